Context: an optimization exercise on an open-source flow, tuned for small area and a short achievable clock period. The choices shown serve that exercise and are no tape-out recipe.
Where RTL was checked, it was by simulation tests only, not by an equivalence proof against the original.
Order is by start time. A run may have started before the one above it ended, and the first run may already hold edits.
Not every run is shown, and edits may drop behaviour that the tests do not exercise.
The RTL of runs 5 to 9 was laid out without a check of its function.

`config.mk`:
```
export PLATFORM = sky130hd
export DESIGN_NAME = fp32_mult_pipelined
export DESIGN_NICKNAME = fp32_mult_pipelined
export VERILOG_FILES = /design/flow/design.v
export SDC_FILE = /design/flow/constraint.sdc
export NUM_CORES = 4
export LEC_CHECK = 0
export CAP_MARGIN = 20
export CORE_MARGIN = 2
export CORE_UTILIZATION = 40
export SLEW_MARGIN = 20
```
`constraint.sdc`:
```
create_clock -name core_clock -period 7.0 [get_ports {clk}]
set_input_delay 1.4000 -clock core_clock [delete_from_list [all_inputs] [get_ports {clk}]]
set_output_delay 1.4000 -clock core_clock [all_outputs]
set_load 0.01 [all_outputs]
```
`design.v`:
```
package fp32_pkg;
  localparam int unsigned WIDTH   = 32;
  localparam int unsigned EXP_W   = 8;
  localparam int unsigned MAN_W   = 23;
  localparam int unsigned EXPS_W  = 10;
  localparam int unsigned PROD_W  = 48;
  localparam int unsigned BIAS    = 127;
  localparam int unsigned EXP_MAX = 255;
  localparam int unsigned LATENCY = 4;
  localparam logic [WIDTH-1:0] QNAN = 32'h7FC0_0000;
  typedef struct packed {
    logic             sign;
    logic [EXP_W-1:0] exp;
    logic [MAN_W-1:0] man;
  } fp32_t;
  typedef struct packed {
    logic zero;
    logic inf;
    logic nan;
  } fp_class_t;
  function automatic fp_class_t classify(input fp32_t x);
    classify = {(x.exp == '0),
            (x.exp == '1) && (x.man == '0),
            (x.exp == '1) && (x.man != '0)};
  endfunction
endpackage
module fp32_round_ne
(
  input  logic        [fp32_pkg::PROD_W-1:0] prod_i,
  input  logic signed [fp32_pkg::EXPS_W-1:0] exp_i,
  output logic        [fp32_pkg::MAN_W-1:0]  man_o,
  output logic signed [fp32_pkg::EXPS_W-1:0] exp_o
);
  logic [fp32_pkg::MAN_W-1:0]         man_pre;
  logic                     guard, rnd, sticky, up;
  logic signed [fp32_pkg::EXPS_W-1:0] exp_n;
  logic [fp32_pkg::MAN_W:0]           sum;
  always_comb begin
    if (prod_i[47]) begin
      man_pre = prod_i[46:24];
      guard   = prod_i[23];
      rnd     = prod_i[22];
      sticky  = |prod_i[21:0];
      exp_n   = exp_i + 10'sd1;
    end else begin
      man_pre = prod_i[45:23];
      guard   = prod_i[22];
      rnd     = prod_i[21];
      sticky  = |prod_i[20:0];
      exp_n   = exp_i;
    end
    up    = guard & (rnd | sticky | man_pre[0]);
    sum   = {1'b0, man_pre} + {{fp32_pkg::MAN_W{1'b0}}, up};
    man_o = sum[fp32_pkg::MAN_W-1:0];
    exp_o = sum[fp32_pkg::MAN_W] ? exp_n + 10'sd1 : exp_n;
  end
endmodule
module fp32_mult_pipelined
(
  input  logic             clk,
  input  logic             rst_n,
  input  logic             start,
  input  logic [fp32_pkg::WIDTH-1:0] a,
  input  logic [fp32_pkg::WIDTH-1:0] b,
  output logic [fp32_pkg::WIDTH-1:0] result,
  output logic             done,
  output logic             overflow,
  output logic             underflow
);
  logic                     v0_q, v1_q, v2_q, v3_q;
  fp32_pkg::fp32_t                    a0_q, b0_q;
  logic                     sa1_q, sb1_q, s2_q, s3_q;
  logic [fp32_pkg::EXP_W-1:0]         ea1_q, eb1_q;
  logic [fp32_pkg::MAN_W:0]           ma1_q, mb1_q;
  fp32_pkg::fp_class_t                ca, cb, cls1_d, cls1_q, cls2_q, cls3_q;
  logic signed [fp32_pkg::EXPS_W-1:0] e2_d, e2_q, e3_d, e3_q;
  logic [fp32_pkg::PROD_W-1:0]        p2_d, p2_q;
  logic [fp32_pkg::MAN_W-1:0]         m3_d, m3_q;
  logic [fp32_pkg::WIDTH-1:0]         result_d, result_q;
  logic                     ovf_d, ovf_q, unf_d, unf_q, done_q;
  always_comb begin
    ca = fp32_pkg::classify(a0_q);
    cb = fp32_pkg::classify(b0_q);
    cls1_d.nan  = ca.nan | cb.nan | (ca.inf & cb.zero) | (ca.zero & cb.inf);
    cls1_d.inf  = ca.inf | cb.inf;
    cls1_d.zero = ca.zero | cb.zero;
  end
  always_comb begin
    e2_d = $signed({2'b00, ea1_q}) + $signed({2'b00, eb1_q}) - $signed(10'(fp32_pkg::BIAS));
    p2_d = fp32_pkg::PROD_W'(ma1_q) * fp32_pkg::PROD_W'(mb1_q);
  end
  fp32_round_ne u_round (
    .prod_i (p2_q),
    .exp_i  (e2_q),
    .man_o  (m3_d),
    .exp_o  (e3_d)
  );
  always_comb begin
    result_d = result_q;
    ovf_d    = ovf_q;
    unf_d    = unf_q;
    if (v3_q) begin
      ovf_d = 1'b0;
      unf_d = 1'b0;
      if (cls3_q.nan) begin
        result_d = fp32_pkg::QNAN;
      end else if (cls3_q.inf) begin
        result_d = {s3_q, 8'hFF, 23'h0};
      end else if (cls3_q.zero) begin
        result_d = {s3_q, 31'h0};
      end else if (e3_q >= $signed(10'(fp32_pkg::EXP_MAX))) begin
        result_d = {s3_q, 8'hFF, 23'h0};
        ovf_d    = 1'b1;
      end else if (e3_q <= 10'sd0) begin
        result_d = {s3_q, 31'h0};
        unf_d    = 1'b1;
      end else begin
        result_d = {s3_q, e3_q[fp32_pkg::EXP_W-1:0], m3_q};
      end
    end
  end
  always_ff @(posedge clk or negedge rst_n) begin
    if (!rst_n) begin
      v0_q     <= 1'b0;
      a0_q     <= '0;
      b0_q     <= '0;
      v1_q     <= 1'b0;
      sa1_q    <= 1'b0;
      sb1_q    <= 1'b0;
      ea1_q    <= '0;
      eb1_q    <= '0;
      ma1_q    <= '0;
      mb1_q    <= '0;
      cls1_q   <= '0;
      v2_q     <= 1'b0;
      s2_q     <= 1'b0;
      e2_q     <= '0;
      p2_q     <= '0;
      cls2_q   <= '0;
      v3_q     <= 1'b0;
      s3_q     <= 1'b0;
      e3_q     <= '0;
      m3_q     <= '0;
      cls3_q   <= '0;
      result_q <= '0;
      done_q   <= 1'b0;
      ovf_q    <= 1'b0;
      unf_q    <= 1'b0;
    end else begin
      v0_q     <= start;
      a0_q     <= a;
      b0_q     <= b;
      v1_q     <= v0_q;
      sa1_q    <= a0_q.sign;
      sb1_q    <= b0_q.sign;
      ea1_q    <= a0_q.exp;
      eb1_q    <= b0_q.exp;
      ma1_q    <= {1'b1, a0_q.man};
      mb1_q    <= {1'b1, b0_q.man};
      cls1_q   <= cls1_d;
      v2_q     <= v1_q;
      s2_q     <= sa1_q ^ sb1_q;
      e2_q     <= e2_d;
      p2_q     <= p2_d;
      cls2_q   <= cls1_q;
      v3_q     <= v2_q;
      s3_q     <= s2_q;
      e3_q     <= e3_d;
      m3_q     <= m3_d;
      cls3_q   <= cls2_q;
      result_q <= result_d;
      done_q   <= v3_q;
      ovf_q    <= ovf_d;
      unf_q    <= unf_d;
    end
  end
  assign result    = result_q;
  assign done      = done_q;
  assign overflow  = ovf_q;
  assign underflow = unf_q;
endmodule
```
`run.sh`:
```
#!/bin/bash
# synth_recipe.tcl (not shown) runs the flow's synth.tcl, then flattens the netlist and writes it again
# the make line also repeats each setting of config.mk as NAME=value (left out here)
make -C /OpenROAD-flow-scripts/flow DESIGN_CONFIG=/design/flow/config.mk WORK_HOME=/design/flow/orfs CLKGATE_MAP_FILE= SYNTH_SCRIPT=/design/flow/synth_recipe.tcl finish
```
==> impl_metrics.csv, run 1 <==
group,metric,value,unit
sta,tns,0,ns
worst_setup_path,cp_data_arrival_time,7.18,ns
worst_setup_path,crit_buf_inv,7,
sta,tightest_slew,1.01,ns
detailed_routing,firstDrtPassIters,5,
detailed_routing,ant_nets,0,
sta,setup_ws,0.281,ns
worst_setup_path,required,7.46,ns
worst_setup_path,cp-end-kind,"flip-flop",
sta,finalCriticalPeriod,6.72,ns
sta,rsz0062_at_grt,"false",
logic_synthesis,yosysSeqAreaShare,23.7,%
global_routing,gr-total-overflow,0,
sta,hold_violations,0,
worst_setup_path,cpPeakStageDelay,0.56,ns
logic_synthesis,netlist_instances,2875,
die,die_w,271,um
logic_synthesis,synth.area.top_cells,"fa_1, dfrtp_1, ha_1, inv_1, and2_1",
hold_path,worstHoldPathType,"reg2reg",
logic_synthesis,syn-num-nets,3618,
worst_setup_path,crit_top_cell,"fa_1",
place,hpwl,57000,um
logic_synthesis,syn_area,0.0285,mm2
layout,fill_cells,6519,
place,pre_cts_ws,0.0954,ns
sta,period_share,96.0,%
global_routing,grt_antenna_before_repair,2,
layout,layout_common_cells,"inv_1, fa_1, nand2_1, and2_1, dfrtp_1",
clock_tree,clockBufferDepth,3,
die,num_rows,97,
global_routing,grt_first_pass_wirelength,114000,um
place,io_buffers,101,
global_routing,grt_pass1_vias,21600,
layout,final_common_cell,"inv_1",
logic_synthesis,syn_area_per_cell,9.91,um2
detailed_routing,drt_iter0_drc,1043,
worst_setup_path,cp_top_family,"adder cells",
layout,regArea,0.00678,mm2
detailed_routing,vias_per_cell,4.98,
job,max-cap-violations,0,
layout,multi_input_area,0.0191,mm2
die,core-area,0.0703,mm2
clock_tree,clock_sinks,270,
logic_synthesis,synthArstFlopShare,100,%
logic_synthesis,synth.distinct_cells,76,
place,gp_congestion,0.900,
sta,setup_viol,0,
detailed_routing,vias,19700,
clock_tree,cts_buffers,34,
sta,fmax,149,MHz
clock_tree,cts_tree,"built",
logic_synthesis,synth_warnings,2,
clock_tree,insertion_delay,0.56,ns
sta,slew_viol_final,0,
detailed_routing,wl_per_cell,17.5,um
global_routing,track_usage,19.5,%
die,die_h,271,um
worst_setup_path,crit_path_cell_trace,"buf_4 > buf_4 > and2_1 > fa_1 > fa_1 > inv_1 > fa_1 > inv_1 > fa_1 > fa_1 > fa_1 > inv_1 > fa_1 > inv_1 > ha_1 > buf_4 > and4_1 > and3_1 > a311oi_1 > a21o_1 > o211a_1 > o21ai_1 > a21oi_1 > xnor2_1",
sta,clock_skew,0.0322,ns
run_status,status,"timing/DRC/antenna clean",
die,die_area,0.0734,mm2
sta,relSlewSlack,32.5,%
worst_setup_path,worstSetupPathType,"reg2reg",
logic_synthesis,synth.top_cell.area_share,33.9,%
global_routing,grt_max_degree,175,
clock_tree,h-tree-depth,2,
clock_tree,path_clk_slew,0.06,ns
logic_synthesis,yosysTopAreaCell,"fa_1",
worst_setup_path,critPathSlowestCell,"fa_1",
layout,nets,3728,
layout,areaGrowthSynthToFinish,13.8,%
worst_setup_path,startpoint_type,"flip-flop",
logic_synthesis,synth_top_flop_cell,"dfrtp_1",
logic_synthesis,ys_seq_elements,270,
die,initial_core_util,40.6,%
detailed_routing,drc,0,
worst_setup_path,crit_fanout,8,
logic_synthesis,synth_edf_count,0,
die,ioPinCount,102,
detailed_routing,wl,69200,um
clock_tree,root_buffer,"clkbuf_16",
layout,drive_above_1_share,7.38,%
==> routing by layer <==
metal	vias up	routed length [um]	part of all wire (%)	track usage (%)
met5	-	0	0	0
met4	0	1760	2.5	5.47
met3	103	3060	4.4	2.72
met2	484	35000	50	33.7
met1	10200	29500	43	25.5
li1	8904	-	-	-
==> through the flow <==
stage / hold slack (ns) / instance area [um2] / std cells / util (%)
6_report: 0.347 / 32400 / 3951 / 46.2
5_1_grt: 0.362 / 32400 / 3949 / 46.1
4_1_cts: 0.348 / 32300 / 3946 / 46.0
3_5_place_dp: 0.335 / 31100 / 3886 / 44.3
3_3_place_gp: 0.333 / 31100 / 3886 / 44.3
2_1_floorplan: 0.331 / 28500 / 2875 / -
==> logic make-up after synthesis <==
kind of cell,count (synthesis),share of synthesized area [%]
fa+ha+maj,676,42.4
buf+inv,714,9.46
simple gates,866,15.6
other cells,1,0.0132
compound gates,231,5.11
xor+xnor,97,2.98
mux,20,0.746
flops,270,23.7
==> final timing paths <==
path,startpoint,to,slack [ns],depth (start not counted)
worst max-delay path,ma1_q[6]$_DFF_PN0_,p2_q[44]$_DFF_PN0_,0.28,24
worst min-delay path,a0_q[31]$_DFF_PN0_,sa1_q$_DFF_PN0_,0.35,0
worst max register to register,ma1_q[6]$_DFF_PN0_,p2_q[44]$_DFF_PN0_,0.28,24
worst min register to register,a0_q[31]$_DFF_PN0_,sa1_q$_DFF_PN0_,0.35,0
max in group asynchronous,rst_n,ma1_q[22]$_DFF_PN0_,4.64,2
min in group asynchronous,rst_n,a0_q[31]$_DFF_PN0_,0.84,1
==> what timing repair did <==
action / in CTS / in global routing
hold buffers: 0 / 0
resized for setup: 0 / 30
endpoints found under the setup margin: 0 / 16
setup buffers: 0 / 3
==> flip-flops by register name (all words and copies together), names as in the netlist, 3 cells and up <==
| name | count |
|---|---|
| e3_q | 10 |
| a0_q | 32 |
| ea1_q | 8 |
| result_q | 32 |
| mb1_q | 23 |
| cls2_q | 3 |
| ma1_q | 24 |
| cls3_q | 3 |
| b0_q | 32 |
| p2_q | 48 |
| m3_q | 23 |
| eb1_q | 8 |
| e2_q | 10 |
| cls1_q | 3 |
==> worst register-to-register path, cell delays in order, from the launching register on <==
cell	delay [ns]
dfrtp_1	0.47
buf_4	0.22
buf_4	0.18
and2_1	0.16
fa_1	0.42
fa_1	0.55
inv_1	0.05
fa_1	0.47
inv_1	0.06
fa_1	0.42
fa_1	0.48
fa_1	0.56
inv_1	0.06
fa_1	0.49
inv_1	0.06
ha_1	0.29
buf_4	0.17
and4_1	0.19
and3_1	0.21
a311oi_1	0.27
a21o_1	0.27
o211a_1	0.23
o21ai_1	0.07
a21oi_1	0.17
xnor2_1	0.13
==> cell usage after synthesis (3+ instances only) <==
cell      instances
inv_1           579
and2_1          310
a211oi_1          7
nor3b_1           5
buf_1             3
dfrtp_1         270
xor2_1           37
o211ai_1          9
and4_1            6
o21ai_0          59
o21a_1            3
nor2b_1           7
nor3_1           11
clkbuf_1        128
nand4_1          20
nand3_1          27
o21bai_1         13
mux2_2            6
a31oi_1           8
ha_1            193
a21o_1           27
fa_1            483
nand2_1         365
mux2i_1          13
nor2_1           51
or3_1             4
and3_1           16
a21oi_1          70
xnor2_1          60
nand2b_1          3
nor4_1           21
o21ai_1           6
==> layout make-up <==
| type | instances | share of cell area [%] |
|---|---|---|
| clock buffers | 41 | 2.86 |
| well taps | 940 | 3.63 |
| clock inverters | 19 | 0.864 |
| multi-input cells | 1891 | 58.9 |
| diodes | 2 | 0.0154 |
| repair buffers | 209 | 6.17 |
| inverters | 579 | 6.70 |
| flip-flops and latches | 270 | 20.9 |
Power of run 1 is not shown: default switching activity piles up to over one toggle a cycle in this logic, so the estimate is an artifact.
==> run 2: changes to the inputs <==
==> design.v (replaced) <==
package fp32_pkg;
  localparam int unsigned WIDTH   = 32;
  localparam int unsigned EXP_W   = 8;
  localparam int unsigned MAN_W   = 23;
  localparam int unsigned EXPS_W  = 10;
  localparam int unsigned PROD_W  = 48;
  localparam int unsigned BIAS    = 127;
  localparam int unsigned EXP_MAX = 255;
  localparam int unsigned LATENCY = 4;
  localparam logic [WIDTH-1:0] QNAN = 32'h7FC0_0000;
  typedef struct packed {
    logic             sign;
    logic [EXP_W-1:0] exp;
    logic [MAN_W-1:0] man;
  } fp32_t;
  typedef struct packed {
    logic zero;
    logic inf;
    logic nan;
  } fp_class_t;
  function automatic fp_class_t classify(input fp32_t x);
    classify = {(x.exp == '0),
            (x.exp == '1) && (x.man == '0),
            (x.exp == '1) && (x.man != '0)};
  endfunction
endpackage
module fp32_round_ne
(
  input  logic [47:0] x_i,
  input  logic [47:0] y_i,
  output logic [22:0] man_o,
  output logic        hi_o
);
  logic [47:0] t;
  logic [21:0] z;
  logic        low0;      
  logic [22:0] man_a, man_b;
  always_comb begin
    t = x_i + y_i;
    z    = (x_i[21:0] ^ y_i[21:0]) ^ {x_i[20:0] | y_i[20:0], 1'b0};
    low0 = ~|z;
    man_a    = t[45:23];
    man_a[0] = t[23] & ~(~t[22] & low0);
    man_b    = t[46:24] + {22'd0, t[23] & t[22]};
    if (t[23] & t[22] & low0) man_b[0] = 1'b0;
    hi_o  = t[47];
    man_o = hi_o ? man_b : man_a;
  end
endmodule
module fp32_mult_pipelined
(
  input  logic             clk,
  input  logic             rst_n,
  input  logic             start,
  input  logic [fp32_pkg::WIDTH-1:0] a,
  input  logic [fp32_pkg::WIDTH-1:0] b,
  output logic [fp32_pkg::WIDTH-1:0] result,
  output logic             done,
  output logic             overflow,
  output logic             underflow
);
  fp32_pkg::fp_class_t ca, cb;
  logic        sA;
  logic [2:0]  clsA;      
  logic [9:0]  eA;        
  logic [3:0]  rngA;      
  logic [25:0] yb;
  logic [11:0] boneA, btwoA, bnegA;
  always_comb begin
    ca = fp32_pkg::classify(a);
    cb = fp32_pkg::classify(b);
    sA      = a[31] ^ b[31];
    clsA[0] = ca.nan | cb.nan | (ca.inf & cb.zero) | (ca.zero & cb.inf);
    clsA[1] = ca.inf | cb.inf;
    clsA[2] = ca.zero | cb.zero;
    eA      = {2'b00, a[30:23]} + {2'b00, b[30:23]} - 10'd127;
    rngA[0] = $signed(eA) >= $signed(10'd255);
    rngA[1] = eA == 10'd254;
    rngA[2] = $signed(eA) <= -$signed(10'd1);
    rngA[3] = eA == 10'd0;
    yb = {1'b1, b[22:0], 1'b0, 1'b0};    
    yb = {1'b0, 1'b1, b[22:0], 1'b0};
    for (int k = 0; k < 12; k++) begin
      bnegA[k] = yb[2*k+2];
      boneA[k] = yb[2*k+1] ^ yb[2*k];
      btwoA[k] = (yb[2*k+2] & ~yb[2*k+1] & ~yb[2*k]) | (~yb[2*k+2] & yb[2*k+1] & yb[2*k]);
    end
  end
  logic        vA_q, sA_q;
  logic [2:0]  clsA_q;
  logic [9:0]  eA_q;
  logic [3:0]  rngA_q;
  logic [22:0] maA_q;
  logic [11:0] bone, btwo, bneg;
  logic [23:0] ma;
  always_ff @(posedge clk or negedge rst_n) begin
    if (!rst_n) vA_q <= 1'b0;
    else        vA_q <= start;
  end
  always_ff @(posedge clk) begin
    sA_q   <= sA;
    clsA_q <= clsA;
    eA_q   <= eA;
    rngA_q <= rngA;
    maA_q  <= a[22:0];
    bone   <= boneA;
    btwo   <= btwoA;
    bneg   <= bnegA;
  end
  assign ma = {1'b1, maA_q};
  logic bp_0_0, bp_0_1, bp_0_2, bp_0_3, bp_0_4, bp_0_5, bp_0_6, bp_0_7, bp_0_8, bp_0_9, bp_0_10, bp_0_11;
  logic bp_0_12, bp_0_13, bp_0_14, bp_0_15, bp_0_16, bp_0_17, bp_0_18, bp_0_19, bp_0_20, bp_0_21, bp_0_22, bp_0_23;
  logic bp_0_24, bp_1_0, bp_1_1, bp_1_2, bp_1_3, bp_1_4, bp_1_5, bp_1_6, bp_1_7, bp_1_8, bp_1_9, bp_1_10;
  logic bp_1_11, bp_1_12, bp_1_13, bp_1_14, bp_1_15, bp_1_16, bp_1_17, bp_1_18, bp_1_19, bp_1_20, bp_1_21, bp_1_22;
  logic bp_1_23, bp_1_24, bp_2_0, bp_2_1, bp_2_2, bp_2_3, bp_2_4, bp_2_5, bp_2_6, bp_2_7, bp_2_8, bp_2_9;
  logic bp_2_10, bp_2_11, bp_2_12, bp_2_13, bp_2_14, bp_2_15, bp_2_16, bp_2_17, bp_2_18, bp_2_19, bp_2_20, bp_2_21;
  logic bp_2_22, bp_2_23, bp_2_24, bp_3_0, bp_3_1, bp_3_2, bp_3_3, bp_3_4, bp_3_5, bp_3_6, bp_3_7, bp_3_8;
  logic bp_3_9, bp_3_10, bp_3_11, bp_3_12, bp_3_13, bp_3_14, bp_3_15, bp_3_16, bp_3_17, bp_3_18, bp_3_19, bp_3_20;
  logic bp_3_21, bp_3_22, bp_3_23, bp_3_24, bp_4_0, bp_4_1, bp_4_2, bp_4_3, bp_4_4, bp_4_5, bp_4_6, bp_4_7;
  logic bp_4_8, bp_4_9, bp_4_10, bp_4_11, bp_4_12, bp_4_13, bp_4_14, bp_4_15, bp_4_16, bp_4_17, bp_4_18, bp_4_19;
  logic bp_4_20, bp_4_21, bp_4_22, bp_4_23, bp_4_24, bp_5_0, bp_5_1, bp_5_2, bp_5_3, bp_5_4, bp_5_5, bp_5_6;
  logic bp_5_7, bp_5_8, bp_5_9, bp_5_10, bp_5_11, bp_5_12, bp_5_13, bp_5_14, bp_5_15, bp_5_16, bp_5_17, bp_5_18;
  logic bp_5_19, bp_5_20, bp_5_21, bp_5_22, bp_5_23, bp_5_24, bp_6_0, bp_6_1, bp_6_2, bp_6_3, bp_6_4, bp_6_5;
  logic bp_6_6, bp_6_7, bp_6_8, bp_6_9, bp_6_10, bp_6_11, bp_6_12, bp_6_13, bp_6_14, bp_6_15, bp_6_16, bp_6_17;
  logic bp_6_18, bp_6_19, bp_6_20, bp_6_21, bp_6_22, bp_6_23, bp_6_24, bp_7_0, bp_7_1, bp_7_2, bp_7_3, bp_7_4;
  logic bp_7_5, bp_7_6, bp_7_7, bp_7_8, bp_7_9, bp_7_10, bp_7_11, bp_7_12, bp_7_13, bp_7_14, bp_7_15, bp_7_16;
  logic bp_7_17, bp_7_18, bp_7_19, bp_7_20, bp_7_21, bp_7_22, bp_7_23, bp_7_24, bp_8_0, bp_8_1, bp_8_2, bp_8_3;
  logic bp_8_4, bp_8_5, bp_8_6, bp_8_7, bp_8_8, bp_8_9, bp_8_10, bp_8_11, bp_8_12, bp_8_13, bp_8_14, bp_8_15;
  logic bp_8_16, bp_8_17, bp_8_18, bp_8_19, bp_8_20, bp_8_21, bp_8_22, bp_8_23, bp_8_24, bp_9_0, bp_9_1, bp_9_2;
  logic bp_9_3, bp_9_4, bp_9_5, bp_9_6, bp_9_7, bp_9_8, bp_9_9, bp_9_10, bp_9_11, bp_9_12, bp_9_13, bp_9_14;
  logic bp_9_15, bp_9_16, bp_9_17, bp_9_18, bp_9_19, bp_9_20, bp_9_21, bp_9_22, bp_9_23, bp_9_24, bp_10_0, bp_10_1;
  logic bp_10_2, bp_10_3, bp_10_4, bp_10_5, bp_10_6, bp_10_7, bp_10_8, bp_10_9, bp_10_10, bp_10_11, bp_10_12, bp_10_13;
  logic bp_10_14, bp_10_15, bp_10_16, bp_10_17, bp_10_18, bp_10_19, bp_10_20, bp_10_21, bp_10_22, bp_10_23, bp_10_24, bp_11_0;
  logic bp_11_1, bp_11_2, bp_11_3, bp_11_4, bp_11_5, bp_11_6, bp_11_7, bp_11_8, bp_11_9, bp_11_10, bp_11_11, bp_11_12;
  logic bp_11_13, bp_11_14, bp_11_15, bp_11_16, bp_11_17, bp_11_18, bp_11_19, bp_11_20, bp_11_21, bp_11_22, bp_11_23, bp_11_24;
  logic hs0, hc0, hs1, hc1, fs0, fc0, hs2, hc2, fs1, fc1, hs3, hc3;
  logic fs2, fc2, fs3, fc3, hs4, hc4, fs4, fc4, fs5, fc5, hs5, hc5;
  logic fs6, fc6, fs7, fc7, fs8, fc8, fs9, fc9, fs10, fc10, fs11, fc11;
  logic hs6, hc6, fs12, fc12, fs13, fc13, fs14, fc14, fs15, fc15, fs16, fc16;
  logic fs17, fc17, fs18, fc18, fs19, fc19, fs20, fc20, fs21, fc21, fs22, fc22;
  logic fs23, fc23, fs24, fc24, fs25, fc25, fs26, fc26, fs27, fc27, fs28, fc28;
  logic fs29, fc29, fs30, fc30, hs7, hc7, fs31, fc31, fs32, fc32, fs33, fc33;
  logic fs34, fc34, fs35, fc35, hs8, hc8, fs36, fc36, fs37, fc37, fs38, fc38;
  logic hs9, hc9, fs39, fc39, hs10, hc10, hs11, hc11, hs12, hc12, fs40, fc40;
  logic hs13, hc13, fs41, fc41, hs14, hc14, fs42, fc42, fs43, fc43, hs15, hc15;
  logic fs44, fc44, fs45, fc45, hs16, hc16, fs46, fc46, fs47, fc47, fs48, fc48;
  logic fs49, fc49, fs50, fc50, fs51, fc51, fs52, fc52, fs53, fc53, fs54, fc54;
  logic fs55, fc55, fs56, fc56, fs57, fc57, fs58, fc58, fs59, fc59, fs60, fc60;
  logic fs61, fc61, fs62, fc62, fs63, fc63, fs64, fc64, fs65, fc65, fs66, fc66;
  logic fs67, fc67, fs68, fc68, fs69, fc69, fs70, fc70, fs71, fc71, fs72, fc72;
  logic fs73, fc73, fs74, fc74, fs75, fc75, fs76, fc76, fs77, fc77, fs78, fc78;
  logic fs79, fc79, fs80, fc80, fs81, fc81, fs82, fc82, fs83, fc83, fs84, fc84;
  logic fs85, fc85, fs86, fc86, fs87, fc87, fs88, fc88, fs89, fc89, fs90, fc90;
  logic fs91, fc91, fs92, fc92, fs93, fc93, fs94, fc94, fs95, fc95, fs96, fc96;
  logic fs97, fc97, fs98, fc98, fs99, fc99, fs100, fc100, fs101, fc101, fs102, fc102;
  logic fs103, fc103, fs104, fc104, fs105, fc105, fs106, fc106, fs107, fc107, hs17, fs108;
  logic fc108, fs109, fc109, fs110, fc110, hs18, hc18, fs111, fc111, hs19, hc19, hs20;
  logic hc20, hs21, hc21, fs112, fc112, hs22, hc22, fs113, fc113, hs23, hc23, fs114;
  logic fc114, fs115, fc115, fs116, fc116, fs117, fc117, fs118, fc118, fs119, fc119, fs120;
  logic fc120, fs121, fc121, fs122, fc122, fs123, fc123, fs124, fc124, fs125, fc125, fs126;
  logic fc126, fs127, fc127, fs128, fc128, fs129, fc129, fs130, fc130, fs131, fc131, fs132;
  logic fc132, fs133, fc133, fs134, fc134, fs135, fc135, fs136, fc136, fs137, fc137, fs138;
  logic fc138, fs139, fc139, fs140, fc140, fs141, fc141, fs142, fc142, fs143, fc143, fs144;
  logic fc144, fs145, fc145, fs146, fc146, fs147, fc147, fs148, fc148, fs149, fc149, fs150;
  logic fc150, fs151, fc151, fs152, fc152, fs153, fc153, fs154, fc154, fs155, fc155, fs156;
  logic fc156, fs157, fc157, fs158, fc158, fs159, fc159, fs160, fc160, fs161, fc161, fs162;
  logic fc162, fs163, fc163, fs164, fc164, fs165, fc165, fs166, fc166, fs167, fc167, fs168;
  logic fc168, fs169, fc169, fs170, fc170, fs171, fc171, fs172, fc172, fs173, fc173, fs174;
  logic fc174, fs175, fc175, fs176, fc176, fs177, fc177, fs178, fc178, hs24, fs179, fc179;
  logic hs25, hc25, hs26, hc26, hs27, hc27, fs180, fc180, fs181, fc181, fs182, fc182;
  logic fs183, fc183, fs184, fc184, fs185, fc185, fs186, fc186, fs187, fc187, fs188, fc188;
  logic fs189, fc189, fs190, fc190, fs191, fc191, fs192, fc192, fs193, fc193, fs194, fc194;
  logic fs195, fc195, fs196, fc196, fs197, fc197, fs198, fc198, fs199, fc199, fs200, fc200;
  logic fs201, fc201, fs202, fc202, fs203, fc203, fs204, fc204, fs205, fc205, fs206, fc206;
  logic fs207, fc207, fs208, fc208, fs209, fc209, fs210, fc210, fs211, fc211, fs212, fc212;
  logic fs213, fc213, fs214, fc214, fs215, fc215, fs216, fc216, fs217, fc217, fs218, fc218;
  logic fs219, fc219, hs28, hc28, hs29, hc29, hs30, hc30, fs220, fc220, fs221, fc221;
  logic fs222, fc222, fs223, fc223, fs224, fc224, fs225, fc225, fs226, fc226, fs227, fc227;
  logic fs228, fc228, fs229, fc229, fs230, fc230, fs231, fc231, fs232, fc232, fs233, fc233;
  logic fs234, fc234, fs235, fc235, fs236, fc236, fs237, fc237, fs238, fc238, fs239, fc239;
  logic fs240, fc240, fs241, fc241, fs242, fc242, fs243, fc243, fs244, fc244, fs245, fc245;
  logic fs246, fc246, fs247, fc247, fs248, fc248, fs249, fc249, fs250, fc250, fs251, fc251;
  logic fs252, fc252, fs253, fc253, fs254, fc254, fs255, fc255, fs256, fc256, fs257, fc257;
  logic fs258, fc258, fs259, fc259, fs260, fc260, fs261, fc261, fs262, fc262, hs31;
  logic [47:0] xB, yB;
  assign bp_0_0 = ((bone[0] & ma[0])) ^ bneg[0];
  assign bp_0_1 = ((bone[0] & ma[1]) | (btwo[0] & ma[0])) ^ bneg[0];
  assign bp_0_2 = ((bone[0] & ma[2]) | (btwo[0] & ma[1])) ^ bneg[0];
  assign bp_0_3 = ((bone[0] & ma[3]) | (btwo[0] & ma[2])) ^ bneg[0];
  assign bp_0_4 = ((bone[0] & ma[4]) | (btwo[0] & ma[3])) ^ bneg[0];
  assign bp_0_5 = ((bone[0] & ma[5]) | (btwo[0] & ma[4])) ^ bneg[0];
  assign bp_0_6 = ((bone[0] & ma[6]) | (btwo[0] & ma[5])) ^ bneg[0];
  assign bp_0_7 = ((bone[0] & ma[7]) | (btwo[0] & ma[6])) ^ bneg[0];
  assign bp_0_8 = ((bone[0] & ma[8]) | (btwo[0] & ma[7])) ^ bneg[0];
  assign bp_0_9 = ((bone[0] & ma[9]) | (btwo[0] & ma[8])) ^ bneg[0];
  assign bp_0_10 = ((bone[0] & ma[10]) | (btwo[0] & ma[9])) ^ bneg[0];
  assign bp_0_11 = ((bone[0] & ma[11]) | (btwo[0] & ma[10])) ^ bneg[0];
  assign bp_0_12 = ((bone[0] & ma[12]) | (btwo[0] & ma[11])) ^ bneg[0];
  assign bp_0_13 = ((bone[0] & ma[13]) | (btwo[0] & ma[12])) ^ bneg[0];
  assign bp_0_14 = ((bone[0] & ma[14]) | (btwo[0] & ma[13])) ^ bneg[0];
  assign bp_0_15 = ((bone[0] & ma[15]) | (btwo[0] & ma[14])) ^ bneg[0];
  assign bp_0_16 = ((bone[0] & ma[16]) | (btwo[0] & ma[15])) ^ bneg[0];
  assign bp_0_17 = ((bone[0] & ma[17]) | (btwo[0] & ma[16])) ^ bneg[0];
  assign bp_0_18 = ((bone[0] & ma[18]) | (btwo[0] & ma[17])) ^ bneg[0];
  assign bp_0_19 = ((bone[0] & ma[19]) | (btwo[0] & ma[18])) ^ bneg[0];
  assign bp_0_20 = ((bone[0] & ma[20]) | (btwo[0] & ma[19])) ^ bneg[0];
  assign bp_0_21 = ((bone[0] & ma[21]) | (btwo[0] & ma[20])) ^ bneg[0];
  assign bp_0_22 = ((bone[0] & ma[22]) | (btwo[0] & ma[21])) ^ bneg[0];
  assign bp_0_23 = ((bone[0] & ma[23]) | (btwo[0] & ma[22])) ^ bneg[0];
  assign bp_0_24 = ((btwo[0] & ma[23])) ^ bneg[0];
  assign bp_1_0 = ((bone[1] & ma[0])) ^ bneg[1];
  assign bp_1_1 = ((bone[1] & ma[1]) | (btwo[1] & ma[0])) ^ bneg[1];
  assign bp_1_2 = ((bone[1] & ma[2]) | (btwo[1] & ma[1])) ^ bneg[1];
  assign bp_1_3 = ((bone[1] & ma[3]) | (btwo[1] & ma[2])) ^ bneg[1];
  assign bp_1_4 = ((bone[1] & ma[4]) | (btwo[1] & ma[3])) ^ bneg[1];
  assign bp_1_5 = ((bone[1] & ma[5]) | (btwo[1] & ma[4])) ^ bneg[1];
  assign bp_1_6 = ((bone[1] & ma[6]) | (btwo[1] & ma[5])) ^ bneg[1];
  assign bp_1_7 = ((bone[1] & ma[7]) | (btwo[1] & ma[6])) ^ bneg[1];
  assign bp_1_8 = ((bone[1] & ma[8]) | (btwo[1] & ma[7])) ^ bneg[1];
  assign bp_1_9 = ((bone[1] & ma[9]) | (btwo[1] & ma[8])) ^ bneg[1];
  assign bp_1_10 = ((bone[1] & ma[10]) | (btwo[1] & ma[9])) ^ bneg[1];
  assign bp_1_11 = ((bone[1] & ma[11]) | (btwo[1] & ma[10])) ^ bneg[1];
  assign bp_1_12 = ((bone[1] & ma[12]) | (btwo[1] & ma[11])) ^ bneg[1];
  assign bp_1_13 = ((bone[1] & ma[13]) | (btwo[1] & ma[12])) ^ bneg[1];
  assign bp_1_14 = ((bone[1] & ma[14]) | (btwo[1] & ma[13])) ^ bneg[1];
  assign bp_1_15 = ((bone[1] & ma[15]) | (btwo[1] & ma[14])) ^ bneg[1];
  assign bp_1_16 = ((bone[1] & ma[16]) | (btwo[1] & ma[15])) ^ bneg[1];
  assign bp_1_17 = ((bone[1] & ma[17]) | (btwo[1] & ma[16])) ^ bneg[1];
  assign bp_1_18 = ((bone[1] & ma[18]) | (btwo[1] & ma[17])) ^ bneg[1];
  assign bp_1_19 = ((bone[1] & ma[19]) | (btwo[1] & ma[18])) ^ bneg[1];
  assign bp_1_20 = ((bone[1] & ma[20]) | (btwo[1] & ma[19])) ^ bneg[1];
  assign bp_1_21 = ((bone[1] & ma[21]) | (btwo[1] & ma[20])) ^ bneg[1];
  assign bp_1_22 = ((bone[1] & ma[22]) | (btwo[1] & ma[21])) ^ bneg[1];
  assign bp_1_23 = ((bone[1] & ma[23]) | (btwo[1] & ma[22])) ^ bneg[1];
  assign bp_1_24 = ((btwo[1] & ma[23])) ^ bneg[1];
  assign bp_2_0 = ((bone[2] & ma[0])) ^ bneg[2];
  assign bp_2_1 = ((bone[2] & ma[1]) | (btwo[2] & ma[0])) ^ bneg[2];
  assign bp_2_2 = ((bone[2] & ma[2]) | (btwo[2] & ma[1])) ^ bneg[2];
  assign bp_2_3 = ((bone[2] & ma[3]) | (btwo[2] & ma[2])) ^ bneg[2];
  assign bp_2_4 = ((bone[2] & ma[4]) | (btwo[2] & ma[3])) ^ bneg[2];
  assign bp_2_5 = ((bone[2] & ma[5]) | (btwo[2] & ma[4])) ^ bneg[2];
  assign bp_2_6 = ((bone[2] & ma[6]) | (btwo[2] & ma[5])) ^ bneg[2];
  assign bp_2_7 = ((bone[2] & ma[7]) | (btwo[2] & ma[6])) ^ bneg[2];
  assign bp_2_8 = ((bone[2] & ma[8]) | (btwo[2] & ma[7])) ^ bneg[2];
  assign bp_2_9 = ((bone[2] & ma[9]) | (btwo[2] & ma[8])) ^ bneg[2];
  assign bp_2_10 = ((bone[2] & ma[10]) | (btwo[2] & ma[9])) ^ bneg[2];
  assign bp_2_11 = ((bone[2] & ma[11]) | (btwo[2] & ma[10])) ^ bneg[2];
  assign bp_2_12 = ((bone[2] & ma[12]) | (btwo[2] & ma[11])) ^ bneg[2];
  assign bp_2_13 = ((bone[2] & ma[13]) | (btwo[2] & ma[12])) ^ bneg[2];
  assign bp_2_14 = ((bone[2] & ma[14]) | (btwo[2] & ma[13])) ^ bneg[2];
  assign bp_2_15 = ((bone[2] & ma[15]) | (btwo[2] & ma[14])) ^ bneg[2];
  assign bp_2_16 = ((bone[2] & ma[16]) | (btwo[2] & ma[15])) ^ bneg[2];
  assign bp_2_17 = ((bone[2] & ma[17]) | (btwo[2] & ma[16])) ^ bneg[2];
  assign bp_2_18 = ((bone[2] & ma[18]) | (btwo[2] & ma[17])) ^ bneg[2];
  assign bp_2_19 = ((bone[2] & ma[19]) | (btwo[2] & ma[18])) ^ bneg[2];
  assign bp_2_20 = ((bone[2] & ma[20]) | (btwo[2] & ma[19])) ^ bneg[2];
  assign bp_2_21 = ((bone[2] & ma[21]) | (btwo[2] & ma[20])) ^ bneg[2];
  assign bp_2_22 = ((bone[2] & ma[22]) | (btwo[2] & ma[21])) ^ bneg[2];
  assign bp_2_23 = ((bone[2] & ma[23]) | (btwo[2] & ma[22])) ^ bneg[2];
  assign bp_2_24 = ((btwo[2] & ma[23])) ^ bneg[2];
  assign bp_3_0 = ((bone[3] & ma[0])) ^ bneg[3];
  assign bp_3_1 = ((bone[3] & ma[1]) | (btwo[3] & ma[0])) ^ bneg[3];
  assign bp_3_2 = ((bone[3] & ma[2]) | (btwo[3] & ma[1])) ^ bneg[3];
  assign bp_3_3 = ((bone[3] & ma[3]) | (btwo[3] & ma[2])) ^ bneg[3];
  assign bp_3_4 = ((bone[3] & ma[4]) | (btwo[3] & ma[3])) ^ bneg[3];
  assign bp_3_5 = ((bone[3] & ma[5]) | (btwo[3] & ma[4])) ^ bneg[3];
  assign bp_3_6 = ((bone[3] & ma[6]) | (btwo[3] & ma[5])) ^ bneg[3];
  assign bp_3_7 = ((bone[3] & ma[7]) | (btwo[3] & ma[6])) ^ bneg[3];
  assign bp_3_8 = ((bone[3] & ma[8]) | (btwo[3] & ma[7])) ^ bneg[3];
  assign bp_3_9 = ((bone[3] & ma[9]) | (btwo[3] & ma[8])) ^ bneg[3];
  assign bp_3_10 = ((bone[3] & ma[10]) | (btwo[3] & ma[9])) ^ bneg[3];
  assign bp_3_11 = ((bone[3] & ma[11]) | (btwo[3] & ma[10])) ^ bneg[3];
  assign bp_3_12 = ((bone[3] & ma[12]) | (btwo[3] & ma[11])) ^ bneg[3];
  assign bp_3_13 = ((bone[3] & ma[13]) | (btwo[3] & ma[12])) ^ bneg[3];
  assign bp_3_14 = ((bone[3] & ma[14]) | (btwo[3] & ma[13])) ^ bneg[3];
  assign bp_3_15 = ((bone[3] & ma[15]) | (btwo[3] & ma[14])) ^ bneg[3];
  assign bp_3_16 = ((bone[3] & ma[16]) | (btwo[3] & ma[15])) ^ bneg[3];
  assign bp_3_17 = ((bone[3] & ma[17]) | (btwo[3] & ma[16])) ^ bneg[3];
  assign bp_3_18 = ((bone[3] & ma[18]) | (btwo[3] & ma[17])) ^ bneg[3];
  assign bp_3_19 = ((bone[3] & ma[19]) | (btwo[3] & ma[18])) ^ bneg[3];
  assign bp_3_20 = ((bone[3] & ma[20]) | (btwo[3] & ma[19])) ^ bneg[3];
  assign bp_3_21 = ((bone[3] & ma[21]) | (btwo[3] & ma[20])) ^ bneg[3];
  assign bp_3_22 = ((bone[3] & ma[22]) | (btwo[3] & ma[21])) ^ bneg[3];
  assign bp_3_23 = ((bone[3] & ma[23]) | (btwo[3] & ma[22])) ^ bneg[3];
  assign bp_3_24 = ((btwo[3] & ma[23])) ^ bneg[3];
  assign bp_4_0 = ((bone[4] & ma[0])) ^ bneg[4];
  assign bp_4_1 = ((bone[4] & ma[1]) | (btwo[4] & ma[0])) ^ bneg[4];
  assign bp_4_2 = ((bone[4] & ma[2]) | (btwo[4] & ma[1])) ^ bneg[4];
  assign bp_4_3 = ((bone[4] & ma[3]) | (btwo[4] & ma[2])) ^ bneg[4];
  assign bp_4_4 = ((bone[4] & ma[4]) | (btwo[4] & ma[3])) ^ bneg[4];
  assign bp_4_5 = ((bone[4] & ma[5]) | (btwo[4] & ma[4])) ^ bneg[4];
  assign bp_4_6 = ((bone[4] & ma[6]) | (btwo[4] & ma[5])) ^ bneg[4];
  assign bp_4_7 = ((bone[4] & ma[7]) | (btwo[4] & ma[6])) ^ bneg[4];
  assign bp_4_8 = ((bone[4] & ma[8]) | (btwo[4] & ma[7])) ^ bneg[4];
  assign bp_4_9 = ((bone[4] & ma[9]) | (btwo[4] & ma[8])) ^ bneg[4];
  assign bp_4_10 = ((bone[4] & ma[10]) | (btwo[4] & ma[9])) ^ bneg[4];
  assign bp_4_11 = ((bone[4] & ma[11]) | (btwo[4] & ma[10])) ^ bneg[4];
  assign bp_4_12 = ((bone[4] & ma[12]) | (btwo[4] & ma[11])) ^ bneg[4];
  assign bp_4_13 = ((bone[4] & ma[13]) | (btwo[4] & ma[12])) ^ bneg[4];
  assign bp_4_14 = ((bone[4] & ma[14]) | (btwo[4] & ma[13])) ^ bneg[4];
  assign bp_4_15 = ((bone[4] & ma[15]) | (btwo[4] & ma[14])) ^ bneg[4];
  assign bp_4_16 = ((bone[4] & ma[16]) | (btwo[4] & ma[15])) ^ bneg[4];
  assign bp_4_17 = ((bone[4] & ma[17]) | (btwo[4] & ma[16])) ^ bneg[4];
  assign bp_4_18 = ((bone[4] & ma[18]) | (btwo[4] & ma[17])) ^ bneg[4];
  assign bp_4_19 = ((bone[4] & ma[19]) | (btwo[4] & ma[18])) ^ bneg[4];
  assign bp_4_20 = ((bone[4] & ma[20]) | (btwo[4] & ma[19])) ^ bneg[4];
  assign bp_4_21 = ((bone[4] & ma[21]) | (btwo[4] & ma[20])) ^ bneg[4];
  assign bp_4_22 = ((bone[4] & ma[22]) | (btwo[4] & ma[21])) ^ bneg[4];
  assign bp_4_23 = ((bone[4] & ma[23]) | (btwo[4] & ma[22])) ^ bneg[4];
  assign bp_4_24 = ((btwo[4] & ma[23])) ^ bneg[4];
  assign bp_5_0 = ((bone[5] & ma[0])) ^ bneg[5];
  assign bp_5_1 = ((bone[5] & ma[1]) | (btwo[5] & ma[0])) ^ bneg[5];
  assign bp_5_2 = ((bone[5] & ma[2]) | (btwo[5] & ma[1])) ^ bneg[5];
  assign bp_5_3 = ((bone[5] & ma[3]) | (btwo[5] & ma[2])) ^ bneg[5];
  assign bp_5_4 = ((bone[5] & ma[4]) | (btwo[5] & ma[3])) ^ bneg[5];
  assign bp_5_5 = ((bone[5] & ma[5]) | (btwo[5] & ma[4])) ^ bneg[5];
  assign bp_5_6 = ((bone[5] & ma[6]) | (btwo[5] & ma[5])) ^ bneg[5];
  assign bp_5_7 = ((bone[5] & ma[7]) | (btwo[5] & ma[6])) ^ bneg[5];
  assign bp_5_8 = ((bone[5] & ma[8]) | (btwo[5] & ma[7])) ^ bneg[5];
  assign bp_5_9 = ((bone[5] & ma[9]) | (btwo[5] & ma[8])) ^ bneg[5];
  assign bp_5_10 = ((bone[5] & ma[10]) | (btwo[5] & ma[9])) ^ bneg[5];
  assign bp_5_11 = ((bone[5] & ma[11]) | (btwo[5] & ma[10])) ^ bneg[5];
  assign bp_5_12 = ((bone[5] & ma[12]) | (btwo[5] & ma[11])) ^ bneg[5];
  assign bp_5_13 = ((bone[5] & ma[13]) | (btwo[5] & ma[12])) ^ bneg[5];
  assign bp_5_14 = ((bone[5] & ma[14]) | (btwo[5] & ma[13])) ^ bneg[5];
  assign bp_5_15 = ((bone[5] & ma[15]) | (btwo[5] & ma[14])) ^ bneg[5];
  assign bp_5_16 = ((bone[5] & ma[16]) | (btwo[5] & ma[15])) ^ bneg[5];
  assign bp_5_17 = ((bone[5] & ma[17]) | (btwo[5] & ma[16])) ^ bneg[5];
  assign bp_5_18 = ((bone[5] & ma[18]) | (btwo[5] & ma[17])) ^ bneg[5];
  assign bp_5_19 = ((bone[5] & ma[19]) | (btwo[5] & ma[18])) ^ bneg[5];
  assign bp_5_20 = ((bone[5] & ma[20]) | (btwo[5] & ma[19])) ^ bneg[5];
  assign bp_5_21 = ((bone[5] & ma[21]) | (btwo[5] & ma[20])) ^ bneg[5];
  assign bp_5_22 = ((bone[5] & ma[22]) | (btwo[5] & ma[21])) ^ bneg[5];
  assign bp_5_23 = ((bone[5] & ma[23]) | (btwo[5] & ma[22])) ^ bneg[5];
  assign bp_5_24 = ((btwo[5] & ma[23])) ^ bneg[5];
  assign bp_6_0 = ((bone[6] & ma[0])) ^ bneg[6];
  assign bp_6_1 = ((bone[6] & ma[1]) | (btwo[6] & ma[0])) ^ bneg[6];
  assign bp_6_2 = ((bone[6] & ma[2]) | (btwo[6] & ma[1])) ^ bneg[6];
  assign bp_6_3 = ((bone[6] & ma[3]) | (btwo[6] & ma[2])) ^ bneg[6];
  assign bp_6_4 = ((bone[6] & ma[4]) | (btwo[6] & ma[3])) ^ bneg[6];
  assign bp_6_5 = ((bone[6] & ma[5]) | (btwo[6] & ma[4])) ^ bneg[6];
  assign bp_6_6 = ((bone[6] & ma[6]) | (btwo[6] & ma[5])) ^ bneg[6];
  assign bp_6_7 = ((bone[6] & ma[7]) | (btwo[6] & ma[6])) ^ bneg[6];
  assign bp_6_8 = ((bone[6] & ma[8]) | (btwo[6] & ma[7])) ^ bneg[6];
  assign bp_6_9 = ((bone[6] & ma[9]) | (btwo[6] & ma[8])) ^ bneg[6];
  assign bp_6_10 = ((bone[6] & ma[10]) | (btwo[6] & ma[9])) ^ bneg[6];
  assign bp_6_11 = ((bone[6] & ma[11]) | (btwo[6] & ma[10])) ^ bneg[6];
  assign bp_6_12 = ((bone[6] & ma[12]) | (btwo[6] & ma[11])) ^ bneg[6];
  assign bp_6_13 = ((bone[6] & ma[13]) | (btwo[6] & ma[12])) ^ bneg[6];
  assign bp_6_14 = ((bone[6] & ma[14]) | (btwo[6] & ma[13])) ^ bneg[6];
  assign bp_6_15 = ((bone[6] & ma[15]) | (btwo[6] & ma[14])) ^ bneg[6];
  assign bp_6_16 = ((bone[6] & ma[16]) | (btwo[6] & ma[15])) ^ bneg[6];
  assign bp_6_17 = ((bone[6] & ma[17]) | (btwo[6] & ma[16])) ^ bneg[6];
  assign bp_6_18 = ((bone[6] & ma[18]) | (btwo[6] & ma[17])) ^ bneg[6];
  assign bp_6_19 = ((bone[6] & ma[19]) | (btwo[6] & ma[18])) ^ bneg[6];
  assign bp_6_20 = ((bone[6] & ma[20]) | (btwo[6] & ma[19])) ^ bneg[6];
  assign bp_6_21 = ((bone[6] & ma[21]) | (btwo[6] & ma[20])) ^ bneg[6];
  assign bp_6_22 = ((bone[6] & ma[22]) | (btwo[6] & ma[21])) ^ bneg[6];
  assign bp_6_23 = ((bone[6] & ma[23]) | (btwo[6] & ma[22])) ^ bneg[6];
  assign bp_6_24 = ((btwo[6] & ma[23])) ^ bneg[6];
  assign bp_7_0 = ((bone[7] & ma[0])) ^ bneg[7];
  assign bp_7_1 = ((bone[7] & ma[1]) | (btwo[7] & ma[0])) ^ bneg[7];
  assign bp_7_2 = ((bone[7] & ma[2]) | (btwo[7] & ma[1])) ^ bneg[7];
  assign bp_7_3 = ((bone[7] & ma[3]) | (btwo[7] & ma[2])) ^ bneg[7];
  assign bp_7_4 = ((bone[7] & ma[4]) | (btwo[7] & ma[3])) ^ bneg[7];
  assign bp_7_5 = ((bone[7] & ma[5]) | (btwo[7] & ma[4])) ^ bneg[7];
  assign bp_7_6 = ((bone[7] & ma[6]) | (btwo[7] & ma[5])) ^ bneg[7];
  assign bp_7_7 = ((bone[7] & ma[7]) | (btwo[7] & ma[6])) ^ bneg[7];
  assign bp_7_8 = ((bone[7] & ma[8]) | (btwo[7] & ma[7])) ^ bneg[7];
  assign bp_7_9 = ((bone[7] & ma[9]) | (btwo[7] & ma[8])) ^ bneg[7];
  assign bp_7_10 = ((bone[7] & ma[10]) | (btwo[7] & ma[9])) ^ bneg[7];
  assign bp_7_11 = ((bone[7] & ma[11]) | (btwo[7] & ma[10])) ^ bneg[7];
  assign bp_7_12 = ((bone[7] & ma[12]) | (btwo[7] & ma[11])) ^ bneg[7];
  assign bp_7_13 = ((bone[7] & ma[13]) | (btwo[7] & ma[12])) ^ bneg[7];
  assign bp_7_14 = ((bone[7] & ma[14]) | (btwo[7] & ma[13])) ^ bneg[7];
  assign bp_7_15 = ((bone[7] & ma[15]) | (btwo[7] & ma[14])) ^ bneg[7];
  assign bp_7_16 = ((bone[7] & ma[16]) | (btwo[7] & ma[15])) ^ bneg[7];
  assign bp_7_17 = ((bone[7] & ma[17]) | (btwo[7] & ma[16])) ^ bneg[7];
  assign bp_7_18 = ((bone[7] & ma[18]) | (btwo[7] & ma[17])) ^ bneg[7];
  assign bp_7_19 = ((bone[7] & ma[19]) | (btwo[7] & ma[18])) ^ bneg[7];
  assign bp_7_20 = ((bone[7] & ma[20]) | (btwo[7] & ma[19])) ^ bneg[7];
  assign bp_7_21 = ((bone[7] & ma[21]) | (btwo[7] & ma[20])) ^ bneg[7];
  assign bp_7_22 = ((bone[7] & ma[22]) | (btwo[7] & ma[21])) ^ bneg[7];
  assign bp_7_23 = ((bone[7] & ma[23]) | (btwo[7] & ma[22])) ^ bneg[7];
  assign bp_7_24 = ((btwo[7] & ma[23])) ^ bneg[7];
  assign bp_8_0 = ((bone[8] & ma[0])) ^ bneg[8];
  assign bp_8_1 = ((bone[8] & ma[1]) | (btwo[8] & ma[0])) ^ bneg[8];
  assign bp_8_2 = ((bone[8] & ma[2]) | (btwo[8] & ma[1])) ^ bneg[8];
  assign bp_8_3 = ((bone[8] & ma[3]) | (btwo[8] & ma[2])) ^ bneg[8];
  assign bp_8_4 = ((bone[8] & ma[4]) | (btwo[8] & ma[3])) ^ bneg[8];
  assign bp_8_5 = ((bone[8] & ma[5]) | (btwo[8] & ma[4])) ^ bneg[8];
  assign bp_8_6 = ((bone[8] & ma[6]) | (btwo[8] & ma[5])) ^ bneg[8];
  assign bp_8_7 = ((bone[8] & ma[7]) | (btwo[8] & ma[6])) ^ bneg[8];
  assign bp_8_8 = ((bone[8] & ma[8]) | (btwo[8] & ma[7])) ^ bneg[8];
  assign bp_8_9 = ((bone[8] & ma[9]) | (btwo[8] & ma[8])) ^ bneg[8];
  assign bp_8_10 = ((bone[8] & ma[10]) | (btwo[8] & ma[9])) ^ bneg[8];
  assign bp_8_11 = ((bone[8] & ma[11]) | (btwo[8] & ma[10])) ^ bneg[8];
  assign bp_8_12 = ((bone[8] & ma[12]) | (btwo[8] & ma[11])) ^ bneg[8];
  assign bp_8_13 = ((bone[8] & ma[13]) | (btwo[8] & ma[12])) ^ bneg[8];
  assign bp_8_14 = ((bone[8] & ma[14]) | (btwo[8] & ma[13])) ^ bneg[8];
  assign bp_8_15 = ((bone[8] & ma[15]) | (btwo[8] & ma[14])) ^ bneg[8];
  assign bp_8_16 = ((bone[8] & ma[16]) | (btwo[8] & ma[15])) ^ bneg[8];
  assign bp_8_17 = ((bone[8] & ma[17]) | (btwo[8] & ma[16])) ^ bneg[8];
  assign bp_8_18 = ((bone[8] & ma[18]) | (btwo[8] & ma[17])) ^ bneg[8];
  assign bp_8_19 = ((bone[8] & ma[19]) | (btwo[8] & ma[18])) ^ bneg[8];
  assign bp_8_20 = ((bone[8] & ma[20]) | (btwo[8] & ma[19])) ^ bneg[8];
  assign bp_8_21 = ((bone[8] & ma[21]) | (btwo[8] & ma[20])) ^ bneg[8];
  assign bp_8_22 = ((bone[8] & ma[22]) | (btwo[8] & ma[21])) ^ bneg[8];
  assign bp_8_23 = ((bone[8] & ma[23]) | (btwo[8] & ma[22])) ^ bneg[8];
  assign bp_8_24 = ((btwo[8] & ma[23])) ^ bneg[8];
  assign bp_9_0 = ((bone[9] & ma[0])) ^ bneg[9];
  assign bp_9_1 = ((bone[9] & ma[1]) | (btwo[9] & ma[0])) ^ bneg[9];
  assign bp_9_2 = ((bone[9] & ma[2]) | (btwo[9] & ma[1])) ^ bneg[9];
  assign bp_9_3 = ((bone[9] & ma[3]) | (btwo[9] & ma[2])) ^ bneg[9];
  assign bp_9_4 = ((bone[9] & ma[4]) | (btwo[9] & ma[3])) ^ bneg[9];
  assign bp_9_5 = ((bone[9] & ma[5]) | (btwo[9] & ma[4])) ^ bneg[9];
  assign bp_9_6 = ((bone[9] & ma[6]) | (btwo[9] & ma[5])) ^ bneg[9];
  assign bp_9_7 = ((bone[9] & ma[7]) | (btwo[9] & ma[6])) ^ bneg[9];
  assign bp_9_8 = ((bone[9] & ma[8]) | (btwo[9] & ma[7])) ^ bneg[9];
  assign bp_9_9 = ((bone[9] & ma[9]) | (btwo[9] & ma[8])) ^ bneg[9];
  assign bp_9_10 = ((bone[9] & ma[10]) | (btwo[9] & ma[9])) ^ bneg[9];
  assign bp_9_11 = ((bone[9] & ma[11]) | (btwo[9] & ma[10])) ^ bneg[9];
  assign bp_9_12 = ((bone[9] & ma[12]) | (btwo[9] & ma[11])) ^ bneg[9];
  assign bp_9_13 = ((bone[9] & ma[13]) | (btwo[9] & ma[12])) ^ bneg[9];
  assign bp_9_14 = ((bone[9] & ma[14]) | (btwo[9] & ma[13])) ^ bneg[9];
  assign bp_9_15 = ((bone[9] & ma[15]) | (btwo[9] & ma[14])) ^ bneg[9];
  assign bp_9_16 = ((bone[9] & ma[16]) | (btwo[9] & ma[15])) ^ bneg[9];
  assign bp_9_17 = ((bone[9] & ma[17]) | (btwo[9] & ma[16])) ^ bneg[9];
  assign bp_9_18 = ((bone[9] & ma[18]) | (btwo[9] & ma[17])) ^ bneg[9];
  assign bp_9_19 = ((bone[9] & ma[19]) | (btwo[9] & ma[18])) ^ bneg[9];
  assign bp_9_20 = ((bone[9] & ma[20]) | (btwo[9] & ma[19])) ^ bneg[9];
  assign bp_9_21 = ((bone[9] & ma[21]) | (btwo[9] & ma[20])) ^ bneg[9];
  assign bp_9_22 = ((bone[9] & ma[22]) | (btwo[9] & ma[21])) ^ bneg[9];
  assign bp_9_23 = ((bone[9] & ma[23]) | (btwo[9] & ma[22])) ^ bneg[9];
  assign bp_9_24 = ((btwo[9] & ma[23])) ^ bneg[9];
  assign bp_10_0 = ((bone[10] & ma[0])) ^ bneg[10];
  assign bp_10_1 = ((bone[10] & ma[1]) | (btwo[10] & ma[0])) ^ bneg[10];
  assign bp_10_2 = ((bone[10] & ma[2]) | (btwo[10] & ma[1])) ^ bneg[10];
  assign bp_10_3 = ((bone[10] & ma[3]) | (btwo[10] & ma[2])) ^ bneg[10];
  assign bp_10_4 = ((bone[10] & ma[4]) | (btwo[10] & ma[3])) ^ bneg[10];
  assign bp_10_5 = ((bone[10] & ma[5]) | (btwo[10] & ma[4])) ^ bneg[10];
  assign bp_10_6 = ((bone[10] & ma[6]) | (btwo[10] & ma[5])) ^ bneg[10];
  assign bp_10_7 = ((bone[10] & ma[7]) | (btwo[10] & ma[6])) ^ bneg[10];
  assign bp_10_8 = ((bone[10] & ma[8]) | (btwo[10] & ma[7])) ^ bneg[10];
  assign bp_10_9 = ((bone[10] & ma[9]) | (btwo[10] & ma[8])) ^ bneg[10];
  assign bp_10_10 = ((bone[10] & ma[10]) | (btwo[10] & ma[9])) ^ bneg[10];
  assign bp_10_11 = ((bone[10] & ma[11]) | (btwo[10] & ma[10])) ^ bneg[10];
  assign bp_10_12 = ((bone[10] & ma[12]) | (btwo[10] & ma[11])) ^ bneg[10];
  assign bp_10_13 = ((bone[10] & ma[13]) | (btwo[10] & ma[12])) ^ bneg[10];
  assign bp_10_14 = ((bone[10] & ma[14]) | (btwo[10] & ma[13])) ^ bneg[10];
  assign bp_10_15 = ((bone[10] & ma[15]) | (btwo[10] & ma[14])) ^ bneg[10];
  assign bp_10_16 = ((bone[10] & ma[16]) | (btwo[10] & ma[15])) ^ bneg[10];
  assign bp_10_17 = ((bone[10] & ma[17]) | (btwo[10] & ma[16])) ^ bneg[10];
  assign bp_10_18 = ((bone[10] & ma[18]) | (btwo[10] & ma[17])) ^ bneg[10];
  assign bp_10_19 = ((bone[10] & ma[19]) | (btwo[10] & ma[18])) ^ bneg[10];
  assign bp_10_20 = ((bone[10] & ma[20]) | (btwo[10] & ma[19])) ^ bneg[10];
  assign bp_10_21 = ((bone[10] & ma[21]) | (btwo[10] & ma[20])) ^ bneg[10];
  assign bp_10_22 = ((bone[10] & ma[22]) | (btwo[10] & ma[21])) ^ bneg[10];
  assign bp_10_23 = ((bone[10] & ma[23]) | (btwo[10] & ma[22])) ^ bneg[10];
  assign bp_10_24 = ((btwo[10] & ma[23])) ^ bneg[10];
  assign bp_11_0 = ((bone[11] & ma[0])) ^ bneg[11];
  assign bp_11_1 = ((bone[11] & ma[1]) | (btwo[11] & ma[0])) ^ bneg[11];
  assign bp_11_2 = ((bone[11] & ma[2]) | (btwo[11] & ma[1])) ^ bneg[11];
  assign bp_11_3 = ((bone[11] & ma[3]) | (btwo[11] & ma[2])) ^ bneg[11];
  assign bp_11_4 = ((bone[11] & ma[4]) | (btwo[11] & ma[3])) ^ bneg[11];
  assign bp_11_5 = ((bone[11] & ma[5]) | (btwo[11] & ma[4])) ^ bneg[11];
  assign bp_11_6 = ((bone[11] & ma[6]) | (btwo[11] & ma[5])) ^ bneg[11];
  assign bp_11_7 = ((bone[11] & ma[7]) | (btwo[11] & ma[6])) ^ bneg[11];
  assign bp_11_8 = ((bone[11] & ma[8]) | (btwo[11] & ma[7])) ^ bneg[11];
  assign bp_11_9 = ((bone[11] & ma[9]) | (btwo[11] & ma[8])) ^ bneg[11];
  assign bp_11_10 = ((bone[11] & ma[10]) | (btwo[11] & ma[9])) ^ bneg[11];
  assign bp_11_11 = ((bone[11] & ma[11]) | (btwo[11] & ma[10])) ^ bneg[11];
  assign bp_11_12 = ((bone[11] & ma[12]) | (btwo[11] & ma[11])) ^ bneg[11];
  assign bp_11_13 = ((bone[11] & ma[13]) | (btwo[11] & ma[12])) ^ bneg[11];
  assign bp_11_14 = ((bone[11] & ma[14]) | (btwo[11] & ma[13])) ^ bneg[11];
  assign bp_11_15 = ((bone[11] & ma[15]) | (btwo[11] & ma[14])) ^ bneg[11];
  assign bp_11_16 = ((bone[11] & ma[16]) | (btwo[11] & ma[15])) ^ bneg[11];
  assign bp_11_17 = ((bone[11] & ma[17]) | (btwo[11] & ma[16])) ^ bneg[11];
  assign bp_11_18 = ((bone[11] & ma[18]) | (btwo[11] & ma[17])) ^ bneg[11];
  assign bp_11_19 = ((bone[11] & ma[19]) | (btwo[11] & ma[18])) ^ bneg[11];
  assign bp_11_20 = ((bone[11] & ma[20]) | (btwo[11] & ma[19])) ^ bneg[11];
  assign bp_11_21 = ((bone[11] & ma[21]) | (btwo[11] & ma[20])) ^ bneg[11];
  assign bp_11_22 = ((bone[11] & ma[22]) | (btwo[11] & ma[21])) ^ bneg[11];
  assign bp_11_23 = ((bone[11] & ma[23]) | (btwo[11] & ma[22])) ^ bneg[11];
  assign bp_11_24 = ((btwo[11] & ma[23])) ^ bneg[11];
  assign hs0 = bp_0_16 ^ bp_1_14;
  assign hc0 = bp_0_16 & bp_1_14;
  assign hs1 = bp_0_17 ^ bp_1_15;
  assign hc1 = bp_0_17 & bp_1_15;
  assign fs0 = bp_0_18 ^ bp_1_16 ^ bp_2_14;
  assign fc0 = (bp_0_18 & bp_1_16) | (bp_2_14 & (bp_0_18 ^ bp_1_16));
  assign hs2 = bp_3_12 ^ bp_4_10;
  assign hc2 = bp_3_12 & bp_4_10;
  assign fs1 = bp_0_19 ^ bp_1_17 ^ bp_2_15;
  assign fc1 = (bp_0_19 & bp_1_17) | (bp_2_15 & (bp_0_19 ^ bp_1_17));
  assign hs3 = bp_3_13 ^ bp_4_11;
  assign hc3 = bp_3_13 & bp_4_11;
  assign fs2 = bp_0_20 ^ bp_1_18 ^ bp_2_16;
  assign fc2 = (bp_0_20 & bp_1_18) | (bp_2_16 & (bp_0_20 ^ bp_1_18));
  assign fs3 = bp_3_14 ^ bp_4_12 ^ bp_5_10;
  assign fc3 = (bp_3_14 & bp_4_12) | (bp_5_10 & (bp_3_14 ^ bp_4_12));
  assign hs4 = bp_6_8 ^ bp_7_6;
  assign hc4 = bp_6_8 & bp_7_6;
  assign fs4 = bp_0_21 ^ bp_1_19 ^ bp_2_17;
  assign fc4 = (bp_0_21 & bp_1_19) | (bp_2_17 & (bp_0_21 ^ bp_1_19));
  assign fs5 = bp_3_15 ^ bp_4_13 ^ bp_5_11;
  assign fc5 = (bp_3_15 & bp_4_13) | (bp_5_11 & (bp_3_15 ^ bp_4_13));
  assign hs5 = bp_6_9 ^ bp_7_7;
  assign hc5 = bp_6_9 & bp_7_7;
  assign fs6 = bp_0_22 ^ bp_1_20 ^ bp_2_18;
  assign fc6 = (bp_0_22 & bp_1_20) | (bp_2_18 & (bp_0_22 ^ bp_1_20));
  assign fs7 = bp_3_16 ^ bp_4_14 ^ bp_5_12;
  assign fc7 = (bp_3_16 & bp_4_14) | (bp_5_12 & (bp_3_16 ^ bp_4_14));
  assign fs8 = bp_6_10 ^ bp_7_8 ^ bp_8_6;
  assign fc8 = (bp_6_10 & bp_7_8) | (bp_8_6 & (bp_6_10 ^ bp_7_8));
  assign fs9 = bp_0_23 ^ bp_1_21 ^ bp_2_19;
  assign fc9 = (bp_0_23 & bp_1_21) | (bp_2_19 & (bp_0_23 ^ bp_1_21));
  assign fs10 = bp_3_17 ^ bp_4_15 ^ bp_5_13;
  assign fc10 = (bp_3_17 & bp_4_15) | (bp_5_13 & (bp_3_17 ^ bp_4_15));
  assign fs11 = bp_6_11 ^ bp_7_9 ^ bp_8_7;
  assign fc11 = (bp_6_11 & bp_7_9) | (bp_8_7 & (bp_6_11 ^ bp_7_9));
  assign hs6 = bp_9_5 ^ bp_10_3;
  assign hc6 = bp_9_5 & bp_10_3;
  assign fs12 = bp_0_24 ^ bp_1_22 ^ bp_2_20;
  assign fc12 = (bp_0_24 & bp_1_22) | (bp_2_20 & (bp_0_24 ^ bp_1_22));
  assign fs13 = bp_3_18 ^ bp_4_16 ^ bp_5_14;
  assign fc13 = (bp_3_18 & bp_4_16) | (bp_5_14 & (bp_3_18 ^ bp_4_16));
  assign fs14 = bp_6_12 ^ bp_7_10 ^ bp_8_8;
  assign fc14 = (bp_6_12 & bp_7_10) | (bp_8_8 & (bp_6_12 ^ bp_7_10));
  assign fs15 = bp_9_6 ^ bp_10_4 ^ bp_11_2;
  assign fc15 = (bp_9_6 & bp_10_4) | (bp_11_2 & (bp_9_6 ^ bp_10_4));
  assign fs16 = bp_1_23 ^ bp_2_21 ^ bp_3_19;
  assign fc16 = (bp_1_23 & bp_2_21) | (bp_3_19 & (bp_1_23 ^ bp_2_21));
  assign fs17 = bp_4_17 ^ bp_5_15 ^ bp_6_13;
  assign fc17 = (bp_4_17 & bp_5_15) | (bp_6_13 & (bp_4_17 ^ bp_5_15));
  assign fs18 = bp_7_11 ^ bp_8_9 ^ bp_9_7;
  assign fc18 = (bp_7_11 & bp_8_9) | (bp_9_7 & (bp_7_11 ^ bp_8_9));
  assign fs19 = bp_10_5 ^ bp_11_3 ^ ma[1];
  assign fc19 = (bp_10_5 & bp_11_3) | (ma[1] & (bp_10_5 ^ bp_11_3));
  assign fs20 = bp_1_24 ^ bp_2_22 ^ bp_3_20;
  assign fc20 = (bp_1_24 & bp_2_22) | (bp_3_20 & (bp_1_24 ^ bp_2_22));
  assign fs21 = bp_4_18 ^ bp_5_16 ^ bp_6_14;
  assign fc21 = (bp_4_18 & bp_5_16) | (bp_6_14 & (bp_4_18 ^ bp_5_16));
  assign fs22 = bp_7_12 ^ bp_8_10 ^ bp_9_8;
  assign fc22 = (bp_7_12 & bp_8_10) | (bp_9_8 & (bp_7_12 ^ bp_8_10));
  assign fs23 = bp_10_6 ^ bp_11_4 ^ ma[2];
  assign fc23 = (bp_10_6 & bp_11_4) | (ma[2] & (bp_10_6 ^ bp_11_4));
  assign fs24 = ~bneg[1] ^ bp_2_23 ^ bp_3_21;
  assign fc24 = (~bneg[1] & bp_2_23) | (bp_3_21 & (~bneg[1] ^ bp_2_23));
  assign fs25 = bp_4_19 ^ bp_5_17 ^ bp_6_15;
  assign fc25 = (bp_4_19 & bp_5_17) | (bp_6_15 & (bp_4_19 ^ bp_5_17));
  assign fs26 = bp_7_13 ^ bp_8_11 ^ bp_9_9;
  assign fc26 = (bp_7_13 & bp_8_11) | (bp_9_9 & (bp_7_13 ^ bp_8_11));
  assign fs27 = bp_10_7 ^ bp_11_5 ^ ma[3];
  assign fc27 = (bp_10_7 & bp_11_5) | (ma[3] & (bp_10_7 ^ bp_11_5));
  assign fs28 = bp_2_24 ^ bp_3_22 ^ bp_4_20;
  assign fc28 = (bp_2_24 & bp_3_22) | (bp_4_20 & (bp_2_24 ^ bp_3_22));
  assign fs29 = bp_5_18 ^ bp_6_16 ^ bp_7_14;
  assign fc29 = (bp_5_18 & bp_6_16) | (bp_7_14 & (bp_5_18 ^ bp_6_16));
  assign fs30 = bp_8_12 ^ bp_9_10 ^ bp_10_8;
  assign fc30 = (bp_8_12 & bp_9_10) | (bp_10_8 & (bp_8_12 ^ bp_9_10));
  assign hs7 = bp_11_6 ^ ma[4];
  assign hc7 = bp_11_6 & ma[4];
  assign fs31 = ~bneg[2] ^ bp_3_23 ^ bp_4_21;
  assign fc31 = (~bneg[2] & bp_3_23) | (bp_4_21 & (~bneg[2] ^ bp_3_23));
  assign fs32 = bp_5_19 ^ bp_6_17 ^ bp_7_15;
  assign fc32 = (bp_5_19 & bp_6_17) | (bp_7_15 & (bp_5_19 ^ bp_6_17));
  assign fs33 = bp_8_13 ^ bp_9_11 ^ bp_10_9;
  assign fc33 = (bp_8_13 & bp_9_11) | (bp_10_9 & (bp_8_13 ^ bp_9_11));
  assign fs34 = bp_3_24 ^ bp_4_22 ^ bp_5_20;
  assign fc34 = (bp_3_24 & bp_4_22) | (bp_5_20 & (bp_3_24 ^ bp_4_22));
  assign fs35 = bp_6_18 ^ bp_7_16 ^ bp_8_14;
  assign fc35 = (bp_6_18 & bp_7_16) | (bp_8_14 & (bp_6_18 ^ bp_7_16));
  assign hs8 = bp_9_12 ^ bp_10_10;
  assign hc8 = bp_9_12 & bp_10_10;
  assign fs36 = ~bneg[3] ^ bp_4_23 ^ bp_5_21;
  assign fc36 = (~bneg[3] & bp_4_23) | (bp_5_21 & (~bneg[3] ^ bp_4_23));
  assign fs37 = bp_6_19 ^ bp_7_17 ^ bp_8_15;
  assign fc37 = (bp_6_19 & bp_7_17) | (bp_8_15 & (bp_6_19 ^ bp_7_17));
  assign fs38 = bp_4_24 ^ bp_5_22 ^ bp_6_20;
  assign fc38 = (bp_4_24 & bp_5_22) | (bp_6_20 & (bp_4_24 ^ bp_5_22));
  assign hs9 = bp_7_18 ^ bp_8_16;
  assign hc9 = bp_7_18 & bp_8_16;
  assign fs39 = ~bneg[4] ^ bp_5_23 ^ bp_6_21;
  assign fc39 = (~bneg[4] & bp_5_23) | (bp_6_21 & (~bneg[4] ^ bp_5_23));
  assign hs10 = bp_5_24 ^ bp_6_22;
  assign hc10 = bp_5_24 & bp_6_22;
  assign hs11 = bp_0_10 ^ bp_1_8;
  assign hc11 = bp_0_10 & bp_1_8;
  assign hs12 = bp_0_11 ^ bp_1_9;
  assign hc12 = bp_0_11 & bp_1_9;
  assign fs40 = bp_0_12 ^ bp_1_10 ^ bp_2_8;
  assign fc40 = (bp_0_12 & bp_1_10) | (bp_2_8 & (bp_0_12 ^ bp_1_10));
  assign hs13 = bp_3_6 ^ bp_4_4;
  assign hc13 = bp_3_6 & bp_4_4;
  assign fs41 = bp_0_13 ^ bp_1_11 ^ bp_2_9;
  assign fc41 = (bp_0_13 & bp_1_11) | (bp_2_9 & (bp_0_13 ^ bp_1_11));
  assign hs14 = bp_3_7 ^ bp_4_5;
  assign hc14 = bp_3_7 & bp_4_5;
  assign fs42 = bp_0_14 ^ bp_1_12 ^ bp_2_10;
  assign fc42 = (bp_0_14 & bp_1_12) | (bp_2_10 & (bp_0_14 ^ bp_1_12));
  assign fs43 = bp_3_8 ^ bp_4_6 ^ bp_5_4;
  assign fc43 = (bp_3_8 & bp_4_6) | (bp_5_4 & (bp_3_8 ^ bp_4_6));
  assign hs15 = bp_6_2 ^ bp_7_0;
  assign hc15 = bp_6_2 & bp_7_0;
  assign fs44 = bp_0_15 ^ bp_1_13 ^ bp_2_11;
  assign fc44 = (bp_0_15 & bp_1_13) | (bp_2_11 & (bp_0_15 ^ bp_1_13));
  assign fs45 = bp_3_9 ^ bp_4_7 ^ bp_5_5;
  assign fc45 = (bp_3_9 & bp_4_7) | (bp_5_5 & (bp_3_9 ^ bp_4_7));
  assign hs16 = bp_6_3 ^ bp_7_1;
  assign hc16 = bp_6_3 & bp_7_1;
  assign fs46 = bp_2_12 ^ bp_3_10 ^ bp_4_8;
  assign fc46 = (bp_2_12 & bp_3_10) | (bp_4_8 & (bp_2_12 ^ bp_3_10));
  assign fs47 = bp_5_6 ^ bp_6_4 ^ bp_7_2;
  assign fc47 = (bp_5_6 & bp_6_4) | (bp_7_2 & (bp_5_6 ^ bp_6_4));
  assign fs48 = bp_8_0 ^ bneg[8] ^ hs0;
  assign fc48 = (bp_8_0 & bneg[8]) | (hs0 & (bp_8_0 ^ bneg[8]));
  assign fs49 = bp_2_13 ^ bp_3_11 ^ bp_4_9;
  assign fc49 = (bp_2_13 & bp_3_11) | (bp_4_9 & (bp_2_13 ^ bp_3_11));
  assign fs50 = bp_5_7 ^ bp_6_5 ^ bp_7_3;
  assign fc50 = (bp_5_7 & bp_6_5) | (bp_7_3 & (bp_5_7 ^ bp_6_5));
  assign fs51 = bp_8_1 ^ hs1 ^ hc0;
  assign fc51 = (bp_8_1 & hs1) | (hc0 & (bp_8_1 ^ hs1));
  assign fs52 = bp_5_8 ^ bp_6_6 ^ bp_7_4;
  assign fc52 = (bp_5_8 & bp_6_6) | (bp_7_4 & (bp_5_8 ^ bp_6_6));
  assign fs53 = bp_8_2 ^ bp_9_0 ^ bneg[9];
  assign fc53 = (bp_8_2 & bp_9_0) | (bneg[9] & (bp_8_2 ^ bp_9_0));
  assign fs54 = fs0 ^ hs2 ^ hc1;
  assign fc54 = (fs0 & hs2) | (hc1 & (fs0 ^ hs2));
  assign fs55 = bp_5_9 ^ bp_6_7 ^ bp_7_5;
  assign fc55 = (bp_5_9 & bp_6_7) | (bp_7_5 & (bp_5_9 ^ bp_6_7));
  assign fs56 = bp_8_3 ^ bp_9_1 ^ fs1;
  assign fc56 = (bp_8_3 & bp_9_1) | (fs1 & (bp_8_3 ^ bp_9_1));
  assign fs57 = hs3 ^ fc0 ^ hc2;
  assign fc57 = (hs3 & fc0) | (hc2 & (hs3 ^ fc0));
  assign fs58 = bp_8_4 ^ bp_9_2 ^ bp_10_0;
  assign fc58 = (bp_8_4 & bp_9_2) | (bp_10_0 & (bp_8_4 ^ bp_9_2));
  assign fs59 = bneg[10] ^ fs2 ^ fs3;
  assign fc59 = (bneg[10] & fs2) | (fs3 & (bneg[10] ^ fs2));
  assign fs60 = hs4 ^ fc1 ^ hc3;
  assign fc60 = (hs4 & fc1) | (hc3 & (hs4 ^ fc1));
  assign fs61 = bp_8_5 ^ bp_9_3 ^ bp_10_1;
  assign fc61 = (bp_8_5 & bp_9_3) | (bp_10_1 & (bp_8_5 ^ bp_9_3));
  assign fs62 = fs4 ^ fs5 ^ hs5;
  assign fc62 = (fs4 & fs5) | (hs5 & (fs4 ^ fs5));
  assign fs63 = fc2 ^ fc3 ^ hc4;
  assign fc63 = (fc2 & fc3) | (hc4 & (fc2 ^ fc3));
  assign fs64 = bp_9_4 ^ bp_10_2 ^ bp_11_0;
  assign fc64 = (bp_9_4 & bp_10_2) | (bp_11_0 & (bp_9_4 ^ bp_10_2));
  assign fs65 = fs6 ^ fs7 ^ fs8;
  assign fc65 = (fs6 & fs7) | (fs8 & (fs6 ^ fs7));
  assign fs66 = fc4 ^ fc5 ^ hc5;
  assign fc66 = (fc4 & fc5) | (hc5 & (fc4 ^ fc5));
  assign fs67 = bp_11_1 ^ fs9 ^ fs10;
  assign fc67 = (bp_11_1 & fs9) | (fs10 & (bp_11_1 ^ fs9));
  assign fs68 = fs11 ^ hs6 ^ fc6;
  assign fc68 = (fs11 & hs6) | (fc6 & (fs11 ^ hs6));
  assign fs69 = ~(fc7 ^ fc8);
  assign fc69 = fc7 | fc8;
  assign fs70 = ma[0] ^ fs12 ^ fs13;
  assign fc70 = (ma[0] & fs12) | (fs13 & (ma[0] ^ fs12));
  assign fs71 = fs14 ^ fs15 ^ fc9;
  assign fc71 = (fs14 & fs15) | (fc9 & (fs14 ^ fs15));
  assign fs72 = fc10 ^ fc11 ^ hc6;
  assign fc72 = (fc10 & fc11) | (hc6 & (fc10 ^ fc11));
  assign fs73 = bneg[0] ^ fs16 ^ fs17;
  assign fc73 = (bneg[0] & fs16) | (fs17 & (bneg[0] ^ fs16));
  assign fs74 = fs18 ^ fs19 ^ fc12;
  assign fc74 = (fs18 & fs19) | (fc12 & (fs18 ^ fs19));
  assign fs75 = fc13 ^ fc14 ^ fc15;
  assign fc75 = (fc13 & fc14) | (fc15 & (fc13 ^ fc14));
  assign fs76 = bneg[0] ^ fs20 ^ fs21;
  assign fc76 = (bneg[0] & fs20) | (fs21 & (bneg[0] ^ fs20));
  assign fs77 = fs22 ^ fs23 ^ fc16;
  assign fc77 = (fs22 & fs23) | (fc16 & (fs22 ^ fs23));
  assign fs78 = fc17 ^ fc18 ^ fc19;
  assign fc78 = (fc17 & fc18) | (fc19 & (fc17 ^ fc18));
  assign fs79 = ~bneg[0] ^ fs24 ^ fs25;
  assign fc79 = (~bneg[0] & fs24) | (fs25 & (~bneg[0] ^ fs24));
  assign fs80 = fs26 ^ fs27 ^ fc20;
  assign fc80 = (fs26 & fs27) | (fc20 & (fs26 ^ fs27));
  assign fs81 = fc21 ^ fc22 ^ fc23;
  assign fc81 = (fc21 & fc22) | (fc23 & (fc21 ^ fc22));
  assign fs82 = fs28 ^ fs29 ^ fs30;
  assign fc82 = (fs28 & fs29) | (fs30 & (fs28 ^ fs29));
  assign fs83 = hs7 ^ fc24 ^ fc25;
  assign fc83 = (hs7 & fc24) | (fc25 & (hs7 ^ fc24));
  assign fs84 = ~(fc26 ^ fc27);
  assign fc84 = fc26 | fc27;
  assign fs85 = bp_11_7 ^ ma[5] ^ fs31;
  assign fc85 = (bp_11_7 & ma[5]) | (fs31 & (bp_11_7 ^ ma[5]));
  assign fs86 = fs32 ^ fs33 ^ fc28;
  assign fc86 = (fs32 & fs33) | (fc28 & (fs32 ^ fs33));
  assign fs87 = fc29 ^ fc30 ^ hc7;
  assign fc87 = (fc29 & fc30) | (hc7 & (fc29 ^ fc30));
  assign fs88 = bp_11_8 ^ ma[6] ^ fs34;
  assign fc88 = (bp_11_8 & ma[6]) | (fs34 & (bp_11_8 ^ ma[6]));
  assign fs89 = fs35 ^ hs8 ^ fc31;
  assign fc89 = (fs35 & hs8) | (fc31 & (fs35 ^ hs8));
  assign fs90 = ~(fc32 ^ fc33);
  assign fc90 = fc32 | fc33;
  assign fs91 = bp_9_13 ^ bp_10_11 ^ bp_11_9;
  assign fc91 = (bp_9_13 & bp_10_11) | (bp_11_9 & (bp_9_13 ^ bp_10_11));
  assign fs92 = ma[7] ^ fs36 ^ fs37;
  assign fc92 = (ma[7] & fs36) | (fs37 & (ma[7] ^ fs36));
  assign fs93 = fc34 ^ fc35 ^ hc8;
  assign fc93 = (fc34 & fc35) | (hc8 & (fc34 ^ fc35));
  assign fs94 = bp_9_14 ^ bp_10_12 ^ bp_11_10;
  assign fc94 = (bp_9_14 & bp_10_12) | (bp_11_10 & (bp_9_14 ^ bp_10_12));
  assign fs95 = ma[8] ^ fs38 ^ hs9;
  assign fc95 = (ma[8] & fs38) | (hs9 & (ma[8] ^ fs38));
  assign fs96 = ~(fc36 ^ fc37);
  assign fc96 = fc36 | fc37;
  assign fs97 = bp_7_19 ^ bp_8_17 ^ bp_9_15;
  assign fc97 = (bp_7_19 & bp_8_17) | (bp_9_15 & (bp_7_19 ^ bp_8_17));
  assign fs98 = bp_10_13 ^ bp_11_11 ^ ma[9];
  assign fc98 = (bp_10_13 & bp_11_11) | (ma[9] & (bp_10_13 ^ bp_11_11));
  assign fs99 = fs39 ^ fc38 ^ hc9;
  assign fc99 = (fs39 & fc38) | (hc9 & (fs39 ^ fc38));
  assign fs100 = bp_7_20 ^ bp_8_18 ^ bp_9_16;
  assign fc100 = (bp_7_20 & bp_8_18) | (bp_9_16 & (bp_7_20 ^ bp_8_18));
  assign fs101 = bp_10_14 ^ bp_11_12 ^ ma[10];
  assign fc101 = (bp_10_14 & bp_11_12) | (ma[10] & (bp_10_14 ^ bp_11_12));
  assign fs102 = ~(hs10 ^ fc39);
  assign fc102 = hs10 | fc39;
  assign fs103 = ~bneg[5] ^ bp_6_23 ^ bp_7_21;
  assign fc103 = (~bneg[5] & bp_6_23) | (bp_7_21 & (~bneg[5] ^ bp_6_23));
  assign fs104 = bp_8_19 ^ bp_9_17 ^ bp_10_15;
  assign fc104 = (bp_8_19 & bp_9_17) | (bp_10_15 & (bp_8_19 ^ bp_9_17));
  assign fs105 = bp_11_13 ^ ma[11] ^ hc10;
  assign fc105 = (bp_11_13 & ma[11]) | (hc10 & (bp_11_13 ^ ma[11]));
  assign fs106 = bp_6_24 ^ bp_7_22 ^ bp_8_20;
  assign fc106 = (bp_6_24 & bp_7_22) | (bp_8_20 & (bp_6_24 ^ bp_7_22));
  assign fs107 = bp_9_18 ^ bp_10_16 ^ bp_11_14;
  assign fc107 = (bp_9_18 & bp_10_16) | (bp_11_14 & (bp_9_18 ^ bp_10_16));
  assign hs17 = ~ma[12];
  assign fs108 = ~bneg[6] ^ bp_7_23 ^ bp_8_21;
  assign fc108 = (~bneg[6] & bp_7_23) | (bp_8_21 & (~bneg[6] ^ bp_7_23));
  assign fs109 = bp_9_19 ^ bp_10_17 ^ bp_11_15;
  assign fc109 = (bp_9_19 & bp_10_17) | (bp_11_15 & (bp_9_19 ^ bp_10_17));
  assign fs110 = bp_7_24 ^ bp_8_22 ^ bp_9_20;
  assign fc110 = (bp_7_24 & bp_8_22) | (bp_9_20 & (bp_7_24 ^ bp_8_22));
  assign hs18 = bp_10_18 ^ bp_11_16;
  assign hc18 = bp_10_18 & bp_11_16;
  assign fs111 = ~bneg[7] ^ bp_8_23 ^ bp_9_21;
  assign fc111 = (~bneg[7] & bp_8_23) | (bp_9_21 & (~bneg[7] ^ bp_8_23));
  assign hs19 = bp_8_24 ^ bp_9_22;
  assign hc19 = bp_8_24 & bp_9_22;
  assign hs20 = bp_0_6 ^ bp_1_4;
  assign hc20 = bp_0_6 & bp_1_4;
  assign hs21 = bp_0_7 ^ bp_1_5;
  assign hc21 = bp_0_7 & bp_1_5;
  assign fs112 = bp_0_8 ^ bp_1_6 ^ bp_2_4;
  assign fc112 = (bp_0_8 & bp_1_6) | (bp_2_4 & (bp_0_8 ^ bp_1_6));
  assign hs22 = bp_3_2 ^ bp_4_0;
  assign hc22 = bp_3_2 & bp_4_0;
  assign fs113 = bp_0_9 ^ bp_1_7 ^ bp_2_5;
  assign fc113 = (bp_0_9 & bp_1_7) | (bp_2_5 & (bp_0_9 ^ bp_1_7));
  assign hs23 = bp_3_3 ^ bp_4_1;
  assign hc23 = bp_3_3 & bp_4_1;
  assign fs114 = bp_2_6 ^ bp_3_4 ^ bp_4_2;
  assign fc114 = (bp_2_6 & bp_3_4) | (bp_4_2 & (bp_2_6 ^ bp_3_4));
  assign fs115 = bp_5_0 ^ bneg[5] ^ hs11;
  assign fc115 = (bp_5_0 & bneg[5]) | (hs11 & (bp_5_0 ^ bneg[5]));
  assign fs116 = bp_2_7 ^ bp_3_5 ^ bp_4_3;
  assign fc116 = (bp_2_7 & bp_3_5) | (bp_4_3 & (bp_2_7 ^ bp_3_5));
  assign fs117 = bp_5_1 ^ hs12 ^ hc11;
  assign fc117 = (bp_5_1 & hs12) | (hc11 & (bp_5_1 ^ hs12));
  assign fs118 = bp_5_2 ^ bp_6_0 ^ bneg[6];
  assign fc118 = (bp_5_2 & bp_6_0) | (bneg[6] & (bp_5_2 ^ bp_6_0));
  assign fs119 = fs40 ^ hs13 ^ hc12;
  assign fc119 = (fs40 & hs13) | (hc12 & (fs40 ^ hs13));
  assign fs120 = bp_5_3 ^ bp_6_1 ^ fs41;
  assign fc120 = (bp_5_3 & bp_6_1) | (fs41 & (bp_5_3 ^ bp_6_1));
  assign fs121 = hs14 ^ fc40 ^ hc13;
  assign fc121 = (hs14 & fc40) | (hc13 & (hs14 ^ fc40));
  assign fs122 = bneg[7] ^ fs42 ^ fs43;
  assign fc122 = (bneg[7] & fs42) | (fs43 & (bneg[7] ^ fs42));
  assign fs123 = hs15 ^ fc41 ^ hc14;
  assign fc123 = (hs15 & fc41) | (hc14 & (hs15 ^ fc41));
  assign fs124 = fs44 ^ fs45 ^ hs16;
  assign fc124 = (fs44 & fs45) | (hs16 & (fs44 ^ fs45));
  assign fs125 = fc42 ^ fc43 ^ hc15;
  assign fc125 = (fc42 & fc43) | (hc15 & (fc42 ^ fc43));
  assign fs126 = fs46 ^ fs47 ^ fs48;
  assign fc126 = (fs46 & fs47) | (fs48 & (fs46 ^ fs47));
  assign fs127 = fc44 ^ fc45 ^ hc16;
  assign fc127 = (fc44 & fc45) | (hc16 & (fc44 ^ fc45));
  assign fs128 = fs49 ^ fs50 ^ fs51;
  assign fc128 = (fs49 & fs50) | (fs51 & (fs49 ^ fs50));
  assign fs129 = fc46 ^ fc47 ^ fc48;
  assign fc129 = (fc46 & fc47) | (fc48 & (fc46 ^ fc47));
  assign fs130 = fs52 ^ fs53 ^ fs54;
  assign fc130 = (fs52 & fs53) | (fs54 & (fs52 ^ fs53));
  assign fs131 = fc49 ^ fc50 ^ fc51;
  assign fc131 = (fc49 & fc50) | (fc51 & (fc49 ^ fc50));
  assign fs132 = fs55 ^ fs56 ^ fs57;
  assign fc132 = (fs55 & fs56) | (fs57 & (fs55 ^ fs56));
  assign fs133 = fc52 ^ fc53 ^ fc54;
  assign fc133 = (fc52 & fc53) | (fc54 & (fc52 ^ fc53));
  assign fs134 = fs58 ^ fs59 ^ fs60;
  assign fc134 = (fs58 & fs59) | (fs60 & (fs58 ^ fs59));
  assign fs135 = fc55 ^ fc56 ^ fc57;
  assign fc135 = (fc55 & fc56) | (fc57 & (fc55 ^ fc56));
  assign fs136 = fs61 ^ fs62 ^ fs63;
  assign fc136 = (fs61 & fs62) | (fs63 & (fs61 ^ fs62));
  assign fs137 = fc58 ^ fc59 ^ fc60;
  assign fc137 = (fc58 & fc59) | (fc60 & (fc58 ^ fc59));
  assign fs138 = fs64 ^ fs65 ^ fs66;
  assign fc138 = (fs64 & fs65) | (fs66 & (fs64 ^ fs65));
  assign fs139 = fc61 ^ fc62 ^ fc63;
  assign fc139 = (fc61 & fc62) | (fc63 & (fc61 ^ fc62));
  assign fs140 = fs67 ^ fs68 ^ fs69;
  assign fc140 = (fs67 & fs68) | (fs69 & (fs67 ^ fs68));
  assign fs141 = fc64 ^ fc65 ^ fc66;
  assign fc141 = (fc64 & fc65) | (fc66 & (fc64 ^ fc65));
  assign fs142 = fs70 ^ fs71 ^ fs72;
  assign fc142 = (fs70 & fs71) | (fs72 & (fs70 ^ fs71));
  assign fs143 = fc67 ^ fc68 ^ fc69;
  assign fc143 = (fc67 & fc68) | (fc69 & (fc67 ^ fc68));
  assign fs144 = fs73 ^ fs74 ^ fs75;
  assign fc144 = (fs73 & fs74) | (fs75 & (fs73 ^ fs74));
  assign fs145 = fc70 ^ fc71 ^ fc72;
  assign fc145 = (fc70 & fc71) | (fc72 & (fc70 ^ fc71));
  assign fs146 = fs76 ^ fs77 ^ fs78;
  assign fc146 = (fs76 & fs77) | (fs78 & (fs76 ^ fs77));
  assign fs147 = fc73 ^ fc74 ^ fc75;
  assign fc147 = (fc73 & fc74) | (fc75 & (fc73 ^ fc74));
  assign fs148 = fs79 ^ fs80 ^ fs81;
  assign fc148 = (fs79 & fs80) | (fs81 & (fs79 ^ fs80));
  assign fs149 = fc76 ^ fc77 ^ fc78;
  assign fc149 = (fc76 & fc77) | (fc78 & (fc76 ^ fc77));
  assign fs150 = fs82 ^ fs83 ^ fs84;
  assign fc150 = (fs82 & fs83) | (fs84 & (fs82 ^ fs83));
  assign fs151 = fc79 ^ fc80 ^ fc81;
  assign fc151 = (fc79 & fc80) | (fc81 & (fc79 ^ fc80));
  assign fs152 = fs85 ^ fs86 ^ fs87;
  assign fc152 = (fs85 & fs86) | (fs87 & (fs85 ^ fs86));
  assign fs153 = fc82 ^ fc83 ^ fc84;
  assign fc153 = (fc82 & fc83) | (fc84 & (fc82 ^ fc83));
  assign fs154 = fs88 ^ fs89 ^ fs90;
  assign fc154 = (fs88 & fs89) | (fs90 & (fs88 ^ fs89));
  assign fs155 = fc85 ^ fc86 ^ fc87;
  assign fc155 = (fc85 & fc86) | (fc87 & (fc85 ^ fc86));
  assign fs156 = fs91 ^ fs92 ^ fs93;
  assign fc156 = (fs91 & fs92) | (fs93 & (fs91 ^ fs92));
  assign fs157 = fc88 ^ fc89 ^ fc90;
  assign fc157 = (fc88 & fc89) | (fc90 & (fc88 ^ fc89));
  assign fs158 = fs94 ^ fs95 ^ fs96;
  assign fc158 = (fs94 & fs95) | (fs96 & (fs94 ^ fs95));
  assign fs159 = fc91 ^ fc92 ^ fc93;
  assign fc159 = (fc91 & fc92) | (fc93 & (fc91 ^ fc92));
  assign fs160 = fs97 ^ fs98 ^ fs99;
  assign fc160 = (fs97 & fs98) | (fs99 & (fs97 ^ fs98));
  assign fs161 = fc94 ^ fc95 ^ fc96;
  assign fc161 = (fc94 & fc95) | (fc96 & (fc94 ^ fc95));
  assign fs162 = fs100 ^ fs101 ^ fs102;
  assign fc162 = (fs100 & fs101) | (fs102 & (fs100 ^ fs101));
  assign fs163 = fc97 ^ fc98 ^ fc99;
  assign fc163 = (fc97 & fc98) | (fc99 & (fc97 ^ fc98));
  assign fs164 = fs103 ^ fs104 ^ fs105;
  assign fc164 = (fs103 & fs104) | (fs105 & (fs103 ^ fs104));
  assign fs165 = fc100 ^ fc101 ^ fc102;
  assign fc165 = (fc100 & fc101) | (fc102 & (fc100 ^ fc101));
  assign fs166 = fs106 ^ fs107 ^ hs17;
  assign fc166 = (fs106 & fs107) | (hs17 & (fs106 ^ fs107));
  assign fs167 = fc103 ^ fc104 ^ fc105;
  assign fc167 = (fc103 & fc104) | (fc105 & (fc103 ^ fc104));
  assign fs168 = ma[13] ^ fs108 ^ fs109;
  assign fc168 = (ma[13] & fs108) | (fs109 & (ma[13] ^ fs108));
  assign fs169 = fc106 ^ fc107 ^ ma[12];
  assign fc169 = (fc106 & fc107) | (ma[12] & (fc106 ^ fc107));
  assign fs170 = ma[14] ^ fs110 ^ hs18;
  assign fc170 = (ma[14] & fs110) | (hs18 & (ma[14] ^ fs110));
  assign fs171 = ~(fc108 ^ fc109);
  assign fc171 = fc108 | fc109;
  assign fs172 = bp_10_19 ^ bp_11_17 ^ ma[15];
  assign fc172 = (bp_10_19 & bp_11_17) | (ma[15] & (bp_10_19 ^ bp_11_17));
  assign fs173 = fs111 ^ fc110 ^ hc18;
  assign fc173 = (fs111 & fc110) | (hc18 & (fs111 ^ fc110));
  assign fs174 = bp_10_20 ^ bp_11_18 ^ ma[16];
  assign fc174 = (bp_10_20 & bp_11_18) | (ma[16] & (bp_10_20 ^ bp_11_18));
  assign fs175 = ~(hs19 ^ fc111);
  assign fc175 = hs19 | fc111;
  assign fs176 = ~bneg[8] ^ bp_9_23 ^ bp_10_21;
  assign fc176 = (~bneg[8] & bp_9_23) | (bp_10_21 & (~bneg[8] ^ bp_9_23));
  assign fs177 = bp_11_19 ^ ma[17] ^ hc19;
  assign fc177 = (bp_11_19 & ma[17]) | (hc19 & (bp_11_19 ^ ma[17]));
  assign fs178 = bp_9_24 ^ bp_10_22 ^ bp_11_20;
  assign fc178 = (bp_9_24 & bp_10_22) | (bp_11_20 & (bp_9_24 ^ bp_10_22));
  assign hs24 = ~ma[18];
  assign fs179 = ~bneg[9] ^ bp_10_23 ^ bp_11_21;
  assign fc179 = (~bneg[9] & bp_10_23) | (bp_11_21 & (~bneg[9] ^ bp_10_23));
  assign hs25 = bp_10_24 ^ bp_11_22;
  assign hc25 = bp_10_24 & bp_11_22;
  assign hs26 = bp_0_4 ^ bp_1_2;
  assign hc26 = bp_0_4 & bp_1_2;
  assign hs27 = bp_0_5 ^ bp_1_3;
  assign hc27 = bp_0_5 & bp_1_3;
  assign fs180 = bp_2_2 ^ bp_3_0 ^ bneg[3];
  assign fc180 = (bp_2_2 & bp_3_0) | (bneg[3] & (bp_2_2 ^ bp_3_0));
  assign fs181 = bp_2_3 ^ bp_3_1 ^ hs21;
  assign fc181 = (bp_2_3 & bp_3_1) | (hs21 & (bp_2_3 ^ bp_3_1));
  assign fs182 = bneg[4] ^ fs112 ^ hs22;
  assign fc182 = (bneg[4] & fs112) | (hs22 & (bneg[4] ^ fs112));
  assign fs183 = fs113 ^ hs23 ^ fc112;
  assign fc183 = (fs113 & hs23) | (fc112 & (fs113 ^ hs23));
  assign fs184 = fs114 ^ fs115 ^ fc113;
  assign fc184 = (fs114 & fs115) | (fc113 & (fs114 ^ fs115));
  assign fs185 = fs116 ^ fs117 ^ fc114;
  assign fc185 = (fs116 & fs117) | (fc114 & (fs116 ^ fs117));
  assign fs186 = fs118 ^ fs119 ^ fc116;
  assign fc186 = (fs118 & fs119) | (fc116 & (fs118 ^ fs119));
  assign fs187 = fs120 ^ fs121 ^ fc118;
  assign fc187 = (fs120 & fs121) | (fc118 & (fs120 ^ fs121));
  assign fs188 = fs122 ^ fs123 ^ fc120;
  assign fc188 = (fs122 & fs123) | (fc120 & (fs122 ^ fs123));
  assign fs189 = fs124 ^ fs125 ^ fc122;
  assign fc189 = (fs124 & fs125) | (fc122 & (fs124 ^ fs125));
  assign fs190 = fs126 ^ fs127 ^ fc124;
  assign fc190 = (fs126 & fs127) | (fc124 & (fs126 ^ fs127));
  assign fs191 = fs128 ^ fs129 ^ fc126;
  assign fc191 = (fs128 & fs129) | (fc126 & (fs128 ^ fs129));
  assign fs192 = fs130 ^ fs131 ^ fc128;
  assign fc192 = (fs130 & fs131) | (fc128 & (fs130 ^ fs131));
  assign fs193 = fs132 ^ fs133 ^ fc130;
  assign fc193 = (fs132 & fs133) | (fc130 & (fs132 ^ fs133));
  assign fs194 = fs134 ^ fs135 ^ fc132;
  assign fc194 = (fs134 & fs135) | (fc132 & (fs134 ^ fs135));
  assign fs195 = fs136 ^ fs137 ^ fc134;
  assign fc195 = (fs136 & fs137) | (fc134 & (fs136 ^ fs137));
  assign fs196 = fs138 ^ fs139 ^ fc136;
  assign fc196 = (fs138 & fs139) | (fc136 & (fs138 ^ fs139));
  assign fs197 = fs140 ^ fs141 ^ fc138;
  assign fc197 = (fs140 & fs141) | (fc138 & (fs140 ^ fs141));
  assign fs198 = fs142 ^ fs143 ^ fc140;
  assign fc198 = (fs142 & fs143) | (fc140 & (fs142 ^ fs143));
  assign fs199 = fs144 ^ fs145 ^ fc142;
  assign fc199 = (fs144 & fs145) | (fc142 & (fs144 ^ fs145));
  assign fs200 = fs146 ^ fs147 ^ fc144;
  assign fc200 = (fs146 & fs147) | (fc144 & (fs146 ^ fs147));
  assign fs201 = fs148 ^ fs149 ^ fc146;
  assign fc201 = (fs148 & fs149) | (fc146 & (fs148 ^ fs149));
  assign fs202 = fs150 ^ fs151 ^ fc148;
  assign fc202 = (fs150 & fs151) | (fc148 & (fs150 ^ fs151));
  assign fs203 = fs152 ^ fs153 ^ fc150;
  assign fc203 = (fs152 & fs153) | (fc150 & (fs152 ^ fs153));
  assign fs204 = fs154 ^ fs155 ^ fc152;
  assign fc204 = (fs154 & fs155) | (fc152 & (fs154 ^ fs155));
  assign fs205 = fs156 ^ fs157 ^ fc154;
  assign fc205 = (fs156 & fs157) | (fc154 & (fs156 ^ fs157));
  assign fs206 = fs158 ^ fs159 ^ fc156;
  assign fc206 = (fs158 & fs159) | (fc156 & (fs158 ^ fs159));
  assign fs207 = fs160 ^ fs161 ^ fc158;
  assign fc207 = (fs160 & fs161) | (fc158 & (fs160 ^ fs161));
  assign fs208 = fs162 ^ fs163 ^ fc160;
  assign fc208 = (fs162 & fs163) | (fc160 & (fs162 ^ fs163));
  assign fs209 = fs164 ^ fs165 ^ fc162;
  assign fc209 = (fs164 & fs165) | (fc162 & (fs164 ^ fs165));
  assign fs210 = fs166 ^ fs167 ^ fc164;
  assign fc210 = (fs166 & fs167) | (fc164 & (fs166 ^ fs167));
  assign fs211 = fs168 ^ fs169 ^ fc166;
  assign fc211 = (fs168 & fs169) | (fc166 & (fs168 ^ fs169));
  assign fs212 = fs170 ^ fs171 ^ fc168;
  assign fc212 = (fs170 & fs171) | (fc168 & (fs170 ^ fs171));
  assign fs213 = fs172 ^ fs173 ^ fc170;
  assign fc213 = (fs172 & fs173) | (fc170 & (fs172 ^ fs173));
  assign fs214 = fs174 ^ fs175 ^ fc172;
  assign fc214 = (fs174 & fs175) | (fc172 & (fs174 ^ fs175));
  assign fs215 = fs176 ^ fs177 ^ fc174;
  assign fc215 = (fs176 & fs177) | (fc174 & (fs176 ^ fs177));
  assign fs216 = fs178 ^ hs24 ^ fc176;
  assign fc216 = (fs178 & hs24) | (fc176 & (fs178 ^ hs24));
  assign fs217 = ma[19] ^ fs179 ^ fc178;
  assign fc217 = (ma[19] & fs179) | (fc178 & (ma[19] ^ fs179));
  assign fs218 = ma[20] ^ hs25 ^ fc179;
  assign fc218 = (ma[20] & hs25) | (fc179 & (ma[20] ^ hs25));
  assign fs219 = ~bneg[10] ^ bp_11_23 ^ ma[21];
  assign fc219 = (~bneg[10] & bp_11_23) | (ma[21] & (~bneg[10] ^ bp_11_23));
  assign hs28 = bp_11_24 ^ ma[22];
  assign hc28 = bp_11_24 & ma[22];
  assign hs29 = bp_0_2 ^ bp_1_0;
  assign hc29 = bp_0_2 & bp_1_0;
  assign hs30 = bp_0_3 ^ bp_1_1;
  assign hc30 = bp_0_3 & bp_1_1;
  assign fs220 = bp_2_0 ^ bneg[2] ^ hs26;
  assign fc220 = (bp_2_0 & bneg[2]) | (hs26 & (bp_2_0 ^ bneg[2]));
  assign fs221 = bp_2_1 ^ hs27 ^ hc26;
  assign fc221 = (bp_2_1 & hs27) | (hc26 & (bp_2_1 ^ hs27));
  assign fs222 = hs20 ^ fs180 ^ hc27;
  assign fc222 = (hs20 & fs180) | (hc27 & (hs20 ^ fs180));
  assign fs223 = hc20 ^ fs181 ^ fc180;
  assign fc223 = (hc20 & fs181) | (fc180 & (hc20 ^ fs181));
  assign fs224 = hc21 ^ fs182 ^ fc181;
  assign fc224 = (hc21 & fs182) | (fc181 & (hc21 ^ fs182));
  assign fs225 = hc22 ^ fs183 ^ fc182;
  assign fc225 = (hc22 & fs183) | (fc182 & (hc22 ^ fs183));
  assign fs226 = hc23 ^ fs184 ^ fc183;
  assign fc226 = (hc23 & fs184) | (fc183 & (hc23 ^ fs184));
  assign fs227 = fc115 ^ fs185 ^ fc184;
  assign fc227 = (fc115 & fs185) | (fc184 & (fc115 ^ fs185));
  assign fs228 = fc117 ^ fs186 ^ fc185;
  assign fc228 = (fc117 & fs186) | (fc185 & (fc117 ^ fs186));
  assign fs229 = fc119 ^ fs187 ^ fc186;
  assign fc229 = (fc119 & fs187) | (fc186 & (fc119 ^ fs187));
  assign fs230 = fc121 ^ fs188 ^ fc187;
  assign fc230 = (fc121 & fs188) | (fc187 & (fc121 ^ fs188));
  assign fs231 = fc123 ^ fs189 ^ fc188;
  assign fc231 = (fc123 & fs189) | (fc188 & (fc123 ^ fs189));
  assign fs232 = fc125 ^ fs190 ^ fc189;
  assign fc232 = (fc125 & fs190) | (fc189 & (fc125 ^ fs190));
  assign fs233 = fc127 ^ fs191 ^ fc190;
  assign fc233 = (fc127 & fs191) | (fc190 & (fc127 ^ fs191));
  assign fs234 = fc129 ^ fs192 ^ fc191;
  assign fc234 = (fc129 & fs192) | (fc191 & (fc129 ^ fs192));
  assign fs235 = fc131 ^ fs193 ^ fc192;
  assign fc235 = (fc131 & fs193) | (fc192 & (fc131 ^ fs193));
  assign fs236 = fc133 ^ fs194 ^ fc193;
  assign fc236 = (fc133 & fs194) | (fc193 & (fc133 ^ fs194));
  assign fs237 = fc135 ^ fs195 ^ fc194;
  assign fc237 = (fc135 & fs195) | (fc194 & (fc135 ^ fs195));
  assign fs238 = fc137 ^ fs196 ^ fc195;
  assign fc238 = (fc137 & fs196) | (fc195 & (fc137 ^ fs196));
  assign fs239 = fc139 ^ fs197 ^ fc196;
  assign fc239 = (fc139 & fs197) | (fc196 & (fc139 ^ fs197));
  assign fs240 = fc141 ^ fs198 ^ fc197;
  assign fc240 = (fc141 & fs198) | (fc197 & (fc141 ^ fs198));
  assign fs241 = fc143 ^ fs199 ^ fc198;
  assign fc241 = (fc143 & fs199) | (fc198 & (fc143 ^ fs199));
  assign fs242 = fc145 ^ fs200 ^ fc199;
  assign fc242 = (fc145 & fs200) | (fc199 & (fc145 ^ fs200));
  assign fs243 = fc147 ^ fs201 ^ fc200;
  assign fc243 = (fc147 & fs201) | (fc200 & (fc147 ^ fs201));
  assign fs244 = fc149 ^ fs202 ^ fc201;
  assign fc244 = (fc149 & fs202) | (fc201 & (fc149 ^ fs202));
  assign fs245 = fc151 ^ fs203 ^ fc202;
  assign fc245 = (fc151 & fs203) | (fc202 & (fc151 ^ fs203));
  assign fs246 = fc153 ^ fs204 ^ fc203;
  assign fc246 = (fc153 & fs204) | (fc203 & (fc153 ^ fs204));
  assign fs247 = fc155 ^ fs205 ^ fc204;
  assign fc247 = (fc155 & fs205) | (fc204 & (fc155 ^ fs205));
  assign fs248 = fc157 ^ fs206 ^ fc205;
  assign fc248 = (fc157 & fs206) | (fc205 & (fc157 ^ fs206));
  assign fs249 = fc159 ^ fs207 ^ fc206;
  assign fc249 = (fc159 & fs207) | (fc206 & (fc159 ^ fs207));
  assign fs250 = fc161 ^ fs208 ^ fc207;
  assign fc250 = (fc161 & fs208) | (fc207 & (fc161 ^ fs208));
  assign fs251 = fc163 ^ fs209 ^ fc208;
  assign fc251 = (fc163 & fs209) | (fc208 & (fc163 ^ fs209));
  assign fs252 = fc165 ^ fs210 ^ fc209;
  assign fc252 = (fc165 & fs210) | (fc209 & (fc165 ^ fs210));
  assign fs253 = fc167 ^ fs211 ^ fc210;
  assign fc253 = (fc167 & fs211) | (fc210 & (fc167 ^ fs211));
  assign fs254 = fc169 ^ fs212 ^ fc211;
  assign fc254 = (fc169 & fs212) | (fc211 & (fc169 ^ fs212));
  assign fs255 = fc171 ^ fs213 ^ fc212;
  assign fc255 = (fc171 & fs213) | (fc212 & (fc171 ^ fs213));
  assign fs256 = fc173 ^ fs214 ^ fc213;
  assign fc256 = (fc173 & fs214) | (fc213 & (fc173 ^ fs214));
  assign fs257 = fc175 ^ fs215 ^ fc214;
  assign fc257 = (fc175 & fs215) | (fc214 & (fc175 ^ fs215));
  assign fs258 = fc177 ^ fs216 ^ fc215;
  assign fc258 = (fc177 & fs216) | (fc215 & (fc177 ^ fs216));
  assign fs259 = ma[18] ^ fs217 ^ fc216;
  assign fc259 = (ma[18] & fs217) | (fc216 & (ma[18] ^ fs217));
  assign fs260 = ~(fs218 ^ fc217);
  assign fc260 = fs218 | fc217;
  assign fs261 = hc25 ^ fs219 ^ fc218;
  assign fc261 = (hc25 & fs219) | (fc218 & (hc25 ^ fs219));
  assign fs262 = ~(hs28 ^ fc219);
  assign fc262 = hs28 | fc219;
  assign hs31 = ~hc28;
  assign xB = {hs31, fs262, fs261, fs260, fs259, fs258, fs257, fs256, fs255, fs254, fs253, fs252, fs251, fs250, fs249, fs248, fs247, fs246, fs245, fs244, fs243, fs242, fs241, fs240, fs239, fs238, fs237, fs236, fs235, fs234, fs233, fs232, fs231, fs230, fs229, fs228, fs227, fs226, fs225, fs224, fs223, fs222, fs221, fs220, hs30, bneg[1], bp_0_1, bp_0_0};
  assign yB = {fc262, fc261, fc260, fc259, fc258, fc257, fc256, fc255, fc254, fc253, fc252, fc251, fc250, fc249, fc248, fc247, fc246, fc245, fc244, fc243, fc242, fc241, fc240, fc239, fc238, fc237, fc236, fc235, fc234, fc233, fc232, fc231, fc230, fc229, fc228, fc227, fc226, fc225, fc224, fc223, fc222, fc221, fc220, hc30, hc29, hs29, 1'b0, bneg[0]};
  logic v_end_q;
  logic s_end_q;
  logic [2:0] cls_end_q;
  logic [9:0] e_end_q;
  logic [3:0] rng_end_q;
  logic [47:0] xC, yC;
  always_ff @(posedge clk or negedge rst_n) begin
    if (!rst_n) v_end_q <= 1'b0;
    else        v_end_q <= vA_q;
  end
  always_ff @(posedge clk) begin
    s_end_q <= sA_q;
    cls_end_q <= clsA_q;
    e_end_q <= eA_q;
    rng_end_q <= rngA_q;
    xC <= xB;
    yC <= yB;
  end
  logic [22:0] mC;
  logic        hiC;
  logic [31:0] resC;
  logic        ovfC, unfC;
  fp32_round_ne u_round (
    .x_i   (xC),
    .y_i   (yC),
    .man_o (mC),
    .hi_o  (hiC)
  );
  always_comb begin
    logic [7:0] ef;
    ef   = e_end_q[7:0] + {7'd0, hiC};
    ovfC = rng_end_q[0] | (rng_end_q[1] & hiC);
    unfC = rng_end_q[2] | (rng_end_q[3] & ~hiC);
    if (cls_end_q[0]) begin
      resC = fp32_pkg::QNAN;
      ovfC = 1'b0;
      unfC = 1'b0;
    end else if (cls_end_q[1]) begin
      resC = {s_end_q, 8'hFF, 23'h0};
      ovfC = 1'b0;
      unfC = 1'b0;
    end else if (cls_end_q[2]) begin
      resC = {s_end_q, 31'h0};
      ovfC = 1'b0;
      unfC = 1'b0;
    end else if (ovfC) begin
      resC = {s_end_q, 8'hFF, 23'h0};
    end else if (unfC) begin
      resC = {s_end_q, 31'h0};
    end else begin
      resC = {s_end_q, ef, mC};
    end
  end
  logic        vC_q, ovfC_q, unfC_q;
  logic [31:0] resC_q;
  always_ff @(posedge clk or negedge rst_n) begin
    if (!rst_n) vC_q <= 1'b0;
    else        vC_q <= v_end_q;
  end
  always_ff @(posedge clk) begin
    resC_q <= resC;
    ovfC_q <= ovfC;
    unfC_q <= unfC;
  end
  assign result    = resC_q;
  assign done      = vC_q;
  assign overflow  = ovfC_q;
  assign underflow = unfC_q;
endmodule
==> impl_metrics.csv, run 2 <==
group,metric,value,unit
run_status,status,"timing/DRC/antenna clean",
worst_setup_path,cpPeakStageDelay,1.14,ns
clock_tree,path_clk_slew,0.06,ns
die,ioPinCount,102,
die,die_w,236,um
sta,period_share,65.2,%
worst_setup_path,cp-end-kind,"flip-flop",
sta,tns,0,ns
logic_synthesis,yosysSeqAreaShare,20.7,%
sta,relSlewSlack,17.1,%
logic_synthesis,synth.area.top_cells,"fa_1, dfxtp_1, a22oi_1, xor2_1, ha_1",
global_routing,track_usage,23.6,%
detailed_routing,vias_per_cell,5.70,
detailed_routing,drc,0,
logic_synthesis,syn_area_per_cell,9.35,um2
sta,rsz0062_at_grt,"false",
clock_tree,cts-hold-fix-buffers,0,
worst_setup_path,cp_data_arrival_time,4.99,ns
logic_synthesis,netlist_instances,2308,
place,gp_congestion,0.864,
clock_tree,cts_buffers,28,
logic_synthesis,syn_area,0.0216,mm2
sta,clock_skew,0.0208,ns
die,initial_core_util,40.3,%
sta,hold_violations,0,
global_routing,grt_antenna_before_repair,0,
clock_tree,insertion_delay,0.58,ns
die,num_rows,85,
sta,setup_viol,0,
detailed_routing,wl_per_cell,21.8,um
global_routing,gr-total-overflow,0,
layout,largest_register_ff_count,48,
global_routing,grt_pass1_vias,18200,
layout,areaGrowthSynthToFinish,11.8,%
sta,fin_hold_ws,0.319,ns
worst_setup_path,reg2reg_depth,10,
worst_setup_path,startpoint_type,"flip-flop",
layout,nets,2766,
worst_setup_path,crit_fanout,24,
detailed_routing,vias,17300,
sta,finalCriticalPeriod,4.57,ns
layout,regMostFlops,"xC",
worst_setup_path,reg2reg_from,"btwo[0]$_DFF_P_",
layout,n_antenna_cell,0,
layout,final_common_cell,"inv_1",
logic_synthesis,synth.most_common_cell,"inv_1",
sta,fmax,219,MHz
layout,fill_cells,5235,
logic_synthesis,synthArstFlopShare,1.35,%
die,die_h,236,um
worst_setup_path,crit_top_cell,"fa_1",
logic_synthesis,synth_edf_count,0,
hold_path,worstHoldPathType,"reg2reg",
place,hpwl,45600,um
global_routing,grt_first_pass_wirelength,103000,um
clock_tree,h-tree-depth,1,
die,die_area,0.0558,mm2
worst_setup_path,rr_endpoint,"xC[18]$_DFF_P_",
worst_setup_path,worstSetupPathType,"reg2reg",
detailed_routing,drt_iter0_drc,1773,
clock_tree,cts_resized,0,
logic_synthesis,synth.top_cell.area_share,23.1,%
clock_tree,cts_setup_buffers,0,
logic_synthesis,yosysTopAreaCell,"fa_1",
worst_setup_path,critPathSlowestCell,"dfxtp_1",
worst_setup_path,crit_start,"btwo[0]$_DFF_P_",
global_routing,grt_max_degree,30,
detailed_routing,firstDrtPassIters,6,
worst_setup_path,worst-r2r-setup-slack,2.43,ns
clock_tree,clockBufferDepth,3,
logic_synthesis,synth_warnings,2,
detailed_routing,ant_nets,0,
logic_synthesis,synth_top_flop_cell,"dfxtp_1",
sta,slew_viol_final,0,
logic_synthesis,ys_seq_elements,222,
die,core-area,0.0536,mm2
logic_synthesis,syn-num-nets,2750,
layout,largestRegisters,"xC (48), yC (47), resC_q (32)",
job,max-cap-violations,0,
clock_tree,clock_sinks,222,
layout,drive_above_1_share,6.87,%
worst_setup_path,required,7.42,ns
worst_setup_path,setup.worst_path.end,"xC[18]$_DFF_P_",
logic_synthesis,synth_commonest_cells,"inv_1, a22oi_1, fa_1",
logic_synthesis,synth.distinct_cells,89,
clock_tree,root_buffer,"clkbuf_16",
detailed_routing,wl,66400,um
worst_setup_path,crit_path_cell_trace,"a22oi_1 > xor2_1 > fa_1 > inv_1 > fa_1 > inv_1 > fa_1 > fa_1 > inv_1 > fa_1",
layout,layout_common_cells,"inv_1, a22oi_1, fa_1, dfxtp_1, xor2_1",
clock_tree,cts_tree,"built",
place,io_buffers,101,
sta,tightest_slew,1.24,ns
-- run 2: per-stage QoR --
step           setup slack [ns]  std cells  util [%]  instance area, um2
2_1_floorplan              2.85       2308         -               21600
3_3_place_gp               2.54       2990      43.2               23100
3_5_place_dp               2.54       2990      43.2               23100
4_1_cts                    2.54       3040      45.0               24100
5_1_grt                    2.16       3040      45.0               24100
6_report                   2.43       3040      45.0               24100
-- run 2: cell families (layout without fill, tap and decap cells) --
kind of cell,Yosys count,after routing,share of synthesized area (%)
AO/OA/AOI/OAI,507,507,16.4
buffers and inverters,509,545,9.16
AND/OR/NAND/NOR,348,348,9.01
adder cells (fa/ha/maj),375,375,30.4
flip-flops,222,222,20.7
XOR/XNOR,338,338,13.9
multiplexers,9,9,0.446
-- run 2: how the worst min path moves through the flow --
| stage | from | to | slack, ns | cells past startpoint |
|---|---|---|---|---|
| 5_1_grt | eA_q[3]$_DFF_P_ | e_end_q[3]$_DFF_P_ | 0.32 | 0 |
| 2_1_floorplan | clsA_q[0]$_DFF_P_ | cls_end_q[0]$_DFF_P_ | 0.31 | 0 |
| 6_report | eA_q[3]$_DFF_P_ | e_end_q[3]$_DFF_P_ | 0.32 | 0 |
| 3_5_place_dp | eA_q[1]$_DFF_P_ | e_end_q[1]$_DFF_P_ | 0.31 | 0 |
| 3_3_place_gp | eA_q[3]$_DFF_P_ | e_end_q[3]$_DFF_P_ | 0.31 | 0 |
| 4_1_cts | eA_q[3]$_DFF_P_ | e_end_q[3]$_DFF_P_ | 0.32 | 0 |
-- run 2: per-layer routing --
| layer | track usage (%) | share of wire, % |
|---|---|---|
| met4 | 9.13 | 4.3 |
| met1 | 30.9 | 42 |
| met2 | 38.1 | 44 |
| met5 | 0 | 0 |
| met3 | 5.18 | 9.9 |
-- run 2: layout make-up --
class,instances,area [um2],share of cell area (%)
multi-input combinational,1577,15100,62.7
sequential,222,4470,18.5
timing repair buffer,149,1370,5.68
inverter,346,1300,5.38
tap,696,871,3.61
clock buffer,33,771,3.19
clock inverter,17,208,0.861
-- run 2: worst max-delay path, delay by kind of cell (launching register included) --
family                     cells  cell delay (ns)
buffers and inverters          3             0.15
xor gates and xnor gates       1             0.23
DFF                            1             1.14
adders and majority gates      5             2.62
AOI/OAI and AO/OA              1             0.26
Power of run 2 is not shown: the default activity estimate is doubtful for this run.
==> run 3: changes to the inputs <==
--- a/config.mk
+++ b/config.mk
@@ -7,2 +7,3 @@
 export LEC_CHECK = 0
+export ABC_CLOCK_PERIOD_IN_PS = 4000
 export CAP_MARGIN = 20
@@ -10,2 +11,3 @@
 export CORE_UTILIZATION = 40
+export SETUP_SLACK_MARGIN = 3.0
 export SLEW_MARGIN = 20
==> impl_metrics.csv, run 3 <==
group,metric,value,unit
run_status,status,"timing/DRC/antenna clean",
sta,relSlewSlack,42.5,%
hold_path,worstHoldPathType,"reg2reg",
clock_tree,h-tree-depth,1,
logic_synthesis,syn_area_per_cell,9.35,um2
detailed_routing,ant_nets,0,
clock_tree,cts-hold-fix-buffers,0,
sta,period_share,55.8,%
layout,multi_input_area,0.0155,mm2
logic_synthesis,ys_seq_elements,222,
logic_synthesis,syn-num-nets,2750,
die,core-area,0.0536,mm2
worst_setup_path,crit_fanout,27,
worst_setup_path,worstSetupPathType,"reg2reg",
detailed_routing,wl_per_cell,21.7,um
logic_synthesis,synthArstFlopShare,1.35,%
detailed_routing,firstDrtPassIters,6,
logic_synthesis,synth.most_common_cell,"inv_1",
layout,largestRegisters,"xC (48), yC (47), resC_q (32)",
worst_setup_path,cp_data_arrival_time,4.33,ns
worst_setup_path,crit_buf_inv,4,
logic_synthesis,yosysSeqAreaShare,20.7,%
layout,fill_cells,5070,
die,num_rows,85,
worst_setup_path,reg2reg_from,"bneg[1]$_DFF_P_",
sta,setup_viol,0,
logic_synthesis,synth_top_flop_cell,"dfxtp_1",
sta,tightest_slew,0.859,ns
worst_setup_path,crit_path_cell_trace,"buf_4 > xor2_1 > fa_1 > inv_1 > fa_1 > inv_1 > fa_1 > fa_1 > inv_1 > fa_1",
worst_setup_path,cp_top_family,"adder cells",
worst_setup_path,crit_top_cell,"fa_1",
worst_setup_path,critPathSlowestCell,"fa_1",
logic_synthesis,synth.top_cell.area_share,23.1,%
layout,largest_register_ff_count,48,
global_routing,gr-total-overflow,0,
global_routing,grt_antenna_before_repair,0,
layout,nets,2784,
clock_tree,insertion_delay,0.57,ns
clock_tree,cts_tree,"built",
layout,drive_above_1_share,9.69,%
layout,regMostFlops,"xC",
layout,areaGrowthSynthToFinish,14.9,%
layout,layout_common_cells,"inv_1, a22oi_1, fa_1, dfxtp_1, xor2_1",
hold_path,min_from,"eA_q[2]$_DFF_P_",
logic_synthesis,synth_warnings,2,
worst_setup_path,cpPeakStageDelay,0.54,ns
detailed_routing,drt_iter0_drc,1590,
die,die_w,236,um
sta,hold_violations,0,
hold_path,hold_depth,0,
logic_synthesis,synth.distinct_cells,89,
die,die_area,0.0558,mm2
worst_setup_path,reg2reg_depth,10,
worst_setup_path,required,7.42,ns
sta,slew_viol_final,0,
job,max-cap-violations,0,
global_routing,grt_first_pass_wirelength,102000,um
die,die_h,236,um
worst_setup_path,crit_start,"bneg[1]$_DFF_P_",
logic_synthesis,netlist_instances,2308,
die,ioPinCount,102,
detailed_routing,drc,0,
place,hpwl,45400,um
logic_synthesis,syn_area,0.0216,mm2
sta,clock_skew,0.0184,ns
layout,regArea,0.00452,mm2
logic_synthesis,synth_edf_count,0,
clock_tree,clock_sinks,222,
die,initial_core_util,40.3,%
global_routing,grt_max_degree,30,
worst_setup_path,cp-end-kind,"flip-flop",
detailed_routing,wl,66400,um
logic_synthesis,synth.area.top_cells,"fa_1, dfxtp_1, a22oi_1, xor2_1, ha_1",
sta,fmax,256,MHz
clock_tree,root_buffer,"clkbuf_16",
logic_synthesis,yosysTopAreaCell,"fa_1",
layout,final_common_cell,"inv_1",
logic_synthesis,synth_commonest_cells,"inv_1, a22oi_1, fa_1",
worst_setup_path,startpoint_type,"flip-flop",
detailed_routing,vias_per_cell,5.69,
detailed_routing,vias,17400,
place,io_buffers,101,
global_routing,grt_pass1_vias,18000,
sta,tns,0,ns
sta,rsz0062_at_grt,"false",
clock_tree,cts_buffers,28,
layout,n_antenna_cell,0,
clock_tree,path_clk_slew,0.07,ns
place,gp_congestion,0.870,
global_routing,track_usage,23.4,%
clock_tree,clockBufferDepth,3,
worst_setup_path,cp_num_cells,10,
sta,finalCriticalPeriod,3.91,ns
run 3: cell count changes in the layout (fill, tap and decap cells not counted), moves of 5 or more:
cell,change
a21oi_1,-5
buf_6,+16
clkbuf_1,+5
dfxtp_1,-13
dfxtp_4,+15
ha_1,-13
ha_2,+5
ha_4,+8
run 3: final timing paths:
path | endpoint | slack [ns]
worst max-delay path | xC[18]$_DFF_P_ | 3.09
worst min-delay path | e_end_q[2]$_DFF_P_ | 0.31
worst max register to register | xC[18]$_DFF_P_ | 3.09
worst min register to register | e_end_q[2]$_DFF_P_ | 0.31
max in group asynchronous | vA_q$_DFF_PN0_ | 5.86
min in group asynchronous | vC_q$_DFF_PN0_ | 1.01
run 3: layer usage:
layer	wire (um)	track usage, %
met5	0	0.346
met4	2750	7.79
met3	6510	5.47
met2	29500	37.7
met1	27600	30.9
run 3: logic make-up after synthesis:
kind of cell,count (synthesis),synth area share (%)
adder cells (fa/ha/maj),375,30.4
multiplexers,9,0.446
AO/OA/AOI/OAI,507,16.4
XOR/XNOR,338,13.9
buffers and inverters,509,9.16
AND/OR/NAND/NOR,348,9.01
flip-flops,222,20.7
run 3: worst register-to-register path, delay by kind of cell, from the launching register on:
family                   cells  cell delay [ns]
adder cells (fa/ha/maj)      5             2.61
buffers and inverters        4             0.62
flip-flops                   1             0.31
XOR/XNOR                     1             0.21
run 3: through the flow:
stage | std cells | setup slack, ns | util [%] | hold slack (ns) | cell area [um2]
CTS | 3045 | 3.00 | 45.3 | 0.316 | 24300
detailed placement | 2990 | 2.55 | 43.2 | 0.312 | 23100
global placement | 2990 | 2.53 | 43.2 | 0.310 | 23100
global route | 3060 | 2.97 | 46.2 | 0.317 | 24800
floorplan | 2308 | 3.00 | - | 0.310 | 21600
finish | 3060 | 3.09 | 46.2 | 0.313 | 24800
run 3: layout make-up:
cell class / count / area share, %
Multi-Input combinational cell: 1577 / 62.7
Sequential cell: 222 / 18.3
Timing Repair Buffer: 167 / 6.53
Inverter: 346 / 5.31
Tap cell: 696 / 3.51
Clock buffer: 37 / 3.08
Clock inverter: 15 / 0.646
run 3: repair_timing:
item | CTS | global route
resized for setup | 49 | 81
setup buffers | 3 | 14
gates cloned | 0 | 1
pin swaps | 5 | 16
setup endpoints to repair | 64 | 57
Power of run 3 is not shown: the default activity estimate is doubtful for this run.
==> run 4: changes to the inputs <==
--- a/config.mk
+++ b/config.mk
@@ -11,3 +11,3 @@
 export CORE_UTILIZATION = 40
-export SETUP_SLACK_MARGIN = 3.0
+export SETUP_SLACK_MARGIN = 3.5
 export SLEW_MARGIN = 20
==> impl_metrics.csv, run 4 <==
group,metric,value,unit
global_routing,grt_pass1_vias,19500,
hold_path,hold_depth,0,
clock_tree,cts_tree,"built",
worst_setup_path,worstSetupPathType,"reg2reg",
place,io_buffers,101,
logic_synthesis,ys_seq_elements,222,
sta,hold_violations,0,
sta,rsz0062_at_grt,"true",
worst_setup_path,cp-end-kind,"flip-flop",
clock_tree,clockBufferDepth,3,
worst_setup_path,crit_fanout,12,
logic_synthesis,synthArstFlopShare,1.35,%
layout,largest_register_ff_count,48,
logic_synthesis,syn_area_per_cell,9.35,um2
die,die_h,236,um
run_status,status,"timing/DRC/antenna clean",
sta,relSlewSlack,37.9,%
sta,tns,0,ns
detailed_routing,ant_nets,0,
global_routing,track_usage,26.6,%
clock_tree,insertion_delay,0.57,ns
job,max-cap-violations,0,
logic_synthesis,synth.distinct_cells,89,
worst_setup_path,startpoint_type,"flip-flop",
hold_path,worstHoldPathType,"reg2reg",
sta,setup_viol,0,
logic_synthesis,synth_top_flop_cell,"dfxtp_1",
global_routing,grt_antenna_before_repair,3,
die,die_w,236,um
layout,final_common_cell,"inv_1",
logic_synthesis,synth_edf_count,0,
detailed_routing,vias_per_cell,5.80,
sta,tightest_slew,0.928,ns
place,gp_congestion,0.927,
clock_tree,h-tree-depth,1,
clock_tree,cts_buffers,26,
place,placed_area,0.0234,mm2
sta,finalCriticalPeriod,3.76,ns
layout,areaGrowthSynthToFinish,31.0,%
worst_setup_path,reg2reg_depth,10,
global_routing,gr-total-overflow,0,
die,num_rows,85,
logic_synthesis,syn_area,0.0216,mm2
logic_synthesis,synth_warnings,2,
worst_setup_path,cp_data_arrival_time,4.16,ns
layout,nets,2943,
logic_synthesis,yosysSeqAreaShare,20.7,%
sta,period_share,53.7,%
layout,regMostFlops,"xC",
logic_synthesis,synthSimpleGateAreaFrac,9.00,%
layout,layout_common_cells,"inv_1, fa_1, a22oi_1, xor2_1, dfxtp_1",
sta,fmax,266,MHz
global_routing,grt_first_pass_wirelength,115000,um
worst_setup_path,required,7.40,ns
place,hpwl,46000,um
logic_synthesis,syn-num-nets,2750,
clock_tree,root_buffer,"clkbuf_16",
detailed_routing,vias,18700,
clock_tree,path_clk_slew,0.06,ns
die,initial_core_util,40.3,%
logic_synthesis,synth.area.top_cells,"fa_1, dfxtp_1, a22oi_1, xor2_1, ha_1",
layout,n_antenna_cell,0,
logic_synthesis,synth.top_cell.area_share,23.1,%
layout,largestRegisters,"xC (48), yC (47), resC_q (32)",
layout,drive_above_1_share,26.4,%
clock_tree,cts-hold-fix-buffers,0,
layout,design_area,0.0283,mm2
detailed_routing,firstDrtPassIters,7,
logic_synthesis,synth_commonest_cells,"inv_1, a22oi_1, fa_1",
global_routing,grt_max_degree,28,
logic_synthesis,synth_xor_xnor_area_share,13.9,%
sta,clock_skew,0.0112,ns
logic_synthesis,synth.most_common_cell,"inv_1",
die,core-area,0.0536,mm2
die,ioPinCount,102,
clock_tree,clock_sinks,222,
sta,slew_viol_final,0,
detailed_routing,wl,76000,um
logic_synthesis,synth_comb_area_leader,"adder cells",
detailed_routing,drt_iter0_drc,1990,
logic_synthesis,synthMuxAreaShare,0.446,%
detailed_routing,drc,0,
logic_synthesis,synth_fa_ha_area_share,30.4,%
logic_synthesis,netlist_instances,2308,
logic_synthesis,synth_compound_area_share,16.4,%
die,die_area,0.0558,mm2
logic_synthesis,yosysTopAreaCell,"fa_1",
detailed_routing,wl_per_cell,23.6,um
## run 4: cell type report
class                      count  area (um2)
fill                        4680       25300
multi-input combinational   1579       16700
sequential                   222        4630
timing repair buffer         325        3890
inverter                     346        1320
tap                          696         871
clock buffer                  36         748
clock inverter                12         140
timing repair inverter         1        3.75
## run 4: what timing repair did
item / CTS / global route
pin swaps: 116 / 105
setup buffers: 115 / 51
resized for setup: 361 / 157
endpoints found under the setup margin: 88 / 75
cloned: 16 / 5
## run 4: metal layers
layer	vias up	share of wire (%)	global-route usage [%]
li1	8087	-	-
met1	9136	39	32.9
met2	1123	44	41.7
met3	299	11	8.55
met4	6	5.9	13.3
met5	-	0.046	0
## run 4: path summary, 6_finish.rpt
check                             startpoint                 end  slack [ns]
max                        maA_q[14]$_DFF_P_      xC[17]$_DFF_P_        3.24
max in group asynchronous              rst_n      vA_q$_DFF_PN0_        5.85
min                          eA_q[2]$_DFF_P_  e_end_q[2]$_DFF_P_        0.33
min in group asynchronous              rst_n      vC_q$_DFF_PN0_        1.01
max reg2reg                maA_q[14]$_DFF_P_      xC[17]$_DFF_P_        3.24
min reg2reg                  eA_q[2]$_DFF_P_  e_end_q[2]$_DFF_P_        0.33
## run 4: cell families after synthesis
group                      count (synthesis)
muxes                                      9
buffers and inverters                    509
xor gates and xnor gates                 338
adders and majority gates                375
AOI/OAI and AO/OA                        507
DFF                                      222
and+or+nand+nor                          348
## run 4: stage by stage
step	instances	setup WS (ns)	utilization [%]	hold WS (ns)
after global placement	2982	2.52	43.6	0.312
after global routing	3217	3.16	52.7	0.335
final	3217	3.24	52.7	0.326
after CTS	3161	3.34	50.8	0.326
after floorplan	2308	3.39	-	0.310
after detailed placement	2982	2.55	43.6	0.312
## run 4: worst max-delay path, cell delays in order, from the launching register on
cell     delay, ns
dfxtp_4       0.51
buf_8         0.24
a22oi_1       0.13
xnor2_1       0.15
ha_1          0.31
fa_1          0.52
inv_1         0.05
fa_1          0.51
fa_1          0.56
inv_1         0.05
fa_1          0.55
Power of run 4 is not shown: the default activity estimate is doubtful for this run.
==> run 5: changes to the inputs <==
--- a/design.v
+++ b/design.v
@@ -28,4 +28,4 @@
 (
-  input  logic [47:0] x_i,
-  input  logic [47:0] y_i,
+  input  logic [25:0] t_i,
+  input  logic        low0_i,
   output logic [22:0] man_o,
@@ -33,15 +33,9 @@
 );
-  logic [47:0] t;
-  logic [21:0] z;
-  logic        low0;      
   logic [22:0] man_a, man_b;
   always_comb begin
-    t = x_i + y_i;
-    z    = (x_i[21:0] ^ y_i[21:0]) ^ {x_i[20:0] | y_i[20:0], 1'b0};
-    low0 = ~|z;
-    man_a    = t[45:23];
-    man_a[0] = t[23] & ~(~t[22] & low0);
-    man_b    = t[46:24] + {22'd0, t[23] & t[22]};
-    if (t[23] & t[22] & low0) man_b[0] = 1'b0;
-    hi_o  = t[47];
+    man_a    = t_i[23:1];
+    man_a[0] = t_i[1] & ~(~t_i[0] & low0_i);
+    man_b    = t_i[24:2] + {22'd0, t_i[1] & t_i[0]};
+    if (t_i[1] & t_i[0] & low0_i) man_b[0] = 1'b0;
+    hi_o  = t_i[25];
     man_o = hi_o ? man_b : man_a;
@@ -65,3 +59,2 @@
   logic [9:0]  eA;        
-  logic [3:0]  rngA;      
   logic [25:0] yb;
@@ -76,7 +69,2 @@
     eA      = {2'b00, a[30:23]} + {2'b00, b[30:23]} - 10'd127;
-    rngA[0] = $signed(eA) >= $signed(10'd255);
-    rngA[1] = eA == 10'd254;
-    rngA[2] = $signed(eA) <= -$signed(10'd1);
-    rngA[3] = eA == 10'd0;
-    yb = {1'b1, b[22:0], 1'b0, 1'b0};    
     yb = {1'b0, 1'b1, b[22:0], 1'b0};
@@ -91,3 +79,2 @@
   logic [9:0]  eA_q;
-  logic [3:0]  rngA_q;
   logic [22:0] maA_q;
@@ -95,2 +82,3 @@
   logic [23:0] ma;
+  logic [3:0]  rngB;      
   always_ff @(posedge clk or negedge rst_n) begin
@@ -103,3 +91,2 @@
     eA_q   <= eA;
-    rngA_q <= rngA;
     maA_q  <= a[22:0];
@@ -110,2 +97,8 @@
   assign ma = {1'b1, maA_q};
+  always_comb begin
+    rngB[0] = $signed(eA_q) >= $signed(10'd255);
+    rngB[1] = eA_q == 10'd254;
+    rngB[2] = $signed(eA_q) <= -$signed(10'd1);
+    rngB[3] = eA_q == 10'd0;
+  end
   logic bp_0_0, bp_0_1, bp_0_2, bp_0_3, bp_0_4, bp_0_5, bp_0_6, bp_0_7, bp_0_8, bp_0_9, bp_0_10, bp_0_11;
@@ -169,17 +162,32 @@
   logic fc174, fs175, fc175, fs176, fc176, fs177, fc177, fs178, fc178, hs24, fs179, fc179;
-  logic hs25, hc25, hs26, hc26, hs27, hc27, fs180, fc180, fs181, fc181, fs182, fc182;
-  logic fs183, fc183, fs184, fc184, fs185, fc185, fs186, fc186, fs187, fc187, fs188, fc188;
-  logic fs189, fc189, fs190, fc190, fs191, fc191, fs192, fc192, fs193, fc193, fs194, fc194;
-  logic fs195, fc195, fs196, fc196, fs197, fc197, fs198, fc198, fs199, fc199, fs200, fc200;
-  logic fs201, fc201, fs202, fc202, fs203, fc203, fs204, fc204, fs205, fc205, fs206, fc206;
-  logic fs207, fc207, fs208, fc208, fs209, fc209, fs210, fc210, fs211, fc211, fs212, fc212;
-  logic fs213, fc213, fs214, fc214, fs215, fc215, fs216, fc216, fs217, fc217, fs218, fc218;
-  logic fs219, fc219, hs28, hc28, hs29, hc29, hs30, hc30, fs220, fc220, fs221, fc221;
-  logic fs222, fc222, fs223, fc223, fs224, fc224, fs225, fc225, fs226, fc226, fs227, fc227;
-  logic fs228, fc228, fs229, fc229, fs230, fc230, fs231, fc231, fs232, fc232, fs233, fc233;
-  logic fs234, fc234, fs235, fc235, fs236, fc236, fs237, fc237, fs238, fc238, fs239, fc239;
-  logic fs240, fc240, fs241, fc241, fs242, fc242, fs243, fc243, fs244, fc244, fs245, fc245;
-  logic fs246, fc246, fs247, fc247, fs248, fc248, fs249, fc249, fs250, fc250, fs251, fc251;
-  logic fs252, fc252, fs253, fc253, fs254, fc254, fs255, fc255, fs256, fc256, fs257, fc257;
-  logic fs258, fc258, fs259, fc259, fs260, fc260, fs261, fc261, fs262, fc262, hs31;
+  logic hs25, hc25, rt3_0_0_q, rt3_0_1_q, rt3_1_0_q, rt3_2_0_q, rt3_2_1_q, rt3_2_2_q, rt3_3_0_q, rt3_3_1_q, rt3_4_0_q, rt3_4_1_q;
+  logic rt3_4_2_q, rt3_4_3_q, rt3_5_0_q, rt3_5_1_q, rt3_5_2_q, rt3_6_0_q, rt3_6_1_q, rt3_6_2_q, rt3_6_3_q, rt3_7_0_q, rt3_7_1_q, rt3_7_2_q;
+  logic rt3_7_3_q, rt3_8_0_q, rt3_8_1_q, rt3_8_2_q, rt3_8_3_q, rt3_9_0_q, rt3_9_1_q, rt3_9_2_q, rt3_9_3_q, rt3_10_0_q, rt3_10_1_q, rt3_10_2_q;
+  logic rt3_10_3_q, rt3_11_0_q, rt3_11_1_q, rt3_11_2_q, rt3_11_3_q, rt3_12_0_q, rt3_12_1_q, rt3_12_2_q, rt3_12_3_q, rt3_13_0_q, rt3_13_1_q, rt3_13_2_q;
+  logic rt3_13_3_q, rt3_14_0_q, rt3_14_1_q, rt3_14_2_q, rt3_14_3_q, rt3_15_0_q, rt3_15_1_q, rt3_15_2_q, rt3_15_3_q, rt3_16_0_q, rt3_16_1_q, rt3_16_2_q;
+  logic rt3_16_3_q, rt3_17_0_q, rt3_17_1_q, rt3_17_2_q, rt3_17_3_q, rt3_18_0_q, rt3_18_1_q, rt3_18_2_q, rt3_18_3_q, rt3_19_0_q, rt3_19_1_q, rt3_19_2_q;
+  logic rt3_19_3_q, rt3_20_0_q, rt3_20_1_q, rt3_20_2_q, rt3_20_3_q, rt3_21_0_q, rt3_21_1_q, rt3_21_2_q, rt3_21_3_q, rt3_22_0_q, rt3_22_1_q, rt3_22_2_q;
+  logic rt3_22_3_q, rt3_23_0_q, rt3_23_1_q, rt3_23_2_q, rt3_23_3_q, rt3_24_0_q, rt3_24_1_q, rt3_24_2_q, rt3_24_3_q, rt3_25_0_q, rt3_25_1_q, rt3_25_2_q;
+  logic rt3_25_3_q, rt3_26_0_q, rt3_26_1_q, rt3_26_2_q, rt3_26_3_q, rt3_27_0_q, rt3_27_1_q, rt3_27_2_q, rt3_27_3_q, rt3_28_0_q, rt3_28_1_q, rt3_28_2_q;
+  logic rt3_28_3_q, rt3_29_0_q, rt3_29_1_q, rt3_29_2_q, rt3_29_3_q, rt3_30_0_q, rt3_30_1_q, rt3_30_2_q, rt3_30_3_q, rt3_31_0_q, rt3_31_1_q, rt3_31_2_q;
+  logic rt3_31_3_q, rt3_32_0_q, rt3_32_1_q, rt3_32_2_q, rt3_32_3_q, rt3_33_0_q, rt3_33_1_q, rt3_33_2_q, rt3_33_3_q, rt3_34_0_q, rt3_34_1_q, rt3_34_2_q;
+  logic rt3_34_3_q, rt3_35_0_q, rt3_35_1_q, rt3_35_2_q, rt3_35_3_q, rt3_36_0_q, rt3_36_1_q, rt3_36_2_q, rt3_36_3_q, rt3_37_0_q, rt3_37_1_q, rt3_37_2_q;
+  logic rt3_37_3_q, rt3_38_0_q, rt3_38_1_q, rt3_38_2_q, rt3_38_3_q, rt3_39_0_q, rt3_39_1_q, rt3_39_2_q, rt3_39_3_q, rt3_40_0_q, rt3_40_1_q, rt3_40_2_q;
+  logic rt3_40_3_q, rt3_41_0_q, rt3_41_1_q, rt3_41_2_q, rt3_41_3_q, rt3_42_0_q, rt3_42_1_q, rt3_42_2_q, rt3_42_3_q, rt3_43_0_q, rt3_43_1_q, rt3_43_2_q;
+  logic rt3_43_3_q, rt3_44_0_q, rt3_44_2_q, rt3_44_3_q, rt3_45_0_q, rt3_45_1_q, rt3_45_2_q, rt3_45_3_q, rt3_46_0_q, rt3_46_1_q, hs26, hc26;
+  logic hs27, hc27, fs180, fc180, fs181, fc181, fs182, fc182, fs183, fc183, fs184, fc184;
+  logic fs185, fc185, fs186, fc186, fs187, fc187, fs188, fc188, fs189, fc189, fs190, fc190;
+  logic fs191, fc191, fs192, fc192, fs193, fc193, fs194, fc194, fs195, fc195, fs196, fc196;
+  logic fs197, fc197, fs198, fc198, fs199, fc199, fs200, fc200, fs201, fc201, fs202, fc202;
+  logic fs203, fc203, fs204, fc204, fs205, fc205, fs206, fc206, fs207, fc207, fs208, fc208;
+  logic fs209, fc209, fs210, fc210, fs211, fc211, fs212, fc212, fs213, fc213, fs214, fc214;
+  logic fs215, fc215, fs216, fc216, fs217, fc217, fs218, fc218, fs219, fc219, hs28, hc28;
+  logic hs29, hc29, hs30, hc30, fs220, fc220, fs221, fc221, fs222, fc222, fs223, fc223;
+  logic fs224, fc224, fs225, fc225, fs226, fc226, fs227, fc227, fs228, fc228, fs229, fc229;
+  logic fs230, fc230, fs231, fc231, fs232, fc232, fs233, fc233, fs234, fc234, fs235, fc235;
+  logic fs236, fc236, fs237, fc237, fs238, fc238, fs239, fc239, fs240, fc240, fs241, fc241;
+  logic fs242, fc242, fs243, fc243, fs244, fc244, fs245, fc245, fs246, fc246, fs247, fc247;
+  logic fs248, fc248, fs249, fc249, fs250, fc250, fs251, fc251, fs252, fc252, fs253, fc253;
+  logic fs254, fc254, fs255, fc255, fs256, fc256, fs257, fc257, fs258, fc258, fs259, fc259;
+  logic fs260, fc260, fs261, fc261, fs262, fc262, hs31;
   logic [47:0] xB, yB;
@@ -895,176 +903,176 @@
   assign hc25 = bp_10_24 & bp_11_22;
-  assign hs26 = bp_0_4 ^ bp_1_2;
-  assign hc26 = bp_0_4 & bp_1_2;
-  assign hs27 = bp_0_5 ^ bp_1_3;
-  assign hc27 = bp_0_5 & bp_1_3;
-  assign fs180 = bp_2_2 ^ bp_3_0 ^ bneg[3];
-  assign fc180 = (bp_2_2 & bp_3_0) | (bneg[3] & (bp_2_2 ^ bp_3_0));
-  assign fs181 = bp_2_3 ^ bp_3_1 ^ hs21;
-  assign fc181 = (bp_2_3 & bp_3_1) | (hs21 & (bp_2_3 ^ bp_3_1));
-  assign fs182 = bneg[4] ^ fs112 ^ hs22;
-  assign fc182 = (bneg[4] & fs112) | (hs22 & (bneg[4] ^ fs112));
-  assign fs183 = fs113 ^ hs23 ^ fc112;
-  assign fc183 = (fs113 & hs23) | (fc112 & (fs113 ^ hs23));
-  assign fs184 = fs114 ^ fs115 ^ fc113;
-  assign fc184 = (fs114 & fs115) | (fc113 & (fs114 ^ fs115));
-  assign fs185 = fs116 ^ fs117 ^ fc114;
-  assign fc185 = (fs116 & fs117) | (fc114 & (fs116 ^ fs117));
-  assign fs186 = fs118 ^ fs119 ^ fc116;
-  assign fc186 = (fs118 & fs119) | (fc116 & (fs118 ^ fs119));
-  assign fs187 = fs120 ^ fs121 ^ fc118;
-  assign fc187 = (fs120 & fs121) | (fc118 & (fs120 ^ fs121));
-  assign fs188 = fs122 ^ fs123 ^ fc120;
-  assign fc188 = (fs122 & fs123) | (fc120 & (fs122 ^ fs123));
-  assign fs189 = fs124 ^ fs125 ^ fc122;
-  assign fc189 = (fs124 & fs125) | (fc122 & (fs124 ^ fs125));
-  assign fs190 = fs126 ^ fs127 ^ fc124;
-  assign fc190 = (fs126 & fs127) | (fc124 & (fs126 ^ fs127));
-  assign fs191 = fs128 ^ fs129 ^ fc126;
-  assign fc191 = (fs128 & fs129) | (fc126 & (fs128 ^ fs129));
-  assign fs192 = fs130 ^ fs131 ^ fc128;
-  assign fc192 = (fs130 & fs131) | (fc128 & (fs130 ^ fs131));
-  assign fs193 = fs132 ^ fs133 ^ fc130;
-  assign fc193 = (fs132 & fs133) | (fc130 & (fs132 ^ fs133));
-  assign fs194 = fs134 ^ fs135 ^ fc132;
-  assign fc194 = (fs134 & fs135) | (fc132 & (fs134 ^ fs135));
-  assign fs195 = fs136 ^ fs137 ^ fc134;
-  assign fc195 = (fs136 & fs137) | (fc134 & (fs136 ^ fs137));
-  assign fs196 = fs138 ^ fs139 ^ fc136;
-  assign fc196 = (fs138 & fs139) | (fc136 & (fs138 ^ fs139));
-  assign fs197 = fs140 ^ fs141 ^ fc138;
-  assign fc197 = (fs140 & fs141) | (fc138 & (fs140 ^ fs141));
-  assign fs198 = fs142 ^ fs143 ^ fc140;
-  assign fc198 = (fs142 & fs143) | (fc140 & (fs142 ^ fs143));
-  assign fs199 = fs144 ^ fs145 ^ fc142;
-  assign fc199 = (fs144 & fs145) | (fc142 & (fs144 ^ fs145));
-  assign fs200 = fs146 ^ fs147 ^ fc144;
-  assign fc200 = (fs146 & fs147) | (fc144 & (fs146 ^ fs147));
-  assign fs201 = fs148 ^ fs149 ^ fc146;
-  assign fc201 = (fs148 & fs149) | (fc146 & (fs148 ^ fs149));
-  assign fs202 = fs150 ^ fs151 ^ fc148;
-  assign fc202 = (fs150 & fs151) | (fc148 & (fs150 ^ fs151));
-  assign fs203 = fs152 ^ fs153 ^ fc150;
-  assign fc203 = (fs152 & fs153) | (fc150 & (fs152 ^ fs153));
-  assign fs204 = fs154 ^ fs155 ^ fc152;
-  assign fc204 = (fs154 & fs155) | (fc152 & (fs154 ^ fs155));
-  assign fs205 = fs156 ^ fs157 ^ fc154;
-  assign fc205 = (fs156 & fs157) | (fc154 & (fs156 ^ fs157));
-  assign fs206 = fs158 ^ fs159 ^ fc156;
-  assign fc206 = (fs158 & fs159) | (fc156 & (fs158 ^ fs159));
-  assign fs207 = fs160 ^ fs161 ^ fc158;
-  assign fc207 = (fs160 & fs161) | (fc158 & (fs160 ^ fs161));
-  assign fs208 = fs162 ^ fs163 ^ fc160;
-  assign fc208 = (fs162 & fs163) | (fc160 & (fs162 ^ fs163));
-  assign fs209 = fs164 ^ fs165 ^ fc162;
-  assign fc209 = (fs164 & fs165) | (fc162 & (fs164 ^ fs165));
-  assign fs210 = fs166 ^ fs167 ^ fc164;
-  assign fc210 = (fs166 & fs167) | (fc164 & (fs166 ^ fs167));
-  assign fs211 = fs168 ^ fs169 ^ fc166;
-  assign fc211 = (fs168 & fs169) | (fc166 & (fs168 ^ fs169));
-  assign fs212 = fs170 ^ fs171 ^ fc168;
-  assign fc212 = (fs170 & fs171) | (fc168 & (fs170 ^ fs171));
-  assign fs213 = fs172 ^ fs173 ^ fc170;
-  assign fc213 = (fs172 & fs173) | (fc170 & (fs172 ^ fs173));
-  assign fs214 = fs174 ^ fs175 ^ fc172;
-  assign fc214 = (fs174 & fs175) | (fc172 & (fs174 ^ fs175));
-  assign fs215 = fs176 ^ fs177 ^ fc174;
-  assign fc215 = (fs176 & fs177) | (fc174 & (fs176 ^ fs177));
-  assign fs216 = fs178 ^ hs24 ^ fc176;
-  assign fc216 = (fs178 & hs24) | (fc176 & (fs178 ^ hs24));
-  assign fs217 = ma[19] ^ fs179 ^ fc178;
-  assign fc217 = (ma[19] & fs179) | (fc178 & (ma[19] ^ fs179));
-  assign fs218 = ma[20] ^ hs25 ^ fc179;
-  assign fc218 = (ma[20] & hs25) | (fc179 & (ma[20] ^ hs25));
-  assign fs219 = ~bneg[10] ^ bp_11_23 ^ ma[21];
-  assign fc219 = (~bneg[10] & bp_11_23) | (ma[21] & (~bneg[10] ^ bp_11_23));
-  assign hs28 = bp_11_24 ^ ma[22];
-  assign hc28 = bp_11_24 & ma[22];
-  assign hs29 = bp_0_2 ^ bp_1_0;
-  assign hc29 = bp_0_2 & bp_1_0;
-  assign hs30 = bp_0_3 ^ bp_1_1;
-  assign hc30 = bp_0_3 & bp_1_1;
-  assign fs220 = bp_2_0 ^ bneg[2] ^ hs26;
-  assign fc220 = (bp_2_0 & bneg[2]) | (hs26 & (bp_2_0 ^ bneg[2]));
-  assign fs221 = bp_2_1 ^ hs27 ^ hc26;
-  assign fc221 = (bp_2_1 & hs27) | (hc26 & (bp_2_1 ^ hs27));
-  assign fs222 = hs20 ^ fs180 ^ hc27;
-  assign fc222 = (hs20 & fs180) | (hc27 & (hs20 ^ fs180));
-  assign fs223 = hc20 ^ fs181 ^ fc180;
-  assign fc223 = (hc20 & fs181) | (fc180 & (hc20 ^ fs181));
-  assign fs224 = hc21 ^ fs182 ^ fc181;
-  assign fc224 = (hc21 & fs182) | (fc181 & (hc21 ^ fs182));
-  assign fs225 = hc22 ^ fs183 ^ fc182;
-  assign fc225 = (hc22 & fs183) | (fc182 & (hc22 ^ fs183));
-  assign fs226 = hc23 ^ fs184 ^ fc183;
-  assign fc226 = (hc23 & fs184) | (fc183 & (hc23 ^ fs184));
-  assign fs227 = fc115 ^ fs185 ^ fc184;
-  assign fc227 = (fc115 & fs185) | (fc184 & (fc115 ^ fs185));
-  assign fs228 = fc117 ^ fs186 ^ fc185;
-  assign fc228 = (fc117 & fs186) | (fc185 & (fc117 ^ fs186));
-  assign fs229 = fc119 ^ fs187 ^ fc186;
-  assign fc229 = (fc119 & fs187) | (fc186 & (fc119 ^ fs187));
-  assign fs230 = fc121 ^ fs188 ^ fc187;
-  assign fc230 = (fc121 & fs188) | (fc187 & (fc121 ^ fs188));
-  assign fs231 = fc123 ^ fs189 ^ fc188;
-  assign fc231 = (fc123 & fs189) | (fc188 & (fc123 ^ fs189));
-  assign fs232 = fc125 ^ fs190 ^ fc189;
-  assign fc232 = (fc125 & fs190) | (fc189 & (fc125 ^ fs190));
-  assign fs233 = fc127 ^ fs191 ^ fc190;
-  assign fc233 = (fc127 & fs191) | (fc190 & (fc127 ^ fs191));
-  assign fs234 = fc129 ^ fs192 ^ fc191;
-  assign fc234 = (fc129 & fs192) | (fc191 & (fc129 ^ fs192));
-  assign fs235 = fc131 ^ fs193 ^ fc192;
-  assign fc235 = (fc131 & fs193) | (fc192 & (fc131 ^ fs193));
-  assign fs236 = fc133 ^ fs194 ^ fc193;
-  assign fc236 = (fc133 & fs194) | (fc193 & (fc133 ^ fs194));
-  assign fs237 = fc135 ^ fs195 ^ fc194;
-  assign fc237 = (fc135 & fs195) | (fc194 & (fc135 ^ fs195));
-  assign fs238 = fc137 ^ fs196 ^ fc195;
-  assign fc238 = (fc137 & fs196) | (fc195 & (fc137 ^ fs196));
-  assign fs239 = fc139 ^ fs197 ^ fc196;
-  assign fc239 = (fc139 & fs197) | (fc196 & (fc139 ^ fs197));
-  assign fs240 = fc141 ^ fs198 ^ fc197;
-  assign fc240 = (fc141 & fs198) | (fc197 & (fc141 ^ fs198));
-  assign fs241 = fc143 ^ fs199 ^ fc198;
-  assign fc241 = (fc143 & fs199) | (fc198 & (fc143 ^ fs199));
-  assign fs242 = fc145 ^ fs200 ^ fc199;
-  assign fc242 = (fc145 & fs200) | (fc199 & (fc145 ^ fs200));
-  assign fs243 = fc147 ^ fs201 ^ fc200;
-  assign fc243 = (fc147 & fs201) | (fc200 & (fc147 ^ fs201));
-  assign fs244 = fc149 ^ fs202 ^ fc201;
-  assign fc244 = (fc149 & fs202) | (fc201 & (fc149 ^ fs202));
-  assign fs245 = fc151 ^ fs203 ^ fc202;
-  assign fc245 = (fc151 & fs203) | (fc202 & (fc151 ^ fs203));
-  assign fs246 = fc153 ^ fs204 ^ fc203;
-  assign fc246 = (fc153 & fs204) | (fc203 & (fc153 ^ fs204));
-  assign fs247 = fc155 ^ fs205 ^ fc204;
-  assign fc247 = (fc155 & fs205) | (fc204 & (fc155 ^ fs205));
-  assign fs248 = fc157 ^ fs206 ^ fc205;
-  assign fc248 = (fc157 & fs206) | (fc205 & (fc157 ^ fs206));
-  assign fs249 = fc159 ^ fs207 ^ fc206;
-  assign fc249 = (fc159 & fs207) | (fc206 & (fc159 ^ fs207));
-  assign fs250 = fc161 ^ fs208 ^ fc207;
-  assign fc250 = (fc161 & fs208) | (fc207 & (fc161 ^ fs208));
-  assign fs251 = fc163 ^ fs209 ^ fc208;
-  assign fc251 = (fc163 & fs209) | (fc208 & (fc163 ^ fs209));
-  assign fs252 = fc165 ^ fs210 ^ fc209;
-  assign fc252 = (fc165 & fs210) | (fc209 & (fc165 ^ fs210));
-  assign fs253 = fc167 ^ fs211 ^ fc210;
-  assign fc253 = (fc167 & fs211) | (fc210 & (fc167 ^ fs211));
-  assign fs254 = fc169 ^ fs212 ^ fc211;
-  assign fc254 = (fc169 & fs212) | (fc211 & (fc169 ^ fs212));
-  assign fs255 = fc171 ^ fs213 ^ fc212;
-  assign fc255 = (fc171 & fs213) | (fc212 & (fc171 ^ fs213));
-  assign fs256 = fc173 ^ fs214 ^ fc213;
-  assign fc256 = (fc173 & fs214) | (fc213 & (fc173 ^ fs214));
-  assign fs257 = fc175 ^ fs215 ^ fc214;
-  assign fc257 = (fc175 & fs215) | (fc214 & (fc175 ^ fs215));
-  assign fs258 = fc177 ^ fs216 ^ fc215;
-  assign fc258 = (fc177 & fs216) | (fc215 & (fc177 ^ fs216));
-  assign fs259 = ma[18] ^ fs217 ^ fc216;
-  assign fc259 = (ma[18] & fs217) | (fc216 & (ma[18] ^ fs217));
+  assign hs26 = rt3_4_0_q ^ rt3_4_1_q;
+  assign hc26 = rt3_4_0_q & rt3_4_1_q;
+  assign hs27 = rt3_5_0_q ^ rt3_5_1_q;
+  assign hc27 = rt3_5_0_q & rt3_5_1_q;
+  assign fs180 = rt3_6_0_q ^ rt3_6_1_q ^ rt3_6_2_q;
+  assign fc180 = (rt3_6_0_q & rt3_6_1_q) | (rt3_6_2_q & (rt3_6_0_q ^ rt3_6_1_q));
+  assign fs181 = rt3_7_0_q ^ rt3_7_1_q ^ rt3_7_2_q;
+  assign fc181 = (rt3_7_0_q & rt3_7_1_q) | (rt3_7_2_q & (rt3_7_0_q ^ rt3_7_1_q));
+  assign fs182 = rt3_8_0_q ^ rt3_8_1_q ^ rt3_8_2_q;
+  assign fc182 = (rt3_8_0_q & rt3_8_1_q) | (rt3_8_2_q & (rt3_8_0_q ^ rt3_8_1_q));
+  assign fs183 = rt3_9_0_q ^ rt3_9_1_q ^ rt3_9_2_q;
+  assign fc183 = (rt3_9_0_q & rt3_9_1_q) | (rt3_9_2_q & (rt3_9_0_q ^ rt3_9_1_q));
+  assign fs184 = rt3_10_0_q ^ rt3_10_1_q ^ rt3_10_2_q;
+  assign fc184 = (rt3_10_0_q & rt3_10_1_q) | (rt3_10_2_q & (rt3_10_0_q ^ rt3_10_1_q));
+  assign fs185 = rt3_11_0_q ^ rt3_11_1_q ^ rt3_11_2_q;
+  assign fc185 = (rt3_11_0_q & rt3_11_1_q) | (rt3_11_2_q & (rt3_11_0_q ^ rt3_11_1_q));
+  assign fs186 = rt3_12_0_q ^ rt3_12_1_q ^ rt3_12_2_q;
+  assign fc186 = (rt3_12_0_q & rt3_12_1_q) | (rt3_12_2_q & (rt3_12_0_q ^ rt3_12_1_q));
+  assign fs187 = rt3_13_0_q ^ rt3_13_1_q ^ rt3_13_2_q;
+  assign fc187 = (rt3_13_0_q & rt3_13_1_q) | (rt3_13_2_q & (rt3_13_0_q ^ rt3_13_1_q));
+  assign fs188 = rt3_14_0_q ^ rt3_14_1_q ^ rt3_14_2_q;
+  assign fc188 = (rt3_14_0_q & rt3_14_1_q) | (rt3_14_2_q & (rt3_14_0_q ^ rt3_14_1_q));
+  assign fs189 = rt3_15_0_q ^ rt3_15_1_q ^ rt3_15_2_q;
+  assign fc189 = (rt3_15_0_q & rt3_15_1_q) | (rt3_15_2_q & (rt3_15_0_q ^ rt3_15_1_q));
+  assign fs190 = rt3_16_0_q ^ rt3_16_1_q ^ rt3_16_2_q;
+  assign fc190 = (rt3_16_0_q & rt3_16_1_q) | (rt3_16_2_q & (rt3_16_0_q ^ rt3_16_1_q));
+  assign fs191 = rt3_17_0_q ^ rt3_17_1_q ^ rt3_17_2_q;
+  assign fc191 = (rt3_17_0_q & rt3_17_1_q) | (rt3_17_2_q & (rt3_17_0_q ^ rt3_17_1_q));
+  assign fs192 = rt3_18_0_q ^ rt3_18_1_q ^ rt3_18_2_q;
+  assign fc192 = (rt3_18_0_q & rt3_18_1_q) | (rt3_18_2_q & (rt3_18_0_q ^ rt3_18_1_q));
+  assign fs193 = rt3_19_0_q ^ rt3_19_1_q ^ rt3_19_2_q;
+  assign fc193 = (rt3_19_0_q & rt3_19_1_q) | (rt3_19_2_q & (rt3_19_0_q ^ rt3_19_1_q));
+  assign fs194 = rt3_20_0_q ^ rt3_20_1_q ^ rt3_20_2_q;
+  assign fc194 = (rt3_20_0_q & rt3_20_1_q) | (rt3_20_2_q & (rt3_20_0_q ^ rt3_20_1_q));
+  assign fs195 = rt3_21_0_q ^ rt3_21_1_q ^ rt3_21_2_q;
+  assign fc195 = (rt3_21_0_q & rt3_21_1_q) | (rt3_21_2_q & (rt3_21_0_q ^ rt3_21_1_q));
+  assign fs196 = rt3_22_0_q ^ rt3_22_1_q ^ rt3_22_2_q;
+  assign fc196 = (rt3_22_0_q & rt3_22_1_q) | (rt3_22_2_q & (rt3_22_0_q ^ rt3_22_1_q));
+  assign fs197 = rt3_23_0_q ^ rt3_23_1_q ^ rt3_23_2_q;
+  assign fc197 = (rt3_23_0_q & rt3_23_1_q) | (rt3_23_2_q & (rt3_23_0_q ^ rt3_23_1_q));
+  assign fs198 = rt3_24_0_q ^ rt3_24_1_q ^ rt3_24_2_q;
+  assign fc198 = (rt3_24_0_q & rt3_24_1_q) | (rt3_24_2_q & (rt3_24_0_q ^ rt3_24_1_q));
+  assign fs199 = rt3_25_0_q ^ rt3_25_1_q ^ rt3_25_2_q;
+  assign fc199 = (rt3_25_0_q & rt3_25_1_q) | (rt3_25_2_q & (rt3_25_0_q ^ rt3_25_1_q));
+  assign fs200 = rt3_26_0_q ^ rt3_26_1_q ^ rt3_26_2_q;
+  assign fc200 = (rt3_26_0_q & rt3_26_1_q) | (rt3_26_2_q & (rt3_26_0_q ^ rt3_26_1_q));
+  assign fs201 = rt3_27_0_q ^ rt3_27_1_q ^ rt3_27_2_q;
+  assign fc201 = (rt3_27_0_q & rt3_27_1_q) | (rt3_27_2_q & (rt3_27_0_q ^ rt3_27_1_q));
+  assign fs202 = rt3_28_0_q ^ rt3_28_1_q ^ rt3_28_2_q;
+  assign fc202 = (rt3_28_0_q & rt3_28_1_q) | (rt3_28_2_q & (rt3_28_0_q ^ rt3_28_1_q));
+  assign fs203 = rt3_29_0_q ^ rt3_29_1_q ^ rt3_29_2_q;
+  assign fc203 = (rt3_29_0_q & rt3_29_1_q) | (rt3_29_2_q & (rt3_29_0_q ^ rt3_29_1_q));
+  assign fs204 = rt3_30_0_q ^ rt3_30_1_q ^ rt3_30_2_q;
+  assign fc204 = (rt3_30_0_q & rt3_30_1_q) | (rt3_30_2_q & (rt3_30_0_q ^ rt3_30_1_q));
+  assign fs205 = rt3_31_0_q ^ rt3_31_1_q ^ rt3_31_2_q;
+  assign fc205 = (rt3_31_0_q & rt3_31_1_q) | (rt3_31_2_q & (rt3_31_0_q ^ rt3_31_1_q));
+  assign fs206 = rt3_32_0_q ^ rt3_32_1_q ^ rt3_32_2_q;
+  assign fc206 = (rt3_32_0_q & rt3_32_1_q) | (rt3_32_2_q & (rt3_32_0_q ^ rt3_32_1_q));
+  assign fs207 = rt3_33_0_q ^ rt3_33_1_q ^ rt3_33_2_q;
+  assign fc207 = (rt3_33_0_q & rt3_33_1_q) | (rt3_33_2_q & (rt3_33_0_q ^ rt3_33_1_q));
+  assign fs208 = rt3_34_0_q ^ rt3_34_1_q ^ rt3_34_2_q;
+  assign fc208 = (rt3_34_0_q & rt3_34_1_q) | (rt3_34_2_q & (rt3_34_0_q ^ rt3_34_1_q));
+  assign fs209 = rt3_35_0_q ^ rt3_35_1_q ^ rt3_35_2_q;
+  assign fc209 = (rt3_35_0_q & rt3_35_1_q) | (rt3_35_2_q & (rt3_35_0_q ^ rt3_35_1_q));
+  assign fs210 = rt3_36_0_q ^ rt3_36_1_q ^ rt3_36_2_q;
+  assign fc210 = (rt3_36_0_q & rt3_36_1_q) | (rt3_36_2_q & (rt3_36_0_q ^ rt3_36_1_q));
+  assign fs211 = rt3_37_0_q ^ rt3_37_1_q ^ rt3_37_2_q;
+  assign fc211 = (rt3_37_0_q & rt3_37_1_q) | (rt3_37_2_q & (rt3_37_0_q ^ rt3_37_1_q));
+  assign fs212 = rt3_38_0_q ^ rt3_38_1_q ^ rt3_38_2_q;
+  assign fc212 = (rt3_38_0_q & rt3_38_1_q) | (rt3_38_2_q & (rt3_38_0_q ^ rt3_38_1_q));
+  assign fs213 = rt3_39_0_q ^ rt3_39_1_q ^ rt3_39_2_q;
+  assign fc213 = (rt3_39_0_q & rt3_39_1_q) | (rt3_39_2_q & (rt3_39_0_q ^ rt3_39_1_q));
+  assign fs214 = rt3_40_0_q ^ rt3_40_1_q ^ rt3_40_2_q;
+  assign fc214 = (rt3_40_0_q & rt3_40_1_q) | (rt3_40_2_q & (rt3_40_0_q ^ rt3_40_1_q));
+  assign fs215 = rt3_41_0_q ^ rt3_41_1_q ^ rt3_41_2_q;
+  assign fc215 = (rt3_41_0_q & rt3_41_1_q) | (rt3_41_2_q & (rt3_41_0_q ^ rt3_41_1_q));
+  assign fs216 = rt3_42_0_q ^ rt3_42_1_q ^ rt3_42_2_q;
+  assign fc216 = (rt3_42_0_q & rt3_42_1_q) | (rt3_42_2_q & (rt3_42_0_q ^ rt3_42_1_q));
+  assign fs217 = rt3_43_0_q ^ rt3_43_1_q ^ rt3_43_2_q;
+  assign fc217 = (rt3_43_0_q & rt3_43_1_q) | (rt3_43_2_q & (rt3_43_0_q ^ rt3_43_1_q));
+  assign fs218 = rt3_44_0_q ^ rt3_44_2_q ^ rt3_44_3_q;
+  assign fc218 = (rt3_44_0_q & rt3_44_2_q) | (rt3_44_3_q & (rt3_44_0_q ^ rt3_44_2_q));
+  assign fs219 = rt3_45_0_q ^ rt3_45_1_q ^ rt3_45_2_q;
+  assign fc219 = (rt3_45_0_q & rt3_45_1_q) | (rt3_45_2_q & (rt3_45_0_q ^ rt3_45_1_q));
+  assign hs28 = rt3_46_0_q ^ rt3_46_1_q;
+  assign hc28 = rt3_46_0_q & rt3_46_1_q;
+  assign hs29 = rt3_2_0_q ^ rt3_2_1_q;
+  assign hc29 = rt3_2_0_q & rt3_2_1_q;
+  assign hs30 = rt3_3_0_q ^ rt3_3_1_q;
+  assign hc30 = rt3_3_0_q & rt3_3_1_q;
+  assign fs220 = rt3_4_2_q ^ rt3_4_3_q ^ hs26;
+  assign fc220 = (rt3_4_2_q & rt3_4_3_q) | (hs26 & (rt3_4_2_q ^ rt3_4_3_q));
+  assign fs221 = rt3_5_2_q ^ hs27 ^ hc26;
+  assign fc221 = (rt3_5_2_q & hs27) | (hc26 & (rt3_5_2_q ^ hs27));
+  assign fs222 = rt3_6_3_q ^ fs180 ^ hc27;
+  assign fc222 = (rt3_6_3_q & fs180) | (hc27 & (rt3_6_3_q ^ fs180));
+  assign fs223 = rt3_7_3_q ^ fs181 ^ fc180;
+  assign fc223 = (rt3_7_3_q & fs181) | (fc180 & (rt3_7_3_q ^ fs181));
+  assign fs224 = rt3_8_3_q ^ fs182 ^ fc181;
+  assign fc224 = (rt3_8_3_q & fs182) | (fc181 & (rt3_8_3_q ^ fs182));
+  assign fs225 = rt3_9_3_q ^ fs183 ^ fc182;
+  assign fc225 = (rt3_9_3_q & fs183) | (fc182 & (rt3_9_3_q ^ fs183));
+  assign fs226 = rt3_10_3_q ^ fs184 ^ fc183;
+  assign fc226 = (rt3_10_3_q & fs184) | (fc183 & (rt3_10_3_q ^ fs184));
+  assign fs227 = rt3_11_3_q ^ fs185 ^ fc184;
+  assign fc227 = (rt3_11_3_q & fs185) | (fc184 & (rt3_11_3_q ^ fs185));
+  assign fs228 = rt3_12_3_q ^ fs186 ^ fc185;
+  assign fc228 = (rt3_12_3_q & fs186) | (fc185 & (rt3_12_3_q ^ fs186));
+  assign fs229 = rt3_13_3_q ^ fs187 ^ fc186;
+  assign fc229 = (rt3_13_3_q & fs187) | (fc186 & (rt3_13_3_q ^ fs187));
+  assign fs230 = rt3_14_3_q ^ fs188 ^ fc187;
+  assign fc230 = (rt3_14_3_q & fs188) | (fc187 & (rt3_14_3_q ^ fs188));
+  assign fs231 = rt3_15_3_q ^ fs189 ^ fc188;
+  assign fc231 = (rt3_15_3_q & fs189) | (fc188 & (rt3_15_3_q ^ fs189));
+  assign fs232 = rt3_16_3_q ^ fs190 ^ fc189;
+  assign fc232 = (rt3_16_3_q & fs190) | (fc189 & (rt3_16_3_q ^ fs190));
+  assign fs233 = rt3_17_3_q ^ fs191 ^ fc190;
+  assign fc233 = (rt3_17_3_q & fs191) | (fc190 & (rt3_17_3_q ^ fs191));
+  assign fs234 = rt3_18_3_q ^ fs192 ^ fc191;
+  assign fc234 = (rt3_18_3_q & fs192) | (fc191 & (rt3_18_3_q ^ fs192));
+  assign fs235 = rt3_19_3_q ^ fs193 ^ fc192;
+  assign fc235 = (rt3_19_3_q & fs193) | (fc192 & (rt3_19_3_q ^ fs193));
+  assign fs236 = rt3_20_3_q ^ fs194 ^ fc193;
+  assign fc236 = (rt3_20_3_q & fs194) | (fc193 & (rt3_20_3_q ^ fs194));
+  assign fs237 = rt3_21_3_q ^ fs195 ^ fc194;
+  assign fc237 = (rt3_21_3_q & fs195) | (fc194 & (rt3_21_3_q ^ fs195));
+  assign fs238 = rt3_22_3_q ^ fs196 ^ fc195;
+  assign fc238 = (rt3_22_3_q & fs196) | (fc195 & (rt3_22_3_q ^ fs196));
+  assign fs239 = rt3_23_3_q ^ fs197 ^ fc196;
+  assign fc239 = (rt3_23_3_q & fs197) | (fc196 & (rt3_23_3_q ^ fs197));
+  assign fs240 = rt3_24_3_q ^ fs198 ^ fc197;
+  assign fc240 = (rt3_24_3_q & fs198) | (fc197 & (rt3_24_3_q ^ fs198));
+  assign fs241 = rt3_25_3_q ^ fs199 ^ fc198;
+  assign fc241 = (rt3_25_3_q & fs199) | (fc198 & (rt3_25_3_q ^ fs199));
+  assign fs242 = rt3_26_3_q ^ fs200 ^ fc199;
+  assign fc242 = (rt3_26_3_q & fs200) | (fc199 & (rt3_26_3_q ^ fs200));
+  assign fs243 = rt3_27_3_q ^ fs201 ^ fc200;
+  assign fc243 = (rt3_27_3_q & fs201) | (fc200 & (rt3_27_3_q ^ fs201));
+  assign fs244 = rt3_28_3_q ^ fs202 ^ fc201;
+  assign fc244 = (rt3_28_3_q & fs202) | (fc201 & (rt3_28_3_q ^ fs202));
+  assign fs245 = rt3_29_3_q ^ fs203 ^ fc202;
+  assign fc245 = (rt3_29_3_q & fs203) | (fc202 & (rt3_29_3_q ^ fs203));
+  assign fs246 = rt3_30_3_q ^ fs204 ^ fc203;
+  assign fc246 = (rt3_30_3_q & fs204) | (fc203 & (rt3_30_3_q ^ fs204));
+  assign fs247 = rt3_31_3_q ^ fs205 ^ fc204;
+  assign fc247 = (rt3_31_3_q & fs205) | (fc204 & (rt3_31_3_q ^ fs205));
+  assign fs248 = rt3_32_3_q ^ fs206 ^ fc205;
+  assign fc248 = (rt3_32_3_q & fs206) | (fc205 & (rt3_32_3_q ^ fs206));
+  assign fs249 = rt3_33_3_q ^ fs207 ^ fc206;
+  assign fc249 = (rt3_33_3_q & fs207) | (fc206 & (rt3_33_3_q ^ fs207));
+  assign fs250 = rt3_34_3_q ^ fs208 ^ fc207;
+  assign fc250 = (rt3_34_3_q & fs208) | (fc207 & (rt3_34_3_q ^ fs208));
+  assign fs251 = rt3_35_3_q ^ fs209 ^ fc208;
+  assign fc251 = (rt3_35_3_q & fs209) | (fc208 & (rt3_35_3_q ^ fs209));
+  assign fs252 = rt3_36_3_q ^ fs210 ^ fc209;
+  assign fc252 = (rt3_36_3_q & fs210) | (fc209 & (rt3_36_3_q ^ fs210));
+  assign fs253 = rt3_37_3_q ^ fs211 ^ fc210;
+  assign fc253 = (rt3_37_3_q & fs211) | (fc210 & (rt3_37_3_q ^ fs211));
+  assign fs254 = rt3_38_3_q ^ fs212 ^ fc211;
+  assign fc254 = (rt3_38_3_q & fs212) | (fc211 & (rt3_38_3_q ^ fs212));
+  assign fs255 = rt3_39_3_q ^ fs213 ^ fc212;
+  assign fc255 = (rt3_39_3_q & fs213) | (fc212 & (rt3_39_3_q ^ fs213));
+  assign fs256 = rt3_40_3_q ^ fs214 ^ fc213;
+  assign fc256 = (rt3_40_3_q & fs214) | (fc213 & (rt3_40_3_q ^ fs214));
+  assign fs257 = rt3_41_3_q ^ fs215 ^ fc214;
+  assign fc257 = (rt3_41_3_q & fs215) | (fc214 & (rt3_41_3_q ^ fs215));
+  assign fs258 = rt3_42_3_q ^ fs216 ^ fc215;
+  assign fc258 = (rt3_42_3_q & fs216) | (fc215 & (rt3_42_3_q ^ fs216));
+  assign fs259 = rt3_43_3_q ^ fs217 ^ fc216;
+  assign fc259 = (rt3_43_3_q & fs217) | (fc216 & (rt3_43_3_q ^ fs217));
   assign fs260 = ~(fs218 ^ fc217);
   assign fc260 = fs218 | fc217;
-  assign fs261 = hc25 ^ fs219 ^ fc218;
-  assign fc261 = (hc25 & fs219) | (fc218 & (hc25 ^ fs219));
+  assign fs261 = rt3_45_3_q ^ fs219 ^ fc218;
+  assign fc261 = (rt3_45_3_q & fs219) | (fc218 & (rt3_45_3_q ^ fs219));
   assign fs262 = ~(hs28 ^ fc219);
@@ -1072,31 +1080,234 @@
   assign hs31 = ~hc28;
-  assign xB = {hs31, fs262, fs261, fs260, fs259, fs258, fs257, fs256, fs255, fs254, fs253, fs252, fs251, fs250, fs249, fs248, fs247, fs246, fs245, fs244, fs243, fs242, fs241, fs240, fs239, fs238, fs237, fs236, fs235, fs234, fs233, fs232, fs231, fs230, fs229, fs228, fs227, fs226, fs225, fs224, fs223, fs222, fs221, fs220, hs30, bneg[1], bp_0_1, bp_0_0};
-  assign yB = {fc262, fc261, fc260, fc259, fc258, fc257, fc256, fc255, fc254, fc253, fc252, fc251, fc250, fc249, fc248, fc247, fc246, fc245, fc244, fc243, fc242, fc241, fc240, fc239, fc238, fc237, fc236, fc235, fc234, fc233, fc232, fc231, fc230, fc229, fc228, fc227, fc226, fc225, fc224, fc223, fc222, fc221, fc220, hc30, hc29, hs29, 1'b0, bneg[0]};
-  logic v_end_q;
-  logic s_end_q;
-  logic [2:0] cls_end_q;
-  logic [9:0] e_end_q;
-  logic [3:0] rng_end_q;
+  assign xB = {hs31, fs262, fs261, fs260, fs259, fs258, fs257, fs256, fs255, fs254, fs253, fs252, fs251, fs250, fs249, fs248, fs247, fs246, fs245, fs244, fs243, fs242, fs241, fs240, fs239, fs238, fs237, fs236, fs235, fs234, fs233, fs232, fs231, fs230, fs229, fs228, fs227, fs226, fs225, fs224, fs223, fs222, fs221, fs220, hs30, rt3_2_2_q, rt3_1_0_q, rt3_0_0_q};
+  assign yB = {fc262, fc261, fc260, fc259, fc258, fc257, fc256, fc255, fc254, fc253, fc252, fc251, fc250, fc249, fc248, fc247, fc246, fc245, fc244, fc243, fc242, fc241, fc240, fc239, fc238, fc237, fc236, fc235, fc234, fc233, fc232, fc231, fc230, fc229, fc228, fc227, fc226, fc225, fc224, fc223, fc222, fc221, fc220, hc30, hc29, hs29, 1'b0, rt3_0_1_q};
+  logic v_t3_q;
+  logic s_t3_q;
+  logic [2:0] cls_t3_q;
+  logic [9:0] e_t3_q;
+  logic [3:0] rng_t3_q;
+  always_ff @(posedge clk or negedge rst_n) begin
+    if (!rst_n) v_t3_q <= 1'b0;
+    else        v_t3_q <= vA_q;
+  end
+  always_ff @(posedge clk) begin
+    s_t3_q <= sA_q;
+    cls_t3_q <= clsA_q;
+    e_t3_q <= eA_q;
+    rng_t3_q <= rngB;
+    rt3_0_0_q <= bp_0_0;
+    rt3_0_1_q <= bneg[0];
+    rt3_1_0_q <= bp_0_1;
+    rt3_2_0_q <= bp_0_2;
+    rt3_2_1_q <= bp_1_0;
+    rt3_2_2_q <= bneg[1];
+    rt3_3_0_q <= bp_0_3;
+    rt3_3_1_q <= bp_1_1;
+    rt3_4_0_q <= bp_0_4;
+    rt3_4_1_q <= bp_1_2;
+    rt3_4_2_q <= bp_2_0;
+    rt3_4_3_q <= bneg[2];
+    rt3_5_0_q <= bp_0_5;
+    rt3_5_1_q <= bp_1_3;
+    rt3_5_2_q <= bp_2_1;
+    rt3_6_0_q <= bp_2_2;
+    rt3_6_1_q <= bp_3_0;
+    rt3_6_2_q <= bneg[3];
+    rt3_6_3_q <= hs20;
+    rt3_7_0_q <= bp_2_3;
+    rt3_7_1_q <= bp_3_1;
+    rt3_7_2_q <= hs21;
+    rt3_7_3_q <= hc20;
+    rt3_8_0_q <= bneg[4];
+    rt3_8_1_q <= fs112;
+    rt3_8_2_q <= hs22;
+    rt3_8_3_q <= hc21;
+    rt3_9_0_q <= fs113;
+    rt3_9_1_q <= hs23;
+    rt3_9_2_q <= fc112;
+    rt3_9_3_q <= hc22;
+    rt3_10_0_q <= fs114;
+    rt3_10_1_q <= fs115;
+    rt3_10_2_q <= fc113;
+    rt3_10_3_q <= hc23;
+    rt3_11_0_q <= fs116;
+    rt3_11_1_q <= fs117;
+    rt3_11_2_q <= fc114;
+    rt3_11_3_q <= fc115;
+    rt3_12_0_q <= fs118;
+    rt3_12_1_q <= fs119;
+    rt3_12_2_q <= fc116;
+    rt3_12_3_q <= fc117;
+    rt3_13_0_q <= fs120;
+    rt3_13_1_q <= fs121;
+    rt3_13_2_q <= fc118;
+    rt3_13_3_q <= fc119;
+    rt3_14_0_q <= fs122;
+    rt3_14_1_q <= fs123;
+    rt3_14_2_q <= fc120;
+    rt3_14_3_q <= fc121;
+    rt3_15_0_q <= fs124;
+    rt3_15_1_q <= fs125;
+    rt3_15_2_q <= fc122;
+    rt3_15_3_q <= fc123;
+    rt3_16_0_q <= fs126;
+    rt3_16_1_q <= fs127;
+    rt3_16_2_q <= fc124;
+    rt3_16_3_q <= fc125;
+    rt3_17_0_q <= fs128;
+    rt3_17_1_q <= fs129;
+    rt3_17_2_q <= fc126;
+    rt3_17_3_q <= fc127;
+    rt3_18_0_q <= fs130;
+    rt3_18_1_q <= fs131;
+    rt3_18_2_q <= fc128;
+    rt3_18_3_q <= fc129;
+    rt3_19_0_q <= fs132;
+    rt3_19_1_q <= fs133;
+    rt3_19_2_q <= fc130;
+    rt3_19_3_q <= fc131;
+    rt3_20_0_q <= fs134;
+    rt3_20_1_q <= fs135;
+    rt3_20_2_q <= fc132;
+    rt3_20_3_q <= fc133;
+    rt3_21_0_q <= fs136;
+    rt3_21_1_q <= fs137;
+    rt3_21_2_q <= fc134;
+    rt3_21_3_q <= fc135;
+    rt3_22_0_q <= fs138;
+    rt3_22_1_q <= fs139;
+    rt3_22_2_q <= fc136;
+    rt3_22_3_q <= fc137;
+    rt3_23_0_q <= fs140;
+    rt3_23_1_q <= fs141;
+    rt3_23_2_q <= fc138;
+    rt3_23_3_q <= fc139;
+    rt3_24_0_q <= fs142;
+    rt3_24_1_q <= fs143;
+    rt3_24_2_q <= fc140;
+    rt3_24_3_q <= fc141;
+    rt3_25_0_q <= fs144;
+    rt3_25_1_q <= fs145;
+    rt3_25_2_q <= fc142;
+    rt3_25_3_q <= fc143;
+    rt3_26_0_q <= fs146;
+    rt3_26_1_q <= fs147;
+    rt3_26_2_q <= fc144;
+    rt3_26_3_q <= fc145;
+    rt3_27_0_q <= fs148;
+    rt3_27_1_q <= fs149;
+    rt3_27_2_q <= fc146;
+    rt3_27_3_q <= fc147;
+    rt3_28_0_q <= fs150;
+    rt3_28_1_q <= fs151;
+    rt3_28_2_q <= fc148;
+    rt3_28_3_q <= fc149;
+    rt3_29_0_q <= fs152;
+    rt3_29_1_q <= fs153;
+    rt3_29_2_q <= fc150;
+    rt3_29_3_q <= fc151;
+    rt3_30_0_q <= fs154;
+    rt3_30_1_q <= fs155;
+    rt3_30_2_q <= fc152;
+    rt3_30_3_q <= fc153;
+    rt3_31_0_q <= fs156;
+    rt3_31_1_q <= fs157;
+    rt3_31_2_q <= fc154;
+    rt3_31_3_q <= fc155;
+    rt3_32_0_q <= fs158;
+    rt3_32_1_q <= fs159;
+    rt3_32_2_q <= fc156;
+    rt3_32_3_q <= fc157;
+    rt3_33_0_q <= fs160;
+    rt3_33_1_q <= fs161;
+    rt3_33_2_q <= fc158;
+    rt3_33_3_q <= fc159;
+    rt3_34_0_q <= fs162;
+    rt3_34_1_q <= fs163;
+    rt3_34_2_q <= fc160;
+    rt3_34_3_q <= fc161;
+    rt3_35_0_q <= fs164;
+    rt3_35_1_q <= fs165;
+    rt3_35_2_q <= fc162;
+    rt3_35_3_q <= fc163;
+    rt3_36_0_q <= fs166;
+    rt3_36_1_q <= fs167;
+    rt3_36_2_q <= fc164;
+    rt3_36_3_q <= fc165;
+    rt3_37_0_q <= fs168;
+    rt3_37_1_q <= fs169;
+    rt3_37_2_q <= fc166;
+    rt3_37_3_q <= fc167;
+    rt3_38_0_q <= fs170;
+    rt3_38_1_q <= fs171;
+    rt3_38_2_q <= fc168;
+    rt3_38_3_q <= fc169;
+    rt3_39_0_q <= fs172;
+    rt3_39_1_q <= fs173;
+    rt3_39_2_q <= fc170;
+    rt3_39_3_q <= fc171;
+    rt3_40_0_q <= fs174;
+    rt3_40_1_q <= fs175;
+    rt3_40_2_q <= fc172;
+    rt3_40_3_q <= fc173;
+    rt3_41_0_q <= fs176;
+    rt3_41_1_q <= fs177;
+    rt3_41_2_q <= fc174;
+    rt3_41_3_q <= fc175;
+    rt3_42_0_q <= fs178;
+    rt3_42_1_q <= hs24;
+    rt3_42_2_q <= fc176;
+    rt3_42_3_q <= fc177;
+    rt3_43_0_q <= ma[19];
+    rt3_43_1_q <= fs179;
+    rt3_43_2_q <= fc178;
+    rt3_43_3_q <= ma[18];
+    rt3_44_0_q <= ma[20];
+    rt3_44_2_q <= hs25;
+    rt3_44_3_q <= fc179;
+    rt3_45_0_q <= ~bneg[10];
+    rt3_45_1_q <= bp_11_23;
+    rt3_45_2_q <= ma[21];
+    rt3_45_3_q <= hc25;
+    rt3_46_0_q <= bp_11_24;
+    rt3_46_1_q <= ma[22];
+  end
   logic [47:0] xC, yC;
+  assign xC = xB;
+  assign yC = yB;
+  logic [47:0] tC;
+  logic [21:0] zC;
+  logic        low0C;     
+  always_comb begin
+    tC = xC + yC;
+    zC    = (xC[21:0] ^ yC[21:0]) ^ {xC[20:0] | yC[20:0], 1'b0};
+    low0C = ~|zC;
+  end
+  logic [25:0] tD;
+  logic        low0D;
+  logic v_add_q;
+  logic s_add_q;
+  logic [2:0] cls_add_q;
+  logic [9:0] e_add_q;
+  logic [3:0] rng_add_q;
   always_ff @(posedge clk or negedge rst_n) begin
-    if (!rst_n) v_end_q <= 1'b0;
-    else        v_end_q <= vA_q;
+    if (!rst_n) v_add_q <= 1'b0;
+    else        v_add_q <= v_t3_q;
   end
   always_ff @(posedge clk) begin
-    s_end_q <= sA_q;
-    cls_end_q <= clsA_q;
-    e_end_q <= eA_q;
-    rng_end_q <= rngA_q;
-    xC <= xB;
-    yC <= yB;
+    s_add_q <= s_t3_q;
+    cls_add_q <= cls_t3_q;
+    e_add_q <= e_t3_q;
+    rng_add_q <= rng_t3_q;
+    tD <= tC[47:22];
+    low0D <= low0C;
   end
-  logic [22:0] mC;
-  logic        hiC;
-  logic [31:0] resC;
-  logic        ovfC, unfC;
+  logic [22:0] mD;
+  logic        hiD;
+  logic [31:0] resD;
+  logic        ovfD, unfD;
   fp32_round_ne u_round (
-    .x_i   (xC),
-    .y_i   (yC),
-    .man_o (mC),
-    .hi_o  (hiC)
+    .t_i    (tD),
+    .low0_i (low0D),
+    .man_o  (mD),
+    .hi_o   (hiD)
   );
@@ -1104,40 +1315,40 @@
     logic [7:0] ef;
-    ef   = e_end_q[7:0] + {7'd0, hiC};
-    ovfC = rng_end_q[0] | (rng_end_q[1] & hiC);
-    unfC = rng_end_q[2] | (rng_end_q[3] & ~hiC);
-    if (cls_end_q[0]) begin
-      resC = fp32_pkg::QNAN;
-      ovfC = 1'b0;
-      unfC = 1'b0;
-    end else if (cls_end_q[1]) begin
-      resC = {s_end_q, 8'hFF, 23'h0};
-      ovfC = 1'b0;
-      unfC = 1'b0;
-    end else if (cls_end_q[2]) begin
-      resC = {s_end_q, 31'h0};
-      ovfC = 1'b0;
-      unfC = 1'b0;
-    end else if (ovfC) begin
-      resC = {s_end_q, 8'hFF, 23'h0};
-    end else if (unfC) begin
-      resC = {s_end_q, 31'h0};
+    ef   = e_add_q[7:0] + {7'd0, hiD};
+    ovfD = rng_add_q[0] | (rng_add_q[1] & hiD);
+    unfD = rng_add_q[2] | (rng_add_q[3] & ~hiD);
+    if (cls_add_q[0]) begin
+      resD = fp32_pkg::QNAN;
+      ovfD = 1'b0;
+      unfD = 1'b0;
+    end else if (cls_add_q[1]) begin
+      resD = {s_add_q, 8'hFF, 23'h0};
+      ovfD = 1'b0;
+      unfD = 1'b0;
+    end else if (cls_add_q[2]) begin
+      resD = {s_add_q, 31'h0};
+      ovfD = 1'b0;
+      unfD = 1'b0;
+    end else if (ovfD) begin
+      resD = {s_add_q, 8'hFF, 23'h0};
+    end else if (unfD) begin
+      resD = {s_add_q, 31'h0};
     end else begin
-      resC = {s_end_q, ef, mC};
+      resD = {s_add_q, ef, mD};
     end
   end
-  logic        vC_q, ovfC_q, unfC_q;
-  logic [31:0] resC_q;
+  logic        vD_q, ovfD_q, unfD_q;
+  logic [31:0] resD_q;
   always_ff @(posedge clk or negedge rst_n) begin
-    if (!rst_n) vC_q <= 1'b0;
-    else        vC_q <= v_end_q;
+    if (!rst_n) vD_q <= 1'b0;
+    else        vD_q <= v_add_q;
   end
   always_ff @(posedge clk) begin
-    resC_q <= resC;
-    ovfC_q <= ovfC;
-    unfC_q <= unfC;
+    resD_q <= resD;
+    ovfD_q <= ovfD;
+    unfD_q <= unfD;
   end
-  assign result    = resC_q;
-  assign done      = vC_q;
-  assign overflow  = ovfC_q;
-  assign underflow = unfC_q;
+  assign result    = resD_q;
+  assign done      = vD_q;
+  assign overflow  = ovfD_q;
+  assign underflow = unfD_q;
 endmodule
--- a/config.mk
+++ b/config.mk
@@ -7,3 +7,3 @@
 export LEC_CHECK = 0
-export ABC_CLOCK_PERIOD_IN_PS = 4000
+export ABC_CLOCK_PERIOD_IN_PS = 3500
 export CAP_MARGIN = 20
==> impl_metrics.csv, run 5 <==
group,metric,value,unit
worst_setup_path,cp-end-kind,"flip-flop",
die,initial_core_util,40.3,%
global_routing,grt_pass1_vias,18700,
layout,largest_register_ff_count,32,
sta,period_share,50.3,%
detailed_routing,vias_per_cell,5.36,
global_routing,grt_first_pass_wirelength,105000,um
layout,largestRegisters,"resD_q (32), tD (26), maA_q (23)",
logic_synthesis,synth.distinct_cells,76,
logic_synthesis,synth.area.top_cells,"dfxtp_1, fa_1, a22oi_1, inv_1, xnor2_1",
logic_synthesis,synthSimpleGateAreaFrac,6.17,%
sta,tightest_slew,0.907,ns
run_status,status,"timing/DRC/antenna clean",
place,gp_congestion,0.875,
logic_synthesis,syn_area_per_cell,9.74,um2
layout,final_core_util,47.2,%
place,io_buffers,101,
logic_synthesis,synth_edf_count,0,
logic_synthesis,synthArstFlopShare,1.16,%
sta,clock_skew,0.0336,ns
logic_synthesis,yosysSeqAreaShare,29.2,%
global_routing,grt_antenna_before_repair,0,
clock_tree,clock_sinks,345,
sta,fin_hold_ws,0.318,ns
layout,fin_cells,3304,
sta,finalCriticalPeriod,3.52,ns
logic_synthesis,netlist_instances,2435,
worst_setup_path,startpoint_type,"flip-flop",
layout,areaGrowthSynthToFinish,17.0,%
logic_synthesis,synth_compound_area_share,13.9,%
detailed_routing,wl_per_cell,20.4,um
die,num_rows,89,
worst_setup_path,worst-r2r-setup-slack,3.48,ns
logic_synthesis,synth_comb_area_leader,"adder cells",
clock_tree,root_buffer,"clkbuf_16",
logic_synthesis,synth_top_flop_cell,"dfxtp_1",
logic_synthesis,synth_warnings,2,
layout,final_common_cell,"inv_1",
detailed_routing,drt_iter0_drc,1745,
global_routing,track_usage,22.2,%
detailed_routing,ant_nets,0,
detailed_routing,wl,67300,um
worst_setup_path,cp_data_arrival_time,3.99,ns
sta,hold_violations,0,
clock_tree,cts_tree,"built",
die,die_h,248,um
layout,n_antenna_cell,0,
clock_tree,path_clk_slew,0.06,ns
clock_tree,insertion_delay,0.59,ns
sta,tns,0,ns
layout,drive_above_1_share,10.7,%
detailed_routing,drc,0,
logic_synthesis,synth_commonest_cells,"inv_1, dfxtp_1, a22oi_1",
die,die_area,0.0613,mm2
worst_setup_path,worstSetupPathType,"reg2reg",
die,ioPinCount,102,
job,max-cap-violations,0,
worst_setup_path,required,7.47,ns
clock_tree,h-tree-depth,2,
layout,nets,2943,
worst_setup_path,crit_fanout,6,
clock_tree,clockBufferDepth,3,
clock_tree,cts-hold-fix-buffers,0,
layout,fill_cells,5483,
place,hpwl,44000,um
logic_synthesis,synth_xor_xnor_area_share,12.9,%
logic_synthesis,syn-num-nets,2878,
layout,layout_common_cells,"inv_1, dfxtp_1, a22oi_1, fa_1, xnor2_1",
detailed_routing,vias,17700,
die,core-area,0.0588,mm2
layout,regArea,0.00694,mm2
logic_synthesis,synth_fa_ha_area_share,27.8,%
clock_tree,cts_buffers,41,
logic_synthesis,ys_seq_elements,345,
logic_synthesis,synth.most_common_cell,"inv_1",
logic_synthesis,syn_area,0.0237,mm2
hold_path,worstHoldPathType,"reg2reg",
sta,slew_viol_final,0,
place,placed_cells,3212,
die,die_w,248,um
sta,fmax,284,MHz
global_routing,gr-total-overflow,0,
logic_synthesis,synth.top_cell.area_share,28.8,%
global_routing,grt_max_degree,42,
sta,relSlewSlack,39.4,%
logic_synthesis,synthMuxAreaShare,0.274,%
layout,regMostFlops,"resD_q",
sta,rsz0062_at_grt,"true",
layout,multi_input_area,0.0151,mm2
sta,setup_viol,0,
detailed_routing,firstDrtPassIters,6,
logic_synthesis,yosysTopAreaCell,"dfxtp_1",
run 5: critical path, cell delays in order (launching register included):
cell and delay [ns]:
dfxtp_1 0.35, inv_1 0.06, fa_1 0.44, fa_1 0.52, inv_1 0.08, ha_4 0.25, a21oi_2 0.17, and2b_2 0.24
nor2_2 0.11, o2111ai_2 0.13, a31oi_2 0.19, buf_4 0.17, nand4_4 0.14, a311oi_2 0.31, o31ai_2 0.11, xor2_1 0.15
run 5: per-stage QoR:
| stage | setup slack [ns] | instance area [um2] |
|---|---|---|
| floorplan | 3.64 | 23700 |
| global placement | 3.12 | 25500 |
| detailed placement | 3.03 | 25500 |
| CTS | 3.39 | 27300 |
| global route | 3.31 | 27800 |
| finish | 3.48 | 27800 |
run 5: cell type report:
class / count / share of cell area, %
clock inverter: 22 / 1.22
multi-input combinational: 1483 / 54.3
timing repair buffer: 171 / 5.56
inverter: 458 / 6.19
tap: 773 / 3.49
clock buffer: 52 / 4.17
sequential: 345 / 25.0
run 5: final timing paths:
path	from	depth (start not counted)	endpoint
setup reg to reg	rt3_19_2_q$_DFF_P_	15	tD[20]$_DFF_P_
setup / recovery	rt3_19_2_q$_DFF_P_	15	tD[20]$_DFF_P_
hold reg to reg	e_t3_q[0]$_DFF_P_	0	e_add_q[0]$_DFF_P_
hold / removal	e_t3_q[0]$_DFF_P_	0	e_add_q[0]$_DFF_P_
max in group asynchronous	rst_n	1	v_t3_q$_DFF_PN0_
min in group asynchronous	rst_n	1	vD_q$_DFF_PN0_
run 5: cell families after synthesis:
family,count (synthesis)
compound gates,471
xor+xnor,349
fa+ha+maj,376
buf+inv,607
flops,345
mux,6
simple gates,281
run 5: metal layers:
layer  wire, um  GRT usage, %  vias to the layer above  part of all wire [%]
met3       7250          6.39                      194                    11
met4       2280          8.35                        0                   3.4
met2      29500          34.3                      946                    44
met1      28200          29.4                     8593                    42
met5          0             0                        -                     0
li1           -             -                     7984                     -
run 5: timing repair:
item	CTS	global route
endpoints found under the setup margin	20	28
resized for setup	56	79
pin swaps	26	32
hold endpoints to repair	0	0
setup buffers	6	12
Power of run 5 is not shown: default switching activity piles up to over one toggle a cycle in this logic, so the estimate is an artifact.
==> run 6: changes to the inputs <==
--- a/config.mk
+++ b/config.mk
@@ -7,3 +7,3 @@
 export LEC_CHECK = 0
-export ABC_CLOCK_PERIOD_IN_PS = 3500
+export ABC_AREA = 1
 export CAP_MARGIN = 20
@@ -11,3 +11,3 @@
 export CORE_UTILIZATION = 40
-export SETUP_SLACK_MARGIN = 3.5
+export SETUP_SLACK_MARGIN = 3.6
 export SLEW_MARGIN = 20
==> impl_metrics.csv, run 6 <==
group,metric,value,unit
sta,fmax,296,MHz
detailed_routing,wl_per_cell,18.2,um
hold_path,min_from,"e_t3_q[0]$_DFF_P_",
sta,tns,0,ns
clock_tree,cts_tree,"built",
sta,setup_ws,3.62,ns
clock_tree,path_clk_slew,0.06,ns
logic_synthesis,synthArstFlopShare,1.16,%
logic_synthesis,ys_seq_elements,345,
die,die_w,257,um
logic_synthesis,synth_warnings,2,
die,core-area,0.0631,mm2
clock_tree,clockBufferDepth,3,
die,die_area,0.0659,mm2
logic_synthesis,synthSimpleGateAreaFrac,13.7,%
sta,finalCriticalPeriod,3.38,ns
logic_synthesis,syn_area,0.0256,mm2
logic_synthesis,syn_area_per_cell,7.99,um2
clock_tree,root_buffer,"clkbuf_16",
clock_tree,cts_buffers,40,
logic_synthesis,synth.most_common_cell,"inv_1",
worst_setup_path,crit_buf_inv,4,
worst_setup_path,cp_num_cells,9,
layout,areaGrowthSynthToFinish,12.3,%
logic_synthesis,synth_xor_xnor_area_share,10.4,%
logic_synthesis,syn-num-nets,3644,
worst_setup_path,crit_path_cell_trace,"inv_1 > o22ai_1 > xor2_1 > fa_1 > inv_1 > fa_1 > inv_1 > fa_1 > inv_1",
die,initial_core_util,40.5,%
die,ioPinCount,102,
worst_setup_path,cp_top_family,"adder cells",
logic_synthesis,synth_compound_area_share,8.97,%
logic_synthesis,synth_comb_area_leader,"adder cells",
logic_synthesis,synth.distinct_cells,41,
worst_setup_path,cpPeakStageDelay,0.81,ns
place,gp_congestion,0.940,
detailed_routing,firstDrtPassIters,5,
logic_synthesis,netlist_instances,3201,
logic_synthesis,synth_commonest_cells,"inv_1, nand2_1, dfxtp_1",
worst_setup_path,required,7.49,ns
global_routing,grt_pass1_vias,20200,
layout,largestRegisters,"resD_q (32), tD (26), maA_q (23)",
worst_setup_path,reg2reg_depth,9,
layout,largest_register_ff_count,32,
hold_path,worstHoldPathType,"reg2reg",
clock_tree,h-tree-depth,2,
layout,regMostFlops,"resD_q",
worst_setup_path,setup.worst_path.end,"rt3_23_0_q$_DFF_P_",
global_routing,grt_antenna_before_repair,1,
die,num_rows,92,
logic_synthesis,synth.top_cell.area_share,26.7,%
detailed_routing,vias_per_cell,4.96,
sta,tightest_slew,1.15,ns
worst_setup_path,crit_top_cell,"inv_1",
worst_setup_path,crit_fanout,24,
logic_synthesis,synth.area.top_cells,"dfxtp_1, fa_1, inv_1, xor2_1, nand2_1",
worst_setup_path,startpoint_type,"flip-flop",
clock_tree,cts-hold-fix-buffers,0,
sta,clock_skew,0.0387,ns
sta,rsz0062_at_grt,"true",
global_routing,grt_first_pass_wirelength,116000,um
global_routing,gr-total-overflow,0,
worst_setup_path,critPathSlowestCell,"inv_1",
layout,n_antenna_cell,0,
logic_synthesis,synth_top_flop_cell,"dfxtp_1",
clock_tree,insertion_delay,0.58,ns
worst_setup_path,reg2reg_from,"maA_q[19]$_DFF_P_",
global_routing,grt_max_degree,33,
logic_synthesis,synthMuxAreaShare,0.176,%
sta,setup_viol,0,
logic_synthesis,yosysSeqAreaShare,27.1,%
hold_path,hold_depth,0,
detailed_routing,ant_nets,0,
global_routing,track_usage,22.6,%
detailed_routing,wl,74900,um
run_status,status,"timing/DRC/antenna clean",
sta,slew_viol_final,0,
die,die_h,257,um
place,io_buffers,101,
detailed_routing,drt_iter0_drc,1687,
logic_synthesis,yosysTopAreaCell,"dfxtp_1",
worst_setup_path,cp_data_arrival_time,3.87,ns
detailed_routing,vias,20400,
place,placed_cells,4038,
place,pre_cts_ws,3.09,ns
layout,nets,3683,
worst_setup_path,worst-r2r-setup-slack,3.62,ns
layout,final_common_cell,"inv_1",
worst_setup_path,cp-end-kind,"flip-flop",
worst_setup_path,worstSetupPathType,"reg2reg",
worst_setup_path,crit_start,"maA_q[19]$_DFF_P_",
logic_synthesis,synth_fa_ha_area_share,25.8,%
clock_tree,clock_sinks,345,
sta,period_share,48.3,%
detailed_routing,drc,0,
sta,relSlewSlack,23.3,%
sta,hold_violations,0,
worst_setup_path,rr_endpoint,"rt3_23_0_q$_DFF_P_",
job,max-cap-violations,0,
place,hpwl,56000,um
layout,drive_above_1_share,4.28,%
layout,layout_common_cells,"inv_1, nand2_1, dfxtp_1, xor2_1, o22ai_1",
layout,fin_cells,4116,
logic_synthesis,synth_edf_count,0,
run 6: cell types whose count changed in the layout (fill, tap and decap cells not counted), moves of 47 or more:
cell     change
o22ai_1    +266
nor2_1     +142
buf_4       -52
a22oi_1    -254
xnor2_1    -170
nand2_1    +460
inv_1      +335
xor2_1     +126
nand3_1     +47
run 6: area by class of cell:
type | count | area [um2]
multi-input combinational | 1922 | 15100
tap | 846 | 1060
timing repair buffer | 117 | 1130
inverter | 809 | 3060
clock inverter | 17 | 223
sequential | 345 | 6930
clock buffer | 55 | 1160
fill | 6355 | 34400
timing repair inverter | 5 | 27.5
run 6: worst min path at each step:
stage | end | slack, ns
detailed placement | rng_add_q[0]$_DFF_P_ | 0.31
CTS | e_add_q[6]$_DFF_P_ | 0.32
global route | rng_add_q[2]$_DFF_P_ | 0.33
finish | e_add_q[0]$_DFF_P_ | 0.32
floorplan | cls_add_q[0]$_DFF_P_ | 0.31
global placement | e_add_q[7]$_DFF_P_ | 0.31
run 6: what timing repair did:
| item | in CTS | in global routing |
|---|---|---|
| setup buffers | 0 | 1 |
| cloned | 0 | 5 |
| gates resized for setup | 4 | 16 |
| setup endpoints to repair | 42 | 27 |
run 6: logic make-up after synthesis:
group           count (synthesis)
fa+ha+maj                     376
buf+inv                       934
flops                         345
compound gates                377
simple gates                  860
xor+xnor                      305
mux                             4
run 6: metal layers:
| metal | up-vias | GRT usage (%) | share of wire (%) |
|---|---|---|---|
| li1 | 9786 | - | - |
| met4 | 0 | 10.2 | 4.8 |
| met5 | - | 0 | 0 |
| met2 | 925 | 35.3 | 44 |
| met3 | 199 | 4.99 | 8.9 |
| met1 | 9504 | 30.0 | 43 |
run 6: worst reg2reg max path, stage by stage (launching register included):
cell and delay (ns):
dfxtp_1 0.30, inv_1 0.81, o22ai_1 0.28, xor2_1 0.20, fa_1 0.50, inv_1 0.06
fa_1 0.49, inv_1 0.06, fa_1 0.54, inv_1 0.04
run 6: metrics by stage:
stage               utilization, %  hold WS (ns)  area [um2]
floorplan                        -         0.310       25600
global placement              43.2         0.310       27200
finish                        45.5         0.324       28700
CTS                           45.4         0.325       28600
global route                  45.5         0.333       28700
detailed placement            43.2         0.312       27200
Power of run 6 is left out for the same reason.
==> run 7: changes to the inputs <==
--- a/config.mk
+++ b/config.mk
@@ -11,3 +11,3 @@
 export CORE_UTILIZATION = 40
-export SETUP_SLACK_MARGIN = 3.6
+export SETUP_SLACK_MARGIN = 4.0
 export SLEW_MARGIN = 20
==> impl_metrics.csv, run 7 <==
group,metric,value,unit
worst_setup_path,setup.worst_path.end,"rt3_20_0_q$_DFF_P_",
sta,hold_violations,0,
worst_setup_path,reg2reg_depth,6,
sta,relSlewSlack,33.9,%
logic_synthesis,synthArstFlopShare,1.16,%
global_routing,grt_antenna_before_repair,0,
global_routing,grt_pass1_vias,20800,
detailed_routing,wl_per_cell,18.9,um
logic_synthesis,synth_top_flop_cell,"dfxtp_1",
die,die_area,0.0659,mm2
die,core-area,0.0631,mm2
clock_tree,cts-hold-fix-buffers,0,
clock_tree,cts_buffers,40,
worst_setup_path,crit_buf_inv,2,
global_routing,gr-total-overflow,0,
sta,setup_viol,0,
layout,regMostFlops,"resD_q",
sta,clock_skew,0.0254,ns
global_routing,grt_first_pass_wirelength,121000,um
layout,largestRegisters,"resD_q (32), tD (26), maA_q (23)",
sta,tightest_slew,0.990,ns
detailed_routing,wl,79600,um
global_routing,track_usage,23.8,%
run_status,status,"timing/DRC/antenna clean",
logic_synthesis,synth.most_common_cell,"inv_1",
sta,tns,0,ns
die,num_rows,92,
layout,fin_cells,4210,
layout,n_antenna_cell,0,
sta,period_share,43.6,%
worst_setup_path,crit_fanout,11,
worst_setup_path,startpoint_type,"flip-flop",
logic_synthesis,synth_commonest_cells,"inv_1, nand2_1, dfxtp_1",
worst_setup_path,crit_path_cell_trace,"clkinvlp_2 > o22ai_1 > xor2_1 > fa_1 > inv_1 > fa_1",
place,io_buffers,101,
worst_setup_path,cp_top_family,"adder cells",
clock_tree,cts_tree,"built",
detailed_routing,ant_nets,0,
sta,rsz0062_at_grt,"true",
clock_tree,h-tree-depth,2,
global_routing,grt_max_degree,33,
sta,fin_hold_ws,0.321,ns
logic_synthesis,synth.top_cell.area_share,26.7,%
die,die_w,257,um
layout,layout_common_cells,"inv_1, nand2_1, dfxtp_1, xor2_1, o22ai_1",
layout,areaGrowthSynthToFinish,20.1,%
worst_setup_path,crit_start,"bone[8]$_DFF_P_",
logic_synthesis,netlist_instances,3201,
layout,largest_register_ff_count,32,
logic_synthesis,syn_area,0.0256,mm2
detailed_routing,vias,21100,
worst_setup_path,worstSetupPathType,"reg2reg",
worst_setup_path,worst-r2r-setup-slack,3.95,ns
die,initial_core_util,40.5,%
place,gp_congestion,0.946,
logic_synthesis,synth_warnings,2,
die,ioPinCount,102,
die,die_h,257,um
logic_synthesis,syn_area_per_cell,7.99,um2
place,hpwl,56000,um
worst_setup_path,cpPeakStageDelay,0.67,ns
layout,final_common_cell,"inv_1",
sta,finalCriticalPeriod,3.05,ns
worst_setup_path,cp_num_cells,6,
worst_setup_path,reg2reg_from,"bone[8]$_DFF_P_",
sta,fmax,328,MHz
worst_setup_path,required,7.45,ns
clock_tree,insertion_delay,0.58,ns
clock_tree,path_clk_slew,0.06,ns
job,max-cap-violations,0,
logic_synthesis,synth.distinct_cells,41,
clock_tree,clock_sinks,345,
detailed_routing,drt_iter0_drc,1932,
worst_setup_path,cp_data_arrival_time,3.50,ns
worst_setup_path,crit_top_cell,"fa_1",
hold_path,worstHoldPathType,"reg2reg",
clock_tree,clockBufferDepth,3,
logic_synthesis,syn-num-nets,3644,
worst_setup_path,critPathSlowestCell,"clkinvlp_2",
worst_setup_path,cp-end-kind,"flip-flop",
place,placed_cells,4038,
layout,drive_above_1_share,14.9,%
hold_path,min_from,"e_t3_q[5]$_DFF_P_",
logic_synthesis,ys_seq_elements,345,
detailed_routing,firstDrtPassIters,7,
logic_synthesis,synth.area.top_cells,"dfxtp_1, fa_1, inv_1, xor2_1, nand2_1",
detailed_routing,drc,0,
clock_tree,root_buffer,"clkbuf_16",
sta,slew_viol_final,0,
detailed_routing,vias_per_cell,5.01,
logic_synthesis,synth_edf_count,0,
worst_setup_path,rr_endpoint,"rt3_20_0_q$_DFF_P_",
logic_synthesis,yosysTopAreaCell,"dfxtp_1",
layout,nets,3777,
logic_synthesis,yosysSeqAreaShare,27.1,%
==> run 7: worst min path at each step <==
stage                      endpoint  cells past startpoint
2_1_floorplan  cls_add_q[0]$_DFF_P_                      0
3_3_place_gp     e_add_q[2]$_DFF_P_                      0
3_5_place_dp     e_add_q[2]$_DFF_P_                      0
5_1_grt          e_add_q[5]$_DFF_P_                      0
6_report         e_add_q[5]$_DFF_P_                      0
4_1_cts          e_add_q[3]$_DFF_P_                      0
==> run 7: metal layers <==
layer / global-route usage [%] / vias to the layer above / wire length (um)
li1: - / 10000 / -
met1: 30.6 / 9779 / 32700
met2: 37.9 / 1052 / 35000
met3: 5.42 / 262 / 7300
met4: 11.6 / 0 / 4690
met5: 0 / - / 0
==> run 7: cell type report <==
cell class	count	area, um2
clock inverters	22	249
well taps	846	1060
multi-input cells	1922	16200
repair buffers	190	1700
fillers	6137	32400
repair inverters	26	165
clock buffers	50	1120
inverters	809	3180
flip-flops and latches	345	6990
==> run 7: cells by family after synthesis <==
logic type	after synthesis	share of synthesized area, %
xor+xnor	305	10.4
mux	4	0.176
fa+ha+maj	376	25.8
buf+inv	934	13.9
compound gates	377	8.97
flops	345	27.1
simple gates	860	13.7
==> run 7: per-stage QoR <==
stage,utilization (%),instance area (um2),setup WS (ns)
floorplan,-,25600,4.03
global placement,43.2,27200,3.11
detailed placement,43.2,27200,3.06
CTS,46.8,29500,3.94
global route,48.7,30700,3.95
finish,48.7,30700,3.95
==> run 7: repair_timing <==
action,CTS,global route
endpoints found under the setup margin,110,89
gates cloned,22,4
gates resized for setup,121,279
setup buffers,48,26
pin swaps,5,81
Power of run 7 is left out for the same reason.
==> run 8: changes to the inputs <==
--- a/design.v
+++ b/design.v
@@ -162,32 +162,29 @@
   logic fc174, fs175, fc175, fs176, fc176, fs177, fc177, fs178, fc178, hs24, fs179, fc179;
-  logic hs25, hc25, rt3_0_0_q, rt3_0_1_q, rt3_1_0_q, rt3_2_0_q, rt3_2_1_q, rt3_2_2_q, rt3_3_0_q, rt3_3_1_q, rt3_4_0_q, rt3_4_1_q;
-  logic rt3_4_2_q, rt3_4_3_q, rt3_5_0_q, rt3_5_1_q, rt3_5_2_q, rt3_6_0_q, rt3_6_1_q, rt3_6_2_q, rt3_6_3_q, rt3_7_0_q, rt3_7_1_q, rt3_7_2_q;
-  logic rt3_7_3_q, rt3_8_0_q, rt3_8_1_q, rt3_8_2_q, rt3_8_3_q, rt3_9_0_q, rt3_9_1_q, rt3_9_2_q, rt3_9_3_q, rt3_10_0_q, rt3_10_1_q, rt3_10_2_q;
-  logic rt3_10_3_q, rt3_11_0_q, rt3_11_1_q, rt3_11_2_q, rt3_11_3_q, rt3_12_0_q, rt3_12_1_q, rt3_12_2_q, rt3_12_3_q, rt3_13_0_q, rt3_13_1_q, rt3_13_2_q;
-  logic rt3_13_3_q, rt3_14_0_q, rt3_14_1_q, rt3_14_2_q, rt3_14_3_q, rt3_15_0_q, rt3_15_1_q, rt3_15_2_q, rt3_15_3_q, rt3_16_0_q, rt3_16_1_q, rt3_16_2_q;
-  logic rt3_16_3_q, rt3_17_0_q, rt3_17_1_q, rt3_17_2_q, rt3_17_3_q, rt3_18_0_q, rt3_18_1_q, rt3_18_2_q, rt3_18_3_q, rt3_19_0_q, rt3_19_1_q, rt3_19_2_q;
-  logic rt3_19_3_q, rt3_20_0_q, rt3_20_1_q, rt3_20_2_q, rt3_20_3_q, rt3_21_0_q, rt3_21_1_q, rt3_21_2_q, rt3_21_3_q, rt3_22_0_q, rt3_22_1_q, rt3_22_2_q;
-  logic rt3_22_3_q, rt3_23_0_q, rt3_23_1_q, rt3_23_2_q, rt3_23_3_q, rt3_24_0_q, rt3_24_1_q, rt3_24_2_q, rt3_24_3_q, rt3_25_0_q, rt3_25_1_q, rt3_25_2_q;
-  logic rt3_25_3_q, rt3_26_0_q, rt3_26_1_q, rt3_26_2_q, rt3_26_3_q, rt3_27_0_q, rt3_27_1_q, rt3_27_2_q, rt3_27_3_q, rt3_28_0_q, rt3_28_1_q, rt3_28_2_q;
-  logic rt3_28_3_q, rt3_29_0_q, rt3_29_1_q, rt3_29_2_q, rt3_29_3_q, rt3_30_0_q, rt3_30_1_q, rt3_30_2_q, rt3_30_3_q, rt3_31_0_q, rt3_31_1_q, rt3_31_2_q;
-  logic rt3_31_3_q, rt3_32_0_q, rt3_32_1_q, rt3_32_2_q, rt3_32_3_q, rt3_33_0_q, rt3_33_1_q, rt3_33_2_q, rt3_33_3_q, rt3_34_0_q, rt3_34_1_q, rt3_34_2_q;
-  logic rt3_34_3_q, rt3_35_0_q, rt3_35_1_q, rt3_35_2_q, rt3_35_3_q, rt3_36_0_q, rt3_36_1_q, rt3_36_2_q, rt3_36_3_q, rt3_37_0_q, rt3_37_1_q, rt3_37_2_q;
-  logic rt3_37_3_q, rt3_38_0_q, rt3_38_1_q, rt3_38_2_q, rt3_38_3_q, rt3_39_0_q, rt3_39_1_q, rt3_39_2_q, rt3_39_3_q, rt3_40_0_q, rt3_40_1_q, rt3_40_2_q;
-  logic rt3_40_3_q, rt3_41_0_q, rt3_41_1_q, rt3_41_2_q, rt3_41_3_q, rt3_42_0_q, rt3_42_1_q, rt3_42_2_q, rt3_42_3_q, rt3_43_0_q, rt3_43_1_q, rt3_43_2_q;
-  logic rt3_43_3_q, rt3_44_0_q, rt3_44_2_q, rt3_44_3_q, rt3_45_0_q, rt3_45_1_q, rt3_45_2_q, rt3_45_3_q, rt3_46_0_q, rt3_46_1_q, hs26, hc26;
-  logic hs27, hc27, fs180, fc180, fs181, fc181, fs182, fc182, fs183, fc183, fs184, fc184;
-  logic fs185, fc185, fs186, fc186, fs187, fc187, fs188, fc188, fs189, fc189, fs190, fc190;
-  logic fs191, fc191, fs192, fc192, fs193, fc193, fs194, fc194, fs195, fc195, fs196, fc196;
-  logic fs197, fc197, fs198, fc198, fs199, fc199, fs200, fc200, fs201, fc201, fs202, fc202;
-  logic fs203, fc203, fs204, fc204, fs205, fc205, fs206, fc206, fs207, fc207, fs208, fc208;
-  logic fs209, fc209, fs210, fc210, fs211, fc211, fs212, fc212, fs213, fc213, fs214, fc214;
-  logic fs215, fc215, fs216, fc216, fs217, fc217, fs218, fc218, fs219, fc219, hs28, hc28;
-  logic hs29, hc29, hs30, hc30, fs220, fc220, fs221, fc221, fs222, fc222, fs223, fc223;
-  logic fs224, fc224, fs225, fc225, fs226, fc226, fs227, fc227, fs228, fc228, fs229, fc229;
-  logic fs230, fc230, fs231, fc231, fs232, fc232, fs233, fc233, fs234, fc234, fs235, fc235;
-  logic fs236, fc236, fs237, fc237, fs238, fc238, fs239, fc239, fs240, fc240, fs241, fc241;
-  logic fs242, fc242, fs243, fc243, fs244, fc244, fs245, fc245, fs246, fc246, fs247, fc247;
-  logic fs248, fc248, fs249, fc249, fs250, fc250, fs251, fc251, fs252, fc252, fs253, fc253;
-  logic fs254, fc254, fs255, fc255, fs256, fc256, fs257, fc257, fs258, fc258, fs259, fc259;
-  logic fs260, fc260, fs261, fc261, fs262, fc262, hs31;
+  logic hs25, hc25, hs26, hc26, hs27, hc27, fs180, fc180, fs181, fc181, fs182, fc182;
+  logic fs183, fc183, fs184, fc184, fs185, fc185, fs186, fc186, fs187, fc187, fs188, fc188;
+  logic fs189, fc189, fs190, fc190, fs191, fc191, fs192, fc192, fs193, fc193, fs194, fc194;
+  logic fs195, fc195, fs196, fc196, fs197, fc197, fs198, fc198, fs199, fc199, fs200, fc200;
+  logic fs201, fc201, fs202, fc202, fs203, fc203, fs204, fc204, fs205, fc205, fs206, fc206;
+  logic fs207, fc207, fs208, fc208, fs209, fc209, fs210, fc210, fs211, fc211, fs212, fc212;
+  logic fs213, fc213, fs214, fc214, fs215, fc215, fs216, fc216, fs217, fc217, fs218, fc218;
+  logic fs219, fc219, hs28, hc28, rt4_0_0_q, rt4_0_1_q, rt4_1_0_q, rt4_2_0_q, rt4_2_1_q, rt4_2_2_q, rt4_3_0_q, rt4_3_1_q;
+  logic rt4_4_0_q, rt4_4_1_q, rt4_4_2_q, rt4_5_0_q, rt4_5_1_q, rt4_5_2_q, rt4_6_0_q, rt4_6_1_q, rt4_6_2_q, rt4_7_0_q, rt4_7_1_q, rt4_7_2_q;
+  logic rt4_8_0_q, rt4_8_1_q, rt4_8_2_q, rt4_9_0_q, rt4_9_1_q, rt4_9_2_q, rt4_10_0_q, rt4_10_1_q, rt4_10_2_q, rt4_11_0_q, rt4_11_1_q, rt4_11_2_q;
+  logic rt4_12_0_q, rt4_12_1_q, rt4_12_2_q, rt4_13_0_q, rt4_13_1_q, rt4_13_2_q, rt4_14_0_q, rt4_14_1_q, rt4_14_2_q, rt4_15_0_q, rt4_15_1_q, rt4_15_2_q;
+  logic rt4_16_0_q, rt4_16_1_q, rt4_16_2_q, rt4_17_0_q, rt4_17_1_q, rt4_17_2_q, rt4_18_0_q, rt4_18_1_q, rt4_18_2_q, rt4_19_0_q, rt4_19_1_q, rt4_19_2_q;
+  logic rt4_20_0_q, rt4_20_1_q, rt4_20_2_q, rt4_21_0_q, rt4_21_1_q, rt4_21_2_q, rt4_22_0_q, rt4_22_1_q, rt4_22_2_q, rt4_23_0_q, rt4_23_1_q, rt4_23_2_q;
+  logic rt4_24_0_q, rt4_24_1_q, rt4_24_2_q, rt4_25_0_q, rt4_25_1_q, rt4_25_2_q, rt4_26_0_q, rt4_26_1_q, rt4_26_2_q, rt4_27_0_q, rt4_27_1_q, rt4_27_2_q;
+  logic rt4_28_0_q, rt4_28_1_q, rt4_28_2_q, rt4_29_0_q, rt4_29_1_q, rt4_29_2_q, rt4_30_0_q, rt4_30_1_q, rt4_30_2_q, rt4_31_0_q, rt4_31_1_q, rt4_31_2_q;
+  logic rt4_32_0_q, rt4_32_1_q, rt4_32_2_q, rt4_33_0_q, rt4_33_1_q, rt4_33_2_q, rt4_34_0_q, rt4_34_1_q, rt4_34_2_q, rt4_35_0_q, rt4_35_1_q, rt4_35_2_q;
+  logic rt4_36_0_q, rt4_36_1_q, rt4_36_2_q, rt4_37_0_q, rt4_37_1_q, rt4_37_2_q, rt4_38_0_q, rt4_38_1_q, rt4_38_2_q, rt4_39_0_q, rt4_39_1_q, rt4_39_2_q;
+  logic rt4_40_0_q, rt4_40_1_q, rt4_40_2_q, rt4_41_0_q, rt4_41_1_q, rt4_41_2_q, rt4_42_0_q, rt4_42_1_q, rt4_42_2_q, rt4_43_0_q, rt4_43_1_q, rt4_43_2_q;
+  logic rt4_44_1_q, rt4_44_2_q, rt4_45_0_q, rt4_45_1_q, rt4_45_2_q, rt4_46_1_q, rt4_46_2_q, rt4_47_1_q, hs29, hc29, hs30, hc30;
+  logic fs220, fc220, fs221, fc221, fs222, fc222, fs223, fc223, fs224, fc224, fs225, fc225;
+  logic fs226, fc226, fs227, fc227, fs228, fc228, fs229, fc229, fs230, fc230, fs231, fc231;
+  logic fs232, fc232, fs233, fc233, fs234, fc234, fs235, fc235, fs236, fc236, fs237, fc237;
+  logic fs238, fc238, fs239, fc239, fs240, fc240, fs241, fc241, fs242, fc242, fs243, fc243;
+  logic fs244, fc244, fs245, fc245, fs246, fc246, fs247, fc247, fs248, fc248, fs249, fc249;
+  logic fs250, fc250, fs251, fc251, fs252, fc252, fs253, fc253, fs254, fc254, fs255, fc255;
+  logic fs256, fc256, fs257, fc257, fs258, fc258, fs259, fc259, fs260, fc260, fs261, fc261;
+  logic fs262, fc262, hs31;
   logic [47:0] xB, yB;
@@ -903,371 +900,331 @@
   assign hc25 = bp_10_24 & bp_11_22;
-  assign hs26 = rt3_4_0_q ^ rt3_4_1_q;
-  assign hc26 = rt3_4_0_q & rt3_4_1_q;
-  assign hs27 = rt3_5_0_q ^ rt3_5_1_q;
-  assign hc27 = rt3_5_0_q & rt3_5_1_q;
-  assign fs180 = rt3_6_0_q ^ rt3_6_1_q ^ rt3_6_2_q;
-  assign fc180 = (rt3_6_0_q & rt3_6_1_q) | (rt3_6_2_q & (rt3_6_0_q ^ rt3_6_1_q));
-  assign fs181 = rt3_7_0_q ^ rt3_7_1_q ^ rt3_7_2_q;
-  assign fc181 = (rt3_7_0_q & rt3_7_1_q) | (rt3_7_2_q & (rt3_7_0_q ^ rt3_7_1_q));
-  assign fs182 = rt3_8_0_q ^ rt3_8_1_q ^ rt3_8_2_q;
-  assign fc182 = (rt3_8_0_q & rt3_8_1_q) | (rt3_8_2_q & (rt3_8_0_q ^ rt3_8_1_q));
-  assign fs183 = rt3_9_0_q ^ rt3_9_1_q ^ rt3_9_2_q;
-  assign fc183 = (rt3_9_0_q & rt3_9_1_q) | (rt3_9_2_q & (rt3_9_0_q ^ rt3_9_1_q));
-  assign fs184 = rt3_10_0_q ^ rt3_10_1_q ^ rt3_10_2_q;
-  assign fc184 = (rt3_10_0_q & rt3_10_1_q) | (rt3_10_2_q & (rt3_10_0_q ^ rt3_10_1_q));
-  assign fs185 = rt3_11_0_q ^ rt3_11_1_q ^ rt3_11_2_q;
-  assign fc185 = (rt3_11_0_q & rt3_11_1_q) | (rt3_11_2_q & (rt3_11_0_q ^ rt3_11_1_q));
-  assign fs186 = rt3_12_0_q ^ rt3_12_1_q ^ rt3_12_2_q;
-  assign fc186 = (rt3_12_0_q & rt3_12_1_q) | (rt3_12_2_q & (rt3_12_0_q ^ rt3_12_1_q));
-  assign fs187 = rt3_13_0_q ^ rt3_13_1_q ^ rt3_13_2_q;
-  assign fc187 = (rt3_13_0_q & rt3_13_1_q) | (rt3_13_2_q & (rt3_13_0_q ^ rt3_13_1_q));
-  assign fs188 = rt3_14_0_q ^ rt3_14_1_q ^ rt3_14_2_q;
-  assign fc188 = (rt3_14_0_q & rt3_14_1_q) | (rt3_14_2_q & (rt3_14_0_q ^ rt3_14_1_q));
-  assign fs189 = rt3_15_0_q ^ rt3_15_1_q ^ rt3_15_2_q;
-  assign fc189 = (rt3_15_0_q & rt3_15_1_q) | (rt3_15_2_q & (rt3_15_0_q ^ rt3_15_1_q));
-  assign fs190 = rt3_16_0_q ^ rt3_16_1_q ^ rt3_16_2_q;
-  assign fc190 = (rt3_16_0_q & rt3_16_1_q) | (rt3_16_2_q & (rt3_16_0_q ^ rt3_16_1_q));
-  assign fs191 = rt3_17_0_q ^ rt3_17_1_q ^ rt3_17_2_q;
-  assign fc191 = (rt3_17_0_q & rt3_17_1_q) | (rt3_17_2_q & (rt3_17_0_q ^ rt3_17_1_q));
-  assign fs192 = rt3_18_0_q ^ rt3_18_1_q ^ rt3_18_2_q;
-  assign fc192 = (rt3_18_0_q & rt3_18_1_q) | (rt3_18_2_q & (rt3_18_0_q ^ rt3_18_1_q));
-  assign fs193 = rt3_19_0_q ^ rt3_19_1_q ^ rt3_19_2_q;
-  assign fc193 = (rt3_19_0_q & rt3_19_1_q) | (rt3_19_2_q & (rt3_19_0_q ^ rt3_19_1_q));
-  assign fs194 = rt3_20_0_q ^ rt3_20_1_q ^ rt3_20_2_q;
-  assign fc194 = (rt3_20_0_q & rt3_20_1_q) | (rt3_20_2_q & (rt3_20_0_q ^ rt3_20_1_q));
-  assign fs195 = rt3_21_0_q ^ rt3_21_1_q ^ rt3_21_2_q;
-  assign fc195 = (rt3_21_0_q & rt3_21_1_q) | (rt3_21_2_q & (rt3_21_0_q ^ rt3_21_1_q));
-  assign fs196 = rt3_22_0_q ^ rt3_22_1_q ^ rt3_22_2_q;
-  assign fc196 = (rt3_22_0_q & rt3_22_1_q) | (rt3_22_2_q & (rt3_22_0_q ^ rt3_22_1_q));
-  assign fs197 = rt3_23_0_q ^ rt3_23_1_q ^ rt3_23_2_q;
-  assign fc197 = (rt3_23_0_q & rt3_23_1_q) | (rt3_23_2_q & (rt3_23_0_q ^ rt3_23_1_q));
-  assign fs198 = rt3_24_0_q ^ rt3_24_1_q ^ rt3_24_2_q;
-  assign fc198 = (rt3_24_0_q & rt3_24_1_q) | (rt3_24_2_q & (rt3_24_0_q ^ rt3_24_1_q));
-  assign fs199 = rt3_25_0_q ^ rt3_25_1_q ^ rt3_25_2_q;
-  assign fc199 = (rt3_25_0_q & rt3_25_1_q) | (rt3_25_2_q & (rt3_25_0_q ^ rt3_25_1_q));
-  assign fs200 = rt3_26_0_q ^ rt3_26_1_q ^ rt3_26_2_q;
-  assign fc200 = (rt3_26_0_q & rt3_26_1_q) | (rt3_26_2_q & (rt3_26_0_q ^ rt3_26_1_q));
-  assign fs201 = rt3_27_0_q ^ rt3_27_1_q ^ rt3_27_2_q;
-  assign fc201 = (rt3_27_0_q & rt3_27_1_q) | (rt3_27_2_q & (rt3_27_0_q ^ rt3_27_1_q));
-  assign fs202 = rt3_28_0_q ^ rt3_28_1_q ^ rt3_28_2_q;
-  assign fc202 = (rt3_28_0_q & rt3_28_1_q) | (rt3_28_2_q & (rt3_28_0_q ^ rt3_28_1_q));
-  assign fs203 = rt3_29_0_q ^ rt3_29_1_q ^ rt3_29_2_q;
-  assign fc203 = (rt3_29_0_q & rt3_29_1_q) | (rt3_29_2_q & (rt3_29_0_q ^ rt3_29_1_q));
-  assign fs204 = rt3_30_0_q ^ rt3_30_1_q ^ rt3_30_2_q;
-  assign fc204 = (rt3_30_0_q & rt3_30_1_q) | (rt3_30_2_q & (rt3_30_0_q ^ rt3_30_1_q));
-  assign fs205 = rt3_31_0_q ^ rt3_31_1_q ^ rt3_31_2_q;
-  assign fc205 = (rt3_31_0_q & rt3_31_1_q) | (rt3_31_2_q & (rt3_31_0_q ^ rt3_31_1_q));
-  assign fs206 = rt3_32_0_q ^ rt3_32_1_q ^ rt3_32_2_q;
-  assign fc206 = (rt3_32_0_q & rt3_32_1_q) | (rt3_32_2_q & (rt3_32_0_q ^ rt3_32_1_q));
-  assign fs207 = rt3_33_0_q ^ rt3_33_1_q ^ rt3_33_2_q;
-  assign fc207 = (rt3_33_0_q & rt3_33_1_q) | (rt3_33_2_q & (rt3_33_0_q ^ rt3_33_1_q));
-  assign fs208 = rt3_34_0_q ^ rt3_34_1_q ^ rt3_34_2_q;
-  assign fc208 = (rt3_34_0_q & rt3_34_1_q) | (rt3_34_2_q & (rt3_34_0_q ^ rt3_34_1_q));
-  assign fs209 = rt3_35_0_q ^ rt3_35_1_q ^ rt3_35_2_q;
-  assign fc209 = (rt3_35_0_q & rt3_35_1_q) | (rt3_35_2_q & (rt3_35_0_q ^ rt3_35_1_q));
-  assign fs210 = rt3_36_0_q ^ rt3_36_1_q ^ rt3_36_2_q;
-  assign fc210 = (rt3_36_0_q & rt3_36_1_q) | (rt3_36_2_q & (rt3_36_0_q ^ rt3_36_1_q));
-  assign fs211 = rt3_37_0_q ^ rt3_37_1_q ^ rt3_37_2_q;
-  assign fc211 = (rt3_37_0_q & rt3_37_1_q) | (rt3_37_2_q & (rt3_37_0_q ^ rt3_37_1_q));
-  assign fs212 = rt3_38_0_q ^ rt3_38_1_q ^ rt3_38_2_q;
-  assign fc212 = (rt3_38_0_q & rt3_38_1_q) | (rt3_38_2_q & (rt3_38_0_q ^ rt3_38_1_q));
-  assign fs213 = rt3_39_0_q ^ rt3_39_1_q ^ rt3_39_2_q;
-  assign fc213 = (rt3_39_0_q & rt3_39_1_q) | (rt3_39_2_q & (rt3_39_0_q ^ rt3_39_1_q));
-  assign fs214 = rt3_40_0_q ^ rt3_40_1_q ^ rt3_40_2_q;
-  assign fc214 = (rt3_40_0_q & rt3_40_1_q) | (rt3_40_2_q & (rt3_40_0_q ^ rt3_40_1_q));
-  assign fs215 = rt3_41_0_q ^ rt3_41_1_q ^ rt3_41_2_q;
-  assign fc215 = (rt3_41_0_q & rt3_41_1_q) | (rt3_41_2_q & (rt3_41_0_q ^ rt3_41_1_q));
-  assign fs216 = rt3_42_0_q ^ rt3_42_1_q ^ rt3_42_2_q;
-  assign fc216 = (rt3_42_0_q & rt3_42_1_q) | (rt3_42_2_q & (rt3_42_0_q ^ rt3_42_1_q));
-  assign fs217 = rt3_43_0_q ^ rt3_43_1_q ^ rt3_43_2_q;
-  assign fc217 = (rt3_43_0_q & rt3_43_1_q) | (rt3_43_2_q & (rt3_43_0_q ^ rt3_43_1_q));
-  assign fs218 = rt3_44_0_q ^ rt3_44_2_q ^ rt3_44_3_q;
-  assign fc218 = (rt3_44_0_q & rt3_44_2_q) | (rt3_44_3_q & (rt3_44_0_q ^ rt3_44_2_q));
-  assign fs219 = rt3_45_0_q ^ rt3_45_1_q ^ rt3_45_2_q;
-  assign fc219 = (rt3_45_0_q & rt3_45_1_q) | (rt3_45_2_q & (rt3_45_0_q ^ rt3_45_1_q));
-  assign hs28 = rt3_46_0_q ^ rt3_46_1_q;
-  assign hc28 = rt3_46_0_q & rt3_46_1_q;
-  assign hs29 = rt3_2_0_q ^ rt3_2_1_q;
-  assign hc29 = rt3_2_0_q & rt3_2_1_q;
-  assign hs30 = rt3_3_0_q ^ rt3_3_1_q;
-  assign hc30 = rt3_3_0_q & rt3_3_1_q;
-  assign fs220 = rt3_4_2_q ^ rt3_4_3_q ^ hs26;
-  assign fc220 = (rt3_4_2_q & rt3_4_3_q) | (hs26 & (rt3_4_2_q ^ rt3_4_3_q));
-  assign fs221 = rt3_5_2_q ^ hs27 ^ hc26;
-  assign fc221 = (rt3_5_2_q & hs27) | (hc26 & (rt3_5_2_q ^ hs27));
-  assign fs222 = rt3_6_3_q ^ fs180 ^ hc27;
-  assign fc222 = (rt3_6_3_q & fs180) | (hc27 & (rt3_6_3_q ^ fs180));
-  assign fs223 = rt3_7_3_q ^ fs181 ^ fc180;
-  assign fc223 = (rt3_7_3_q & fs181) | (fc180 & (rt3_7_3_q ^ fs181));
-  assign fs224 = rt3_8_3_q ^ fs182 ^ fc181;
-  assign fc224 = (rt3_8_3_q & fs182) | (fc181 & (rt3_8_3_q ^ fs182));
-  assign fs225 = rt3_9_3_q ^ fs183 ^ fc182;
-  assign fc225 = (rt3_9_3_q & fs183) | (fc182 & (rt3_9_3_q ^ fs183));
-  assign fs226 = rt3_10_3_q ^ fs184 ^ fc183;
-  assign fc226 = (rt3_10_3_q & fs184) | (fc183 & (rt3_10_3_q ^ fs184));
-  assign fs227 = rt3_11_3_q ^ fs185 ^ fc184;
-  assign fc227 = (rt3_11_3_q & fs185) | (fc184 & (rt3_11_3_q ^ fs185));
-  assign fs228 = rt3_12_3_q ^ fs186 ^ fc185;
-  assign fc228 = (rt3_12_3_q & fs186) | (fc185 & (rt3_12_3_q ^ fs186));
-  assign fs229 = rt3_13_3_q ^ fs187 ^ fc186;
-  assign fc229 = (rt3_13_3_q & fs187) | (fc186 & (rt3_13_3_q ^ fs187));
-  assign fs230 = rt3_14_3_q ^ fs188 ^ fc187;
-  assign fc230 = (rt3_14_3_q & fs188) | (fc187 & (rt3_14_3_q ^ fs188));
-  assign fs231 = rt3_15_3_q ^ fs189 ^ fc188;
-  assign fc231 = (rt3_15_3_q & fs189) | (fc188 & (rt3_15_3_q ^ fs189));
-  assign fs232 = rt3_16_3_q ^ fs190 ^ fc189;
-  assign fc232 = (rt3_16_3_q & fs190) | (fc189 & (rt3_16_3_q ^ fs190));
-  assign fs233 = rt3_17_3_q ^ fs191 ^ fc190;
-  assign fc233 = (rt3_17_3_q & fs191) | (fc190 & (rt3_17_3_q ^ fs191));
-  assign fs234 = rt3_18_3_q ^ fs192 ^ fc191;
-  assign fc234 = (rt3_18_3_q & fs192) | (fc191 & (rt3_18_3_q ^ fs192));
-  assign fs235 = rt3_19_3_q ^ fs193 ^ fc192;
-  assign fc235 = (rt3_19_3_q & fs193) | (fc192 & (rt3_19_3_q ^ fs193));
-  assign fs236 = rt3_20_3_q ^ fs194 ^ fc193;
-  assign fc236 = (rt3_20_3_q & fs194) | (fc193 & (rt3_20_3_q ^ fs194));
-  assign fs237 = rt3_21_3_q ^ fs195 ^ fc194;
-  assign fc237 = (rt3_21_3_q & fs195) | (fc194 & (rt3_21_3_q ^ fs195));
-  assign fs238 = rt3_22_3_q ^ fs196 ^ fc195;
-  assign fc238 = (rt3_22_3_q & fs196) | (fc195 & (rt3_22_3_q ^ fs196));
-  assign fs239 = rt3_23_3_q ^ fs197 ^ fc196;
-  assign fc239 = (rt3_23_3_q & fs197) | (fc196 & (rt3_23_3_q ^ fs197));
-  assign fs240 = rt3_24_3_q ^ fs198 ^ fc197;
-  assign fc240 = (rt3_24_3_q & fs198) | (fc197 & (rt3_24_3_q ^ fs198));
-  assign fs241 = rt3_25_3_q ^ fs199 ^ fc198;
-  assign fc241 = (rt3_25_3_q & fs199) | (fc198 & (rt3_25_3_q ^ fs199));
-  assign fs242 = rt3_26_3_q ^ fs200 ^ fc199;
-  assign fc242 = (rt3_26_3_q & fs200) | (fc199 & (rt3_26_3_q ^ fs200));
-  assign fs243 = rt3_27_3_q ^ fs201 ^ fc200;
-  assign fc243 = (rt3_27_3_q & fs201) | (fc200 & (rt3_27_3_q ^ fs201));
-  assign fs244 = rt3_28_3_q ^ fs202 ^ fc201;
-  assign fc244 = (rt3_28_3_q & fs202) | (fc201 & (rt3_28_3_q ^ fs202));
-  assign fs245 = rt3_29_3_q ^ fs203 ^ fc202;
-  assign fc245 = (rt3_29_3_q & fs203) | (fc202 & (rt3_29_3_q ^ fs203));
-  assign fs246 = rt3_30_3_q ^ fs204 ^ fc203;
-  assign fc246 = (rt3_30_3_q & fs204) | (fc203 & (rt3_30_3_q ^ fs204));
-  assign fs247 = rt3_31_3_q ^ fs205 ^ fc204;
-  assign fc247 = (rt3_31_3_q & fs205) | (fc204 & (rt3_31_3_q ^ fs205));
-  assign fs248 = rt3_32_3_q ^ fs206 ^ fc205;
-  assign fc248 = (rt3_32_3_q & fs206) | (fc205 & (rt3_32_3_q ^ fs206));
-  assign fs249 = rt3_33_3_q ^ fs207 ^ fc206;
-  assign fc249 = (rt3_33_3_q & fs207) | (fc206 & (rt3_33_3_q ^ fs207));
-  assign fs250 = rt3_34_3_q ^ fs208 ^ fc207;
-  assign fc250 = (rt3_34_3_q & fs208) | (fc207 & (rt3_34_3_q ^ fs208));
-  assign fs251 = rt3_35_3_q ^ fs209 ^ fc208;
-  assign fc251 = (rt3_35_3_q & fs209) | (fc208 & (rt3_35_3_q ^ fs209));
-  assign fs252 = rt3_36_3_q ^ fs210 ^ fc209;
-  assign fc252 = (rt3_36_3_q & fs210) | (fc209 & (rt3_36_3_q ^ fs210));
-  assign fs253 = rt3_37_3_q ^ fs211 ^ fc210;
-  assign fc253 = (rt3_37_3_q & fs211) | (fc210 & (rt3_37_3_q ^ fs211));
-  assign fs254 = rt3_38_3_q ^ fs212 ^ fc211;
-  assign fc254 = (rt3_38_3_q & fs212) | (fc211 & (rt3_38_3_q ^ fs212));
-  assign fs255 = rt3_39_3_q ^ fs213 ^ fc212;
-  assign fc255 = (rt3_39_3_q & fs213) | (fc212 & (rt3_39_3_q ^ fs213));
-  assign fs256 = rt3_40_3_q ^ fs214 ^ fc213;
-  assign fc256 = (rt3_40_3_q & fs214) | (fc213 & (rt3_40_3_q ^ fs214));
-  assign fs257 = rt3_41_3_q ^ fs215 ^ fc214;
-  assign fc257 = (rt3_41_3_q & fs215) | (fc214 & (rt3_41_3_q ^ fs215));
-  assign fs258 = rt3_42_3_q ^ fs216 ^ fc215;
-  assign fc258 = (rt3_42_3_q & fs216) | (fc215 & (rt3_42_3_q ^ fs216));
-  assign fs259 = rt3_43_3_q ^ fs217 ^ fc216;
-  assign fc259 = (rt3_43_3_q & fs217) | (fc216 & (rt3_43_3_q ^ fs217));
-  assign fs260 = ~(fs218 ^ fc217);
-  assign fc260 = fs218 | fc217;
-  assign fs261 = rt3_45_3_q ^ fs219 ^ fc218;
-  assign fc261 = (rt3_45_3_q & fs219) | (fc218 & (rt3_45_3_q ^ fs219));
-  assign fs262 = ~(hs28 ^ fc219);
-  assign fc262 = hs28 | fc219;
-  assign hs31 = ~hc28;
-  assign xB = {hs31, fs262, fs261, fs260, fs259, fs258, fs257, fs256, fs255, fs254, fs253, fs252, fs251, fs250, fs249, fs248, fs247, fs246, fs245, fs244, fs243, fs242, fs241, fs240, fs239, fs238, fs237, fs236, fs235, fs234, fs233, fs232, fs231, fs230, fs229, fs228, fs227, fs226, fs225, fs224, fs223, fs222, fs221, fs220, hs30, rt3_2_2_q, rt3_1_0_q, rt3_0_0_q};
-  assign yB = {fc262, fc261, fc260, fc259, fc258, fc257, fc256, fc255, fc254, fc253, fc252, fc251, fc250, fc249, fc248, fc247, fc246, fc245, fc244, fc243, fc242, fc241, fc240, fc239, fc238, fc237, fc236, fc235, fc234, fc233, fc232, fc231, fc230, fc229, fc228, fc227, fc226, fc225, fc224, fc223, fc222, fc221, fc220, hc30, hc29, hs29, 1'b0, rt3_0_1_q};
-  logic v_t3_q;
-  logic s_t3_q;
-  logic [2:0] cls_t3_q;
-  logic [9:0] e_t3_q;
-  logic [3:0] rng_t3_q;
+  assign hs26 = bp_0_4 ^ bp_1_2;
+  assign hc26 = bp_0_4 & bp_1_2;
+  assign hs27 = bp_0_5 ^ bp_1_3;
+  assign hc27 = bp_0_5 & bp_1_3;
+  assign fs180 = bp_2_2 ^ bp_3_0 ^ bneg[3];
+  assign fc180 = (bp_2_2 & bp_3_0) | (bneg[3] & (bp_2_2 ^ bp_3_0));
+  assign fs181 = bp_2_3 ^ bp_3_1 ^ hs21;
+  assign fc181 = (bp_2_3 & bp_3_1) | (hs21 & (bp_2_3 ^ bp_3_1));
+  assign fs182 = bneg[4] ^ fs112 ^ hs22;
+  assign fc182 = (bneg[4] & fs112) | (hs22 & (bneg[4] ^ fs112));
+  assign fs183 = fs113 ^ hs23 ^ fc112;
+  assign fc183 = (fs113 & hs23) | (fc112 & (fs113 ^ hs23));
+  assign fs184 = fs114 ^ fs115 ^ fc113;
+  assign fc184 = (fs114 & fs115) | (fc113 & (fs114 ^ fs115));
+  assign fs185 = fs116 ^ fs117 ^ fc114;
+  assign fc185 = (fs116 & fs117) | (fc114 & (fs116 ^ fs117));
+  assign fs186 = fs118 ^ fs119 ^ fc116;
+  assign fc186 = (fs118 & fs119) | (fc116 & (fs118 ^ fs119));
+  assign fs187 = fs120 ^ fs121 ^ fc118;
+  assign fc187 = (fs120 & fs121) | (fc118 & (fs120 ^ fs121));
+  assign fs188 = fs122 ^ fs123 ^ fc120;
+  assign fc188 = (fs122 & fs123) | (fc120 & (fs122 ^ fs123));
+  assign fs189 = fs124 ^ fs125 ^ fc122;
+  assign fc189 = (fs124 & fs125) | (fc122 & (fs124 ^ fs125));
+  assign fs190 = fs126 ^ fs127 ^ fc124;
+  assign fc190 = (fs126 & fs127) | (fc124 & (fs126 ^ fs127));
+  assign fs191 = fs128 ^ fs129 ^ fc126;
+  assign fc191 = (fs128 & fs129) | (fc126 & (fs128 ^ fs129));
+  assign fs192 = fs130 ^ fs131 ^ fc128;
+  assign fc192 = (fs130 & fs131) | (fc128 & (fs130 ^ fs131));
+  assign fs193 = fs132 ^ fs133 ^ fc130;
+  assign fc193 = (fs132 & fs133) | (fc130 & (fs132 ^ fs133));
+  assign fs194 = fs134 ^ fs135 ^ fc132;
+  assign fc194 = (fs134 & fs135) | (fc132 & (fs134 ^ fs135));
+  assign fs195 = fs136 ^ fs137 ^ fc134;
+  assign fc195 = (fs136 & fs137) | (fc134 & (fs136 ^ fs137));
+  assign fs196 = fs138 ^ fs139 ^ fc136;
+  assign fc196 = (fs138 & fs139) | (fc136 & (fs138 ^ fs139));
+  assign fs197 = fs140 ^ fs141 ^ fc138;
+  assign fc197 = (fs140 & fs141) | (fc138 & (fs140 ^ fs141));
+  assign fs198 = fs142 ^ fs143 ^ fc140;
+  assign fc198 = (fs142 & fs143) | (fc140 & (fs142 ^ fs143));
+  assign fs199 = fs144 ^ fs145 ^ fc142;
+  assign fc199 = (fs144 & fs145) | (fc142 & (fs144 ^ fs145));
+  assign fs200 = fs146 ^ fs147 ^ fc144;
+  assign fc200 = (fs146 & fs147) | (fc144 & (fs146 ^ fs147));
+  assign fs201 = fs148 ^ fs149 ^ fc146;
+  assign fc201 = (fs148 & fs149) | (fc146 & (fs148 ^ fs149));
+  assign fs202 = fs150 ^ fs151 ^ fc148;
+  assign fc202 = (fs150 & fs151) | (fc148 & (fs150 ^ fs151));
+  assign fs203 = fs152 ^ fs153 ^ fc150;
+  assign fc203 = (fs152 & fs153) | (fc150 & (fs152 ^ fs153));
+  assign fs204 = fs154 ^ fs155 ^ fc152;
+  assign fc204 = (fs154 & fs155) | (fc152 & (fs154 ^ fs155));
+  assign fs205 = fs156 ^ fs157 ^ fc154;
+  assign fc205 = (fs156 & fs157) | (fc154 & (fs156 ^ fs157));
+  assign fs206 = fs158 ^ fs159 ^ fc156;
+  assign fc206 = (fs158 & fs159) | (fc156 & (fs158 ^ fs159));
+  assign fs207 = fs160 ^ fs161 ^ fc158;
+  assign fc207 = (fs160 & fs161) | (fc158 & (fs160 ^ fs161));
+  assign fs208 = fs162 ^ fs163 ^ fc160;
+  assign fc208 = (fs162 & fs163) | (fc160 & (fs162 ^ fs163));
+  assign fs209 = fs164 ^ fs165 ^ fc162;
+  assign fc209 = (fs164 & fs165) | (fc162 & (fs164 ^ fs165));
+  assign fs210 = fs166 ^ fs167 ^ fc164;
+  assign fc210 = (fs166 & fs167) | (fc164 & (fs166 ^ fs167));
+  assign fs211 = fs168 ^ fs169 ^ fc166;
+  assign fc211 = (fs168 & fs169) | (fc166 & (fs168 ^ fs169));
+  assign fs212 = fs170 ^ fs171 ^ fc168;
+  assign fc212 = (fs170 & fs171) | (fc168 & (fs170 ^ fs171));
+  assign fs213 = fs172 ^ fs173 ^ fc170;
+  assign fc213 = (fs172 & fs173) | (fc170 & (fs172 ^ fs173));
+  assign fs214 = fs174 ^ fs175 ^ fc172;
+  assign fc214 = (fs174 & fs175) | (fc172 & (fs174 ^ fs175));
+  assign fs215 = fs176 ^ fs177 ^ fc174;
+  assign fc215 = (fs176 & fs177) | (fc174 & (fs176 ^ fs177));
+  assign fs216 = fs178 ^ hs24 ^ fc176;
+  assign fc216 = (fs178 & hs24) | (fc176 & (fs178 ^ hs24));
+  assign fs217 = ma[19] ^ fs179 ^ fc178;
+  assign fc217 = (ma[19] & fs179) | (fc178 & (ma[19] ^ fs179));
+  assign fs218 = ma[20] ^ hs25 ^ fc179;
+  assign fc218 = (ma[20] & hs25) | (fc179 & (ma[20] ^ hs25));
+  assign fs219 = ~bneg[10] ^ bp_11_23 ^ ma[21];
+  assign fc219 = (~bneg[10] & bp_11_23) | (ma[21] & (~bneg[10] ^ bp_11_23));
+  assign hs28 = bp_11_24 ^ ma[22];
+  assign hc28 = bp_11_24 & ma[22];
+  assign hs29 = rt4_2_0_q ^ rt4_2_1_q;
+  assign hc29 = rt4_2_0_q & rt4_2_1_q;
+  assign hs30 = rt4_3_0_q ^ rt4_3_1_q;
+  assign hc30 = rt4_3_0_q & rt4_3_1_q;
+  assign fs220 = rt4_4_0_q ^ rt4_4_1_q ^ rt4_4_2_q;
+  assign fc220 = (rt4_4_0_q & rt4_4_1_q) | (rt4_4_2_q & (rt4_4_0_q ^ rt4_4_1_q));
+  assign fs221 = rt4_5_0_q ^ rt4_5_1_q ^ rt4_5_2_q;
+  assign fc221 = (rt4_5_0_q & rt4_5_1_q) | (rt4_5_2_q & (rt4_5_0_q ^ rt4_5_1_q));
+  assign fs222 = rt4_6_0_q ^ rt4_6_1_q ^ rt4_6_2_q;
+  assign fc222 = (rt4_6_0_q & rt4_6_1_q) | (rt4_6_2_q & (rt4_6_0_q ^ rt4_6_1_q));
+  assign fs223 = rt4_7_0_q ^ rt4_7_1_q ^ rt4_7_2_q;
+  assign fc223 = (rt4_7_0_q & rt4_7_1_q) | (rt4_7_2_q & (rt4_7_0_q ^ rt4_7_1_q));
+  assign fs224 = rt4_8_0_q ^ rt4_8_1_q ^ rt4_8_2_q;
+  assign fc224 = (rt4_8_0_q & rt4_8_1_q) | (rt4_8_2_q & (rt4_8_0_q ^ rt4_8_1_q));
+  assign fs225 = rt4_9_0_q ^ rt4_9_1_q ^ rt4_9_2_q;
+  assign fc225 = (rt4_9_0_q & rt4_9_1_q) | (rt4_9_2_q & (rt4_9_0_q ^ rt4_9_1_q));
+  assign fs226 = rt4_10_0_q ^ rt4_10_1_q ^ rt4_10_2_q;
+  assign fc226 = (rt4_10_0_q & rt4_10_1_q) | (rt4_10_2_q & (rt4_10_0_q ^ rt4_10_1_q));
+  assign fs227 = rt4_11_0_q ^ rt4_11_1_q ^ rt4_11_2_q;
+  assign fc227 = (rt4_11_0_q & rt4_11_1_q) | (rt4_11_2_q & (rt4_11_0_q ^ rt4_11_1_q));
+  assign fs228 = rt4_12_0_q ^ rt4_12_1_q ^ rt4_12_2_q;
+  assign fc228 = (rt4_12_0_q & rt4_12_1_q) | (rt4_12_2_q & (rt4_12_0_q ^ rt4_12_1_q));
+  assign fs229 = rt4_13_0_q ^ rt4_13_1_q ^ rt4_13_2_q;
+  assign fc229 = (rt4_13_0_q & rt4_13_1_q) | (rt4_13_2_q & (rt4_13_0_q ^ rt4_13_1_q));
+  assign fs230 = rt4_14_0_q ^ rt4_14_1_q ^ rt4_14_2_q;
+  assign fc230 = (rt4_14_0_q & rt4_14_1_q) | (rt4_14_2_q & (rt4_14_0_q ^ rt4_14_1_q));
+  assign fs231 = rt4_15_0_q ^ rt4_15_1_q ^ rt4_15_2_q;
+  assign fc231 = (rt4_15_0_q & rt4_15_1_q) | (rt4_15_2_q & (rt4_15_0_q ^ rt4_15_1_q));
+  assign fs232 = rt4_16_0_q ^ rt4_16_1_q ^ rt4_16_2_q;
+  assign fc232 = (rt4_16_0_q & rt4_16_1_q) | (rt4_16_2_q & (rt4_16_0_q ^ rt4_16_1_q));
+  assign fs233 = rt4_17_0_q ^ rt4_17_1_q ^ rt4_17_2_q;
+  assign fc233 = (rt4_17_0_q & rt4_17_1_q) | (rt4_17_2_q & (rt4_17_0_q ^ rt4_17_1_q));
+  assign fs234 = rt4_18_0_q ^ rt4_18_1_q ^ rt4_18_2_q;
+  assign fc234 = (rt4_18_0_q & rt4_18_1_q) | (rt4_18_2_q & (rt4_18_0_q ^ rt4_18_1_q));
+  assign fs235 = rt4_19_0_q ^ rt4_19_1_q ^ rt4_19_2_q;
+  assign fc235 = (rt4_19_0_q & rt4_19_1_q) | (rt4_19_2_q & (rt4_19_0_q ^ rt4_19_1_q));
+  assign fs236 = rt4_20_0_q ^ rt4_20_1_q ^ rt4_20_2_q;
+  assign fc236 = (rt4_20_0_q & rt4_20_1_q) | (rt4_20_2_q & (rt4_20_0_q ^ rt4_20_1_q));
+  assign fs237 = rt4_21_0_q ^ rt4_21_1_q ^ rt4_21_2_q;
+  assign fc237 = (rt4_21_0_q & rt4_21_1_q) | (rt4_21_2_q & (rt4_21_0_q ^ rt4_21_1_q));
+  assign fs238 = rt4_22_0_q ^ rt4_22_1_q ^ rt4_22_2_q;
+  assign fc238 = (rt4_22_0_q & rt4_22_1_q) | (rt4_22_2_q & (rt4_22_0_q ^ rt4_22_1_q));
+  assign fs239 = rt4_23_0_q ^ rt4_23_1_q ^ rt4_23_2_q;
+  assign fc239 = (rt4_23_0_q & rt4_23_1_q) | (rt4_23_2_q & (rt4_23_0_q ^ rt4_23_1_q));
+  assign fs240 = rt4_24_0_q ^ rt4_24_1_q ^ rt4_24_2_q;
+  assign fc240 = (rt4_24_0_q & rt4_24_1_q) | (rt4_24_2_q & (rt4_24_0_q ^ rt4_24_1_q));
+  assign fs241 = rt4_25_0_q ^ rt4_25_1_q ^ rt4_25_2_q;
+  assign fc241 = (rt4_25_0_q & rt4_25_1_q) | (rt4_25_2_q & (rt4_25_0_q ^ rt4_25_1_q));
+  assign fs242 = rt4_26_0_q ^ rt4_26_1_q ^ rt4_26_2_q;
+  assign fc242 = (rt4_26_0_q & rt4_26_1_q) | (rt4_26_2_q & (rt4_26_0_q ^ rt4_26_1_q));
+  assign fs243 = rt4_27_0_q ^ rt4_27_1_q ^ rt4_27_2_q;
+  assign fc243 = (rt4_27_0_q & rt4_27_1_q) | (rt4_27_2_q & (rt4_27_0_q ^ rt4_27_1_q));
+  assign fs244 = rt4_28_0_q ^ rt4_28_1_q ^ rt4_28_2_q;
+  assign fc244 = (rt4_28_0_q & rt4_28_1_q) | (rt4_28_2_q & (rt4_28_0_q ^ rt4_28_1_q));
+  assign fs245 = rt4_29_0_q ^ rt4_29_1_q ^ rt4_29_2_q;
+  assign fc245 = (rt4_29_0_q & rt4_29_1_q) | (rt4_29_2_q & (rt4_29_0_q ^ rt4_29_1_q));
+  assign fs246 = rt4_30_0_q ^ rt4_30_1_q ^ rt4_30_2_q;
+  assign fc246 = (rt4_30_0_q & rt4_30_1_q) | (rt4_30_2_q & (rt4_30_0_q ^ rt4_30_1_q));
+  assign fs247 = rt4_31_0_q ^ rt4_31_1_q ^ rt4_31_2_q;
+  assign fc247 = (rt4_31_0_q & rt4_31_1_q) | (rt4_31_2_q & (rt4_31_0_q ^ rt4_31_1_q));
+  assign fs248 = rt4_32_0_q ^ rt4_32_1_q ^ rt4_32_2_q;
+  assign fc248 = (rt4_32_0_q & rt4_32_1_q) | (rt4_32_2_q & (rt4_32_0_q ^ rt4_32_1_q));
+  assign fs249 = rt4_33_0_q ^ rt4_33_1_q ^ rt4_33_2_q;
+  assign fc249 = (rt4_33_0_q & rt4_33_1_q) | (rt4_33_2_q & (rt4_33_0_q ^ rt4_33_1_q));
+  assign fs250 = rt4_34_0_q ^ rt4_34_1_q ^ rt4_34_2_q;
+  assign fc250 = (rt4_34_0_q & rt4_34_1_q) | (rt4_34_2_q & (rt4_34_0_q ^ rt4_34_1_q));
+  assign fs251 = rt4_35_0_q ^ rt4_35_1_q ^ rt4_35_2_q;
+  assign fc251 = (rt4_35_0_q & rt4_35_1_q) | (rt4_35_2_q & (rt4_35_0_q ^ rt4_35_1_q));
+  assign fs252 = rt4_36_0_q ^ rt4_36_1_q ^ rt4_36_2_q;
+  assign fc252 = (rt4_36_0_q & rt4_36_1_q) | (rt4_36_2_q & (rt4_36_0_q ^ rt4_36_1_q));
+  assign fs253 = rt4_37_0_q ^ rt4_37_1_q ^ rt4_37_2_q;
+  assign fc253 = (rt4_37_0_q & rt4_37_1_q) | (rt4_37_2_q & (rt4_37_0_q ^ rt4_37_1_q));
+  assign fs254 = rt4_38_0_q ^ rt4_38_1_q ^ rt4_38_2_q;
+  assign fc254 = (rt4_38_0_q & rt4_38_1_q) | (rt4_38_2_q & (rt4_38_0_q ^ rt4_38_1_q));
+  assign fs255 = rt4_39_0_q ^ rt4_39_1_q ^ rt4_39_2_q;
+  assign fc255 = (rt4_39_0_q & rt4_39_1_q) | (rt4_39_2_q & (rt4_39_0_q ^ rt4_39_1_q));
+  assign fs256 = rt4_40_0_q ^ rt4_40_1_q ^ rt4_40_2_q;
+  assign fc256 = (rt4_40_0_q & rt4_40_1_q) | (rt4_40_2_q & (rt4_40_0_q ^ rt4_40_1_q));
+  assign fs257 = rt4_41_0_q ^ rt4_41_1_q ^ rt4_41_2_q;
+  assign fc257 = (rt4_41_0_q & rt4_41_1_q) | (rt4_41_2_q & (rt4_41_0_q ^ rt4_41_1_q));
+  assign fs258 = rt4_42_0_q ^ rt4_42_1_q ^ rt4_42_2_q;
+  assign fc258 = (rt4_42_0_q & rt4_42_1_q) | (rt4_42_2_q & (rt4_42_0_q ^ rt4_42_1_q));
+  assign fs259 = rt4_43_0_q ^ rt4_43_1_q ^ rt4_43_2_q;
+  assign fc259 = (rt4_43_0_q & rt4_43_1_q) | (rt4_43_2_q & (rt4_43_0_q ^ rt4_43_1_q));
+  assign fs260 = ~(rt4_44_1_q ^ rt4_44_2_q);
+  assign fc260 = rt4_44_1_q | rt4_44_2_q;
+  assign fs261 = rt4_45_0_q ^ rt4_45_1_q ^ rt4_45_2_q;
+  assign fc261 = (rt4_45_0_q & rt4_45_1_q) | (rt4_45_2_q & (rt4_45_0_q ^ rt4_45_1_q));
+  assign fs262 = ~(rt4_46_1_q ^ rt4_46_2_q);
+  assign fc262 = rt4_46_1_q | rt4_46_2_q;
+  assign hs31 = ~rt4_47_1_q;
+  assign xB = {hs31, fs262, fs261, fs260, fs259, fs258, fs257, fs256, fs255, fs254, fs253, fs252, fs251, fs250, fs249, fs248, fs247, fs246, fs245, fs244, fs243, fs242, fs241, fs240, fs239, fs238, fs237, fs236, fs235, fs234, fs233, fs232, fs231, fs230, fs229, fs228, fs227, fs226, fs225, fs224, fs223, fs222, fs221, fs220, hs30, rt4_2_2_q, rt4_1_0_q, rt4_0_0_q};
+  assign yB = {fc262, fc261, fc260, fc259, fc258, fc257, fc256, fc255, fc254, fc253, fc252, fc251, fc250, fc249, fc248, fc247, fc246, fc245, fc244, fc243, fc242, fc241, fc240, fc239, fc238, fc237, fc236, fc235, fc234, fc233, fc232, fc231, fc230, fc229, fc228, fc227, fc226, fc225, fc224, fc223, fc222, fc221, fc220, hc30, hc29, hs29, 1'b0, rt4_0_1_q};
+  logic v_t4_q;
+  logic s_t4_q;
+  logic [2:0] cls_t4_q;
+  logic [9:0] e_t4_q;
+  logic [3:0] rng_t4_q;
   always_ff @(posedge clk or negedge rst_n) begin
-    if (!rst_n) v_t3_q <= 1'b0;
-    else        v_t3_q <= vA_q;
+    if (!rst_n) v_t4_q <= 1'b0;
+    else        v_t4_q <= vA_q;
   end
   always_ff @(posedge clk) begin
-    s_t3_q <= sA_q;
-    cls_t3_q <= clsA_q;
-    e_t3_q <= eA_q;
-    rng_t3_q <= rngB;
-    rt3_0_0_q <= bp_0_0;
-    rt3_0_1_q <= bneg[0];
-    rt3_1_0_q <= bp_0_1;
-    rt3_2_0_q <= bp_0_2;
-    rt3_2_1_q <= bp_1_0;
-    rt3_2_2_q <= bneg[1];
-    rt3_3_0_q <= bp_0_3;
-    rt3_3_1_q <= bp_1_1;
-    rt3_4_0_q <= bp_0_4;
-    rt3_4_1_q <= bp_1_2;
-    rt3_4_2_q <= bp_2_0;
-    rt3_4_3_q <= bneg[2];
-    rt3_5_0_q <= bp_0_5;
-    rt3_5_1_q <= bp_1_3;
-    rt3_5_2_q <= bp_2_1;
-    rt3_6_0_q <= bp_2_2;
-    rt3_6_1_q <= bp_3_0;
-    rt3_6_2_q <= bneg[3];
-    rt3_6_3_q <= hs20;
-    rt3_7_0_q <= bp_2_3;
-    rt3_7_1_q <= bp_3_1;
-    rt3_7_2_q <= hs21;
-    rt3_7_3_q <= hc20;
-    rt3_8_0_q <= bneg[4];
-    rt3_8_1_q <= fs112;
-    rt3_8_2_q <= hs22;
-    rt3_8_3_q <= hc21;
-    rt3_9_0_q <= fs113;
-    rt3_9_1_q <= hs23;
-    rt3_9_2_q <= fc112;
-    rt3_9_3_q <= hc22;
-    rt3_10_0_q <= fs114;
-    rt3_10_1_q <= fs115;
-    rt3_10_2_q <= fc113;
-    rt3_10_3_q <= hc23;
-    rt3_11_0_q <= fs116;
-    rt3_11_1_q <= fs117;
-    rt3_11_2_q <= fc114;
-    rt3_11_3_q <= fc115;
-    rt3_12_0_q <= fs118;
-    rt3_12_1_q <= fs119;
-    rt3_12_2_q <= fc116;
-    rt3_12_3_q <= fc117;
-    rt3_13_0_q <= fs120;
-    rt3_13_1_q <= fs121;
-    rt3_13_2_q <= fc118;
-    rt3_13_3_q <= fc119;
-    rt3_14_0_q <= fs122;
-    rt3_14_1_q <= fs123;
-    rt3_14_2_q <= fc120;
-    rt3_14_3_q <= fc121;
-    rt3_15_0_q <= fs124;
-    rt3_15_1_q <= fs125;
-    rt3_15_2_q <= fc122;
-    rt3_15_3_q <= fc123;
-    rt3_16_0_q <= fs126;
-    rt3_16_1_q <= fs127;
-    rt3_16_2_q <= fc124;
-    rt3_16_3_q <= fc125;
-    rt3_17_0_q <= fs128;
-    rt3_17_1_q <= fs129;
-    rt3_17_2_q <= fc126;
-    rt3_17_3_q <= fc127;
-    rt3_18_0_q <= fs130;
-    rt3_18_1_q <= fs131;
-    rt3_18_2_q <= fc128;
-    rt3_18_3_q <= fc129;
-    rt3_19_0_q <= fs132;
-    rt3_19_1_q <= fs133;
-    rt3_19_2_q <= fc130;
-    rt3_19_3_q <= fc131;
-    rt3_20_0_q <= fs134;
-    rt3_20_1_q <= fs135;
-    rt3_20_2_q <= fc132;
-    rt3_20_3_q <= fc133;
-    rt3_21_0_q <= fs136;
-    rt3_21_1_q <= fs137;
-    rt3_21_2_q <= fc134;
-    rt3_21_3_q <= fc135;
-    rt3_22_0_q <= fs138;
-    rt3_22_1_q <= fs139;
-    rt3_22_2_q <= fc136;
-    rt3_22_3_q <= fc137;
-    rt3_23_0_q <= fs140;
-    rt3_23_1_q <= fs141;
-    rt3_23_2_q <= fc138;
-    rt3_23_3_q <= fc139;
-    rt3_24_0_q <= fs142;
-    rt3_24_1_q <= fs143;
-    rt3_24_2_q <= fc140;
-    rt3_24_3_q <= fc141;
-    rt3_25_0_q <= fs144;
-    rt3_25_1_q <= fs145;
-    rt3_25_2_q <= fc142;
-    rt3_25_3_q <= fc143;
-    rt3_26_0_q <= fs146;
-    rt3_26_1_q <= fs147;
-    rt3_26_2_q <= fc144;
-    rt3_26_3_q <= fc145;
-    rt3_27_0_q <= fs148;
-    rt3_27_1_q <= fs149;
-    rt3_27_2_q <= fc146;
-    rt3_27_3_q <= fc147;
-    rt3_28_0_q <= fs150;
-    rt3_28_1_q <= fs151;
-    rt3_28_2_q <= fc148;
-    rt3_28_3_q <= fc149;
-    rt3_29_0_q <= fs152;
-    rt3_29_1_q <= fs153;
-    rt3_29_2_q <= fc150;
-    rt3_29_3_q <= fc151;
-    rt3_30_0_q <= fs154;
-    rt3_30_1_q <= fs155;
-    rt3_30_2_q <= fc152;
-    rt3_30_3_q <= fc153;
-    rt3_31_0_q <= fs156;
-    rt3_31_1_q <= fs157;
-    rt3_31_2_q <= fc154;
-    rt3_31_3_q <= fc155;
-    rt3_32_0_q <= fs158;
-    rt3_32_1_q <= fs159;
-    rt3_32_2_q <= fc156;
-    rt3_32_3_q <= fc157;
-    rt3_33_0_q <= fs160;
-    rt3_33_1_q <= fs161;
-    rt3_33_2_q <= fc158;
-    rt3_33_3_q <= fc159;
-    rt3_34_0_q <= fs162;
-    rt3_34_1_q <= fs163;
-    rt3_34_2_q <= fc160;
-    rt3_34_3_q <= fc161;
-    rt3_35_0_q <= fs164;
-    rt3_35_1_q <= fs165;
-    rt3_35_2_q <= fc162;
-    rt3_35_3_q <= fc163;
-    rt3_36_0_q <= fs166;
-    rt3_36_1_q <= fs167;
-    rt3_36_2_q <= fc164;
-    rt3_36_3_q <= fc165;
-    rt3_37_0_q <= fs168;
-    rt3_37_1_q <= fs169;
-    rt3_37_2_q <= fc166;
-    rt3_37_3_q <= fc167;
-    rt3_38_0_q <= fs170;
-    rt3_38_1_q <= fs171;
-    rt3_38_2_q <= fc168;
-    rt3_38_3_q <= fc169;
-    rt3_39_0_q <= fs172;
-    rt3_39_1_q <= fs173;
-    rt3_39_2_q <= fc170;
-    rt3_39_3_q <= fc171;
-    rt3_40_0_q <= fs174;
-    rt3_40_1_q <= fs175;
-    rt3_40_2_q <= fc172;
-    rt3_40_3_q <= fc173;
-    rt3_41_0_q <= fs176;
-    rt3_41_1_q <= fs177;
-    rt3_41_2_q <= fc174;
-    rt3_41_3_q <= fc175;
-    rt3_42_0_q <= fs178;
-    rt3_42_1_q <= hs24;
-    rt3_42_2_q <= fc176;
-    rt3_42_3_q <= fc177;
-    rt3_43_0_q <= ma[19];
-    rt3_43_1_q <= fs179;
-    rt3_43_2_q <= fc178;
-    rt3_43_3_q <= ma[18];
-    rt3_44_0_q <= ma[20];
-    rt3_44_2_q <= hs25;
-    rt3_44_3_q <= fc179;
-    rt3_45_0_q <= ~bneg[10];
-    rt3_45_1_q <= bp_11_23;
-    rt3_45_2_q <= ma[21];
-    rt3_45_3_q <= hc25;
-    rt3_46_0_q <= bp_11_24;
-    rt3_46_1_q <= ma[22];
+    s_t4_q <= sA_q;
+    cls_t4_q <= clsA_q;
+    e_t4_q <= eA_q;
+    rng_t4_q <= rngB;
+    rt4_0_0_q <= bp_0_0;
+    rt4_0_1_q <= bneg[0];
+    rt4_1_0_q <= bp_0_1;
+    rt4_2_0_q <= bp_0_2;
+    rt4_2_1_q <= bp_1_0;
+    rt4_2_2_q <= bneg[1];
+    rt4_3_0_q <= bp_0_3;
+    rt4_3_1_q <= bp_1_1;
+    rt4_4_0_q <= bp_2_0;
+    rt4_4_1_q <= bneg[2];
+    rt4_4_2_q <= hs26;
+    rt4_5_0_q <= bp_2_1;
+    rt4_5_1_q <= hs27;
+    rt4_5_2_q <= hc26;
+    rt4_6_0_q <= hs20;
+    rt4_6_1_q <= fs180;
+    rt4_6_2_q <= hc27;
+    rt4_7_0_q <= hc20;
+    rt4_7_1_q <= fs181;
+    rt4_7_2_q <= fc180;
+    rt4_8_0_q <= hc21;
+    rt4_8_1_q <= fs182;
+    rt4_8_2_q <= fc181;
+    rt4_9_0_q <= hc22;
+    rt4_9_1_q <= fs183;
+    rt4_9_2_q <= fc182;
+    rt4_10_0_q <= hc23;
+    rt4_10_1_q <= fs184;
+    rt4_10_2_q <= fc183;
+    rt4_11_0_q <= fc115;
+    rt4_11_1_q <= fs185;
+    rt4_11_2_q <= fc184;
+    rt4_12_0_q <= fc117;
+    rt4_12_1_q <= fs186;
+    rt4_12_2_q <= fc185;
+    rt4_13_0_q <= fc119;
+    rt4_13_1_q <= fs187;
+    rt4_13_2_q <= fc186;
+    rt4_14_0_q <= fc121;
+    rt4_14_1_q <= fs188;
+    rt4_14_2_q <= fc187;
+    rt4_15_0_q <= fc123;
+    rt4_15_1_q <= fs189;
+    rt4_15_2_q <= fc188;
+    rt4_16_0_q <= fc125;
+    rt4_16_1_q <= fs190;
+    rt4_16_2_q <= fc189;
+    rt4_17_0_q <= fc127;
+    rt4_17_1_q <= fs191;
+    rt4_17_2_q <= fc190;
+    rt4_18_0_q <= fc129;
+    rt4_18_1_q <= fs192;
+    rt4_18_2_q <= fc191;
+    rt4_19_0_q <= fc131;
+    rt4_19_1_q <= fs193;
+    rt4_19_2_q <= fc192;
+    rt4_20_0_q <= fc133;
+    rt4_20_1_q <= fs194;
+    rt4_20_2_q <= fc193;
+    rt4_21_0_q <= fc135;
+    rt4_21_1_q <= fs195;
+    rt4_21_2_q <= fc194;
+    rt4_22_0_q <= fc137;
+    rt4_22_1_q <= fs196;
+    rt4_22_2_q <= fc195;
+    rt4_23_0_q <= fc139;
+    rt4_23_1_q <= fs197;
+    rt4_23_2_q <= fc196;
+    rt4_24_0_q <= fc141;
+    rt4_24_1_q <= fs198;
+    rt4_24_2_q <= fc197;
+    rt4_25_0_q <= fc143;
+    rt4_25_1_q <= fs199;
+    rt4_25_2_q <= fc198;
+    rt4_26_0_q <= fc145;
+    rt4_26_1_q <= fs200;
+    rt4_26_2_q <= fc199;
+    rt4_27_0_q <= fc147;
+    rt4_27_1_q <= fs201;
+    rt4_27_2_q <= fc200;
+    rt4_28_0_q <= fc149;
+    rt4_28_1_q <= fs202;
+    rt4_28_2_q <= fc201;
+    rt4_29_0_q <= fc151;
+    rt4_29_1_q <= fs203;
+    rt4_29_2_q <= fc202;
+    rt4_30_0_q <= fc153;
+    rt4_30_1_q <= fs204;
+    rt4_30_2_q <= fc203;
+    rt4_31_0_q <= fc155;
+    rt4_31_1_q <= fs205;
+    rt4_31_2_q <= fc204;
+    rt4_32_0_q <= fc157;
+    rt4_32_1_q <= fs206;
+    rt4_32_2_q <= fc205;
+    rt4_33_0_q <= fc159;
+    rt4_33_1_q <= fs207;
+    rt4_33_2_q <= fc206;
+    rt4_34_0_q <= fc161;
+    rt4_34_1_q <= fs208;
+    rt4_34_2_q <= fc207;
+    rt4_35_0_q <= fc163;
+    rt4_35_1_q <= fs209;
+    rt4_35_2_q <= fc208;
+    rt4_36_0_q <= fc165;
+    rt4_36_1_q <= fs210;
+    rt4_36_2_q <= fc209;
+    rt4_37_0_q <= fc167;
+    rt4_37_1_q <= fs211;
+    rt4_37_2_q <= fc210;
+    rt4_38_0_q <= fc169;
+    rt4_38_1_q <= fs212;
+    rt4_38_2_q <= fc211;
+    rt4_39_0_q <= fc171;
+    rt4_39_1_q <= fs213;
+    rt4_39_2_q <= fc212;
+    rt4_40_0_q <= fc173;
+    rt4_40_1_q <= fs214;
+    rt4_40_2_q <= fc213;
+    rt4_41_0_q <= fc175;
+    rt4_41_1_q <= fs215;
+    rt4_41_2_q <= fc214;
+    rt4_42_0_q <= fc177;
+    rt4_42_1_q <= fs216;
+    rt4_42_2_q <= fc215;
+    rt4_43_0_q <= ma[18];
+    rt4_43_1_q <= fs217;
+    rt4_43_2_q <= fc216;
+    rt4_44_1_q <= fs218;
+    rt4_44_2_q <= fc217;
+    rt4_45_0_q <= hc25;
+    rt4_45_1_q <= fs219;
+    rt4_45_2_q <= fc218;
+    rt4_46_1_q <= hs28;
+    rt4_46_2_q <= fc219;
+    rt4_47_1_q <= hc28;
   end
@@ -1286,19 +1243,4 @@
   logic        low0D;
-  logic v_add_q;
-  logic s_add_q;
-  logic [2:0] cls_add_q;
-  logic [9:0] e_add_q;
-  logic [3:0] rng_add_q;
-  always_ff @(posedge clk or negedge rst_n) begin
-    if (!rst_n) v_add_q <= 1'b0;
-    else        v_add_q <= v_t3_q;
-  end
-  always_ff @(posedge clk) begin
-    s_add_q <= s_t3_q;
-    cls_add_q <= cls_t3_q;
-    e_add_q <= e_t3_q;
-    rng_add_q <= rng_t3_q;
-    tD <= tC[47:22];
-    low0D <= low0C;
-  end
+  assign tD    = tC[47:22];
+  assign low0D = low0C;
   logic [22:0] mD;
@@ -1315,6 +1257,6 @@
     logic [7:0] ef;
-    ef   = e_add_q[7:0] + {7'd0, hiD};
-    ovfD = rng_add_q[0] | (rng_add_q[1] & hiD);
-    unfD = rng_add_q[2] | (rng_add_q[3] & ~hiD);
-    if (cls_add_q[0]) begin
+    ef   = e_t4_q[7:0] + {7'd0, hiD};
+    ovfD = rng_t4_q[0] | (rng_t4_q[1] & hiD);
+    unfD = rng_t4_q[2] | (rng_t4_q[3] & ~hiD);
+    if (cls_t4_q[0]) begin
       resD = fp32_pkg::QNAN;
@@ -1322,8 +1264,8 @@
       unfD = 1'b0;
-    end else if (cls_add_q[1]) begin
-      resD = {s_add_q, 8'hFF, 23'h0};
+    end else if (cls_t4_q[1]) begin
+      resD = {s_t4_q, 8'hFF, 23'h0};
       ovfD = 1'b0;
       unfD = 1'b0;
-    end else if (cls_add_q[2]) begin
-      resD = {s_add_q, 31'h0};
+    end else if (cls_t4_q[2]) begin
+      resD = {s_t4_q, 31'h0};
       ovfD = 1'b0;
@@ -1331,7 +1273,7 @@
     end else if (ovfD) begin
-      resD = {s_add_q, 8'hFF, 23'h0};
+      resD = {s_t4_q, 8'hFF, 23'h0};
     end else if (unfD) begin
-      resD = {s_add_q, 31'h0};
+      resD = {s_t4_q, 31'h0};
     end else begin
-      resD = {s_add_q, ef, mD};
+      resD = {s_t4_q, ef, mD};
     end
@@ -1342,3 +1284,3 @@
     if (!rst_n) vD_q <= 1'b0;
-    else        vD_q <= v_add_q;
+    else        vD_q <= v_t4_q;
   end
==> flow/run.sh (new file) <==
#!/bin/bash
# Layout flow: the standard flow (standard.sh) with two changes:
#  - synthesis skips the quick "abc -fast" pass inside Yosys's "synth -run fine:" so the full and
#    half adders written in the RTL reach extract_fa as written (fewer inverters between them);
#    everything else, including the register set, is the standard flow's synthesis script unchanged;
#  - ports are buffered with sky130_fd_sc_hd__buf_1 instead of the default delay buffer.
# Each tool's output goes to its own log here and under orfs/logs.
set -euo pipefail
{
  echo 'proc synth {args} { if {[lsearch -exact $args fine:] >= 0} { yosys synth -nofsm -noshare -noabc {*}$args } else { yosys synth -nofsm -noshare {*}$args } }'
  tail -n +2 synth_recipe.tcl
} > synth_noabc.tcl
bash standard.sh SYNTH_SCRIPT="$PWD/synth_noabc.tcl" BUFFER_PORTS_ARGS="-buffer_cell sky130_fd_sc_hd__buf_1" finish > standard.log 2>&1
==> standard.sh (new file) <==
#!/bin/bash
# synth_recipe.tcl (not shown) runs the flow's synth.tcl, then flattens the netlist and writes it again
# the make line also repeats each setting of config.mk as NAME=value (left out here)
make -C /OpenROAD-flow-scripts/flow DESIGN_CONFIG=/design/flow/config.mk WORK_HOME=/design/flow/orfs CLKGATE_MAP_FILE= SYNTH_SCRIPT=/design/flow/synth_recipe.tcl "${@:-finish}"
--- a/config.mk
+++ b/config.mk
@@ -11,3 +11,3 @@
 export CORE_UTILIZATION = 40
-export SETUP_SLACK_MARGIN = 4.0
+export SETUP_SLACK_MARGIN = 3.5
 export SLEW_MARGIN = 20
removed: run.sh
==> impl_metrics.csv, run 8 <==
group,metric,value,unit
global_routing,gr-total-overflow,0,
logic_synthesis,ys_seq_elements,261,
sta,tightest_slew,0.744,ns
logic_synthesis,synthArstFlopShare,1.15,%
run_status,status,"timing/DRC/antenna clean",
logic_synthesis,synth_top_flop_cell,"dfxtp_1",
logic_synthesis,synth_commonest_cells,"nand2_1, inv_1, xor2_1",
logic_synthesis,syn_area,0.0227,mm2
die,core-area,0.0563,mm2
layout,fill_cells,5443,
detailed_routing,drt_iter0_drc,2140,
layout,layout_common_cells,"nand2_1, inv_1, xor2_1, o22ai_1, fa_1",
global_routing,grt_antenna_before_repair,1,
clock_tree,h-tree-depth,2,
die,die_area,0.0588,mm2
detailed_routing,firstDrtPassIters,6,
sta,fmax,280,MHz
place,io_buffers,101,
sta,slew_viol_final,0,
sta,clock_skew,0.0259,ns
detailed_routing,wl_per_cell,21.6,um
place,hpwl,53500,um
global_routing,grt_max_degree,30,
sta,hold_violations,0,
logic_synthesis,synth_edf_count,0,
worst_setup_path,cp_data_arrival_time,4.02,ns
detailed_routing,vias_per_cell,5.49,
logic_synthesis,synth_warnings,2,
clock_tree,cts-hold-fix-buffers,0,
logic_synthesis,synth.distinct_cells,47,
worst_setup_path,worstSetupPathType,"reg2reg",
worst_setup_path,required,7.46,ns
clock_tree,clockBufferDepth,3,
layout,drive_above_1_share,16.3,%
worst_setup_path,crit_fanout,4,
die,die_w,242,um
worst_setup_path,cp-end-kind,"flip-flop",
clock_tree,path_clk_slew,0.06,ns
layout,areaGrowthSynthToFinish,18.1,%
global_routing,grt_pass1_vias,20600,
sta,finalCriticalPeriod,3.57,ns
sta,relSlewSlack,50.3,%
die,initial_core_util,40.4,%
layout,nets,3342,
logic_synthesis,netlist_instances,2728,
die,num_rows,87,
logic_synthesis,syn-num-nets,3178,
clock_tree,cts_tree,"built",
clock_tree,cts_buffers,34,
layout,largestRegisters,"resD_q (32), maA_q (23)",
layout,regMostFlops,"resD_q",
hold_path,worstHoldPathType,"reg2reg",
detailed_routing,drc,0,
global_routing,track_usage,26.6,%
worst_setup_path,startpoint_type,"flip-flop",
clock_tree,insertion_delay,0.57,ns
sta,period_share,51.0,%
logic_synthesis,syn_area_per_cell,8.34,um2
layout,final_common_cell,"nand2_1",
sta,rsz0062_at_grt,"true",
logic_synthesis,yosysTopAreaCell,"dfxtp_1",
logic_synthesis,yosysSeqAreaShare,23.0,%
logic_synthesis,synth.most_common_cell,"nand2_1",
global_routing,grt_first_pass_wirelength,120000,um
sta,tns,0,ns
die,die_h,242,um
place,gp_congestion,0.976,
logic_synthesis,synth.top_cell.area_share,22.7,%
detailed_routing,ant_nets,0,
detailed_routing,vias,20200,
logic_synthesis,synth.area.top_cells,"dfxtp_1, fa_1, xor2_1, nand2_1, o22ai_1",
layout,largest_register_ff_count,32,
job,max-cap-violations,0,
sta,setup_viol,0,
clock_tree,clock_sinks,261,
layout,n_antenna_cell,0,
clock_tree,root_buffer,"clkbuf_16",
die,ioPinCount,102,
detailed_routing,wl,79500,um
==> run 8: cell count changes after synthesis, moves of 10 or more <==
cell	change
inv_1	-365
dfxtp_1	-83
nand2_1	-41
nor2_1	-41
clkbuf_1	+21
buf_2	-19
nor2_2	+19
xnor2_1	+18
nand2_2	+14
nor4_1	+10
==> run 8: cell type report <==
cell class                 instances  area [um2]  area share [%]
clock buffer                      44         950            3.54
clock inverter                    18         204           0.759
inverter                         440        1790            6.68
multi-input combinational       1896       16000            59.7
sequential                       261        5290            19.7
tap                              756         946            3.52
timing repair buffer             229        1460            5.43
timing repair inverter            30         180           0.671
==> run 8: worst paths after layout <==
kind | start | to | slack, ns | cells past startpoint
max in group asynchronous | rst_n | vD_q$_DFF_PN0_ | 6.22 | 1
max | rt4_15_2_q$_DFF_P_ | resD_q[11]$_SDFF_PP0_ | 3.43 | 23
min | clsA_q[1]$_DFF_P_ | cls_t4_q[1]$_DFF_P_ | 0.33 | 0
max reg2reg | rt4_15_2_q$_DFF_P_ | resD_q[11]$_SDFF_PP0_ | 3.43 | 23
min in group asynchronous | rst_n | v_t4_q$_DFF_PN0_ | 0.62 | 1
min reg2reg | clsA_q[1]$_DFF_P_ | cls_t4_q[1]$_DFF_P_ | 0.33 | 0
==> run 8: repair_timing <==
| item | 4_1_cts | 5_1_grt |
|---|---|---|
| resized for setup | 139 | 116 |
| pin swaps | 34 | 52 |
| hold endpoints to repair | 0 | 0 |
| cloned | 27 | 4 |
| setup endpoints to repair | 65 | 63 |
| setup buffers | 83 | 28 |
==> run 8: layer usage <==
layer  GRT usage (%)  wire [um]  share of wire, %
met1            33.1      30800                39
met2            42.0      34600                44
met3            7.00       8770                11
met4            14.3       5230               6.6
met5               0         13             0.016
==> run 8: critical path: stages, from the launching register on <==
cell and delay (ns):
dfxtp_1 0.32, fa_1 0.60, inv_2 0.07, ha_4 0.30, nand2_1 0.13, nor2_4 0.15, nand2_2 0.10, nor2_1 0.12
nand2_2 0.08, nand3_4 0.11, xnor2_2 0.08, or2_4 0.26, inv_4 0.06, ha_4 0.15, buf_4 0.11, nand2_2 0.06
nor2_4 0.12, nand2_2 0.09, nor2_4 0.17, nand2_2 0.08, nand2_2 0.07, nand2_1 0.05, o21ai_1 0.13, nor2_1 0.06
==> run 8: stage by stage <==
stage | utilization (%) | cells | setup slack, ns | area (um2) | hold WS [ns]
floorplan | - | 2728 | 3.50 | 22800 | 0.310
global placement | 42.1 | 3469 | 2.97 | 23700 | 0.311
detailed placement | 42.1 | 3470 | 2.90 | 23700 | 0.315
CTS | 46.8 | 3642 | 3.41 | 26300 | 0.329
global route | 47.7 | 3674 | 3.28 | 26900 | 0.339
finish | 47.7 | 3674 | 3.43 | 26900 | 0.326
==> run 8: cell families (layout without fill, tap and decap cells) <==
| logic type | after synthesis | after routing | synth area share [%] |
|---|---|---|---|
| AND/OR/NAND/NOR | 821 | 822 | 15.5 |
| multiplexers | 2 | 2 | 0.0990 |
| flip-flops | 261 | 261 | 23.0 |
| XOR/XNOR | 325 | 325 | 12.5 |
| buffers and inverters | 572 | 761 | 9.54 |
| adder cells (fa/ha/maj) | 383 | 383 | 29.5 |
| AO/OA/AOI/OAI | 364 | 364 | 9.83 |
Power of run 8 is left out for the same reason.
==> run 9: changes to the inputs <==
==> design.v: back to that of run 5 <==
--- a/config.mk
+++ b/config.mk
@@ -11,3 +11,3 @@
 export CORE_UTILIZATION = 40
-export SETUP_SLACK_MARGIN = 3.5
+export SETUP_SLACK_MARGIN = 4.0
 export SLEW_MARGIN = 20
==> impl_metrics.csv, run 9 <==
group,metric,value,unit
layout,fill_cells,5807,
clock_tree,clockBufferDepth,3,
sta,rsz0062_at_grt,"true",
sta,setup_ws,3.91,ns
clock_tree,clock_sinks,345,
sta,hold_violations,0,
layout,nets,3405,
detailed_routing,ant_nets,0,
logic_synthesis,yosysSeqAreaShare,28.5,%
logic_synthesis,ys_seq_elements,345,
die,ioPinCount,102,
sta,setup_viol,0,
clock_tree,path_clk_slew,0.06,ns
global_routing,grt_antenna_before_repair,1,
die,core-area,0.0602,mm2
clock_tree,cts_buffers,40,
logic_synthesis,syn-num-nets,3288,
detailed_routing,drc,0,
clock_tree,cts_tree,"built",
worst_setup_path,startpoint_type,"flip-flop",
sta,fmax,324,MHz
sta,period_share,44.1,%
layout,areaGrowthSynthToFinish,15.8,%
worst_setup_path,worst-r2r-setup-slack,3.91,ns
clock_tree,insertion_delay,0.59,ns
logic_synthesis,synth.most_common_cell,"nand2_1",
detailed_routing,wl_per_cell,21.1,um
die,num_rows,90,
sta,clock_skew,0.0515,ns
global_routing,grt_max_degree,34,
clock_tree,cts-hold-fix-buffers,0,
sta,tightest_slew,0.785,ns
layout,regMostFlops,"resD_q",
hold_path,worstHoldPathType,"reg2reg",
die,die_h,251,um
place,hpwl,54500,um
global_routing,grt_pass1_vias,20700,
logic_synthesis,synth.area.top_cells,"dfxtp_1, fa_1, xor2_1, nand2_1, inv_1",
logic_synthesis,synth_edf_count,0,
die,die_w,251,um
die,die_area,0.0628,mm2
detailed_routing,vias,20100,
worst_setup_path,crit_fanout,5,
logic_synthesis,synth.top_cell.area_share,28.1,%
logic_synthesis,synth_commonest_cells,"nand2_1, inv_1, dfxtp_1",
logic_synthesis,syn_area_per_cell,8.56,um2
place,gp_congestion,0.950,
clock_tree,h-tree-depth,2,
detailed_routing,drt_iter0_drc,2267,
layout,final_common_cell,"nand2_1",
place,placed_cells,3609,
logic_synthesis,netlist_instances,2839,
global_routing,track_usage,24.6,%
layout,largestRegisters,"resD_q (32), tD (26), maA_q (23)",
logic_synthesis,synth_warnings,2,
detailed_routing,vias_per_cell,5.35,
place,io_buffers,101,
layout,largest_register_ff_count,32,
worst_setup_path,cp_data_arrival_time,3.51,ns
detailed_routing,wl,79500,um
layout,layout_common_cells,"nand2_1, inv_1, dfxtp_1, xor2_1, o22ai_1",
worst_setup_path,cp-end-kind,"flip-flop",
worst_setup_path,worstSetupPathType,"reg2reg",
detailed_routing,firstDrtPassIters,9,
logic_synthesis,synthArstFlopShare,1.16,%
place,pre_cts_ws,3.73,ns
worst_setup_path,required,7.42,ns
die,initial_core_util,40.3,%
run_status,status,"timing/DRC/antenna clean",
job,max-cap-violations,0,
logic_synthesis,syn_area,0.0243,mm2
logic_synthesis,synth.distinct_cells,42,
sta,finalCriticalPeriod,3.09,ns
clock_tree,root_buffer,"clkbuf_16",
layout,fin_cells,3764,
logic_synthesis,yosysTopAreaCell,"dfxtp_1",
global_routing,gr-total-overflow,0,
layout,drive_above_1_share,12.2,%
logic_synthesis,synth_top_flop_cell,"dfxtp_1",
global_routing,grt_first_pass_wirelength,118000,um
sta,tns,0,ns
sta,relSlewSlack,47.4,%
sta,slew_viol_final,0,
run 9: cell types whose count changed after synthesis, sizes merged, moves of 11 or more:
cell    before  now
dfxtp      258  341
inv        437  470
nand2      512  528
xnor2       32   17
nand3       80   66
buf         30   41
clkbuf     102   91
run 9: area by class of cell:
cell class	count	area, um2	area share, %
multi-input cells	1891	15800	56.1
flip-flops and latches	345	6950	24.7
inverters	471	1890	6.71
clock buffers	57	1210	4.30
repair buffers	177	1020	3.62
well taps	782	978	3.48
repair inverters	30	188	0.667
clock inverters	10	120	0.427
diodes	1	2.50	0.00889
run 9: worst paths after layout:
check,startpoint,to,depth (start not counted)
min,cls_t3_q[2]$_DFF_P_,cls_add_q[2]$_DFF_P_,0
min reg2reg,cls_t3_q[2]$_DFF_P_,cls_add_q[2]$_DFF_P_,0
min in group asynchronous,rst_n,vD_q$_DFF_PN0_,1
max reg2reg,maA_q[7]$_DFF_P_,rt3_29_2_q$_DFF_P_,6
max,maA_q[7]$_DFF_P_,rt3_29_2_q$_DFF_P_,6
max in group asynchronous,rst_n,vA_q$_DFF_PN0_,1
run 9: logic make-up (layout without fill, tap and decap cells):
group,after synthesis,count (layout),share of synthesized area [%]
fa+ha+maj,382,382,27.5
xor+xnor,313,313,11.3
other cells,0,1,0
mux,3,3,0.139
compound gates,368,368,9.21
simple gates,825,825,13.9
buf+inv,603,745,9.46
flops,345,345,28.5
run 9: worst max-delay path, stage by stage (launching register included):
cell	delay, ns
dfxtp_1	0.64
clkinvlp_4	0.32
o22ai_1	0.35
xor2_1	0.22
fa_1	0.45
fa_1	0.48
fa_1	0.46
run 9: stage by stage:
| stage | instance area, um2 | hold WS [ns] | util [%] |
|---|---|---|---|
| floorplan | 24300 | 0.310 | - |
| finish | 28100 | 0.326 | 46.7 |
| global route | 28100 | 0.335 | 46.7 |
| detailed placement | 25300 | 0.312 | 42.0 |
| CTS | 27200 | 0.326 | 45.1 |
| global placement | 25300 | 0.310 | 42.0 |
run 9: timing repair:
action                                  4_1_cts  5_1_grt
endpoints found under the setup margin       73       97
pin swaps                                     2       20
resized for setup                            74      163
setup buffers                                21       36
cloned                                       23        7
run 9: layer usage:
layer / vias up / global-route usage (%) / part of all wire, %
met5: - / 0 / 0
met4: 0 / 13.7 / 7.0
met3: 360 / 6.11 / 9.4
met2: 1173 / 39.6 / 44
met1: 9421 / 30.3 / 40
li1: 9189 / - / -
Power of run 9 is left out for the same reason.
==> run 10: changes to the inputs <==
--- a/design.v
+++ b/design.v
@@ -55,6 +55,2 @@
 );
-  fp32_pkg::fp_class_t ca, cb;
-  logic        sA;
-  logic [2:0]  clsA;      
-  logic [9:0]  eA;        
   logic [25:0] yb;
@@ -62,9 +58,2 @@
   always_comb begin
-    ca = fp32_pkg::classify(a);
-    cb = fp32_pkg::classify(b);
-    sA      = a[31] ^ b[31];
-    clsA[0] = ca.nan | cb.nan | (ca.inf & cb.zero) | (ca.zero & cb.inf);
-    clsA[1] = ca.inf | cb.inf;
-    clsA[2] = ca.zero | cb.zero;
-    eA      = {2'b00, a[30:23]} + {2'b00, b[30:23]} - 10'd127;
     yb = {1'b0, 1'b1, b[22:0], 1'b0};
@@ -76,5 +65,4 @@
   end
-  logic        vA_q, sA_q;
-  logic [2:0]  clsA_q;
-  logic [9:0]  eA_q;
+  logic        vA_q, saA_q, sbA_q, bmzA_q;
+  logic [7:0]  eaA_q, ebA_q;
   logic [22:0] maA_q;
@@ -82,3 +70,2 @@
   logic [23:0] ma;
-  logic [3:0]  rngB;      
   always_ff @(posedge clk or negedge rst_n) begin
@@ -88,5 +75,7 @@
   always_ff @(posedge clk) begin
-    sA_q   <= sA;
-    clsA_q <= clsA;
-    eA_q   <= eA;
+    saA_q  <= a[31];
+    sbA_q  <= b[31];
+    eaA_q  <= a[30:23];
+    ebA_q  <= b[30:23];
+    bmzA_q <= b[22:0] == 23'd0;
     maA_q  <= a[22:0];
@@ -97,7 +86,32 @@
   assign ma = {1'b1, maA_q};
+  logic [11:0] bone2_q, btwo2_q, bneg2_q, bone2, btwo2, bneg2;
+  always_ff @(posedge clk) begin
+    bone2_q <= ~boneA;
+    btwo2_q <= ~btwoA;
+    bneg2_q <= ~bnegA;
+  end
+  assign bone2 = ~bone2_q;
+  assign btwo2 = ~btwo2_q;
+  assign bneg2 = ~bneg2_q;
+  logic        sB;
+  logic [2:0]  clsB;      
+  logic [9:0]  eB;        
+  logic [3:0]  rngB;      
   always_comb begin
-    rngB[0] = $signed(eA_q) >= $signed(10'd255);
-    rngB[1] = eA_q == 10'd254;
-    rngB[2] = $signed(eA_q) <= -$signed(10'd1);
-    rngB[3] = eA_q == 10'd0;
+    logic za, ia, na, zb, ib, nb;
+    za = eaA_q == 8'h00;
+    ia = (eaA_q == 8'hFF) & (maA_q == 23'd0);
+    na = (eaA_q == 8'hFF) & (maA_q != 23'd0);
+    zb = ebA_q == 8'h00;
+    ib = (ebA_q == 8'hFF) & bmzA_q;
+    nb = (ebA_q == 8'hFF) & ~bmzA_q;
+    sB      = saA_q ^ sbA_q;
+    clsB[0] = na | nb | (ia & zb) | (za & ib);
+    clsB[1] = ia | ib;
+    clsB[2] = za | zb;
+    eB      = {2'b00, eaA_q} + {2'b00, ebA_q} - 10'd127;
+    rngB[0] = $signed(eB) >= $signed(10'd255);
+    rngB[1] = eB == 10'd254;
+    rngB[2] = $signed(eB) <= -$signed(10'd1);
+    rngB[3] = eB == 10'd0;
   end
@@ -206,14 +220,14 @@
   assign bp_0_12 = ((bone[0] & ma[12]) | (btwo[0] & ma[11])) ^ bneg[0];
-  assign bp_0_13 = ((bone[0] & ma[13]) | (btwo[0] & ma[12])) ^ bneg[0];
-  assign bp_0_14 = ((bone[0] & ma[14]) | (btwo[0] & ma[13])) ^ bneg[0];
-  assign bp_0_15 = ((bone[0] & ma[15]) | (btwo[0] & ma[14])) ^ bneg[0];
-  assign bp_0_16 = ((bone[0] & ma[16]) | (btwo[0] & ma[15])) ^ bneg[0];
-  assign bp_0_17 = ((bone[0] & ma[17]) | (btwo[0] & ma[16])) ^ bneg[0];
-  assign bp_0_18 = ((bone[0] & ma[18]) | (btwo[0] & ma[17])) ^ bneg[0];
-  assign bp_0_19 = ((bone[0] & ma[19]) | (btwo[0] & ma[18])) ^ bneg[0];
-  assign bp_0_20 = ((bone[0] & ma[20]) | (btwo[0] & ma[19])) ^ bneg[0];
-  assign bp_0_21 = ((bone[0] & ma[21]) | (btwo[0] & ma[20])) ^ bneg[0];
-  assign bp_0_22 = ((bone[0] & ma[22]) | (btwo[0] & ma[21])) ^ bneg[0];
-  assign bp_0_23 = ((bone[0] & ma[23]) | (btwo[0] & ma[22])) ^ bneg[0];
-  assign bp_0_24 = ((btwo[0] & ma[23])) ^ bneg[0];
+  assign bp_0_13 = ((bone2[0] & ma[13]) | (btwo2[0] & ma[12])) ^ bneg2[0];
+  assign bp_0_14 = ((bone2[0] & ma[14]) | (btwo2[0] & ma[13])) ^ bneg2[0];
+  assign bp_0_15 = ((bone2[0] & ma[15]) | (btwo2[0] & ma[14])) ^ bneg2[0];
+  assign bp_0_16 = ((bone2[0] & ma[16]) | (btwo2[0] & ma[15])) ^ bneg2[0];
+  assign bp_0_17 = ((bone2[0] & ma[17]) | (btwo2[0] & ma[16])) ^ bneg2[0];
+  assign bp_0_18 = ((bone2[0] & ma[18]) | (btwo2[0] & ma[17])) ^ bneg2[0];
+  assign bp_0_19 = ((bone2[0] & ma[19]) | (btwo2[0] & ma[18])) ^ bneg2[0];
+  assign bp_0_20 = ((bone2[0] & ma[20]) | (btwo2[0] & ma[19])) ^ bneg2[0];
+  assign bp_0_21 = ((bone2[0] & ma[21]) | (btwo2[0] & ma[20])) ^ bneg2[0];
+  assign bp_0_22 = ((bone2[0] & ma[22]) | (btwo2[0] & ma[21])) ^ bneg2[0];
+  assign bp_0_23 = ((bone2[0] & ma[23]) | (btwo2[0] & ma[22])) ^ bneg2[0];
+  assign bp_0_24 = ((btwo2[0] & ma[23])) ^ bneg2[0];
   assign bp_1_0 = ((bone[1] & ma[0])) ^ bneg[1];
@@ -231,14 +245,14 @@
   assign bp_1_12 = ((bone[1] & ma[12]) | (btwo[1] & ma[11])) ^ bneg[1];
-  assign bp_1_13 = ((bone[1] & ma[13]) | (btwo[1] & ma[12])) ^ bneg[1];
-  assign bp_1_14 = ((bone[1] & ma[14]) | (btwo[1] & ma[13])) ^ bneg[1];
-  assign bp_1_15 = ((bone[1] & ma[15]) | (btwo[1] & ma[14])) ^ bneg[1];
-  assign bp_1_16 = ((bone[1] & ma[16]) | (btwo[1] & ma[15])) ^ bneg[1];
-  assign bp_1_17 = ((bone[1] & ma[17]) | (btwo[1] & ma[16])) ^ bneg[1];
-  assign bp_1_18 = ((bone[1] & ma[18]) | (btwo[1] & ma[17])) ^ bneg[1];
-  assign bp_1_19 = ((bone[1] & ma[19]) | (btwo[1] & ma[18])) ^ bneg[1];
-  assign bp_1_20 = ((bone[1] & ma[20]) | (btwo[1] & ma[19])) ^ bneg[1];
-  assign bp_1_21 = ((bone[1] & ma[21]) | (btwo[1] & ma[20])) ^ bneg[1];
-  assign bp_1_22 = ((bone[1] & ma[22]) | (btwo[1] & ma[21])) ^ bneg[1];
-  assign bp_1_23 = ((bone[1] & ma[23]) | (btwo[1] & ma[22])) ^ bneg[1];
-  assign bp_1_24 = ((btwo[1] & ma[23])) ^ bneg[1];
+  assign bp_1_13 = ((bone2[1] & ma[13]) | (btwo2[1] & ma[12])) ^ bneg2[1];
+  assign bp_1_14 = ((bone2[1] & ma[14]) | (btwo2[1] & ma[13])) ^ bneg2[1];
+  assign bp_1_15 = ((bone2[1] & ma[15]) | (btwo2[1] & ma[14])) ^ bneg2[1];
+  assign bp_1_16 = ((bone2[1] & ma[16]) | (btwo2[1] & ma[15])) ^ bneg2[1];
+  assign bp_1_17 = ((bone2[1] & ma[17]) | (btwo2[1] & ma[16])) ^ bneg2[1];
+  assign bp_1_18 = ((bone2[1] & ma[18]) | (btwo2[1] & ma[17])) ^ bneg2[1];
+  assign bp_1_19 = ((bone2[1] & ma[19]) | (btwo2[1] & ma[18])) ^ bneg2[1];
+  assign bp_1_20 = ((bone2[1] & ma[20]) | (btwo2[1] & ma[19])) ^ bneg2[1];
+  assign bp_1_21 = ((bone2[1] & ma[21]) | (btwo2[1] & ma[20])) ^ bneg2[1];
+  assign bp_1_22 = ((bone2[1] & ma[22]) | (btwo2[1] & ma[21])) ^ bneg2[1];
+  assign bp_1_23 = ((bone2[1] & ma[23]) | (btwo2[1] & ma[22])) ^ bneg2[1];
+  assign bp_1_24 = ((btwo2[1] & ma[23])) ^ bneg2[1];
   assign bp_2_0 = ((bone[2] & ma[0])) ^ bneg[2];
@@ -256,14 +270,14 @@
   assign bp_2_12 = ((bone[2] & ma[12]) | (btwo[2] & ma[11])) ^ bneg[2];
-  assign bp_2_13 = ((bone[2] & ma[13]) | (btwo[2] & ma[12])) ^ bneg[2];
-  assign bp_2_14 = ((bone[2] & ma[14]) | (btwo[2] & ma[13])) ^ bneg[2];
-  assign bp_2_15 = ((bone[2] & ma[15]) | (btwo[2] & ma[14])) ^ bneg[2];
-  assign bp_2_16 = ((bone[2] & ma[16]) | (btwo[2] & ma[15])) ^ bneg[2];
-  assign bp_2_17 = ((bone[2] & ma[17]) | (btwo[2] & ma[16])) ^ bneg[2];
-  assign bp_2_18 = ((bone[2] & ma[18]) | (btwo[2] & ma[17])) ^ bneg[2];
-  assign bp_2_19 = ((bone[2] & ma[19]) | (btwo[2] & ma[18])) ^ bneg[2];
-  assign bp_2_20 = ((bone[2] & ma[20]) | (btwo[2] & ma[19])) ^ bneg[2];
-  assign bp_2_21 = ((bone[2] & ma[21]) | (btwo[2] & ma[20])) ^ bneg[2];
-  assign bp_2_22 = ((bone[2] & ma[22]) | (btwo[2] & ma[21])) ^ bneg[2];
-  assign bp_2_23 = ((bone[2] & ma[23]) | (btwo[2] & ma[22])) ^ bneg[2];
-  assign bp_2_24 = ((btwo[2] & ma[23])) ^ bneg[2];
+  assign bp_2_13 = ((bone2[2] & ma[13]) | (btwo2[2] & ma[12])) ^ bneg2[2];
+  assign bp_2_14 = ((bone2[2] & ma[14]) | (btwo2[2] & ma[13])) ^ bneg2[2];
+  assign bp_2_15 = ((bone2[2] & ma[15]) | (btwo2[2] & ma[14])) ^ bneg2[2];
+  assign bp_2_16 = ((bone2[2] & ma[16]) | (btwo2[2] & ma[15])) ^ bneg2[2];
+  assign bp_2_17 = ((bone2[2] & ma[17]) | (btwo2[2] & ma[16])) ^ bneg2[2];
+  assign bp_2_18 = ((bone2[2] & ma[18]) | (btwo2[2] & ma[17])) ^ bneg2[2];
+  assign bp_2_19 = ((bone2[2] & ma[19]) | (btwo2[2] & ma[18])) ^ bneg2[2];
+  assign bp_2_20 = ((bone2[2] & ma[20]) | (btwo2[2] & ma[19])) ^ bneg2[2];
+  assign bp_2_21 = ((bone2[2] & ma[21]) | (btwo2[2] & ma[20])) ^ bneg2[2];
+  assign bp_2_22 = ((bone2[2] & ma[22]) | (btwo2[2] & ma[21])) ^ bneg2[2];
+  assign bp_2_23 = ((bone2[2] & ma[23]) | (btwo2[2] & ma[22])) ^ bneg2[2];
+  assign bp_2_24 = ((btwo2[2] & ma[23])) ^ bneg2[2];
   assign bp_3_0 = ((bone[3] & ma[0])) ^ bneg[3];
@@ -281,14 +295,14 @@
   assign bp_3_12 = ((bone[3] & ma[12]) | (btwo[3] & ma[11])) ^ bneg[3];
-  assign bp_3_13 = ((bone[3] & ma[13]) | (btwo[3] & ma[12])) ^ bneg[3];
-  assign bp_3_14 = ((bone[3] & ma[14]) | (btwo[3] & ma[13])) ^ bneg[3];
-  assign bp_3_15 = ((bone[3] & ma[15]) | (btwo[3] & ma[14])) ^ bneg[3];
-  assign bp_3_16 = ((bone[3] & ma[16]) | (btwo[3] & ma[15])) ^ bneg[3];
-  assign bp_3_17 = ((bone[3] & ma[17]) | (btwo[3] & ma[16])) ^ bneg[3];
-  assign bp_3_18 = ((bone[3] & ma[18]) | (btwo[3] & ma[17])) ^ bneg[3];
-  assign bp_3_19 = ((bone[3] & ma[19]) | (btwo[3] & ma[18])) ^ bneg[3];
-  assign bp_3_20 = ((bone[3] & ma[20]) | (btwo[3] & ma[19])) ^ bneg[3];
-  assign bp_3_21 = ((bone[3] & ma[21]) | (btwo[3] & ma[20])) ^ bneg[3];
-  assign bp_3_22 = ((bone[3] & ma[22]) | (btwo[3] & ma[21])) ^ bneg[3];
-  assign bp_3_23 = ((bone[3] & ma[23]) | (btwo[3] & ma[22])) ^ bneg[3];
-  assign bp_3_24 = ((btwo[3] & ma[23])) ^ bneg[3];
+  assign bp_3_13 = ((bone2[3] & ma[13]) | (btwo2[3] & ma[12])) ^ bneg2[3];
+  assign bp_3_14 = ((bone2[3] & ma[14]) | (btwo2[3] & ma[13])) ^ bneg2[3];
+  assign bp_3_15 = ((bone2[3] & ma[15]) | (btwo2[3] & ma[14])) ^ bneg2[3];
+  assign bp_3_16 = ((bone2[3] & ma[16]) | (btwo2[3] & ma[15])) ^ bneg2[3];
+  assign bp_3_17 = ((bone2[3] & ma[17]) | (btwo2[3] & ma[16])) ^ bneg2[3];
+  assign bp_3_18 = ((bone2[3] & ma[18]) | (btwo2[3] & ma[17])) ^ bneg2[3];
+  assign bp_3_19 = ((bone2[3] & ma[19]) | (btwo2[3] & ma[18])) ^ bneg2[3];
+  assign bp_3_20 = ((bone2[3] & ma[20]) | (btwo2[3] & ma[19])) ^ bneg2[3];
+  assign bp_3_21 = ((bone2[3] & ma[21]) | (btwo2[3] & ma[20])) ^ bneg2[3];
+  assign bp_3_22 = ((bone2[3] & ma[22]) | (btwo2[3] & ma[21])) ^ bneg2[3];
+  assign bp_3_23 = ((bone2[3] & ma[23]) | (btwo2[3] & ma[22])) ^ bneg2[3];
+  assign bp_3_24 = ((btwo2[3] & ma[23])) ^ bneg2[3];
   assign bp_4_0 = ((bone[4] & ma[0])) ^ bneg[4];
@@ -306,14 +320,14 @@
   assign bp_4_12 = ((bone[4] & ma[12]) | (btwo[4] & ma[11])) ^ bneg[4];
-  assign bp_4_13 = ((bone[4] & ma[13]) | (btwo[4] & ma[12])) ^ bneg[4];
-  assign bp_4_14 = ((bone[4] & ma[14]) | (btwo[4] & ma[13])) ^ bneg[4];
-  assign bp_4_15 = ((bone[4] & ma[15]) | (btwo[4] & ma[14])) ^ bneg[4];
-  assign bp_4_16 = ((bone[4] & ma[16]) | (btwo[4] & ma[15])) ^ bneg[4];
-  assign bp_4_17 = ((bone[4] & ma[17]) | (btwo[4] & ma[16])) ^ bneg[4];
-  assign bp_4_18 = ((bone[4] & ma[18]) | (btwo[4] & ma[17])) ^ bneg[4];
-  assign bp_4_19 = ((bone[4] & ma[19]) | (btwo[4] & ma[18])) ^ bneg[4];
-  assign bp_4_20 = ((bone[4] & ma[20]) | (btwo[4] & ma[19])) ^ bneg[4];
-  assign bp_4_21 = ((bone[4] & ma[21]) | (btwo[4] & ma[20])) ^ bneg[4];
-  assign bp_4_22 = ((bone[4] & ma[22]) | (btwo[4] & ma[21])) ^ bneg[4];
-  assign bp_4_23 = ((bone[4] & ma[23]) | (btwo[4] & ma[22])) ^ bneg[4];
-  assign bp_4_24 = ((btwo[4] & ma[23])) ^ bneg[4];
+  assign bp_4_13 = ((bone2[4] & ma[13]) | (btwo2[4] & ma[12])) ^ bneg2[4];
+  assign bp_4_14 = ((bone2[4] & ma[14]) | (btwo2[4] & ma[13])) ^ bneg2[4];
+  assign bp_4_15 = ((bone2[4] & ma[15]) | (btwo2[4] & ma[14])) ^ bneg2[4];
+  assign bp_4_16 = ((bone2[4] & ma[16]) | (btwo2[4] & ma[15])) ^ bneg2[4];
+  assign bp_4_17 = ((bone2[4] & ma[17]) | (btwo2[4] & ma[16])) ^ bneg2[4];
+  assign bp_4_18 = ((bone2[4] & ma[18]) | (btwo2[4] & ma[17])) ^ bneg2[4];
+  assign bp_4_19 = ((bone2[4] & ma[19]) | (btwo2[4] & ma[18])) ^ bneg2[4];
+  assign bp_4_20 = ((bone2[4] & ma[20]) | (btwo2[4] & ma[19])) ^ bneg2[4];
+  assign bp_4_21 = ((bone2[4] & ma[21]) | (btwo2[4] & ma[20])) ^ bneg2[4];
+  assign bp_4_22 = ((bone2[4] & ma[22]) | (btwo2[4] & ma[21])) ^ bneg2[4];
+  assign bp_4_23 = ((bone2[4] & ma[23]) | (btwo2[4] & ma[22])) ^ bneg2[4];
+  assign bp_4_24 = ((btwo2[4] & ma[23])) ^ bneg2[4];
   assign bp_5_0 = ((bone[5] & ma[0])) ^ bneg[5];
@@ -331,14 +345,14 @@
   assign bp_5_12 = ((bone[5] & ma[12]) | (btwo[5] & ma[11])) ^ bneg[5];
-  assign bp_5_13 = ((bone[5] & ma[13]) | (btwo[5] & ma[12])) ^ bneg[5];
-  assign bp_5_14 = ((bone[5] & ma[14]) | (btwo[5] & ma[13])) ^ bneg[5];
-  assign bp_5_15 = ((bone[5] & ma[15]) | (btwo[5] & ma[14])) ^ bneg[5];
-  assign bp_5_16 = ((bone[5] & ma[16]) | (btwo[5] & ma[15])) ^ bneg[5];
-  assign bp_5_17 = ((bone[5] & ma[17]) | (btwo[5] & ma[16])) ^ bneg[5];
-  assign bp_5_18 = ((bone[5] & ma[18]) | (btwo[5] & ma[17])) ^ bneg[5];
-  assign bp_5_19 = ((bone[5] & ma[19]) | (btwo[5] & ma[18])) ^ bneg[5];
-  assign bp_5_20 = ((bone[5] & ma[20]) | (btwo[5] & ma[19])) ^ bneg[5];
-  assign bp_5_21 = ((bone[5] & ma[21]) | (btwo[5] & ma[20])) ^ bneg[5];
-  assign bp_5_22 = ((bone[5] & ma[22]) | (btwo[5] & ma[21])) ^ bneg[5];
-  assign bp_5_23 = ((bone[5] & ma[23]) | (btwo[5] & ma[22])) ^ bneg[5];
-  assign bp_5_24 = ((btwo[5] & ma[23])) ^ bneg[5];
+  assign bp_5_13 = ((bone2[5] & ma[13]) | (btwo2[5] & ma[12])) ^ bneg2[5];
+  assign bp_5_14 = ((bone2[5] & ma[14]) | (btwo2[5] & ma[13])) ^ bneg2[5];
+  assign bp_5_15 = ((bone2[5] & ma[15]) | (btwo2[5] & ma[14])) ^ bneg2[5];
+  assign bp_5_16 = ((bone2[5] & ma[16]) | (btwo2[5] & ma[15])) ^ bneg2[5];
+  assign bp_5_17 = ((bone2[5] & ma[17]) | (btwo2[5] & ma[16])) ^ bneg2[5];
+  assign bp_5_18 = ((bone2[5] & ma[18]) | (btwo2[5] & ma[17])) ^ bneg2[5];
+  assign bp_5_19 = ((bone2[5] & ma[19]) | (btwo2[5] & ma[18])) ^ bneg2[5];
+  assign bp_5_20 = ((bone2[5] & ma[20]) | (btwo2[5] & ma[19])) ^ bneg2[5];
+  assign bp_5_21 = ((bone2[5] & ma[21]) | (btwo2[5] & ma[20])) ^ bneg2[5];
+  assign bp_5_22 = ((bone2[5] & ma[22]) | (btwo2[5] & ma[21])) ^ bneg2[5];
+  assign bp_5_23 = ((bone2[5] & ma[23]) | (btwo2[5] & ma[22])) ^ bneg2[5];
+  assign bp_5_24 = ((btwo2[5] & ma[23])) ^ bneg2[5];
   assign bp_6_0 = ((bone[6] & ma[0])) ^ bneg[6];
@@ -356,14 +370,14 @@
   assign bp_6_12 = ((bone[6] & ma[12]) | (btwo[6] & ma[11])) ^ bneg[6];
-  assign bp_6_13 = ((bone[6] & ma[13]) | (btwo[6] & ma[12])) ^ bneg[6];
-  assign bp_6_14 = ((bone[6] & ma[14]) | (btwo[6] & ma[13])) ^ bneg[6];
-  assign bp_6_15 = ((bone[6] & ma[15]) | (btwo[6] & ma[14])) ^ bneg[6];
-  assign bp_6_16 = ((bone[6] & ma[16]) | (btwo[6] & ma[15])) ^ bneg[6];
-  assign bp_6_17 = ((bone[6] & ma[17]) | (btwo[6] & ma[16])) ^ bneg[6];
-  assign bp_6_18 = ((bone[6] & ma[18]) | (btwo[6] & ma[17])) ^ bneg[6];
-  assign bp_6_19 = ((bone[6] & ma[19]) | (btwo[6] & ma[18])) ^ bneg[6];
-  assign bp_6_20 = ((bone[6] & ma[20]) | (btwo[6] & ma[19])) ^ bneg[6];
-  assign bp_6_21 = ((bone[6] & ma[21]) | (btwo[6] & ma[20])) ^ bneg[6];
-  assign bp_6_22 = ((bone[6] & ma[22]) | (btwo[6] & ma[21])) ^ bneg[6];
-  assign bp_6_23 = ((bone[6] & ma[23]) | (btwo[6] & ma[22])) ^ bneg[6];
-  assign bp_6_24 = ((btwo[6] & ma[23])) ^ bneg[6];
+  assign bp_6_13 = ((bone2[6] & ma[13]) | (btwo2[6] & ma[12])) ^ bneg2[6];
+  assign bp_6_14 = ((bone2[6] & ma[14]) | (btwo2[6] & ma[13])) ^ bneg2[6];
+  assign bp_6_15 = ((bone2[6] & ma[15]) | (btwo2[6] & ma[14])) ^ bneg2[6];
+  assign bp_6_16 = ((bone2[6] & ma[16]) | (btwo2[6] & ma[15])) ^ bneg2[6];
+  assign bp_6_17 = ((bone2[6] & ma[17]) | (btwo2[6] & ma[16])) ^ bneg2[6];
+  assign bp_6_18 = ((bone2[6] & ma[18]) | (btwo2[6] & ma[17])) ^ bneg2[6];
+  assign bp_6_19 = ((bone2[6] & ma[19]) | (btwo2[6] & ma[18])) ^ bneg2[6];
+  assign bp_6_20 = ((bone2[6] & ma[20]) | (btwo2[6] & ma[19])) ^ bneg2[6];
+  assign bp_6_21 = ((bone2[6] & ma[21]) | (btwo2[6] & ma[20])) ^ bneg2[6];
+  assign bp_6_22 = ((bone2[6] & ma[22]) | (btwo2[6] & ma[21])) ^ bneg2[6];
+  assign bp_6_23 = ((bone2[6] & ma[23]) | (btwo2[6] & ma[22])) ^ bneg2[6];
+  assign bp_6_24 = ((btwo2[6] & ma[23])) ^ bneg2[6];
   assign bp_7_0 = ((bone[7] & ma[0])) ^ bneg[7];
@@ -381,14 +395,14 @@
   assign bp_7_12 = ((bone[7] & ma[12]) | (btwo[7] & ma[11])) ^ bneg[7];
-  assign bp_7_13 = ((bone[7] & ma[13]) | (btwo[7] & ma[12])) ^ bneg[7];
-  assign bp_7_14 = ((bone[7] & ma[14]) | (btwo[7] & ma[13])) ^ bneg[7];
-  assign bp_7_15 = ((bone[7] & ma[15]) | (btwo[7] & ma[14])) ^ bneg[7];
-  assign bp_7_16 = ((bone[7] & ma[16]) | (btwo[7] & ma[15])) ^ bneg[7];
-  assign bp_7_17 = ((bone[7] & ma[17]) | (btwo[7] & ma[16])) ^ bneg[7];
-  assign bp_7_18 = ((bone[7] & ma[18]) | (btwo[7] & ma[17])) ^ bneg[7];
-  assign bp_7_19 = ((bone[7] & ma[19]) | (btwo[7] & ma[18])) ^ bneg[7];
-  assign bp_7_20 = ((bone[7] & ma[20]) | (btwo[7] & ma[19])) ^ bneg[7];
-  assign bp_7_21 = ((bone[7] & ma[21]) | (btwo[7] & ma[20])) ^ bneg[7];
-  assign bp_7_22 = ((bone[7] & ma[22]) | (btwo[7] & ma[21])) ^ bneg[7];
-  assign bp_7_23 = ((bone[7] & ma[23]) | (btwo[7] & ma[22])) ^ bneg[7];
-  assign bp_7_24 = ((btwo[7] & ma[23])) ^ bneg[7];
+  assign bp_7_13 = ((bone2[7] & ma[13]) | (btwo2[7] & ma[12])) ^ bneg2[7];
+  assign bp_7_14 = ((bone2[7] & ma[14]) | (btwo2[7] & ma[13])) ^ bneg2[7];
+  assign bp_7_15 = ((bone2[7] & ma[15]) | (btwo2[7] & ma[14])) ^ bneg2[7];
+  assign bp_7_16 = ((bone2[7] & ma[16]) | (btwo2[7] & ma[15])) ^ bneg2[7];
+  assign bp_7_17 = ((bone2[7] & ma[17]) | (btwo2[7] & ma[16])) ^ bneg2[7];
+  assign bp_7_18 = ((bone2[7] & ma[18]) | (btwo2[7] & ma[17])) ^ bneg2[7];
+  assign bp_7_19 = ((bone2[7] & ma[19]) | (btwo2[7] & ma[18])) ^ bneg2[7];
+  assign bp_7_20 = ((bone2[7] & ma[20]) | (btwo2[7] & ma[19])) ^ bneg2[7];
+  assign bp_7_21 = ((bone2[7] & ma[21]) | (btwo2[7] & ma[20])) ^ bneg2[7];
+  assign bp_7_22 = ((bone2[7] & ma[22]) | (btwo2[7] & ma[21])) ^ bneg2[7];
+  assign bp_7_23 = ((bone2[7] & ma[23]) | (btwo2[7] & ma[22])) ^ bneg2[7];
+  assign bp_7_24 = ((btwo2[7] & ma[23])) ^ bneg2[7];
   assign bp_8_0 = ((bone[8] & ma[0])) ^ bneg[8];
@@ -406,14 +420,14 @@
   assign bp_8_12 = ((bone[8] & ma[12]) | (btwo[8] & ma[11])) ^ bneg[8];
-  assign bp_8_13 = ((bone[8] & ma[13]) | (btwo[8] & ma[12])) ^ bneg[8];
-  assign bp_8_14 = ((bone[8] & ma[14]) | (btwo[8] & ma[13])) ^ bneg[8];
-  assign bp_8_15 = ((bone[8] & ma[15]) | (btwo[8] & ma[14])) ^ bneg[8];
-  assign bp_8_16 = ((bone[8] & ma[16]) | (btwo[8] & ma[15])) ^ bneg[8];
-  assign bp_8_17 = ((bone[8] & ma[17]) | (btwo[8] & ma[16])) ^ bneg[8];
-  assign bp_8_18 = ((bone[8] & ma[18]) | (btwo[8] & ma[17])) ^ bneg[8];
-  assign bp_8_19 = ((bone[8] & ma[19]) | (btwo[8] & ma[18])) ^ bneg[8];
-  assign bp_8_20 = ((bone[8] & ma[20]) | (btwo[8] & ma[19])) ^ bneg[8];
-  assign bp_8_21 = ((bone[8] & ma[21]) | (btwo[8] & ma[20])) ^ bneg[8];
-  assign bp_8_22 = ((bone[8] & ma[22]) | (btwo[8] & ma[21])) ^ bneg[8];
-  assign bp_8_23 = ((bone[8] & ma[23]) | (btwo[8] & ma[22])) ^ bneg[8];
-  assign bp_8_24 = ((btwo[8] & ma[23])) ^ bneg[8];
+  assign bp_8_13 = ((bone2[8] & ma[13]) | (btwo2[8] & ma[12])) ^ bneg2[8];
+  assign bp_8_14 = ((bone2[8] & ma[14]) | (btwo2[8] & ma[13])) ^ bneg2[8];
+  assign bp_8_15 = ((bone2[8] & ma[15]) | (btwo2[8] & ma[14])) ^ bneg2[8];
+  assign bp_8_16 = ((bone2[8] & ma[16]) | (btwo2[8] & ma[15])) ^ bneg2[8];
+  assign bp_8_17 = ((bone2[8] & ma[17]) | (btwo2[8] & ma[16])) ^ bneg2[8];
+  assign bp_8_18 = ((bone2[8] & ma[18]) | (btwo2[8] & ma[17])) ^ bneg2[8];
+  assign bp_8_19 = ((bone2[8] & ma[19]) | (btwo2[8] & ma[18])) ^ bneg2[8];
+  assign bp_8_20 = ((bone2[8] & ma[20]) | (btwo2[8] & ma[19])) ^ bneg2[8];
+  assign bp_8_21 = ((bone2[8] & ma[21]) | (btwo2[8] & ma[20])) ^ bneg2[8];
+  assign bp_8_22 = ((bone2[8] & ma[22]) | (btwo2[8] & ma[21])) ^ bneg2[8];
+  assign bp_8_23 = ((bone2[8] & ma[23]) | (btwo2[8] & ma[22])) ^ bneg2[8];
+  assign bp_8_24 = ((btwo2[8] & ma[23])) ^ bneg2[8];
   assign bp_9_0 = ((bone[9] & ma[0])) ^ bneg[9];
@@ -431,14 +445,14 @@
   assign bp_9_12 = ((bone[9] & ma[12]) | (btwo[9] & ma[11])) ^ bneg[9];
-  assign bp_9_13 = ((bone[9] & ma[13]) | (btwo[9] & ma[12])) ^ bneg[9];
-  assign bp_9_14 = ((bone[9] & ma[14]) | (btwo[9] & ma[13])) ^ bneg[9];
-  assign bp_9_15 = ((bone[9] & ma[15]) | (btwo[9] & ma[14])) ^ bneg[9];
-  assign bp_9_16 = ((bone[9] & ma[16]) | (btwo[9] & ma[15])) ^ bneg[9];
-  assign bp_9_17 = ((bone[9] & ma[17]) | (btwo[9] & ma[16])) ^ bneg[9];
-  assign bp_9_18 = ((bone[9] & ma[18]) | (btwo[9] & ma[17])) ^ bneg[9];
-  assign bp_9_19 = ((bone[9] & ma[19]) | (btwo[9] & ma[18])) ^ bneg[9];
-  assign bp_9_20 = ((bone[9] & ma[20]) | (btwo[9] & ma[19])) ^ bneg[9];
-  assign bp_9_21 = ((bone[9] & ma[21]) | (btwo[9] & ma[20])) ^ bneg[9];
-  assign bp_9_22 = ((bone[9] & ma[22]) | (btwo[9] & ma[21])) ^ bneg[9];
-  assign bp_9_23 = ((bone[9] & ma[23]) | (btwo[9] & ma[22])) ^ bneg[9];
-  assign bp_9_24 = ((btwo[9] & ma[23])) ^ bneg[9];
+  assign bp_9_13 = ((bone2[9] & ma[13]) | (btwo2[9] & ma[12])) ^ bneg2[9];
+  assign bp_9_14 = ((bone2[9] & ma[14]) | (btwo2[9] & ma[13])) ^ bneg2[9];
+  assign bp_9_15 = ((bone2[9] & ma[15]) | (btwo2[9] & ma[14])) ^ bneg2[9];
+  assign bp_9_16 = ((bone2[9] & ma[16]) | (btwo2[9] & ma[15])) ^ bneg2[9];
+  assign bp_9_17 = ((bone2[9] & ma[17]) | (btwo2[9] & ma[16])) ^ bneg2[9];
+  assign bp_9_18 = ((bone2[9] & ma[18]) | (btwo2[9] & ma[17])) ^ bneg2[9];
+  assign bp_9_19 = ((bone2[9] & ma[19]) | (btwo2[9] & ma[18])) ^ bneg2[9];
+  assign bp_9_20 = ((bone2[9] & ma[20]) | (btwo2[9] & ma[19])) ^ bneg2[9];
+  assign bp_9_21 = ((bone2[9] & ma[21]) | (btwo2[9] & ma[20])) ^ bneg2[9];
+  assign bp_9_22 = ((bone2[9] & ma[22]) | (btwo2[9] & ma[21])) ^ bneg2[9];
+  assign bp_9_23 = ((bone2[9] & ma[23]) | (btwo2[9] & ma[22])) ^ bneg2[9];
+  assign bp_9_24 = ((btwo2[9] & ma[23])) ^ bneg2[9];
   assign bp_10_0 = ((bone[10] & ma[0])) ^ bneg[10];
@@ -456,14 +470,14 @@
   assign bp_10_12 = ((bone[10] & ma[12]) | (btwo[10] & ma[11])) ^ bneg[10];
-  assign bp_10_13 = ((bone[10] & ma[13]) | (btwo[10] & ma[12])) ^ bneg[10];
-  assign bp_10_14 = ((bone[10] & ma[14]) | (btwo[10] & ma[13])) ^ bneg[10];
-  assign bp_10_15 = ((bone[10] & ma[15]) | (btwo[10] & ma[14])) ^ bneg[10];
-  assign bp_10_16 = ((bone[10] & ma[16]) | (btwo[10] & ma[15])) ^ bneg[10];
-  assign bp_10_17 = ((bone[10] & ma[17]) | (btwo[10] & ma[16])) ^ bneg[10];
-  assign bp_10_18 = ((bone[10] & ma[18]) | (btwo[10] & ma[17])) ^ bneg[10];
-  assign bp_10_19 = ((bone[10] & ma[19]) | (btwo[10] & ma[18])) ^ bneg[10];
-  assign bp_10_20 = ((bone[10] & ma[20]) | (btwo[10] & ma[19])) ^ bneg[10];
-  assign bp_10_21 = ((bone[10] & ma[21]) | (btwo[10] & ma[20])) ^ bneg[10];
-  assign bp_10_22 = ((bone[10] & ma[22]) | (btwo[10] & ma[21])) ^ bneg[10];
-  assign bp_10_23 = ((bone[10] & ma[23]) | (btwo[10] & ma[22])) ^ bneg[10];
-  assign bp_10_24 = ((btwo[10] & ma[23])) ^ bneg[10];
+  assign bp_10_13 = ((bone2[10] & ma[13]) | (btwo2[10] & ma[12])) ^ bneg2[10];
+  assign bp_10_14 = ((bone2[10] & ma[14]) | (btwo2[10] & ma[13])) ^ bneg2[10];
+  assign bp_10_15 = ((bone2[10] & ma[15]) | (btwo2[10] & ma[14])) ^ bneg2[10];
+  assign bp_10_16 = ((bone2[10] & ma[16]) | (btwo2[10] & ma[15])) ^ bneg2[10];
+  assign bp_10_17 = ((bone2[10] & ma[17]) | (btwo2[10] & ma[16])) ^ bneg2[10];
+  assign bp_10_18 = ((bone2[10] & ma[18]) | (btwo2[10] & ma[17])) ^ bneg2[10];
+  assign bp_10_19 = ((bone2[10] & ma[19]) | (btwo2[10] & ma[18])) ^ bneg2[10];
+  assign bp_10_20 = ((bone2[10] & ma[20]) | (btwo2[10] & ma[19])) ^ bneg2[10];
+  assign bp_10_21 = ((bone2[10] & ma[21]) | (btwo2[10] & ma[20])) ^ bneg2[10];
+  assign bp_10_22 = ((bone2[10] & ma[22]) | (btwo2[10] & ma[21])) ^ bneg2[10];
+  assign bp_10_23 = ((bone2[10] & ma[23]) | (btwo2[10] & ma[22])) ^ bneg2[10];
+  assign bp_10_24 = ((btwo2[10] & ma[23])) ^ bneg2[10];
   assign bp_11_0 = ((bone[11] & ma[0])) ^ bneg[11];
@@ -481,14 +495,14 @@
   assign bp_11_12 = ((bone[11] & ma[12]) | (btwo[11] & ma[11])) ^ bneg[11];
-  assign bp_11_13 = ((bone[11] & ma[13]) | (btwo[11] & ma[12])) ^ bneg[11];
-  assign bp_11_14 = ((bone[11] & ma[14]) | (btwo[11] & ma[13])) ^ bneg[11];
-  assign bp_11_15 = ((bone[11] & ma[15]) | (btwo[11] & ma[14])) ^ bneg[11];
-  assign bp_11_16 = ((bone[11] & ma[16]) | (btwo[11] & ma[15])) ^ bneg[11];
-  assign bp_11_17 = ((bone[11] & ma[17]) | (btwo[11] & ma[16])) ^ bneg[11];
-  assign bp_11_18 = ((bone[11] & ma[18]) | (btwo[11] & ma[17])) ^ bneg[11];
-  assign bp_11_19 = ((bone[11] & ma[19]) | (btwo[11] & ma[18])) ^ bneg[11];
-  assign bp_11_20 = ((bone[11] & ma[20]) | (btwo[11] & ma[19])) ^ bneg[11];
-  assign bp_11_21 = ((bone[11] & ma[21]) | (btwo[11] & ma[20])) ^ bneg[11];
-  assign bp_11_22 = ((bone[11] & ma[22]) | (btwo[11] & ma[21])) ^ bneg[11];
-  assign bp_11_23 = ((bone[11] & ma[23]) | (btwo[11] & ma[22])) ^ bneg[11];
-  assign bp_11_24 = ((btwo[11] & ma[23])) ^ bneg[11];
+  assign bp_11_13 = ((bone2[11] & ma[13]) | (btwo2[11] & ma[12])) ^ bneg2[11];
+  assign bp_11_14 = ((bone2[11] & ma[14]) | (btwo2[11] & ma[13])) ^ bneg2[11];
+  assign bp_11_15 = ((bone2[11] & ma[15]) | (btwo2[11] & ma[14])) ^ bneg2[11];
+  assign bp_11_16 = ((bone2[11] & ma[16]) | (btwo2[11] & ma[15])) ^ bneg2[11];
+  assign bp_11_17 = ((bone2[11] & ma[17]) | (btwo2[11] & ma[16])) ^ bneg2[11];
+  assign bp_11_18 = ((bone2[11] & ma[18]) | (btwo2[11] & ma[17])) ^ bneg2[11];
+  assign bp_11_19 = ((bone2[11] & ma[19]) | (btwo2[11] & ma[18])) ^ bneg2[11];
+  assign bp_11_20 = ((bone2[11] & ma[20]) | (btwo2[11] & ma[19])) ^ bneg2[11];
+  assign bp_11_21 = ((bone2[11] & ma[21]) | (btwo2[11] & ma[20])) ^ bneg2[11];
+  assign bp_11_22 = ((bone2[11] & ma[22]) | (btwo2[11] & ma[21])) ^ bneg2[11];
+  assign bp_11_23 = ((bone2[11] & ma[23]) | (btwo2[11] & ma[22])) ^ bneg2[11];
+  assign bp_11_24 = ((btwo2[11] & ma[23])) ^ bneg2[11];
   assign hs0 = bp_0_16 ^ bp_1_14;
@@ -555,4 +569,4 @@
   assign fc23 = (bp_10_6 & bp_11_4) | (ma[2] & (bp_10_6 ^ bp_11_4));
-  assign fs24 = ~bneg[1] ^ bp_2_23 ^ bp_3_21;
-  assign fc24 = (~bneg[1] & bp_2_23) | (bp_3_21 & (~bneg[1] ^ bp_2_23));
+  assign fs24 = ~bneg2[1] ^ bp_2_23 ^ bp_3_21;
+  assign fc24 = (~bneg2[1] & bp_2_23) | (bp_3_21 & (~bneg2[1] ^ bp_2_23));
   assign fs25 = bp_4_19 ^ bp_5_17 ^ bp_6_15;
@@ -571,4 +585,4 @@
   assign hc7 = bp_11_6 & ma[4];
-  assign fs31 = ~bneg[2] ^ bp_3_23 ^ bp_4_21;
-  assign fc31 = (~bneg[2] & bp_3_23) | (bp_4_21 & (~bneg[2] ^ bp_3_23));
+  assign fs31 = ~bneg2[2] ^ bp_3_23 ^ bp_4_21;
+  assign fc31 = (~bneg2[2] & bp_3_23) | (bp_4_21 & (~bneg2[2] ^ bp_3_23));
   assign fs32 = bp_5_19 ^ bp_6_17 ^ bp_7_15;
@@ -583,4 +597,4 @@
   assign hc8 = bp_9_12 & bp_10_10;
-  assign fs36 = ~bneg[3] ^ bp_4_23 ^ bp_5_21;
-  assign fc36 = (~bneg[3] & bp_4_23) | (bp_5_21 & (~bneg[3] ^ bp_4_23));
+  assign fs36 = ~bneg2[3] ^ bp_4_23 ^ bp_5_21;
+  assign fc36 = (~bneg2[3] & bp_4_23) | (bp_5_21 & (~bneg2[3] ^ bp_4_23));
   assign fs37 = bp_6_19 ^ bp_7_17 ^ bp_8_15;
@@ -591,4 +605,4 @@
   assign hc9 = bp_7_18 & bp_8_16;
-  assign fs39 = ~bneg[4] ^ bp_5_23 ^ bp_6_21;
-  assign fc39 = (~bneg[4] & bp_5_23) | (bp_6_21 & (~bneg[4] ^ bp_5_23));
+  assign fs39 = ~bneg2[4] ^ bp_5_23 ^ bp_6_21;
+  assign fc39 = (~bneg2[4] & bp_5_23) | (bp_6_21 & (~bneg2[4] ^ bp_5_23));
   assign hs10 = bp_5_24 ^ bp_6_22;
@@ -673,4 +687,4 @@
   assign fc72 = (fc10 & fc11) | (hc6 & (fc10 ^ fc11));
-  assign fs73 = bneg[0] ^ fs16 ^ fs17;
-  assign fc73 = (bneg[0] & fs16) | (fs17 & (bneg[0] ^ fs16));
+  assign fs73 = bneg2[0] ^ fs16 ^ fs17;
+  assign fc73 = (bneg2[0] & fs16) | (fs17 & (bneg2[0] ^ fs16));
   assign fs74 = fs18 ^ fs19 ^ fc12;
@@ -679,4 +693,4 @@
   assign fc75 = (fc13 & fc14) | (fc15 & (fc13 ^ fc14));
-  assign fs76 = bneg[0] ^ fs20 ^ fs21;
-  assign fc76 = (bneg[0] & fs20) | (fs21 & (bneg[0] ^ fs20));
+  assign fs76 = bneg2[0] ^ fs20 ^ fs21;
+  assign fc76 = (bneg2[0] & fs20) | (fs21 & (bneg2[0] ^ fs20));
   assign fs77 = fs22 ^ fs23 ^ fc16;
@@ -685,4 +699,4 @@
   assign fc78 = (fc17 & fc18) | (fc19 & (fc17 ^ fc18));
-  assign fs79 = ~bneg[0] ^ fs24 ^ fs25;
-  assign fc79 = (~bneg[0] & fs24) | (fs25 & (~bneg[0] ^ fs24));
+  assign fs79 = ~bneg2[0] ^ fs24 ^ fs25;
+  assign fc79 = (~bneg2[0] & fs24) | (fs25 & (~bneg2[0] ^ fs24));
   assign fs80 = fs26 ^ fs27 ^ fc20;
@@ -733,4 +747,4 @@
   assign fc102 = hs10 | fc39;
-  assign fs103 = ~bneg[5] ^ bp_6_23 ^ bp_7_21;
-  assign fc103 = (~bneg[5] & bp_6_23) | (bp_7_21 & (~bneg[5] ^ bp_6_23));
+  assign fs103 = ~bneg2[5] ^ bp_6_23 ^ bp_7_21;
+  assign fc103 = (~bneg2[5] & bp_6_23) | (bp_7_21 & (~bneg2[5] ^ bp_6_23));
   assign fs104 = bp_8_19 ^ bp_9_17 ^ bp_10_15;
@@ -744,4 +758,4 @@
   assign hs17 = ~ma[12];
-  assign fs108 = ~bneg[6] ^ bp_7_23 ^ bp_8_21;
-  assign fc108 = (~bneg[6] & bp_7_23) | (bp_8_21 & (~bneg[6] ^ bp_7_23));
+  assign fs108 = ~bneg2[6] ^ bp_7_23 ^ bp_8_21;
+  assign fc108 = (~bneg2[6] & bp_7_23) | (bp_8_21 & (~bneg2[6] ^ bp_7_23));
   assign fs109 = bp_9_19 ^ bp_10_17 ^ bp_11_15;
@@ -752,4 +766,4 @@
   assign hc18 = bp_10_18 & bp_11_16;
-  assign fs111 = ~bneg[7] ^ bp_8_23 ^ bp_9_21;
-  assign fc111 = (~bneg[7] & bp_8_23) | (bp_9_21 & (~bneg[7] ^ bp_8_23));
+  assign fs111 = ~bneg2[7] ^ bp_8_23 ^ bp_9_21;
+  assign fc111 = (~bneg2[7] & bp_8_23) | (bp_9_21 & (~bneg2[7] ^ bp_8_23));
   assign hs19 = bp_8_24 ^ bp_9_22;
@@ -892,4 +906,4 @@
   assign fc175 = hs19 | fc111;
-  assign fs176 = ~bneg[8] ^ bp_9_23 ^ bp_10_21;
-  assign fc176 = (~bneg[8] & bp_9_23) | (bp_10_21 & (~bneg[8] ^ bp_9_23));
+  assign fs176 = ~bneg2[8] ^ bp_9_23 ^ bp_10_21;
+  assign fc176 = (~bneg2[8] & bp_9_23) | (bp_10_21 & (~bneg2[8] ^ bp_9_23));
   assign fs177 = bp_11_19 ^ ma[17] ^ hc19;
@@ -899,4 +913,4 @@
   assign hs24 = ~ma[18];
-  assign fs179 = ~bneg[9] ^ bp_10_23 ^ bp_11_21;
-  assign fc179 = (~bneg[9] & bp_10_23) | (bp_11_21 & (~bneg[9] ^ bp_10_23));
+  assign fs179 = ~bneg2[9] ^ bp_10_23 ^ bp_11_21;
+  assign fc179 = (~bneg2[9] & bp_10_23) | (bp_11_21 & (~bneg2[9] ^ bp_10_23));
   assign hs25 = bp_10_24 ^ bp_11_22;
@@ -1092,5 +1106,5 @@
   always_ff @(posedge clk) begin
-    s_t3_q <= sA_q;
-    cls_t3_q <= clsA_q;
-    e_t3_q <= eA_q;
+    s_t3_q <= sB;
+    cls_t3_q <= clsB;
+    e_t3_q <= eB;
     rng_t3_q <= rngB;
@@ -1266,3 +1280,3 @@
     rt3_44_3_q <= fc179;
-    rt3_45_0_q <= ~bneg[10];
+    rt3_45_0_q <= ~bneg2[10];
     rt3_45_1_q <= bp_11_23;
==> impl_metrics.csv, run 10 <==
group,metric,value,unit
sta,slew_viol_final,0,
sta,tightest_slew,1.13,ns
layout,nets,3468,
global_routing,grt_util_met1,29.6,%
global_routing,grt_pass1_vias,20100,
die,ioPinCount,102,
logic_synthesis,netlist_instances,2971,
detailed_routing,wl,74200,um
layout,largestRegisters,"resD_q (32), tD (26), maA_q (23)",
logic_synthesis,synth.most_common_cell,"nand2_1",
layout,fill_cells,6204,
worst_setup_path,crit_fanout,11,
layout,n_antenna_cell,0,
layout,regMostFlops,"resD_q",
detailed_routing,vias_per_cell,5.10,
logic_synthesis,synthArstFlopShare,1.04,%
place,io_buffers,101,
layout,final_common_cell,"nand2_1",
hold_path,hold_depth,0,
global_routing,track_usage,22.3,%
clock_tree,path_clk_slew,0.06,ns
worst_setup_path,rr_endpoint,"rt3_25_0_q$_DFF_P_",
clock_tree,insertion_delay,0.59,ns
layout,layout_common_cells,"nand2_1, inv_1, dfxtp_1, xor2_1, o22ai_1",
detailed_routing,ant_nets,0,
clock_tree,h-tree-depth,2,
logic_synthesis,synth_commonest_cells,"nand2_1, inv_1, dfxtp_1",
global_routing,busiest_layer,"met2",
logic_synthesis,yosysSeqAreaShare,30.2,%
sta,finalCriticalPeriod,2.98,ns
sta,relSlewSlack,24.5,%
sta,hold_violations,0,
clock_tree,cts_buffers,44,
logic_synthesis,synth.area.top_cells,"dfxtp_1, fa_1, xor2_1, nand2_1, inv_1",
run_status,status,"timing/DRC/antenna clean",
sta,setup_viol,0,
logic_synthesis,syn_area_per_cell,8.62,um2
worst_setup_path,cp_data_arrival_time,3.43,ns
logic_synthesis,syn_area,0.0256,mm2
clock_tree,clockBufferDepth,3,
hold_path,holdPathEnd,"rng_add_q[3]$_DFF_P_",
hold_path,min_from,"rng_t3_q[3]$_DFF_P_",
global_routing,gr-usage-met2,34.4,%
layout,areaGrowthSynthToFinish,12.6,%
place,hpwl,53800,um
detailed_routing,wl_per_cell,19.0,um
layout,largest_register_ff_count,32,
logic_synthesis,yosysTopAreaCell,"dfxtp_1",
sta,clock_skew,0.0245,ns
die,num_rows,92,
logic_synthesis,syn-num-nets,3420,
clock_tree,clock_sinks,385,
worst_setup_path,reg2reg_depth,7,
place,gp_congestion,0.899,
worst_setup_path,cp-end-kind,"flip-flop",
die,die_w,257,um
layout,drive_above_1_share,9.00,%
worst_setup_path,worstSetupPathType,"reg2reg",
die,die_h,257,um
global_routing,grt_max_degree,31,
die,initial_core_util,40.5,%
layout,regArea,0.00774,mm2
detailed_routing,drc,0,
sta,tns,0,ns
detailed_routing,drt_iter0_drc,1636,
logic_synthesis,synth_top_flop_cell,"dfxtp_1",
logic_synthesis,synth.top_cell.area_share,29.8,%
sta,fmax,336,MHz
worst_setup_path,reg2reg_from,"bneg2_q[4]$_DFF_P_",
worst_setup_path,required,7.45,ns
worst_setup_path,startpoint_type,"flip-flop",
global_routing,gr-total-overflow,0,
worst_setup_path,crit_start,"bneg2_q[4]$_DFF_P_",
global_routing,grt_antenna_before_repair,0,
worst_setup_path,worst-r2r-setup-slack,4.02,ns
global_routing,grt_first_pass_wirelength,114000,um
hold_path,worstHoldPathType,"reg2reg",
sta,rsz0062_at_grt,"true",
clock_tree,cts_tree,"built",
job,max-cap-violations,0,
logic_synthesis,synth_warnings,2,
layout,multi_input_area,0.0158,mm2
clock_tree,cts-hold-fix-buffers,0,
die,die_area,0.0660,mm2
global_routing,grt_use_met3,5.90,%
detailed_routing,vias,19900,
logic_synthesis,synth_edf_count,0,
die,core-area,0.0632,mm2
clock_tree,root_buffer,"clkbuf_16",
detailed_routing,firstDrtPassIters,5,
sta,period_share,42.5,%
logic_synthesis,synth.distinct_cells,44,
logic_synthesis,ys_seq_elements,385,
run 10: changes by cell type after synthesis, sizes merged, moves of 6 or more:
cell / change
nor2: +17
nand2: +20
nand3: +9
dfxtp: +40
xor2: -9
nor3: +6
inv: +50
nor4: -9
o21ai: +13
clkinv: +10
run 10: layout make-up:
class,count,area share [%]
Clock inverter,27,1.32
Tap cell,846,3.67
Timing Repair Buffer,127,2.12
Inverter,531,7.06
Clock buffer,54,4.20
Multi-Input combinational cell,1925,54.7
Timing Repair inverter,5,0.122
Sequential cell,385,26.8
run 10: routing by layer:
metal / vias to the layer above / routed length (um)
li1: 9402 / -
met1: 9248 / 31500
met2: 999 / 31900
met3: 226 / 7510
met4: 0 / 3280
met5: - / 0
run 10: what timing repair did:
action                                  CTS  global route
resized for setup                        23           102
setup buffers                            11             3
pin swaps                                 0            12
endpoints found under the setup margin   72            67
cloned                                    5             0
run 10: worst max path at each step:
stage	to	slack [ns]	cells past startpoint
2_1_floorplan	rt3_23_0_q$_DFF_P_	4.29	9
3_3_place_gp	rt3_23_0_q$_DFF_P_	3.49	8
3_5_place_dp	rt3_23_0_q$_DFF_P_	3.47	8
4_1_cts	rt3_33_0_q$_DFF_P_	3.98	6
5_1_grt	tD[13]$_DFF_P_	3.93	14
6_report	rt3_25_0_q$_DFF_P_	4.02	7
run 10: kinds of logic (layout without fill, tap and decap cells):
family	Yosys count	after routing	synth area share, %
xor+xnor	302	302	10.3
flops	385	385	30.2
buf+inv	661	744	9.87
simple gates	866	866	14.6
compound gates	375	375	8.89
fa+ha+maj	382	382	26.1
run 10: worst max-delay path, stage by stage, from the launching register on:
cell and delay [ns]:
dfxtp_1 0.49, inv_1 0.41, xor2_1 0.31, fa_1 0.58, inv_1 0.05, fa_1 0.48, inv_1 0.06, fa_1 0.46
run 10: through the flow:
| stage | setup WS [ns] | instances | hold slack, ns | util [%] | area [um2] |
|---|---|---|---|---|---|
| 2_1_floorplan | 4.29 | 2971 | 0.310 | - | 25600 |
| 3_3_place_gp | 3.49 | 3800 | 0.311 | 42.1 | 26600 |
| 3_5_place_dp | 3.47 | 3800 | 0.312 | 42.1 | 26600 |
| 4_1_cts | 3.98 | 3897 | 0.326 | 44.9 | 28400 |
| 5_1_grt | 3.93 | 3900 | 0.330 | 45.6 | 28800 |
| 6_report | 4.02 | 3900 | 0.323 | 45.6 | 28800 |
Power of run 10 is left out for the same reason.
==> run 11: changes to the inputs <==
--- a/config.mk
+++ b/config.mk
@@ -11,3 +11,3 @@
 export CORE_UTILIZATION = 40
-export SETUP_SLACK_MARGIN = 4.0
+export SETUP_SLACK_MARGIN = 4.2
 export SLEW_MARGIN = 20
==> impl_metrics.csv, run 11 <==
group,metric,value,unit
sta,tns,0,ns
clock_tree,clockBufferDepth,3,
detailed_routing,drt_iter0_drc,1767,
layout,n_antenna_cell,0,
layout,nets,3527,
sta,period_share,40.6,%
logic_synthesis,syn_area_per_cell,8.62,um2
logic_synthesis,synth.distinct_cells,44,
worst_setup_path,required,7.45,ns
sta,clock_skew,0.0272,ns
sta,setup_viol,0,
logic_synthesis,synth_edf_count,0,
layout,largest_register_ff_count,32,
logic_synthesis,synth_warnings,2,
detailed_routing,wl,75900,um
die,ioPinCount,102,
logic_synthesis,ys_seq_elements,385,
logic_synthesis,syn_area,0.0256,mm2
clock_tree,insertion_delay,0.60,ns
worst_setup_path,crit_buf_inv,2,
place,gp_congestion,0.899,
sta,relSlewSlack,29.4,%
detailed_routing,vias,20200,
detailed_routing,firstDrtPassIters,6,
global_routing,grt_antenna_before_repair,0,
clock_tree,path_clk_slew,0.06,ns
clock_tree,cts_tree,"built",
global_routing,grt_max_degree,31,
layout,drive_above_1_share,16.8,%
logic_synthesis,synth_top_flop_cell,"dfxtp_1",
die,die_h,257,um
layout,fill_cells,6030,
logic_synthesis,yosysTopAreaCell,"dfxtp_1",
worst_setup_path,cp_data_arrival_time,3.30,ns
detailed_routing,vias_per_cell,5.11,
logic_synthesis,yosysSeqAreaShare,30.2,%
die,die_area,0.0660,mm2
die,core-area,0.0632,mm2
clock_tree,root_buffer,"clkbuf_16",
worst_setup_path,reg2reg_from,"rt3_13_2_q$_DFF_P_",
worst_setup_path,crit_path_cell_trace,"fa_1 > fa_1 > inv_2 > ha_4 > nand2_4 > nor2_4 > nand2_2 > buf_4 > nor3_2 > nor2_1 > nand3_1 > nand2_1",
detailed_routing,wl_per_cell,19.2,um
clock_tree,clock_sinks,385,
die,initial_core_util,40.5,%
layout,areaGrowthSynthToFinish,18.1,%
clock_tree,cts_buffers,44,
logic_synthesis,synthArstFlopShare,1.04,%
logic_synthesis,synth.most_common_cell,"nand2_1",
worst_setup_path,crit_top_cell,"fa_1",
sta,slew_viol_final,0,
global_routing,track_usage,22.6,%
place,hpwl,53800,um
layout,regMostFlops,"resD_q",
detailed_routing,ant_nets,0,
die,die_w,257,um
worst_setup_path,startpoint_type,"flip-flop",
clock_tree,cts-hold-fix-buffers,0,
sta,rsz0062_at_grt,"true",
logic_synthesis,synth.area.top_cells,"dfxtp_1, fa_1, xor2_1, nand2_1, inv_1",
logic_synthesis,synth_commonest_cells,"nand2_1, inv_1, dfxtp_1",
clock_tree,h-tree-depth,2,
global_routing,grt_first_pass_wirelength,116000,um
detailed_routing,drc,0,
worst_setup_path,crit_start,"rt3_13_2_q$_DFF_P_",
place,io_buffers,101,
job,max-cap-violations,0,
global_routing,grt_pass1_vias,20500,
layout,final_common_cell,"inv_1",
die,num_rows,92,
hold_path,worstHoldPathType,"reg2reg",
global_routing,gr-total-overflow,0,
layout,layout_common_cells,"inv_1, nand2_1, dfxtp_1, xor2_1, o22ai_1",
sta,hold_violations,0,
worst_setup_path,worstSetupPathType,"reg2reg",
hold_path,min_from,"rng_t3_q[3]$_DFF_P_",
sta,fmax,351,MHz
worst_setup_path,cp_top_family,"adder cells",
run_status,status,"timing/DRC/antenna clean",
worst_setup_path,crit_fanout,4,
logic_synthesis,netlist_instances,2971,
layout,largestRegisters,"resD_q (32), tD (26), maA_q (23)",
sta,tightest_slew,1.06,ns
worst_setup_path,cpPeakStageDelay,0.63,ns
worst_setup_path,cp-end-kind,"flip-flop",
logic_synthesis,syn-num-nets,3420,
sta,finalCriticalPeriod,2.85,ns
worst_setup_path,critPathSlowestCell,"fa_1",
logic_synthesis,synth.top_cell.area_share,29.8,%
==> run 11: cell counts after synthesis <==
No cell type changed its count.
==> run 11: layout make-up <==
| cell class | instances | area [um2] | area share, % |
|---|---|---|---|
| Tap cell | 846 | 1060 | 3.50 |
| Sequential cell | 385 | 7800 | 25.8 |
| Clock buffer | 54 | 1210 | 4.01 |
| Inverter | 531 | 2190 | 7.24 |
| Multi-Input combinational cell | 1925 | 16500 | 54.4 |
| Clock inverter | 27 | 379 | 1.25 |
| Timing Repair inverter | 5 | 35.0 | 0.116 |
| Timing Repair Buffer | 186 | 1100 | 3.65 |
==> run 11: stage by stage <==
step           worst slack, ns  instance area [um2]  hold slack, ns  utilization, %  std cells
4_1_cts                   4.16                29200           0.326            46.2       3926
3_3_place_gp              3.49                26600           0.311            42.1       3800
5_1_grt                   4.07                30200           0.330            47.8       3959
6_report                  4.15                30200           0.323            47.8       3959
2_1_floorplan             4.29                25600           0.310               -       2971
3_5_place_dp              3.47                26600           0.312            42.1       3800
==> run 11: what timing repair did <==
item                       in CTS  in global routing
pin swaps                      23                 90
setup endpoints to repair     114                 60
setup buffers                  40                 33
gates cloned                    5                  0
gates resized for setup       162                216
==> run 11: logic make-up (layout without fill, tap and decap cells) <==
| logic type | Yosys count | after routing | share of synthesized area (%) |
|---|---|---|---|
| AND/OR/NAND/NOR | 866 | 866 | 14.6 |
| adder cells (fa/ha/maj) | 382 | 382 | 26.1 |
| AO/OA/AOI/OAI | 375 | 375 | 8.89 |
| flip-flops | 385 | 385 | 30.2 |
| XOR/XNOR | 302 | 302 | 10.3 |
| buffers and inverters | 661 | 803 | 9.87 |
==> run 11: routing by layer <==
layer  up-vias  part of all wire (%)  GRT usage (%)
met5         -                     0              0
met4         0                   4.1           9.56
met3       220                   9.8           5.69
met2      1032                    44           34.9
met1      9450                    43           30.2
li1       9523                     -              -
==> run 11: worst paths after layout <==
kind                                        endpoint  depth (start not counted)  slack (ns)
worst min-delay path            rng_add_q[3]$_DFF_P_                          0        0.32
min in group asynchronous          v_add_q$_DFF_PN0_                          1        0.64
max in group asynchronous           v_t3_q$_DFF_PN0_                          1        6.19
worst max-delay path                  tD[15]$_DFF_P_                         12        4.15
worst min register to register  rng_add_q[3]$_DFF_P_                          0        0.32
worst max register to register        tD[15]$_DFF_P_                         12        4.15
Power of run 11 is left out for the same reason.
--- run 12: outline of the changes from run 11 ---
design.v: 1368 -> 1358 lines; modules unchanged: 1
  fp32_mult_pipelined: edited, 1325 -> 1315 lines, shown in part
==> module fp32_mult_pipelined as of run 12, first 62 of 1315 lines <==
module fp32_mult_pipelined
(
  input  logic             clk,
  input  logic             rst_n,
  input  logic             start,
  input  logic [fp32_pkg::WIDTH-1:0] a,
  input  logic [fp32_pkg::WIDTH-1:0] b,
  output logic [fp32_pkg::WIDTH-1:0] result,
  output logic             done,
  output logic             overflow,
  output logic             underflow
);
  logic [25:0] yb;
  logic [11:0] boneA, btwoA, bnegA;
  always_comb begin
    yb = {1'b0, 1'b1, b[22:0], 1'b0};
    for (int k = 0; k < 12; k++) begin
      bnegA[k] = yb[2*k+2];
      boneA[k] = yb[2*k+1] ^ yb[2*k];
      btwoA[k] = (yb[2*k+2] & ~yb[2*k+1] & ~yb[2*k]) | (~yb[2*k+2] & yb[2*k+1] & yb[2*k]);
    end
  end
  logic        vA_q, saA_q, sbA_q, bmzA_q;
  logic [7:0]  eaA_q, ebA_q;
  logic [22:0] maA_q;
  logic [11:0] bone, btwo, bneg;
  logic [23:0] ma;
  always_ff @(posedge clk or negedge rst_n) begin
    if (!rst_n) vA_q <= 1'b0;
    else        vA_q <= start;
  end
  always_ff @(posedge clk) begin
    saA_q  <= a[31];
    sbA_q  <= b[31];
    eaA_q  <= a[30:23];
    ebA_q  <= b[30:23];
    bmzA_q <= b[22:0] == 23'd0;
    maA_q  <= a[22:0];
    bone   <= boneA;
    btwo   <= btwoA;
    bneg   <= bnegA;
  end
  assign ma = {1'b1, maA_q};
  logic [11:0] bone2_q, btwo2_q, bneg2_q, bone2, btwo2, bneg2;
  always_ff @(posedge clk) begin
    bone2_q <= ~boneA;
    btwo2_q <= ~btwoA;
    bneg2_q <= ~bnegA;
  end
  assign bone2 = ~bone2_q;
  assign btwo2 = ~btwo2_q;
  assign bneg2 = ~bneg2_q;
  logic        sB;
  logic [2:0]  clsB;      
  logic [9:0]  eB;        
  logic [3:0]  rngB;      
  always_comb begin
    logic za, ia, na, zb, ib, nb;
    za = eaA_q == 8'h00;
    ia = (eaA_q == 8'hFF) & (maA_q == 23'd0);
    na = (eaA_q == 8'hFF) & (maA_q != 23'd0);
    zb = ebA_q == 8'h00;
--- a/config.mk
+++ b/config.mk
@@ -7,3 +7,2 @@
 export LEC_CHECK = 0
-export ABC_AREA = 1
 export CAP_MARGIN = 20
@@ -11,3 +10,3 @@
 export CORE_UTILIZATION = 40
-export SETUP_SLACK_MARGIN = 4.2
+export SETUP_SLACK_MARGIN = 3.8
 export SLEW_MARGIN = 20
==> impl_metrics.csv, run 12 <==
group,metric,value,unit
logic_synthesis,yosysSeqAreaShare,32.5,%
layout,layout_common_cells,"dfxtp_1, xnor2_1, fa_1, inv_1, a22oi_1",
detailed_routing,drc,0,
logic_synthesis,synthArstFlopShare,1.06,%
worst_setup_path,cpPeakStageDelay,0.55,ns
sta,tns,0,ns
sta,finalCriticalPeriod,3.53,ns
die,die_w,245,um
layout,drive_above_1_share,10.4,%
logic_synthesis,netlist_instances,2208,
clock_tree,cts_buffers,41,
logic_synthesis,syn_area,0.0232,mm2
logic_synthesis,synth.most_common_cell,"dfxtp_1",
logic_synthesis,ys_seq_elements,376,
die,die_area,0.0600,mm2
detailed_routing,ant_nets,0,
worst_setup_path,crit_fanout,7,
run_status,status,"timing/DRC/antenna clean",
logic_synthesis,yosysTopAreaCell,"dfxtp_1",
clock_tree,path_clk_slew,0.06,ns
worst_setup_path,worstSetupPathType,"reg2reg",
worst_setup_path,critPathSlowestCell,"fa_1",
worst_setup_path,crit_top_cell,"fa_1",
logic_synthesis,synth_commonest_cells,"dfxtp_1, xnor2_1, fa_1",
clock_tree,clock_sinks,376,
clock_tree,root_buffer,"clkbuf_16",
worst_setup_path,startpoint_type,"flip-flop",
job,max-cap-violations,0,
global_routing,grt_first_pass_wirelength,98200,um
sta,hold_violations,0,
logic_synthesis,syn_area_per_cell,10.5,um2
layout,nets,2711,
layout,final_common_cell,"dfxtp_1",
worst_setup_path,required,7.45,ns
sta,fmax,283,MHz
detailed_routing,wl,63800,um
die,initial_core_util,40.4,%
global_routing,grt_pass1_vias,17300,
global_routing,gr-total-overflow,0,
clock_tree,clockBufferDepth,3,
sta,setup_viol,0,
logic_synthesis,syn-num-nets,2657,
worst_setup_path,cp-end-kind,"flip-flop",
worst_setup_path,cp_data_arrival_time,3.99,ns
logic_synthesis,synth_warnings,2,
place,gp_congestion,0.897,
clock_tree,cts_tree,"built",
die,ioPinCount,102,
place,hpwl,47000,um
sta,period_share,50.5,%
die,core-area,0.0576,mm2
global_routing,track_usage,20.8,%
sta,relSlewSlack,29.5,%
sta,rsz0062_at_grt,"true",
place,io_buffers,101,
logic_synthesis,synth.distinct_cells,70,
detailed_routing,firstDrtPassIters,6,
logic_synthesis,synth_top_flop_cell,"dfxtp_1",
logic_synthesis,synth_edf_count,0,
hold_path,worstHoldPathType,"reg2reg",
layout,n_antenna_cell,0,
worst_setup_path,crit_path_cell_trace,"fa_1 > fa_1 > ha_1 > and3_1 > a311o_1 > a221o_1 > a21oi_2 > o41ai_4 > nor4b_1 > or3_1",
layout,regMostFlops,"resD_q",
die,die_h,245,um
layout,areaGrowthSynthToFinish,13.4,%
layout,largest_register_ff_count,32,
sta,tightest_slew,1.06,ns
sta,slew_viol_final,0,
detailed_routing,wl_per_cell,20.8,um
logic_synthesis,synth.top_cell.area_share,32.0,%
global_routing,grt_max_degree,47,
detailed_routing,drt_iter0_drc,1492,
clock_tree,insertion_delay,0.58,ns
logic_synthesis,synth.area.top_cells,"dfxtp_1, fa_1, xnor2_1, ha_1, a22oi_1",
sta,clock_skew,0.0218,ns
detailed_routing,vias,16700,
die,num_rows,88,
detailed_routing,vias_per_cell,5.46,
layout,largestRegisters,"resD_q (32), tD (26), maA_q (23)",
clock_tree,h-tree-depth,2,
global_routing,grt_antenna_before_repair,0,
## run 12: cell types whose count changed in the layout (fill, tap and decap cells not counted), sizes merged, moves of 124 or more
| cell | before | now |
|---|---|---|
| nand2 | 548 | 82 |
| inv | 499 | 193 |
| xnor2 | 15 | 303 |
| xor2 | 287 | 42 |
| o22ai | 267 | 117 |
| a22oi | 0 | 142 |
| nor2 | 173 | 49 |
## run 12: final cells by class
| type | instances | area [um2] |
|---|---|---|
| clock buffers | 48 | 1100 |
| clock inverters | 27 | 300 |
| flip-flops and latches | 376 | 7560 |
| well taps | 765 | 957 |
| repair buffers | 159 | 837 |
| multi-input cells | 1478 | 14800 |
| inverters | 197 | 773 |
| repair inverters | 9 | 60.1 |
| fillers | 5293 | 31200 |
## run 12: path summary, 6_finish.rpt
path	start	to	cells past startpoint	slack, ns
setup / recovery	rt3_35_0_q$_DFF_P_	tD[24]$_DFF_P_	10	3.47
hold / removal	rng_t3_q[2]$_DFF_P_	rng_add_q[2]$_DFF_P_	0	0.32
setup reg to reg	rt3_35_0_q$_DFF_P_	tD[24]$_DFF_P_	10	3.47
hold reg to reg	rng_t3_q[2]$_DFF_P_	rng_add_q[2]$_DFF_P_	0	0.32
max in group asynchronous	rst_n	v_t3_q$_DFF_PN0_	1	6.19
min in group asynchronous	rst_n	v_add_q$_DFF_PN0_	1	0.64
## run 12: what timing repair did
action                                  4_1_cts  5_1_grt
pin swaps                                    21       27
resized for setup                            63       50
hold buffers                                  0        0
setup buffers                                21       22
gates cloned                                  4        5
endpoints found under the setup margin       26       62
## run 12: metal layers
layer	track usage, %	share of wire [%]	vias up
met5	0	0	-
met2	32.8	45	738
met3	4.97	8.5	126
met1	28.5	44	8264
met4	6.01	2.8	0
li1	-	-	7573
## run 12: per-stage QoR
stage / hold slack, ns / worst slack (ns) / utilization [%] / cells / instance area [um2]
2_1_floorplan: 0.310 / 3.67 / - / 2208 / 23300
3_3_place_gp: 0.311 / 3.37 / 41.9 / 2932 / 24100
3_5_place_dp: 0.312 / 3.30 / 41.9 / 2932 / 24100
4_1_cts: 0.323 / 3.45 / 45.2 / 3032 / 26000
5_1_grt: 0.334 / 3.37 / 45.8 / 3059 / 26400
6_report: 0.321 / 3.47 / 45.8 / 3059 / 26400
## run 12: cells by family after synthesis
logic type	synth area share [%]
multiplexers	0.0861
buffers and inverters	5.77
AND/OR/NAND/NOR	6.07
XOR/XNOR	13.0
adder cells (fa/ha/maj)	28.8
AO/OA/AOI/OAI	13.8
flip-flops	32.5
## run 12: worst max-delay path, delay by kind of cell, from the launching register on
kind	cells	cell delay [ns]
flip-flops	1	0.31
AND/OR/NAND/NOR	3	0.76
adder cells (fa/ha/maj)	3	1.35
AO/OA/AOI/OAI	4	1.00
Power of run 12 is left out for the same reason.
==> run 13: changes to the inputs <==
--- a/config.mk
+++ b/config.mk
@@ -7,6 +7,7 @@
 export LEC_CHECK = 0
+export ABC_AREA = 1
 export CAP_MARGIN = 20
 export CORE_MARGIN = 2
-export CORE_UTILIZATION = 40
-export SETUP_SLACK_MARGIN = 3.8
+export CORE_UTILIZATION = 65
+export SETUP_SLACK_MARGIN = 4.1
 export SLEW_MARGIN = 20
==> impl_metrics.csv, run 13 <==
group,metric,value,unit
layout,areaGrowthSynthToFinish,11.0,%
sta,clock_skew,0.0301,ns
logic_synthesis,synth_fa_ha_area_share,26.5,%
hold_path,worstHoldPathType,"reg2reg",
sta,finalCriticalPeriod,2.89,ns
hold_path,holdPathEnd,"e_add_q[5]$_DFF_P_",
detailed_routing,met2_length,33200,um
layout,layout_common_cells,"nand2_1, inv_1, dfxtp_1, xor2_1, o22ai_1",
die,die_area,0.0405,mm2
worst_setup_path,required,7.46,ns
clock_tree,cts-hold-fix-buffers,0,
detailed_routing,drt_iter0_drc,2162,
sta,period_share,41.3,%
run_status,status,"timing/DRC/antenna clean",
place,hpwl,53900,um
logic_synthesis,ys_seq_elements,376,
detailed_routing,wl_per_cell,21.0,um
sta,tns,0,ns
logic_synthesis,yosysTopAreaCell,"dfxtp_1",
worst_setup_path,cp_data_arrival_time,3.36,ns
detailed_routing,met3WireLength,8480,um
logic_synthesis,synth.distinct_cells,45,
layout,largest_register_ff_count,32,
global_routing,grt_antenna_before_repair,1,
sta,relSlewSlack,26.0,%
place,io_buffers,101,
detailed_routing,routed.top_layer,"met5",
die,initial_core_util,65.6,%
die,num_rows,72,
logic_synthesis,synth.most_common_cell,"nand2_1",
die,die_w,201,um
worst_setup_path,worst-r2r-setup-slack,4.11,ns
logic_synthesis,synth_edf_count,0,
logic_synthesis,synth.top_cell.area_share,29.4,%
hold_path,min_from,"e_t3_q[5]$_DFF_P_",
sta,rsz0062_at_grt,"true",
hold_path,hold_depth,0,
clock_tree,path_clk_slew,0.07,ns
detailed_routing,drc,0,
logic_synthesis,syn_area,0.0253,mm2
logic_synthesis,synth_warnings,2,
clock_tree,clock_sinks,376,
sta,setup_viol,0,
clock_tree,clockBufferDepth,3,
sta,fmax,346,MHz
logic_synthesis,netlist_instances,2911,
logic_synthesis,synthMuxAreaShare,0,%
detailed_routing,firstDrtPassIters,6,
global_routing,track_usage,36.3,%
die,die_h,201,um
sta,slew_viol_final,0,
logic_synthesis,synth_xor_xnor_area_share,10.8,%
global_routing,grt_max_degree,31,
layout,final_common_cell,"nand2_1",
clock_tree,h-tree-depth,2,
logic_synthesis,syn-num-nets,3360,
worst_setup_path,reg2reg_from,"bone[8]$_DFF_P_",
detailed_routing,vias,20300,
job,max-cap-violations,0,
sta,fin_hold_ws,0.324,ns
sta,tightest_slew,1.11,ns
worst_setup_path,startpoint_type,"flip-flop",
logic_synthesis,synthArstFlopShare,1.06,%
layout,drive_above_1_share,10.1,%
layout,regMostFlops,"resD_q",
worst_setup_path,reg2reg_depth,6,
logic_synthesis,yosysSeqAreaShare,29.8,%
layout,n_antenna_cell,0,
logic_synthesis,synth_comb_area_leader,"adder cells",
worst_setup_path,crit_fanout,12,
die,ioPinCount,102,
clock_tree,cts_tree,"built",
detailed_routing,wl,73400,um
layout,largestRegisters,"resD_q (32), tD (26), maA_q (23)",
logic_synthesis,synthSimpleGateAreaFrac,14.3,%
sta,hold_violations,0,
detailed_routing,ant_nets,0,
worst_setup_path,rr_endpoint,"rt3_26_0_q$_DFF_P_",
clock_tree,cts_buffers,41,
detailed_routing,m1WireLength,28300,um
detailed_routing,vias_per_cell,5.79,
place,gp_congestion,0.931,
layout,nets,3405,
clock_tree,insertion_delay,0.59,ns
logic_synthesis,synth.area.top_cells,"dfxtp_1, fa_1, xor2_1, nand2_1, inv_1",
logic_synthesis,synth_top_flop_cell,"dfxtp_1",
logic_synthesis,synth_compound_area_share,8.80,%
worst_setup_path,worstSetupPathType,"reg2reg",
logic_synthesis,syn_area_per_cell,8.70,um2
worst_setup_path,cp-end-kind,"flip-flop",
global_routing,grt_pass1_vias,20600,
clock_tree,root_buffer,"clkbuf_16",
global_routing,grt_first_pass_wirelength,114000,um
global_routing,gr-total-overflow,0,
logic_synthesis,synth_commonest_cells,"nand2_1, inv_1, dfxtp_1",
die,core-area,0.0386,mm2
[run 13: worst max path at each step]
stage / startpoint / endpoint
after floorplan: maA_q[17]$_DFF_P_ / rt3_23_0_q$_DFF_P_
after global placement: maA_q[12]$_DFF_P_ / rt3_27_0_q$_DFF_P_
after detailed placement: maA_q[12]$_DFF_P_ / rt3_27_0_q$_DFF_P_
after CTS: rt3_33_0_q$_DFF_P_ / tD[23]$_DFF_P_
after global routing: rt3_21_2_q$_DFF_P_ / tD[14]$_DFF_P_
final: bone[8]$_DFF_P_ / rt3_26_0_q$_DFF_P_
[run 13: worst max-delay path, stage by stage (launching register included)]
cell and delay [ns]:
dfxtp_1 0.49, inv_1 0.31, o22ai_1 0.27, xor2_1 0.25, fa_1 0.49, fa_1 0.55, fa_1 0.41
[run 13: metrics by stage]
stage                     cell area, um2  util [%]  worst slack (ns)  std cells
after floorplan                    25300         -              4.28       2911
after global placement             25900      67.2              3.58       3412
after detailed placement           25900      67.2              3.55       3412
after CTS                          27500      71.4              4.11       3490
after global routing               28100      72.9              4.04       3500
final                              28100      72.9              4.11       3500
[run 13: what timing repair did]
item | 4_1_cts | 5_1_grt
resized for setup | 48 | 116
setup buffers | 8 | 10
pin swaps | 1 | 26
gates cloned | 1 | 0
setup endpoints to repair | 100 | 51
[run 13: cell families (layout without fill, tap and decap cells)]
kind of cell	Yosys count	count (layout)
simple gates	825	825
buf+inv	648	719
fa+ha+maj	382	382
flops	376	376
compound gates	367	367
xor+xnor	313	313
[run 13: final cells by class]
class / count / area [um2]
timing repair buffer: 131 / 654
inverter: 518 / 2020
timing repair inverter: 1 / 5.00
multi-input combinational: 1887 / 15800
clock buffer: 47 / 1080
sequential: 376 / 7560
fill: 2940 / 10500
tap: 518 / 648
clock inverter: 22 / 277
[run 13: metal layers]
layer	GRT usage, %	up-vias
met2	58.6	1242
met5	2.14	-
met3	10.2	267
met4	14.8	4
li1	-	9203
met1	45.9	9562
Power of run 13 is left out for the same reason.

-- afterwards: timing with drivers on the ports --
In the flow no input, the clock included, has a driving cell. The finished layouts below were timed again as built, in two steps.
Step 1: set_driving_cell puts a clkbuf_16 on clk and a buf_2 on each other input, an assumption about the parent block.
Step 2 adds t to the input delays and takes it off the output delays; t is the mean of the earliest and latest rising clock arrival at the registers after step 1. Input paths then give back, and output paths get back, about the clock's delay inside the block.
Slacks: ideal ports / drivers / drivers and shift; pairs: ideal ports / drivers.
| run | t, ns | setup WS [ns] | hold WS [ns] | worst data-port slew with drivers (ns) | cell pins on the clock port's net |
|---|---|---|---|---|---|
| run 1 | 0.599 | 0.281 / 0.281 / 0.281 | 0.347 / 0.347 / 0.347 | 0.07 | 1 |
| run 2 | 0.629 | 2.435 / 2.435 / 2.435 | 0.319 / 0.319 / 0.319 | 0.04 | 1 |
| run 3 | 0.623 | 3.092 / 3.092 / 2.518 | 0.313 / 0.313 / 0.313 | 0.04 | 1 |
| run 4 | 0.630 | 3.242 / 3.242 / 3.051 | 0.326 / 0.326 / 0.326 | 0.04 | 1 |
| run 5 | 0.626 | 3.480 / 3.480 / 3.096 | 0.318 / 0.318 / 0.318 | 0.04 | 1 |
| run 6 | 0.625 | 3.618 / 3.618 / 3.390 | 0.324 / 0.324 / 0.324 | 0.04 | 1 |
| run 7 | 0.625 | 3.948 / 3.948 / 3.575 | 0.321 / 0.321 / 0.321 | 0.05 | 1 |
| run 8 | 0.619 | 3.432 / 3.432 / 3.432 | 0.326 / 0.326 / 0.326 | 0.05 | 1 |
| run 9 | 0.623 | 3.910 / 3.910 / 3.728 | 0.326 / 0.326 / 0.326 | 0.05 | 1 |
| run 10 | 0.643 | 4.022 / 4.022 / 4.022 | 0.323 / 0.323 / 0.323 | 0.04 | 1 |
| run 11 | 0.645 | 4.155 / 4.155 / 4.133 | 0.323 / 0.323 / 0.323 | 0.04 | 1 |
| run 12 | 0.619 | 3.466 / 3.466 / 3.466 | 0.321 / 0.321 / 0.321 | 0.03 | 1 |
| run 13 | 0.635 | 4.107 / 4.107 / 4.107 | 0.324 / 0.324 / 0.324 | 0.03 | 1 |
After both steps every run listed still meets setup and hold. For run 3, which loses most, drivers alone change the setup slack by 0.000 ns; drivers and shift together by -0.574 ns.
